This is an optimization exercise on Yosys and OpenROAD, whose aim is small area and a short achievable clock period, not a production implementation.
RTL that was checked went through simulation tests only; none was proved equivalent to the original.
Order is by start time. A run may have started before the one above it ended, and the first run may already hold edits.
Some runs may be left out. An edit can pass the tests and still lose a function that they never use.
No functional check of the RTL was part of runs 2, 3, 9, 12, 15, 17, 18, 21, 25 and 28.
The clock port is modelled as an ideal driver; clocking choices that lean on that would not hold on a real chip.
No activity file was given, so power comes from the tool's default toggle rates.

==> design.v <==
`default_nettype none
module mult_28_pipe #(
    parameter int          LOGQ  = 28,
    parameter int unsigned PRIME = 32'h0FFF_0001,
    parameter int          TAGW  = 8
) (
    input  logic                CLK,
    input  logic                RSTN,
    input  logic                EN,
    input  logic                IN_VALID,
    input  logic [LOGQ-1:0]     A,
    input  logic [LOGQ-1:0]     B,
    input  logic [TAGW-1:0]     IN_TAG,
    output logic                OUT_VALID,
    output logic [2*LOGQ-1:0]   PROD,
    output logic [TAGW-1:0]     OUT_TAG,
    output logic                BUSY,
    output logic                RANGE_ERR
);
    localparam int c_half = LOGQ / 2;
    if (LOGQ != 28 || PRIME == 0 || PRIME >= (32'd1 << LOGQ)) begin : g_param_check
        $error("mult_28_pipe: unsupported LOGQ/PRIME");
    end
    logic              r_s1_valid;
    logic [LOGQ-1:0]   r_s1_a;
    logic [LOGQ-1:0]   r_s1_b;
    logic [TAGW-1:0]   r_s1_tag;
    always_ff @(posedge CLK or negedge RSTN) begin
        if (!RSTN) begin
            r_s1_valid <= 1'b0;
            r_s1_a     <= '0;
            r_s1_b     <= '0;
            r_s1_tag   <= '0;
        end else if (EN) begin
            r_s1_valid <= IN_VALID;
            r_s1_a     <= A;
            r_s1_b     <= B;
            r_s1_tag   <= IN_TAG;
        end
    end
    logic [c_half-1:0] w_ah, w_al, w_bh, w_bl;
    assign w_ah = r_s1_a[LOGQ-1:c_half];
    assign w_al = r_s1_a[c_half-1:0];
    assign w_bh = r_s1_b[LOGQ-1:c_half];
    assign w_bl = r_s1_b[c_half-1:0];
    logic [LOGQ-1:0] w_pll, w_plh, w_phl, w_phh;
    assign w_pll = {{c_half{1'b0}}, w_al} * {{c_half{1'b0}}, w_bl};
    assign w_plh = {{c_half{1'b0}}, w_al} * {{c_half{1'b0}}, w_bh};
    assign w_phl = {{c_half{1'b0}}, w_ah} * {{c_half{1'b0}}, w_bl};
    assign w_phh = {{c_half{1'b0}}, w_ah} * {{c_half{1'b0}}, w_bh};
    logic              r_s2_valid;
    logic [LOGQ-1:0]   r_s2_pll, r_s2_plh, r_s2_phl, r_s2_phh;
    logic [TAGW-1:0]   r_s2_tag;
    always_ff @(posedge CLK or negedge RSTN) begin
        if (!RSTN) begin
            r_s2_valid <= 1'b0;
            r_s2_pll   <= '0;
            r_s2_plh   <= '0;
            r_s2_phl   <= '0;
            r_s2_phh   <= '0;
            r_s2_tag   <= '0;
        end else if (EN) begin
            r_s2_valid <= r_s1_valid;
            r_s2_pll   <= w_pll;
            r_s2_plh   <= w_plh;
            r_s2_phl   <= w_phl;
            r_s2_phh   <= w_phh;
            r_s2_tag   <= r_s1_tag;
        end
    end
    logic [LOGQ:0]     w_mid;
    assign w_mid = {1'b0, r_s2_plh} + {1'b0, r_s2_phl};
    logic [2*LOGQ-1:0] w_prod;
    assign w_prod = {{LOGQ{1'b0}}, r_s2_pll}
                  + {{(c_half-1){1'b0}}, w_mid, {c_half{1'b0}}}
                  + {r_s2_phh, {LOGQ{1'b0}}};
    logic              r_s3_valid;
    logic [2*LOGQ-1:0] r_s3_prod;
    logic [TAGW-1:0]   r_s3_tag;
    always_ff @(posedge CLK or negedge RSTN) begin
        if (!RSTN) begin
            r_s3_valid <= 1'b0;
            r_s3_prod  <= '0;
            r_s3_tag   <= '0;
        end else if (EN) begin
            r_s3_valid <= r_s2_valid;
            r_s3_prod  <= w_prod;
            r_s3_tag   <= r_s2_tag;
        end
    end
    assign OUT_VALID = r_s3_valid;
    assign PROD      = r_s3_prod;
    assign OUT_TAG   = r_s3_tag;
    assign BUSY      = r_s1_valid | r_s2_valid | r_s3_valid;
    localparam logic [LOGQ-1:0] c_prime = PRIME[LOGQ-1:0];
    logic r_range_err;
    always_ff @(posedge CLK or negedge RSTN) begin
        if (!RSTN) begin
            r_range_err <= 1'b0;
        end else if (EN && IN_VALID && (A >= c_prime || B >= c_prime)) begin
            r_range_err <= 1'b1;
        end
    end
    assign RANGE_ERR = r_range_err;
endmodule
`default_nettype wire
==> run.sh <==
#!/bin/bash
# synth_recipe.tcl (not shown) runs the flow's synth.tcl, then flattens the netlist and writes it again
# the make line also repeats each setting of config.mk as NAME=value (left out here)
make -C /OpenROAD-flow-scripts/flow DESIGN_CONFIG=/design/flow/config.mk WORK_HOME=/design/flow/orfs CLKGATE_MAP_FILE= SYNTH_SCRIPT=/design/flow/synth_recipe.tcl finish
==> config.mk <==
export PLATFORM = sky130hd
export DESIGN_NAME = mult_28_pipe
export DESIGN_NICKNAME = mult_28_pipe
export VERILOG_FILES = /design/flow/design.v
export SDC_FILE = /design/flow/constraint.sdc
export NUM_CORES = 4
export LEC_CHECK = 0
export CAP_MARGIN = 20
export CORE_MARGIN = 2
export CORE_UTILIZATION = 40
export SLEW_MARGIN = 20
==> constraint.sdc <==
create_clock -name core_clock -period 6.5 [get_ports {CLK}]
set_input_delay 1.3000 -clock core_clock [delete_from_list [all_inputs] [get_ports {CLK}]]
set_output_delay 1.3000 -clock core_clock [all_outputs]
set_load 0.01 [all_outputs]
==> results of run 1 <==
sequential cells by signal (all words and copies together), names as in the netlist, 8 cells and up:
name / cells
r_s1_b: 28
r_s2_phh: 28
r_s2_plh: 28
r_s1_a: 28
r_s3_tag: 8
r_s2_phl: 28
r_s2_tag: 8
r_s1_tag: 8
r_s2_pll: 28
r_s3_prod: 56
worst max-delay path by stage:
| stage | from | endpoint | slack [ns] | cells past startpoint |
|---|---|---|---|---|
| 3_5_place_dp | r_s1_b[16] | r_s2_phh[23] | 0.17 | 21 |
| 6_report | r_s1_a[5] | r_s2_plh[22] | 0.24 | 22 |
| 3_3_place_gp | r_s1_b[16] | r_s2_phh[22] | 0.21 | 22 |
| 4_1_cts | r_s1_b[17] | r_s2_phh[23] | 0.13 | 22 |
| 2_1_floorplan | r_s1_b[4] | r_s2_pll[25] | 0.46 | 24 |
| 5_1_grt | r_s1_b[16] | r_s2_phh[23] | -0.04 | 21 |
logic make-up after synthesis:
kind of cell               Yosys count  share of synthesized area
AOI/OAI and AO/OA                  522                     0.0885
and+or+nand+nor                   1192                      0.152
adders and majority gates          991                      0.425
xor gates and xnor gates           134                     0.0300
buffers and inverters              921                     0.0885
DFF                                252                      0.161
muxes                              191                     0.0549
metal layers:
layer	up-vias	global-route usage	part of all wire
met4	0	0.0812	0.040
li1	13531	-	-
met3	159	0.0247	0.042
met2	641	0.388	0.50
met1	14815	0.278	0.42
met5	-	0	0
stage by stage:
step / hold WS [ns] / cell area (µm²) / instances
2_1_floorplan: 0.449 / 39200 / 4203
5_1_grt: 0.496 / 43700 / 5574
3_3_place_gp: 0.465 / 42400 / 5505
4_1_cts: 0.484 / 43700 / 5573
3_5_place_dp: 0.470 / 42400 / 5505
6_report: 0.477 / 43700 / 5576
repair_timing:
action,in CTS,in global routing
gates resized for setup,0,19
setup buffers,0,1
endpoints found under the setup margin,0,18
cell type report:
class / count / area, µm²
diodes: 2 / 5.00
clock buffers: 47 / 1040
clock inverters: 21 / 250
fillers: 9314 / 53100
inverters: 692 / 2600
multi-input cells: 3030 / 29400
flip-flops and latches: 252 / 6320
well taps: 1276 / 1600
repair buffers: 256 / 2490
Yosys cell counts, types with 20 or more instances:
library cell and n:
xor2_1 32, nor3_1 25, inv_1 692, a31oi_1 27, nand2_1 490, clkbuf_1 217, nand3_1 49, fa_1 566
and3_1 20, xnor2_1 102, mux2_2 190, nor2_1 96, and2_1 390, a21oi_1 162, ha_1 425, o21ai_0 83
nand4_1 29, dfrtp_1 252, o21bai_1 24, a21o_1 73
worst register-to-register path, stage by stage (launching register included):
cell      delay [ns]
dfrtp_2         0.48
buf_4           0.23
and2_1          0.19
fa_1            0.53
inv_1           0.05
fa_1            0.52
inv_1           0.05
fa_1            0.49
fa_1            0.43
fa_1            0.54
inv_1           0.07
fa_1            0.48
inv_1           0.04
ha_1            0.38
a21oi_1         0.22
nor2b_1         0.07
nor2_1          0.11
nand3b_1        0.12
o211ai_1        0.37
buf_4           0.18
nand3_1         0.13
a21o_1          0.19
a221o_1         0.28
==> results.ini, run 1 <==
[timing]
hold_viol = 0
clock.fmax_mhz = 160
slew_headroom = 0.357
setup_slack_ns = 0.237
fin_setup_tns_ns = 0
fin_crit_sh = 0.964
setup_viol = 0
finalCriticalPeriod_ns = 6.26
drv_slew = 0
worstMarginPinSlew_ns = 0.964
clock-skew-final_ns = 0.0265

[clock_tree]
numCtsBuffers = 37
cts_tree = built
htree_levels = 2
clk_pin_slew_worst_paths_ns = 0.07
clk_path_buf_depth = 3
clock_latency_ns = 0.59
clock-sinks = 252
cts_root_buf = clkbuf_16
cts_hold_buf = 0

[global_routing]
grt_max_degree = 154
antenna_found_initial = 0
grt_pass1_vias = 30980
grt_use_total = 0.220
grt_pass1_wl_mm = 173
gr-total-overflow = 0

[logic_synthesis]
async_reset_ff_frac = 1.00
synth_cell_types = 79
yosysSeqAreaShare = 0.161
synth_cells = 4203
synth_edf_count = 0
syn_nets = 5262
avgSynthCellArea_um2 = 9.32
syn-cell-area_um2 = 39200
netlist.area_leader.share = 0.289
synth_top_area_cell = fa_1
ys.flop_type = dfrtp_1
ys.warnings.count = 1
synth.area.top_cells = fa_1 29%, dfrtp_1 16%, ha_1 14%
ys_ff_latch = 252

[final_layout]
fin_nets = 5328
final_util = 0.452
drive_above_1_share = 0.0987
final_common_cell = inv_1
final_cell_mix = 691 x inv_1, 566 x fa_1, 490 x nand2_1, 425 x ha_1, 390 x and2_1
syn_to_final_growth_pct = 11.7

[job]
maxCapViolCount = 0

[worst_setup_path]
r2r_start = r_s1_a[5]
cp_top_family = adder cells
crit_path_start_kind = register
path_common_cell = fa_1
critPathBufInv = 6
crit_fanout = 12
endpoint_kind = register
rrSetupSlack_ns = 0.24
r2r_end = r_s2_plh[22]
path_cells = buf_4 > and2_1 > fa_1 > inv_1 > fa_1 > inv_1 > fa_1 > fa_1 > fa_1 > inv_1 > fa_1 > inv_1 > ha_1 > a21oi_1 > nor2b_1 > nor2_1 > nand3b_1 > o211ai_1 > buf_4 > nand3_1 > a21o_1 > a221o_1
worstPathRequired_ns = 6.98
crit_slowest_cell = fa_1
cp_slowest_stage_delay_ns = 0.54
reg2reg_depth = 22
criticalPathCategory = register to register
worstPathArrival_ns = 6.74

[outcome]
outcome = finished clean

[die]
die_height_um = 317
initial_core_util = 0.404
core_um2 = 96900
rows = 114
die_w_um = 317
dieArea_um2 = 100000
ios = 135

[place]
hpwl_mm = 84.0
gp_congestion = 0.853
pre_cts_slack_ns = 0.174
port_buffers = 134

[detailed_routing]
drc_errors = 0
firstDrtPassIters = 7
via_count = 29146
first_iter_violations = 1453
routed_wl_mm = 105
postRouteAntennaNets = 0
wl_per_cell_um = 18.9
routed_via_density = 5.23

[hold_path]
worstHoldStart = r_range_err
whs_path_depth = 1
min_to = r_range_err
hp-class = register to register

Power of run 1 is left out: the tool's default activity adds up to more than one toggle a clock period on the data nets, which glitch-free logic cannot reach.
## Run 2: large edit since run 1, in outline
design.v: 106 -> 1648 lines; modules unchanged: 0
  mult_28_pipe: edited, 104 -> 1646 lines, shown in part
==> module mult_28_pipe, changes in run 2, first 49 of 1683 lines <==
@@ -18,3 +18,2 @@
 );
-    localparam int c_half = LOGQ / 2;
     if (LOGQ != 28 || PRIME == 0 || PRIME >= (32'd1 << LOGQ)) begin : g_param_check
@@ -22,73 +21,1616 @@
     end
-    logic              r_s1_valid;
-    logic [LOGQ-1:0]   r_s1_a;
-    logic [LOGQ-1:0]   r_s1_b;
-    logic [TAGW-1:0]   r_s1_tag;
+    logic r_v1, r_v2, r_v3;
     always_ff @(posedge CLK or negedge RSTN) begin
         if (!RSTN) begin
-            r_s1_valid <= 1'b0;
-            r_s1_a     <= '0;
-            r_s1_b     <= '0;
-            r_s1_tag   <= '0;
+            r_v1 <= 1'b0;
+            r_v2 <= 1'b0;
+            r_v3 <= 1'b0;
         end else if (EN) begin
-            r_s1_valid <= IN_VALID;
-            r_s1_a     <= A;
-            r_s1_b     <= B;
-            r_s1_tag   <= IN_TAG;
+            r_v1 <= IN_VALID;
+            r_v2 <= r_v1;
+            r_v3 <= r_v2;
         end
     end
-    logic [c_half-1:0] w_ah, w_al, w_bh, w_bl;
-    assign w_ah = r_s1_a[LOGQ-1:c_half];
-    assign w_al = r_s1_a[c_half-1:0];
-    assign w_bh = r_s1_b[LOGQ-1:c_half];
-    assign w_bl = r_s1_b[c_half-1:0];
-    logic [LOGQ-1:0] w_pll, w_plh, w_phl, w_phh;
-    assign w_pll = {{c_half{1'b0}}, w_al} * {{c_half{1'b0}}, w_bl};
-    assign w_plh = {{c_half{1'b0}}, w_al} * {{c_half{1'b0}}, w_bh};
-    assign w_phl = {{c_half{1'b0}}, w_ah} * {{c_half{1'b0}}, w_bl};
-    assign w_phh = {{c_half{1'b0}}, w_ah} * {{c_half{1'b0}}, w_bh};
-    logic              r_s2_valid;
-    logic [LOGQ-1:0]   r_s2_pll, r_s2_plh, r_s2_phl, r_s2_phh;
-    logic [TAGW-1:0]   r_s2_tag;
-    always_ff @(posedge CLK or negedge RSTN) begin
-        if (!RSTN) begin
-            r_s2_valid <= 1'b0;
-            r_s2_pll   <= '0;
-            r_s2_plh   <= '0;
-            r_s2_phl   <= '0;
removed: run.sh
==> flow/run.sh (new file) <==
#!/bin/bash
# Own layout flow: the standard flow (standard.sh), except that synthesis
# runs ORFS's synth.tcl with Yosys's "synth -run fine:" given -noabc, so the
# generic ABC pass does not restructure the carry-save adders before
# extract_fa maps them onto full-adder cells (it otherwise leaves an inverter
# on many adder-to-adder nets). Everything else is the standard flow.
set -euo pipefail
here=$(pwd)
# Modified copy of ORFS's synth.tcl
sed 's/synth -top $::env(DESIGN_NAME) -run fine: {\*}$synth_full_args/synth -top $::env(DESIGN_NAME) -run fine: -noabc {*}$synth_full_args/' \
    "$FLOW_HOME/scripts/synth.tcl" > "$here/flow_synth.tcl"
grep -q -- '-run fine: -noabc' "$here/flow_synth.tcl"
# synth_recipe.tcl with the modified synth.tcl in place of ORFS's
sed "s#source \$::env(SCRIPTS_DIR)/synth.tcl#source $here/flow_synth.tcl#" \
    "$here/synth_recipe.tcl" > "$here/flow_synth_recipe.tcl"
grep -q "flow_synth.tcl" "$here/flow_synth_recipe.tcl"
# standard.sh with that synthesis script
sed "s#SYNTH_SCRIPT=$here/synth_recipe.tcl#SYNTH_SCRIPT=$here/flow_synth_recipe.tcl#" \
    "$here/standard.sh" > "$here/flow_standard.sh"
grep -q "flow_synth_recipe.tcl" "$here/flow_standard.sh"
bash "$here/flow_standard.sh" > "$here/flow_make.log" 2>&1
==> standard.sh (new file) <==
#!/bin/bash
# synth_recipe.tcl (not shown) runs the flow's synth.tcl, then flattens the netlist and writes it again
# the make line also repeats each setting of config.mk as NAME=value (left out here)
make -C /OpenROAD-flow-scripts/flow DESIGN_CONFIG=/design/flow/config.mk WORK_HOME=/design/flow/orfs CLKGATE_MAP_FILE= SYNTH_SCRIPT=/design/flow/synth_recipe.tcl "${@:-finish}"
--- a/config.mk
+++ b/config.mk
@@ -7,2 +7,3 @@
 export LEC_CHECK = 0
+export ABC_AREA = 1
 export CAP_MARGIN = 20
@@ -10,2 +11,3 @@
 export CORE_UTILIZATION = 40
+export SETUP_SLACK_MARGIN = 3.0
 export SLEW_MARGIN = 20
==> results.ini, run 2 <==
[final_layout]
final_area_um2 = 33600  ; was 43700 µm²
largest_reg_flops = 113  ; was 56
drive_above_1_share = 0.213  ; was 0.0987
nFillCells = 5837  ; was 9314
max_flop_register = r2_q  ; was r_s3_prod
final_common_cell = nand2_1  ; was inv_1
top_regs = r2_q (113), r_p3 (56), a3 (30)
final_cell_mix = 345 x nand2_1, 297 x edfxtp_1, 280 x xor2_1, 247 x inv_1, 247 x o22ai_1  ; was 691 x inv_1, 566 x fa_1, 490 x nand2_1, 425 x ha_1, 390 x and2_1
fin_nets = 3337  ; was 5328
syn_to_final_growth_pct = 24.9  ; was 11.7%

[power]
p_sw_frac = 0.444
power_frac_clock = 0.137
powerDensity_nw_per_um2 = 454
power.leakage_nw = 13.5
p_seq_frac = 0.249
combPwrFrac = 0.615
p_total_mw = 15.3
ir_drop_mv = 0.210
p_sw_mw = 6.79
p_int_mw = 8.49

[timing]
drv_slew = 0  ; unchanged
hold_ws_ns = 0.417  ; was 0.477 ns
hold_viol = 0  ; unchanged
fin_crit_sh = 0.567  ; was 0.964
clock-skew-final_ns = 0.0326  ; was 0.0265 ns
rsz0062_at_grt = true
clock.fmax_mhz = 271  ; was 160 MHz
fin_setup_tns_ns = 0  ; unchanged
slew_headroom = 0.400  ; was 0.357
finalCriticalPeriod_ns = 3.68  ; was 6.26 ns
worstMarginPinSlew_ns = 0.901  ; was 0.964 ns
setup_viol = 0  ; unchanged

[detailed_routing]
first_iter_violations = 3851  ; was 1453
postRouteAntennaNets = 0  ; unchanged
via_count = 24176  ; was 29146
drc_errors = 0  ; unchanged
routed_wl_mm = 104  ; was 105 mm
firstDrtPassIters = 12  ; was 7
routed_via_density = 6.36  ; was 5.23
wl_per_cell_um = 27.3  ; was 18.9 µm

[clock_tree]
clock-sinks = 301  ; was 252
numCtsBuffers = 38  ; was 37
cts_root_buf = clkbuf_16  ; unchanged
cts_hold_buf = 0  ; unchanged
clk_path_buf_depth = 3  ; unchanged
cts_tree = built  ; unchanged
clk_pin_slew_worst_paths_ns = 0.07  ; about the same
htree_levels = 2  ; unchanged
clock_latency_ns = 0.59  ; about the same

[place]
port_buffers = 134  ; unchanged
gp_congestion = 0.964  ; was 0.853
hpwl_mm = 66.0  ; was 84.0 mm
dpl_cell_area_um2 = 28700  ; was 42400 µm²

[hold_path]
min_to = r_t2[2]  ; was r_range_err
worstHoldStart = r_t1[2]  ; was r_range_err
hp-class = register to register  ; unchanged
whs_path_depth = 0  ; was 1

[logic_synthesis]
ys_ff_latch = 301  ; was 252
ys.flop_type = edfxtp_1  ; was dfrtp_1
avgSynthCellArea_um2 = 9.97  ; was 9.32 µm²
synth.area.top_cells = edfxtp_1 33%, fa_1 16%, xor2_1 9.6%  ; was fa_1 29%, dfrtp_1 16%, ha_1 14%
synth_top_area_cell = edfxtp_1  ; was fa_1
async_reset_ff_frac = 0.0133  ; was 1.00
synth_edf_count = 297  ; was 0
netlist.area_leader.share = 0.331  ; was 0.289
syn-cell-area_um2 = 26900  ; was 39200 µm²
ys.warnings.count = 1  ; unchanged
synth_cell_types = 47  ; was 79
synthTopCellsByCount = 347 x nand2_1, 297 x edfxtp_1, 296 x xor2_1, 275 x inv_1, 265 x o22ai_1  ; was 692 x inv_1, 566 x fa_1, 490 x nand2_1, 425 x ha_1, 390 x and2_1
syn_nets = 3140  ; was 5262
yosysSeqAreaShare = 0.335  ; was 0.161
synth_cells = 2700  ; was 4203
yosysMostFrequentCell = nand2_1  ; was inv_1

[outcome]
outcome = finished clean  ; unchanged

[die]
dieArea_um2 = 69400  ; was 100000 µm²
rows = 95  ; was 114
core_um2 = 66900  ; was 96900 µm²
initial_core_util = 0.402  ; was 0.404
die_height_um = 263  ; was 317 µm
die_w_um = 263  ; was 317 µm
ios = 135  ; unchanged

[job]
maxCapViolCount = 0  ; unchanged

[worst_setup_path]
reg2reg_depth = 10  ; was 22
worstPathArrival_ns = 3.98  ; was 6.74 ns
criticalPathCategory = register to register  ; unchanged
worstPathRequired_ns = 6.80  ; was 6.98 ns
endpoint_kind = register  ; unchanged
rrSetupSlack_ns = 2.82  ; was 0.24 ns
crit_path_start_kind = register  ; unchanged
crit_fanout = 7  ; was 12
r2r_start = d_m1[6]  ; was r_s1_a[5]
r2r_end = r2_q[68]  ; was r_s2_plh[22]

[global_routing]
antenna_found_initial = 1  ; was 0
grt_use_total = 0.284  ; was 0.220
grt_pass1_vias = 23032  ; was 30980
grt_max_degree = 122  ; was 154
gr-total-overflow = 0  ; unchanged
grt_pass1_wl_mm = 148  ; was 173 mm

[run 2: worst max-delay path: stages (launching register included)]
cell and delay (ns):
edfxtp_1 0.50, clkinv_4 0.13, buf_12 0.12, clkbuf_16 0.16, o22ai_1 0.09, a221oi_2 0.27
xor2_1 0.30, fa_2 0.36, fa_2 0.47, fa_2 0.55, fa_2 0.43
[run 2: per-stage QoR]
stage                     std cells   util  setup WS (ns)
after global placement         3510  0.428           2.03
after CTS                      3720  0.478           2.94
after floorplan                2700      -           3.06
after detailed placement       3513  0.429           2.11
final                          3801  0.502           2.82
after global routing           3800  0.502           2.80
[run 2: what timing repair did]
action | 4_1_cts | 5_1_grt
setup buffers | 105 | 69
pin swaps | 14 | 34
endpoints found under the setup margin | 85 | 61
resized for setup | 226 | 190
cloned | 32 | 11
[run 2: kinds of logic (layout without fill, tap and decap cells)]
family	count (synthesis)	after routing	share of synthesized area
AO/OA/AOI/OAI	651	651	0.171
flip-flops	301	301	0.335
AND/OR/NAND/NOR	543	543	0.0844
adder cells (fa/ha/maj)	372	372	0.234
XOR/XNOR	299	299	0.0973
buffers and inverters	534	761	0.0781
other	0	1	0
[run 2: how the worst max path moves through the flow]
stage | startpoint | end
6_report | d_m1[6] | r2_q[68]
5_1_grt | d_m3[4] | r2_q[68]
4_1_cts | d_m1[7] | r2_q[72]
3_5_place_dp | A[1] | a3[18]
3_3_place_gp | d_m1[6] | r2_q[72]
2_1_floorplan | d_neg[3] | r2_q[46]
[run 2: metal layers]
metal | up-vias | share of wire | global-route usage
met3 | 616 | 0.15 | 0.111
met1 | 11577 | 0.37 | 0.368
met2 | 1937 | 0.41 | 0.424
li1 | 10040 | - | -
met4 | 6 | 0.070 | 0.114
met5 | - | 0.0010 | 0.00554
[run 2: layout make-up]
type / instances / area [µm²] / area share
Sequential cell: 301 / 9020 / 0.268
Timing Repair Buffer: 346 / 3330 / 0.0989
Inverter: 306 / 1470 / 0.0439
Multi-Input combinational cell: 1865 / 17200 / 0.512
Clock inverter: 28 / 248 / 0.00737
Antenna cell: 1 / 2.50 / 0.0000745
Tap cell: 873 / 1090 / 0.0325
Clock buffer: 42 / 966 / 0.0287
Timing Repair inverter: 39 / 282 / 0.00838
[run 2: power groups by stage]
stage               registers [mW]  clock network [mW]  logic (mW)
global placement              3.83                   0        8.23
global route                  3.85                2.20        10.4
finish                        3.80                2.09        9.39
floorplan                     3.73                   0        5.80
detailed placement            3.84                   0        8.53
CTS                           3.78                2.13        8.88
--- run 3: outline of the changes from run 2 ---
design.v: 1648 -> 1650 lines; modules unchanged: 0
  mult_28_pipe: edited, 1646 -> 1648 lines, shown in part
==> module mult_28_pipe as of run 3, first 49 of 1648 lines <==
module mult_28_pipe #(
    parameter int          LOGQ  = 28,
    parameter int unsigned PRIME = 32'h0FFF_0001,
    parameter int          TAGW  = 8
) (
    input  logic                CLK,
    input  logic                RSTN,
    input  logic                EN,
    input  logic                IN_VALID,
    input  logic [LOGQ-1:0]     A,
    input  logic [LOGQ-1:0]     B,
    input  logic [TAGW-1:0]     IN_TAG,
    output logic                OUT_VALID,
    output logic [2*LOGQ-1:0]   PROD,
    output logic [TAGW-1:0]     OUT_TAG,
    output logic                BUSY,
    output logic                RANGE_ERR
);
    if (LOGQ != 28 || PRIME == 0 || PRIME >= (32'd1 << LOGQ)) begin : g_param_check
        $error("mult_28_pipe: unsupported LOGQ/PRIME");
    end
    logic r_v1, r_v2, r_v3;
    always_ff @(posedge CLK or negedge RSTN) begin
        if (!RSTN) begin
            r_v1 <= 1'b0;
            r_v2 <= 1'b0;
            r_v3 <= 1'b0;
        end else if (EN) begin
            r_v1 <= IN_VALID;
            r_v2 <= r_v1;
            r_v3 <= r_v2;
        end
    end
    logic [30:0] w_bx;
    assign w_bx = {2'b0, B, 1'b0};
    logic [9:0] w_m1, w_m2, w_m3, w_m4;
    logic [8:0] w_neg;
    for (genvar j = 0; j < 10; j++) begin : g_enc
        logic [3:0] w_q;
        assign w_q = w_bx[3*j+3:3*j];
        assign w_m1[j] = (w_q == 4'b0001) | (w_q == 4'b0010) | (w_q == 4'b1101) | (w_q == 4'b1110);
        assign w_m2[j] = (w_q == 4'b0011) | (w_q == 4'b0100) | (w_q == 4'b1011) | (w_q == 4'b1100);
        assign w_m3[j] = (w_q == 4'b0101) | (w_q == 4'b0110) | (w_q == 4'b1001) | (w_q == 4'b1010);
        assign w_m4[j] = (w_q == 4'b0111) | (w_q == 4'b1000);
        if (j < 9) begin : g_neg
            assign w_neg[j] = w_q[3];
        end
    end
    logic [LOGQ+1:0] w_a3;
==> results.ini, run 3 <==
[timing]
fin_setup_tns_ns = 0  ; unchanged
clock.fmax_mhz = 273  ; was 271 MHz
slew_headroom = 0.360  ; was 0.400
drv_slew = 0  ; unchanged
fin_crit_sh = 0.563  ; was 0.567
hold_viol = 0  ; unchanged
clock-skew-final_ns = 0.0287  ; was 0.0326 ns
rsz0062_at_grt = true  ; unchanged
finalCriticalPeriod_ns = 3.66  ; was 3.68 ns
setup_slack_ns = 2.84  ; was 2.82 ns
setup_viol = 0  ; unchanged
worstMarginPinSlew_ns = 0.949  ; was 0.901 ns

[logic_synthesis]
netlist.area_leader.share = 0.346  ; was 0.331
yosysMostFrequentCell = inv_1  ; was nand2_1
async_reset_ff_frac = 0.0122  ; was 0.0133
synth.area.top_cells = edfxtp_1 35%, fa_1 16%, xor2_1 9.2%  ; was edfxtp_1 33%, fa_1 16%, xor2_1 9.6%
ys.warnings.count = 1  ; unchanged
syn_nets = 3266  ; was 3140
ys_ff_latch = 327  ; was 301
syn-cell-area_um2 = 28100  ; was 26900 µm²
synthTopCellsByCount = 364 x inv_1, 342 x nand2_1, 323 x edfxtp_1, 295 x xor2_1, 266 x o22ai_1  ; was 347 x nand2_1, 297 x edfxtp_1, 296 x xor2_1, 275 x inv_1, 265 x o22ai_1
ys.flop_type = edfxtp_1  ; unchanged
yosysSeqAreaShare = 0.349  ; was 0.335
synth_top_area_cell = edfxtp_1  ; unchanged
avgSynthCellArea_um2 = 9.93  ; was 9.97 µm²
synth_edf_count = 323  ; was 297
synth_cells = 2826  ; was 2700
synth_cell_types = 46  ; was 47

[detailed_routing]
first_iter_violations = 3397  ; was 3851
drc_errors = 0  ; unchanged
postRouteAntennaNets = 0  ; unchanged
routed_via_density = 6.10  ; was 6.36
routed_wl_mm = 104  ; about the same
wl_per_cell_um = 26.8  ; was 27.3 µm
firstDrtPassIters = 9  ; was 12
via_count = 23745  ; was 24176

[clock_tree]
clk_pin_slew_worst_paths_ns = 0.06  ; was 0.07 ns
htree_levels = 2  ; unchanged
clock_latency_ns = 0.58  ; was 0.59 ns
clock-sinks = 327  ; was 301
cts_root_buf = clkbuf_16  ; unchanged
numCtsBuffers = 40  ; was 38
clk_path_buf_depth = 3  ; unchanged
cts_tree = built  ; unchanged

[worst_setup_path]
endpoint_kind = register  ; unchanged
worstPathRequired_ns = 6.81  ; was 6.80 ns
worstPathArrival_ns = 3.97  ; was 3.98 ns
criticalPathCategory = register to register  ; unchanged
crit_fanout = 10  ; was 7
crit_path_start_kind = register  ; unchanged

[global_routing]
gr-total-overflow = 0  ; unchanged
grt_use_total = 0.287  ; was 0.284
grt_max_degree = 146  ; was 122
grt_pass1_wl_mm = 153  ; was 148 mm
antenna_found_initial = 1  ; unchanged
grt_pass1_vias = 23524  ; was 23032

[final_layout]
top_regs = r2_q (130), r_p3 (56), a3 (30)  ; was r2_q (113), r_p3 (56), a3 (30)
final_cell_mix = 339 x inv_1, 337 x nand2_1, 323 x edfxtp_1, 293 x xor2_1, 266 x o22ai_1  ; was 345 x nand2_1, 297 x edfxtp_1, 280 x xor2_1, 247 x inv_1, 247 x o22ai_1
nFillCells = 6408  ; was 5837
final_common_cell = inv_1  ; was nand2_1
fin_nets = 3362  ; was 3337
antenna_cells = 0  ; was 1
syn_to_final_growth_pct = 16.3  ; was 24.9%
final-seq-area_um2 = 9800  ; was 9020 µm²
max_flop_register = r2_q  ; unchanged
final_area_um2 = 32600  ; was 33600 µm²
multiInputGateArea_um2 = 16100  ; was 17200 µm²
drive_above_1_share = 0.113  ; was 0.213
largest_reg_flops = 130  ; was 113

[place]
port_buffers = 134  ; unchanged
dpl_cell_area_um2 = 30000  ; was 28700 µm²
hpwl_mm = 70.5  ; was 66.0 mm
gp_congestion = 0.977  ; was 0.964
pre_cts_slack_ns = 2.21  ; was 2.11 ns

[die]
rows = 97  ; was 95
die_w_um = 269  ; was 263 µm
die_height_um = 269  ; was 263 µm
ios = 135  ; unchanged
initial_core_util = 0.402  ; about the same
core_um2 = 69800  ; was 66900 µm²
dieArea_um2 = 72300  ; was 69400 µm²

[power]
p_total_mw = 17.4  ; was 15.3 mW
powerDensity_nw_per_um2 = 533  ; was 454 nW/µm²
ir_drop_mv = 0.661  ; was 0.210 mV
power.leakage_nw = 13.5  ; about the same

[outcome]
outcome = finished clean  ; unchanged

[hold_path]
hp-class = register to register  ; unchanged

[job]
maxCapViolCount = 0  ; unchanged

==> run 3: cell families after synthesis <==
| kind of cell | count (synthesis) | share of synthesized area |
|---|---|---|
| XOR/XNOR | 298 | 0.0930 |
| adder cells (fa/ha/maj) | 372 | 0.225 |
| AND/OR/NAND/NOR | 545 | 0.0813 |
| AO/OA/AOI/OAI | 653 | 0.164 |
| flip-flops | 327 | 0.349 |
| buffers and inverters | 631 | 0.0877 |
==> run 3: final timing paths <==
check | cells after the start | slack (ns) | endpoint | startpoint
max | 8 | 2.84 | r2_q[36] | a1[5]
min reg2reg | 0 | 0.42 | r_t2[4] | r_t1[4]
min in group asynchronous | 1 | 0.92 | r_v2 | RSTN
min | 0 | 0.42 | r_t2[4] | r_t1[4]
max reg2reg | 8 | 2.84 | r2_q[36] | a1[5]
max in group asynchronous | 1 | 5.41 | r_v3 | RSTN
==> run 3: per-stage QoR <==
step | utilization | instances | hold WS, ns
3_5_place_dp | 0.429 | 3709 | 0.405
3_3_place_gp | 0.429 | 3708 | 0.401
5_1_grt | 0.468 | 3892 | 0.427
6_report | 0.468 | 3892 | 0.418
4_1_cts | 0.460 | 3861 | 0.419
2_1_floorplan | - | 2826 | 0.400
==> run 3: critical path, stage by stage, from the launching register on <==
cell and delay (ns):
edfxtp_1 0.52, clkinvlp_4 0.42, o22ai_1 0.31, a221oi_2 0.07, xor2_1 0.20, fa_1 0.42, fa_1 0.41, fa_1 0.61
fa_1 0.43
==> run 3: timing repair <==
| item | in CTS | in global routing |
|---|---|---|
| endpoints found under the setup margin | 90 | 60 |
| hold buffers | 0 | 0 |
| gates resized for setup | 75 | 81 |
| setup buffers | 57 | 29 |
| endpoints found under the hold margin | 0 | 0 |
| gates cloned | 23 | 2 |
| pin swaps | 3 | 13 |
==> run 3: layer usage <==
| metal | global-route usage | vias to the layer above | share of wire |
|---|---|---|---|
| met5 | 0 | - | 0 |
| met2 | 0.440 | 1617 | 0.43 |
| li1 | - | 10141 | - |
| met4 | 0.141 | 0 | 0.061 |
| met3 | 0.0820 | 420 | 0.12 |
| met1 | 0.372 | 11567 | 0.39 |
==> run 3: power breakdown <==
part	internal (mW)	total, mW	switching, mW
clock	1.35	2.27	0.918
combinational	4.51	11.0	6.46
sequential	3.71	4.14	0.424
==> run 3: cell type report <==
type,count,area share
Timing Repair Buffer,259,0.0741
Clock inverter,25,0.00794
Sequential cell,327,0.300
Tap cell,940,0.0360
Inverter,402,0.0515
Multi-Input combinational cell,1869,0.493
Clock buffer,47,0.0321
Timing Repair inverter,23,0.00445
==> run 4: changes to the inputs <==
--- a/design.v
+++ b/design.v
@@ -276,3 +276,2 @@
     logic [8:0]      d_neg;
-    logic [8:0]      d_negn;
     logic [TAGW-1:0] r_t1, r_t2, r_t3;
@@ -287,3 +286,2 @@
             d_neg <= w_neg;
-            d_negn <= ~w_neg;
             r_t1  <= IN_TAG;
@@ -308,17 +306,17 @@
     wire pp_0_14 = ((d_m1[0] & a1[14]) | (d_m2[0] & a1[13]) | (d_m3[0] & a3[14]) | (d_m4[0] & a1[12])) ^ d_neg[0];
-    wire pp_0_15 = ~(((d_m1[0] & a1[15]) | (d_m2[0] & a1[14]) | (d_m3[0] & a3[15]) | (d_m4[0] & a1[13])) ^ d_negn[0]);
-    wire pp_0_16 = ~(((d_m1[0] & a1[16]) | (d_m2[0] & a1[15]) | (d_m3[0] & a3[16]) | (d_m4[0] & a1[14])) ^ d_negn[0]);
-    wire pp_0_17 = ~(((d_m1[0] & a1[17]) | (d_m2[0] & a1[16]) | (d_m3[0] & a3[17]) | (d_m4[0] & a1[15])) ^ d_negn[0]);
-    wire pp_0_18 = ~(((d_m1[0] & a1[18]) | (d_m2[0] & a1[17]) | (d_m3[0] & a3[18]) | (d_m4[0] & a1[16])) ^ d_negn[0]);
-    wire pp_0_19 = ~(((d_m1[0] & a1[19]) | (d_m2[0] & a1[18]) | (d_m3[0] & a3[19]) | (d_m4[0] & a1[17])) ^ d_negn[0]);
-    wire pp_0_20 = ~(((d_m1[0] & a1[20]) | (d_m2[0] & a1[19]) | (d_m3[0] & a3[20]) | (d_m4[0] & a1[18])) ^ d_negn[0]);
-    wire pp_0_21 = ~(((d_m1[0] & a1[21]) | (d_m2[0] & a1[20]) | (d_m3[0] & a3[21]) | (d_m4[0] & a1[19])) ^ d_negn[0]);
-    wire pp_0_22 = ~(((d_m1[0] & a1[22]) | (d_m2[0] & a1[21]) | (d_m3[0] & a3[22]) | (d_m4[0] & a1[20])) ^ d_negn[0]);
-    wire pp_0_23 = ~(((d_m1[0] & a1[23]) | (d_m2[0] & a1[22]) | (d_m3[0] & a3[23]) | (d_m4[0] & a1[21])) ^ d_negn[0]);
-    wire pp_0_24 = ~(((d_m1[0] & a1[24]) | (d_m2[0] & a1[23]) | (d_m3[0] & a3[24]) | (d_m4[0] & a1[22])) ^ d_negn[0]);
-    wire pp_0_25 = ~(((d_m1[0] & a1[25]) | (d_m2[0] & a1[24]) | (d_m3[0] & a3[25]) | (d_m4[0] & a1[23])) ^ d_negn[0]);
-    wire pp_0_26 = ~(((d_m1[0] & a1[26]) | (d_m2[0] & a1[25]) | (d_m3[0] & a3[26]) | (d_m4[0] & a1[24])) ^ d_negn[0]);
-    wire pp_0_27 = ~(((d_m1[0] & a1[27]) | (d_m2[0] & a1[26]) | (d_m3[0] & a3[27]) | (d_m4[0] & a1[25])) ^ d_negn[0]);
-    wire pp_0_28 = ~(((d_m2[0] & a1[27]) | (d_m3[0] & a3[28]) | (d_m4[0] & a1[26])) ^ d_negn[0]);
-    wire pp_0_29 = ~(((d_m3[0] & a3[29]) | (d_m4[0] & a1[27])) ^ d_negn[0]);
+    wire pp_0_15 = ((d_m1[0] & a1[15]) | (d_m2[0] & a1[14]) | (d_m3[0] & a3[15]) | (d_m4[0] & a1[13])) ^ d_neg[0];
+    wire pp_0_16 = ((d_m1[0] & a1[16]) | (d_m2[0] & a1[15]) | (d_m3[0] & a3[16]) | (d_m4[0] & a1[14])) ^ d_neg[0];
+    wire pp_0_17 = ((d_m1[0] & a1[17]) | (d_m2[0] & a1[16]) | (d_m3[0] & a3[17]) | (d_m4[0] & a1[15])) ^ d_neg[0];
+    wire pp_0_18 = ((d_m1[0] & a1[18]) | (d_m2[0] & a1[17]) | (d_m3[0] & a3[18]) | (d_m4[0] & a1[16])) ^ d_neg[0];
+    wire pp_0_19 = ((d_m1[0] & a1[19]) | (d_m2[0] & a1[18]) | (d_m3[0] & a3[19]) | (d_m4[0] & a1[17])) ^ d_neg[0];
+    wire pp_0_20 = ((d_m1[0] & a1[20]) | (d_m2[0] & a1[19]) | (d_m3[0] & a3[20]) | (d_m4[0] & a1[18])) ^ d_neg[0];
+    wire pp_0_21 = ((d_m1[0] & a1[21]) | (d_m2[0] & a1[20]) | (d_m3[0] & a3[21]) | (d_m4[0] & a1[19])) ^ d_neg[0];
+    wire pp_0_22 = ((d_m1[0] & a1[22]) | (d_m2[0] & a1[21]) | (d_m3[0] & a3[22]) | (d_m4[0] & a1[20])) ^ d_neg[0];
+    wire pp_0_23 = ((d_m1[0] & a1[23]) | (d_m2[0] & a1[22]) | (d_m3[0] & a3[23]) | (d_m4[0] & a1[21])) ^ d_neg[0];
+    wire pp_0_24 = ((d_m1[0] & a1[24]) | (d_m2[0] & a1[23]) | (d_m3[0] & a3[24]) | (d_m4[0] & a1[22])) ^ d_neg[0];
+    wire pp_0_25 = ((d_m1[0] & a1[25]) | (d_m2[0] & a1[24]) | (d_m3[0] & a3[25]) | (d_m4[0] & a1[23])) ^ d_neg[0];
+    wire pp_0_26 = ((d_m1[0] & a1[26]) | (d_m2[0] & a1[25]) | (d_m3[0] & a3[26]) | (d_m4[0] & a1[24])) ^ d_neg[0];
+    wire pp_0_27 = ((d_m1[0] & a1[27]) | (d_m2[0] & a1[26]) | (d_m3[0] & a3[27]) | (d_m4[0] & a1[25])) ^ d_neg[0];
+    wire pp_0_28 = ((d_m2[0] & a1[27]) | (d_m3[0] & a3[28]) | (d_m4[0] & a1[26])) ^ d_neg[0];
+    wire pp_0_29 = ((d_m3[0] & a3[29]) | (d_m4[0] & a1[27])) ^ d_neg[0];
     wire ppn_0 = ~d_neg[0];
@@ -340,17 +338,17 @@
     wire pp_1_14 = ((d_m1[1] & a1[14]) | (d_m2[1] & a1[13]) | (d_m3[1] & a3[14]) | (d_m4[1] & a1[12])) ^ d_neg[1];
-    wire pp_1_15 = ~(((d_m1[1] & a1[15]) | (d_m2[1] & a1[14]) | (d_m3[1] & a3[15]) | (d_m4[1] & a1[13])) ^ d_negn[1]);
-    wire pp_1_16 = ~(((d_m1[1] & a1[16]) | (d_m2[1] & a1[15]) | (d_m3[1] & a3[16]) | (d_m4[1] & a1[14])) ^ d_negn[1]);
-    wire pp_1_17 = ~(((d_m1[1] & a1[17]) | (d_m2[1] & a1[16]) | (d_m3[1] & a3[17]) | (d_m4[1] & a1[15])) ^ d_negn[1]);
-    wire pp_1_18 = ~(((d_m1[1] & a1[18]) | (d_m2[1] & a1[17]) | (d_m3[1] & a3[18]) | (d_m4[1] & a1[16])) ^ d_negn[1]);
-    wire pp_1_19 = ~(((d_m1[1] & a1[19]) | (d_m2[1] & a1[18]) | (d_m3[1] & a3[19]) | (d_m4[1] & a1[17])) ^ d_negn[1]);
-    wire pp_1_20 = ~(((d_m1[1] & a1[20]) | (d_m2[1] & a1[19]) | (d_m3[1] & a3[20]) | (d_m4[1] & a1[18])) ^ d_negn[1]);
-    wire pp_1_21 = ~(((d_m1[1] & a1[21]) | (d_m2[1] & a1[20]) | (d_m3[1] & a3[21]) | (d_m4[1] & a1[19])) ^ d_negn[1]);
-    wire pp_1_22 = ~(((d_m1[1] & a1[22]) | (d_m2[1] & a1[21]) | (d_m3[1] & a3[22]) | (d_m4[1] & a1[20])) ^ d_negn[1]);
-    wire pp_1_23 = ~(((d_m1[1] & a1[23]) | (d_m2[1] & a1[22]) | (d_m3[1] & a3[23]) | (d_m4[1] & a1[21])) ^ d_negn[1]);
-    wire pp_1_24 = ~(((d_m1[1] & a1[24]) | (d_m2[1] & a1[23]) | (d_m3[1] & a3[24]) | (d_m4[1] & a1[22])) ^ d_negn[1]);
-    wire pp_1_25 = ~(((d_m1[1] & a1[25]) | (d_m2[1] & a1[24]) | (d_m3[1] & a3[25]) | (d_m4[1] & a1[23])) ^ d_negn[1]);
-    wire pp_1_26 = ~(((d_m1[1] & a1[26]) | (d_m2[1] & a1[25]) | (d_m3[1] & a3[26]) | (d_m4[1] & a1[24])) ^ d_negn[1]);
-    wire pp_1_27 = ~(((d_m1[1] & a1[27]) | (d_m2[1] & a1[26]) | (d_m3[1] & a3[27]) | (d_m4[1] & a1[25])) ^ d_negn[1]);
-    wire pp_1_28 = ~(((d_m2[1] & a1[27]) | (d_m3[1] & a3[28]) | (d_m4[1] & a1[26])) ^ d_negn[1]);
-    wire pp_1_29 = ~(((d_m3[1] & a3[29]) | (d_m4[1] & a1[27])) ^ d_negn[1]);
+    wire pp_1_15 = ((d_m1[1] & a1[15]) | (d_m2[1] & a1[14]) | (d_m3[1] & a3[15]) | (d_m4[1] & a1[13])) ^ d_neg[1];
+    wire pp_1_16 = ((d_m1[1] & a1[16]) | (d_m2[1] & a1[15]) | (d_m3[1] & a3[16]) | (d_m4[1] & a1[14])) ^ d_neg[1];
+    wire pp_1_17 = ((d_m1[1] & a1[17]) | (d_m2[1] & a1[16]) | (d_m3[1] & a3[17]) | (d_m4[1] & a1[15])) ^ d_neg[1];
+    wire pp_1_18 = ((d_m1[1] & a1[18]) | (d_m2[1] & a1[17]) | (d_m3[1] & a3[18]) | (d_m4[1] & a1[16])) ^ d_neg[1];
+    wire pp_1_19 = ((d_m1[1] & a1[19]) | (d_m2[1] & a1[18]) | (d_m3[1] & a3[19]) | (d_m4[1] & a1[17])) ^ d_neg[1];
+    wire pp_1_20 = ((d_m1[1] & a1[20]) | (d_m2[1] & a1[19]) | (d_m3[1] & a3[20]) | (d_m4[1] & a1[18])) ^ d_neg[1];
+    wire pp_1_21 = ((d_m1[1] & a1[21]) | (d_m2[1] & a1[20]) | (d_m3[1] & a3[21]) | (d_m4[1] & a1[19])) ^ d_neg[1];
+    wire pp_1_22 = ((d_m1[1] & a1[22]) | (d_m2[1] & a1[21]) | (d_m3[1] & a3[22]) | (d_m4[1] & a1[20])) ^ d_neg[1];
+    wire pp_1_23 = ((d_m1[1] & a1[23]) | (d_m2[1] & a1[22]) | (d_m3[1] & a3[23]) | (d_m4[1] & a1[21])) ^ d_neg[1];
+    wire pp_1_24 = ((d_m1[1] & a1[24]) | (d_m2[1] & a1[23]) | (d_m3[1] & a3[24]) | (d_m4[1] & a1[22])) ^ d_neg[1];
+    wire pp_1_25 = ((d_m1[1] & a1[25]) | (d_m2[1] & a1[24]) | (d_m3[1] & a3[25]) | (d_m4[1] & a1[23])) ^ d_neg[1];
+    wire pp_1_26 = ((d_m1[1] & a1[26]) | (d_m2[1] & a1[25]) | (d_m3[1] & a3[26]) | (d_m4[1] & a1[24])) ^ d_neg[1];
+    wire pp_1_27 = ((d_m1[1] & a1[27]) | (d_m2[1] & a1[26]) | (d_m3[1] & a3[27]) | (d_m4[1] & a1[25])) ^ d_neg[1];
+    wire pp_1_28 = ((d_m2[1] & a1[27]) | (d_m3[1] & a3[28]) | (d_m4[1] & a1[26])) ^ d_neg[1];
+    wire pp_1_29 = ((d_m3[1] & a3[29]) | (d_m4[1] & a1[27])) ^ d_neg[1];
     wire ppn_1 = ~d_neg[1];
@@ -372,17 +370,17 @@
     wire pp_2_14 = ((d_m1[2] & a1[14]) | (d_m2[2] & a1[13]) | (d_m3[2] & a3[14]) | (d_m4[2] & a1[12])) ^ d_neg[2];
-    wire pp_2_15 = ~(((d_m1[2] & a1[15]) | (d_m2[2] & a1[14]) | (d_m3[2] & a3[15]) | (d_m4[2] & a1[13])) ^ d_negn[2]);
-    wire pp_2_16 = ~(((d_m1[2] & a1[16]) | (d_m2[2] & a1[15]) | (d_m3[2] & a3[16]) | (d_m4[2] & a1[14])) ^ d_negn[2]);
-    wire pp_2_17 = ~(((d_m1[2] & a1[17]) | (d_m2[2] & a1[16]) | (d_m3[2] & a3[17]) | (d_m4[2] & a1[15])) ^ d_negn[2]);
-    wire pp_2_18 = ~(((d_m1[2] & a1[18]) | (d_m2[2] & a1[17]) | (d_m3[2] & a3[18]) | (d_m4[2] & a1[16])) ^ d_negn[2]);
-    wire pp_2_19 = ~(((d_m1[2] & a1[19]) | (d_m2[2] & a1[18]) | (d_m3[2] & a3[19]) | (d_m4[2] & a1[17])) ^ d_negn[2]);
-    wire pp_2_20 = ~(((d_m1[2] & a1[20]) | (d_m2[2] & a1[19]) | (d_m3[2] & a3[20]) | (d_m4[2] & a1[18])) ^ d_negn[2]);
-    wire pp_2_21 = ~(((d_m1[2] & a1[21]) | (d_m2[2] & a1[20]) | (d_m3[2] & a3[21]) | (d_m4[2] & a1[19])) ^ d_negn[2]);
-    wire pp_2_22 = ~(((d_m1[2] & a1[22]) | (d_m2[2] & a1[21]) | (d_m3[2] & a3[22]) | (d_m4[2] & a1[20])) ^ d_negn[2]);
-    wire pp_2_23 = ~(((d_m1[2] & a1[23]) | (d_m2[2] & a1[22]) | (d_m3[2] & a3[23]) | (d_m4[2] & a1[21])) ^ d_negn[2]);
-    wire pp_2_24 = ~(((d_m1[2] & a1[24]) | (d_m2[2] & a1[23]) | (d_m3[2] & a3[24]) | (d_m4[2] & a1[22])) ^ d_negn[2]);
-    wire pp_2_25 = ~(((d_m1[2] & a1[25]) | (d_m2[2] & a1[24]) | (d_m3[2] & a3[25]) | (d_m4[2] & a1[23])) ^ d_negn[2]);
-    wire pp_2_26 = ~(((d_m1[2] & a1[26]) | (d_m2[2] & a1[25]) | (d_m3[2] & a3[26]) | (d_m4[2] & a1[24])) ^ d_negn[2]);
-    wire pp_2_27 = ~(((d_m1[2] & a1[27]) | (d_m2[2] & a1[26]) | (d_m3[2] & a3[27]) | (d_m4[2] & a1[25])) ^ d_negn[2]);
-    wire pp_2_28 = ~(((d_m2[2] & a1[27]) | (d_m3[2] & a3[28]) | (d_m4[2] & a1[26])) ^ d_negn[2]);
-    wire pp_2_29 = ~(((d_m3[2] & a3[29]) | (d_m4[2] & a1[27])) ^ d_negn[2]);
+    wire pp_2_15 = ((d_m1[2] & a1[15]) | (d_m2[2] & a1[14]) | (d_m3[2] & a3[15]) | (d_m4[2] & a1[13])) ^ d_neg[2];
+    wire pp_2_16 = ((d_m1[2] & a1[16]) | (d_m2[2] & a1[15]) | (d_m3[2] & a3[16]) | (d_m4[2] & a1[14])) ^ d_neg[2];
+    wire pp_2_17 = ((d_m1[2] & a1[17]) | (d_m2[2] & a1[16]) | (d_m3[2] & a3[17]) | (d_m4[2] & a1[15])) ^ d_neg[2];
+    wire pp_2_18 = ((d_m1[2] & a1[18]) | (d_m2[2] & a1[17]) | (d_m3[2] & a3[18]) | (d_m4[2] & a1[16])) ^ d_neg[2];
+    wire pp_2_19 = ((d_m1[2] & a1[19]) | (d_m2[2] & a1[18]) | (d_m3[2] & a3[19]) | (d_m4[2] & a1[17])) ^ d_neg[2];
+    wire pp_2_20 = ((d_m1[2] & a1[20]) | (d_m2[2] & a1[19]) | (d_m3[2] & a3[20]) | (d_m4[2] & a1[18])) ^ d_neg[2];
+    wire pp_2_21 = ((d_m1[2] & a1[21]) | (d_m2[2] & a1[20]) | (d_m3[2] & a3[21]) | (d_m4[2] & a1[19])) ^ d_neg[2];
+    wire pp_2_22 = ((d_m1[2] & a1[22]) | (d_m2[2] & a1[21]) | (d_m3[2] & a3[22]) | (d_m4[2] & a1[20])) ^ d_neg[2];
+    wire pp_2_23 = ((d_m1[2] & a1[23]) | (d_m2[2] & a1[22]) | (d_m3[2] & a3[23]) | (d_m4[2] & a1[21])) ^ d_neg[2];
+    wire pp_2_24 = ((d_m1[2] & a1[24]) | (d_m2[2] & a1[23]) | (d_m3[2] & a3[24]) | (d_m4[2] & a1[22])) ^ d_neg[2];
+    wire pp_2_25 = ((d_m1[2] & a1[25]) | (d_m2[2] & a1[24]) | (d_m3[2] & a3[25]) | (d_m4[2] & a1[23])) ^ d_neg[2];
+    wire pp_2_26 = ((d_m1[2] & a1[26]) | (d_m2[2] & a1[25]) | (d_m3[2] & a3[26]) | (d_m4[2] & a1[24])) ^ d_neg[2];
+    wire pp_2_27 = ((d_m1[2] & a1[27]) | (d_m2[2] & a1[26]) | (d_m3[2] & a3[27]) | (d_m4[2] & a1[25])) ^ d_neg[2];
+    wire pp_2_28 = ((d_m2[2] & a1[27]) | (d_m3[2] & a3[28]) | (d_m4[2] & a1[26])) ^ d_neg[2];
+    wire pp_2_29 = ((d_m3[2] & a3[29]) | (d_m4[2] & a1[27])) ^ d_neg[2];
     wire ppn_2 = ~d_neg[2];
@@ -404,17 +402,17 @@
     wire pp_3_14 = ((d_m1[3] & a1[14]) | (d_m2[3] & a1[13]) | (d_m3[3] & a3[14]) | (d_m4[3] & a1[12])) ^ d_neg[3];
-    wire pp_3_15 = ~(((d_m1[3] & a1[15]) | (d_m2[3] & a1[14]) | (d_m3[3] & a3[15]) | (d_m4[3] & a1[13])) ^ d_negn[3]);
-    wire pp_3_16 = ~(((d_m1[3] & a1[16]) | (d_m2[3] & a1[15]) | (d_m3[3] & a3[16]) | (d_m4[3] & a1[14])) ^ d_negn[3]);
-    wire pp_3_17 = ~(((d_m1[3] & a1[17]) | (d_m2[3] & a1[16]) | (d_m3[3] & a3[17]) | (d_m4[3] & a1[15])) ^ d_negn[3]);
-    wire pp_3_18 = ~(((d_m1[3] & a1[18]) | (d_m2[3] & a1[17]) | (d_m3[3] & a3[18]) | (d_m4[3] & a1[16])) ^ d_negn[3]);
-    wire pp_3_19 = ~(((d_m1[3] & a1[19]) | (d_m2[3] & a1[18]) | (d_m3[3] & a3[19]) | (d_m4[3] & a1[17])) ^ d_negn[3]);
-    wire pp_3_20 = ~(((d_m1[3] & a1[20]) | (d_m2[3] & a1[19]) | (d_m3[3] & a3[20]) | (d_m4[3] & a1[18])) ^ d_negn[3]);
-    wire pp_3_21 = ~(((d_m1[3] & a1[21]) | (d_m2[3] & a1[20]) | (d_m3[3] & a3[21]) | (d_m4[3] & a1[19])) ^ d_negn[3]);
-    wire pp_3_22 = ~(((d_m1[3] & a1[22]) | (d_m2[3] & a1[21]) | (d_m3[3] & a3[22]) | (d_m4[3] & a1[20])) ^ d_negn[3]);
-    wire pp_3_23 = ~(((d_m1[3] & a1[23]) | (d_m2[3] & a1[22]) | (d_m3[3] & a3[23]) | (d_m4[3] & a1[21])) ^ d_negn[3]);
-    wire pp_3_24 = ~(((d_m1[3] & a1[24]) | (d_m2[3] & a1[23]) | (d_m3[3] & a3[24]) | (d_m4[3] & a1[22])) ^ d_negn[3]);
-    wire pp_3_25 = ~(((d_m1[3] & a1[25]) | (d_m2[3] & a1[24]) | (d_m3[3] & a3[25]) | (d_m4[3] & a1[23])) ^ d_negn[3]);
-    wire pp_3_26 = ~(((d_m1[3] & a1[26]) | (d_m2[3] & a1[25]) | (d_m3[3] & a3[26]) | (d_m4[3] & a1[24])) ^ d_negn[3]);
-    wire pp_3_27 = ~(((d_m1[3] & a1[27]) | (d_m2[3] & a1[26]) | (d_m3[3] & a3[27]) | (d_m4[3] & a1[25])) ^ d_negn[3]);
-    wire pp_3_28 = ~(((d_m2[3] & a1[27]) | (d_m3[3] & a3[28]) | (d_m4[3] & a1[26])) ^ d_negn[3]);
-    wire pp_3_29 = ~(((d_m3[3] & a3[29]) | (d_m4[3] & a1[27])) ^ d_negn[3]);
+    wire pp_3_15 = ((d_m1[3] & a1[15]) | (d_m2[3] & a1[14]) | (d_m3[3] & a3[15]) | (d_m4[3] & a1[13])) ^ d_neg[3];
+    wire pp_3_16 = ((d_m1[3] & a1[16]) | (d_m2[3] & a1[15]) | (d_m3[3] & a3[16]) | (d_m4[3] & a1[14])) ^ d_neg[3];
+    wire pp_3_17 = ((d_m1[3] & a1[17]) | (d_m2[3] & a1[16]) | (d_m3[3] & a3[17]) | (d_m4[3] & a1[15])) ^ d_neg[3];
+    wire pp_3_18 = ((d_m1[3] & a1[18]) | (d_m2[3] & a1[17]) | (d_m3[3] & a3[18]) | (d_m4[3] & a1[16])) ^ d_neg[3];
+    wire pp_3_19 = ((d_m1[3] & a1[19]) | (d_m2[3] & a1[18]) | (d_m3[3] & a3[19]) | (d_m4[3] & a1[17])) ^ d_neg[3];
+    wire pp_3_20 = ((d_m1[3] & a1[20]) | (d_m2[3] & a1[19]) | (d_m3[3] & a3[20]) | (d_m4[3] & a1[18])) ^ d_neg[3];
+    wire pp_3_21 = ((d_m1[3] & a1[21]) | (d_m2[3] & a1[20]) | (d_m3[3] & a3[21]) | (d_m4[3] & a1[19])) ^ d_neg[3];
+    wire pp_3_22 = ((d_m1[3] & a1[22]) | (d_m2[3] & a1[21]) | (d_m3[3] & a3[22]) | (d_m4[3] & a1[20])) ^ d_neg[3];
+    wire pp_3_23 = ((d_m1[3] & a1[23]) | (d_m2[3] & a1[22]) | (d_m3[3] & a3[23]) | (d_m4[3] & a1[21])) ^ d_neg[3];
+    wire pp_3_24 = ((d_m1[3] & a1[24]) | (d_m2[3] & a1[23]) | (d_m3[3] & a3[24]) | (d_m4[3] & a1[22])) ^ d_neg[3];
+    wire pp_3_25 = ((d_m1[3] & a1[25]) | (d_m2[3] & a1[24]) | (d_m3[3] & a3[25]) | (d_m4[3] & a1[23])) ^ d_neg[3];
+    wire pp_3_26 = ((d_m1[3] & a1[26]) | (d_m2[3] & a1[25]) | (d_m3[3] & a3[26]) | (d_m4[3] & a1[24])) ^ d_neg[3];
+    wire pp_3_27 = ((d_m1[3] & a1[27]) | (d_m2[3] & a1[26]) | (d_m3[3] & a3[27]) | (d_m4[3] & a1[25])) ^ d_neg[3];
+    wire pp_3_28 = ((d_m2[3] & a1[27]) | (d_m3[3] & a3[28]) | (d_m4[3] & a1[26])) ^ d_neg[3];
+    wire pp_3_29 = ((d_m3[3] & a3[29]) | (d_m4[3] & a1[27])) ^ d_neg[3];
     wire ppn_3 = ~d_neg[3];
@@ -436,17 +434,17 @@
     wire pp_4_14 = ((d_m1[4] & a1[14]) | (d_m2[4] & a1[13]) | (d_m3[4] & a3[14]) | (d_m4[4] & a1[12])) ^ d_neg[4];
-    wire pp_4_15 = ~(((d_m1[4] & a1[15]) | (d_m2[4] & a1[14]) | (d_m3[4] & a3[15]) | (d_m4[4] & a1[13])) ^ d_negn[4]);
-    wire pp_4_16 = ~(((d_m1[4] & a1[16]) | (d_m2[4] & a1[15]) | (d_m3[4] & a3[16]) | (d_m4[4] & a1[14])) ^ d_negn[4]);
-    wire pp_4_17 = ~(((d_m1[4] & a1[17]) | (d_m2[4] & a1[16]) | (d_m3[4] & a3[17]) | (d_m4[4] & a1[15])) ^ d_negn[4]);
-    wire pp_4_18 = ~(((d_m1[4] & a1[18]) | (d_m2[4] & a1[17]) | (d_m3[4] & a3[18]) | (d_m4[4] & a1[16])) ^ d_negn[4]);
-    wire pp_4_19 = ~(((d_m1[4] & a1[19]) | (d_m2[4] & a1[18]) | (d_m3[4] & a3[19]) | (d_m4[4] & a1[17])) ^ d_negn[4]);
-    wire pp_4_20 = ~(((d_m1[4] & a1[20]) | (d_m2[4] & a1[19]) | (d_m3[4] & a3[20]) | (d_m4[4] & a1[18])) ^ d_negn[4]);
-    wire pp_4_21 = ~(((d_m1[4] & a1[21]) | (d_m2[4] & a1[20]) | (d_m3[4] & a3[21]) | (d_m4[4] & a1[19])) ^ d_negn[4]);
-    wire pp_4_22 = ~(((d_m1[4] & a1[22]) | (d_m2[4] & a1[21]) | (d_m3[4] & a3[22]) | (d_m4[4] & a1[20])) ^ d_negn[4]);
-    wire pp_4_23 = ~(((d_m1[4] & a1[23]) | (d_m2[4] & a1[22]) | (d_m3[4] & a3[23]) | (d_m4[4] & a1[21])) ^ d_negn[4]);
-    wire pp_4_24 = ~(((d_m1[4] & a1[24]) | (d_m2[4] & a1[23]) | (d_m3[4] & a3[24]) | (d_m4[4] & a1[22])) ^ d_negn[4]);
-    wire pp_4_25 = ~(((d_m1[4] & a1[25]) | (d_m2[4] & a1[24]) | (d_m3[4] & a3[25]) | (d_m4[4] & a1[23])) ^ d_negn[4]);
-    wire pp_4_26 = ~(((d_m1[4] & a1[26]) | (d_m2[4] & a1[25]) | (d_m3[4] & a3[26]) | (d_m4[4] & a1[24])) ^ d_negn[4]);
-    wire pp_4_27 = ~(((d_m1[4] & a1[27]) | (d_m2[4] & a1[26]) | (d_m3[4] & a3[27]) | (d_m4[4] & a1[25])) ^ d_negn[4]);
-    wire pp_4_28 = ~(((d_m2[4] & a1[27]) | (d_m3[4] & a3[28]) | (d_m4[4] & a1[26])) ^ d_negn[4]);
-    wire pp_4_29 = ~(((d_m3[4] & a3[29]) | (d_m4[4] & a1[27])) ^ d_negn[4]);
+    wire pp_4_15 = ((d_m1[4] & a1[15]) | (d_m2[4] & a1[14]) | (d_m3[4] & a3[15]) | (d_m4[4] & a1[13])) ^ d_neg[4];
+    wire pp_4_16 = ((d_m1[4] & a1[16]) | (d_m2[4] & a1[15]) | (d_m3[4] & a3[16]) | (d_m4[4] & a1[14])) ^ d_neg[4];
+    wire pp_4_17 = ((d_m1[4] & a1[17]) | (d_m2[4] & a1[16]) | (d_m3[4] & a3[17]) | (d_m4[4] & a1[15])) ^ d_neg[4];
+    wire pp_4_18 = ((d_m1[4] & a1[18]) | (d_m2[4] & a1[17]) | (d_m3[4] & a3[18]) | (d_m4[4] & a1[16])) ^ d_neg[4];
+    wire pp_4_19 = ((d_m1[4] & a1[19]) | (d_m2[4] & a1[18]) | (d_m3[4] & a3[19]) | (d_m4[4] & a1[17])) ^ d_neg[4];
+    wire pp_4_20 = ((d_m1[4] & a1[20]) | (d_m2[4] & a1[19]) | (d_m3[4] & a3[20]) | (d_m4[4] & a1[18])) ^ d_neg[4];
+    wire pp_4_21 = ((d_m1[4] & a1[21]) | (d_m2[4] & a1[20]) | (d_m3[4] & a3[21]) | (d_m4[4] & a1[19])) ^ d_neg[4];
+    wire pp_4_22 = ((d_m1[4] & a1[22]) | (d_m2[4] & a1[21]) | (d_m3[4] & a3[22]) | (d_m4[4] & a1[20])) ^ d_neg[4];
+    wire pp_4_23 = ((d_m1[4] & a1[23]) | (d_m2[4] & a1[22]) | (d_m3[4] & a3[23]) | (d_m4[4] & a1[21])) ^ d_neg[4];
+    wire pp_4_24 = ((d_m1[4] & a1[24]) | (d_m2[4] & a1[23]) | (d_m3[4] & a3[24]) | (d_m4[4] & a1[22])) ^ d_neg[4];
+    wire pp_4_25 = ((d_m1[4] & a1[25]) | (d_m2[4] & a1[24]) | (d_m3[4] & a3[25]) | (d_m4[4] & a1[23])) ^ d_neg[4];
+    wire pp_4_26 = ((d_m1[4] & a1[26]) | (d_m2[4] & a1[25]) | (d_m3[4] & a3[26]) | (d_m4[4] & a1[24])) ^ d_neg[4];
+    wire pp_4_27 = ((d_m1[4] & a1[27]) | (d_m2[4] & a1[26]) | (d_m3[4] & a3[27]) | (d_m4[4] & a1[25])) ^ d_neg[4];
+    wire pp_4_28 = ((d_m2[4] & a1[27]) | (d_m3[4] & a3[28]) | (d_m4[4] & a1[26])) ^ d_neg[4];
+    wire pp_4_29 = ((d_m3[4] & a3[29]) | (d_m4[4] & a1[27])) ^ d_neg[4];
     wire ppn_4 = ~d_neg[4];
@@ -468,17 +466,17 @@
     wire pp_5_14 = ((d_m1[5] & a1[14]) | (d_m2[5] & a1[13]) | (d_m3[5] & a3[14]) | (d_m4[5] & a1[12])) ^ d_neg[5];
-    wire pp_5_15 = ~(((d_m1[5] & a1[15]) | (d_m2[5] & a1[14]) | (d_m3[5] & a3[15]) | (d_m4[5] & a1[13])) ^ d_negn[5]);
-    wire pp_5_16 = ~(((d_m1[5] & a1[16]) | (d_m2[5] & a1[15]) | (d_m3[5] & a3[16]) | (d_m4[5] & a1[14])) ^ d_negn[5]);
-    wire pp_5_17 = ~(((d_m1[5] & a1[17]) | (d_m2[5] & a1[16]) | (d_m3[5] & a3[17]) | (d_m4[5] & a1[15])) ^ d_negn[5]);
-    wire pp_5_18 = ~(((d_m1[5] & a1[18]) | (d_m2[5] & a1[17]) | (d_m3[5] & a3[18]) | (d_m4[5] & a1[16])) ^ d_negn[5]);
-    wire pp_5_19 = ~(((d_m1[5] & a1[19]) | (d_m2[5] & a1[18]) | (d_m3[5] & a3[19]) | (d_m4[5] & a1[17])) ^ d_negn[5]);
-    wire pp_5_20 = ~(((d_m1[5] & a1[20]) | (d_m2[5] & a1[19]) | (d_m3[5] & a3[20]) | (d_m4[5] & a1[18])) ^ d_negn[5]);
-    wire pp_5_21 = ~(((d_m1[5] & a1[21]) | (d_m2[5] & a1[20]) | (d_m3[5] & a3[21]) | (d_m4[5] & a1[19])) ^ d_negn[5]);
-    wire pp_5_22 = ~(((d_m1[5] & a1[22]) | (d_m2[5] & a1[21]) | (d_m3[5] & a3[22]) | (d_m4[5] & a1[20])) ^ d_negn[5]);
-    wire pp_5_23 = ~(((d_m1[5] & a1[23]) | (d_m2[5] & a1[22]) | (d_m3[5] & a3[23]) | (d_m4[5] & a1[21])) ^ d_negn[5]);
-    wire pp_5_24 = ~(((d_m1[5] & a1[24]) | (d_m2[5] & a1[23]) | (d_m3[5] & a3[24]) | (d_m4[5] & a1[22])) ^ d_negn[5]);
-    wire pp_5_25 = ~(((d_m1[5] & a1[25]) | (d_m2[5] & a1[24]) | (d_m3[5] & a3[25]) | (d_m4[5] & a1[23])) ^ d_negn[5]);
-    wire pp_5_26 = ~(((d_m1[5] & a1[26]) | (d_m2[5] & a1[25]) | (d_m3[5] & a3[26]) | (d_m4[5] & a1[24])) ^ d_negn[5]);
-    wire pp_5_27 = ~(((d_m1[5] & a1[27]) | (d_m2[5] & a1[26]) | (d_m3[5] & a3[27]) | (d_m4[5] & a1[25])) ^ d_negn[5]);
-    wire pp_5_28 = ~(((d_m2[5] & a1[27]) | (d_m3[5] & a3[28]) | (d_m4[5] & a1[26])) ^ d_negn[5]);
-    wire pp_5_29 = ~(((d_m3[5] & a3[29]) | (d_m4[5] & a1[27])) ^ d_negn[5]);
+    wire pp_5_15 = ((d_m1[5] & a1[15]) | (d_m2[5] & a1[14]) | (d_m3[5] & a3[15]) | (d_m4[5] & a1[13])) ^ d_neg[5];
+    wire pp_5_16 = ((d_m1[5] & a1[16]) | (d_m2[5] & a1[15]) | (d_m3[5] & a3[16]) | (d_m4[5] & a1[14])) ^ d_neg[5];
+    wire pp_5_17 = ((d_m1[5] & a1[17]) | (d_m2[5] & a1[16]) | (d_m3[5] & a3[17]) | (d_m4[5] & a1[15])) ^ d_neg[5];
+    wire pp_5_18 = ((d_m1[5] & a1[18]) | (d_m2[5] & a1[17]) | (d_m3[5] & a3[18]) | (d_m4[5] & a1[16])) ^ d_neg[5];
+    wire pp_5_19 = ((d_m1[5] & a1[19]) | (d_m2[5] & a1[18]) | (d_m3[5] & a3[19]) | (d_m4[5] & a1[17])) ^ d_neg[5];
+    wire pp_5_20 = ((d_m1[5] & a1[20]) | (d_m2[5] & a1[19]) | (d_m3[5] & a3[20]) | (d_m4[5] & a1[18])) ^ d_neg[5];
+    wire pp_5_21 = ((d_m1[5] & a1[21]) | (d_m2[5] & a1[20]) | (d_m3[5] & a3[21]) | (d_m4[5] & a1[19])) ^ d_neg[5];
+    wire pp_5_22 = ((d_m1[5] & a1[22]) | (d_m2[5] & a1[21]) | (d_m3[5] & a3[22]) | (d_m4[5] & a1[20])) ^ d_neg[5];
+    wire pp_5_23 = ((d_m1[5] & a1[23]) | (d_m2[5] & a1[22]) | (d_m3[5] & a3[23]) | (d_m4[5] & a1[21])) ^ d_neg[5];
+    wire pp_5_24 = ((d_m1[5] & a1[24]) | (d_m2[5] & a1[23]) | (d_m3[5] & a3[24]) | (d_m4[5] & a1[22])) ^ d_neg[5];
+    wire pp_5_25 = ((d_m1[5] & a1[25]) | (d_m2[5] & a1[24]) | (d_m3[5] & a3[25]) | (d_m4[5] & a1[23])) ^ d_neg[5];
+    wire pp_5_26 = ((d_m1[5] & a1[26]) | (d_m2[5] & a1[25]) | (d_m3[5] & a3[26]) | (d_m4[5] & a1[24])) ^ d_neg[5];
+    wire pp_5_27 = ((d_m1[5] & a1[27]) | (d_m2[5] & a1[26]) | (d_m3[5] & a3[27]) | (d_m4[5] & a1[25])) ^ d_neg[5];
+    wire pp_5_28 = ((d_m2[5] & a1[27]) | (d_m3[5] & a3[28]) | (d_m4[5] & a1[26])) ^ d_neg[5];
+    wire pp_5_29 = ((d_m3[5] & a3[29]) | (d_m4[5] & a1[27])) ^ d_neg[5];
     wire ppn_5 = ~d_neg[5];
@@ -500,17 +498,17 @@
     wire pp_6_14 = ((d_m1[6] & a1[14]) | (d_m2[6] & a1[13]) | (d_m3[6] & a3[14]) | (d_m4[6] & a1[12])) ^ d_neg[6];
-    wire pp_6_15 = ~(((d_m1[6] & a1[15]) | (d_m2[6] & a1[14]) | (d_m3[6] & a3[15]) | (d_m4[6] & a1[13])) ^ d_negn[6]);
-    wire pp_6_16 = ~(((d_m1[6] & a1[16]) | (d_m2[6] & a1[15]) | (d_m3[6] & a3[16]) | (d_m4[6] & a1[14])) ^ d_negn[6]);
-    wire pp_6_17 = ~(((d_m1[6] & a1[17]) | (d_m2[6] & a1[16]) | (d_m3[6] & a3[17]) | (d_m4[6] & a1[15])) ^ d_negn[6]);
-    wire pp_6_18 = ~(((d_m1[6] & a1[18]) | (d_m2[6] & a1[17]) | (d_m3[6] & a3[18]) | (d_m4[6] & a1[16])) ^ d_negn[6]);
-    wire pp_6_19 = ~(((d_m1[6] & a1[19]) | (d_m2[6] & a1[18]) | (d_m3[6] & a3[19]) | (d_m4[6] & a1[17])) ^ d_negn[6]);
-    wire pp_6_20 = ~(((d_m1[6] & a1[20]) | (d_m2[6] & a1[19]) | (d_m3[6] & a3[20]) | (d_m4[6] & a1[18])) ^ d_negn[6]);
-    wire pp_6_21 = ~(((d_m1[6] & a1[21]) | (d_m2[6] & a1[20]) | (d_m3[6] & a3[21]) | (d_m4[6] & a1[19])) ^ d_negn[6]);
-    wire pp_6_22 = ~(((d_m1[6] & a1[22]) | (d_m2[6] & a1[21]) | (d_m3[6] & a3[22]) | (d_m4[6] & a1[20])) ^ d_negn[6]);
-    wire pp_6_23 = ~(((d_m1[6] & a1[23]) | (d_m2[6] & a1[22]) | (d_m3[6] & a3[23]) | (d_m4[6] & a1[21])) ^ d_negn[6]);
-    wire pp_6_24 = ~(((d_m1[6] & a1[24]) | (d_m2[6] & a1[23]) | (d_m3[6] & a3[24]) | (d_m4[6] & a1[22])) ^ d_negn[6]);
-    wire pp_6_25 = ~(((d_m1[6] & a1[25]) | (d_m2[6] & a1[24]) | (d_m3[6] & a3[25]) | (d_m4[6] & a1[23])) ^ d_negn[6]);
-    wire pp_6_26 = ~(((d_m1[6] & a1[26]) | (d_m2[6] & a1[25]) | (d_m3[6] & a3[26]) | (d_m4[6] & a1[24])) ^ d_negn[6]);
-    wire pp_6_27 = ~(((d_m1[6] & a1[27]) | (d_m2[6] & a1[26]) | (d_m3[6] & a3[27]) | (d_m4[6] & a1[25])) ^ d_negn[6]);
-    wire pp_6_28 = ~(((d_m2[6] & a1[27]) | (d_m3[6] & a3[28]) | (d_m4[6] & a1[26])) ^ d_negn[6]);
-    wire pp_6_29 = ~(((d_m3[6] & a3[29]) | (d_m4[6] & a1[27])) ^ d_negn[6]);
+    wire pp_6_15 = ((d_m1[6] & a1[15]) | (d_m2[6] & a1[14]) | (d_m3[6] & a3[15]) | (d_m4[6] & a1[13])) ^ d_neg[6];
+    wire pp_6_16 = ((d_m1[6] & a1[16]) | (d_m2[6] & a1[15]) | (d_m3[6] & a3[16]) | (d_m4[6] & a1[14])) ^ d_neg[6];
+    wire pp_6_17 = ((d_m1[6] & a1[17]) | (d_m2[6] & a1[16]) | (d_m3[6] & a3[17]) | (d_m4[6] & a1[15])) ^ d_neg[6];
+    wire pp_6_18 = ((d_m1[6] & a1[18]) | (d_m2[6] & a1[17]) | (d_m3[6] & a3[18]) | (d_m4[6] & a1[16])) ^ d_neg[6];
+    wire pp_6_19 = ((d_m1[6] & a1[19]) | (d_m2[6] & a1[18]) | (d_m3[6] & a3[19]) | (d_m4[6] & a1[17])) ^ d_neg[6];
+    wire pp_6_20 = ((d_m1[6] & a1[20]) | (d_m2[6] & a1[19]) | (d_m3[6] & a3[20]) | (d_m4[6] & a1[18])) ^ d_neg[6];
+    wire pp_6_21 = ((d_m1[6] & a1[21]) | (d_m2[6] & a1[20]) | (d_m3[6] & a3[21]) | (d_m4[6] & a1[19])) ^ d_neg[6];
+    wire pp_6_22 = ((d_m1[6] & a1[22]) | (d_m2[6] & a1[21]) | (d_m3[6] & a3[22]) | (d_m4[6] & a1[20])) ^ d_neg[6];
+    wire pp_6_23 = ((d_m1[6] & a1[23]) | (d_m2[6] & a1[22]) | (d_m3[6] & a3[23]) | (d_m4[6] & a1[21])) ^ d_neg[6];
+    wire pp_6_24 = ((d_m1[6] & a1[24]) | (d_m2[6] & a1[23]) | (d_m3[6] & a3[24]) | (d_m4[6] & a1[22])) ^ d_neg[6];
+    wire pp_6_25 = ((d_m1[6] & a1[25]) | (d_m2[6] & a1[24]) | (d_m3[6] & a3[25]) | (d_m4[6] & a1[23])) ^ d_neg[6];
+    wire pp_6_26 = ((d_m1[6] & a1[26]) | (d_m2[6] & a1[25]) | (d_m3[6] & a3[26]) | (d_m4[6] & a1[24])) ^ d_neg[6];
+    wire pp_6_27 = ((d_m1[6] & a1[27]) | (d_m2[6] & a1[26]) | (d_m3[6] & a3[27]) | (d_m4[6] & a1[25])) ^ d_neg[6];
+    wire pp_6_28 = ((d_m2[6] & a1[27]) | (d_m3[6] & a3[28]) | (d_m4[6] & a1[26])) ^ d_neg[6];
+    wire pp_6_29 = ((d_m3[6] & a3[29]) | (d_m4[6] & a1[27])) ^ d_neg[6];
     wire ppn_6 = ~d_neg[6];
@@ -532,17 +530,17 @@
     wire pp_7_14 = ((d_m1[7] & a1[14]) | (d_m2[7] & a1[13]) | (d_m3[7] & a3[14]) | (d_m4[7] & a1[12])) ^ d_neg[7];
-    wire pp_7_15 = ~(((d_m1[7] & a1[15]) | (d_m2[7] & a1[14]) | (d_m3[7] & a3[15]) | (d_m4[7] & a1[13])) ^ d_negn[7]);
-    wire pp_7_16 = ~(((d_m1[7] & a1[16]) | (d_m2[7] & a1[15]) | (d_m3[7] & a3[16]) | (d_m4[7] & a1[14])) ^ d_negn[7]);
-    wire pp_7_17 = ~(((d_m1[7] & a1[17]) | (d_m2[7] & a1[16]) | (d_m3[7] & a3[17]) | (d_m4[7] & a1[15])) ^ d_negn[7]);
-    wire pp_7_18 = ~(((d_m1[7] & a1[18]) | (d_m2[7] & a1[17]) | (d_m3[7] & a3[18]) | (d_m4[7] & a1[16])) ^ d_negn[7]);
-    wire pp_7_19 = ~(((d_m1[7] & a1[19]) | (d_m2[7] & a1[18]) | (d_m3[7] & a3[19]) | (d_m4[7] & a1[17])) ^ d_negn[7]);
-    wire pp_7_20 = ~(((d_m1[7] & a1[20]) | (d_m2[7] & a1[19]) | (d_m3[7] & a3[20]) | (d_m4[7] & a1[18])) ^ d_negn[7]);
-    wire pp_7_21 = ~(((d_m1[7] & a1[21]) | (d_m2[7] & a1[20]) | (d_m3[7] & a3[21]) | (d_m4[7] & a1[19])) ^ d_negn[7]);
-    wire pp_7_22 = ~(((d_m1[7] & a1[22]) | (d_m2[7] & a1[21]) | (d_m3[7] & a3[22]) | (d_m4[7] & a1[20])) ^ d_negn[7]);
-    wire pp_7_23 = ~(((d_m1[7] & a1[23]) | (d_m2[7] & a1[22]) | (d_m3[7] & a3[23]) | (d_m4[7] & a1[21])) ^ d_negn[7]);
-    wire pp_7_24 = ~(((d_m1[7] & a1[24]) | (d_m2[7] & a1[23]) | (d_m3[7] & a3[24]) | (d_m4[7] & a1[22])) ^ d_negn[7]);
-    wire pp_7_25 = ~(((d_m1[7] & a1[25]) | (d_m2[7] & a1[24]) | (d_m3[7] & a3[25]) | (d_m4[7] & a1[23])) ^ d_negn[7]);
-    wire pp_7_26 = ~(((d_m1[7] & a1[26]) | (d_m2[7] & a1[25]) | (d_m3[7] & a3[26]) | (d_m4[7] & a1[24])) ^ d_negn[7]);
-    wire pp_7_27 = ~(((d_m1[7] & a1[27]) | (d_m2[7] & a1[26]) | (d_m3[7] & a3[27]) | (d_m4[7] & a1[25])) ^ d_negn[7]);
-    wire pp_7_28 = ~(((d_m2[7] & a1[27]) | (d_m3[7] & a3[28]) | (d_m4[7] & a1[26])) ^ d_negn[7]);
-    wire pp_7_29 = ~(((d_m3[7] & a3[29]) | (d_m4[7] & a1[27])) ^ d_negn[7]);
+    wire pp_7_15 = ((d_m1[7] & a1[15]) | (d_m2[7] & a1[14]) | (d_m3[7] & a3[15]) | (d_m4[7] & a1[13])) ^ d_neg[7];
+    wire pp_7_16 = ((d_m1[7] & a1[16]) | (d_m2[7] & a1[15]) | (d_m3[7] & a3[16]) | (d_m4[7] & a1[14])) ^ d_neg[7];
+    wire pp_7_17 = ((d_m1[7] & a1[17]) | (d_m2[7] & a1[16]) | (d_m3[7] & a3[17]) | (d_m4[7] & a1[15])) ^ d_neg[7];
+    wire pp_7_18 = ((d_m1[7] & a1[18]) | (d_m2[7] & a1[17]) | (d_m3[7] & a3[18]) | (d_m4[7] & a1[16])) ^ d_neg[7];
+    wire pp_7_19 = ((d_m1[7] & a1[19]) | (d_m2[7] & a1[18]) | (d_m3[7] & a3[19]) | (d_m4[7] & a1[17])) ^ d_neg[7];
+    wire pp_7_20 = ((d_m1[7] & a1[20]) | (d_m2[7] & a1[19]) | (d_m3[7] & a3[20]) | (d_m4[7] & a1[18])) ^ d_neg[7];
+    wire pp_7_21 = ((d_m1[7] & a1[21]) | (d_m2[7] & a1[20]) | (d_m3[7] & a3[21]) | (d_m4[7] & a1[19])) ^ d_neg[7];
+    wire pp_7_22 = ((d_m1[7] & a1[22]) | (d_m2[7] & a1[21]) | (d_m3[7] & a3[22]) | (d_m4[7] & a1[20])) ^ d_neg[7];
+    wire pp_7_23 = ((d_m1[7] & a1[23]) | (d_m2[7] & a1[22]) | (d_m3[7] & a3[23]) | (d_m4[7] & a1[21])) ^ d_neg[7];
+    wire pp_7_24 = ((d_m1[7] & a1[24]) | (d_m2[7] & a1[23]) | (d_m3[7] & a3[24]) | (d_m4[7] & a1[22])) ^ d_neg[7];
+    wire pp_7_25 = ((d_m1[7] & a1[25]) | (d_m2[7] & a1[24]) | (d_m3[7] & a3[25]) | (d_m4[7] & a1[23])) ^ d_neg[7];
+    wire pp_7_26 = ((d_m1[7] & a1[26]) | (d_m2[7] & a1[25]) | (d_m3[7] & a3[26]) | (d_m4[7] & a1[24])) ^ d_neg[7];
+    wire pp_7_27 = ((d_m1[7] & a1[27]) | (d_m2[7] & a1[26]) | (d_m3[7] & a3[27]) | (d_m4[7] & a1[25])) ^ d_neg[7];
+    wire pp_7_28 = ((d_m2[7] & a1[27]) | (d_m3[7] & a3[28]) | (d_m4[7] & a1[26])) ^ d_neg[7];
+    wire pp_7_29 = ((d_m3[7] & a3[29]) | (d_m4[7] & a1[27])) ^ d_neg[7];
     wire ppn_7 = ~d_neg[7];
@@ -564,17 +562,17 @@
     wire pp_8_14 = ((d_m1[8] & a1[14]) | (d_m2[8] & a1[13]) | (d_m3[8] & a3[14]) | (d_m4[8] & a1[12])) ^ d_neg[8];
-    wire pp_8_15 = ~(((d_m1[8] & a1[15]) | (d_m2[8] & a1[14]) | (d_m3[8] & a3[15]) | (d_m4[8] & a1[13])) ^ d_negn[8]);
-    wire pp_8_16 = ~(((d_m1[8] & a1[16]) | (d_m2[8] & a1[15]) | (d_m3[8] & a3[16]) | (d_m4[8] & a1[14])) ^ d_negn[8]);
-    wire pp_8_17 = ~(((d_m1[8] & a1[17]) | (d_m2[8] & a1[16]) | (d_m3[8] & a3[17]) | (d_m4[8] & a1[15])) ^ d_negn[8]);
-    wire pp_8_18 = ~(((d_m1[8] & a1[18]) | (d_m2[8] & a1[17]) | (d_m3[8] & a3[18]) | (d_m4[8] & a1[16])) ^ d_negn[8]);
-    wire pp_8_19 = ~(((d_m1[8] & a1[19]) | (d_m2[8] & a1[18]) | (d_m3[8] & a3[19]) | (d_m4[8] & a1[17])) ^ d_negn[8]);
-    wire pp_8_20 = ~(((d_m1[8] & a1[20]) | (d_m2[8] & a1[19]) | (d_m3[8] & a3[20]) | (d_m4[8] & a1[18])) ^ d_negn[8]);
-    wire pp_8_21 = ~(((d_m1[8] & a1[21]) | (d_m2[8] & a1[20]) | (d_m3[8] & a3[21]) | (d_m4[8] & a1[19])) ^ d_negn[8]);
-    wire pp_8_22 = ~(((d_m1[8] & a1[22]) | (d_m2[8] & a1[21]) | (d_m3[8] & a3[22]) | (d_m4[8] & a1[20])) ^ d_negn[8]);
-    wire pp_8_23 = ~(((d_m1[8] & a1[23]) | (d_m2[8] & a1[22]) | (d_m3[8] & a3[23]) | (d_m4[8] & a1[21])) ^ d_negn[8]);
-    wire pp_8_24 = ~(((d_m1[8] & a1[24]) | (d_m2[8] & a1[23]) | (d_m3[8] & a3[24]) | (d_m4[8] & a1[22])) ^ d_negn[8]);
-    wire pp_8_25 = ~(((d_m1[8] & a1[25]) | (d_m2[8] & a1[24]) | (d_m3[8] & a3[25]) | (d_m4[8] & a1[23])) ^ d_negn[8]);
-    wire pp_8_26 = ~(((d_m1[8] & a1[26]) | (d_m2[8] & a1[25]) | (d_m3[8] & a3[26]) | (d_m4[8] & a1[24])) ^ d_negn[8]);
-    wire pp_8_27 = ~(((d_m1[8] & a1[27]) | (d_m2[8] & a1[26]) | (d_m3[8] & a3[27]) | (d_m4[8] & a1[25])) ^ d_negn[8]);
-    wire pp_8_28 = ~(((d_m2[8] & a1[27]) | (d_m3[8] & a3[28]) | (d_m4[8] & a1[26])) ^ d_negn[8]);
-    wire pp_8_29 = ~(((d_m3[8] & a3[29]) | (d_m4[8] & a1[27])) ^ d_negn[8]);
+    wire pp_8_15 = ((d_m1[8] & a1[15]) | (d_m2[8] & a1[14]) | (d_m3[8] & a3[15]) | (d_m4[8] & a1[13])) ^ d_neg[8];
+    wire pp_8_16 = ((d_m1[8] & a1[16]) | (d_m2[8] & a1[15]) | (d_m3[8] & a3[16]) | (d_m4[8] & a1[14])) ^ d_neg[8];
+    wire pp_8_17 = ((d_m1[8] & a1[17]) | (d_m2[8] & a1[16]) | (d_m3[8] & a3[17]) | (d_m4[8] & a1[15])) ^ d_neg[8];
+    wire pp_8_18 = ((d_m1[8] & a1[18]) | (d_m2[8] & a1[17]) | (d_m3[8] & a3[18]) | (d_m4[8] & a1[16])) ^ d_neg[8];
+    wire pp_8_19 = ((d_m1[8] & a1[19]) | (d_m2[8] & a1[18]) | (d_m3[8] & a3[19]) | (d_m4[8] & a1[17])) ^ d_neg[8];
+    wire pp_8_20 = ((d_m1[8] & a1[20]) | (d_m2[8] & a1[19]) | (d_m3[8] & a3[20]) | (d_m4[8] & a1[18])) ^ d_neg[8];
+    wire pp_8_21 = ((d_m1[8] & a1[21]) | (d_m2[8] & a1[20]) | (d_m3[8] & a3[21]) | (d_m4[8] & a1[19])) ^ d_neg[8];
+    wire pp_8_22 = ((d_m1[8] & a1[22]) | (d_m2[8] & a1[21]) | (d_m3[8] & a3[22]) | (d_m4[8] & a1[20])) ^ d_neg[8];
+    wire pp_8_23 = ((d_m1[8] & a1[23]) | (d_m2[8] & a1[22]) | (d_m3[8] & a3[23]) | (d_m4[8] & a1[21])) ^ d_neg[8];
+    wire pp_8_24 = ((d_m1[8] & a1[24]) | (d_m2[8] & a1[23]) | (d_m3[8] & a3[24]) | (d_m4[8] & a1[22])) ^ d_neg[8];
+    wire pp_8_25 = ((d_m1[8] & a1[25]) | (d_m2[8] & a1[24]) | (d_m3[8] & a3[25]) | (d_m4[8] & a1[23])) ^ d_neg[8];
+    wire pp_8_26 = ((d_m1[8] & a1[26]) | (d_m2[8] & a1[25]) | (d_m3[8] & a3[26]) | (d_m4[8] & a1[24])) ^ d_neg[8];
+    wire pp_8_27 = ((d_m1[8] & a1[27]) | (d_m2[8] & a1[26]) | (d_m3[8] & a3[27]) | (d_m4[8] & a1[25])) ^ d_neg[8];
+    wire pp_8_28 = ((d_m2[8] & a1[27]) | (d_m3[8] & a3[28]) | (d_m4[8] & a1[26])) ^ d_neg[8];
+    wire pp_8_29 = ((d_m3[8] & a3[29]) | (d_m4[8] & a1[27])) ^ d_neg[8];
     wire ppn_8 = ~d_neg[8];
==> results.ini, run 4 <==
[final_layout]
top_regs = r2_q (130), r_p3 (56), a3 (30)  ; unchanged
drive_above_1_share = 0.117  ; was 0.113
antenna_cells = 0  ; unchanged
final_common_cell = nand2_1  ; was inv_1
final_area_um2 = 32000  ; was 32600 µm²
largest_reg_flops = 130  ; unchanged
fin_nets = 3266  ; was 3362
max_flop_register = r2_q  ; unchanged
final_cell_mix = 344 x nand2_1, 314 x edfxtp_1, 294 x xor2_1, 265 x o22ai_1, 251 x inv_1  ; was 339 x inv_1, 337 x nand2_1, 323 x edfxtp_1, 293 x xor2_1, 266 x o22ai_1
syn_to_final_growth_pct = 17.0  ; was 16.3%

[detailed_routing]
routed_wl_mm = 103  ; was 104 mm
wl_per_cell_um = 27.5  ; was 26.8 µm
firstDrtPassIters = 8  ; was 9
first_iter_violations = 3115  ; was 3397
routed_via_density = 6.26  ; was 6.10
drc_errors = 0  ; unchanged
postRouteAntennaNets = 0  ; unchanged
via_count = 23332  ; was 23745

[worst_setup_path]
worstPathRequired_ns = 6.80  ; was 6.81 ns
cp_top_family = adder cells  ; unchanged
worstPathArrival_ns = 3.88  ; was 3.97 ns
crit_slowest_cell = fa_2  ; was fa_1
criticalPathCategory = register to register  ; unchanged
critPathBufInv = 3  ; was 1
cp_slowest_stage_delay_ns = 0.63  ; was 0.61 ns
endpoint_kind = register  ; unchanged
path_cells = buf_4 > clkinv_2 > buf_6 > xor2_1 > fa_2 > fa_1 > fa_2 > fa_1  ; was clkinvlp_4 > o22ai_1 > a221oi_2 > xor2_1 > fa_1 > fa_1 > fa_1 > fa_1
crit_path_start_kind = register  ; unchanged
crit_fanout = 28  ; was 10

[power]
p_total_mw = 16.7  ; was 17.4 mW
p_sw_frac = 0.451  ; was 0.449
combPwrFrac = 0.623  ; was 0.631
p_int_mw = 9.19  ; was 9.58 mW
p_seq_frac = 0.241  ; was 0.238
power_frac_clock = 0.137  ; was 0.131
powerDensity_nw_per_um2 = 522  ; was 533 nW/µm²
ir_drop_mv = 0.321  ; was 0.661 mV
power.leakage_nw = 13.0  ; was 13.5 nW
p_sw_mw = 7.54  ; was 7.80 mW

[global_routing]
antenna_found_initial = 0  ; was 1
gr-total-overflow = 0  ; unchanged
grt_pass1_wl_mm = 149  ; was 153 mm
grt_max_degree = 168  ; was 146
grt_use_total = 0.283  ; was 0.287
grt_pass1_vias = 22575  ; was 23524

[place]
pre_cts_slack_ns = 2.20  ; was 2.21 ns
dpl_cell_area_um2 = 29200  ; was 30000 µm²
port_buffers = 134  ; unchanged
hpwl_mm = 68.5  ; was 70.5 mm
gp_congestion = 0.954  ; was 0.977

[hold_path]
hp-class = register to register  ; unchanged

[timing]
setup_slack_ns = 2.93  ; was 2.84 ns
fin_crit_sh = 0.550  ; was 0.563
setup_viol = 0  ; unchanged
finalCriticalPeriod_ns = 3.57  ; was 3.66 ns
fin_setup_tns_ns = 0  ; unchanged
hold_ws_ns = 0.416  ; was 0.418 ns
rsz0062_at_grt = true  ; unchanged
drv_slew = 0  ; unchanged
clock-skew-final_ns = 0.0315  ; was 0.0287 ns
hold_viol = 0  ; unchanged
worstMarginPinSlew_ns = 1.09  ; was 0.949 ns
slew_headroom = 0.273  ; was 0.360
clock.fmax_mhz = 280  ; was 273 MHz

[clock_tree]
htree_levels = 2  ; unchanged
numCtsBuffers = 40  ; unchanged
clock_latency_ns = 0.58  ; about the same
cts_tree = built  ; unchanged
clock-sinks = 318  ; was 327
clk_pin_slew_worst_paths_ns = 0.06  ; about the same
cts_hold_buf = 0  ; unchanged
clk_path_buf_depth = 3  ; unchanged
cts_root_buf = clkbuf_16  ; unchanged

[logic_synthesis]
ys_ff_latch = 318  ; was 327
netlist.area_leader.share = 0.344  ; was 0.346
synth_cells = 2714  ; was 2826
ys.flop_type = edfxtp_1  ; unchanged
avgSynthCellArea_um2 = 10.1  ; was 9.93 µm²
async_reset_ff_frac = 0.0126  ; was 0.0122
yosysSeqAreaShare = 0.348  ; was 0.349
synth_edf_count = 314  ; was 323
syn_nets = 3154  ; was 3266
synth_top_area_cell = edfxtp_1  ; unchanged
synth.area.top_cells = edfxtp_1 34%, fa_1 16%, xor2_1 9.5%  ; was edfxtp_1 35%, fa_1 16%, xor2_1 9.2%
synthTopCellsByCount = 347 x nand2_1, 314 x edfxtp_1, 296 x xor2_1, 276 x inv_1, 265 x o22ai_1  ; was 364 x inv_1, 342 x nand2_1, 323 x edfxtp_1, 295 x xor2_1, 266 x o22ai_1
ys.warnings.count = 1  ; unchanged
synth_cell_types = 44  ; was 46
yosysMostFrequentCell = nand2_1  ; was inv_1
syn-cell-area_um2 = 27400  ; was 28100 µm²

[die]
dieArea_um2 = 70600  ; was 72300 µm²
ios = 135  ; unchanged
die_height_um = 266  ; was 269 µm
core_um2 = 67500  ; was 69800 µm²
die_w_um = 266  ; was 269 µm
rows = 95  ; was 97
initial_core_util = 0.406  ; was 0.402

[outcome]
outcome = finished clean  ; unchanged

[job]
maxCapViolCount = 0  ; unchanged

==> run 4: cells by family after synthesis <==
| kind of cell | share of synthesized area |
|---|---|
| and+or+nand+nor | 0.0817 |
| xor gates and xnor gates | 0.0956 |
| adders and majority gates | 0.230 |
| DFF | 0.348 |
| buffers and inverters | 0.0767 |
| AOI/OAI and AO/OA | 0.168 |
==> run 4: layout make-up <==
class	instances	area, µm²
well taps	873	1090
flip-flops and latches	318	9530
clock inverters	20	254
repair buffers	273	2540
inverters	306	1350
repair inverters	23	134
clock buffers	52	1090
multi-input cells	1864	16000
fillers	6151	35500
==> run 4: power groups by stage <==
stage / Clock (mW) / Sequential (mW) / Combinational, mW
finish: 2.28 / 4.03 / 10.4
global placement: 0 / 4.09 / 9.18
global route: 2.41 / 4.09 / 11.7
detailed placement: 0 / 4.10 / 9.49
floorplan: 0 / 3.96 / 6.63
CTS: 2.34 / 4.02 / 9.80
==> run 4: what timing repair did <==
action	in CTS	in global routing
endpoints found under the setup margin	80	64
resized for setup	75	74
gates cloned	23	3
setup buffers	65	29
pin swaps	1	2
==> run 4: worst paths after layout <==
path                           from       end  slack (ns)  cells past startpoint
hold reg to reg             r_t1[2]   r_t2[2]        0.42                      0
setup reg to reg           d_neg[0]  r2_q[36]        2.93                      8
min in group asynchronous      RSTN      r_v1        0.92                      1
hold / removal              r_t1[2]   r_t2[2]        0.42                      0
setup / recovery           d_neg[0]  r2_q[36]        2.93                      8
max in group asynchronous      RSTN      r_v3        5.39                      1
==> run 4: stage by stage <==
stage | cells | utilization
floorplan | 2714 | -
global placement | 3536 | 0.433
detailed placement | 3537 | 0.433
CTS | 3697 | 0.466
global route | 3729 | 0.475
finish | 3729 | 0.475
==> run 4: metal layers <==
| metal | up-vias | routed length, µm | part of all wire | global-route usage |
|---|---|---|---|---|
| li1 | 9905 | - | - | - |
| met1 | 11305 | 41300 | 0.40 | 0.377 |
| met2 | 1709 | 43000 | 0.42 | 0.412 |
| met3 | 413 | 13300 | 0.13 | 0.113 |
| met4 | 0 | 5160 | 0.050 | 0.113 |
| met5 | - | 0 | 0 | 0.000693 |
==> run 4: worst reg2reg max path, cell delays in order (launching register included) <==
cell and delay (ns):
edfxtp_1 0.37, buf_4 0.22, clkinv_2 0.06, buf_6 0.38, xor2_1 0.29, fa_2 0.49
fa_1 0.44, fa_2 0.63, fa_1 0.42
==> run 5: changes to the inputs <==
--- a/flow/run.sh
+++ b/flow/run.sh
@@ -5,3 +5,5 @@
 # extract_fa maps them onto full-adder cells (it otherwise leaves an inverter
-# on many adder-to-adder nets). Everything else is the standard flow.
+# on many adder-to-adder nets). Port buffers are plain buf_1 cells instead of
+# delay buffers, and clock tree synthesis adds no dummy loads and builds the
+# tree from clkbuf_4/clkbuf_8. Everything else is the standard flow.
 set -euo pipefail
@@ -20,2 +22,4 @@
 grep -q "flow_synth_recipe.tcl" "$here/flow_standard.sh"
+export BUFFER_PORTS_ARGS="-buffer_cell sky130_fd_sc_hd__buf_1"
+export CTS_ARGS="-sink_clustering_enable -repair_clock_nets -dont_use_dummy_load -buf_list {sky130_fd_sc_hd__clkbuf_4 sky130_fd_sc_hd__clkbuf_8}"
 bash "$here/flow_standard.sh" > "$here/flow_make.log" 2>&1
==> results.ini, run 5 <==
[logic_synthesis]
synthTopCellsByCount = 347 x nand2_1, 314 x edfxtp_1, 296 x xor2_1, 276 x inv_1, 265 x o22ai_1  ; unchanged
synth-simple-area-share = 0.0817  ; unchanged
synth_xor_area_frac = 0.0956  ; unchanged
syn_nets = 3154  ; unchanged
yosysMostFrequentCell = nand2_1  ; unchanged
synth_top_area_cell = edfxtp_1  ; unchanged
synth_cells = 2714  ; unchanged
synth_compound_area_frac = 0.168  ; unchanged
avgSynthCellArea_um2 = 10.1  ; unchanged
synthMuxAreaShare = 0  ; unchanged
netlist.area_leader.share = 0.344  ; unchanged
async_reset_ff_frac = 0.0126  ; unchanged
syn-cell-area_um2 = 27400  ; unchanged
synth_edf_count = 314  ; unchanged
ys.warnings.count = 1  ; unchanged
ys_ff_latch = 318  ; unchanged
synth_cell_types = 44  ; unchanged
synth_comb_area_leader = adder cells  ; unchanged
yosysSeqAreaShare = 0.348  ; unchanged
ys.flop_type = edfxtp_1  ; unchanged
synth.area.top_cells = edfxtp_1 34%, fa_1 16%, xor2_1 9.5%  ; unchanged
synthAdderAreaFrac = 0.230  ; unchanged

[worst_setup_path]
endpoint = r2_q[30]  ; was r2_q[36]
endpoint_kind = register  ; unchanged
cp_slowest_stage_delay_ns = 0.60  ; was 0.63 ns
criticalPathCategory = register to register  ; unchanged
crit_path_start_kind = register  ; unchanged
worstPathArrival_ns = 3.93  ; was 3.88 ns
cp_top_family = adder cells  ; unchanged
critPathBufInv = 2  ; was 3
crit_fanout = 20  ; was 28
r2r_start = a3[0]  ; was d_neg[0]
crit_path_start = a3[0]  ; was d_neg[0]
path_depth = 7  ; was 8
path_common_cell = fa_1
crit_slowest_cell = fa_1  ; was fa_2
rrSetupSlack_ns = 2.95  ; was 2.93 ns
r2r_end = r2_q[30]  ; was r2_q[36]
reg2reg_depth = 7  ; was 8
worstPathRequired_ns = 6.87  ; was 6.80 ns
path_cells = buf_4 > clkinv_1 > o221ai_1 > xor2_1 > fa_1 > fa_1 > fa_1  ; was buf_4 > clkinv_2 > buf_6 > xor2_1 > fa_2 > fa_1 > fa_2 > fa_1

[clock_tree]
clock_latency_ns = 0.66  ; was 0.58 ns
cts_root_buf = clkbuf_8  ; was clkbuf_16
cts_hold_buf = 0  ; unchanged
clk_pin_slew_worst_paths_ns = 0.05  ; was 0.06 ns
htree_levels = 2  ; unchanged
cts_tree = built  ; unchanged
numCtsBuffers = 58  ; was 40
clock-sinks = 318  ; unchanged
clk_path_buf_depth = 3  ; unchanged

[place]
dp.cells = 3534  ; was 3537
gp_congestion = 0.994  ; was 0.954
hpwl_mm = 71.9  ; was 68.5 mm
port_buffers = 134  ; unchanged
dpl_cell_area_um2 = 28400  ; was 29200 µm²

[global_routing]
gr-total-overflow = 0  ; unchanged
grt_use_total = 0.296  ; was 0.283
grt_max_degree = 164  ; was 168
antenna_found_initial = 4  ; was 0
grt_pass1_vias = 22862  ; was 22575
grt_pass1_wl_mm = 154  ; was 149 mm

[detailed_routing]
via_count = 23465  ; was 23332
firstDrtPassIters = 9  ; was 8
first_iter_violations = 3265  ; was 3115
wirelength_met1_mm = 42.8  ; was 41.3 mm
drc_errors = 0  ; unchanged
routed_via_density = 6.29  ; was 6.26
route.met3.wl_mm = 14.2  ; was 13.3 mm
top_layer = met5  ; was met4
wl_per_cell_um = 28.7  ; was 27.5 µm
postRouteAntennaNets = 0  ; unchanged
routed_wl_mm = 107  ; was 103 mm
wl_met2_mm = 44.0  ; was 43.0 mm

[timing]
setup_viol = 0  ; unchanged
worstMarginPinSlew_ns = 1.15  ; was 1.09 ns
fin_crit_sh = 0.546  ; was 0.550
clock-skew-final_ns = 0.0473  ; was 0.0315 ns
fin_setup_tns_ns = 0  ; unchanged
rsz0062_at_grt = true  ; unchanged
slew_headroom = 0.233  ; was 0.273
drv_slew = 0  ; unchanged
finalCriticalPeriod_ns = 3.55  ; was 3.57 ns
clock.fmax_mhz = 282  ; was 280 MHz
hold_viol = 0  ; unchanged

[power]
p_sw_frac = 0.469  ; was 0.451
p_seq_frac = 0.262  ; was 0.241
p_sw_mw = 7.28  ; was 7.54 mW
powerDensity_nw_per_um2 = 501  ; was 522 nW/µm²
power.leakage_nw = 12.5  ; was 13.0 nW
p_int_mw = 8.23  ; was 9.19 mW
p_total_mw = 15.5  ; was 16.7 mW
power_frac_clock = 0.100  ; was 0.137
ir_drop_mv = 0.306  ; was 0.321 mV
combPwrFrac = 0.638  ; was 0.623

[final_layout]
max_flop_register = r2_q  ; unchanged
fin_nets = 3296  ; was 3266
syn_to_final_growth_pct = 13.0  ; was 17.0%
nFillCells = 6364  ; was 6151
drive_above_1_share = 0.125  ; was 0.117
final_util = 0.458  ; was 0.475
final_cell_mix = 345 x nand2_1, 314 x edfxtp_1, 292 x xor2_1, 264 x o22ai_1, 251 x inv_1  ; was 344 x nand2_1, 314 x edfxtp_1, 294 x xor2_1, 265 x o22ai_1, 251 x inv_1
largest_reg_flops = 130  ; unchanged
top_regs = r2_q (130), r_p3 (56), a3 (30)  ; unchanged
final_area_um2 = 30900  ; was 32000 µm²
layoutNonFillerInstCount = 3728  ; was 3729
final_common_cell = nand2_1  ; unchanged

[die]
die_height_um = 266  ; unchanged
rows = 95  ; unchanged
ios = 135  ; unchanged
core_um2 = 67500  ; unchanged
initial_core_util = 0.406  ; unchanged
die_w_um = 266  ; unchanged
dieArea_um2 = 70600  ; unchanged

[hold_path]
whs_path_depth = 0  ; unchanged
hp-class = register to register  ; unchanged

[outcome]
outcome = finished clean  ; unchanged

[job]
maxCapViolCount = 0  ; unchanged

[run 5: layer usage]
| layer | vias up | GRT usage |
|---|---|---|
| met5 | - | 0 |
| met4 | 6 | 0.126 |
| met3 | 415 | 0.111 |
| met2 | 1718 | 0.429 |
| met1 | 11395 | 0.397 |
| li1 | 9931 | - |
[run 5: through the flow]
step	setup WS, ns	hold WS (ns)
floorplan	3.12	0.400
global placement	2.25	0.401
detailed placement	2.29	0.406
CTS	2.95	0.404
global route	2.95	0.419
finish	2.95	0.406
[run 5: cell type report]
type                    instances  area, µm²  share of cell area
flip-flops and latches        318       9530               0.308
inverters                     306       1340              0.0432
well taps                     873       1090              0.0353
repair buffers                283       1870              0.0606
repair inverters               26        153             0.00493
clock buffers                  58        798              0.0258
multi-input cells            1863      16200               0.522
diodes                          1       2.50           0.0000809
[run 5: how the worst min path moves through the flow]
stage,from,end,slack (ns)
2_1_floorplan,r_t1[0],r_t2[0],0.40
3_3_place_gp,r_t1[5],r_t2[5],0.40
3_5_place_dp,r_t1[1],r_t2[1],0.41
4_1_cts,r_t2[2],r_t3[2],0.40
5_1_grt,r_t2[2],r_t3[2],0.42
6_report,r_t2[2],r_t3[2],0.41
[run 5: power groups by stage]
stage               Clock (mW)  Combinational [mW]  Sequential [mW]
floorplan                    0                6.63             3.96
global placement             0                8.88             4.11
detailed placement           0                9.15             4.12
CTS                       1.61                9.41             4.05
global route              1.68                11.2             4.12
finish                    1.56                9.90             4.06
[run 5: kinds of logic (layout without fill, tap and decap cells)]
group                      after synthesis  after routing
buffers and inverters                  534            673
other                                    0              1
DFF                                    318            318
adders and majority gates              372            372
AOI/OAI and AO/OA                      650            650
and+or+nand+nor                        541            542
xor gates and xnor gates               299            299
[run 5: what timing repair did]
action                                  4_1_cts  5_1_grt
endpoints found under the setup margin       84       71
setup buffers                                63       43
endpoints found under the hold margin         0        0
cloned                                       25        4
pin swaps                                     0        4
resized for setup                            75       87
==> run 6: changes to the inputs <==
--- a/flow/run.sh
+++ b/flow/run.sh
@@ -7,3 +7,3 @@
 # delay buffers, and clock tree synthesis adds no dummy loads and builds the
-# tree from clkbuf_4/clkbuf_8. Everything else is the standard flow.
+# tree from clkbuf_4. Everything else is the standard flow.
 set -euo pipefail
@@ -23,3 +23,3 @@
 export BUFFER_PORTS_ARGS="-buffer_cell sky130_fd_sc_hd__buf_1"
-export CTS_ARGS="-sink_clustering_enable -repair_clock_nets -dont_use_dummy_load -buf_list {sky130_fd_sc_hd__clkbuf_4 sky130_fd_sc_hd__clkbuf_8}"
+export CTS_ARGS="-sink_clustering_enable -repair_clock_nets -dont_use_dummy_load -buf_list {sky130_fd_sc_hd__clkbuf_4}"
 bash "$here/flow_standard.sh" > "$here/flow_make.log" 2>&1
--- a/config.mk
+++ b/config.mk
@@ -11,3 +11,3 @@
 export CORE_UTILIZATION = 40
-export SETUP_SLACK_MARGIN = 3.0
+export SETUP_SLACK_MARGIN = 2.5
 export SLEW_MARGIN = 20
==> results.ini, run 6 <==
[outcome]
outcome = finished clean  ; unchanged

[timing]
slew_headroom = 0.190  ; was 0.233
setup_slack_ns = 2.48  ; was 2.95 ns
clock.fmax_mhz = 249  ; was 282 MHz
fin_setup_tns_ns = 0  ; unchanged
hold_viol = 0  ; unchanged
worstMarginPinSlew_ns = 1.22  ; was 1.15 ns
drv_slew = 0  ; unchanged
finalCriticalPeriod_ns = 4.02  ; was 3.55 ns
setup_viol = 0  ; unchanged
hold_ws_ns = 0.215  ; was 0.406 ns
clock-skew-final_ns = 0.109  ; was 0.0473 ns
fin_crit_sh = 0.619  ; was 0.546
rsz0062_at_grt = true  ; unchanged

[logic_synthesis]
synthTopCellsByCount = 347 x nand2_1, 314 x edfxtp_1, 296 x xor2_1, 276 x inv_1, 265 x o22ai_1  ; unchanged
synth.area.top_cells = edfxtp_1 34%, fa_1 16%, xor2_1 9.5%  ; unchanged
ys.flop_type = edfxtp_1  ; unchanged
async_reset_ff_frac = 0.0126  ; unchanged
yosysSeqAreaShare = 0.348  ; unchanged
avgSynthCellArea_um2 = 10.1  ; unchanged
synth_edf_count = 314  ; unchanged
ys.warnings.count = 1  ; unchanged
synth_cells = 2714  ; unchanged
synth_cell_types = 44  ; unchanged
syn-cell-area_um2 = 27400  ; unchanged
yosysMostFrequentCell = nand2_1  ; unchanged
synth_top_area_cell = edfxtp_1  ; unchanged
netlist.area_leader.share = 0.344  ; unchanged
syn_nets = 3154  ; unchanged
ys_ff_latch = 318  ; unchanged

[die]
die_w_um = 266  ; unchanged
die_height_um = 266  ; unchanged
ios = 135  ; unchanged
core_um2 = 67500  ; unchanged
initial_core_util = 0.406  ; unchanged
dieArea_um2 = 70600  ; unchanged
rows = 95  ; unchanged

[clock_tree]
cts_hold_buf = 0  ; unchanged
clk_pin_slew_worst_paths_ns = 0.06  ; was 0.05 ns
clock_latency_ns = 0.92  ; was 0.66 ns
cts_tree = built  ; unchanged
clock-sinks = 318  ; unchanged
htree_levels = 3  ; was 2
clk_path_buf_depth = 3  ; unchanged
numCtsBuffers = 92  ; was 58
cts_root_buf = clkbuf_4  ; was clkbuf_8

[global_routing]
grt_max_degree = 164  ; unchanged
gr-total-overflow = 0  ; unchanged
grt_pass1_wl_mm = 149  ; was 154 mm
grt_use_total = 0.287  ; was 0.296
grt_pass1_vias = 22400  ; was 22862
antenna_found_initial = 3  ; was 4

[detailed_routing]
via_count = 22942  ; was 23465
wl_met2_mm = 43.0  ; was 44.0 mm
wirelength_met1_mm = 42.0  ; was 42.8 mm
route.met3.wl_mm = 13.4  ; was 14.2 mm
top_layer = met5  ; unchanged
drc_errors = 0  ; unchanged
wl_per_cell_um = 28.2  ; was 28.7 µm
postRouteAntennaNets = 0  ; unchanged
routed_via_density = 6.27  ; was 6.29
routed_wl_mm = 103  ; was 107 mm
firstDrtPassIters = 9  ; unchanged
first_iter_violations = 3108  ; was 3265

[worst_setup_path]
worstPathArrival_ns = 4.65  ; was 3.93 ns
crit_path_start_kind = register  ; unchanged
path_common_cell = fa_1  ; unchanged
crit_slowest_cell = a221oi_1  ; was fa_1
endpoint_kind = register  ; unchanged
worstPathRequired_ns = 7.12  ; was 6.87 ns
crit_fanout = 11  ; was 20
criticalPathCategory = register to register  ; unchanged
cp_slowest_stage_delay_ns = 0.86  ; was 0.60 ns
rrSetupSlack_ns = 2.48  ; was 2.95 ns
path_cells = clkinvlp_2 > o22ai_1 > a221oi_1 > xor2_1 > fa_1 > fa_1 > fa_1  ; was buf_4 > clkinv_1 > o221ai_1 > xor2_1 > fa_1 > fa_1 > fa_1

[place]
gp_congestion = 0.994  ; unchanged
pre_cts_slack_ns = 2.29  ; unchanged
port_buffers = 134  ; unchanged
hpwl_mm = 71.9  ; unchanged
dp.cells = 3534  ; unchanged

[final_layout]
drive_above_1_share = 0.0834  ; was 0.125
fin_nets = 3223  ; was 3296
layoutNonFillerInstCount = 3658  ; was 3728
max_flop_register = r2_q  ; unchanged
final_common_cell = nand2_1  ; unchanged
syn_to_final_growth_pct = 7.36  ; was 13.0%
largest_reg_flops = 130  ; unchanged
top_regs = r2_q (130), r_p3 (56), a3 (30)  ; unchanged
final_cell_mix = 347 x nand2_1, 314 x edfxtp_1, 296 x xor2_1, 265 x o22ai_1, 253 x inv_1  ; was 345 x nand2_1, 314 x edfxtp_1, 292 x xor2_1, 264 x o22ai_1, 251 x inv_1

[power]
powerDensity_nw_per_um2 = 503  ; was 501 nW/µm²
p_total_mw = 14.8  ; was 15.5 mW
ir_drop_mv = 0.281  ; was 0.306 mV
power.leakage_nw = 11.9  ; was 12.5 nW

[hold_path]
hp-class = input pin to asynchronous set/reset pin  ; was register to register

[job]
maxCapViolCount = 0  ; unchanged

[run 6: changes by cell type in the layout (fill, tap and decap cells not counted), moves of 5 or more]
cell,change
buf_12,-10
clkbuf_4,+92
buf_6,-5
a221oi_2,-38
inv_4,-7
inv_2,+14
clkinv_4,-5
a221oi_1,+40
clkinvlp_4,-11
inv_6,-5
clkbuf_8,-58
buf_4,-75
[run 6: critical path, delay by kind of cell (launching register included)]
kind | cells | cell delay [ns]
adders and majority gates | 3 | 1.33
AOI/OAI and AO/OA | 2 | 1.02
DFF | 1 | 0.61
buffers and inverters | 1 | 0.50
xor gates and xnor gates | 1 | 0.27
[run 6: final cells by class]
cell class                      instances  area, µm²
Multi-Input combinational cell       1862      15800
Clock buffer                           92        691
Antenna cell                            4       10.0
Timing Repair inverter                 15       75.1
Fill cell                            6474      38100
Timing Repair Buffer                  188        962
Tap cell                              873       1090
Inverter                              306       1240
Sequential cell                       318       9530
[run 6: timing repair]
item | in CTS | in global routing
endpoints found under the hold margin | 0 | 0
endpoints found under the setup margin | 14 | 38
pin swaps | 0 | 0
setup buffers | 0 | 13
gates resized for setup | 14 | 18
gates cloned | 3 | 12
[run 6: final timing paths]
path	start	endpoint	cells past startpoint
setup / recovery	a1[15]	r2_q[67]	7
max in group asynchronous	RSTN	r_v2	1
hold reg to reg	r_t1[2]	r_t2[2]	0
setup reg to reg	a1[15]	r2_q[67]	7
hold / removal	RSTN	r_range_err	1
min in group core_clock	r_t1[2]	r_t2[2]	0
[run 6: cell families (layout without fill, tap and decap cells)]
logic type | Yosys count | in the layout | synth area share
flops | 318 | 318 | 0.348
fa+ha+maj | 372 | 372 | 0.230
simple gates | 541 | 541 | 0.0817
buf+inv | 534 | 601 | 0.0767
other cells | 0 | 4 | 0
compound gates | 650 | 650 | 0.168
xor+xnor | 299 | 299 | 0.0956
[run 6: power breakdown]
group	total (mW)	internal [mW]	switching [mW]	leakage (nW)
clock network	1.43	0.634	0.792	0.423
registers	4.10	3.65	0.450	3.11
logic	9.26	3.50	5.76	8.35
[run 6: per-layer routing]
layer	GRT usage	vias up
li1	-	9803
met1	0.388	11155
met2	0.414	1634
met3	0.103	348
met4	0.120	2
met5	0.00624	-
[run 6: metrics by stage]
| step | util | area [µm²] |
|---|---|---|
| final | 0.435 | 29400 |
| after global placement | 0.420 | 28400 |
| after floorplan | - | 27400 |
| after detailed placement | 0.420 | 28400 |
| after CTS | 0.431 | 29100 |
| after global routing | 0.435 | 29400 |
==> run 7: changes to the inputs <==
--- a/config.mk
+++ b/config.mk
@@ -11,3 +11,3 @@
 export CORE_UTILIZATION = 40
-export SETUP_SLACK_MARGIN = 2.5
+export SETUP_SLACK_MARGIN = 3.5
 export SLEW_MARGIN = 20
==> results.ini, run 7 <==
[logic_synthesis]
synth_top_area_cell = edfxtp_1  ; unchanged
yosysMostFrequentCell = nand2_1  ; unchanged
avgSynthCellArea_um2 = 10.1  ; unchanged
synthTopCellsByCount = 347 x nand2_1, 314 x edfxtp_1, 296 x xor2_1, 276 x inv_1, 265 x o22ai_1  ; unchanged
async_reset_ff_frac = 0.0126  ; unchanged
ys.warnings.count = 1  ; unchanged
synth_cells = 2714  ; unchanged
synth_cell_types = 44  ; unchanged
netlist.area_leader.share = 0.344  ; unchanged
ys_ff_latch = 318  ; unchanged
synth_edf_count = 314  ; unchanged
syn_nets = 3154  ; unchanged
syn-cell-area_um2 = 27400  ; unchanged
yosysSeqAreaShare = 0.348  ; unchanged
ys.flop_type = edfxtp_1  ; unchanged
synth.area.top_cells = edfxtp_1 34%, fa_1 16%, xor2_1 9.5%  ; unchanged

[timing]
clock.fmax_mhz = 298  ; was 249 MHz
hold_viol = 0  ; unchanged
clock-skew-final_ns = 0.109  ; about the same
setup_viol = 0  ; unchanged
fin_crit_sh = 0.516  ; was 0.619
rsz0062_at_grt = true  ; unchanged
worstMarginPinSlew_ns = 1.03  ; was 1.22 ns
drv_slew = 0  ; unchanged
slew_headroom = 0.311  ; was 0.190
fin_setup_tns_ns = 0  ; unchanged
finalCriticalPeriod_ns = 3.35  ; was 4.02 ns

[place]
gp_congestion = 0.983  ; was 0.994
port_buffers = 134  ; unchanged
hpwl_mm = 69.8  ; was 71.9 mm

[die]
initial_core_util = 0.406  ; unchanged
ios = 135  ; unchanged
die_w_um = 266  ; unchanged
die_height_um = 266  ; unchanged
rows = 95  ; unchanged
dieArea_um2 = 70600  ; unchanged
core_um2 = 67500  ; unchanged

[clock_tree]
clk_path_buf_depth = 3  ; unchanged
clock-sinks = 318  ; unchanged
clk_pin_slew_worst_paths_ns = 0.07  ; was 0.06 ns
cts_root_buf = clkbuf_4  ; unchanged
cts_hold_buf = 0  ; unchanged
htree_levels = 3  ; unchanged
clock_latency_ns = 0.86  ; was 0.92 ns
numCtsBuffers = 88  ; was 92
cts_tree = built  ; unchanged

[worst_setup_path]
worstPathArrival_ns = 3.95  ; was 4.65 ns
crit_path_start_kind = register  ; unchanged
crit_slowest_cell = fa_2  ; was a221oi_1
criticalPathCategory = register to register  ; unchanged
endpoint_kind = register  ; unchanged
crit_fanout = 10  ; was 11
path_common_cell = fa_2  ; was fa_1
cp_top_family = adder cells  ; unchanged
critPathBufInv = 2  ; was 1
cp_slowest_stage_delay_ns = 0.60  ; was 0.86 ns
path_cells = buf_4 > inv_4 > o22ai_4 > a221oi_2 > xor2_2 > fa_2 > fa_2 > fa_2  ; was clkinvlp_2 > o22ai_1 > a221oi_1 > xor2_1 > fa_1 > fa_1 > fa_1
worstPathRequired_ns = 7.10  ; was 7.12 ns

[global_routing]
grt_use_total = 0.313  ; was 0.287
grt_pass1_wl_mm = 162  ; was 149 mm
gr-total-overflow = 0  ; unchanged
grt_pass1_vias = 24486  ; was 22400
grt_max_degree = 135  ; was 164
antenna_found_initial = 6  ; was 3

[final_layout]
max_flop_register = r2_q  ; unchanged
fin_nets = 3465  ; was 3223
final_cell_mix = 314 x edfxtp_1, 289 x nand2_1, 269 x xor2_1, 240 x inv_1, 230 x o22ai_1  ; was 347 x nand2_1, 314 x edfxtp_1, 296 x xor2_1, 265 x o22ai_1, 253 x inv_1
final_common_cell = edfxtp_1  ; was nand2_1
largest_reg_flops = 130  ; unchanged
syn_to_final_growth_pct = 27.6  ; was 7.36%
nFillCells = 5970  ; was 6474
top_regs = r2_q (130), r_p3 (56), a3 (30)  ; unchanged
drive_above_1_share = 0.306  ; was 0.0834

[detailed_routing]
via_count = 24541  ; was 22942
drc_errors = 0  ; unchanged
first_iter_violations = 3419  ; was 3108
postRouteAntennaNets = 0  ; unchanged
routed_wl_mm = 113  ; was 103 mm
firstDrtPassIters = 9  ; unchanged
routed_via_density = 6.29  ; was 6.27
wl_per_cell_um = 29.0  ; was 28.2 µm

[power]
power.leakage_nw = 14.1  ; was 11.9 nW
p_total_mw = 18.9  ; was 14.8 mW
ir_drop_mv = 0.450  ; was 0.281 mV
powerDensity_nw_per_um2 = 542  ; was 503 nW/µm²

[hold_path]
hp-class = input pin to asynchronous set/reset pin  ; unchanged

[outcome]
outcome = finished clean  ; unchanged

[job]
maxCapViolCount = 0  ; unchanged

run 7: cell counts after synthesis:
Identical to the previous run, type by type.
run 7: kinds of logic (layout without fill, tap and decap cells):
| family | after synthesis | count (layout) | share of synthesized area |
|---|---|---|---|
| and+or+nand+nor | 541 | 543 | 0.0817 |
| other | 0 | 5 | 0 |
| xor gates and xnor gates | 299 | 299 | 0.0956 |
| AOI/OAI and AO/OA | 650 | 650 | 0.168 |
| DFF | 318 | 318 | 0.348 |
| adders and majority gates | 372 | 372 | 0.230 |
| buffers and inverters | 534 | 841 | 0.0767 |
run 7: per-stage QoR:
stage                     hold WS, ns  area, µm²   util  worst slack [ns]  cells
after detailed placement        0.408      28500  0.422              2.35   3528
after global placement          0.400      28500  0.422              2.30   3528
after global routing            0.317      34900  0.518              3.12   3900
after CTS                       0.286      33300  0.494              3.23   3844
final                           0.328      34900  0.518              3.15   3901
after floorplan                 0.400      27900      -              3.39   2714
run 7: where the power goes:
group	total, mW	internal (mW)	leakage [nW]	switching (mW)
combinational	13.5	5.79	10.6	7.72
clock	1.37	0.609	0.405	0.757
sequential	4.07	3.65	3.11	0.423
run 7: path summary, 6_finish.rpt:
check	start	to	slack, ns	depth (start not counted)
setup / recovery	a1[10]	r2_q[28]	3.15	8
hold / removal	RSTN	r_v3	0.33	1
setup reg to reg	a1[10]	r2_q[28]	3.15	8
hold reg to reg	r_t1[7]	r_t2[7]	0.42	0
max in group asynchronous	RSTN	r_v2	5.98	1
min in group core_clock	r_t1[7]	r_t2[7]	0.42	0
run 7: layer usage:
metal	GRT usage	routed length, µm
met2	0.448	46000
met3	0.144	16600
met5	0.00762	163
met4	0.157	7650
met1	0.398	42600
run 7: layout make-up:
cell class | count | area, µm² | share of cell area
Multi-Input combinational cell | 1864 | 18400 | 0.527
Sequential cell | 318 | 9530 | 0.273
Timing Repair Buffer | 417 | 3510 | 0.100
Inverter | 306 | 1490 | 0.0428
Tap cell | 873 | 1090 | 0.0313
Clock buffer | 88 | 661 | 0.0189
Timing Repair inverter | 30 | 231 | 0.00662
Antenna cell | 5 | 12.5 | 0.000358
run 7: timing repair:
item,4_1_cts,5_1_grt
gates resized for setup,479,247
endpoints found under the setup margin,137,107
pin swaps,102,111
cloned,39,2
endpoints found under the hold margin,0,0
setup buffers,189,50
==> run 8: changes to the inputs <==
--- a/flow/run.sh
+++ b/flow/run.sh
@@ -7,3 +7,4 @@
 # delay buffers, and clock tree synthesis adds no dummy loads and builds the
-# tree from clkbuf_4. Everything else is the standard flow.
+# tree from clkbuf_4. Gate resizing may change a cell's footprint
+# (MATCH_CELL_FOOTPRINT=0). Everything else is the standard flow.
 set -euo pipefail
@@ -19,5 +20,7 @@
 # standard.sh with that synthesis script
-sed "s#SYNTH_SCRIPT=$here/synth_recipe.tcl#SYNTH_SCRIPT=$here/flow_synth_recipe.tcl#" \
+sed -e "s#SYNTH_SCRIPT=$here/synth_recipe.tcl#SYNTH_SCRIPT=$here/flow_synth_recipe.tcl#" \
+    -e "s#CLKGATE_MAP_FILE= #CLKGATE_MAP_FILE= MATCH_CELL_FOOTPRINT=0 #" \
     "$here/standard.sh" > "$here/flow_standard.sh"
 grep -q "flow_synth_recipe.tcl" "$here/flow_standard.sh"
+grep -q "MATCH_CELL_FOOTPRINT=0" "$here/flow_standard.sh"
 export BUFFER_PORTS_ARGS="-buffer_cell sky130_fd_sc_hd__buf_1"
--- a/config.mk
+++ b/config.mk
@@ -11,3 +11,3 @@
 export CORE_UTILIZATION = 40
-export SETUP_SLACK_MARGIN = 3.5
+export SETUP_SLACK_MARGIN = 3.0
 export SLEW_MARGIN = 20
==> results.ini, run 8 <==
[die]
core_um2 = 67500  ; unchanged
die_w_um = 266  ; unchanged
die_height_um = 266  ; unchanged
dieArea_um2 = 70600  ; unchanged
initial_core_util = 0.406  ; unchanged
ios = 135  ; unchanged
rows = 95  ; unchanged

[clock_tree]
cts_root_buf = clkbuf_4  ; unchanged
htree_levels = 3  ; unchanged
clock-sinks = 318  ; unchanged
clk_pin_slew_worst_paths_ns = 0.06  ; was 0.07 ns
clock_latency_ns = 0.93  ; was 0.86 ns
numCtsBuffers = 92  ; was 88
clk_path_buf_depth = 3  ; unchanged
cts_tree = built  ; unchanged

[logic_synthesis]
synthMuxAreaShare = 0  ; unchanged
synthTopCellsByCount = 347 x nand2_1, 314 x edfxtp_1, 296 x xor2_1, 276 x inv_1, 265 x o22ai_1  ; unchanged
synth_comb_area_leader = adder cells  ; unchanged
synth_cells = 2714  ; unchanged
netlist.area_leader.share = 0.344  ; unchanged
synth_edf_count = 314  ; unchanged
ys.flop_type = edfxtp_1  ; unchanged
synth_compound_area_frac = 0.168  ; unchanged
synth_top_area_cell = edfxtp_1  ; unchanged
synthAdderAreaFrac = 0.230  ; unchanged
synth_cell_types = 44  ; unchanged
synth.area.top_cells = edfxtp_1 34%, fa_1 16%, xor2_1 9.5%  ; unchanged
ys.warnings.count = 1  ; unchanged
syn-cell-area_um2 = 27400  ; unchanged
yosysSeqAreaShare = 0.348  ; unchanged
synth_xor_area_frac = 0.0956  ; unchanged
async_reset_ff_frac = 0.0126  ; unchanged
ys_ff_latch = 318  ; unchanged
avgSynthCellArea_um2 = 10.1  ; unchanged
syn_nets = 3154  ; unchanged
yosysMostFrequentCell = nand2_1  ; unchanged
synth-simple-area-share = 0.0817  ; unchanged

[global_routing]
grt_use_total = 0.299  ; was 0.313
antenna_found_initial = 3  ; was 6
grt_pass1_wl_mm = 154  ; was 162 mm
gr-total-overflow = 0  ; unchanged
met3_usage = 0.117  ; was 0.144
grt_pass1_vias = 23089  ; was 24486
busiest_layer = met2  ; unchanged
met2_usage = 0.429  ; was 0.448
grt_max_degree = 164  ; was 135
grt.met1_usage = 0.397  ; was 0.398

[final_layout]
fin_nets = 3338  ; was 3465
max_flop_register = r2_q  ; unchanged
top_regs = r2_q (130), r_p3 (56), a3 (30)  ; unchanged
final_common_cell = nand2_1  ; was edfxtp_1
layoutNonFillerInstCount = 3776  ; was 3901
drive_above_1_share = 0.140  ; was 0.306
final_cell_mix = 346 x nand2_1, 314 x edfxtp_1, 294 x xor2_1, 265 x o22ai_1, 251 x inv_1  ; was 314 x edfxtp_1, 289 x nand2_1, 269 x xor2_1, 240 x inv_1, 230 x o22ai_1
largest_reg_flops = 130  ; unchanged
final_util = 0.458  ; was 0.518
syn_to_final_growth_pct = 12.9  ; was 27.6%
nFillCells = 6408  ; was 5970

[power]
power.leakage_nw = 12.5  ; was 14.1 nW
ir_drop_mv = 0.269  ; was 0.450 mV
powerDensity_nw_per_um2 = 492  ; was 542 nW/µm²

[worst_setup_path]
reg2reg_depth = 7  ; was 8
crit_path_start_kind = register  ; unchanged
crit_fanout = 10  ; unchanged
endpoint_kind = register  ; unchanged
criticalPathCategory = register to register  ; unchanged
worstPathRequired_ns = 7.13  ; was 7.10 ns
worstPathArrival_ns = 4.16  ; was 3.95 ns

[timing]
drv_slew = 0  ; unchanged
finalCriticalPeriod_ns = 3.53  ; was 3.35 ns
setup_viol = 0  ; unchanged
rsz0062_at_grt = true  ; unchanged
hold_ws_ns = 0.204  ; was 0.328 ns
clock-skew-final_ns = 0.110  ; was 0.109 ns
hold_viol = 0  ; unchanged
clock.fmax_mhz = 283  ; was 298 MHz
worstMarginPinSlew_ns = 1.14  ; was 1.03 ns
slew_headroom = 0.241  ; was 0.311
fin_crit_sh = 0.544  ; was 0.516
fin_setup_tns_ns = 0  ; unchanged

[outcome]
outcome = finished clean  ; unchanged

[hold_path]
hp-class = input pin to asynchronous set/reset pin  ; unchanged

[detailed_routing]
via_count = 23670  ; was 24541
postRouteAntennaNets = 0  ; unchanged
routed_wl_mm = 108  ; was 113 mm
drc_errors = 0  ; unchanged
firstDrtPassIters = 8  ; was 9
routed_via_density = 6.27  ; was 6.29
wl_per_cell_um = 28.5  ; was 29.0 µm
first_iter_violations = 3143  ; was 3419

[place]
dp.cells = 3534  ; was 3528
port_buffers = 134  ; unchanged
gp_congestion = 0.994  ; was 0.983
hpwl_mm = 71.9  ; was 69.8 mm

[job]
maxCapViolCount = 0  ; unchanged

[run 8: cell counts after synthesis]
No cell type changed its count.
[run 8: where the power goes]
group | switching (mW) | total, mW | internal, mW | leakage (nW)
clock | 0.795 | 1.43 | 0.634 | 0.423
sequential | 0.407 | 4.05 | 3.65 | 3.11
combinational | 6.02 | 9.72 | 3.70 | 9.00
total | 7.22 | 15.2 | 7.98 | 12.5
[run 8: final cells by class]
cell class	instances	area, µm²	share of cell area
Inverter	306	1320	0.0427
Sequential cell	318	9530	0.308
Timing Repair Buffer	290	1910	0.0619
Multi-Input combinational cell	1863	16200	0.524
Timing Repair inverter	27	163	0.00526
Clock buffer	92	691	0.0223
Tap cell	873	1090	0.0353
Antenna cell	7	17.5	0.000567
[run 8: metrics by stage]
stage,power [mW],setup slack (ns),instance area (µm²)
3_3_place_gp,13.0,2.25,28400
4_1_cts,14.9,2.94,30200
3_5_place_dp,13.3,2.29,28400
2_1_floorplan,10.6,3.12,27400
6_report,15.2,2.97,30900
5_1_grt,16.7,2.92,30900
[run 8: worst max-delay path, cell delays in order (launching register included)]
cell and delay, ns:
edfxtp_1 0.51, clkinvlp_2 0.48, o22ai_1 0.24, a221oi_1 0.08, xor2_1 0.50, fa_1 0.54
fa_1 0.43, fa_1 0.46
[run 8: path summary, 6_finish.rpt]
path | from | to | slack, ns
max in group asynchronous | RSTN | r_v2 | 6.05
hold / removal | RSTN | r_range_err | 0.20
min in group core_clock | r_t1[2] | r_t2[2] | 0.42
setup reg to reg | a1[16] | r2_q[76] | 2.97
hold reg to reg | r_t1[2] | r_t2[2] | 0.42
setup / recovery | a1[16] | r2_q[76] | 2.97
[run 8: layer usage]
metal  up-vias  share of wire  routed length [µm]
met5         -        0.00046                  50
met4         4          0.050                5370
met3       372           0.14               15400
met2      1787           0.41               44300
met1     11464           0.39               42500
li1      10043              -                   -
[run 8: timing repair]
action,in CTS,in global routing
hold buffers,0,0
setup endpoints to repair,86,66
setup buffers,71,41
resized for setup,97,75
cloned,26,5
pin swaps,2,3
[run 8: logic make-up (layout without fill, tap and decap cells)]
family,after synthesis,count (layout)
flops,318,318
simple gates,541,542
fa+ha+maj,372,372
other cells,0,7
buf+inv,534,715
compound gates,650,650
xor+xnor,299,299
==> run 9: too many edits to list; what changed since run 8 <==
design.v: 1648 -> 1648 lines; modules unchanged: 0
  mult_28_pipe: edited, 1646 -> 1646 lines, shown in part
==> module mult_28_pipe, changes in run 9, first 33 of 1058 lines <==
@@ -615,288 +615,288 @@
     wire c8 = (negb_2 & pp_0_6) | (negb_2 & pp_1_3) | (pp_0_6 & pp_1_3);
-    wire s9 = pp_2_0 ^ s7 ^ c6;
-    wire c10 = (pp_2_0 & s7) | (pp_2_0 & c6) | (s7 & c6);
-    wire s11 = pp_0_7 ^ pp_1_4 ^ pp_2_1;
-    wire c12 = (pp_0_7 & pp_1_4) | (pp_0_7 & pp_2_1) | (pp_1_4 & pp_2_1);
-    wire s13 = pp_0_8 ^ pp_1_5 ^ pp_2_2;
-    wire c14 = (pp_0_8 & pp_1_5) | (pp_0_8 & pp_2_2) | (pp_1_5 & pp_2_2);
-    wire s15 = negb_3 ^ pp_0_9 ^ pp_1_6;
-    wire c16 = (negb_3 & pp_0_9) | (negb_3 & pp_1_6) | (pp_0_9 & pp_1_6);
-    wire s17 = pp_2_3 ^ pp_3_0 ^ c14;
-    wire c18 = (pp_2_3 & pp_3_0) | (pp_2_3 & c14) | (pp_3_0 & c14);
-    wire s19 = pp_0_10 ^ pp_1_7 ^ pp_2_4;
-    wire c20 = (pp_0_10 & pp_1_7) | (pp_0_10 & pp_2_4) | (pp_1_7 & pp_2_4);
-    wire s21 = pp_3_1 ^ c16 ^ s19;
-    wire c22 = (pp_3_1 & c16) | (pp_3_1 & s19) | (c16 & s19);
-    wire s23 = pp_0_11 ^ pp_1_8 ^ pp_2_5;
-    wire c24 = (pp_0_11 & pp_1_8) | (pp_0_11 & pp_2_5) | (pp_1_8 & pp_2_5);
-    wire s25 = pp_3_2 ^ c20 ^ s23;
-    wire c26 = (pp_3_2 & c20) | (pp_3_2 & s23) | (c20 & s23);
-    wire s27 = negb_4 ^ pp_0_12 ^ pp_1_9;
-    wire c28 = (negb_4 & pp_0_12) | (negb_4 & pp_1_9) | (pp_0_12 & pp_1_9);
-    wire s29 = pp_2_6 ^ pp_3_3 ^ pp_4_0;
-    wire c30 = (pp_2_6 & pp_3_3) | (pp_2_6 & pp_4_0) | (pp_3_3 & pp_4_0);
-    wire s31 = c24 ^ s27 ^ s29;
-    wire c32 = (c24 & s27) | (c24 & s29) | (s27 & s29);
-    wire s33 = pp_0_13 ^ pp_1_10 ^ pp_2_7;
-    wire c34 = (pp_0_13 & pp_1_10) | (pp_0_13 & pp_2_7) | (pp_1_10 & pp_2_7);
-    wire s35 = pp_3_4 ^ pp_4_1 ^ c28;
-    wire c36 = (pp_3_4 & pp_4_1) | (pp_3_4 & c28) | (pp_4_1 & c28);
-    wire s37 = c30 ^ s33 ^ s35;
-    wire c38 = (c30 & s33) | (c30 & s35) | (s33 & s35);
-    wire s39 = pp_0_14 ^ pp_1_11 ^ pp_2_8;
==> results.ini, run 9 <==
[worst_setup_path]
worstPathArrival_ns = 4.15  ; was 4.16 ns
criticalPathCategory = register to register  ; unchanged
crit_fanout = 28  ; was 10
endpoint = r2_q[108]  ; was r2_q[76]
crit_path_start_kind = register  ; unchanged
endpoint_kind = register  ; unchanged
reg2reg_depth = 7  ; unchanged
r2r_end = r2_q[108]  ; was r2_q[76]
crit_path_start = d_m2[4]  ; was a1[16]
rrSetupSlack_ns = 2.93  ; was 2.97 ns
worstPathRequired_ns = 7.09  ; was 7.13 ns
r2r_start = d_m2[4]  ; was a1[16]

[global_routing]
grt_max_degree = 157  ; was 164
grt_pass1_wl_mm = 150  ; was 154 mm
grt_use_total = 0.288  ; was 0.299
gr-total-overflow = 0  ; unchanged
grt_pass1_vias = 22885  ; was 23089
antenna_found_initial = 1  ; was 3

[clock_tree]
cts_hold_buf = 0  ; unchanged
clock_latency_ns = 0.88  ; was 0.93 ns
cts_tree = built  ; unchanged
cts_root_buf = clkbuf_4  ; unchanged
clock-sinks = 328  ; was 318
htree_levels = 3  ; unchanged
clk_pin_slew_worst_paths_ns = 0.06  ; about the same
clk_path_buf_depth = 3  ; unchanged
numCtsBuffers = 96  ; was 92

[logic_synthesis]
synthTopCellsByCount = 333 x nand2_1, 324 x edfxtp_1, 294 x xor2_1, 268 x o22ai_1, 256 x inv_1  ; was 347 x nand2_1, 314 x edfxtp_1, 296 x xor2_1, 276 x inv_1, 265 x o22ai_1
async_reset_ff_frac = 0.0122  ; was 0.0126
synth_top_area_cell = edfxtp_1  ; unchanged
syn-cell-area_um2 = 27800  ; was 27400 µm²
netlist.area_leader.share = 0.351  ; was 0.344
synth_cell_types = 46  ; was 44
ys_ff_latch = 328  ; was 318
yosysSeqAreaShare = 0.354  ; was 0.348
synth.area.top_cells = edfxtp_1 35%, fa_1 16%, xor2_1 9.3%  ; was edfxtp_1 34%, fa_1 16%, xor2_1 9.5%
ys.flop_type = edfxtp_1  ; unchanged
yosysMostFrequentCell = nand2_1  ; unchanged
synth_cells = 2713  ; was 2714
synth_edf_count = 324  ; was 314
ys.warnings.count = 1  ; unchanged
avgSynthCellArea_um2 = 10.2  ; was 10.1 µm²
syn_nets = 3155  ; was 3154

[timing]
finalCriticalPeriod_ns = 3.57  ; was 3.53 ns
hold_viol = 0  ; unchanged
worstMarginPinSlew_ns = 1.18  ; was 1.14 ns
setup_viol = 0  ; unchanged
rsz0062_at_grt = true  ; unchanged
hold_ws_ns = 0.269  ; was 0.204 ns
setup_slack_ns = 2.93  ; was 2.97 ns
clock.fmax_mhz = 280  ; was 283 MHz
fin_setup_tns_ns = 0  ; unchanged
clock-skew-final_ns = 0.0864  ; was 0.110 ns
fin_crit_sh = 0.549  ; was 0.544
slew_headroom = 0.213  ; was 0.241
drv_slew = 0  ; unchanged

[detailed_routing]
postRouteAntennaNets = 0  ; unchanged
routed_via_density = 6.31  ; was 6.27
wl_per_cell_um = 27.9  ; was 28.5 µm
firstDrtPassIters = 7  ; was 8
routed_wl_mm = 105  ; was 108 mm
drc_errors = 0  ; unchanged
via_count = 23832  ; was 23670
first_iter_violations = 3349  ; was 3143

[final_layout]
largest_reg_flops = 140  ; was 130
final-seq-area_um2 = 9830  ; was 9530 µm²
final_cell_mix = 333 x nand2_1, 324 x edfxtp_1, 291 x xor2_1, 268 x o22ai_1, 233 x inv_1  ; was 346 x nand2_1, 314 x edfxtp_1, 294 x xor2_1, 265 x o22ai_1, 251 x inv_1
final_area_um2 = 30600  ; was 30900 µm²
drive_above_1_share = 0.121  ; was 0.140
top_regs = r2_q (140), r_p3 (56), a3 (30)  ; was r2_q (130), r_p3 (56), a3 (30)
nFillCells = 6589  ; was 6408
final_common_cell = nand2_1  ; unchanged
layoutNonFillerInstCount = 3776  ; unchanged
syn_to_final_growth_pct = 10.4  ; was 12.9%
final_util = 0.446  ; was 0.458
multiInputGateArea_um2 = 16100  ; was 16200 µm²
max_flop_register = r2_q  ; unchanged
fin_nets = 3287  ; was 3338

[die]
die_height_um = 267  ; was 266 µm
die_w_um = 267  ; was 266 µm
ios = 135  ; unchanged
initial_core_util = 0.404  ; was 0.406
core_um2 = 68700  ; was 67500 µm²
rows = 96  ; was 95
dieArea_um2 = 71500  ; was 70600 µm²

[place]
dpl_cell_area_um2 = 28800  ; was 28400 µm²
pre_cts_slack_ns = 2.40  ; was 2.29 ns
hpwl_mm = 69.0  ; was 71.9 mm
gp_congestion = 0.947  ; was 0.994
dp.cells = 3583  ; was 3534
port_buffers = 134  ; unchanged

[job]
maxCapViolCount = 0  ; unchanged

[outcome]
outcome = finished clean  ; unchanged

[power]
p_total_mw = 16.4  ; was 15.2 mW
powerDensity_nw_per_um2 = 535  ; was 492 nW/µm²
ir_drop_mv = 0.446  ; was 0.269 mV
power.leakage_nw = 12.3  ; was 12.5 nW

[hold_path]
hp-class = input pin to asynchronous set/reset pin  ; unchanged

-- run 9: cell families after synthesis --
group                    synth area share
AO/OA/AOI/OAI                       0.168
XOR/XNOR                           0.0950
adder cells (fa/ha/maj)             0.228
buffers and inverters              0.0737
flip-flops                          0.354
AND/OR/NAND/NOR                    0.0816
-- run 9: worst max-delay path: stages (launching register included) --
cell and delay [ns]:
edfxtp_1 0.39, clkinv_2 0.50, o22ai_1 0.15, a221oi_1 0.64, xor2_1 0.20, fa_1 0.50, fa_1 0.41, fa_1 0.49
-- run 9: power breakdown --
part	switching, mW	internal [mW]	leakage (nW)
Clock	0.789	0.661	0.442
Combinational	6.50	4.24	8.60
Sequential	0.443	3.74	3.21
Total	7.74	8.65	12.3
-- run 9: per-layer routing --
| metal | up-vias | routed length (µm) | track usage |
|---|---|---|---|
| met3 | 439 | 15400 | 0.116 |
| met2 | 1913 | 43600 | 0.414 |
| met4 | 2 | 5570 | 0.133 |
| met1 | 11496 | 40800 | 0.378 |
| li1 | 9982 | - | - |
| met5 | - | 26 | 0 |
-- run 9: cell type report --
type                    count  area share
multi-input cells        1869       0.524
flip-flops and latches    328       0.321
repair buffers            234      0.0466
inverters                 290      0.0407
well taps                 931      0.0380
clock buffers              96      0.0235
repair inverters           26     0.00564
diodes                      2    0.000163
-- run 9: worst min-delay path by stage --
stage | slack [ns] | cells after the start | to | from
finish | 0.27 | 1 | r_v3 | RSTN
floorplan | 0.40 | 0 | r_t2[0] | r_t1[0]
detailed placement | 0.41 | 0 | r_t3[7] | r_t2[7]
CTS | 0.20 | 1 | r_v3 | RSTN
global placement | 0.40 | 0 | r_t3[2] | r_t2[2]
global route | 0.25 | 1 | r_v3 | RSTN
-- run 9: repair_timing --
item | 4_1_cts | 5_1_grt
endpoints found under the setup margin | 82 | 60
gates cloned | 18 | 9
setup buffers | 30 | 38
resized for setup | 65 | 44
pin swaps | 1 | 4
endpoints found under the hold margin | 0 | 0
==> run 10: changes to the inputs <==
==> design.v: back to that of run 4 <==
--- a/config.mk
+++ b/config.mk
@@ -10,3 +10,4 @@
 export CORE_MARGIN = 2
-export CORE_UTILIZATION = 40
+export CORE_UTILIZATION = 55
+export PLACE_DENSITY = 0.7
 export SETUP_SLACK_MARGIN = 3.0
==> results.ini, run 10 <==
[outcome]
outcome = finished clean  ; unchanged

[global_routing]
grt_max_degree = 172  ; was 157
antenna_found_initial = 2  ; was 1
grt_use_total = 0.407  ; was 0.288
grt_pass1_wl_mm = 150  ; about the same
met3_usage = 0.176  ; was 0.116
grt.met1_usage = 0.541  ; was 0.378
met2_usage = 0.568  ; was 0.414
grt_pass1_vias = 23199  ; was 22885
gr-total-overflow = 0  ; unchanged
busiest_layer = met2  ; unchanged

[final_layout]
fin_nets = 3316  ; was 3287
final_cell_mix = 345 x nand2_1, 314 x edfxtp_1, 294 x xor2_1, 265 x o22ai_1, 249 x inv_1  ; was 333 x nand2_1, 324 x edfxtp_1, 291 x xor2_1, 268 x o22ai_1, 233 x inv_1
nFillCells = 4103  ; was 6589
final-seq-area_um2 = 9530  ; was 9830 µm²
syn_to_final_growth_pct = 11.1  ; was 10.4%
drive_above_1_share = 0.137  ; was 0.121
multiInputGateArea_um2 = 16200  ; was 16100 µm²
largest_reg_flops = 130  ; was 140
final_common_cell = nand2_1  ; unchanged
max_flop_register = r2_q  ; unchanged
top_regs = r2_q (130), r_p3 (56), a3 (30)  ; was r2_q (140), r_p3 (56), a3 (30)

[hold_path]
hp-class = input pin to asynchronous set/reset pin  ; unchanged

[logic_synthesis]
synthTopCellsByCount = 347 x nand2_1, 314 x edfxtp_1, 296 x xor2_1, 276 x inv_1, 265 x o22ai_1  ; was 333 x nand2_1, 324 x edfxtp_1, 294 x xor2_1, 268 x o22ai_1, 256 x inv_1
syn_nets = 3154  ; was 3155
ys_ff_latch = 318  ; was 328
synth_cells = 2714  ; was 2713
synth.area.top_cells = edfxtp_1 34%, fa_1 16%, xor2_1 9.5%  ; was edfxtp_1 35%, fa_1 16%, xor2_1 9.3%
avgSynthCellArea_um2 = 10.1  ; was 10.2 µm²
synth_cell_types = 44  ; was 46
ys.warnings.count = 1  ; unchanged
synth_top_area_cell = edfxtp_1  ; unchanged
netlist.area_leader.share = 0.344  ; was 0.351
yosysMostFrequentCell = nand2_1  ; unchanged
syn-cell-area_um2 = 27400  ; was 27800 µm²
yosysSeqAreaShare = 0.348  ; was 0.354
ys.flop_type = edfxtp_1  ; unchanged
synth_edf_count = 314  ; was 324
async_reset_ff_frac = 0.0126  ; was 0.0122

[worst_setup_path]
cp_top_family = adder cells  ; unchanged
critPathBufInv = 3  ; was 1
crit_path_start_kind = register  ; unchanged
worstPathArrival_ns = 4.09  ; was 4.15 ns
criticalPathCategory = register to register  ; unchanged
crit_slowest_cell = clkinvlp_2  ; was a221oi_1
crit_fanout = 10  ; was 28
cp_slowest_stage_delay_ns = 0.77  ; was 0.64 ns
path_cells = clkinvlp_2 > o22ai_1 > inv_1 > ha_1 > inv_1 > fa_1 > fa_1  ; was clkinv_2 > o22ai_1 > a221oi_1 > xor2_1 > fa_1 > fa_1 > fa_1
endpoint_kind = register  ; unchanged
worstPathRequired_ns = 7.00  ; was 7.09 ns

[timing]
fin_crit_sh = 0.553  ; was 0.549
clock.fmax_mhz = 278  ; was 280 MHz
worstMarginPinSlew_ns = 1.06  ; was 1.18 ns
rsz0062_at_grt = true  ; unchanged
hold_ws_ns = 0.237  ; was 0.269 ns
clock-skew-final_ns = 0.146  ; was 0.0864 ns
finalCriticalPeriod_ns = 3.59  ; was 3.57 ns
fin_setup_tns_ns = 0  ; unchanged
setup_viol = 0  ; unchanged
drv_slew = 0  ; unchanged
slew_headroom = 0.292  ; was 0.213
hold_viol = 0  ; unchanged

[clock_tree]
cts_root_buf = clkbuf_4  ; unchanged
clock-sinks = 318  ; was 328
htree_levels = 3  ; unchanged
cts_tree = built  ; unchanged
cts_hold_buf = 0  ; unchanged
clock_latency_ns = 0.89  ; was 0.88 ns
clk_pin_slew_worst_paths_ns = 0.06  ; about the same
numCtsBuffers = 90  ; was 96
clk_path_buf_depth = 3  ; unchanged

[die]
rows = 81  ; was 96
initial_core_util = 0.558  ; was 0.404
dieArea_um2 = 51600  ; was 71500 µm²
die_w_um = 227  ; was 267 µm
ios = 135  ; unchanged
die_height_um = 227  ; was 267 µm
core_um2 = 49100  ; was 68700 µm²

[detailed_routing]
routed_via_density = 6.82  ; was 6.31
wl_per_cell_um = 30.0  ; was 27.9 µm
via_count = 24147  ; was 23832
routed_wl_mm = 106  ; was 105 mm
drc_errors = 0  ; unchanged
firstDrtPassIters = 9  ; was 7
first_iter_violations = 3836  ; was 3349
postRouteAntennaNets = 0  ; unchanged

[power]
combPwrFrac = 0.652  ; was 0.656
p_sw_mw = 7.46  ; was 7.74 mW
powerDensity_nw_per_um2 = 512  ; was 535 nW/µm²
power.leakage_nw = 12.4  ; was 12.3 nW
p_int_mw = 8.10  ; was 8.65 mW
p_sw_frac = 0.479  ; was 0.472
ir_drop_mv = 0.326  ; was 0.446 mV
power_frac_clock = 0.089  ; about the same
p_seq_frac = 0.259  ; was 0.255

[place]
port_buffers = 134  ; unchanged
gp_congestion = 1.03  ; was 0.947
hpwl_mm = 69.2  ; was 69.0 mm

[job]
maxCapViolCount = 0  ; unchanged

==> run 10: changes by cell type after synthesis, sizes merged, moves of 3 or more <==
cell | before | now
inv | 277 | 292
clkbuf | 108 | 120
buf | 119 | 108
edfxtp | 324 | 314
nor2 | 82 | 89
a21oi | 80 | 76
ha | 156 | 152
nand3 | 63 | 59
xnor2 | 7 | 3
a31oi | 4 | 1
nor4 | 5 | 8
o22ai | 268 | 265
or2 | 10 | 7
==> run 10: final timing paths <==
| kind | startpoint | to | slack, ns | cells after the start |
|---|---|---|---|---|
| min | RSTN | r_range_err | 0.24 | 1 |
| max | d_m2[9] | r2_q[86] | 2.91 | 7 |
| min reg2reg | r_t2[6] | r_t3[6] | 0.42 | 0 |
| max reg2reg | d_m2[9] | r2_q[86] | 2.91 | 7 |
| max in group asynchronous | RSTN | r_v1 | 6.07 | 1 |
| min in group core_clock | r_t2[6] | r_t3[6] | 0.42 | 0 |
==> run 10: kinds of logic after synthesis <==
logic type / after synthesis / share of synthesized area
buf+inv: 534 / 0.0767
xor+xnor: 299 / 0.0956
simple gates: 541 / 0.0817
compound gates: 650 / 0.168
flops: 318 / 0.348
fa+ha+maj: 372 / 0.230
==> run 10: stage by stage <==
step,power [mW],utilization,area (µm²),worst slack [ns],std cells
after floorplan,10.6,-,27400,3.12,2714
after global placement,12.8,0.573,28100,2.34,3323
after detailed placement,13.3,0.573,28100,2.33,3323
after CTS,15.1,0.608,29800,2.93,3509
after global routing,16.8,0.620,30400,2.94,3539
final,15.6,0.620,30400,2.91,3541
==> run 10: worst register-to-register path: stages, from the launching register on <==
cell and delay [ns]:
edfxtp_1 0.60, clkinvlp_2 0.78, o22ai_1 0.49, inv_1 0.16
ha_1 0.31, inv_1 0.06, fa_1 0.44, fa_1 0.45
==> run 10: area by class of cell <==
class | instances | area share
multi-input combinational | 1863 | 0.532
timing repair buffer | 268 | 0.0554
antenna | 3 | 0.000247
tap | 664 | 0.0273
timing repair inverter | 29 | 0.00547
clock buffer | 90 | 0.0222
sequential | 318 | 0.313
inverter | 306 | 0.0445
==> run 10: repair_timing <==
item / 4_1_cts / 5_1_grt
hold endpoints to repair: 0 / 0
setup endpoints to repair: 87 / 54
setup buffers: 68 / 25
cloned: 28 / 4
gates resized for setup: 113 / 67
pin swaps: 1 / 4
==> run 10: metal layers <==
layer  vias to the layer above  routed length [µm]
met4                         4                5670
met3                       445               16300
met1                     11667               40700
met5                         -                  84
li1                      10005                   -
met2                      2026               43500
==> run 10: power groups by stage <==
stage | Clock, mW | Combinational, mW | Sequential, mW
after global routing | 1.52 | 11.2 | 4.10
after detailed placement | 0 | 9.24 | 4.09
after floorplan | 0 | 6.63 | 3.96
after CTS | 1.42 | 9.69 | 4.03
after global placement | 0 | 8.72 | 4.06
final | 1.38 | 10.1 | 4.04
==> run 11: changes to the inputs <==
--- a/flow/run.sh
+++ b/flow/run.sh
@@ -1,10 +1,2 @@
 #!/bin/bash
-# Own layout flow: the standard flow (standard.sh), except that synthesis
-# runs ORFS's synth.tcl with Yosys's "synth -run fine:" given -noabc, so the
-# generic ABC pass does not restructure the carry-save adders before
-# extract_fa maps them onto full-adder cells (it otherwise leaves an inverter
-# on many adder-to-adder nets). Port buffers are plain buf_1 cells instead of
-# delay buffers, and clock tree synthesis adds no dummy loads and builds the
-# tree from clkbuf_4. Gate resizing may change a cell's footprint
-# (MATCH_CELL_FOOTPRINT=0). Everything else is the standard flow.
 set -euo pipefail
@@ -27,2 +19,6 @@
 export CTS_ARGS="-sink_clustering_enable -repair_clock_nets -dont_use_dummy_load -buf_list {sky130_fd_sc_hd__clkbuf_4}"
+bash "$here/flow_standard.sh" cts > "$here/flow_make_cts.log" 2>&1
+RES="$here/orfs/results/sky130hd/mult_28_pipe/base" PLATFORM_DIR="$FLOW_HOME/platforms/sky130hd" \
+SKEW_CELL2=sky130_fd_sc_hd__clkdlybuf4s18_1 SKEW_CELL3=sky130_fd_sc_hd__clkdlybuf4s50_1 \
+    openroad -no_init -exit "$here/flow/skew.tcl" > "$here/flow_skew.log" 2>&1
 bash "$here/flow_standard.sh" > "$here/flow_make.log" 2>&1
==> flow/skew.tcl (new file) <==
set R $::env(RES)
set P $::env(PLATFORM_DIR)
read_lef $P/lef/sky130_fd_sc_hd.tlef
read_lef $P/lef/sky130_fd_sc_hd_merged.lef
read_liberty $P/lib/sky130_fd_sc_hd__tt_025C_1v80.lib
read_db $R/4_cts.odb
read_sdc $R/4_cts.sdc
source $P/setRC.tcl
set_propagated_clock [all_clocks]
estimate_parasitics -placement
report_worst_slack -max
set block [ord::get_db_block]
set groups [list [list r2_q $::env(SKEW_CELL2)] [list r_p3 $::env(SKEW_CELL3)]]
set n 0
set leafnets {}
foreach net [$block getNets] {
  if {[$net getSigType] ne "CLOCK"} continue
  lappend leafnets [$net getName]
}
# Per leaf clock net and per group: if the group owns every sink of the net,
# the delay cell goes on the input of the net's leaf buffer (the leaf buffer
# still drives the sinks); otherwise the group's sinks get a clkbuf_4 of their
# own, with the delay cell on its input.
foreach nname $leafnets {
  set allpins {}
  foreach pin [get_pins -quiet -of_objects [get_nets $nname]] {
    if {[get_property $pin direction] eq "input"} { lappend allpins $pin }
  }
  set drvpin ""
  foreach pin [get_pins -quiet -of_objects [get_nets $nname]] {
    if {[get_property $pin direction] eq "output"} { set drvpin $pin }
  }
  if {$drvpin eq ""} continue
  foreach g $groups {
    lassign $g prefix cell
    if {$cell eq "none"} continue
    set pins {}
    set xs 0.0; set ys 0.0
    foreach pin $allpins {
      set pname [get_full_name $pin]
      if {[string first $prefix $pname] == 0 && [string match "*/CLK" $pname]} {
        lappend pins $pin
        set loc [sta::pin_location $pin]
        set xs [expr {$xs + 1e6 * [lindex $loc 0]}]; set ys [expr {$ys + 1e6 * [lindex $loc 1]}]
      }
    }
    if {[llength $pins] == 0} continue
    set k [llength $pins]
    set x [expr {$xs / $k}]; set y [expr {$ys / $k}]
    if {$k == [llength $allpins]} {
      # the leaf buffer's input
      set lb [get_full_name [get_cells -of_objects $drvpin]]
      set lbin [get_pins $lb/A]
      set loc [sta::pin_location $lbin]
      set innet [get_full_name [get_nets -of_objects $lbin]]
      insert_buffer -buffer_cell $cell -net $innet -load_pins [list $lbin] -location [list [expr {1e6*[lindex $loc 0]}] [expr {1e6*[lindex $loc 1]}]] -buffer_name skew_${prefix}_$n
    } else {
      insert_buffer -buffer_cell sky130_fd_sc_hd__clkbuf_4 -net $nname -load_pins $pins -location [list $x $y] -buffer_name skewb_${prefix}_$n
      set bin [get_pins skewb_${prefix}_$n/A]
      insert_buffer -buffer_cell $cell -net $nname -load_pins [list $bin] -location [list $x $y] -buffer_name skew_${prefix}_$n
    }
    incr n
  }
}
puts "skew buffers inserted: $n"
# new nets carry the clock
foreach net [$block getNets] {
  set drv [$net getFirstOutput]
  if {$drv ne "NULL" && $drv ne "" && [string match "skew_*" [[$drv getInst] getName]]} { $net setSigType CLOCK }
}
detailed_placement
check_placement
estimate_parasitics -placement
report_worst_slack -max
report_worst_slack -min
write_db $R/4_cts.odb
--- a/config.mk
+++ b/config.mk
@@ -10,4 +10,3 @@
 export CORE_MARGIN = 2
-export CORE_UTILIZATION = 55
-export PLACE_DENSITY = 0.7
+export CORE_UTILIZATION = 40
 export SETUP_SLACK_MARGIN = 3.0
==> results.ini, run 11 <==
[final_layout]
max_flop_register = r2_q  ; unchanged
final_common_cell = nand2_1  ; unchanged
top_regs = r2_q (130), r_p3 (56), a3 (30)  ; unchanged
final_cell_mix = 345 x nand2_1, 314 x edfxtp_1, 295 x xor2_1, 265 x o22ai_1, 251 x inv_1  ; was 345 x nand2_1, 314 x edfxtp_1, 294 x xor2_1, 265 x o22ai_1, 249 x inv_1
largest_reg_flops = 130  ; unchanged
layoutNonFillerInstCount = 3796  ; was 3541
fin_nets = 3362  ; was 3316
syn_to_final_growth_pct = 12.6  ; was 11.1%
final_util = 0.457  ; was 0.620
drive_above_1_share = 0.127  ; was 0.137

[worst_setup_path]
worstPathArrival_ns = 4.25  ; was 4.09 ns
criticalPathCategory = register to register  ; unchanged
reg2reg_depth = 8  ; was 7
crit_fanout = 10  ; unchanged
worstPathRequired_ns = 7.25  ; was 7.00 ns
endpoint_kind = register  ; unchanged
crit_path_start_kind = register  ; unchanged

[clock_tree]
clk_path_buf_depth = 3  ; unchanged
clock-sinks = 318  ; unchanged
numCtsBuffers = 92  ; was 90
clk_pin_slew_worst_paths_ns = 0.06  ; about the same
cts_tree = built  ; unchanged
cts_root_buf = clkbuf_4  ; unchanged
clock_latency_ns = 1.32  ; was 0.89 ns
htree_levels = 3  ; unchanged

[logic_synthesis]
syn-cell-area_um2 = 27400  ; unchanged
synthAdderAreaFrac = 0.230  ; unchanged
synth_xor_area_frac = 0.0956  ; unchanged
netlist.area_leader.share = 0.344  ; unchanged
ys_ff_latch = 318  ; unchanged
yosysSeqAreaShare = 0.348  ; unchanged
synth_top_area_cell = edfxtp_1  ; unchanged
ys.flop_type = edfxtp_1  ; unchanged
synth-simple-area-share = 0.0817  ; unchanged
avgSynthCellArea_um2 = 10.1  ; unchanged
yosysMostFrequentCell = nand2_1  ; unchanged
synth.area.top_cells = edfxtp_1 34%, fa_1 16%, xor2_1 9.5%  ; unchanged
synth_comb_area_leader = adder cells  ; unchanged
synthTopCellsByCount = 347 x nand2_1, 314 x edfxtp_1, 296 x xor2_1, 276 x inv_1, 265 x o22ai_1  ; unchanged
syn_nets = 3154  ; unchanged
synth_cells = 2714  ; unchanged
synth_edf_count = 314  ; unchanged
synth_compound_area_frac = 0.168  ; unchanged
synthMuxAreaShare = 0  ; unchanged
ys.warnings.count = 1  ; unchanged
synth_cell_types = 44  ; unchanged
async_reset_ff_frac = 0.0126  ; unchanged

[power]
powerDensity_nw_per_um2 = 509  ; was 512 nW/µm²
p_total_mw = 15.7  ; was 15.6 mW
ir_drop_mv = 0.322  ; was 0.326 mV
power.leakage_nw = 12.5  ; was 12.4 nW

[detailed_routing]
routed_via_density = 6.23  ; was 6.82
wl_per_cell_um = 28.2  ; was 30.0 µm
postRouteAntennaNets = 0  ; unchanged
via_count = 23649  ; was 24147
firstDrtPassIters = 8  ; was 9
drc_errors = 0  ; unchanged
first_iter_violations = 3091  ; was 3836
routed_wl_mm = 107  ; was 106 mm

[die]
ios = 135  ; unchanged
rows = 95  ; was 81
initial_core_util = 0.406  ; was 0.558
die_w_um = 266  ; was 227 µm
dieArea_um2 = 70600  ; was 51600 µm²
die_height_um = 266  ; was 227 µm
core_um2 = 67500  ; was 49100 µm²

[timing]
drv_slew = 0  ; unchanged
clock.fmax_mhz = 286  ; was 278 MHz
setup_viol = 0  ; unchanged
worstMarginPinSlew_ns = 1.20  ; was 1.06 ns
slew_headroom = 0.198  ; was 0.292
clock-skew-final_ns = 0.443  ; was 0.146 ns
finalCriticalPeriod_ns = 3.49  ; was 3.59 ns
hold_viol = 0  ; unchanged
setup_slack_ns = 3.01  ; was 2.91 ns
fin_crit_sh = 0.538  ; was 0.553
fin_setup_tns_ns = 0  ; unchanged
rsz0062_at_grt = false  ; was true

[global_routing]
grt_use_total = 0.301  ; was 0.407
grt_max_degree = 164  ; was 172
grt_pass1_wl_mm = 155  ; was 150 mm
gr-total-overflow = 0  ; unchanged
grt_pass1_vias = 23602  ; was 23199
antenna_found_initial = 3  ; was 2

[outcome]
outcome = finished clean  ; unchanged

[hold_path]
whs_path_depth = 1
hp-class = register to register  ; was input pin to asynchronous set/reset pin

[place]
pre_cts_slack_ns = 2.29  ; was 2.33 ns
port_buffers = 134  ; unchanged
hpwl_mm = 71.9  ; was 69.2 mm
gp_congestion = 0.994  ; was 1.03
dp.cells = 3534  ; was 3323

[job]
maxCapViolCount = 0  ; unchanged

## run 11: cell count changes in the layout (fill, tap and decap cells not counted), moves of 4 or more
cell,delta
clkbuf_4,+36
a221oi_2,-21
clkinv_1,+4
clkdlybuf4s50_1,+7
clkinvlp_4,-9
clkdlybuf4s18_1,+26
fa_2,-6
a221oi_1,+21
buf_4,-19
fa_1,+6
clkinv_2,+4
inv_6,-5
## run 11: worst paths after layout
path	from	endpoint	slack, ns
hold / removal	r2_q[3]	r_p3[2]	0.21
max in group asynchronous	RSTN	r_v2	5.99
min in group asynchronous	RSTN	r_range_err	0.26
setup / recovery	a1[7]	r2_q[76]	3.01
hold reg to reg	r2_q[3]	r_p3[2]	0.21
setup reg to reg	a1[7]	r2_q[76]	3.01
## run 11: cell families after synthesis
group / Yosys count
AOI/OAI and AO/OA: 650
xor gates and xnor gates: 299
adders and majority gates: 372
buffers and inverters: 534
DFF: 318
and+or+nand+nor: 541
## run 11: where the power goes
| part | leakage [nW] | internal (mW) | total [mW] | switching, mW |
|---|---|---|---|---|
| logic | 8.72 | 3.62 | 9.61 | 5.98 |
| registers | 3.11 | 3.65 | 4.06 | 0.407 |
| clock network | 0.718 | 1.13 | 2.03 | 0.899 |
| total | 12.5 | 8.40 | 15.7 | 7.29 |
## run 11: area by class of cell
| cell class | count | area (µm²) |
|---|---|---|
| Antenna cell | 3 | 7.51 |
| Clock buffer | 159 | 1280 |
| Fill cell | 6426 | 36700 |
| Inverter | 306 | 1290 |
| Multi-Input combinational cell | 1863 | 16000 |
| Sequential cell | 318 | 9530 |
| Tap cell | 873 | 1090 |
| Timing Repair Buffer | 249 | 1530 |
| Timing Repair inverter | 25 | 133 |
## run 11: worst max-delay path, cell delays in order, from the launching register on
cell	delay, ns
edfxtp_1	0.54
clkinvlp_4	0.31
o22ai_1	0.14
a221oi_1	0.53
xor2_1	0.16
fa_1	0.42
fa_1	0.40
fa_1	0.44
fa_1	0.46
## run 11: per-layer routing
layer	GRT usage	vias to the layer above	share of wire
met3	0.121	396	0.14
met5	0.00624	-	0.00010
met4	0.133	2	0.050
met1	0.397	11440	0.40
met2	0.432	1718	0.41
li1	-	10093	-
## run 11: stage by stage
step / instance area (µm²) / hold slack [ns]
3_3_place_gp: 28400 / 0.401
3_5_place_dp: 28400 / 0.406
2_1_floorplan: 27400 / 0.400
6_report: 30800 / 0.215
4_1_cts: 30200 / 0.206
5_1_grt: 30800 / 0.226
## run 11: repair_timing
action,in CTS,in global routing
setup buffers,71,2
endpoints found under the hold margin,0,0
gates cloned,26,1
endpoints found under the setup margin,86,17
pin swaps,2,2
hold buffers,0,0
gates resized for setup,97,11
==> run 12: changes to the inputs <==
==> design.v: back to that of run 9 <==
==> results.ini, run 12 <==
[timing]
drv_slew = 0  ; unchanged
clock.fmax_mhz = 287  ; was 286 MHz
worstMarginPinSlew_ns = 1.11  ; was 1.20 ns
finalCriticalPeriod_ns = 3.48  ; was 3.49 ns
fin_crit_sh = 0.536  ; was 0.538
hold_viol = 0  ; unchanged
clock-skew-final_ns = 0.374  ; was 0.443 ns
setup_slack_ns = 3.02  ; was 3.01 ns
slew_headroom = 0.261  ; was 0.198
setup_viol = 0  ; unchanged
rsz0062_at_grt = true  ; was false
hold_ws_ns = 0.255  ; was 0.215 ns
fin_setup_tns_ns = 0  ; unchanged

[logic_synthesis]
avgSynthCellArea_um2 = 10.2  ; was 10.1 µm²
ys.flop_type = edfxtp_1  ; unchanged
synth_edf_count = 324  ; was 314
synth_cells = 2713  ; was 2714
syn_nets = 3155  ; was 3154
synth_top_area_cell = edfxtp_1  ; unchanged
synth.area.top_cells = edfxtp_1 35%, fa_1 16%, xor2_1 9.3%  ; was edfxtp_1 34%, fa_1 16%, xor2_1 9.5%
yosysSeqAreaShare = 0.354  ; was 0.348
synth_cell_types = 46  ; was 44
yosysMostFrequentCell = nand2_1  ; unchanged
ys.warnings.count = 1  ; unchanged
netlist.area_leader.share = 0.351  ; was 0.344
async_reset_ff_frac = 0.0122  ; was 0.0126
syn-cell-area_um2 = 27800  ; was 27400 µm²
synthTopCellsByCount = 333 x nand2_1, 324 x edfxtp_1, 294 x xor2_1, 268 x o22ai_1, 256 x inv_1  ; was 347 x nand2_1, 314 x edfxtp_1, 296 x xor2_1, 276 x inv_1, 265 x o22ai_1
ys_ff_latch = 328  ; was 318

[place]
hpwl_mm = 69.0  ; was 71.9 mm
dpl_cell_area_um2 = 28800  ; was 28400 µm²
pre_cts_slack_ns = 2.40  ; was 2.29 ns
gp_congestion = 0.947  ; was 0.994
dp.cells = 3583  ; was 3534
port_buffers = 134  ; unchanged

[power]
p_sw_frac = 0.467  ; was 0.465
p_total_mw = 16.7  ; was 15.7 mW
p_int_mw = 8.89  ; was 8.40 mW
power_frac_clock = 0.126  ; was 0.129
p_sw_mw = 7.80  ; was 7.29 mW
powerDensity_nw_per_um2 = 542  ; was 509 nW/µm²
p_seq_frac = 0.251  ; was 0.258
combPwrFrac = 0.622  ; was 0.612
power.leakage_nw = 12.4  ; was 12.5 nW
ir_drop_mv = 0.460  ; was 0.322 mV

[final_layout]
syn_to_final_growth_pct = 10.9  ; was 12.6%
final_area_um2 = 30800  ; about the same
largest_reg_flops = 140  ; was 130
final_common_cell = nand2_1  ; unchanged
fin_nets = 3316  ; was 3362
max_flop_register = r2_q  ; unchanged
layoutNonFillerInstCount = 3806  ; was 3796
drive_above_1_share = 0.117  ; was 0.127
nFillCells = 6597  ; was 6426
top_regs = r2_q (140), r_p3 (56), a3 (30)  ; was r2_q (130), r_p3 (56), a3 (30)
final_cell_mix = 333 x nand2_1, 324 x edfxtp_1, 293 x xor2_1, 268 x o22ai_1, 233 x inv_1  ; was 345 x nand2_1, 314 x edfxtp_1, 295 x xor2_1, 265 x o22ai_1, 251 x inv_1
final_util = 0.448  ; was 0.457

[die]
core_um2 = 68700  ; was 67500 µm²
die_height_um = 267  ; was 266 µm
ios = 135  ; unchanged
initial_core_util = 0.404  ; was 0.406
die_w_um = 267  ; was 266 µm
rows = 96  ; was 95
dieArea_um2 = 71500  ; was 70600 µm²

[hold_path]
worstHoldStart = r2_q[6]  ; was r2_q[3]
hp-class = register to register  ; unchanged
min_to = r_p3[5]  ; was r_p3[2]
whs_path_depth = 1  ; unchanged

[worst_setup_path]
crit_fanout = 11  ; was 10
crit_path_start_kind = register  ; unchanged
worstPathArrival_ns = 4.22  ; was 4.25 ns
criticalPathCategory = register to register  ; unchanged
r2r_end = r2_q[82]  ; was r2_q[76]
worstPathRequired_ns = 7.24  ; was 7.25 ns
cp_top_family = adder cells  ; unchanged
r2r_start = a1[25]  ; was a1[7]
critPathBufInv = 1  ; unchanged
endpoint_kind = register  ; unchanged
crit_slowest_cell = edfxtp_1  ; unchanged
cp_slowest_stage_delay_ns = 0.70  ; was 0.54 ns
rrSetupSlack_ns = 3.02  ; was 3.01 ns
path_cells = clkinvlp_2 > o22ai_1 > a221oi_1 > xor2_1 > fa_1 > fa_1 > fa_1  ; was clkinvlp_4 > o22ai_1 > a221oi_1 > xor2_1 > fa_1 > fa_1 > fa_1 > fa_1
reg2reg_depth = 7  ; was 8
path_common_cell = fa_1  ; unchanged

[global_routing]
gr-total-overflow = 0  ; unchanged
grt_max_degree = 157  ; was 164
grt_pass1_wl_mm = 151  ; was 155 mm
grt_pass1_vias = 23500  ; was 23602
grt_use_total = 0.290  ; was 0.301
antenna_found_initial = 2  ; was 3

[detailed_routing]
routed_via_density = 6.26  ; was 6.23
wl_per_cell_um = 27.6  ; was 28.2 µm
drc_errors = 0  ; unchanged
firstDrtPassIters = 8  ; unchanged
routed_wl_mm = 105  ; was 107 mm
first_iter_violations = 3191  ; was 3091
postRouteAntennaNets = 0  ; unchanged
via_count = 23830  ; was 23649

[clock_tree]
clk_path_buf_depth = 3  ; unchanged
htree_levels = 3  ; unchanged
clock-sinks = 328  ; was 318
cts_hold_buf = 0  ; unchanged
numCtsBuffers = 96  ; was 92
cts_tree = built  ; unchanged
clock_latency_ns = 1.32  ; about the same
cts_root_buf = clkbuf_4  ; unchanged
clk_pin_slew_worst_paths_ns = 0.06  ; about the same

[outcome]
outcome = finished clean  ; unchanged

[job]
maxCapViolCount = 0  ; unchanged

[run 12: changes by cell type after synthesis, sizes merged, moves of 7 or more]
| cell | before | now |
|---|---|---|
| nor2 | 89 | 82 |
| edfxtp | 314 | 324 |
| buf | 108 | 119 |
| clkbuf | 120 | 108 |
| inv | 292 | 277 |
[run 12: worst max path at each step]
stage,from,end,cells past startpoint
6_report,a1[25],r2_q[82],7
5_1_grt,r2_q[75],r_p3[55],13
4_1_cts,d_m2[6],r2_q[91],7
3_5_place_dp,d_m1[7],r2_q[91],7
3_3_place_gp,d_m1[7],r2_q[91],7
2_1_floorplan,A[0],a3[18],11
[run 12: cell families after synthesis]
family | count (synthesis) | share of synthesized area
flops | 328 | 0.354
xor+xnor | 301 | 0.0950
buf+inv | 517 | 0.0737
fa+ha+maj | 374 | 0.228
compound gates | 660 | 0.168
simple gates | 533 | 0.0816
[run 12: final cells by class]
cell class,instances,area (µm²),area share
Sequential cell,328,9830,0.319
Timing Repair inverter,18,115,0.00374
Clock buffer,169,1340,0.0436
Antenna cell,3,7.51,0.000244
Tap cell,931,1160,0.0378
Inverter,290,1230,0.0398
Multi-Input combinational cell,1869,16000,0.520
Timing Repair Buffer,198,1090,0.0355
[run 12: worst reg2reg max path, stage by stage, from the launching register on]
cell	delay [ns]
edfxtp_1	0.70
clkinvlp_2	0.64
o22ai_1	0.27
a221oi_1	0.09
xor2_1	0.23
fa_1	0.52
fa_1	0.52
fa_1	0.42
[run 12: power groups by stage]
stage | clock network [mW] | logic [mW] | registers (mW)
2_1_floorplan | 0 | 7.23 | 4.07
3_3_place_gp | 0 | 9.51 | 4.22
3_5_place_dp | 0 | 9.79 | 4.23
4_1_cts | 1.53 | 10.3 | 4.18
5_1_grt | 2.32 | 11.8 | 4.25
6_report | 2.11 | 10.4 | 4.19
[run 12: layer usage]
layer  global-route usage  routed length [µm]
met5                    0                   0
met2                0.415               43500
met4                0.135                5510
met1                0.378               41000
met3                0.121               14800
[run 12: repair_timing]
action                                  CTS  global route
endpoints found under the setup margin   82            16
gates resized for setup                  65            15
gates cloned                             18             1
pin swaps                                 1             1
setup buffers                            30             2
hold endpoints to repair                  0             0
==> run 13: changes to the inputs <==
==> design.v: back to that of run 4 <==
--- a/flow/run.sh
+++ b/flow/run.sh
@@ -21,3 +21,3 @@
 RES="$here/orfs/results/sky130hd/mult_28_pipe/base" PLATFORM_DIR="$FLOW_HOME/platforms/sky130hd" \
-SKEW_CELL2=sky130_fd_sc_hd__clkdlybuf4s18_1 SKEW_CELL3=sky130_fd_sc_hd__clkdlybuf4s50_1 \
+SKEW_CELL2=sky130_fd_sc_hd__clkdlybuf4s25_1 SKEW_CELL3=sky130_fd_sc_hd__clkdlybuf4s50_1 \
     openroad -no_init -exit "$here/flow/skew.tcl" > "$here/flow_skew.log" 2>&1
==> results.ini, run 13 <==
[power]
p_int_mw = 8.46  ; was 8.89 mW
p_sw_mw = 7.32  ; was 7.80 mW
power.leakage_nw = 12.5  ; was 12.4 nW
powerDensity_nw_per_um2 = 512  ; was 542 nW/µm²
p_total_mw = 15.8  ; was 16.7 mW
p_seq_frac = 0.257  ; was 0.251
p_sw_frac = 0.464  ; was 0.467
ir_drop_mv = 0.349  ; was 0.460 mV
combPwrFrac = 0.613  ; was 0.622
power_frac_clock = 0.130  ; was 0.126

[detailed_routing]
drc_errors = 0  ; unchanged
wl_per_cell_um = 28.2  ; was 27.6 µm
via_count = 23715  ; was 23830
routed_wl_mm = 107  ; was 105 mm
postRouteAntennaNets = 0  ; unchanged
first_iter_violations = 3194  ; was 3191
firstDrtPassIters = 11  ; was 8
routed_via_density = 6.24  ; was 6.26

[clock_tree]
clock_latency_ns = 1.33  ; was 1.32 ns
cts_root_buf = clkbuf_4  ; unchanged
cts_tree = built  ; unchanged
clk_pin_slew_worst_paths_ns = 0.06  ; about the same
htree_levels = 3  ; unchanged
cts_hold_buf = 0  ; unchanged
clk_path_buf_depth = 3  ; unchanged
clock-sinks = 318  ; was 328
numCtsBuffers = 92  ; was 96

[outcome]
outcome = finished clean  ; unchanged

[final_layout]
layoutNonFillerInstCount = 3798  ; was 3806
final_cell_mix = 345 x nand2_1, 314 x edfxtp_1, 295 x xor2_1, 265 x o22ai_1, 251 x inv_1  ; was 333 x nand2_1, 324 x edfxtp_1, 293 x xor2_1, 268 x o22ai_1, 233 x inv_1
final_util = 0.457  ; was 0.448
fin_nets = 3363  ; was 3316
top_regs = r2_q (130), r_p3 (56), a3 (30)  ; was r2_q (140), r_p3 (56), a3 (30)
max_flop_register = r2_q  ; unchanged
final_common_cell = nand2_1  ; unchanged
syn_to_final_growth_pct = 12.6  ; was 10.9%
drive_above_1_share = 0.127  ; was 0.117
largest_reg_flops = 130  ; was 140

[timing]
fin_setup_tns_ns = 0  ; unchanged
slew_headroom = 0.234  ; was 0.261
finalCriticalPeriod_ns = 3.46  ; was 3.48 ns
fin_crit_sh = 0.532  ; was 0.536
clock.fmax_mhz = 289  ; was 287 MHz
rsz0062_at_grt = false  ; was true
clock-skew-final_ns = 0.440  ; was 0.374 ns
setup_viol = 0  ; unchanged
hold_viol = 0  ; unchanged
drv_slew = 0  ; unchanged
hold_ws_ns = 0.215  ; was 0.255 ns
worstMarginPinSlew_ns = 1.15  ; was 1.11 ns

[job]
maxCapViolCount = 0  ; unchanged

[logic_synthesis]
synth_xor_area_frac = 0.0956  ; was 0.0950
avgSynthCellArea_um2 = 10.1  ; was 10.2 µm²
async_reset_ff_frac = 0.0126  ; was 0.0122
syn_nets = 3154  ; was 3155
synth_comb_area_leader = adder cells  ; unchanged
synth_compound_area_frac = 0.168  ; about the same
ys_ff_latch = 318  ; was 328
synth_cells = 2714  ; was 2713
syn-cell-area_um2 = 27400  ; was 27800 µm²
synthMuxAreaShare = 0  ; unchanged
netlist.area_leader.share = 0.344  ; was 0.351
synth.area.top_cells = edfxtp_1 34%, fa_1 16%, xor2_1 9.5%  ; was edfxtp_1 35%, fa_1 16%, xor2_1 9.3%
ys.warnings.count = 1  ; unchanged
synthTopCellsByCount = 347 x nand2_1, 314 x edfxtp_1, 296 x xor2_1, 276 x inv_1, 265 x o22ai_1  ; was 333 x nand2_1, 324 x edfxtp_1, 294 x xor2_1, 268 x o22ai_1, 256 x inv_1
yosysSeqAreaShare = 0.348  ; was 0.354
synth_top_area_cell = edfxtp_1  ; unchanged
ys.flop_type = edfxtp_1  ; unchanged
synth_edf_count = 314  ; was 324
yosysMostFrequentCell = nand2_1  ; unchanged
synthAdderAreaFrac = 0.230  ; was 0.228
synth-simple-area-share = 0.0817  ; was 0.0816
synth_cell_types = 44  ; was 46

[die]
die_height_um = 266  ; was 267 µm
ios = 135  ; unchanged
core_um2 = 67500  ; was 68700 µm²
dieArea_um2 = 70600  ; was 71500 µm²
rows = 95  ; was 96
die_w_um = 266  ; was 267 µm
initial_core_util = 0.406  ; was 0.404

[place]
gp_congestion = 0.994  ; was 0.947
port_buffers = 134  ; unchanged
dp.cells = 3534  ; was 3583
hpwl_mm = 71.9  ; was 69.0 mm

[worst_setup_path]
crit_fanout = 20  ; was 11
worstPathArrival_ns = 4.17  ; was 4.22 ns
path_cells = buf_4 > clkinv_1 > o221ai_1 > xor2_1 > fa_1 > fa_1 > fa_1  ; was clkinvlp_2 > o22ai_1 > a221oi_1 > xor2_1 > fa_1 > fa_1 > fa_1
worstPathRequired_ns = 7.21  ; was 7.24 ns
path_common_cell = fa_1  ; unchanged
r2r_start = a3[0]  ; was a1[25]
crit_path_start = a3[0]  ; was a1[25]
endpoint_kind = register  ; unchanged
cp_slowest_stage_delay_ns = 0.60  ; was 0.70 ns
criticalPathCategory = register to register  ; unchanged
crit_slowest_cell = fa_1  ; was edfxtp_1
crit_path_start_kind = register  ; unchanged

[global_routing]
gr-total-overflow = 0  ; unchanged
grt_pass1_wl_mm = 156  ; was 151 mm
grt_max_degree = 164  ; was 157
antenna_found_initial = 3  ; was 2
grt_pass1_vias = 23611  ; was 23500
grt_use_total = 0.301  ; was 0.290

[hold_path]
worstHoldStart = r2_q[3]  ; was r2_q[6]
hp-class = register to register  ; unchanged

-- run 13: changes by cell type after synthesis, moves of 4 or more --
| cell | delta |
|---|---|
| a21oi_2 | -4 |
| buf_1 | -9 |
| clkbuf_1 | +12 |
| edfxtp_1 | -10 |
| ha_1 | -4 |
| inv_1 | +20 |
| inv_2 | -5 |
| nand2_1 | +14 |
| nand2_2 | -10 |
| nor2_1 | +7 |
| xnor2_1 | -4 |
-- run 13: metal layers --
| metal | GRT usage | up-vias | part of all wire |
|---|---|---|---|
| li1 | - | 10091 | - |
| met1 | 0.397 | 11473 | 0.40 |
| met2 | 0.433 | 1734 | 0.41 |
| met3 | 0.120 | 415 | 0.13 |
| met4 | 0.134 | 2 | 0.052 |
| met5 | 0.00624 | - | 0.00010 |
-- run 13: cell type report --
class | instances | area, µm²
Fill cell | 6430 | 36700
Clock buffer | 159 | 1280
Timing Repair inverter | 25 | 133
Sequential cell | 318 | 9530
Multi-Input combinational cell | 1863 | 16000
Timing Repair Buffer | 250 | 1520
Inverter | 306 | 1290
Tap cell | 873 | 1090
Antenna cell | 4 | 10.0
-- run 13: through the flow --
stage          setup slack, ns  instance area [µm²]
2_1_floorplan             3.12                27400
3_3_place_gp              2.25                28400
3_5_place_dp              2.29                28400
4_1_cts                   2.94                30200
5_1_grt                   3.00                30800
6_report                  3.04                30800
-- run 13: final timing paths --
kind	depth (start not counted)	slack (ns)	endpoint
max	7	3.04	r2_q[30]
min	1	0.21	r_p3[2]
max reg2reg	7	3.04	r2_q[30]
min reg2reg	1	0.21	r_p3[2]
max in group asynchronous	1	6.00	r_v2
min in group asynchronous	1	0.25	r_range_err
-- run 13: critical path, delay by kind of cell (launching register included) --
| kind | cells | cell delay [ns] |
|---|---|---|
| buffers and inverters | 2 | 0.86 |
| flip-flops | 1 | 0.33 |
| XOR/XNOR | 1 | 0.17 |
| AO/OA/AOI/OAI | 1 | 0.41 |
| adder cells (fa/ha/maj) | 3 | 1.51 |
-- run 13: kinds of logic (layout without fill, tap and decap cells) --
family / count (synthesis) / after routing
compound gates: 650 / 650
buf+inv: 534 / 740
simple gates: 541 / 542
other cells: 0 / 4
fa+ha+maj: 372 / 372
flops: 318 / 318
xor+xnor: 299 / 299
-- run 13: repair_timing --
item                                    CTS  global route
endpoints found under the setup margin   86            13
pin swaps                                 2             2
gates resized for setup                  97            11
setup buffers                            71             3
cloned                                   26             1
-- run 13: power by group through the flow --
stage | Sequential, mW | Clock (mW) | Combinational (mW)
global placement | 4.11 | 0 | 8.88
global route | 4.11 | 2.25 | 11.0
CTS | 4.04 | 1.49 | 9.39
detailed placement | 4.12 | 0 | 9.15
floorplan | 3.96 | 0 | 6.63
finish | 4.05 | 2.05 | 9.68
==> run 14: changes to the inputs <==
--- a/flow/run.sh
+++ b/flow/run.sh
@@ -21,3 +21,3 @@
 RES="$here/orfs/results/sky130hd/mult_28_pipe/base" PLATFORM_DIR="$FLOW_HOME/platforms/sky130hd" \
-SKEW_CELL2=sky130_fd_sc_hd__clkdlybuf4s25_1 SKEW_CELL3=sky130_fd_sc_hd__clkdlybuf4s50_1 \
+SKEW_CELL2=sky130_fd_sc_hd__clkdlybuf4s18_1 SKEW_CELL3=sky130_fd_sc_hd__clkdlybuf4s50_1 \
     openroad -no_init -exit "$here/flow/skew.tcl" > "$here/flow_skew.log" 2>&1
--- a/config.mk
+++ b/config.mk
@@ -11,3 +11,3 @@
 export CORE_UTILIZATION = 40
-export SETUP_SLACK_MARGIN = 3.0
+export SETUP_SLACK_MARGIN = 3.25
 export SLEW_MARGIN = 20
==> results.ini, run 14 <==
[worst_setup_path]
rrSetupSlack_ns = 3.22  ; was 3.04 ns
criticalPathCategory = register to register  ; unchanged
endpoint_kind = register  ; unchanged
crit_slowest_cell = a221oi_1  ; was fa_1
r2r_start = a1[12]  ; was a3[0]
crit_fanout = 10  ; was 20
path_cells = buf_4 > clkinvlp_4 > buf_4 > o22ai_1 > a221oi_1 > xor2_1 > fa_1 > fa_1  ; was buf_4 > clkinv_1 > o221ai_1 > xor2_1 > fa_1 > fa_1 > fa_1
worstPathRequired_ns = 7.28  ; was 7.21 ns
crit_path_start_kind = register  ; unchanged
endpoint = r2_q[93]  ; was r2_q[30]
crit_path_start = a1[12]  ; was a3[0]
r2r_end = r2_q[93]  ; was r2_q[30]
reg2reg_depth = 8  ; was 7
cp_slowest_stage_delay_ns = 0.72  ; was 0.60 ns
worstPathArrival_ns = 4.06  ; was 4.17 ns

[power]
power_frac_clock = 0.118  ; was 0.130
power.leakage_nw = 13.2  ; was 12.5 nW
ir_drop_mv = 0.473  ; was 0.349 mV
p_total_mw = 16.8  ; was 15.8 mW
p_int_mw = 8.99  ; was 8.46 mW
p_sw_mw = 7.80  ; was 7.32 mW
p_seq_frac = 0.242  ; was 0.257
combPwrFrac = 0.640  ; was 0.613
p_sw_frac = 0.465  ; was 0.464
powerDensity_nw_per_um2 = 514  ; was 512 nW/µm²

[detailed_routing]
routed_via_density = 6.24  ; about the same
drc_errors = 0  ; unchanged
via_count = 24270  ; was 23715
postRouteAntennaNets = 0  ; unchanged
routed_wl_mm = 111  ; was 107 mm
firstDrtPassIters = 6  ; was 11
first_iter_violations = 3204  ; was 3194
wl_per_cell_um = 28.6  ; was 28.2 µm

[outcome]
outcome = finished clean  ; unchanged

[logic_synthesis]
avgSynthCellArea_um2 = 10.1  ; unchanged
ys.flop_type = edfxtp_1  ; unchanged
syn-cell-area_um2 = 27400  ; unchanged
synth.area.top_cells = edfxtp_1 34%, fa_1 16%, xor2_1 9.5%  ; unchanged
yosysMostFrequentCell = nand2_1  ; unchanged
netlist.area_leader.share = 0.344  ; unchanged
yosysSeqAreaShare = 0.348  ; unchanged
syn_nets = 3154  ; unchanged
ys_ff_latch = 318  ; unchanged
async_reset_ff_frac = 0.0126  ; unchanged
synth_edf_count = 314  ; unchanged
synthTopCellsByCount = 347 x nand2_1, 314 x edfxtp_1, 296 x xor2_1, 276 x inv_1, 265 x o22ai_1  ; unchanged
synth_cells = 2714  ; unchanged
ys.warnings.count = 1  ; unchanged
synth_cell_types = 44  ; unchanged
synth_top_area_cell = edfxtp_1  ; unchanged

[place]
gp_congestion = 0.973  ; was 0.994
hpwl_mm = 72.9  ; was 71.9 mm
port_buffers = 134  ; unchanged

[die]
rows = 95  ; unchanged
core_um2 = 67500  ; unchanged
dieArea_um2 = 70600  ; unchanged
ios = 135  ; unchanged
initial_core_util = 0.406  ; unchanged
die_w_um = 266  ; unchanged
die_height_um = 266  ; unchanged

[clock_tree]
cts_hold_buf = 0  ; unchanged
clock-sinks = 318  ; unchanged
clk_pin_slew_worst_paths_ns = 0.06  ; about the same
numCtsBuffers = 90  ; was 92
cts_tree = built  ; unchanged
cts_root_buf = clkbuf_4  ; unchanged
clk_path_buf_depth = 3  ; unchanged
clock_latency_ns = 1.35  ; was 1.33 ns
htree_levels = 3  ; unchanged

[global_routing]
grt_max_degree = 132  ; was 164
gr-total-overflow = 0  ; unchanged
grt_pass1_wl_mm = 161  ; was 156 mm
grt_pass1_vias = 24087  ; was 23611
antenna_found_initial = 2  ; was 3
grt_use_total = 0.313  ; was 0.301

[hold_path]
hp-class = input pin to asynchronous set/reset pin  ; was register to register

[job]
maxCapViolCount = 0  ; unchanged

[timing]
finalCriticalPeriod_ns = 3.28  ; was 3.46 ns
slew_headroom = 0.350  ; was 0.234
drv_slew = 0  ; unchanged
clock.fmax_mhz = 305  ; was 289 MHz
clock-skew-final_ns = 0.430  ; was 0.440 ns
rsz0062_at_grt = true  ; was false
worstMarginPinSlew_ns = 0.976  ; was 1.15 ns
fin_crit_sh = 0.505  ; was 0.532
fin_setup_tns_ns = 0  ; unchanged
hold_viol = 0  ; unchanged
setup_viol = 0  ; unchanged

[final_layout]
largest_reg_flops = 130  ; unchanged
drive_above_1_share = 0.200  ; was 0.127
final_cell_mix = 335 x nand2_1, 314 x edfxtp_1, 285 x xor2_1, 265 x o22ai_1, 250 x inv_1  ; was 345 x nand2_1, 314 x edfxtp_1, 295 x xor2_1, 265 x o22ai_1, 251 x inv_1
top_regs = r2_q (130), r_p3 (56), a3 (30)  ; unchanged
fin_nets = 3455  ; was 3363
max_flop_register = r2_q  ; unchanged
syn_to_final_growth_pct = 19.3  ; was 12.6%
final_common_cell = nand2_1  ; unchanged

==> run 14: cells by family after synthesis <==
kind of cell	after synthesis	share of synthesized area
AOI/OAI and AO/OA	650	0.168
xor gates and xnor gates	299	0.0956
adders and majority gates	372	0.230
buffers and inverters	534	0.0767
DFF	318	0.348
and+or+nand+nor	541	0.0817
==> run 14: worst min-delay path by stage <==
stage | depth (start not counted) | endpoint
3_3_place_gp | 0 | r_t2[6]
6_report | 1 | r_range_err
5_1_grt | 1 | r_range_err
4_1_cts | 1 | r_range_err
2_1_floorplan | 0 | r_t2[0]
3_5_place_dp | 0 | r_t2[6]
==> run 14: stage by stage <==
stage	hold WS [ns]	instance area (µm²)	setup slack, ns	instances	util
after CTS	0.217	31900	3.19	3820	0.473
after global routing	0.267	32700	3.22	3890	0.484
after floorplan	0.400	27400	3.21	2714	-
final	0.260	32700	3.22	3891	0.484
after global placement	0.401	28400	2.02	3533	0.420
after detailed placement	0.407	28400	2.07	3533	0.420
==> run 14: power by group through the flow <==
stage          logic [mW]  clock network, mW  registers [mW]
2_1_floorplan        6.64                  0            3.96
3_3_place_gp         8.86                  0            4.11
3_5_place_dp         9.15                  0            4.13
4_1_cts              10.0               1.46            4.05
5_1_grt              12.0               2.17            4.12
6_report             10.8               1.98            4.07
==> run 14: what timing repair did <==
action                                  CTS  global route
cloned                                   34             0
resized for setup                       295            40
endpoints found under the setup margin  127            18
setup buffers                           163             3
pin swaps                                33            11
==> run 14: layout make-up <==
type / count / area (µm²)
Antenna cell: 5 / 12.5
Clock buffer: 153 / 1230
Fill cell: 6306 / 34800
Inverter: 306 / 1380
Multi-Input combinational cell: 1863 / 16900
Sequential cell: 318 / 9530
Tap cell: 873 / 1090
Timing Repair Buffer: 343 / 2380
Timing Repair inverter: 30 / 210
==> run 14: metal layers <==
metal / up-vias / track usage / share of wire
met5: - / 0.00347 / 0
met1: 11894 / 0.426 / 0.41
met3: 377 / 0.128 / 0.13
met4: 0 / 0.133 / 0.048
li1: 10319 / - / -
met2: 1680 / 0.436 / 0.41
==> run 14: worst max-delay path, delay by kind of cell (launching register included) <==
| family | cells | cell delay (ns) |
|---|---|---|
| adders and majority gates | 2 | 1.02 |
| xor gates and xnor gates | 1 | 0.30 |
| AOI/OAI and AO/OA | 2 | 0.80 |
| DFF | 1 | 0.50 |
| buffers and inverters | 3 | 0.57 |
==> run 15: changes to the inputs <==
--- a/design.v
+++ b/design.v
@@ -276,2 +276,3 @@
     logic [8:0]      d_neg;
+    logic [LOGQ-1:0] a1n;
     logic [TAGW-1:0] r_t1, r_t2, r_t3;
@@ -286,2 +287,3 @@
             d_neg <= w_neg;
+            a1n   <= ~A;
             r_t1  <= IN_TAG;
@@ -451,159 +453,159 @@
     wire negb_4 = d_neg[4];
-    wire pp_5_0 = ((d_m1[5] & a1[0]) | (d_m3[5] & a3[0])) ^ d_neg[5];
-    wire pp_5_1 = ((d_m1[5] & a1[1]) | (d_m2[5] & a1[0]) | (d_m3[5] & a3[1])) ^ d_neg[5];
-    wire pp_5_2 = ((d_m1[5] & a1[2]) | (d_m2[5] & a1[1]) | (d_m3[5] & a3[2]) | (d_m4[5] & a1[0])) ^ d_neg[5];
-    wire pp_5_3 = ((d_m1[5] & a1[3]) | (d_m2[5] & a1[2]) | (d_m3[5] & a3[3]) | (d_m4[5] & a1[1])) ^ d_neg[5];
-    wire pp_5_4 = ((d_m1[5] & a1[4]) | (d_m2[5] & a1[3]) | (d_m3[5] & a3[4]) | (d_m4[5] & a1[2])) ^ d_neg[5];
-    wire pp_5_5 = ((d_m1[5] & a1[5]) | (d_m2[5] & a1[4]) | (d_m3[5] & a3[5]) | (d_m4[5] & a1[3])) ^ d_neg[5];
-    wire pp_5_6 = ((d_m1[5] & a1[6]) | (d_m2[5] & a1[5]) | (d_m3[5] & a3[6]) | (d_m4[5] & a1[4])) ^ d_neg[5];
-    wire pp_5_7 = ((d_m1[5] & a1[7]) | (d_m2[5] & a1[6]) | (d_m3[5] & a3[7]) | (d_m4[5] & a1[5])) ^ d_neg[5];
-    wire pp_5_8 = ((d_m1[5] & a1[8]) | (d_m2[5] & a1[7]) | (d_m3[5] & a3[8]) | (d_m4[5] & a1[6])) ^ d_neg[5];
-    wire pp_5_9 = ((d_m1[5] & a1[9]) | (d_m2[5] & a1[8]) | (d_m3[5] & a3[9]) | (d_m4[5] & a1[7])) ^ d_neg[5];
-    wire pp_5_10 = ((d_m1[5] & a1[10]) | (d_m2[5] & a1[9]) | (d_m3[5] & a3[10]) | (d_m4[5] & a1[8])) ^ d_neg[5];
-    wire pp_5_11 = ((d_m1[5] & a1[11]) | (d_m2[5] & a1[10]) | (d_m3[5] & a3[11]) | (d_m4[5] & a1[9])) ^ d_neg[5];
-    wire pp_5_12 = ((d_m1[5] & a1[12]) | (d_m2[5] & a1[11]) | (d_m3[5] & a3[12]) | (d_m4[5] & a1[10])) ^ d_neg[5];
-    wire pp_5_13 = ((d_m1[5] & a1[13]) | (d_m2[5] & a1[12]) | (d_m3[5] & a3[13]) | (d_m4[5] & a1[11])) ^ d_neg[5];
-    wire pp_5_14 = ((d_m1[5] & a1[14]) | (d_m2[5] & a1[13]) | (d_m3[5] & a3[14]) | (d_m4[5] & a1[12])) ^ d_neg[5];
-    wire pp_5_15 = ((d_m1[5] & a1[15]) | (d_m2[5] & a1[14]) | (d_m3[5] & a3[15]) | (d_m4[5] & a1[13])) ^ d_neg[5];
-    wire pp_5_16 = ((d_m1[5] & a1[16]) | (d_m2[5] & a1[15]) | (d_m3[5] & a3[16]) | (d_m4[5] & a1[14])) ^ d_neg[5];
-    wire pp_5_17 = ((d_m1[5] & a1[17]) | (d_m2[5] & a1[16]) | (d_m3[5] & a3[17]) | (d_m4[5] & a1[15])) ^ d_neg[5];
-    wire pp_5_18 = ((d_m1[5] & a1[18]) | (d_m2[5] & a1[17]) | (d_m3[5] & a3[18]) | (d_m4[5] & a1[16])) ^ d_neg[5];
-    wire pp_5_19 = ((d_m1[5] & a1[19]) | (d_m2[5] & a1[18]) | (d_m3[5] & a3[19]) | (d_m4[5] & a1[17])) ^ d_neg[5];
-    wire pp_5_20 = ((d_m1[5] & a1[20]) | (d_m2[5] & a1[19]) | (d_m3[5] & a3[20]) | (d_m4[5] & a1[18])) ^ d_neg[5];
-    wire pp_5_21 = ((d_m1[5] & a1[21]) | (d_m2[5] & a1[20]) | (d_m3[5] & a3[21]) | (d_m4[5] & a1[19])) ^ d_neg[5];
-    wire pp_5_22 = ((d_m1[5] & a1[22]) | (d_m2[5] & a1[21]) | (d_m3[5] & a3[22]) | (d_m4[5] & a1[20])) ^ d_neg[5];
-    wire pp_5_23 = ((d_m1[5] & a1[23]) | (d_m2[5] & a1[22]) | (d_m3[5] & a3[23]) | (d_m4[5] & a1[21])) ^ d_neg[5];
-    wire pp_5_24 = ((d_m1[5] & a1[24]) | (d_m2[5] & a1[23]) | (d_m3[5] & a3[24]) | (d_m4[5] & a1[22])) ^ d_neg[5];
-    wire pp_5_25 = ((d_m1[5] & a1[25]) | (d_m2[5] & a1[24]) | (d_m3[5] & a3[25]) | (d_m4[5] & a1[23])) ^ d_neg[5];
-    wire pp_5_26 = ((d_m1[5] & a1[26]) | (d_m2[5] & a1[25]) | (d_m3[5] & a3[26]) | (d_m4[5] & a1[24])) ^ d_neg[5];
-    wire pp_5_27 = ((d_m1[5] & a1[27]) | (d_m2[5] & a1[26]) | (d_m3[5] & a3[27]) | (d_m4[5] & a1[25])) ^ d_neg[5];
-    wire pp_5_28 = ((d_m2[5] & a1[27]) | (d_m3[5] & a3[28]) | (d_m4[5] & a1[26])) ^ d_neg[5];
-    wire pp_5_29 = ((d_m3[5] & a3[29]) | (d_m4[5] & a1[27])) ^ d_neg[5];
+    wire pp_5_0 = ((d_m1[5] & ~a1n[0]) | (d_m3[5] & a3[0])) ^ d_neg[5];
+    wire pp_5_1 = ((d_m1[5] & ~a1n[1]) | (d_m2[5] & ~a1n[0]) | (d_m3[5] & a3[1])) ^ d_neg[5];
+    wire pp_5_2 = ((d_m1[5] & ~a1n[2]) | (d_m2[5] & ~a1n[1]) | (d_m3[5] & a3[2]) | (d_m4[5] & ~a1n[0])) ^ d_neg[5];
+    wire pp_5_3 = ((d_m1[5] & ~a1n[3]) | (d_m2[5] & ~a1n[2]) | (d_m3[5] & a3[3]) | (d_m4[5] & ~a1n[1])) ^ d_neg[5];
+    wire pp_5_4 = ((d_m1[5] & ~a1n[4]) | (d_m2[5] & ~a1n[3]) | (d_m3[5] & a3[4]) | (d_m4[5] & ~a1n[2])) ^ d_neg[5];
+    wire pp_5_5 = ((d_m1[5] & ~a1n[5]) | (d_m2[5] & ~a1n[4]) | (d_m3[5] & a3[5]) | (d_m4[5] & ~a1n[3])) ^ d_neg[5];
+    wire pp_5_6 = ((d_m1[5] & ~a1n[6]) | (d_m2[5] & ~a1n[5]) | (d_m3[5] & a3[6]) | (d_m4[5] & ~a1n[4])) ^ d_neg[5];
+    wire pp_5_7 = ((d_m1[5] & ~a1n[7]) | (d_m2[5] & ~a1n[6]) | (d_m3[5] & a3[7]) | (d_m4[5] & ~a1n[5])) ^ d_neg[5];
+    wire pp_5_8 = ((d_m1[5] & ~a1n[8]) | (d_m2[5] & ~a1n[7]) | (d_m3[5] & a3[8]) | (d_m4[5] & ~a1n[6])) ^ d_neg[5];
+    wire pp_5_9 = ((d_m1[5] & ~a1n[9]) | (d_m2[5] & ~a1n[8]) | (d_m3[5] & a3[9]) | (d_m4[5] & ~a1n[7])) ^ d_neg[5];
+    wire pp_5_10 = ((d_m1[5] & ~a1n[10]) | (d_m2[5] & ~a1n[9]) | (d_m3[5] & a3[10]) | (d_m4[5] & ~a1n[8])) ^ d_neg[5];
+    wire pp_5_11 = ((d_m1[5] & ~a1n[11]) | (d_m2[5] & ~a1n[10]) | (d_m3[5] & a3[11]) | (d_m4[5] & ~a1n[9])) ^ d_neg[5];
+    wire pp_5_12 = ((d_m1[5] & ~a1n[12]) | (d_m2[5] & ~a1n[11]) | (d_m3[5] & a3[12]) | (d_m4[5] & ~a1n[10])) ^ d_neg[5];
+    wire pp_5_13 = ((d_m1[5] & ~a1n[13]) | (d_m2[5] & ~a1n[12]) | (d_m3[5] & a3[13]) | (d_m4[5] & ~a1n[11])) ^ d_neg[5];
+    wire pp_5_14 = ((d_m1[5] & ~a1n[14]) | (d_m2[5] & ~a1n[13]) | (d_m3[5] & a3[14]) | (d_m4[5] & ~a1n[12])) ^ d_neg[5];
+    wire pp_5_15 = ((d_m1[5] & ~a1n[15]) | (d_m2[5] & ~a1n[14]) | (d_m3[5] & a3[15]) | (d_m4[5] & ~a1n[13])) ^ d_neg[5];
+    wire pp_5_16 = ((d_m1[5] & ~a1n[16]) | (d_m2[5] & ~a1n[15]) | (d_m3[5] & a3[16]) | (d_m4[5] & ~a1n[14])) ^ d_neg[5];
+    wire pp_5_17 = ((d_m1[5] & ~a1n[17]) | (d_m2[5] & ~a1n[16]) | (d_m3[5] & a3[17]) | (d_m4[5] & ~a1n[15])) ^ d_neg[5];
+    wire pp_5_18 = ((d_m1[5] & ~a1n[18]) | (d_m2[5] & ~a1n[17]) | (d_m3[5] & a3[18]) | (d_m4[5] & ~a1n[16])) ^ d_neg[5];
+    wire pp_5_19 = ((d_m1[5] & ~a1n[19]) | (d_m2[5] & ~a1n[18]) | (d_m3[5] & a3[19]) | (d_m4[5] & ~a1n[17])) ^ d_neg[5];
+    wire pp_5_20 = ((d_m1[5] & ~a1n[20]) | (d_m2[5] & ~a1n[19]) | (d_m3[5] & a3[20]) | (d_m4[5] & ~a1n[18])) ^ d_neg[5];
+    wire pp_5_21 = ((d_m1[5] & ~a1n[21]) | (d_m2[5] & ~a1n[20]) | (d_m3[5] & a3[21]) | (d_m4[5] & ~a1n[19])) ^ d_neg[5];
+    wire pp_5_22 = ((d_m1[5] & ~a1n[22]) | (d_m2[5] & ~a1n[21]) | (d_m3[5] & a3[22]) | (d_m4[5] & ~a1n[20])) ^ d_neg[5];
+    wire pp_5_23 = ((d_m1[5] & ~a1n[23]) | (d_m2[5] & ~a1n[22]) | (d_m3[5] & a3[23]) | (d_m4[5] & ~a1n[21])) ^ d_neg[5];
+    wire pp_5_24 = ((d_m1[5] & ~a1n[24]) | (d_m2[5] & ~a1n[23]) | (d_m3[5] & a3[24]) | (d_m4[5] & ~a1n[22])) ^ d_neg[5];
+    wire pp_5_25 = ((d_m1[5] & ~a1n[25]) | (d_m2[5] & ~a1n[24]) | (d_m3[5] & a3[25]) | (d_m4[5] & ~a1n[23])) ^ d_neg[5];
+    wire pp_5_26 = ((d_m1[5] & ~a1n[26]) | (d_m2[5] & ~a1n[25]) | (d_m3[5] & a3[26]) | (d_m4[5] & ~a1n[24])) ^ d_neg[5];
+    wire pp_5_27 = ((d_m1[5] & ~a1n[27]) | (d_m2[5] & ~a1n[26]) | (d_m3[5] & a3[27]) | (d_m4[5] & ~a1n[25])) ^ d_neg[5];
+    wire pp_5_28 = ((d_m2[5] & ~a1n[27]) | (d_m3[5] & a3[28]) | (d_m4[5] & ~a1n[26])) ^ d_neg[5];
+    wire pp_5_29 = ((d_m3[5] & a3[29]) | (d_m4[5] & ~a1n[27])) ^ d_neg[5];
     wire ppn_5 = ~d_neg[5];
     wire negb_5 = d_neg[5];
-    wire pp_6_0 = ((d_m1[6] & a1[0]) | (d_m3[6] & a3[0])) ^ d_neg[6];
-    wire pp_6_1 = ((d_m1[6] & a1[1]) | (d_m2[6] & a1[0]) | (d_m3[6] & a3[1])) ^ d_neg[6];
-    wire pp_6_2 = ((d_m1[6] & a1[2]) | (d_m2[6] & a1[1]) | (d_m3[6] & a3[2]) | (d_m4[6] & a1[0])) ^ d_neg[6];
-    wire pp_6_3 = ((d_m1[6] & a1[3]) | (d_m2[6] & a1[2]) | (d_m3[6] & a3[3]) | (d_m4[6] & a1[1])) ^ d_neg[6];
-    wire pp_6_4 = ((d_m1[6] & a1[4]) | (d_m2[6] & a1[3]) | (d_m3[6] & a3[4]) | (d_m4[6] & a1[2])) ^ d_neg[6];
-    wire pp_6_5 = ((d_m1[6] & a1[5]) | (d_m2[6] & a1[4]) | (d_m3[6] & a3[5]) | (d_m4[6] & a1[3])) ^ d_neg[6];
-    wire pp_6_6 = ((d_m1[6] & a1[6]) | (d_m2[6] & a1[5]) | (d_m3[6] & a3[6]) | (d_m4[6] & a1[4])) ^ d_neg[6];
-    wire pp_6_7 = ((d_m1[6] & a1[7]) | (d_m2[6] & a1[6]) | (d_m3[6] & a3[7]) | (d_m4[6] & a1[5])) ^ d_neg[6];
-    wire pp_6_8 = ((d_m1[6] & a1[8]) | (d_m2[6] & a1[7]) | (d_m3[6] & a3[8]) | (d_m4[6] & a1[6])) ^ d_neg[6];
-    wire pp_6_9 = ((d_m1[6] & a1[9]) | (d_m2[6] & a1[8]) | (d_m3[6] & a3[9]) | (d_m4[6] & a1[7])) ^ d_neg[6];
-    wire pp_6_10 = ((d_m1[6] & a1[10]) | (d_m2[6] & a1[9]) | (d_m3[6] & a3[10]) | (d_m4[6] & a1[8])) ^ d_neg[6];
-    wire pp_6_11 = ((d_m1[6] & a1[11]) | (d_m2[6] & a1[10]) | (d_m3[6] & a3[11]) | (d_m4[6] & a1[9])) ^ d_neg[6];
-    wire pp_6_12 = ((d_m1[6] & a1[12]) | (d_m2[6] & a1[11]) | (d_m3[6] & a3[12]) | (d_m4[6] & a1[10])) ^ d_neg[6];
-    wire pp_6_13 = ((d_m1[6] & a1[13]) | (d_m2[6] & a1[12]) | (d_m3[6] & a3[13]) | (d_m4[6] & a1[11])) ^ d_neg[6];
-    wire pp_6_14 = ((d_m1[6] & a1[14]) | (d_m2[6] & a1[13]) | (d_m3[6] & a3[14]) | (d_m4[6] & a1[12])) ^ d_neg[6];
-    wire pp_6_15 = ((d_m1[6] & a1[15]) | (d_m2[6] & a1[14]) | (d_m3[6] & a3[15]) | (d_m4[6] & a1[13])) ^ d_neg[6];
-    wire pp_6_16 = ((d_m1[6] & a1[16]) | (d_m2[6] & a1[15]) | (d_m3[6] & a3[16]) | (d_m4[6] & a1[14])) ^ d_neg[6];
-    wire pp_6_17 = ((d_m1[6] & a1[17]) | (d_m2[6] & a1[16]) | (d_m3[6] & a3[17]) | (d_m4[6] & a1[15])) ^ d_neg[6];
-    wire pp_6_18 = ((d_m1[6] & a1[18]) | (d_m2[6] & a1[17]) | (d_m3[6] & a3[18]) | (d_m4[6] & a1[16])) ^ d_neg[6];
-    wire pp_6_19 = ((d_m1[6] & a1[19]) | (d_m2[6] & a1[18]) | (d_m3[6] & a3[19]) | (d_m4[6] & a1[17])) ^ d_neg[6];
-    wire pp_6_20 = ((d_m1[6] & a1[20]) | (d_m2[6] & a1[19]) | (d_m3[6] & a3[20]) | (d_m4[6] & a1[18])) ^ d_neg[6];
-    wire pp_6_21 = ((d_m1[6] & a1[21]) | (d_m2[6] & a1[20]) | (d_m3[6] & a3[21]) | (d_m4[6] & a1[19])) ^ d_neg[6];
-    wire pp_6_22 = ((d_m1[6] & a1[22]) | (d_m2[6] & a1[21]) | (d_m3[6] & a3[22]) | (d_m4[6] & a1[20])) ^ d_neg[6];
-    wire pp_6_23 = ((d_m1[6] & a1[23]) | (d_m2[6] & a1[22]) | (d_m3[6] & a3[23]) | (d_m4[6] & a1[21])) ^ d_neg[6];
-    wire pp_6_24 = ((d_m1[6] & a1[24]) | (d_m2[6] & a1[23]) | (d_m3[6] & a3[24]) | (d_m4[6] & a1[22])) ^ d_neg[6];
-    wire pp_6_25 = ((d_m1[6] & a1[25]) | (d_m2[6] & a1[24]) | (d_m3[6] & a3[25]) | (d_m4[6] & a1[23])) ^ d_neg[6];
-    wire pp_6_26 = ((d_m1[6] & a1[26]) | (d_m2[6] & a1[25]) | (d_m3[6] & a3[26]) | (d_m4[6] & a1[24])) ^ d_neg[6];
-    wire pp_6_27 = ((d_m1[6] & a1[27]) | (d_m2[6] & a1[26]) | (d_m3[6] & a3[27]) | (d_m4[6] & a1[25])) ^ d_neg[6];
-    wire pp_6_28 = ((d_m2[6] & a1[27]) | (d_m3[6] & a3[28]) | (d_m4[6] & a1[26])) ^ d_neg[6];
-    wire pp_6_29 = ((d_m3[6] & a3[29]) | (d_m4[6] & a1[27])) ^ d_neg[6];
+    wire pp_6_0 = ((d_m1[6] & ~a1n[0]) | (d_m3[6] & a3[0])) ^ d_neg[6];
+    wire pp_6_1 = ((d_m1[6] & ~a1n[1]) | (d_m2[6] & ~a1n[0]) | (d_m3[6] & a3[1])) ^ d_neg[6];
+    wire pp_6_2 = ((d_m1[6] & ~a1n[2]) | (d_m2[6] & ~a1n[1]) | (d_m3[6] & a3[2]) | (d_m4[6] & ~a1n[0])) ^ d_neg[6];
+    wire pp_6_3 = ((d_m1[6] & ~a1n[3]) | (d_m2[6] & ~a1n[2]) | (d_m3[6] & a3[3]) | (d_m4[6] & ~a1n[1])) ^ d_neg[6];
+    wire pp_6_4 = ((d_m1[6] & ~a1n[4]) | (d_m2[6] & ~a1n[3]) | (d_m3[6] & a3[4]) | (d_m4[6] & ~a1n[2])) ^ d_neg[6];
+    wire pp_6_5 = ((d_m1[6] & ~a1n[5]) | (d_m2[6] & ~a1n[4]) | (d_m3[6] & a3[5]) | (d_m4[6] & ~a1n[3])) ^ d_neg[6];
+    wire pp_6_6 = ((d_m1[6] & ~a1n[6]) | (d_m2[6] & ~a1n[5]) | (d_m3[6] & a3[6]) | (d_m4[6] & ~a1n[4])) ^ d_neg[6];
+    wire pp_6_7 = ((d_m1[6] & ~a1n[7]) | (d_m2[6] & ~a1n[6]) | (d_m3[6] & a3[7]) | (d_m4[6] & ~a1n[5])) ^ d_neg[6];
+    wire pp_6_8 = ((d_m1[6] & ~a1n[8]) | (d_m2[6] & ~a1n[7]) | (d_m3[6] & a3[8]) | (d_m4[6] & ~a1n[6])) ^ d_neg[6];
+    wire pp_6_9 = ((d_m1[6] & ~a1n[9]) | (d_m2[6] & ~a1n[8]) | (d_m3[6] & a3[9]) | (d_m4[6] & ~a1n[7])) ^ d_neg[6];
+    wire pp_6_10 = ((d_m1[6] & ~a1n[10]) | (d_m2[6] & ~a1n[9]) | (d_m3[6] & a3[10]) | (d_m4[6] & ~a1n[8])) ^ d_neg[6];
+    wire pp_6_11 = ((d_m1[6] & ~a1n[11]) | (d_m2[6] & ~a1n[10]) | (d_m3[6] & a3[11]) | (d_m4[6] & ~a1n[9])) ^ d_neg[6];
+    wire pp_6_12 = ((d_m1[6] & ~a1n[12]) | (d_m2[6] & ~a1n[11]) | (d_m3[6] & a3[12]) | (d_m4[6] & ~a1n[10])) ^ d_neg[6];
+    wire pp_6_13 = ((d_m1[6] & ~a1n[13]) | (d_m2[6] & ~a1n[12]) | (d_m3[6] & a3[13]) | (d_m4[6] & ~a1n[11])) ^ d_neg[6];
+    wire pp_6_14 = ((d_m1[6] & ~a1n[14]) | (d_m2[6] & ~a1n[13]) | (d_m3[6] & a3[14]) | (d_m4[6] & ~a1n[12])) ^ d_neg[6];
+    wire pp_6_15 = ((d_m1[6] & ~a1n[15]) | (d_m2[6] & ~a1n[14]) | (d_m3[6] & a3[15]) | (d_m4[6] & ~a1n[13])) ^ d_neg[6];
+    wire pp_6_16 = ((d_m1[6] & ~a1n[16]) | (d_m2[6] & ~a1n[15]) | (d_m3[6] & a3[16]) | (d_m4[6] & ~a1n[14])) ^ d_neg[6];
+    wire pp_6_17 = ((d_m1[6] & ~a1n[17]) | (d_m2[6] & ~a1n[16]) | (d_m3[6] & a3[17]) | (d_m4[6] & ~a1n[15])) ^ d_neg[6];
+    wire pp_6_18 = ((d_m1[6] & ~a1n[18]) | (d_m2[6] & ~a1n[17]) | (d_m3[6] & a3[18]) | (d_m4[6] & ~a1n[16])) ^ d_neg[6];
+    wire pp_6_19 = ((d_m1[6] & ~a1n[19]) | (d_m2[6] & ~a1n[18]) | (d_m3[6] & a3[19]) | (d_m4[6] & ~a1n[17])) ^ d_neg[6];
+    wire pp_6_20 = ((d_m1[6] & ~a1n[20]) | (d_m2[6] & ~a1n[19]) | (d_m3[6] & a3[20]) | (d_m4[6] & ~a1n[18])) ^ d_neg[6];
+    wire pp_6_21 = ((d_m1[6] & ~a1n[21]) | (d_m2[6] & ~a1n[20]) | (d_m3[6] & a3[21]) | (d_m4[6] & ~a1n[19])) ^ d_neg[6];
+    wire pp_6_22 = ((d_m1[6] & ~a1n[22]) | (d_m2[6] & ~a1n[21]) | (d_m3[6] & a3[22]) | (d_m4[6] & ~a1n[20])) ^ d_neg[6];
+    wire pp_6_23 = ((d_m1[6] & ~a1n[23]) | (d_m2[6] & ~a1n[22]) | (d_m3[6] & a3[23]) | (d_m4[6] & ~a1n[21])) ^ d_neg[6];
+    wire pp_6_24 = ((d_m1[6] & ~a1n[24]) | (d_m2[6] & ~a1n[23]) | (d_m3[6] & a3[24]) | (d_m4[6] & ~a1n[22])) ^ d_neg[6];
+    wire pp_6_25 = ((d_m1[6] & ~a1n[25]) | (d_m2[6] & ~a1n[24]) | (d_m3[6] & a3[25]) | (d_m4[6] & ~a1n[23])) ^ d_neg[6];
+    wire pp_6_26 = ((d_m1[6] & ~a1n[26]) | (d_m2[6] & ~a1n[25]) | (d_m3[6] & a3[26]) | (d_m4[6] & ~a1n[24])) ^ d_neg[6];
+    wire pp_6_27 = ((d_m1[6] & ~a1n[27]) | (d_m2[6] & ~a1n[26]) | (d_m3[6] & a3[27]) | (d_m4[6] & ~a1n[25])) ^ d_neg[6];
+    wire pp_6_28 = ((d_m2[6] & ~a1n[27]) | (d_m3[6] & a3[28]) | (d_m4[6] & ~a1n[26])) ^ d_neg[6];
+    wire pp_6_29 = ((d_m3[6] & a3[29]) | (d_m4[6] & ~a1n[27])) ^ d_neg[6];
     wire ppn_6 = ~d_neg[6];
     wire negb_6 = d_neg[6];
-    wire pp_7_0 = ((d_m1[7] & a1[0]) | (d_m3[7] & a3[0])) ^ d_neg[7];
-    wire pp_7_1 = ((d_m1[7] & a1[1]) | (d_m2[7] & a1[0]) | (d_m3[7] & a3[1])) ^ d_neg[7];
-    wire pp_7_2 = ((d_m1[7] & a1[2]) | (d_m2[7] & a1[1]) | (d_m3[7] & a3[2]) | (d_m4[7] & a1[0])) ^ d_neg[7];
-    wire pp_7_3 = ((d_m1[7] & a1[3]) | (d_m2[7] & a1[2]) | (d_m3[7] & a3[3]) | (d_m4[7] & a1[1])) ^ d_neg[7];
-    wire pp_7_4 = ((d_m1[7] & a1[4]) | (d_m2[7] & a1[3]) | (d_m3[7] & a3[4]) | (d_m4[7] & a1[2])) ^ d_neg[7];
-    wire pp_7_5 = ((d_m1[7] & a1[5]) | (d_m2[7] & a1[4]) | (d_m3[7] & a3[5]) | (d_m4[7] & a1[3])) ^ d_neg[7];
-    wire pp_7_6 = ((d_m1[7] & a1[6]) | (d_m2[7] & a1[5]) | (d_m3[7] & a3[6]) | (d_m4[7] & a1[4])) ^ d_neg[7];
-    wire pp_7_7 = ((d_m1[7] & a1[7]) | (d_m2[7] & a1[6]) | (d_m3[7] & a3[7]) | (d_m4[7] & a1[5])) ^ d_neg[7];
-    wire pp_7_8 = ((d_m1[7] & a1[8]) | (d_m2[7] & a1[7]) | (d_m3[7] & a3[8]) | (d_m4[7] & a1[6])) ^ d_neg[7];
-    wire pp_7_9 = ((d_m1[7] & a1[9]) | (d_m2[7] & a1[8]) | (d_m3[7] & a3[9]) | (d_m4[7] & a1[7])) ^ d_neg[7];
-    wire pp_7_10 = ((d_m1[7] & a1[10]) | (d_m2[7] & a1[9]) | (d_m3[7] & a3[10]) | (d_m4[7] & a1[8])) ^ d_neg[7];
-    wire pp_7_11 = ((d_m1[7] & a1[11]) | (d_m2[7] & a1[10]) | (d_m3[7] & a3[11]) | (d_m4[7] & a1[9])) ^ d_neg[7];
-    wire pp_7_12 = ((d_m1[7] & a1[12]) | (d_m2[7] & a1[11]) | (d_m3[7] & a3[12]) | (d_m4[7] & a1[10])) ^ d_neg[7];
-    wire pp_7_13 = ((d_m1[7] & a1[13]) | (d_m2[7] & a1[12]) | (d_m3[7] & a3[13]) | (d_m4[7] & a1[11])) ^ d_neg[7];
-    wire pp_7_14 = ((d_m1[7] & a1[14]) | (d_m2[7] & a1[13]) | (d_m3[7] & a3[14]) | (d_m4[7] & a1[12])) ^ d_neg[7];
-    wire pp_7_15 = ((d_m1[7] & a1[15]) | (d_m2[7] & a1[14]) | (d_m3[7] & a3[15]) | (d_m4[7] & a1[13])) ^ d_neg[7];
-    wire pp_7_16 = ((d_m1[7] & a1[16]) | (d_m2[7] & a1[15]) | (d_m3[7] & a3[16]) | (d_m4[7] & a1[14])) ^ d_neg[7];
-    wire pp_7_17 = ((d_m1[7] & a1[17]) | (d_m2[7] & a1[16]) | (d_m3[7] & a3[17]) | (d_m4[7] & a1[15])) ^ d_neg[7];
-    wire pp_7_18 = ((d_m1[7] & a1[18]) | (d_m2[7] & a1[17]) | (d_m3[7] & a3[18]) | (d_m4[7] & a1[16])) ^ d_neg[7];
-    wire pp_7_19 = ((d_m1[7] & a1[19]) | (d_m2[7] & a1[18]) | (d_m3[7] & a3[19]) | (d_m4[7] & a1[17])) ^ d_neg[7];
-    wire pp_7_20 = ((d_m1[7] & a1[20]) | (d_m2[7] & a1[19]) | (d_m3[7] & a3[20]) | (d_m4[7] & a1[18])) ^ d_neg[7];
-    wire pp_7_21 = ((d_m1[7] & a1[21]) | (d_m2[7] & a1[20]) | (d_m3[7] & a3[21]) | (d_m4[7] & a1[19])) ^ d_neg[7];
-    wire pp_7_22 = ((d_m1[7] & a1[22]) | (d_m2[7] & a1[21]) | (d_m3[7] & a3[22]) | (d_m4[7] & a1[20])) ^ d_neg[7];
-    wire pp_7_23 = ((d_m1[7] & a1[23]) | (d_m2[7] & a1[22]) | (d_m3[7] & a3[23]) | (d_m4[7] & a1[21])) ^ d_neg[7];
-    wire pp_7_24 = ((d_m1[7] & a1[24]) | (d_m2[7] & a1[23]) | (d_m3[7] & a3[24]) | (d_m4[7] & a1[22])) ^ d_neg[7];
-    wire pp_7_25 = ((d_m1[7] & a1[25]) | (d_m2[7] & a1[24]) | (d_m3[7] & a3[25]) | (d_m4[7] & a1[23])) ^ d_neg[7];
-    wire pp_7_26 = ((d_m1[7] & a1[26]) | (d_m2[7] & a1[25]) | (d_m3[7] & a3[26]) | (d_m4[7] & a1[24])) ^ d_neg[7];
-    wire pp_7_27 = ((d_m1[7] & a1[27]) | (d_m2[7] & a1[26]) | (d_m3[7] & a3[27]) | (d_m4[7] & a1[25])) ^ d_neg[7];
-    wire pp_7_28 = ((d_m2[7] & a1[27]) | (d_m3[7] & a3[28]) | (d_m4[7] & a1[26])) ^ d_neg[7];
-    wire pp_7_29 = ((d_m3[7] & a3[29]) | (d_m4[7] & a1[27])) ^ d_neg[7];
+    wire pp_7_0 = ((d_m1[7] & ~a1n[0]) | (d_m3[7] & a3[0])) ^ d_neg[7];
+    wire pp_7_1 = ((d_m1[7] & ~a1n[1]) | (d_m2[7] & ~a1n[0]) | (d_m3[7] & a3[1])) ^ d_neg[7];
+    wire pp_7_2 = ((d_m1[7] & ~a1n[2]) | (d_m2[7] & ~a1n[1]) | (d_m3[7] & a3[2]) | (d_m4[7] & ~a1n[0])) ^ d_neg[7];
+    wire pp_7_3 = ((d_m1[7] & ~a1n[3]) | (d_m2[7] & ~a1n[2]) | (d_m3[7] & a3[3]) | (d_m4[7] & ~a1n[1])) ^ d_neg[7];
+    wire pp_7_4 = ((d_m1[7] & ~a1n[4]) | (d_m2[7] & ~a1n[3]) | (d_m3[7] & a3[4]) | (d_m4[7] & ~a1n[2])) ^ d_neg[7];
+    wire pp_7_5 = ((d_m1[7] & ~a1n[5]) | (d_m2[7] & ~a1n[4]) | (d_m3[7] & a3[5]) | (d_m4[7] & ~a1n[3])) ^ d_neg[7];
+    wire pp_7_6 = ((d_m1[7] & ~a1n[6]) | (d_m2[7] & ~a1n[5]) | (d_m3[7] & a3[6]) | (d_m4[7] & ~a1n[4])) ^ d_neg[7];
+    wire pp_7_7 = ((d_m1[7] & ~a1n[7]) | (d_m2[7] & ~a1n[6]) | (d_m3[7] & a3[7]) | (d_m4[7] & ~a1n[5])) ^ d_neg[7];
+    wire pp_7_8 = ((d_m1[7] & ~a1n[8]) | (d_m2[7] & ~a1n[7]) | (d_m3[7] & a3[8]) | (d_m4[7] & ~a1n[6])) ^ d_neg[7];
+    wire pp_7_9 = ((d_m1[7] & ~a1n[9]) | (d_m2[7] & ~a1n[8]) | (d_m3[7] & a3[9]) | (d_m4[7] & ~a1n[7])) ^ d_neg[7];
+    wire pp_7_10 = ((d_m1[7] & ~a1n[10]) | (d_m2[7] & ~a1n[9]) | (d_m3[7] & a3[10]) | (d_m4[7] & ~a1n[8])) ^ d_neg[7];
+    wire pp_7_11 = ((d_m1[7] & ~a1n[11]) | (d_m2[7] & ~a1n[10]) | (d_m3[7] & a3[11]) | (d_m4[7] & ~a1n[9])) ^ d_neg[7];
+    wire pp_7_12 = ((d_m1[7] & ~a1n[12]) | (d_m2[7] & ~a1n[11]) | (d_m3[7] & a3[12]) | (d_m4[7] & ~a1n[10])) ^ d_neg[7];
+    wire pp_7_13 = ((d_m1[7] & ~a1n[13]) | (d_m2[7] & ~a1n[12]) | (d_m3[7] & a3[13]) | (d_m4[7] & ~a1n[11])) ^ d_neg[7];
+    wire pp_7_14 = ((d_m1[7] & ~a1n[14]) | (d_m2[7] & ~a1n[13]) | (d_m3[7] & a3[14]) | (d_m4[7] & ~a1n[12])) ^ d_neg[7];
+    wire pp_7_15 = ((d_m1[7] & ~a1n[15]) | (d_m2[7] & ~a1n[14]) | (d_m3[7] & a3[15]) | (d_m4[7] & ~a1n[13])) ^ d_neg[7];
+    wire pp_7_16 = ((d_m1[7] & ~a1n[16]) | (d_m2[7] & ~a1n[15]) | (d_m3[7] & a3[16]) | (d_m4[7] & ~a1n[14])) ^ d_neg[7];
+    wire pp_7_17 = ((d_m1[7] & ~a1n[17]) | (d_m2[7] & ~a1n[16]) | (d_m3[7] & a3[17]) | (d_m4[7] & ~a1n[15])) ^ d_neg[7];
+    wire pp_7_18 = ((d_m1[7] & ~a1n[18]) | (d_m2[7] & ~a1n[17]) | (d_m3[7] & a3[18]) | (d_m4[7] & ~a1n[16])) ^ d_neg[7];
+    wire pp_7_19 = ((d_m1[7] & ~a1n[19]) | (d_m2[7] & ~a1n[18]) | (d_m3[7] & a3[19]) | (d_m4[7] & ~a1n[17])) ^ d_neg[7];
+    wire pp_7_20 = ((d_m1[7] & ~a1n[20]) | (d_m2[7] & ~a1n[19]) | (d_m3[7] & a3[20]) | (d_m4[7] & ~a1n[18])) ^ d_neg[7];
+    wire pp_7_21 = ((d_m1[7] & ~a1n[21]) | (d_m2[7] & ~a1n[20]) | (d_m3[7] & a3[21]) | (d_m4[7] & ~a1n[19])) ^ d_neg[7];
+    wire pp_7_22 = ((d_m1[7] & ~a1n[22]) | (d_m2[7] & ~a1n[21]) | (d_m3[7] & a3[22]) | (d_m4[7] & ~a1n[20])) ^ d_neg[7];
+    wire pp_7_23 = ((d_m1[7] & ~a1n[23]) | (d_m2[7] & ~a1n[22]) | (d_m3[7] & a3[23]) | (d_m4[7] & ~a1n[21])) ^ d_neg[7];
+    wire pp_7_24 = ((d_m1[7] & ~a1n[24]) | (d_m2[7] & ~a1n[23]) | (d_m3[7] & a3[24]) | (d_m4[7] & ~a1n[22])) ^ d_neg[7];
+    wire pp_7_25 = ((d_m1[7] & ~a1n[25]) | (d_m2[7] & ~a1n[24]) | (d_m3[7] & a3[25]) | (d_m4[7] & ~a1n[23])) ^ d_neg[7];
+    wire pp_7_26 = ((d_m1[7] & ~a1n[26]) | (d_m2[7] & ~a1n[25]) | (d_m3[7] & a3[26]) | (d_m4[7] & ~a1n[24])) ^ d_neg[7];
+    wire pp_7_27 = ((d_m1[7] & ~a1n[27]) | (d_m2[7] & ~a1n[26]) | (d_m3[7] & a3[27]) | (d_m4[7] & ~a1n[25])) ^ d_neg[7];
+    wire pp_7_28 = ((d_m2[7] & ~a1n[27]) | (d_m3[7] & a3[28]) | (d_m4[7] & ~a1n[26])) ^ d_neg[7];
+    wire pp_7_29 = ((d_m3[7] & a3[29]) | (d_m4[7] & ~a1n[27])) ^ d_neg[7];
     wire ppn_7 = ~d_neg[7];
     wire negb_7 = d_neg[7];
-    wire pp_8_0 = ((d_m1[8] & a1[0]) | (d_m3[8] & a3[0])) ^ d_neg[8];
-    wire pp_8_1 = ((d_m1[8] & a1[1]) | (d_m2[8] & a1[0]) | (d_m3[8] & a3[1])) ^ d_neg[8];
-    wire pp_8_2 = ((d_m1[8] & a1[2]) | (d_m2[8] & a1[1]) | (d_m3[8] & a3[2]) | (d_m4[8] & a1[0])) ^ d_neg[8];
-    wire pp_8_3 = ((d_m1[8] & a1[3]) | (d_m2[8] & a1[2]) | (d_m3[8] & a3[3]) | (d_m4[8] & a1[1])) ^ d_neg[8];
-    wire pp_8_4 = ((d_m1[8] & a1[4]) | (d_m2[8] & a1[3]) | (d_m3[8] & a3[4]) | (d_m4[8] & a1[2])) ^ d_neg[8];
-    wire pp_8_5 = ((d_m1[8] & a1[5]) | (d_m2[8] & a1[4]) | (d_m3[8] & a3[5]) | (d_m4[8] & a1[3])) ^ d_neg[8];
-    wire pp_8_6 = ((d_m1[8] & a1[6]) | (d_m2[8] & a1[5]) | (d_m3[8] & a3[6]) | (d_m4[8] & a1[4])) ^ d_neg[8];
-    wire pp_8_7 = ((d_m1[8] & a1[7]) | (d_m2[8] & a1[6]) | (d_m3[8] & a3[7]) | (d_m4[8] & a1[5])) ^ d_neg[8];
-    wire pp_8_8 = ((d_m1[8] & a1[8]) | (d_m2[8] & a1[7]) | (d_m3[8] & a3[8]) | (d_m4[8] & a1[6])) ^ d_neg[8];
-    wire pp_8_9 = ((d_m1[8] & a1[9]) | (d_m2[8] & a1[8]) | (d_m3[8] & a3[9]) | (d_m4[8] & a1[7])) ^ d_neg[8];
-    wire pp_8_10 = ((d_m1[8] & a1[10]) | (d_m2[8] & a1[9]) | (d_m3[8] & a3[10]) | (d_m4[8] & a1[8])) ^ d_neg[8];
-    wire pp_8_11 = ((d_m1[8] & a1[11]) | (d_m2[8] & a1[10]) | (d_m3[8] & a3[11]) | (d_m4[8] & a1[9])) ^ d_neg[8];
-    wire pp_8_12 = ((d_m1[8] & a1[12]) | (d_m2[8] & a1[11]) | (d_m3[8] & a3[12]) | (d_m4[8] & a1[10])) ^ d_neg[8];
-    wire pp_8_13 = ((d_m1[8] & a1[13]) | (d_m2[8] & a1[12]) | (d_m3[8] & a3[13]) | (d_m4[8] & a1[11])) ^ d_neg[8];
-    wire pp_8_14 = ((d_m1[8] & a1[14]) | (d_m2[8] & a1[13]) | (d_m3[8] & a3[14]) | (d_m4[8] & a1[12])) ^ d_neg[8];
-    wire pp_8_15 = ((d_m1[8] & a1[15]) | (d_m2[8] & a1[14]) | (d_m3[8] & a3[15]) | (d_m4[8] & a1[13])) ^ d_neg[8];
-    wire pp_8_16 = ((d_m1[8] & a1[16]) | (d_m2[8] & a1[15]) | (d_m3[8] & a3[16]) | (d_m4[8] & a1[14])) ^ d_neg[8];
-    wire pp_8_17 = ((d_m1[8] & a1[17]) | (d_m2[8] & a1[16]) | (d_m3[8] & a3[17]) | (d_m4[8] & a1[15])) ^ d_neg[8];
-    wire pp_8_18 = ((d_m1[8] & a1[18]) | (d_m2[8] & a1[17]) | (d_m3[8] & a3[18]) | (d_m4[8] & a1[16])) ^ d_neg[8];
-    wire pp_8_19 = ((d_m1[8] & a1[19]) | (d_m2[8] & a1[18]) | (d_m3[8] & a3[19]) | (d_m4[8] & a1[17])) ^ d_neg[8];
-    wire pp_8_20 = ((d_m1[8] & a1[20]) | (d_m2[8] & a1[19]) | (d_m3[8] & a3[20]) | (d_m4[8] & a1[18])) ^ d_neg[8];
-    wire pp_8_21 = ((d_m1[8] & a1[21]) | (d_m2[8] & a1[20]) | (d_m3[8] & a3[21]) | (d_m4[8] & a1[19])) ^ d_neg[8];
-    wire pp_8_22 = ((d_m1[8] & a1[22]) | (d_m2[8] & a1[21]) | (d_m3[8] & a3[22]) | (d_m4[8] & a1[20])) ^ d_neg[8];
-    wire pp_8_23 = ((d_m1[8] & a1[23]) | (d_m2[8] & a1[22]) | (d_m3[8] & a3[23]) | (d_m4[8] & a1[21])) ^ d_neg[8];
-    wire pp_8_24 = ((d_m1[8] & a1[24]) | (d_m2[8] & a1[23]) | (d_m3[8] & a3[24]) | (d_m4[8] & a1[22])) ^ d_neg[8];
-    wire pp_8_25 = ((d_m1[8] & a1[25]) | (d_m2[8] & a1[24]) | (d_m3[8] & a3[25]) | (d_m4[8] & a1[23])) ^ d_neg[8];
-    wire pp_8_26 = ((d_m1[8] & a1[26]) | (d_m2[8] & a1[25]) | (d_m3[8] & a3[26]) | (d_m4[8] & a1[24])) ^ d_neg[8];
-    wire pp_8_27 = ((d_m1[8] & a1[27]) | (d_m2[8] & a1[26]) | (d_m3[8] & a3[27]) | (d_m4[8] & a1[25])) ^ d_neg[8];
-    wire pp_8_28 = ((d_m2[8] & a1[27]) | (d_m3[8] & a3[28]) | (d_m4[8] & a1[26])) ^ d_neg[8];
-    wire pp_8_29 = ((d_m3[8] & a3[29]) | (d_m4[8] & a1[27])) ^ d_neg[8];
+    wire pp_8_0 = ((d_m1[8] & ~a1n[0]) | (d_m3[8] & a3[0])) ^ d_neg[8];
+    wire pp_8_1 = ((d_m1[8] & ~a1n[1]) | (d_m2[8] & ~a1n[0]) | (d_m3[8] & a3[1])) ^ d_neg[8];
+    wire pp_8_2 = ((d_m1[8] & ~a1n[2]) | (d_m2[8] & ~a1n[1]) | (d_m3[8] & a3[2]) | (d_m4[8] & ~a1n[0])) ^ d_neg[8];
+    wire pp_8_3 = ((d_m1[8] & ~a1n[3]) | (d_m2[8] & ~a1n[2]) | (d_m3[8] & a3[3]) | (d_m4[8] & ~a1n[1])) ^ d_neg[8];
+    wire pp_8_4 = ((d_m1[8] & ~a1n[4]) | (d_m2[8] & ~a1n[3]) | (d_m3[8] & a3[4]) | (d_m4[8] & ~a1n[2])) ^ d_neg[8];
+    wire pp_8_5 = ((d_m1[8] & ~a1n[5]) | (d_m2[8] & ~a1n[4]) | (d_m3[8] & a3[5]) | (d_m4[8] & ~a1n[3])) ^ d_neg[8];
+    wire pp_8_6 = ((d_m1[8] & ~a1n[6]) | (d_m2[8] & ~a1n[5]) | (d_m3[8] & a3[6]) | (d_m4[8] & ~a1n[4])) ^ d_neg[8];
+    wire pp_8_7 = ((d_m1[8] & ~a1n[7]) | (d_m2[8] & ~a1n[6]) | (d_m3[8] & a3[7]) | (d_m4[8] & ~a1n[5])) ^ d_neg[8];
+    wire pp_8_8 = ((d_m1[8] & ~a1n[8]) | (d_m2[8] & ~a1n[7]) | (d_m3[8] & a3[8]) | (d_m4[8] & ~a1n[6])) ^ d_neg[8];
+    wire pp_8_9 = ((d_m1[8] & ~a1n[9]) | (d_m2[8] & ~a1n[8]) | (d_m3[8] & a3[9]) | (d_m4[8] & ~a1n[7])) ^ d_neg[8];
+    wire pp_8_10 = ((d_m1[8] & ~a1n[10]) | (d_m2[8] & ~a1n[9]) | (d_m3[8] & a3[10]) | (d_m4[8] & ~a1n[8])) ^ d_neg[8];
+    wire pp_8_11 = ((d_m1[8] & ~a1n[11]) | (d_m2[8] & ~a1n[10]) | (d_m3[8] & a3[11]) | (d_m4[8] & ~a1n[9])) ^ d_neg[8];
+    wire pp_8_12 = ((d_m1[8] & ~a1n[12]) | (d_m2[8] & ~a1n[11]) | (d_m3[8] & a3[12]) | (d_m4[8] & ~a1n[10])) ^ d_neg[8];
+    wire pp_8_13 = ((d_m1[8] & ~a1n[13]) | (d_m2[8] & ~a1n[12]) | (d_m3[8] & a3[13]) | (d_m4[8] & ~a1n[11])) ^ d_neg[8];
+    wire pp_8_14 = ((d_m1[8] & ~a1n[14]) | (d_m2[8] & ~a1n[13]) | (d_m3[8] & a3[14]) | (d_m4[8] & ~a1n[12])) ^ d_neg[8];
+    wire pp_8_15 = ((d_m1[8] & ~a1n[15]) | (d_m2[8] & ~a1n[14]) | (d_m3[8] & a3[15]) | (d_m4[8] & ~a1n[13])) ^ d_neg[8];
+    wire pp_8_16 = ((d_m1[8] & ~a1n[16]) | (d_m2[8] & ~a1n[15]) | (d_m3[8] & a3[16]) | (d_m4[8] & ~a1n[14])) ^ d_neg[8];
+    wire pp_8_17 = ((d_m1[8] & ~a1n[17]) | (d_m2[8] & ~a1n[16]) | (d_m3[8] & a3[17]) | (d_m4[8] & ~a1n[15])) ^ d_neg[8];
+    wire pp_8_18 = ((d_m1[8] & ~a1n[18]) | (d_m2[8] & ~a1n[17]) | (d_m3[8] & a3[18]) | (d_m4[8] & ~a1n[16])) ^ d_neg[8];
+    wire pp_8_19 = ((d_m1[8] & ~a1n[19]) | (d_m2[8] & ~a1n[18]) | (d_m3[8] & a3[19]) | (d_m4[8] & ~a1n[17])) ^ d_neg[8];
+    wire pp_8_20 = ((d_m1[8] & ~a1n[20]) | (d_m2[8] & ~a1n[19]) | (d_m3[8] & a3[20]) | (d_m4[8] & ~a1n[18])) ^ d_neg[8];
+    wire pp_8_21 = ((d_m1[8] & ~a1n[21]) | (d_m2[8] & ~a1n[20]) | (d_m3[8] & a3[21]) | (d_m4[8] & ~a1n[19])) ^ d_neg[8];
+    wire pp_8_22 = ((d_m1[8] & ~a1n[22]) | (d_m2[8] & ~a1n[21]) | (d_m3[8] & a3[22]) | (d_m4[8] & ~a1n[20])) ^ d_neg[8];
+    wire pp_8_23 = ((d_m1[8] & ~a1n[23]) | (d_m2[8] & ~a1n[22]) | (d_m3[8] & a3[23]) | (d_m4[8] & ~a1n[21])) ^ d_neg[8];
+    wire pp_8_24 = ((d_m1[8] & ~a1n[24]) | (d_m2[8] & ~a1n[23]) | (d_m3[8] & a3[24]) | (d_m4[8] & ~a1n[22])) ^ d_neg[8];
+    wire pp_8_25 = ((d_m1[8] & ~a1n[25]) | (d_m2[8] & ~a1n[24]) | (d_m3[8] & a3[25]) | (d_m4[8] & ~a1n[23])) ^ d_neg[8];
+    wire pp_8_26 = ((d_m1[8] & ~a1n[26]) | (d_m2[8] & ~a1n[25]) | (d_m3[8] & a3[26]) | (d_m4[8] & ~a1n[24])) ^ d_neg[8];
+    wire pp_8_27 = ((d_m1[8] & ~a1n[27]) | (d_m2[8] & ~a1n[26]) | (d_m3[8] & a3[27]) | (d_m4[8] & ~a1n[25])) ^ d_neg[8];
+    wire pp_8_28 = ((d_m2[8] & ~a1n[27]) | (d_m3[8] & a3[28]) | (d_m4[8] & ~a1n[26])) ^ d_neg[8];
+    wire pp_8_29 = ((d_m3[8] & a3[29]) | (d_m4[8] & ~a1n[27])) ^ d_neg[8];
     wire ppn_8 = ~d_neg[8];
     wire negb_8 = d_neg[8];
-    wire pp_9_0 = (d_m1[9] & a1[0]);
-    wire pp_9_1 = (d_m1[9] & a1[1]) | (d_m2[9] & a1[0]);
-    wire pp_9_2 = (d_m1[9] & a1[2]) | (d_m2[9] & a1[1]);
-    wire pp_9_3 = (d_m1[9] & a1[3]) | (d_m2[9] & a1[2]);
-    wire pp_9_4 = (d_m1[9] & a1[4]) | (d_m2[9] & a1[3]);
-    wire pp_9_5 = (d_m1[9] & a1[5]) | (d_m2[9] & a1[4]);
-    wire pp_9_6 = (d_m1[9] & a1[6]) | (d_m2[9] & a1[5]);
-    wire pp_9_7 = (d_m1[9] & a1[7]) | (d_m2[9] & a1[6]);
-    wire pp_9_8 = (d_m1[9] & a1[8]) | (d_m2[9] & a1[7]);
-    wire pp_9_9 = (d_m1[9] & a1[9]) | (d_m2[9] & a1[8]);
-    wire pp_9_10 = (d_m1[9] & a1[10]) | (d_m2[9] & a1[9]);
-    wire pp_9_11 = (d_m1[9] & a1[11]) | (d_m2[9] & a1[10]);
-    wire pp_9_12 = (d_m1[9] & a1[12]) | (d_m2[9] & a1[11]);
-    wire pp_9_13 = (d_m1[9] & a1[13]) | (d_m2[9] & a1[12]);
-    wire pp_9_14 = (d_m1[9] & a1[14]) | (d_m2[9] & a1[13]);
-    wire pp_9_15 = (d_m1[9] & a1[15]) | (d_m2[9] & a1[14]);
-    wire pp_9_16 = (d_m1[9] & a1[16]) | (d_m2[9] & a1[15]);
-    wire pp_9_17 = (d_m1[9] & a1[17]) | (d_m2[9] & a1[16]);
-    wire pp_9_18 = (d_m1[9] & a1[18]) | (d_m2[9] & a1[17]);
-    wire pp_9_19 = (d_m1[9] & a1[19]) | (d_m2[9] & a1[18]);
-    wire pp_9_20 = (d_m1[9] & a1[20]) | (d_m2[9] & a1[19]);
-    wire pp_9_21 = (d_m1[9] & a1[21]) | (d_m2[9] & a1[20]);
-    wire pp_9_22 = (d_m1[9] & a1[22]) | (d_m2[9] & a1[21]);
-    wire pp_9_23 = (d_m1[9] & a1[23]) | (d_m2[9] & a1[22]);
-    wire pp_9_24 = (d_m1[9] & a1[24]) | (d_m2[9] & a1[23]);
-    wire pp_9_25 = (d_m1[9] & a1[25]) | (d_m2[9] & a1[24]);
-    wire pp_9_26 = (d_m1[9] & a1[26]) | (d_m2[9] & a1[25]);
-    wire pp_9_27 = (d_m1[9] & a1[27]) | (d_m2[9] & a1[26]);
-    wire pp_9_28 = (d_m2[9] & a1[27]);
+    wire pp_9_0 = (d_m1[9] & ~a1n[0]);
+    wire pp_9_1 = (d_m1[9] & ~a1n[1]) | (d_m2[9] & ~a1n[0]);
+    wire pp_9_2 = (d_m1[9] & ~a1n[2]) | (d_m2[9] & ~a1n[1]);
+    wire pp_9_3 = (d_m1[9] & ~a1n[3]) | (d_m2[9] & ~a1n[2]);
+    wire pp_9_4 = (d_m1[9] & ~a1n[4]) | (d_m2[9] & ~a1n[3]);
+    wire pp_9_5 = (d_m1[9] & ~a1n[5]) | (d_m2[9] & ~a1n[4]);
+    wire pp_9_6 = (d_m1[9] & ~a1n[6]) | (d_m2[9] & ~a1n[5]);
+    wire pp_9_7 = (d_m1[9] & ~a1n[7]) | (d_m2[9] & ~a1n[6]);
+    wire pp_9_8 = (d_m1[9] & ~a1n[8]) | (d_m2[9] & ~a1n[7]);
+    wire pp_9_9 = (d_m1[9] & ~a1n[9]) | (d_m2[9] & ~a1n[8]);
+    wire pp_9_10 = (d_m1[9] & ~a1n[10]) | (d_m2[9] & ~a1n[9]);
+    wire pp_9_11 = (d_m1[9] & ~a1n[11]) | (d_m2[9] & ~a1n[10]);
+    wire pp_9_12 = (d_m1[9] & ~a1n[12]) | (d_m2[9] & ~a1n[11]);
+    wire pp_9_13 = (d_m1[9] & ~a1n[13]) | (d_m2[9] & ~a1n[12]);
+    wire pp_9_14 = (d_m1[9] & ~a1n[14]) | (d_m2[9] & ~a1n[13]);
+    wire pp_9_15 = (d_m1[9] & ~a1n[15]) | (d_m2[9] & ~a1n[14]);
+    wire pp_9_16 = (d_m1[9] & ~a1n[16]) | (d_m2[9] & ~a1n[15]);
+    wire pp_9_17 = (d_m1[9] & ~a1n[17]) | (d_m2[9] & ~a1n[16]);
+    wire pp_9_18 = (d_m1[9] & ~a1n[18]) | (d_m2[9] & ~a1n[17]);
+    wire pp_9_19 = (d_m1[9] & ~a1n[19]) | (d_m2[9] & ~a1n[18]);
+    wire pp_9_20 = (d_m1[9] & ~a1n[20]) | (d_m2[9] & ~a1n[19]);
+    wire pp_9_21 = (d_m1[9] & ~a1n[21]) | (d_m2[9] & ~a1n[20]);
+    wire pp_9_22 = (d_m1[9] & ~a1n[22]) | (d_m2[9] & ~a1n[21]);
+    wire pp_9_23 = (d_m1[9] & ~a1n[23]) | (d_m2[9] & ~a1n[22]);
+    wire pp_9_24 = (d_m1[9] & ~a1n[24]) | (d_m2[9] & ~a1n[23]);
+    wire pp_9_25 = (d_m1[9] & ~a1n[25]) | (d_m2[9] & ~a1n[24]);
+    wire pp_9_26 = (d_m1[9] & ~a1n[26]) | (d_m2[9] & ~a1n[25]);
+    wire pp_9_27 = (d_m1[9] & ~a1n[27]) | (d_m2[9] & ~a1n[26]);
+    wire pp_9_28 = (d_m2[9] & ~a1n[27]);
     wire s1 = negb_1 ^ pp_0_3 ^ pp_1_0;
==> results.ini, run 15 <==
[outcome]
outcome = finished clean  ; unchanged

[clock_tree]
clock-sinks = 346  ; was 318
cts_hold_buf = 0  ; unchanged
cts_tree = built  ; unchanged
numCtsBuffers = 99  ; was 90
clk_pin_slew_worst_paths_ns = 0.05  ; was 0.06 ns
clk_path_buf_depth = 3  ; unchanged
htree_levels = 3  ; unchanged
cts_root_buf = clkbuf_4  ; unchanged
clock_latency_ns = 1.29  ; was 1.35 ns

[final_layout]
final_cell_mix = 367 x o22ai_1, 342 x edfxtp_1, 317 x nand2_1, 288 x xor2_1, 269 x inv_1  ; was 335 x nand2_1, 314 x edfxtp_1, 285 x xor2_1, 265 x o22ai_1, 250 x inv_1
max_flop_register = r2_q  ; unchanged
fin_nets = 3553  ; was 3455
final_area_um2 = 33000  ; was 32700 µm²
final_common_cell = o22ai_1  ; was nand2_1
top_regs = r2_q (130), r_p3 (56), a3 (30)  ; unchanged
drive_above_1_share = 0.163  ; was 0.200
syn_to_final_growth_pct = 16.6  ; was 19.3%
largest_reg_flops = 130  ; unchanged

[die]
ios = 135  ; unchanged
die_w_um = 270  ; was 266 µm
dieArea_um2 = 73000  ; was 70600 µm²
die_height_um = 270  ; was 266 µm
rows = 97  ; was 95
core_um2 = 70000  ; was 67500 µm²
initial_core_util = 0.404  ; was 0.406

[power]
ir_drop_mv = 0.438  ; was 0.473 mV
powerDensity_nw_per_um2 = 535  ; was 514 nW/µm²
power.leakage_nw = 13.5  ; was 13.2 nW
p_total_mw = 17.7  ; was 16.8 mW

[timing]
setup_slack_ns = 3.20  ; was 3.22 ns
finalCriticalPeriod_ns = 3.30  ; was 3.28 ns
clock-skew-final_ns = 0.416  ; was 0.430 ns
fin_setup_tns_ns = 0  ; unchanged
hold_ws_ns = 0.246  ; was 0.260 ns
rsz0062_at_grt = true  ; unchanged
hold_viol = 0  ; unchanged
setup_viol = 0  ; unchanged
fin_crit_sh = 0.508  ; was 0.505
clock.fmax_mhz = 303  ; was 305 MHz
drv_slew = 0  ; unchanged
worstMarginPinSlew_ns = 0.854  ; was 0.976 ns
slew_headroom = 0.425  ; was 0.350

[logic_synthesis]
ys.flop_type = edfxtp_1  ; unchanged
avgSynthCellArea_um2 = 10.2  ; was 10.1 µm²
synth_edf_count = 342  ; was 314
synth_top_area_cell = edfxtp_1  ; unchanged
ys_ff_latch = 346  ; was 318
synth_cell_types = 47  ; was 44
synth.area.top_cells = edfxtp_1 36%, fa_1 16%, xor2_1 9.1%  ; was edfxtp_1 34%, fa_1 16%, xor2_1 9.5%
synthTopCellsByCount = 368 x o22ai_1, 342 x edfxtp_1, 325 x nand2_1, 295 x xor2_1, 271 x inv_1  ; was 347 x nand2_1, 314 x edfxtp_1, 296 x xor2_1, 276 x inv_1, 265 x o22ai_1
yosysMostFrequentCell = o22ai_1  ; was nand2_1
syn-cell-area_um2 = 28300  ; was 27400 µm²
synth_cells = 2783  ; was 2714
async_reset_ff_frac = 0.0116  ; was 0.0126
syn_nets = 3223  ; was 3154
ys.warnings.count = 1  ; unchanged
yosysSeqAreaShare = 0.366  ; was 0.348
netlist.area_leader.share = 0.363  ; was 0.344

[global_routing]
grt_max_degree = 139  ; was 132
antenna_found_initial = 1  ; was 2
gr-total-overflow = 0  ; unchanged
grt_pass1_vias = 24116  ; was 24087
grt_use_total = 0.288  ; was 0.313
grt_pass1_wl_mm = 157  ; was 161 mm

[worst_setup_path]
crit_path_start_kind = register  ; unchanged
cp_top_family = adder cells  ; unchanged
cp_slowest_stage_delay_ns = 0.77  ; was 0.72 ns
crit_slowest_cell = clkinvlp_2  ; was a221oi_1
path_common_cell = fa_1
worstPathArrival_ns = 3.99  ; was 4.06 ns
criticalPathCategory = register to register  ; unchanged
path_cells = clkinvlp_2 > o22ai_1 > nor2_1 > xor2_1 > fa_1 > fa_1  ; was buf_4 > clkinvlp_4 > buf_4 > o22ai_1 > a221oi_1 > xor2_1 > fa_1 > fa_1
r2r_end = r2_q[70]  ; was r2_q[93]
worstPathRequired_ns = 7.19  ; was 7.28 ns
r2r_start = d_m4[8]  ; was a1[12]
critPathBufInv = 1  ; was 3
rrSetupSlack_ns = 3.20  ; was 3.22 ns
crit_fanout = 13  ; was 10
reg2reg_depth = 6  ; was 8
endpoint_kind = register  ; unchanged

[hold_path]
min_to = r_p3[3]
hp-class = register to register  ; was input pin to asynchronous set/reset pin
worstHoldStart = r2_q[4]
whs_path_depth = 1

[job]
maxCapViolCount = 0  ; unchanged

[detailed_routing]
routed_via_density = 5.98  ; was 6.24
postRouteAntennaNets = 0  ; unchanged
first_iter_violations = 2873  ; was 3204
routed_wl_mm = 107  ; was 111 mm
firstDrtPassIters = 6  ; unchanged
drc_errors = 0  ; unchanged
wl_per_cell_um = 26.5  ; was 28.6 µm
via_count = 24231  ; was 24270

[place]
port_buffers = 134  ; unchanged
hpwl_mm = 73.6  ; was 72.9 mm
dpl_cell_area_um2 = 29600  ; was 28400 µm²
pre_cts_slack_ns = 2.42  ; was 2.07 ns
gp_congestion = 0.951  ; was 0.973

run 15: what timing repair did:
action,4_1_cts,5_1_grt
setup buffers,127,10
gates cloned,14,5
resized for setup,173,37
pin swaps,13,12
setup endpoints to repair,106,29
run 15: worst reg2reg max path: cells and delay by family, from the launching register on:
family | cells | cell delay (ns)
AOI/OAI and AO/OA | 1 | 0.49
xor gates and xnor gates | 1 | 0.19
buffers and inverters | 1 | 0.77
and+or+nand+nor | 1 | 0.15
adders and majority gates | 2 | 1.03
DFF | 1 | 0.51
run 15: metal layers:
| metal | GRT usage | share of wire | wire length (µm) | vias up |
|---|---|---|---|---|
| li1 | - | - | - | 10547 |
| met1 | 0.400 | 0.42 | 45200 | 11893 |
| met2 | 0.429 | 0.43 | 46300 | 1461 |
| met3 | 0.0560 | 0.093 | 9980 | 330 |
| met4 | 0.144 | 0.053 | 5700 | 0 |
| met5 | 0 | 0 | 0 | - |
run 15: cell families (layout without fill, tap and decap cells):
kind of cell	after synthesis	after routing	share of synthesized area
flops	346	346	0.366
simple gates	623	625	0.0952
buf+inv	488	814	0.0673
other cells	0	1	0
compound gates	653	653	0.156
xor+xnor	301	301	0.0931
fa+ha+maj	372	372	0.223
run 15: worst max path at each step:
stage          startpoint         to  slack, ns  depth (start not counted)
6_report          d_m4[8]   r2_q[70]       3.20                          6
5_1_grt          r2_q[77]   r_p3[53]       3.11                         12
4_1_cts           d_m3[8]  r2_q[124]       3.14                          8
3_5_place_dp      d_m1[2]   r2_q[76]       2.42                          8
3_3_place_gp      d_m1[2]   r2_q[36]       2.44                          8
2_1_floorplan     d_m4[0]   r2_q[36]       3.23                          8
run 15: where the power goes:
part / leakage (nW) / total, mW / internal (mW) / switching (mW)
combinational: 9.38 / 11.3 / 4.59 / 6.70
clock: 0.722 / 2.08 / 1.14 / 0.939
sequential: 3.39 / 4.29 / 3.87 / 0.421
run 15: area by class of cell:
type / instances / area, µm²
Fill cell: 6619 / 37000
Antenna cell: 1 / 2.50
Sequential cell: 346 / 10400
Clock buffer: 160 / 1290
Inverter: 340 / 1560
Timing Repair Buffer: 299 / 2000
Tap cell: 940 / 1180
Timing Repair inverter: 15 / 114
Multi-Input combinational cell: 1951 / 16500
run 15: metrics by stage:
stage,cells,util
after global placement,3735,0.423
after global routing,4052,0.471
after CTS,3975,0.459
after detailed placement,3735,0.423
final,4052,0.471
after floorplan,2783,-
==> run 16: changes to the inputs <==
==> design.v: back to that of run 4 <==
--- a/flow/run.sh
+++ b/flow/run.sh
@@ -18,3 +18,3 @@
 export BUFFER_PORTS_ARGS="-buffer_cell sky130_fd_sc_hd__buf_1"
-export CTS_ARGS="-sink_clustering_enable -repair_clock_nets -dont_use_dummy_load -buf_list {sky130_fd_sc_hd__clkbuf_4}"
+export CTS_ARGS="-sink_clustering_enable -repair_clock_nets -dont_use_dummy_load -buf_list {sky130_fd_sc_hd__clkbuf_8}"
 bash "$here/flow_standard.sh" cts > "$here/flow_make_cts.log" 2>&1
==> results.ini, run 16 <==
[outcome]
outcome = finished clean  ; unchanged

[logic_synthesis]
syn_nets = 3154  ; was 3223
yosysMostFrequentCell = nand2_1  ; was o22ai_1
async_reset_ff_frac = 0.0126  ; was 0.0116
netlist.area_leader.share = 0.344  ; was 0.363
synth.area.top_cells = edfxtp_1 34%, fa_1 16%, xor2_1 9.5%  ; was edfxtp_1 36%, fa_1 16%, xor2_1 9.1%
ys.warnings.count = 1  ; unchanged
yosysSeqAreaShare = 0.348  ; was 0.366
synth_cell_types = 44  ; was 47
synthTopCellsByCount = 347 x nand2_1, 314 x edfxtp_1, 296 x xor2_1, 276 x inv_1, 265 x o22ai_1  ; was 368 x o22ai_1, 342 x edfxtp_1, 325 x nand2_1, 295 x xor2_1, 271 x inv_1
ys.flop_type = edfxtp_1  ; unchanged
avgSynthCellArea_um2 = 10.1  ; was 10.2 µm²
synth_edf_count = 314  ; was 342
ys_ff_latch = 318  ; was 346
synth_cells = 2714  ; was 2783
syn-cell-area_um2 = 27400  ; was 28300 µm²
synth_top_area_cell = edfxtp_1  ; unchanged

[worst_setup_path]
cp_slowest_stage_delay_ns = 0.62  ; was 0.77 ns
crit_path_start_kind = register  ; unchanged
path_depth = 7  ; was 6
cp_top_family = adder cells  ; unchanged
critPathBufInv = 1  ; unchanged
path_cells = clkinvlp_4 > o22ai_1 > a221oi_1 > xor2_1 > fa_1 > fa_1 > fa_1  ; was clkinvlp_2 > o22ai_1 > nor2_1 > xor2_1 > fa_1 > fa_1
worstPathRequired_ns = 6.99  ; was 7.19 ns
r2r_start = a1[4]  ; was d_m4[8]
worstPathArrival_ns = 3.83  ; was 3.99 ns
reg2reg_depth = 7  ; was 6
crit_fanout = 10  ; was 13
rrSetupSlack_ns = 3.16  ; was 3.20 ns
crit_slowest_cell = fa_1  ; was clkinvlp_2
path_common_cell = fa_1  ; unchanged
r2r_end = r2_q[32]  ; was r2_q[70]
criticalPathCategory = register to register  ; unchanged
endpoint_kind = register  ; unchanged

[clock_tree]
clk_path_buf_depth = 3  ; unchanged
cts_tree = built  ; unchanged
htree_levels = 2  ; was 3
clock-sinks = 318  ; was 346
clock_latency_ns = 1.11  ; was 1.29 ns
cts_root_buf = clkbuf_8  ; was clkbuf_4
clk_pin_slew_worst_paths_ns = 0.06  ; was 0.05 ns
numCtsBuffers = 56  ; was 99

[timing]
rsz0062_at_grt = true  ; unchanged
fin_crit_sh = 0.514  ; was 0.508
drv_slew = 0  ; unchanged
clock.fmax_mhz = 299  ; was 303 MHz
finalCriticalPeriod_ns = 3.34  ; was 3.30 ns
fin_setup_tns_ns = 0  ; unchanged
setup_viol = 0  ; unchanged
hold_viol = 0  ; unchanged
hold_ws_ns = 0.392  ; was 0.246 ns
slew_headroom = 0.342  ; was 0.425
clock-skew-final_ns = 0.383  ; was 0.416 ns
worstMarginPinSlew_ns = 0.987  ; was 0.854 ns

[global_routing]
grt_max_degree = 132  ; was 139
grt_pass1_vias = 23785  ; was 24116
gr-total-overflow = 0  ; unchanged
grt_use_total = 0.311  ; was 0.288
grt_pass1_wl_mm = 161  ; was 157 mm
antenna_found_initial = 3  ; was 1

[final_layout]
top_regs = r2_q (130), r_p3 (56), a3 (30)  ; unchanged
syn_to_final_growth_pct = 20.3  ; was 16.6%
fin_nets = 3421  ; was 3553
final_util = 0.488  ; was 0.471
drive_above_1_share = 0.204  ; was 0.163
layoutNonFillerInstCount = 3854  ; was 4052
largest_reg_flops = 130  ; unchanged
final_cell_mix = 325 x nand2_1, 314 x edfxtp_1, 285 x xor2_1, 261 x o22ai_1, 248 x inv_1  ; was 367 x o22ai_1, 342 x edfxtp_1, 317 x nand2_1, 288 x xor2_1, 269 x inv_1
final_common_cell = nand2_1  ; was o22ai_1
max_flop_register = r2_q  ; unchanged

[job]
maxCapViolCount = 0  ; unchanged

[detailed_routing]
postRouteAntennaNets = 0  ; unchanged
route.met3.wl_mm = 15.5  ; was 9.98 mm
wl_per_cell_um = 29.0  ; was 26.5 µm
top_layer = met5  ; was met4
firstDrtPassIters = 9  ; was 6
routed_wl_mm = 112  ; was 107 mm
first_iter_violations = 3059  ; was 2873
via_count = 24026  ; was 24231
routed_via_density = 6.23  ; was 5.98
drc_errors = 0  ; unchanged
wirelength_met1_mm = 45.2  ; about the same
wl_met2_mm = 45.7  ; was 46.3 mm

[place]
dp.cells = 3533  ; was 3735
port_buffers = 134  ; unchanged
hpwl_mm = 72.9  ; was 73.6 mm
gp_congestion = 0.973  ; was 0.951

[hold_path]
whs_path_depth = 0  ; was 1
min_to = r_t3[4]  ; was r_p3[3]
worstHoldStart = r_t2[4]  ; was r2_q[4]
hp-class = register to register  ; unchanged

[die]
rows = 95  ; was 97
initial_core_util = 0.406  ; was 0.404
die_height_um = 266  ; was 270 µm
core_um2 = 67500  ; was 70000 µm²
ios = 135  ; unchanged
die_w_um = 266  ; was 270 µm
dieArea_um2 = 70600  ; was 73000 µm²

[power]
p_total_mw = 17.7  ; about the same
power.leakage_nw = 13.3  ; was 13.5 nW
ir_drop_mv = 0.419  ; was 0.438 mV
powerDensity_nw_per_um2 = 538  ; was 535 nW/µm²

==> run 16: changes by cell type in the layout (fill, tap and decap cells not counted), moves of 21 or more <==
cell | previous run | this run
a221oi_2 | 32 | 81
buf_4 | 141 | 187
edfxtp_1 | 342 | 314
clkbuf_8 | 0 | 56
clkbuf_4 | 126 | 39
a221oi_1 | 110 | 137
inv_1 | 269 | 248
nor2_1 | 168 | 82
o22ai_1 | 367 | 261
==> run 16: timing repair <==
| item | CTS | global route |
|---|---|---|
| hold buffers | 0 | 0 |
| cloned | 35 | 2 |
| setup buffers | 156 | 20 |
| resized for setup | 276 | 86 |
| pin swaps | 35 | 24 |
| setup endpoints to repair | 129 | 32 |
==> run 16: final cells by class <==
cell class                 instances  area (µm²)
antenna                            2        5.00
clock buffer                     106        1180
fill                            6287       34600
inverter                         306        1370
multi-input combinational       1864       17100
sequential                       318        9530
tap                              873        1090
timing repair buffer             353        2480
timing repair inverter            32         221
==> run 16: how the worst max path moves through the flow <==
stage	startpoint	endpoint	slack [ns]
2_1_floorplan	a1[18]	r2_q[36]	3.21
3_3_place_gp	a1[18]	r2_q[36]	2.02
3_5_place_dp	a1[18]	r2_q[36]	2.07
4_1_cts	a1[12]	r2_q[83]	3.16
5_1_grt	r2_q[79]	r_p3[49]	3.17
6_report	a1[4]	r2_q[32]	3.16
==> run 16: logic make-up after synthesis <==
| logic type | Yosys count | synth area share |
|---|---|---|
| compound gates | 650 | 0.168 |
| xor+xnor | 299 | 0.0956 |
| fa+ha+maj | 372 | 0.230 |
| buf+inv | 534 | 0.0767 |
| flops | 318 | 0.348 |
| simple gates | 541 | 0.0817 |
==> run 16: per-stage QoR <==
stage	setup slack [ns]	cell area, µm²
floorplan	3.21	27400
global placement	2.02	28400
detailed placement	2.07	28400
CTS	3.16	31900
global route	3.17	33000
finish	3.16	33000
==> run 16: report_power, final <==
part | switching (mW) | total [mW] | internal [mW]
combinational | 6.84 | 11.7 | 4.88
sequential | 0.422 | 4.07 | 3.65
clock | 0.865 | 1.97 | 1.10
total | 8.12 | 17.7 | 9.62
==> run 16: per-layer routing <==
layer	track usage	vias up
li1	-	10220
met1	0.422	11775
met2	0.443	1667
met3	0.124	360
met4	0.122	4
met5	0.00693	-
==> run 17: changes to the inputs <==
--- a/design.v
+++ b/design.v
@@ -50,224 +50,3 @@
     logic [LOGQ+1:0] w_a3;
-    assign w_a3[0] = A[0];
-    wire tg533 = A[1] & A[0];
-    wire tp534 = A[1] ^ A[0];
-    wire tg535 = A[2] & A[1];
-    wire tp536 = A[2] ^ A[1];
-    wire tg537 = A[3] & A[2];
-    wire tp538 = A[3] ^ A[2];
-    wire tg539 = A[4] & A[3];
-    wire tp540 = A[4] ^ A[3];
-    wire tg541 = A[5] & A[4];
-    wire tp542 = A[5] ^ A[4];
-    wire tg543 = A[6] & A[5];
-    wire tp544 = A[6] ^ A[5];
-    wire tg545 = A[7] & A[6];
-    wire tp546 = A[7] ^ A[6];
-    wire tg547 = A[8] & A[7];
-    wire tp548 = A[8] ^ A[7];
-    wire tg549 = A[9] & A[8];
-    wire tp550 = A[9] ^ A[8];
-    wire tg551 = A[10] & A[9];
-    wire tp552 = A[10] ^ A[9];
-    wire tg553 = A[11] & A[10];
-    wire tp554 = A[11] ^ A[10];
-    wire tg555 = A[12] & A[11];
-    wire tp556 = A[12] ^ A[11];
-    wire tg557 = A[13] & A[12];
-    wire tp558 = A[13] ^ A[12];
-    wire tg559 = A[14] & A[13];
-    wire tp560 = A[14] ^ A[13];
-    wire tg561 = A[15] & A[14];
-    wire tp562 = A[15] ^ A[14];
-    wire tg563 = A[16] & A[15];
-    wire tp564 = A[16] ^ A[15];
-    wire tg565 = A[17] & A[16];
-    wire tp566 = A[17] ^ A[16];
-    wire tg567 = A[18] & A[17];
-    wire tp568 = A[18] ^ A[17];
-    wire tg569 = A[19] & A[18];
-    wire tp570 = A[19] ^ A[18];
-    wire tg571 = A[20] & A[19];
-    wire tp572 = A[20] ^ A[19];
-    wire tg573 = A[21] & A[20];
-    wire tp574 = A[21] ^ A[20];
-    wire tg575 = A[22] & A[21];
-    wire tp576 = A[22] ^ A[21];
-    wire tg577 = A[23] & A[22];
-    wire tp578 = A[23] ^ A[22];
-    wire tg579 = A[24] & A[23];
-    wire tp580 = A[24] ^ A[23];
-    wire tg581 = A[25] & A[24];
-    wire tp582 = A[25] ^ A[24];
-    wire tg583 = A[26] & A[25];
-    wire tp584 = A[26] ^ A[25];
-    wire tg585 = A[27] & A[26];
-    wire tp586 = A[27] ^ A[26];
-    wire tg587 = 1'b0 & A[27];
-    wire tp588 = 1'b0 ^ A[27];
-    wire tg589 = 1'b0 & 1'b0;
-    wire tp590 = 1'b0 ^ 1'b0;
-    wire tG591 = tg535 | (tp536 & tg533);
-    wire tP592 = tp536 & tp534;
-    wire tG593 = tg539 | (tp540 & tg537);
-    wire tP594 = tp540 & tp538;
-    wire tG595 = tg543 | (tp544 & tg541);
-    wire tP596 = tp544 & tp542;
-    wire tG597 = tg547 | (tp548 & tg545);
-    wire tP598 = tp548 & tp546;
-    wire tG599 = tg551 | (tp552 & tg549);
-    wire tP600 = tp552 & tp550;
-    wire tG601 = tg555 | (tp556 & tg553);
-    wire tP602 = tp556 & tp554;
-    wire tG603 = tg559 | (tp560 & tg557);
-    wire tP604 = tp560 & tp558;
-    wire tG605 = tg563 | (tp564 & tg561);
-    wire tP606 = tp564 & tp562;
-    wire tG607 = tg567 | (tp568 & tg565);
-    wire tP608 = tp568 & tp566;
-    wire tG609 = tg571 | (tp572 & tg569);
-    wire tP610 = tp572 & tp570;
-    wire tG611 = tg575 | (tp576 & tg573);
-    wire tP612 = tp576 & tp574;
-    wire tG613 = tg579 | (tp580 & tg577);
-    wire tP614 = tp580 & tp578;
-    wire tG615 = tg583 | (tp584 & tg581);
-    wire tP616 = tp584 & tp582;
-    wire tG617 = tg587 | (tp588 & tg585);
-    wire tP618 = tp588 & tp586;
-    wire tG619 = tg537 | (tp538 & tG591);
-    wire tP620 = tp538 & tP592;
-    wire tG621 = tG593 | (tP594 & tG591);
-    wire tP622 = tP594 & tP592;
-    wire tG623 = tg545 | (tp546 & tG595);
-    wire tP624 = tp546 & tP596;
-    wire tG625 = tG597 | (tP598 & tG595);
-    wire tP626 = tP598 & tP596;
-    wire tG627 = tg553 | (tp554 & tG599);
-    wire tP628 = tp554 & tP600;
-    wire tG629 = tG601 | (tP602 & tG599);
-    wire tP630 = tP602 & tP600;
-    wire tG631 = tg561 | (tp562 & tG603);
-    wire tP632 = tp562 & tP604;
-    wire tG633 = tG605 | (tP606 & tG603);
-    wire tP634 = tP606 & tP604;
-    wire tG635 = tg569 | (tp570 & tG607);
-    wire tP636 = tp570 & tP608;
-    wire tG637 = tG609 | (tP610 & tG607);
-    wire tP638 = tP610 & tP608;
-    wire tG639 = tg577 | (tp578 & tG611);
-    wire tP640 = tp578 & tP612;
-    wire tG641 = tG613 | (tP614 & tG611);
-    wire tP642 = tP614 & tP612;
-    wire tG643 = tg585 | (tp586 & tG615);
-    wire tP644 = tp586 & tP616;
-    wire tG645 = tG617 | (tP618 & tG615);
-    wire tP646 = tP618 & tP616;
-    wire tG647 = tg541 | (tp542 & tG621);
-    wire tP648 = tp542 & tP622;
-    wire tG649 = tG595 | (tP596 & tG621);
-    wire tP650 = tP596 & tP622;
-    wire tG651 = tG623 | (tP624 & tG621);
-    wire tP652 = tP624 & tP622;
-    wire tG653 = tG625 | (tP626 & tG621);
-    wire tP654 = tP626 & tP622;
-    wire tG655 = tg557 | (tp558 & tG629);
-    wire tP656 = tp558 & tP630;
-    wire tG657 = tG603 | (tP604 & tG629);
-    wire tP658 = tP604 & tP630;
-    wire tG659 = tG631 | (tP632 & tG629);
-    wire tP660 = tP632 & tP630;
-    wire tG661 = tG633 | (tP634 & tG629);
-    wire tP662 = tP634 & tP630;
-    wire tG663 = tg573 | (tp574 & tG637);
-    wire tP664 = tp574 & tP638;
-    wire tG665 = tG611 | (tP612 & tG637);
-    wire tP666 = tP612 & tP638;
-    wire tG667 = tG639 | (tP640 & tG637);
-    wire tP668 = tP640 & tP638;
-    wire tG669 = tG641 | (tP642 & tG637);
-    wire tP670 = tP642 & tP638;
-    wire tG671 = tg589 | (tp590 & tG645);
-    wire tP672 = tp590 & tP646;
-    wire tG673 = tg549 | (tp550 & tG653);
-    wire tP674 = tp550 & tP654;
-    wire tG675 = tG599 | (tP600 & tG653);
-    wire tP676 = tP600 & tP654;
-    wire tG677 = tG627 | (tP628 & tG653);
-    wire tP678 = tP628 & tP654;
-    wire tG679 = tG629 | (tP630 & tG653);
-    wire tP680 = tP630 & tP654;
-    wire tG681 = tG655 | (tP656 & tG653);
-    wire tP682 = tP656 & tP654;
-    wire tG683 = tG657 | (tP658 & tG653);
-    wire tP684 = tP658 & tP654;
-    wire tG685 = tG659 | (tP660 & tG653);
-    wire tP686 = tP660 & tP654;
-    wire tG687 = tG661 | (tP662 & tG653);
-    wire tP688 = tP662 & tP654;
-    wire tG689 = tg581 | (tp582 & tG669);
-    wire tP690 = tp582 & tP670;
-    wire tG691 = tG615 | (tP616 & tG669);
-    wire tP692 = tP616 & tP670;
-    wire tG693 = tG643 | (tP644 & tG669);
-    wire tP694 = tP644 & tP670;
-    wire tG695 = tG645 | (tP646 & tG669);
-    wire tP696 = tP646 & tP670;
-    wire tG697 = tG671 | (tP672 & tG669);
-    wire tP698 = tP672 & tP670;
-    wire tG699 = tg565 | (tp566 & tG687);
-    wire tP700 = tp566 & tP688;
-    wire tG701 = tG607 | (tP608 & tG687);
-    wire tP702 = tP608 & tP688;
-    wire tG703 = tG635 | (tP636 & tG687);
-    wire tP704 = tP636 & tP688;
-    wire tG705 = tG637 | (tP638 & tG687);
-    wire tP706 = tP638 & tP688;
-    wire tG707 = tG663 | (tP664 & tG687);
-    wire tP708 = tP664 & tP688;
-    wire tG709 = tG665 | (tP666 & tG687);
-    wire tP710 = tP666 & tP688;
-    wire tG711 = tG667 | (tP668 & tG687);
-    wire tP712 = tP668 & tP688;
-    wire tG713 = tG669 | (tP670 & tG687);
-    wire tP714 = tP670 & tP688;
-    wire tG715 = tG689 | (tP690 & tG687);
-    wire tP716 = tP690 & tP688;
-    wire tG717 = tG691 | (tP692 & tG687);
-    wire tP718 = tP692 & tP688;
-    wire tG719 = tG693 | (tP694 & tG687);
-    wire tP720 = tP694 & tP688;
-    wire tG721 = tG695 | (tP696 & tG687);
-    wire tP722 = tP696 & tP688;
-    wire tG723 = tG697 | (tP698 & tG687);
-    wire tP724 = tP698 & tP688;
-    assign w_a3[1] = tp534;
-    assign w_a3[2] = tp536 ^ tg533;
-    assign w_a3[3] = tp538 ^ tG591;
-    assign w_a3[4] = tp540 ^ tG619;
-    assign w_a3[5] = tp542 ^ tG621;
-    assign w_a3[6] = tp544 ^ tG647;
-    assign w_a3[7] = tp546 ^ tG649;
-    assign w_a3[8] = tp548 ^ tG651;
-    assign w_a3[9] = tp550 ^ tG653;
-    assign w_a3[10] = tp552 ^ tG673;
-    assign w_a3[11] = tp554 ^ tG675;
-    assign w_a3[12] = tp556 ^ tG677;
-    assign w_a3[13] = tp558 ^ tG679;
-    assign w_a3[14] = tp560 ^ tG681;
-    assign w_a3[15] = tp562 ^ tG683;
-    assign w_a3[16] = tp564 ^ tG685;
-    assign w_a3[17] = tp566 ^ tG687;
-    assign w_a3[18] = tp568 ^ tG699;
-    assign w_a3[19] = tp570 ^ tG701;
-    assign w_a3[20] = tp572 ^ tG703;
-    assign w_a3[21] = tp574 ^ tG705;
-    assign w_a3[22] = tp576 ^ tG707;
-    assign w_a3[23] = tp578 ^ tG709;
-    assign w_a3[24] = tp580 ^ tG711;
-    assign w_a3[25] = tp582 ^ tG713;
-    assign w_a3[26] = tp584 ^ tG715;
-    assign w_a3[27] = tp586 ^ tG717;
-    assign w_a3[28] = tp588 ^ tG719;
-    assign w_a3[29] = tp590 ^ tG721;
+    mult_28_pipe_x3 u_x3 (.a(A), .p(w_a3));
     logic [LOGQ-1:0] a1;
@@ -1148,114 +927,139 @@
     assign w_y = {1'b0, c532, s531, 1'b0, c530, s529, s527, c526, s525, c522, s521, s519, c516, s515, s513, c510, c508, s507, c504, s503, s501, c498, s497, s495, s493, c490, s489, s487, s485, s483, s481, s479, s477, s475, s473, s471, s469, s467, s465, s463, s461, s459, s457, s455, s453, s451, s449, s447, s445, 1'b0, 1'b0, 1'b0, 1'b0, 1'b0, 1'b0, r2_q[1]};
-    wire fg725 = w_x[0] & w_y[0];
-    wire fp726 = w_x[0] ^ w_y[0];
-    wire fg727 = w_x[1] & w_y[1];
-    wire fp728 = w_x[1] ^ w_y[1];
-    wire fg729 = w_x[2] & w_y[2];
-    wire fp730 = w_x[2] ^ w_y[2];
-    wire fg731 = w_x[3] & w_y[3];
-    wire fp732 = w_x[3] ^ w_y[3];
-    wire fg733 = w_x[4] & w_y[4];
-    wire fp734 = w_x[4] ^ w_y[4];
-    wire fg735 = w_x[5] & w_y[5];
-    wire fp736 = w_x[5] ^ w_y[5];
-    wire fg737 = w_x[6] & w_y[6];
-    wire fp738 = w_x[6] ^ w_y[6];
-    wire fg739 = w_x[7] & w_y[7];
-    wire fp740 = w_x[7] ^ w_y[7];
-    wire fg741 = w_x[8] & w_y[8];
-    wire fp742 = w_x[8] ^ w_y[8];
-    wire fg743 = w_x[9] & w_y[9];
-    wire fp744 = w_x[9] ^ w_y[9];
-    wire fg745 = w_x[10] & w_y[10];
-    wire fp746 = w_x[10] ^ w_y[10];
-    wire fg747 = w_x[11] & w_y[11];
-    wire fp748 = w_x[11] ^ w_y[11];
-    wire fg749 = w_x[12] & w_y[12];
-    wire fp750 = w_x[12] ^ w_y[12];
-    wire fg751 = w_x[13] & w_y[13];
-    wire fp752 = w_x[13] ^ w_y[13];
-    wire fg753 = w_x[14] & w_y[14];
-    wire fp754 = w_x[14] ^ w_y[14];
-    wire fg755 = w_x[15] & w_y[15];
-    wire fp756 = w_x[15] ^ w_y[15];
-    wire fg757 = w_x[16] & w_y[16];
-    wire fp758 = w_x[16] ^ w_y[16];
-    wire fg759 = w_x[17] & w_y[17];
-    wire fp760 = w_x[17] ^ w_y[17];
-    wire fg761 = w_x[18] & w_y[18];
-    wire fp762 = w_x[18] ^ w_y[18];
-    wire fg763 = w_x[19] & w_y[19];
-    wire fp764 = w_x[19] ^ w_y[19];
-    wire fg765 = w_x[20] & w_y[20];
-    wire fp766 = w_x[20] ^ w_y[20];
-    wire fg767 = w_x[21] & w_y[21];
-    wire fp768 = w_x[21] ^ w_y[21];
-    wire fg769 = w_x[22] & w_y[22];
-    wire fp770 = w_x[22] ^ w_y[22];
-    wire fg771 = w_x[23] & w_y[23];
-    wire fp772 = w_x[23] ^ w_y[23];
-    wire fg773 = w_x[24] & w_y[24];
-    wire fp774 = w_x[24] ^ w_y[24];
-    wire fg775 = w_x[25] & w_y[25];
-    wire fp776 = w_x[25] ^ w_y[25];
-    wire fg777 = w_x[26] & w_y[26];
-    wire fp778 = w_x[26] ^ w_y[26];
-    wire fg779 = w_x[27] & w_y[27];
-    wire fp780 = w_x[27] ^ w_y[27];
-    wire fg781 = w_x[28] & w_y[28];
-    wire fp782 = w_x[28] ^ w_y[28];
-    wire fg783 = w_x[29] & w_y[29];
-    wire fp784 = w_x[29] ^ w_y[29];
-    wire fg785 = w_x[30] & w_y[30];
-    wire fp786 = w_x[30] ^ w_y[30];
-    wire fg787 = w_x[31] & w_y[31];
-    wire fp788 = w_x[31] ^ w_y[31];
-    wire fg789 = w_x[32] & w_y[32];
-    wire fp790 = w_x[32] ^ w_y[32];
-    wire fg791 = w_x[33] & w_y[33];
-    wire fp792 = w_x[33] ^ w_y[33];
-    wire fg793 = w_x[34] & w_y[34];
-    wire fp794 = w_x[34] ^ w_y[34];
-    wire fg795 = w_x[35] & w_y[35];
-    wire fp796 = w_x[35] ^ w_y[35];
-    wire fg797 = w_x[36] & w_y[36];
-    wire fp798 = w_x[36] ^ w_y[36];
-    wire fg799 = w_x[37] & w_y[37];
-    wire fp800 = w_x[37] ^ w_y[37];
-    wire fg801 = w_x[38] & w_y[38];
-    wire fp802 = w_x[38] ^ w_y[38];
-    wire fg803 = w_x[39] & w_y[39];
-    wire fp804 = w_x[39] ^ w_y[39];
-    wire fg805 = w_x[40] & w_y[40];
-    wire fp806 = w_x[40] ^ w_y[40];
-    wire fg807 = w_x[41] & w_y[41];
-    wire fp808 = w_x[41] ^ w_y[41];
-    wire fg809 = w_x[42] & w_y[42];
-    wire fp810 = w_x[42] ^ w_y[42];
-    wire fg811 = w_x[43] & w_y[43];
-    wire fp812 = w_x[43] ^ w_y[43];
-    wire fg813 = w_x[44] & w_y[44];
-    wire fp814 = w_x[44] ^ w_y[44];
-    wire fg815 = w_x[45] & w_y[45];
-    wire fp816 = w_x[45] ^ w_y[45];
-    wire fg817 = w_x[46] & w_y[46];
-    wire fp818 = w_x[46] ^ w_y[46];
-    wire fg819 = w_x[47] & w_y[47];
-    wire fp820 = w_x[47] ^ w_y[47];
-    wire fg821 = w_x[48] & w_y[48];
-    wire fp822 = w_x[48] ^ w_y[48];
-    wire fg823 = w_x[49] & w_y[49];
-    wire fp824 = w_x[49] ^ w_y[49];
-    wire fg825 = w_x[50] & w_y[50];
-    wire fp826 = w_x[50] ^ w_y[50];
-    wire fg827 = w_x[51] & w_y[51];
-    wire fp828 = w_x[51] ^ w_y[51];
-    wire fg829 = w_x[52] & w_y[52];
-    wire fp830 = w_x[52] ^ w_y[52];
-    wire fg831 = w_x[53] & w_y[53];
-    wire fp832 = w_x[53] ^ w_y[53];
-    wire fg833 = w_x[54] & w_y[54];
-    wire fp834 = w_x[54] ^ w_y[54];
-    wire fg835 = w_x[55] & w_y[55];
-    wire fp836 = w_x[55] ^ w_y[55];
+    mult_28_pipe_cpa u_cpa (.x(w_x), .y(w_y), .s(w_prod));
+    logic [2*LOGQ-1:0] r_p3;
+    always_ff @(posedge CLK) begin
+        if (EN) r_p3 <= w_prod;
+    end
+    assign OUT_VALID = r_v3;
+    assign PROD      = r_p3;
+    assign OUT_TAG   = r_t3;
+    assign BUSY      = r_v1 | r_v2 | r_v3;
+    localparam logic [LOGQ-1:0] c_prime = PRIME[LOGQ-1:0];
+    logic r_range_err;
+    always_ff @(posedge CLK or negedge RSTN) begin
+        if (!RSTN) begin
+            r_range_err <= 1'b0;
+        end else if (EN && IN_VALID && (A >= c_prime || B >= c_prime)) begin
+            r_range_err <= 1'b1;
+        end
+    end
+    assign RANGE_ERR = r_range_err;
+endmodule
+module mult_28_pipe_cpa (
+    input  logic [55:0] x,
+    input  logic [55:0] y,
+    output logic [55:0] s
+);
+    wire fg725 = x[0] & y[0];
+    wire fp726 = x[0] ^ y[0];
+    wire fg727 = x[1] & y[1];
+    wire fp728 = x[1] ^ y[1];
+    wire fg729 = x[2] & y[2];
+    wire fp730 = x[2] ^ y[2];
+    wire fg731 = x[3] & y[3];
+    wire fp732 = x[3] ^ y[3];
+    wire fg733 = x[4] & y[4];
+    wire fp734 = x[4] ^ y[4];
+    wire fg735 = x[5] & y[5];
+    wire fp736 = x[5] ^ y[5];
+    wire fg737 = x[6] & y[6];
+    wire fp738 = x[6] ^ y[6];
+    wire fg739 = x[7] & y[7];
+    wire fp740 = x[7] ^ y[7];
+    wire fg741 = x[8] & y[8];
+    wire fp742 = x[8] ^ y[8];
+    wire fg743 = x[9] & y[9];
+    wire fp744 = x[9] ^ y[9];
+    wire fg745 = x[10] & y[10];
+    wire fp746 = x[10] ^ y[10];
+    wire fg747 = x[11] & y[11];
+    wire fp748 = x[11] ^ y[11];
+    wire fg749 = x[12] & y[12];
+    wire fp750 = x[12] ^ y[12];
+    wire fg751 = x[13] & y[13];
+    wire fp752 = x[13] ^ y[13];
+    wire fg753 = x[14] & y[14];
+    wire fp754 = x[14] ^ y[14];
+    wire fg755 = x[15] & y[15];
+    wire fp756 = x[15] ^ y[15];
+    wire fg757 = x[16] & y[16];
+    wire fp758 = x[16] ^ y[16];
+    wire fg759 = x[17] & y[17];
+    wire fp760 = x[17] ^ y[17];
+    wire fg761 = x[18] & y[18];
+    wire fp762 = x[18] ^ y[18];
+    wire fg763 = x[19] & y[19];
+    wire fp764 = x[19] ^ y[19];
+    wire fg765 = x[20] & y[20];
+    wire fp766 = x[20] ^ y[20];
+    wire fg767 = x[21] & y[21];
+    wire fp768 = x[21] ^ y[21];
+    wire fg769 = x[22] & y[22];
+    wire fp770 = x[22] ^ y[22];
+    wire fg771 = x[23] & y[23];
+    wire fp772 = x[23] ^ y[23];
+    wire fg773 = x[24] & y[24];
+    wire fp774 = x[24] ^ y[24];
+    wire fg775 = x[25] & y[25];
+    wire fp776 = x[25] ^ y[25];
+    wire fg777 = x[26] & y[26];
+    wire fp778 = x[26] ^ y[26];
+    wire fg779 = x[27] & y[27];
+    wire fp780 = x[27] ^ y[27];
+    wire fg781 = x[28] & y[28];
+    wire fp782 = x[28] ^ y[28];
+    wire fg783 = x[29] & y[29];
+    wire fp784 = x[29] ^ y[29];
+    wire fg785 = x[30] & y[30];
+    wire fp786 = x[30] ^ y[30];
+    wire fg787 = x[31] & y[31];
+    wire fp788 = x[31] ^ y[31];
+    wire fg789 = x[32] & y[32];
+    wire fp790 = x[32] ^ y[32];
+    wire fg791 = x[33] & y[33];
+    wire fp792 = x[33] ^ y[33];
+    wire fg793 = x[34] & y[34];
+    wire fp794 = x[34] ^ y[34];
+    wire fg795 = x[35] & y[35];
+    wire fp796 = x[35] ^ y[35];
+    wire fg797 = x[36] & y[36];
+    wire fp798 = x[36] ^ y[36];
+    wire fg799 = x[37] & y[37];
+    wire fp800 = x[37] ^ y[37];
+    wire fg801 = x[38] & y[38];
+    wire fp802 = x[38] ^ y[38];
+    wire fg803 = x[39] & y[39];
+    wire fp804 = x[39] ^ y[39];
+    wire fg805 = x[40] & y[40];
+    wire fp806 = x[40] ^ y[40];
+    wire fg807 = x[41] & y[41];
+    wire fp808 = x[41] ^ y[41];
+    wire fg809 = x[42] & y[42];
+    wire fp810 = x[42] ^ y[42];
+    wire fg811 = x[43] & y[43];
+    wire fp812 = x[43] ^ y[43];
+    wire fg813 = x[44] & y[44];
+    wire fp814 = x[44] ^ y[44];
+    wire fg815 = x[45] & y[45];
+    wire fp816 = x[45] ^ y[45];
+    wire fg817 = x[46] & y[46];
+    wire fp818 = x[46] ^ y[46];
+    wire fg819 = x[47] & y[47];
+    wire fp820 = x[47] ^ y[47];
+    wire fg821 = x[48] & y[48];
+    wire fp822 = x[48] ^ y[48];
+    wire fg823 = x[49] & y[49];
+    wire fp824 = x[49] ^ y[49];
+    wire fg825 = x[50] & y[50];
+    wire fp826 = x[50] ^ y[50];
+    wire fg827 = x[51] & y[51];
+    wire fp828 = x[51] ^ y[51];
+    wire fg829 = x[52] & y[52];
+    wire fp830 = x[52] ^ y[52];
+    wire fg831 = x[53] & y[53];
+    wire fp832 = x[53] ^ y[53];
+    wire fg833 = x[54] & y[54];
+    wire fp834 = x[54] ^ y[54];
+    wire fg835 = x[55] & y[55];
+    wire fp836 = x[55] ^ y[55];
     wire fG837 = fg727 | (fp728 & fg725);
@@ -1572,76 +1376,285 @@
     wire fP1148 = fP1100 & fP1084;
-    assign w_prod[0] = fp726;
-    assign w_prod[1] = fp728 ^ fg725;
-    assign w_prod[2] = fp730 ^ fG837;
-    assign w_prod[3] = fp732 ^ fG893;
-    assign w_prod[4] = fp734 ^ fG895;
-    assign w_prod[5] = fp736 ^ fG949;
-    assign w_prod[6] = fp738 ^ fG951;
-    assign w_prod[7] = fp740 ^ fG953;
-    assign w_prod[8] = fp742 ^ fG955;
-    assign w_prod[9] = fp744 ^ fG1005;
-    assign w_prod[10] = fp746 ^ fG1007;
-    assign w_prod[11] = fp748 ^ fG1009;
-    assign w_prod[12] = fp750 ^ fG1011;
-    assign w_prod[13] = fp752 ^ fG1013;
-    assign w_prod[14] = fp754 ^ fG1015;
-    assign w_prod[15] = fp756 ^ fG1017;
-    assign w_prod[16] = fp758 ^ fG1019;
-    assign w_prod[17] = fp760 ^ fG1053;
-    assign w_prod[18] = fp762 ^ fG1055;
-    assign w_prod[19] = fp764 ^ fG1057;
-    assign w_prod[20] = fp766 ^ fG1059;
-    assign w_prod[21] = fp768 ^ fG1061;
-    assign w_prod[22] = fp770 ^ fG1063;
-    assign w_prod[23] = fp772 ^ fG1065;
-    assign w_prod[24] = fp774 ^ fG1067;
-    assign w_prod[25] = fp776 ^ fG1069;
-    assign w_prod[26] = fp778 ^ fG1071;
-    assign w_prod[27] = fp780 ^ fG1073;
-    assign w_prod[28] = fp782 ^ fG1075;
-    assign w_prod[29] = fp784 ^ fG1077;
-    assign w_prod[30] = fp786 ^ fG1079;
-    assign w_prod[31] = fp788 ^ fG1081;
-    assign w_prod[32] = fp790 ^ fG1083;
-    assign w_prod[33] = fp792 ^ fG1101;
-    assign w_prod[34] = fp794 ^ fG1103;
-    assign w_prod[35] = fp796 ^ fG1105;
-    assign w_prod[36] = fp798 ^ fG1107;
-    assign w_prod[37] = fp800 ^ fG1109;
-    assign w_prod[38] = fp802 ^ fG1111;
-    assign w_prod[39] = fp804 ^ fG1113;
-    assign w_prod[40] = fp806 ^ fG1115;
-    assign w_prod[41] = fp808 ^ fG1117;
-    assign w_prod[42] = fp810 ^ fG1119;
-    assign w_prod[43] = fp812 ^ fG1121;
-    assign w_prod[44] = fp814 ^ fG1123;
-    assign w_prod[45] = fp816 ^ fG1125;
-    assign w_prod[46] = fp818 ^ fG1127;
-    assign w_prod[47] = fp820 ^ fG1129;
-    assign w_prod[48] = fp822 ^ fG1131;
-    assign w_prod[49] = fp824 ^ fG1133;
-    assign w_prod[50] = fp826 ^ fG1135;
-    assign w_prod[51] = fp828 ^ fG1137;
-    assign w_prod[52] = fp830 ^ fG1139;
-    assign w_prod[53] = fp832 ^ fG1141;
-    assign w_prod[54] = fp834 ^ fG1143;
-    assign w_prod[55] = fp836 ^ fG1145;
-    logic [2*LOGQ-1:0] r_p3;
-    always_ff @(posedge CLK) begin
-        if (EN) r_p3 <= w_prod;
-    end
-    assign OUT_VALID = r_v3;
-    assign PROD      = r_p3;
-    assign OUT_TAG   = r_t3;
-    assign BUSY      = r_v1 | r_v2 | r_v3;
-    localparam logic [LOGQ-1:0] c_prime = PRIME[LOGQ-1:0];
-    logic r_range_err;
-    always_ff @(posedge CLK or negedge RSTN) begin
-        if (!RSTN) begin
-            r_range_err <= 1'b0;
-        end else if (EN && IN_VALID && (A >= c_prime || B >= c_prime)) begin
-            r_range_err <= 1'b1;
-        end
-    end
-    assign RANGE_ERR = r_range_err;
+    assign s[0] = fp726;
+    assign s[1] = fp728 ^ fg725;
+    assign s[2] = fp730 ^ fG837;
+    assign s[3] = fp732 ^ fG893;
+    assign s[4] = fp734 ^ fG895;
+    assign s[5] = fp736 ^ fG949;
+    assign s[6] = fp738 ^ fG951;
+    assign s[7] = fp740 ^ fG953;
+    assign s[8] = fp742 ^ fG955;
+    assign s[9] = fp744 ^ fG1005;
+    assign s[10] = fp746 ^ fG1007;
+    assign s[11] = fp748 ^ fG1009;
+    assign s[12] = fp750 ^ fG1011;
+    assign s[13] = fp752 ^ fG1013;
+    assign s[14] = fp754 ^ fG1015;
+    assign s[15] = fp756 ^ fG1017;
+    assign s[16] = fp758 ^ fG1019;
+    assign s[17] = fp760 ^ fG1053;
+    assign s[18] = fp762 ^ fG1055;
+    assign s[19] = fp764 ^ fG1057;
+    assign s[20] = fp766 ^ fG1059;
+    assign s[21] = fp768 ^ fG1061;
+    assign s[22] = fp770 ^ fG1063;
+    assign s[23] = fp772 ^ fG1065;
+    assign s[24] = fp774 ^ fG1067;
+    assign s[25] = fp776 ^ fG1069;
+    assign s[26] = fp778 ^ fG1071;
+    assign s[27] = fp780 ^ fG1073;
+    assign s[28] = fp782 ^ fG1075;
+    assign s[29] = fp784 ^ fG1077;
+    assign s[30] = fp786 ^ fG1079;
+    assign s[31] = fp788 ^ fG1081;
+    assign s[32] = fp790 ^ fG1083;
+    assign s[33] = fp792 ^ fG1101;
+    assign s[34] = fp794 ^ fG1103;
+    assign s[35] = fp796 ^ fG1105;
+    assign s[36] = fp798 ^ fG1107;
+    assign s[37] = fp800 ^ fG1109;
+    assign s[38] = fp802 ^ fG1111;
+    assign s[39] = fp804 ^ fG1113;
+    assign s[40] = fp806 ^ fG1115;
+    assign s[41] = fp808 ^ fG1117;
+    assign s[42] = fp810 ^ fG1119;
+    assign s[43] = fp812 ^ fG1121;
+    assign s[44] = fp814 ^ fG1123;
+    assign s[45] = fp816 ^ fG1125;
+    assign s[46] = fp818 ^ fG1127;
+    assign s[47] = fp820 ^ fG1129;
+    assign s[48] = fp822 ^ fG1131;
+    assign s[49] = fp824 ^ fG1133;
+    assign s[50] = fp826 ^ fG1135;
+    assign s[51] = fp828 ^ fG1137;
+    assign s[52] = fp830 ^ fG1139;
+    assign s[53] = fp832 ^ fG1141;
+    assign s[54] = fp834 ^ fG1143;
+    assign s[55] = fp836 ^ fG1145;
+endmodule
+module mult_28_pipe_x3 (
+    input  logic [27:0] a,
+    output logic [29:0] p
+);
+    assign p[0] = a[0];
+    wire tg533 = a[1] & a[0];
+    wire tp534 = a[1] ^ a[0];
+    wire tg535 = a[2] & a[1];
+    wire tp536 = a[2] ^ a[1];
+    wire tg537 = a[3] & a[2];
+    wire tp538 = a[3] ^ a[2];
+    wire tg539 = a[4] & a[3];
+    wire tp540 = a[4] ^ a[3];
+    wire tg541 = a[5] & a[4];
+    wire tp542 = a[5] ^ a[4];
+    wire tg543 = a[6] & a[5];
+    wire tp544 = a[6] ^ a[5];
+    wire tg545 = a[7] & a[6];
+    wire tp546 = a[7] ^ a[6];
+    wire tg547 = a[8] & a[7];
+    wire tp548 = a[8] ^ a[7];
+    wire tg549 = a[9] & a[8];
+    wire tp550 = a[9] ^ a[8];
+    wire tg551 = a[10] & a[9];
+    wire tp552 = a[10] ^ a[9];
+    wire tg553 = a[11] & a[10];
+    wire tp554 = a[11] ^ a[10];
+    wire tg555 = a[12] & a[11];
+    wire tp556 = a[12] ^ a[11];
+    wire tg557 = a[13] & a[12];
+    wire tp558 = a[13] ^ a[12];
+    wire tg559 = a[14] & a[13];
+    wire tp560 = a[14] ^ a[13];
+    wire tg561 = a[15] & a[14];
+    wire tp562 = a[15] ^ a[14];
+    wire tg563 = a[16] & a[15];
+    wire tp564 = a[16] ^ a[15];
+    wire tg565 = a[17] & a[16];
+    wire tp566 = a[17] ^ a[16];
+    wire tg567 = a[18] & a[17];
+    wire tp568 = a[18] ^ a[17];
+    wire tg569 = a[19] & a[18];
+    wire tp570 = a[19] ^ a[18];
+    wire tg571 = a[20] & a[19];
+    wire tp572 = a[20] ^ a[19];
+    wire tg573 = a[21] & a[20];
+    wire tp574 = a[21] ^ a[20];
+    wire tg575 = a[22] & a[21];
+    wire tp576 = a[22] ^ a[21];
+    wire tg577 = a[23] & a[22];
+    wire tp578 = a[23] ^ a[22];
+    wire tg579 = a[24] & a[23];
+    wire tp580 = a[24] ^ a[23];
+    wire tg581 = a[25] & a[24];
+    wire tp582 = a[25] ^ a[24];
+    wire tg583 = a[26] & a[25];
+    wire tp584 = a[26] ^ a[25];
+    wire tg585 = a[27] & a[26];
+    wire tp586 = a[27] ^ a[26];
+    wire tg587 = 1'b0 & a[27];
+    wire tp588 = 1'b0 ^ a[27];
+    wire tg589 = 1'b0 & 1'b0;
+    wire tp590 = 1'b0 ^ 1'b0;
+    wire tG591 = tg535 | (tp536 & tg533);
+    wire tP592 = tp536 & tp534;
+    wire tG593 = tg539 | (tp540 & tg537);
+    wire tP594 = tp540 & tp538;
+    wire tG595 = tg543 | (tp544 & tg541);
+    wire tP596 = tp544 & tp542;
+    wire tG597 = tg547 | (tp548 & tg545);
+    wire tP598 = tp548 & tp546;
+    wire tG599 = tg551 | (tp552 & tg549);
+    wire tP600 = tp552 & tp550;
+    wire tG601 = tg555 | (tp556 & tg553);
+    wire tP602 = tp556 & tp554;
+    wire tG603 = tg559 | (tp560 & tg557);
+    wire tP604 = tp560 & tp558;
+    wire tG605 = tg563 | (tp564 & tg561);
+    wire tP606 = tp564 & tp562;
+    wire tG607 = tg567 | (tp568 & tg565);
+    wire tP608 = tp568 & tp566;
+    wire tG609 = tg571 | (tp572 & tg569);
+    wire tP610 = tp572 & tp570;
+    wire tG611 = tg575 | (tp576 & tg573);
+    wire tP612 = tp576 & tp574;
+    wire tG613 = tg579 | (tp580 & tg577);
+    wire tP614 = tp580 & tp578;
+    wire tG615 = tg583 | (tp584 & tg581);
+    wire tP616 = tp584 & tp582;
+    wire tG617 = tg587 | (tp588 & tg585);
+    wire tP618 = tp588 & tp586;
+    wire tG619 = tg537 | (tp538 & tG591);
+    wire tP620 = tp538 & tP592;
+    wire tG621 = tG593 | (tP594 & tG591);
+    wire tP622 = tP594 & tP592;
+    wire tG623 = tg545 | (tp546 & tG595);
+    wire tP624 = tp546 & tP596;
+    wire tG625 = tG597 | (tP598 & tG595);
+    wire tP626 = tP598 & tP596;
+    wire tG627 = tg553 | (tp554 & tG599);
+    wire tP628 = tp554 & tP600;
+    wire tG629 = tG601 | (tP602 & tG599);
+    wire tP630 = tP602 & tP600;
+    wire tG631 = tg561 | (tp562 & tG603);
+    wire tP632 = tp562 & tP604;
+    wire tG633 = tG605 | (tP606 & tG603);
+    wire tP634 = tP606 & tP604;
+    wire tG635 = tg569 | (tp570 & tG607);
+    wire tP636 = tp570 & tP608;
+    wire tG637 = tG609 | (tP610 & tG607);
+    wire tP638 = tP610 & tP608;
+    wire tG639 = tg577 | (tp578 & tG611);
+    wire tP640 = tp578 & tP612;
+    wire tG641 = tG613 | (tP614 & tG611);
+    wire tP642 = tP614 & tP612;
+    wire tG643 = tg585 | (tp586 & tG615);
+    wire tP644 = tp586 & tP616;
+    wire tG645 = tG617 | (tP618 & tG615);
+    wire tP646 = tP618 & tP616;
+    wire tG647 = tg541 | (tp542 & tG621);
+    wire tP648 = tp542 & tP622;
+    wire tG649 = tG595 | (tP596 & tG621);
+    wire tP650 = tP596 & tP622;
+    wire tG651 = tG623 | (tP624 & tG621);
+    wire tP652 = tP624 & tP622;
+    wire tG653 = tG625 | (tP626 & tG621);
+    wire tP654 = tP626 & tP622;
+    wire tG655 = tg557 | (tp558 & tG629);
+    wire tP656 = tp558 & tP630;
+    wire tG657 = tG603 | (tP604 & tG629);
+    wire tP658 = tP604 & tP630;
+    wire tG659 = tG631 | (tP632 & tG629);
+    wire tP660 = tP632 & tP630;
+    wire tG661 = tG633 | (tP634 & tG629);
+    wire tP662 = tP634 & tP630;
+    wire tG663 = tg573 | (tp574 & tG637);
+    wire tP664 = tp574 & tP638;
+    wire tG665 = tG611 | (tP612 & tG637);
+    wire tP666 = tP612 & tP638;
+    wire tG667 = tG639 | (tP640 & tG637);
+    wire tP668 = tP640 & tP638;
+    wire tG669 = tG641 | (tP642 & tG637);
+    wire tP670 = tP642 & tP638;
+    wire tG671 = tg589 | (tp590 & tG645);
+    wire tP672 = tp590 & tP646;
+    wire tG673 = tg549 | (tp550 & tG653);
+    wire tP674 = tp550 & tP654;
+    wire tG675 = tG599 | (tP600 & tG653);
+    wire tP676 = tP600 & tP654;
+    wire tG677 = tG627 | (tP628 & tG653);
+    wire tP678 = tP628 & tP654;
+    wire tG679 = tG629 | (tP630 & tG653);
+    wire tP680 = tP630 & tP654;
+    wire tG681 = tG655 | (tP656 & tG653);
+    wire tP682 = tP656 & tP654;
+    wire tG683 = tG657 | (tP658 & tG653);
+    wire tP684 = tP658 & tP654;
+    wire tG685 = tG659 | (tP660 & tG653);
+    wire tP686 = tP660 & tP654;
+    wire tG687 = tG661 | (tP662 & tG653);
+    wire tP688 = tP662 & tP654;
+    wire tG689 = tg581 | (tp582 & tG669);
+    wire tP690 = tp582 & tP670;
+    wire tG691 = tG615 | (tP616 & tG669);
+    wire tP692 = tP616 & tP670;
+    wire tG693 = tG643 | (tP644 & tG669);
+    wire tP694 = tP644 & tP670;
+    wire tG695 = tG645 | (tP646 & tG669);
+    wire tP696 = tP646 & tP670;
+    wire tG697 = tG671 | (tP672 & tG669);
+    wire tP698 = tP672 & tP670;
+    wire tG699 = tg565 | (tp566 & tG687);
+    wire tP700 = tp566 & tP688;
+    wire tG701 = tG607 | (tP608 & tG687);
+    wire tP702 = tP608 & tP688;
+    wire tG703 = tG635 | (tP636 & tG687);
+    wire tP704 = tP636 & tP688;
+    wire tG705 = tG637 | (tP638 & tG687);
+    wire tP706 = tP638 & tP688;
+    wire tG707 = tG663 | (tP664 & tG687);
+    wire tP708 = tP664 & tP688;
+    wire tG709 = tG665 | (tP666 & tG687);
+    wire tP710 = tP666 & tP688;
+    wire tG711 = tG667 | (tP668 & tG687);
+    wire tP712 = tP668 & tP688;
+    wire tG713 = tG669 | (tP670 & tG687);
+    wire tP714 = tP670 & tP688;
+    wire tG715 = tG689 | (tP690 & tG687);
+    wire tP716 = tP690 & tP688;
+    wire tG717 = tG691 | (tP692 & tG687);
+    wire tP718 = tP692 & tP688;
+    wire tG719 = tG693 | (tP694 & tG687);
+    wire tP720 = tP694 & tP688;
+    wire tG721 = tG695 | (tP696 & tG687);
+    wire tP722 = tP696 & tP688;
+    wire tG723 = tG697 | (tP698 & tG687);
+    wire tP724 = tP698 & tP688;
+    assign p[1] = tp534;
+    assign p[2] = tp536 ^ tg533;
+    assign p[3] = tp538 ^ tG591;
+    assign p[4] = tp540 ^ tG619;
+    assign p[5] = tp542 ^ tG621;
+    assign p[6] = tp544 ^ tG647;
+    assign p[7] = tp546 ^ tG649;
+    assign p[8] = tp548 ^ tG651;
+    assign p[9] = tp550 ^ tG653;
+    assign p[10] = tp552 ^ tG673;
+    assign p[11] = tp554 ^ tG675;
+    assign p[12] = tp556 ^ tG677;
+    assign p[13] = tp558 ^ tG679;
+    assign p[14] = tp560 ^ tG681;
+    assign p[15] = tp562 ^ tG683;
+    assign p[16] = tp564 ^ tG685;
+    assign p[17] = tp566 ^ tG687;
+    assign p[18] = tp568 ^ tG699;
+    assign p[19] = tp570 ^ tG701;
+    assign p[20] = tp572 ^ tG703;
+    assign p[21] = tp574 ^ tG705;
+    assign p[22] = tp576 ^ tG707;
+    assign p[23] = tp578 ^ tG709;
+    assign p[24] = tp580 ^ tG711;
+    assign p[25] = tp582 ^ tG713;
+    assign p[26] = tp584 ^ tG715;
+    assign p[27] = tp586 ^ tG717;
+    assign p[28] = tp588 ^ tG719;
+    assign p[29] = tp590 ^ tG721;
 endmodule
--- a/flow/run.sh
+++ b/flow/run.sh
@@ -4,5 +4,12 @@
 # Modified copy of ORFS's synth.tcl
-sed 's/synth -top $::env(DESIGN_NAME) -run fine: {\*}$synth_full_args/synth -top $::env(DESIGN_NAME) -run fine: -noabc {*}$synth_full_args/' \
+# The design is flattened only after extract_fa, which runs on the top module
+# alone: the final carry-propagate adder (module mult_28_pipe_cpa) stays plain
+# logic for ABC instead of ending in full-adder cells.
+sed -e 's/synth -top $::env(DESIGN_NAME) -run fine: {\*}$synth_full_args/synth -top $::env(DESIGN_NAME) -run fine: -noabc {*}$synth_full_args/' \
+    -e 's/^  synth -flatten -run :fine {\*}$synth_full_args/  synth -run :fine {*}$synth_full_args/' \
+    -e 's/^  extract_fa {\*}\[dont_use_extract_fa_args\]$/  extract_fa {*}[dont_use_extract_fa_args] $::env(DESIGN_NAME)\n  flatten/' \
     "$FLOW_HOME/scripts/synth.tcl" > "$here/flow_synth.tcl"
 grep -q -- '-run fine: -noabc' "$here/flow_synth.tcl"
+grep -q -- '^  synth -run :fine' "$here/flow_synth.tcl"
+grep -q -- 'dont_use_extract_fa_args\] $::env(DESIGN_NAME)' "$here/flow_synth.tcl"
 # synth_recipe.tcl with the modified synth.tcl in place of ORFS's
@@ -18,3 +25,3 @@
 export BUFFER_PORTS_ARGS="-buffer_cell sky130_fd_sc_hd__buf_1"
-export CTS_ARGS="-sink_clustering_enable -repair_clock_nets -dont_use_dummy_load -buf_list {sky130_fd_sc_hd__clkbuf_8}"
+export CTS_ARGS="-sink_clustering_enable -repair_clock_nets -dont_use_dummy_load -buf_list {sky130_fd_sc_hd__clkbuf_4}"
 bash "$here/flow_standard.sh" cts > "$here/flow_make_cts.log" 2>&1
==> results.ini, run 17 <==
[place]
pre_cts_slack_ns = 2.06  ; was 2.07 ns
gp_congestion = 0.959  ; was 0.973
port_buffers = 134  ; unchanged
hpwl_mm = 73.1  ; was 72.9 mm

[detailed_routing]
routed_via_density = 6.17  ; was 6.23
routed_wl_mm = 113  ; was 112 mm
wl_per_cell_um = 28.2  ; was 29.0 µm
postRouteAntennaNets = 0  ; unchanged
firstDrtPassIters = 8  ; was 9
route.met3.wl_mm = 14.6  ; was 15.5 mm
via_count = 24829  ; was 24026
wl_met2_mm = 47.0  ; was 45.7 mm
first_iter_violations = 3104  ; was 3059
drc_errors = 0  ; unchanged
top_layer = met5  ; unchanged
wirelength_met1_mm = 46.4  ; was 45.2 mm

[timing]
rsz0062_at_grt = true  ; unchanged
hold_ws_ns = 0.288  ; was 0.392 ns
drv_slew = 0  ; unchanged
finalCriticalPeriod_ns = 3.29  ; was 3.34 ns
fin_crit_sh = 0.507  ; was 0.514
fin_setup_tns_ns = 0  ; unchanged
setup_viol = 0  ; unchanged
clock-skew-final_ns = 0.396  ; was 0.383 ns
setup_slack_ns = 3.21  ; was 3.16 ns
hold_viol = 0  ; unchanged
slew_headroom = 0.245  ; was 0.342
worstMarginPinSlew_ns = 1.12  ; was 0.987 ns
clock.fmax_mhz = 304  ; was 299 MHz

[final_layout]
fin_nets = 3487  ; was 3421
final_common_cell = nand2_1  ; unchanged
drive_above_1_share = 0.205  ; was 0.204
final_cell_mix = 412 x nand2_1, 314 x edfxtp_1, 298 x xor2_1, 260 x o22ai_1, 256 x inv_1  ; was 325 x nand2_1, 314 x edfxtp_1, 285 x xor2_1, 261 x o22ai_1, 248 x inv_1
top_regs = r2_q (130), r_p3 (56), a3 (30)  ; unchanged
largest_reg_flops = 130  ; unchanged
max_flop_register = r2_q  ; unchanged
syn_to_final_growth_pct = 20.3  ; about the same
nFillCells = 6405  ; was 6287

[power]
ir_drop_mv = 0.641  ; was 0.419 mV
p_total_mw = 16.8  ; was 17.7 mW
power.leakage_nw = 13.2  ; was 13.3 nW
powerDensity_nw_per_um2 = 515  ; was 538 nW/µm²

[clock_tree]
clock_latency_ns = 1.29  ; was 1.11 ns
cts_root_buf = clkbuf_4  ; was clkbuf_8
clock-sinks = 318  ; unchanged
cts_hold_buf = 0  ; unchanged
cts_tree = built  ; unchanged
clk_path_buf_depth = 3  ; unchanged
clk_pin_slew_worst_paths_ns = 0.06  ; about the same
htree_levels = 3  ; was 2
numCtsBuffers = 92  ; was 56

[logic_synthesis]
ys.warnings.count = 1  ; unchanged
synthTopCellsByCount = 426 x nand2_1, 314 x edfxtp_1, 308 x xor2_1, 281 x inv_1, 266 x o22ai_1  ; was 347 x nand2_1, 314 x edfxtp_1, 296 x xor2_1, 276 x inv_1, 265 x o22ai_1
synth_edf_count = 314  ; unchanged
yosysMostFrequentCell = nand2_1  ; unchanged
synthAdderAreaFrac = 0.184  ; was 0.230
async_reset_ff_frac = 0.0126  ; unchanged
synth_cell_types = 47  ; was 44
netlist.area_leader.share = 0.348  ; was 0.344
ys_ff_latch = 318  ; unchanged
yosysSeqAreaShare = 0.352  ; was 0.348
avgSynthCellArea_um2 = 9.53  ; was 10.1 µm²
synth_compound_area_frac = 0.171  ; was 0.168
synth_top_area_cell = edfxtp_1  ; unchanged
ys.flop_type = edfxtp_1  ; unchanged
synth_comb_area_leader = adder cells  ; unchanged
syn-cell-area_um2 = 27100  ; was 27400 µm²
synth_cells = 2840  ; was 2714
synth.area.top_cells = edfxtp_1 35%, fa_1 16%, xor2_1 10%  ; was edfxtp_1 34%, fa_1 16%, xor2_1 9.5%
synth_xor_area_frac = 0.107  ; was 0.0956
synthMuxAreaShare = 0  ; unchanged
syn_nets = 3178  ; was 3154
synth-simple-area-share = 0.110  ; was 0.0817

[worst_setup_path]
rrSetupSlack_ns = 3.21  ; was 3.16 ns
crit_fanout = 30  ; was 10
crit_path_start_kind = register  ; unchanged
reg2reg_depth = 6  ; was 7
worstPathArrival_ns = 4.03  ; was 3.83 ns
r2r_start = d_m3[7]  ; was a1[4]
endpoint = r2_q[46]  ; was r2_q[32]
worstPathRequired_ns = 7.24  ; was 6.99 ns
r2r_end = r2_q[46]  ; was r2_q[32]
criticalPathCategory = register to register  ; unchanged
endpoint_kind = register  ; unchanged
crit_path_start = d_m3[7]  ; was a1[4]

[global_routing]
grt_use_total = 0.318  ; was 0.311
grt_max_degree = 153  ; was 132
antenna_found_initial = 1  ; was 3
grt_pass1_vias = 24783  ; was 23785
grt_pass1_wl_mm = 163  ; was 161 mm
gr-total-overflow = 0  ; unchanged

[die]
core_um2 = 67000  ; was 67500 µm²
ios = 135  ; unchanged
die_height_um = 264  ; was 266 µm
initial_core_util = 0.404  ; was 0.406
die_w_um = 264  ; was 266 µm
dieArea_um2 = 69800  ; was 70600 µm²
rows = 95  ; unchanged

[hold_path]
hp-class = input pin to asynchronous set/reset pin  ; was register to register

[outcome]
outcome = finished clean  ; unchanged

[job]
maxCapViolCount = 0  ; unchanged

==> run 17: cell types whose count changed after synthesis, moves of 12 or more <==
cell and change:
ha_1 -94, nor2_1 +84, nand2_1 +79, buf_2 -52, clkbuf_1 +48, o21ai_0 +19
xnor2_1 +19, a21oi_1 -14, xor2_1 +12
==> run 17: cells by family after synthesis <==
family          count (synthesis)
simple gates                  719
xor+xnor                      330
fa+ha+maj                     270
buf+inv                       545
flops                         318
compound gates                658
==> run 17: worst min-delay path by stage <==
| stage | startpoint | to | depth (start not counted) |
|---|---|---|---|
| 6_report | RSTN | r_range_err | 1 |
| 5_1_grt | RSTN | r_v1 | 1 |
| 4_1_cts | RSTN | r_range_err | 1 |
| 3_5_place_dp | r_t1[2] | r_t2[2] | 0 |
| 3_3_place_gp | r_t1[3] | r_t2[3] | 0 |
| 2_1_floorplan | r_t1[0] | r_t2[0] | 0 |
==> run 17: power breakdown <==
group	switching, mW	internal (mW)	total, mW
clock	0.904	1.15	2.05
sequential	0.381	3.60	3.98
combinational	6.67	4.05	10.7
==> run 17: repair_timing <==
item,in CTS,in global routing
resized for setup,275,68
pin swaps,14,20
gates cloned,30,3
endpoints found under the setup margin,100,34
setup buffers,133,26
==> run 17: per-layer routing <==
layer,up-vias,track usage
met5,-,0.0132
met4,4,0.139
met3,394,0.119
met2,1711,0.453
li1,10622,-
met1,12098,0.430
==> run 17: final cells by class <==
type / instances / area (µm²) / area share
tap: 873 / 1090 / 0.0335
sequential: 318 / 9530 / 0.293
multi-input combinational: 1979 / 16600 / 0.511
clock buffer: 163 / 1290 / 0.0397
antenna: 4 / 10.0 / 0.000307
timing repair inverter: 27 / 188 / 0.00576
timing repair buffer: 343 / 2440 / 0.0748
inverter: 317 / 1380 / 0.0425
==> run 17: critical path, cell delays in order, from the launching register on <==
cell,delay [ns]
edfxtp_1,0.36
buf_4,0.33
o21ai_0,0.85
xor2_1,0.25
fa_1,0.46
fa_1,0.47
fa_1,0.48
==> run 17: metrics by stage <==
step           std cells  area, µm²  utilization
2_1_floorplan       2840      27200            -
3_3_place_gp        3665      28100        0.420
3_5_place_dp        3665      28100        0.420
4_1_cts             3920      31300        0.468
5_1_grt             4024      32600        0.486
6_report            4024      32600        0.486
==> run 18: changes to the inputs <==
--- a/flow/run.sh
+++ b/flow/run.sh
@@ -24,2 +24,5 @@
 grep -q "MATCH_CELL_FOOTPRINT=0" "$here/flow_standard.sh"
+# The weakest gate sizes (*_0, the same area as *_1) and the low-power clock
+# inverters are left out of synthesis and repair.
+export DONT_USE_CELLS="sky130_fd_sc_hd__a2111oi_0 sky130_fd_sc_hd__a21boi_0 sky130_fd_sc_hd__and2_0 sky130_fd_sc_hd__o21ai_0 sky130_fd_sc_hd__o311ai_0 sky130_fd_sc_hd__or2_0 sky130_fd_sc_hd__clkinvlp_2 sky130_fd_sc_hd__clkinvlp_4"
 export BUFFER_PORTS_ARGS="-buffer_cell sky130_fd_sc_hd__buf_1"
==> results.ini, run 18 <==
[global_routing]
grt_pass1_wl_mm = 163  ; unchanged
gr-total-overflow = 0  ; unchanged
antenna_found_initial = 1  ; unchanged
grt_pass1_vias = 24783  ; unchanged
grt_max_degree = 153  ; unchanged
grt_use_total = 0.318  ; unchanged

[timing]
slew_headroom = 0.245  ; unchanged
drv_slew = 0  ; unchanged
rsz0062_at_grt = true  ; unchanged
finalCriticalPeriod_ns = 3.29  ; unchanged
fin_setup_tns_ns = 0  ; unchanged
worstMarginPinSlew_ns = 1.12  ; unchanged
setup_viol = 0  ; unchanged
clock-skew-final_ns = 0.396  ; unchanged
clock.fmax_mhz = 304  ; unchanged
fin_crit_sh = 0.507  ; unchanged
hold_viol = 0  ; unchanged

[worst_setup_path]
crit_slowest_cell = o21ai_0  ; unchanged
path_common_cell = fa_1  ; unchanged
rrSetupSlack_ns = 3.21  ; about the same
cp_slowest_stage_delay_ns = 0.85  ; about the same
worstPathRequired_ns = 7.24  ; about the same
crit_path_start = d_m3[7]  ; unchanged
crit_fanout = 30  ; unchanged
r2r_start = d_m3[7]  ; unchanged
criticalPathCategory = register to register  ; unchanged
cp_top_family = adder cells  ; unchanged
worstPathArrival_ns = 4.03  ; about the same
endpoint_kind = register  ; unchanged
crit_path_start_kind = register  ; unchanged
path_cells = buf_4 > o21ai_0 > xor2_1 > fa_1 > fa_1 > fa_1  ; unchanged
critPathBufInv = 1  ; unchanged

[logic_synthesis]
syn-cell-area_um2 = 27100  ; unchanged
synth_cell_types = 47  ; unchanged
netlist.area_leader.share = 0.348  ; unchanged
yosysMostFrequentCell = nand2_1  ; unchanged
synth_top_area_cell = edfxtp_1  ; unchanged
ys.warnings.count = 1  ; unchanged
synthTopCellsByCount = 426 x nand2_1, 314 x edfxtp_1, 308 x xor2_1, 281 x inv_1, 266 x o22ai_1  ; unchanged
async_reset_ff_frac = 0.0126  ; unchanged
yosysSeqAreaShare = 0.352  ; unchanged
synth_edf_count = 314  ; unchanged
syn_nets = 3178  ; unchanged
synth.area.top_cells = edfxtp_1 35%, fa_1 16%, xor2_1 10%  ; unchanged
ys.flop_type = edfxtp_1  ; unchanged
avgSynthCellArea_um2 = 9.53  ; unchanged
synth_cells = 2840  ; unchanged
ys_ff_latch = 318  ; unchanged

[place]
dpl_cell_area_um2 = 28100  ; unchanged
port_buffers = 134  ; unchanged
hpwl_mm = 73.1  ; unchanged
gp_congestion = 0.959  ; unchanged
dp.cells = 3665  ; unchanged

[die]
dieArea_um2 = 69800  ; unchanged
initial_core_util = 0.404  ; unchanged
core_um2 = 67000  ; unchanged
ios = 135  ; unchanged
rows = 95  ; unchanged
die_height_um = 264  ; unchanged
die_w_um = 264  ; unchanged

[final_layout]
final_area_um2 = 32600  ; unchanged
max_flop_register = r2_q  ; unchanged
multiInputGateArea_um2 = 16600  ; unchanged
fin_nets = 3487  ; unchanged
drive_above_1_share = 0.205  ; unchanged
final_util = 0.486  ; unchanged
final_common_cell = nand2_1  ; unchanged
nFillCells = 6405  ; unchanged
top_regs = r2_q (130), r_p3 (56), a3 (30)  ; unchanged
final_cell_mix = 412 x nand2_1, 314 x edfxtp_1, 298 x xor2_1, 260 x o22ai_1, 256 x inv_1  ; unchanged
syn_to_final_growth_pct = 20.3  ; unchanged
layoutNonFillerInstCount = 4024  ; unchanged
final-seq-area_um2 = 9530  ; unchanged
largest_reg_flops = 130  ; unchanged

[detailed_routing]
drc_errors = 0  ; unchanged
routed_wl_mm = 113  ; unchanged
postRouteAntennaNets = 0  ; unchanged
wl_per_cell_um = 28.2  ; unchanged
via_count = 24829  ; unchanged
firstDrtPassIters = 8  ; unchanged
first_iter_violations = 3104  ; unchanged
routed_via_density = 6.17  ; unchanged

[clock_tree]
clk_path_buf_depth = 3  ; unchanged
clock_latency_ns = 1.29  ; about the same
numCtsBuffers = 92  ; unchanged
htree_levels = 3  ; unchanged
cts_tree = built  ; unchanged
cts_root_buf = clkbuf_4  ; unchanged
clock-sinks = 318  ; unchanged
clk_pin_slew_worst_paths_ns = 0.06  ; about the same

[job]
maxCapViolCount = 0  ; unchanged

[hold_path]
hp-class = input pin to asynchronous set/reset pin  ; unchanged

[outcome]
outcome = finished clean  ; unchanged

[power]
powerDensity_nw_per_um2 = 515  ; unchanged
ir_drop_mv = 0.641  ; unchanged
power.leakage_nw = 13.2  ; unchanged

[run 18: power by group]
group,internal [mW],switching (mW),total [mW]
combinational,4.05,6.67,10.7
clock,1.15,0.904,2.05
sequential,3.60,0.381,3.98
total,8.80,7.96,16.8
[run 18: path summary, 6_finish.rpt]
check                              end  depth (start not counted)
setup / recovery              r2_q[46]                          6
hold / removal             r_range_err                          1
setup reg to reg              r2_q[46]                          6
min in group core_clock        r_t2[6]                          0
max in group asynchronous         r_v3                          1
hold reg to reg                r_t2[6]                          0
[run 18: kinds of logic after synthesis]
logic type / after synthesis / share of synthesized area
simple gates: 719 / 0.110
compound gates: 658 / 0.171
buf+inv: 545 / 0.0769
xor+xnor: 330 / 0.107
flops: 318 / 0.352
fa+ha+maj: 270 / 0.184
[run 18: what timing repair did]
action                     4_1_cts  5_1_grt
hold buffers                     0        0
gates cloned                    30        3
setup buffers                  133       26
pin swaps                       14       20
gates resized for setup        275       68
setup endpoints to repair      100       34
[run 18: cell type report]
class,count,share of cell area
Clock buffer,163,0.0397
Timing Repair inverter,27,0.00576
Timing Repair Buffer,343,0.0748
Sequential cell,318,0.293
Inverter,317,0.0425
Tap cell,873,0.0335
Antenna cell,4,0.000307
Multi-Input combinational cell,1979,0.511
[run 18: metrics by stage]
stage / power, mW / hold WS [ns] / setup slack, ns
floorplan: 10.6 / 0.400 / 3.22
global placement: 12.9 / 0.401 / 2.03
detailed placement: 13.1 / 0.405 / 2.06
CTS: 15.0 / 0.244 / 3.13
global route: 18.3 / 0.289 / 3.21
finish: 16.8 / 0.288 / 3.21
[run 18: routing by layer]
metal	track usage	share of wire	wire [µm]
met3	0.119	0.13	14600
met2	0.453	0.41	47000
met5	0.0132	0.0014	162
met1	0.430	0.41	46400
met4	0.139	0.046	5260
==> run 19: too many edits to list; what changed since run 18 <==
design.v: 1661 -> 1661 lines; modules unchanged: 2
  mult_28_pipe: edited, 946 -> 946 lines, shown in part
==> module mult_28_pipe as of run 19, first 49 of 946 lines <==
module mult_28_pipe #(
    parameter int          LOGQ  = 28,
    parameter int unsigned PRIME = 32'h0FFF_0001,
    parameter int          TAGW  = 8
) (
    input  logic                CLK,
    input  logic                RSTN,
    input  logic                EN,
    input  logic                IN_VALID,
    input  logic [LOGQ-1:0]     A,
    input  logic [LOGQ-1:0]     B,
    input  logic [TAGW-1:0]     IN_TAG,
    output logic                OUT_VALID,
    output logic [2*LOGQ-1:0]   PROD,
    output logic [TAGW-1:0]     OUT_TAG,
    output logic                BUSY,
    output logic                RANGE_ERR
);
    if (LOGQ != 28 || PRIME == 0 || PRIME >= (32'd1 << LOGQ)) begin : g_param_check
        $error("mult_28_pipe: unsupported LOGQ/PRIME");
    end
    logic r_v1, r_v2, r_v3;
    always_ff @(posedge CLK or negedge RSTN) begin
        if (!RSTN) begin
            r_v1 <= 1'b0;
            r_v2 <= 1'b0;
            r_v3 <= 1'b0;
        end else if (EN) begin
            r_v1 <= IN_VALID;
            r_v2 <= r_v1;
            r_v3 <= r_v2;
        end
    end
    logic [30:0] w_bx;
    assign w_bx = {2'b0, B, 1'b0};
    logic [9:0] w_m1, w_m2, w_m3, w_m4;
    logic [8:0] w_neg;
    for (genvar j = 0; j < 10; j++) begin : g_enc
        logic [3:0] w_q;
        assign w_q = w_bx[3*j+3:3*j];
        assign w_m1[j] = (w_q == 4'b0001) | (w_q == 4'b0010) | (w_q == 4'b1101) | (w_q == 4'b1110);
        assign w_m2[j] = (w_q == 4'b0011) | (w_q == 4'b0100) | (w_q == 4'b1011) | (w_q == 4'b1100);
        assign w_m3[j] = (w_q == 4'b0101) | (w_q == 4'b0110) | (w_q == 4'b1001) | (w_q == 4'b1010);
        assign w_m4[j] = (w_q == 4'b0111) | (w_q == 4'b1000);
        if (j < 9) begin : g_neg
            assign w_neg[j] = w_q[3];
        end
    end
    logic [LOGQ+1:0] w_a3;
--- a/flow/run.sh
+++ b/flow/run.sh
@@ -24,5 +24,2 @@
 grep -q "MATCH_CELL_FOOTPRINT=0" "$here/flow_standard.sh"
-# The weakest gate sizes (*_0, the same area as *_1) and the low-power clock
-# inverters are left out of synthesis and repair.
-export DONT_USE_CELLS="sky130_fd_sc_hd__a2111oi_0 sky130_fd_sc_hd__a21boi_0 sky130_fd_sc_hd__and2_0 sky130_fd_sc_hd__o21ai_0 sky130_fd_sc_hd__o311ai_0 sky130_fd_sc_hd__or2_0 sky130_fd_sc_hd__clkinvlp_2 sky130_fd_sc_hd__clkinvlp_4"
 export BUFFER_PORTS_ARGS="-buffer_cell sky130_fd_sc_hd__buf_1"
==> results.ini, run 19 <==
[logic_synthesis]
ys.warnings.count = 1  ; unchanged
syn_nets = 3230  ; was 3178
synthTopCellsByCount = 425 x nand2_1, 324 x edfxtp_1, 308 x inv_1, 297 x xor2_1, 265 x o22ai_1  ; was 426 x nand2_1, 314 x edfxtp_1, 308 x xor2_1, 281 x inv_1, 266 x o22ai_1
ys.flop_type = edfxtp_1  ; unchanged
synth_edf_count = 324  ; was 314
syn-cell-area_um2 = 27600  ; was 27100 µm²
ys_ff_latch = 328  ; was 318
synth_top_area_cell = edfxtp_1  ; unchanged
yosysSeqAreaShare = 0.356  ; was 0.352
synth_cells = 2892  ; was 2840
synth.area.top_cells = edfxtp_1 35%, fa_1 15%, xor2_1 9.4%  ; was edfxtp_1 35%, fa_1 16%, xor2_1 10%
yosysMostFrequentCell = nand2_1  ; unchanged
async_reset_ff_frac = 0.0122  ; was 0.0126
netlist.area_leader.share = 0.353  ; was 0.348
synth_cell_types = 49  ; was 47
avgSynthCellArea_um2 = 9.54  ; was 9.53 µm²

[timing]
finalCriticalPeriod_ns = 3.25  ; was 3.29 ns
rsz0062_at_grt = true  ; unchanged
worstMarginPinSlew_ns = 0.945  ; was 1.12 ns
clock-skew-final_ns = 0.411  ; was 0.396 ns
setup_viol = 0  ; unchanged
clock.fmax_mhz = 308  ; was 304 MHz
fin_crit_sh = 0.500  ; was 0.507
setup_slack_ns = 3.25  ; was 3.21 ns
fin_setup_tns_ns = 0  ; unchanged
slew_headroom = 0.370  ; was 0.245
drv_slew = 0  ; unchanged
hold_viol = 0  ; unchanged

[final_layout]
final_cell_mix = 422 x nand2_1, 324 x edfxtp_1, 295 x xor2_1, 281 x inv_1, 265 x o22ai_1  ; was 412 x nand2_1, 314 x edfxtp_1, 298 x xor2_1, 260 x o22ai_1, 256 x inv_1
final_common_cell = nand2_1  ; unchanged
syn_to_final_growth_pct = 13.6  ; was 20.3%
final_util = 0.458  ; was 0.486
top_regs = r2_q (140), r_p3 (56), a3 (30)  ; was r2_q (130), r_p3 (56), a3 (30)
nFillCells = 6558  ; was 6405
drive_above_1_share = 0.147  ; was 0.205
max_flop_register = r2_q  ; unchanged
fin_nets = 3455  ; was 3487
largest_reg_flops = 140  ; was 130

[worst_setup_path]
worstPathRequired_ns = 7.17  ; was 7.24 ns
reg2reg_depth = 5  ; was 6
r2r_start = d_neg[6]  ; was d_m3[7]
crit_path_start_kind = register  ; unchanged
endpoint_kind = register  ; unchanged
criticalPathCategory = register to register  ; unchanged
crit_fanout = 28  ; was 30
crit_path_start = d_neg[6]  ; was d_m3[7]
rrSetupSlack_ns = 3.25  ; was 3.21 ns
endpoint = r2_q[98]  ; was r2_q[46]
r2r_end = r2_q[98]  ; was r2_q[46]
worstPathArrival_ns = 3.92  ; was 4.03 ns

[die]
initial_core_util = 0.403  ; was 0.404
ios = 135  ; unchanged
die_height_um = 267  ; was 264 µm
die_w_um = 267  ; was 264 µm
core_um2 = 68500  ; was 67000 µm²
rows = 96  ; was 95
dieArea_um2 = 71100  ; was 69800 µm²

[power]
power.leakage_nw = 12.8  ; was 13.2 nW
powerDensity_nw_per_um2 = 545  ; was 515 nW/µm²
ir_drop_mv = 0.506  ; was 0.641 mV
p_total_mw = 17.1  ; was 16.8 mW

[hold_path]
hp-class = input pin to asynchronous set/reset pin  ; unchanged

[global_routing]
grt_max_degree = 155  ; was 153
grt_pass1_wl_mm = 158  ; was 163 mm
grt_pass1_vias = 24863  ; was 24783
antenna_found_initial = 1  ; unchanged
grt_use_total = 0.302  ; was 0.318
gr-total-overflow = 0  ; unchanged

[clock_tree]
cts_tree = built  ; unchanged
clock-sinks = 328  ; was 318
clock_latency_ns = 1.33  ; was 1.29 ns
numCtsBuffers = 95  ; was 92
htree_levels = 3  ; unchanged
clk_path_buf_depth = 3  ; unchanged
cts_hold_buf = 0  ; unchanged
clk_pin_slew_worst_paths_ns = 0.06  ; about the same
cts_root_buf = clkbuf_4  ; unchanged

[detailed_routing]
drc_errors = 0  ; unchanged
firstDrtPassIters = 10  ; was 8
routed_via_density = 6.25  ; was 6.17
via_count = 25003  ; was 24829
postRouteAntennaNets = 0  ; unchanged
wl_per_cell_um = 27.3  ; was 28.2 µm
routed_wl_mm = 109  ; was 113 mm
first_iter_violations = 3347  ; was 3104

[place]
port_buffers = 134  ; unchanged
gp_congestion = 0.998  ; was 0.959
pre_cts_slack_ns = 2.43  ; was 2.06 ns
hpwl_mm = 68.6  ; was 73.1 mm

[outcome]
outcome = finished clean  ; unchanged

[job]
maxCapViolCount = 0  ; unchanged

run 19: cell count changes in the layout (fill, tap and decap cells not counted), moves of 9 or more:
| cell | before | now |
|---|---|---|
| a221oi_1 | 124 | 203 |
| a221oi_2 | 100 | 30 |
| buf_4 | 172 | 113 |
| inv_1 | 256 | 281 |
| fa_2 | 24 | 2 |
| fa_1 | 188 | 208 |
| nand2_2 | 17 | 37 |
| buf_12 | 19 | 6 |
| buf_6 | 14 | 2 |
| inv_4 | 5 | 16 |
| edfxtp_1 | 314 | 324 |
| nand2_1 | 412 | 422 |
| a221oi_4 | 10 | 1 |
run 19: metrics by stage:
stage	hold slack [ns]	cells	instance area [µm²]
2_1_floorplan	0.400	2892	27600
3_3_place_gp	0.400	3712	28600
3_5_place_dp	0.405	3712	28600
4_1_cts	0.226	3923	30500
5_1_grt	0.252	3998	31300
6_report	0.286	4000	31400
run 19: worst min path at each step:
stage               startpoint  cells past startpoint           to
floorplan              r_t1[0]                      0      r_t2[0]
finish                    RSTN                      1  r_range_err
CTS                       RSTN                      1         r_v3
global placement       r_t2[6]                      0      r_t3[6]
detailed placement     r_t2[4]                      0      r_t3[4]
global route              RSTN                      1         r_v3
run 19: repair_timing:
| action | CTS | global route |
|---|---|---|
| setup endpoints to repair | 116 | 21 |
| pin swaps | 5 | 6 |
| setup buffers | 89 | 2 |
| cloned | 27 | 2 |
| gates resized for setup | 127 | 32 |
run 19: final cells by class:
class | instances | area [µm²] | share of cell area
Multi-Input combinational cell | 1998 | 15900 | 0.509
Sequential cell | 328 | 9830 | 0.314
Timing Repair Buffer | 257 | 1530 | 0.0488
Inverter | 340 | 1430 | 0.0456
Clock buffer | 165 | 1320 | 0.0421
Tap cell | 882 | 1100 | 0.0352
Timing Repair inverter | 27 | 185 | 0.00591
Antenna cell | 3 | 7.51 | 0.000239
run 19: report_power, final:
group	internal, mW	switching, mW
registers	3.69	0.426
clock network	1.17	0.925
logic	3.94	6.95
run 19: cell families (layout without fill, tap and decap cells):
| family | count (synthesis) | after routing | share of synthesized area |
|---|---|---|---|
| DFF | 328 | 328 | 0.356 |
| AOI/OAI and AO/OA | 659 | 659 | 0.168 |
| adders and majority gates | 271 | 271 | 0.180 |
| buffers and inverters | 568 | 789 | 0.0789 |
| and+or+nand+nor | 742 | 744 | 0.114 |
| other | 0 | 3 | 0 |
| xor gates and xnor gates | 324 | 324 | 0.103 |
run 19: layer usage:
| layer | global-route usage | wire, µm | vias to the layer above |
|---|---|---|---|
| met3 | 0.138 | 16000 | 485 |
| met4 | 0.159 | 6040 | 0 |
| met1 | 0.387 | 42600 | 11960 |
| met2 | 0.424 | 44400 | 1964 |
| li1 | - | - | 10594 |
| met5 | 0.00693 | 0 | - |
run 19: critical path, stage by stage (launching register included):
cell      delay (ns)
edfxtp_1        0.80
inv_4           0.41
xor2_1          0.29
fa_1            0.51
fa_1            0.53
fa_1            0.50
==> run 20: changes to the inputs <==
--- a/config.mk
+++ b/config.mk
@@ -11,3 +11,3 @@
 export CORE_UTILIZATION = 40
-export SETUP_SLACK_MARGIN = 3.25
+export SETUP_SLACK_MARGIN = 3.4
 export SLEW_MARGIN = 20
==> results.ini, run 20 <==
[die]
initial_core_util = 0.403  ; unchanged
core_um2 = 68500  ; unchanged
ios = 135  ; unchanged
dieArea_um2 = 71100  ; unchanged
die_height_um = 267  ; unchanged
rows = 96  ; unchanged
die_w_um = 267  ; unchanged

[power]
ir_drop_mv = 0.484  ; was 0.506 mV
powerDensity_nw_per_um2 = 553  ; was 545 nW/µm²
power.leakage_nw = 13.3  ; was 12.8 nW

[final_layout]
syn_to_final_growth_pct = 17.6  ; was 13.6%
largest_reg_flops = 140  ; unchanged
final_cell_mix = 414 x nand2_1, 324 x edfxtp_1, 295 x xor2_1, 280 x inv_1, 264 x o22ai_1  ; was 422 x nand2_1, 324 x edfxtp_1, 295 x xor2_1, 281 x inv_1, 265 x o22ai_1
fin_nets = 3522  ; was 3455
final_util = 0.474  ; was 0.458
final_common_cell = nand2_1  ; unchanged
top_regs = r2_q (140), r_p3 (56), a3 (30)  ; unchanged
nFillCells = 6471  ; was 6558
max_flop_register = r2_q  ; unchanged
drive_above_1_share = 0.188  ; was 0.147

[clock_tree]
htree_levels = 3  ; unchanged
clk_pin_slew_worst_paths_ns = 0.06  ; about the same
numCtsBuffers = 94  ; was 95
cts_tree = built  ; unchanged
clock_latency_ns = 1.33  ; about the same
cts_hold_buf = 0  ; unchanged
cts_root_buf = clkbuf_4  ; unchanged
clk_path_buf_depth = 3  ; unchanged
clock-sinks = 328  ; unchanged

[logic_synthesis]
avgSynthCellArea_um2 = 9.54  ; unchanged
synth_cell_types = 49  ; unchanged
synth_top_area_cell = edfxtp_1  ; unchanged
synth.area.top_cells = edfxtp_1 35%, fa_1 15%, xor2_1 9.4%  ; unchanged
synthTopCellsByCount = 425 x nand2_1, 324 x edfxtp_1, 308 x inv_1, 297 x xor2_1, 265 x o22ai_1  ; unchanged
ys_ff_latch = 328  ; unchanged
yosysMostFrequentCell = nand2_1  ; unchanged
synth_cells = 2892  ; unchanged
syn_nets = 3230  ; unchanged
syn-cell-area_um2 = 27600  ; unchanged
async_reset_ff_frac = 0.0122  ; unchanged
yosysSeqAreaShare = 0.356  ; unchanged
ys.flop_type = edfxtp_1  ; unchanged
ys.warnings.count = 1  ; unchanged
netlist.area_leader.share = 0.353  ; unchanged
synth_edf_count = 324  ; unchanged

[worst_setup_path]
criticalPathCategory = register to register  ; unchanged
reg2reg_depth = 13  ; was 5
endpoint_kind = register  ; unchanged
crit_path_start_kind = register  ; unchanged
worstPathRequired_ns = 7.17  ; about the same
rrSetupSlack_ns = 3.31  ; was 3.25 ns
worstPathArrival_ns = 3.86  ; was 3.92 ns
crit_fanout = 3  ; was 28

[timing]
finalCriticalPeriod_ns = 3.19  ; was 3.25 ns
worstMarginPinSlew_ns = 1.08  ; was 0.945 ns
setup_viol = 0  ; unchanged
fin_setup_tns_ns = 0  ; unchanged
setup_slack_ns = 3.31  ; was 3.25 ns
clock-skew-final_ns = 0.401  ; was 0.411 ns
hold_viol = 0  ; unchanged
drv_slew = 0  ; unchanged
fin_crit_sh = 0.491  ; was 0.500
clock.fmax_mhz = 313  ; was 308 MHz
rsz0062_at_grt = true  ; unchanged
slew_headroom = 0.281  ; was 0.370

[detailed_routing]
drc_errors = 0  ; unchanged
first_iter_violations = 3638  ; was 3347
via_count = 25185  ; was 25003
postRouteAntennaNets = 0  ; unchanged
routed_via_density = 6.19  ; was 6.25
wl_per_cell_um = 26.4  ; was 27.3 µm
firstDrtPassIters = 10  ; unchanged
routed_wl_mm = 107  ; was 109 mm

[global_routing]
antenna_found_initial = 2  ; was 1
grt_use_total = 0.300  ; was 0.302
grt_max_degree = 164  ; was 155
grt_pass1_vias = 24995  ; was 24863
grt_pass1_wl_mm = 157  ; was 158 mm
gr-total-overflow = 0  ; unchanged

[place]
gp_congestion = 0.961  ; was 0.998
hpwl_mm = 68.1  ; was 68.6 mm
port_buffers = 134  ; unchanged
pre_cts_slack_ns = 2.51  ; was 2.43 ns

[hold_path]
hp-class = input pin to asynchronous set/reset pin  ; unchanged

[outcome]
outcome = finished clean  ; unchanged

[job]
maxCapViolCount = 0  ; unchanged

[run 20: cells by family (layout without fill, tap and decap cells)]
logic type                 Yosys count  after routing  share of synthesized area
DFF                                328            328                      0.356
other                                0              3                          0
adders and majority gates          271            271                      0.180
xor gates and xnor gates           324            324                      0.103
buffers and inverters              568            856                     0.0789
and+or+nand+nor                    742            744                      0.114
AOI/OAI and AO/OA                  659            659                      0.168
[run 20: path summary, 6_finish.rpt]
path,from,end
min in group core_clock,r_t2[0],r_t3[0]
min,RSTN,r_range_err
min reg2reg,r_t2[0],r_t3[0]
max,r2_q[75],r_p3[51]
max reg2reg,r2_q[75],r_p3[51]
max in group asynchronous,RSTN,r_v3
[run 20: metrics by stage]
| step | area (µm²) | hold WS [ns] | power, mW | std cells |
|---|---|---|---|---|
| final | 32500 | 0.275 | 18.0 | 4067 |
| after global routing | 32500 | 0.262 | 19.6 | 4067 |
| after CTS | 31600 | 0.212 | 16.7 | 3986 |
| after detailed placement | 28600 | 0.405 | 13.9 | 3708 |
| after global placement | 28500 | 0.401 | 13.6 | 3707 |
| after floorplan | 27600 | 0.400 | 11.4 | 2892 |
[run 20: final cells by class]
type	instances	area, µm²	area share
antenna	3	7.51	0.000231
inverter	340	1520	0.0467
sequential	328	9830	0.303
timing repair buffer	320	2220	0.0684
timing repair inverter	36	256	0.00790
clock buffer	160	1290	0.0397
tap	882	1100	0.0340
multi-input combinational	1998	16200	0.500
[run 20: where the power goes]
group | leakage [nW] | internal (mW) | switching [mW]
Clock | 0.722 | 1.14 | 0.906
Combinational | 9.35 | 4.56 | 7.26
Sequential | 3.21 | 3.69 | 0.390
Total | 13.3 | 9.39 | 8.56
[run 20: layer usage]
layer	track usage	part of all wire	vias up	routed length, µm
met5	0	0	-	0
met2	0.424	0.41	1963	43700
met3	0.135	0.15	482	16000
met1	0.391	0.39	12029	41700
li1	-	-	10711	-
met4	0.138	0.054	0	5820
[run 20: timing repair]
action,in CTS,in global routing
gates resized for setup,221,61
cloned,38,0
setup buffers,146,12
setup endpoints to repair,140,44
pin swaps,16,13
[run 20: critical path, cell delays in order (launching register included)]
cell and delay (ns):
edfxtp_1 0.39, ha_2 0.19, fa_1 0.45, fa_1 0.56
xor2_2 0.18, nand2_2 0.11, inv_2 0.09, nand2_4 0.07
nor2_4 0.19, nand4_1 0.22, nor2_2 0.19, nand2_2 0.07
nand3_1 0.07, nand2_1 0.06
==> run 21: too many edits to list; what changed since run 20 <==
design.v: 1661 -> 1661 lines; modules unchanged: 2
  mult_28_pipe: edited, 946 -> 946 lines, shown in part
==> module mult_28_pipe as of run 21, first 49 of 946 lines <==
module mult_28_pipe #(
    parameter int          LOGQ  = 28,
    parameter int unsigned PRIME = 32'h0FFF_0001,
    parameter int          TAGW  = 8
) (
    input  logic                CLK,
    input  logic                RSTN,
    input  logic                EN,
    input  logic                IN_VALID,
    input  logic [LOGQ-1:0]     A,
    input  logic [LOGQ-1:0]     B,
    input  logic [TAGW-1:0]     IN_TAG,
    output logic                OUT_VALID,
    output logic [2*LOGQ-1:0]   PROD,
    output logic [TAGW-1:0]     OUT_TAG,
    output logic                BUSY,
    output logic                RANGE_ERR
);
    if (LOGQ != 28 || PRIME == 0 || PRIME >= (32'd1 << LOGQ)) begin : g_param_check
        $error("mult_28_pipe: unsupported LOGQ/PRIME");
    end
    logic r_v1, r_v2, r_v3;
    always_ff @(posedge CLK or negedge RSTN) begin
        if (!RSTN) begin
            r_v1 <= 1'b0;
            r_v2 <= 1'b0;
            r_v3 <= 1'b0;
        end else if (EN) begin
            r_v1 <= IN_VALID;
            r_v2 <= r_v1;
            r_v3 <= r_v2;
        end
    end
    logic [30:0] w_bx;
    assign w_bx = {2'b0, B, 1'b0};
    logic [9:0] w_m1, w_m2, w_m3, w_m4;
    logic [8:0] w_neg;
    for (genvar j = 0; j < 10; j++) begin : g_enc
        logic [3:0] w_q;
        assign w_q = w_bx[3*j+3:3*j];
        assign w_m1[j] = (w_q == 4'b0001) | (w_q == 4'b0010) | (w_q == 4'b1101) | (w_q == 4'b1110);
        assign w_m2[j] = (w_q == 4'b0011) | (w_q == 4'b0100) | (w_q == 4'b1011) | (w_q == 4'b1100);
        assign w_m3[j] = (w_q == 4'b0101) | (w_q == 4'b0110) | (w_q == 4'b1001) | (w_q == 4'b1010);
        assign w_m4[j] = (w_q == 4'b0111) | (w_q == 4'b1000);
        if (j < 9) begin : g_neg
            assign w_neg[j] = w_q[3];
        end
    end
    logic [LOGQ+1:0] w_a3;
--- a/config.mk
+++ b/config.mk
@@ -11,3 +11,3 @@
 export CORE_UTILIZATION = 40
-export SETUP_SLACK_MARGIN = 3.4
+export SETUP_SLACK_MARGIN = 3.25
 export SLEW_MARGIN = 20
==> results.ini, run 21 <==
[global_routing]
grt_pass1_vias = 25006  ; was 24995
grt_use_total = 0.301  ; was 0.300
grt.met1_usage = 0.377  ; was 0.391
gr-total-overflow = 0  ; unchanged
antenna_found_initial = 7  ; was 2
met2_usage = 0.423  ; was 0.424
grt_max_degree = 152  ; was 164
grt_pass1_wl_mm = 157  ; about the same
met3_usage = 0.142  ; was 0.135
busiest_layer = met2  ; unchanged

[clock_tree]
cts_hold_buf = 0  ; unchanged
numCtsBuffers = 95  ; was 94
cts_root_buf = clkbuf_4  ; unchanged
clk_path_buf_depth = 3  ; unchanged
clk_pin_slew_worst_paths_ns = 0.05  ; was 0.06 ns
clock_latency_ns = 1.33  ; about the same
htree_levels = 3  ; unchanged
clock-sinks = 334  ; was 328
cts_tree = built  ; unchanged

[final_layout]
syn_to_final_growth_pct = 14.6  ; was 17.6%
largest_reg_flops = 146  ; was 140
final_area_um2 = 31700  ; was 32500 µm²
fin_nets = 3478  ; was 3522
final_common_cell = nand2_1  ; unchanged
final_cell_mix = 440 x nand2_1, 330 x edfxtp_1, 293 x xor2_1, 287 x inv_1, 265 x o22ai_1  ; was 414 x nand2_1, 324 x edfxtp_1, 295 x xor2_1, 280 x inv_1, 264 x o22ai_1
top_regs = r2_q (146), r_p3 (56), a3 (30)  ; was r2_q (140), r_p3 (56), a3 (30)
max_flop_register = r2_q  ; unchanged
drive_above_1_share = 0.144  ; was 0.188

[place]
pre_cts_slack_ns = 2.46  ; was 2.51 ns
dpl_cell_area_um2 = 28700  ; was 28600 µm²
hpwl_mm = 66.9  ; was 68.1 mm
port_buffers = 134  ; unchanged
gp_congestion = 0.988  ; was 0.961

[timing]
slew_headroom = 0.310  ; was 0.281
setup_slack_ns = 3.14  ; was 3.31 ns
finalCriticalPeriod_ns = 3.36  ; was 3.19 ns
hold_viol = 0  ; unchanged
rsz0062_at_grt = true  ; unchanged
drv_slew = 0  ; unchanged
worstMarginPinSlew_ns = 1.02  ; was 1.08 ns
setup_viol = 0  ; unchanged
fin_crit_sh = 0.517  ; was 0.491
fin_setup_tns_ns = 0  ; unchanged
clock-skew-final_ns = 0.390  ; was 0.401 ns
clock.fmax_mhz = 297  ; was 313 MHz

[worst_setup_path]
rrSetupSlack_ns = 3.14  ; was 3.31 ns
crit_fanout = 6  ; was 3
endpoint_kind = register  ; unchanged
path_common_cell = nand2_2
cp_slowest_stage_delay_ns = 0.56  ; about the same
crit_path_start = r2_q[52]  ; was r2_q[75]
crit_path_start_kind = register  ; unchanged
r2r_start = r2_q[52]  ; was r2_q[75]
worstPathRequired_ns = 7.15  ; was 7.17 ns
crit_slowest_cell = fa_1  ; unchanged
criticalPathCategory = register to register  ; unchanged
worstPathArrival_ns = 4.01  ; was 3.86 ns
path_cells = ha_2 > fa_1 > fa_1 > nand2_2 > inv_2 > nor3_4 > nand2_2 > nor2_4 > inv_2 > nor2_4 > nand2_8 > nand2_8 > nand2_2 > nand3_1 > nand2_1  ; was ha_2 > fa_1 > fa_1 > xor2_2 > nand2_2 > inv_2 > nand2_4 > nor2_4 > nand4_1 > nor2_2 > nand2_2 > nand3_1 > nand2_1

[logic_synthesis]
syn_nets = 3236  ; was 3230
avgSynthCellArea_um2 = 9.54  ; about the same
synthAdderAreaFrac = 0.180  ; about the same
ys_ff_latch = 334  ; was 328
synth_compound_area_frac = 0.168  ; about the same
synthTopCellsByCount = 461 x nand2_1, 330 x edfxtp_1, 309 x inv_1, 294 x xor2_1, 266 x o22ai_1  ; was 425 x nand2_1, 324 x edfxtp_1, 308 x inv_1, 297 x xor2_1, 265 x o22ai_1
synth_top_area_cell = edfxtp_1  ; unchanged
synth_xor_area_frac = 0.103  ; about the same
synth.area.top_cells = edfxtp_1 36%, fa_1 15%, xor2_1 9.3%  ; was edfxtp_1 35%, fa_1 15%, xor2_1 9.4%
yosysSeqAreaShare = 0.362  ; was 0.356
synth_edf_count = 330  ; was 324
ys.flop_type = edfxtp_1  ; unchanged
synthMuxAreaShare = 0  ; unchanged
synth_cells = 2898  ; was 2892
syn-cell-area_um2 = 27700  ; was 27600 µm²
synth-simple-area-share = 0.109  ; was 0.114
ys.warnings.count = 1  ; unchanged
netlist.area_leader.share = 0.358  ; was 0.353
async_reset_ff_frac = 0.0120  ; was 0.0122
synth_cell_types = 44  ; was 49
yosysMostFrequentCell = nand2_1  ; unchanged
synth_comb_area_leader = adder cells  ; unchanged

[detailed_routing]
wl_per_cell_um = 26.8  ; was 26.4 µm
drc_errors = 0  ; unchanged
postRouteAntennaNets = 0  ; unchanged
via_count = 25286  ; was 25185
routed_via_density = 6.29  ; was 6.19
routed_wl_mm = 108  ; was 107 mm
firstDrtPassIters = 9  ; was 10
first_iter_violations = 3904  ; was 3638

[die]
ios = 135  ; unchanged
die_height_um = 267  ; about the same
die_w_um = 267  ; about the same
dieArea_um2 = 71300  ; was 71100 µm²
rows = 96  ; unchanged
core_um2 = 68500  ; unchanged
initial_core_util = 0.404  ; was 0.403

[power]
power.leakage_nw = 13.0  ; was 13.3 nW
p_total_mw = 17.8  ; was 18.0 mW
ir_drop_mv = 0.575  ; was 0.484 mV
powerDensity_nw_per_um2 = 562  ; was 553 nW/µm²

[hold_path]
worstHoldStart = r2_q[4]
hp-class = register to register  ; was input pin to asynchronous set/reset pin

[job]
maxCapViolCount = 0  ; unchanged

[outcome]
outcome = finished clean  ; unchanged

run 21: cell types whose count changed after synthesis, sizes merged, moves of 6 or more:
cell	before	now
buf	55	62
clkbuf	173	167
edfxtp	324	330
nand2	465	478
nor2	176	160
run 21: stage by stage:
step,std cells,utilization,hold slack (ns)
after CTS,3942,0.450,0.186
after global routing,4021,0.463,0.228
after global placement,3718,0.418,0.400
final,4022,0.463,0.224
after floorplan,2898,-,0.400
after detailed placement,3721,0.419,0.405
run 21: cells by family (layout without fill, tap and decap cells):
logic type | count (synthesis) | in the layout
buffers and inverters | 574 | 812
flip-flops | 334 | 334
AO/OA/AOI/OAI | 659 | 659
other | 0 | 2
AND/OR/NAND/NOR | 736 | 738
adder cells (fa/ha/maj) | 271 | 271
XOR/XNOR | 324 | 324
run 21: path summary, 6_finish.rpt:
path                               end  cells past startpoint
max reg2reg                   r_p3[54]                     15
max in group asynchronous  r_range_err                      1
min reg2reg                    r_p3[3]                      2
min in group asynchronous         r_v1                      1
max                           r_p3[54]                     15
min                            r_p3[3]                      2
run 21: worst max-delay path, delay by kind of cell (launching register included):
family / cells / cell delay (ns)
fa+ha+maj: 3 / 1.25
simple gates: 10 / 1.22
flops: 1 / 0.37
buf+inv: 2 / 0.10
run 21: layout make-up:
class	instances	area (µm²)
Timing Repair inverter	25	180
Tap cell	882	1100
Timing Repair Buffer	276	1790
Fill cell	6508	36800
Antenna cell	2	5.00
Clock buffer	166	1330
Inverter	345	1450
Multi-Input combinational cell	1992	15800
Sequential cell	334	10000
run 21: layer usage:
| metal | up-vias | share of wire |
|---|---|---|
| met5 | - | 0.00057 |
| met4 | 8 | 0.063 |
| met3 | 617 | 0.15 |
| met2 | 1986 | 0.41 |
| met1 | 12045 | 0.38 |
| li1 | 10630 | - |
run 21: where the power goes:
part	switching, mW	total [mW]	leakage (nW)	internal (mW)
registers	0.441	4.19	3.27	3.75
clock network	0.940	2.12	0.750	1.18
logic	7.13	11.5	8.93	4.37
total	8.51	17.8	13.0	9.30
run 21: what timing repair did:
action	4_1_cts	5_1_grt
setup buffers	99	7
cloned	27	0
setup endpoints to repair	135	25
pin swaps	5	16
resized for setup	125	53
==> run 22: changes to the inputs <==
==> design.v: back to that of run 19 <==
--- a/flow/run.sh
+++ b/flow/run.sh
@@ -18,5 +18,8 @@
 grep -q "flow_synth.tcl" "$here/flow_synth_recipe.tcl"
+# The platform's don't-use cells plus the weakest gate sizes (*_0, the same
+# area as *_1) and the low-power clock inverters.
+DONT_USE="sky130_fd_sc_hd__a2111oi_0 sky130_fd_sc_hd__a21boi_0 sky130_fd_sc_hd__and2_0 sky130_fd_sc_hd__o21ai_0 sky130_fd_sc_hd__o311ai_0 sky130_fd_sc_hd__or2_0 sky130_fd_sc_hd__clkinvlp_2 sky130_fd_sc_hd__clkinvlp_4 sky130_fd_sc_hd__probe_p_8 sky130_fd_sc_hd__probec_p_8 sky130_fd_sc_hd__lpflow_bleeder_1 sky130_fd_sc_hd__lpflow_clkbufkapwr_1 sky130_fd_sc_hd__lpflow_clkbufkapwr_16 sky130_fd_sc_hd__lpflow_clkbufkapwr_2 sky130_fd_sc_hd__lpflow_clkbufkapwr_4 sky130_fd_sc_hd__lpflow_clkbufkapwr_8 sky130_fd_sc_hd__lpflow_clkinvkapwr_1 sky130_fd_sc_hd__lpflow_clkinvkapwr_16 sky130_fd_sc_hd__lpflow_clkinvkapwr_2 sky130_fd_sc_hd__lpflow_clkinvkapwr_4 sky130_fd_sc_hd__lpflow_clkinvkapwr_8 sky130_fd_sc_hd__lpflow_decapkapwr_12 sky130_fd_sc_hd__lpflow_decapkapwr_3 sky130_fd_sc_hd__lpflow_decapkapwr_4 sky130_fd_sc_hd__lpflow_decapkapwr_6 sky130_fd_sc_hd__lpflow_decapkapwr_8 sky130_fd_sc_hd__lpflow_inputiso0n_1 sky130_fd_sc_hd__lpflow_inputiso0p_1 sky130_fd_sc_hd__lpflow_inputiso1n_1 sky130_fd_sc_hd__lpflow_inputiso1p_1 sky130_fd_sc_hd__lpflow_inputisolatch_1 sky130_fd_sc_hd__lpflow_isobufsrc_1 sky130_fd_sc_hd__lpflow_isobufsrc_16 sky130_fd_sc_hd__lpflow_isobufsrc_2 sky130_fd_sc_hd__lpflow_isobufsrc_4 sky130_fd_sc_hd__lpflow_isobufsrc_8 sky130_fd_sc_hd__lpflow_isobufsrckapwr_16 sky130_fd_sc_hd__lpflow_lsbuf_lh_hl_isowell_tap_1 sky130_fd_sc_hd__lpflow_lsbuf_lh_hl_isowell_tap_2 sky130_fd_sc_hd__lpflow_lsbuf_lh_hl_isowell_tap_4 sky130_fd_sc_hd__lpflow_lsbuf_lh_isowell_4 sky130_fd_sc_hd__lpflow_lsbuf_lh_isowell_tap_1 sky130_fd_sc_hd__lpflow_lsbuf_lh_isowell_tap_2 sky130_fd_sc_hd__lpflow_lsbuf_lh_isowell_tap_4"
 # standard.sh with that synthesis script
 sed -e "s#SYNTH_SCRIPT=$here/synth_recipe.tcl#SYNTH_SCRIPT=$here/flow_synth_recipe.tcl#" \
-    -e "s#CLKGATE_MAP_FILE= #CLKGATE_MAP_FILE= MATCH_CELL_FOOTPRINT=0 #" \
+    -e "s#CLKGATE_MAP_FILE= #CLKGATE_MAP_FILE= MATCH_CELL_FOOTPRINT=0 DONT_USE_CELLS='$DONT_USE' #" \
     "$here/standard.sh" > "$here/flow_standard.sh"
==> results.ini, run 22 <==
[outcome]
outcome = finished clean  ; unchanged

[logic_synthesis]
yosysSeqAreaShare = 0.354  ; was 0.362
syn_nets = 3400  ; was 3236
avgSynthCellArea_um2 = 9.07  ; was 9.54 µm²
synth_xor_area_frac = 0.102  ; was 0.103
yosysMostFrequentCell = nand2_1  ; unchanged
async_reset_ff_frac = 0.0122  ; was 0.0120
synth_top_area_cell = edfxtp_1  ; unchanged
ys_ff_latch = 328  ; was 334
synth_edf_count = 324  ; was 330
synthMuxAreaShare = 0  ; unchanged
ys.warnings.count = 1  ; unchanged
netlist.area_leader.share = 0.350  ; was 0.358
synth_cells = 3062  ; was 2898
ys.flop_type = edfxtp_1  ; unchanged
synth.area.top_cells = edfxtp_1 35%, fa_1 15%, xor2_1 9.4%  ; was edfxtp_1 36%, fa_1 15%, xor2_1 9.3%
synth_comb_area_leader = adder cells  ; unchanged
synth_compound_area_frac = 0.173  ; was 0.168
synth_cell_types = 49  ; was 44
synthAdderAreaFrac = 0.179  ; was 0.180
syn-cell-area_um2 = 27800  ; was 27700 µm²
synthTopCellsByCount = 456 x nand2_1, 324 x edfxtp_1, 297 x xor2_1, 281 x inv_1, 265 x o22ai_1  ; was 461 x nand2_1, 330 x edfxtp_1, 309 x inv_1, 294 x xor2_1, 266 x o22ai_1
synth-simple-area-share = 0.117  ; was 0.109

[detailed_routing]
first_iter_violations = 3067  ; was 3904
routed_wl_mm = 91.3  ; was 108 mm
routed_via_density = 5.76  ; was 6.29
drc_errors = 0  ; unchanged
postRouteAntennaNets = 0  ; unchanged
wl_per_cell_um = 22.1  ; was 26.8 µm
firstDrtPassIters = 7  ; was 9
via_count = 23847  ; was 25286

[worst_setup_path]
r2r_start = a1[13]  ; was r2_q[52]
crit_slowest_cell = fa_1  ; unchanged
endpoint_kind = register  ; unchanged
critPathBufInv = 1  ; was 2
criticalPathCategory = register to register  ; unchanged
crit_fanout = 27  ; was 6
r2r_end = r2_q[30]  ; was r_p3[54]
reg2reg_depth = 7  ; was 15
path_common_cell = fa_1  ; was nand2_2
worstPathArrival_ns = 3.87  ; was 4.01 ns
cp_slowest_stage_delay_ns = 0.52  ; was 0.56 ns
crit_path_start_kind = register  ; unchanged
path_cells = inv_4 > o22ai_1 > a221oi_2 > xor2_1 > fa_1 > fa_1 > fa_1  ; was ha_2 > fa_1 > fa_1 > nand2_2 > inv_2 > nor3_4 > nand2_2 > nor2_4 > inv_2 > nor2_4 > nand2_8 > nand2_8 > nand2_2 > nand3_1 > nand2_1
worstPathRequired_ns = 7.17  ; was 7.15 ns
cp_top_family = adder cells  ; unchanged
rrSetupSlack_ns = 3.30  ; was 3.14 ns

[place]
hpwl_mm = 61.0  ; was 66.9 mm
dpl_cell_area_um2 = 28900  ; was 28700 µm²
port_buffers = 134  ; unchanged
gp_congestion = 0.970  ; was 0.988
pre_cts_slack_ns = 2.43  ; was 2.46 ns

[die]
die_height_um = 268  ; was 267 µm
initial_core_util = 0.404  ; about the same
die_w_um = 268  ; was 267 µm
rows = 96  ; unchanged
core_um2 = 68700  ; was 68500 µm²
dieArea_um2 = 71600  ; was 71300 µm²
ios = 135  ; unchanged

[global_routing]
met2_usage = 0.355  ; was 0.423
grt_pass1_vias = 22850  ; was 25006
grt.met1_usage = 0.334  ; was 0.377
grt_pass1_wl_mm = 137  ; was 157 mm
antenna_found_initial = 2  ; was 7
gr-total-overflow = 0  ; unchanged
met3_usage = 0.0913  ; was 0.142
grt_use_total = 0.252  ; was 0.301
grt_max_degree = 137  ; was 152
busiest_layer = met2  ; unchanged

[timing]
rsz0062_at_grt = true  ; unchanged
finalCriticalPeriod_ns = 3.20  ; was 3.36 ns
slew_headroom = 0.347  ; was 0.310
clock-skew-final_ns = 0.421  ; was 0.390 ns
hold_viol = 0  ; unchanged
fin_crit_sh = 0.492  ; was 0.517
clock.fmax_mhz = 313  ; was 297 MHz
setup_slack_ns = 3.30  ; was 3.14 ns
fin_setup_tns_ns = 0  ; unchanged
worstMarginPinSlew_ns = 0.976  ; was 1.02 ns
drv_slew = 0  ; unchanged
setup_viol = 0  ; unchanged

[clock_tree]
clock-sinks = 328  ; was 334
clock_latency_ns = 1.31  ; was 1.33 ns
cts_root_buf = clkbuf_4  ; unchanged
htree_levels = 3  ; unchanged
numCtsBuffers = 93  ; was 95
cts_tree = built  ; unchanged
cts_hold_buf = 0  ; unchanged
clk_pin_slew_worst_paths_ns = 0.06  ; was 0.05 ns
clk_path_buf_depth = 3  ; unchanged

[power]
combPwrFrac = 0.636  ; was 0.646
p_int_mw = 8.85  ; was 9.30 mW
p_seq_frac = 0.243  ; was 0.235
p_sw_frac = 0.473  ; was 0.478
ir_drop_mv = 0.731  ; was 0.575 mV
power.leakage_nw = 12.5  ; was 13.0 nW
powerDensity_nw_per_um2 = 547  ; was 562 nW/µm²
power_frac_clock = 0.120  ; was 0.119
p_sw_mw = 7.96  ; was 8.51 mW

[final_layout]
largest_reg_flops = 140  ; was 146
nFillCells = 6746  ; was 6508
final_util = 0.448  ; was 0.463
final_common_cell = nand2_1  ; unchanged
max_flop_register = r2_q  ; unchanged
final_cell_mix = 447 x nand2_1, 324 x edfxtp_1, 295 x xor2_1, 281 x inv_1, 265 x o22ai_1  ; was 440 x nand2_1, 330 x edfxtp_1, 293 x xor2_1, 287 x inv_1, 265 x o22ai_1
drive_above_1_share = 0.105  ; was 0.144
syn_to_final_growth_pct = 10.7  ; was 14.6%
top_regs = r2_q (140), r_p3 (56), a3 (30)  ; was r2_q (146), r_p3 (56), a3 (30)
final_area_um2 = 30800  ; was 31700 µm²
fin_nets = 3547  ; was 3478

[hold_path]
hp-class = input pin to asynchronous set/reset pin  ; was register to register

[job]
maxCapViolCount = 0  ; unchanged

run 22: cell count changes after synthesis, moves of 28 or more:
cell | previous run | this run
o21ai_0 | 59 | 0
inv_1 | 309 | 281
clkbuf_1 | 167 | 121
a221oi_1 | 234 | 52
o21ai_1 | 1 | 242
a21oi_1 | 59 | 229
run 22: worst register-to-register path: stages (launching register included):
cell and delay, ns:
edfxtp_1 0.48, inv_4 0.34, o22ai_1 0.17, a221oi_2 0.43, xor2_1 0.20, fa_1 0.53
fa_1 0.46, fa_1 0.47
run 22: layout make-up:
cell class                 count  area, µm²  share of cell area
multi-input combinational   2188      16100               0.523
antenna                        3       7.51            0.000244
sequential                   328       9830               0.320
timing repair buffer         186        971              0.0316
timing repair inverter         2       10.0            0.000325
inverter                     345       1420              0.0461
clock buffer                 158       1280              0.0417
tap                          931       1160              0.0379
run 22: power by group through the flow:
stage	registers [mW]	logic (mW)	clock network (mW)
after CTS	4.09	9.90	1.49
after detailed placement	4.13	9.82	0
after global placement	4.12	9.65	0
final	4.09	10.7	2.02
after global routing	4.16	12.1	2.24
after floorplan	4.02	7.37	0
run 22: logic make-up after synthesis:
kind of cell,after synthesis
buf+inv,547
fa+ha+maj,271
compound gates,831
xor+xnor,322
simple gates,763
flops,328
run 22: worst max path at each step:
| stage | start | to | slack (ns) | cells after the start |
|---|---|---|---|---|
| final | a1[13] | r2_q[30] | 3.30 | 7 |
| after global routing | r2_q[75] | r_p3[54] | 3.22 | 16 |
| after CTS | a1[18] | r2_q[33] | 3.24 | 7 |
| after detailed placement | a1[17] | r2_q[33] | 2.43 | 7 |
| after global placement | a1[17] | r2_q[33] | 2.42 | 7 |
| after floorplan | d_neg[0] | r2_q[33] | 3.45 | 7 |
run 22: layer usage:
metal	share of wire	routed length (µm)
met4	0.056	5090
met3	0.12	11400
met1	0.40	36800
met5	0	0
met2	0.42	38000
run 22: metrics by stage:
stage / hold WS, ns / std cells / power (mW)
2_1_floorplan: 0.400 / 3062 / 11.4
3_3_place_gp: 0.400 / 3958 / 13.8
3_5_place_dp: 0.405 / 3958 / 14.0
4_1_cts: 0.223 / 4065 / 15.5
5_1_grt: 0.259 / 4140 / 18.5
6_report: 0.281 / 4141 / 16.8
run 22: repair_timing:
action / 4_1_cts / 5_1_grt
setup buffers: 12 / 7
cloned: 2 / 1
pin swaps: 1 / 6
endpoints found under the setup margin: 108 / 23
resized for setup: 131 / 31
==> run 23: changes to the inputs <==
--- a/config.mk
+++ b/config.mk
@@ -10,3 +10,3 @@
 export CORE_MARGIN = 2
-export CORE_UTILIZATION = 40
+export CORE_UTILIZATION = 50
 export SETUP_SLACK_MARGIN = 3.25
==> results.ini, run 23 <==
[global_routing]
gr-total-overflow = 0  ; unchanged
grt_pass1_wl_mm = 148  ; was 137 mm
grt_use_total = 0.349  ; was 0.252
grt_pass1_vias = 24038  ; was 22850
grt_max_degree = 173  ; was 137
antenna_found_initial = 2  ; unchanged

[clock_tree]
htree_levels = 3  ; unchanged
clock_latency_ns = 1.31  ; about the same
cts_tree = built  ; unchanged
cts_root_buf = clkbuf_4  ; unchanged
numCtsBuffers = 91  ; was 93
clk_path_buf_depth = 3  ; unchanged
clk_pin_slew_worst_paths_ns = 0.06  ; about the same
clock-sinks = 328  ; unchanged

[worst_setup_path]
r2r_end = r2_q[70]  ; was r2_q[30]
cp_top_family = adder cells  ; unchanged
path_depth = 7  ; unchanged
criticalPathCategory = register to register  ; unchanged
crit_path_start_kind = register  ; unchanged
endpoint = r2_q[70]  ; was r2_q[30]
r2r_start = d_m2[7]  ; was a1[13]
critPathBufInv = 1  ; unchanged
crit_path_start = d_m2[7]  ; was a1[13]
worstPathRequired_ns = 7.13  ; was 7.17 ns
cp_slowest_stage_delay_ns = 0.50  ; was 0.52 ns
path_common_cell = fa_1  ; unchanged
crit_fanout = 28  ; was 27
path_cells = inv_4 > o22ai_1 > a221oi_2 > xor2_1 > fa_1 > fa_1 > fa_1  ; unchanged
rrSetupSlack_ns = 3.24  ; was 3.30 ns
endpoint_kind = register  ; unchanged
crit_slowest_cell = fa_1  ; unchanged
worstPathArrival_ns = 3.89  ; was 3.87 ns
reg2reg_depth = 7  ; unchanged

[timing]
fin_crit_sh = 0.501  ; was 0.492
clock-skew-final_ns = 0.424  ; was 0.421 ns
rsz0062_at_grt = false  ; was true
drv_slew = 0  ; unchanged
hold_viol = 0  ; unchanged
clock.fmax_mhz = 307  ; was 313 MHz
setup_viol = 0  ; unchanged
fin_setup_tns_ns = 0  ; unchanged
worstMarginPinSlew_ns = 1.19  ; was 0.976 ns
slew_headroom = 0.209  ; was 0.347
finalCriticalPeriod_ns = 3.26  ; was 3.20 ns

[hold_path]
worstHoldStart = r2_q[139]
hp-class = register to register  ; was input pin to asynchronous set/reset pin

[logic_synthesis]
ys.warnings.count = 1  ; unchanged
ys_ff_latch = 328  ; unchanged
synth_edf_count = 324  ; unchanged
synthTopCellsByCount = 456 x nand2_1, 324 x edfxtp_1, 297 x xor2_1, 281 x inv_1, 265 x o22ai_1  ; unchanged
synth_top_area_cell = edfxtp_1  ; unchanged
syn_nets = 3400  ; unchanged
synth.area.top_cells = edfxtp_1 35%, fa_1 15%, xor2_1 9.4%  ; unchanged
ys.flop_type = edfxtp_1  ; unchanged
synth_cell_types = 49  ; unchanged
avgSynthCellArea_um2 = 9.07  ; unchanged
syn-cell-area_um2 = 27800  ; unchanged
synth_cells = 3062  ; unchanged
netlist.area_leader.share = 0.350  ; unchanged
yosysMostFrequentCell = nand2_1  ; unchanged
yosysSeqAreaShare = 0.354  ; unchanged
async_reset_ff_frac = 0.0122  ; unchanged

[place]
gp_congestion = 1.03  ; was 0.970
port_buffers = 134  ; unchanged
dpl_cell_area_um2 = 28700  ; was 28900 µm²
hpwl_mm = 65.9  ; was 61.0 mm

[final_layout]
final_area_um2 = 30700  ; was 30800 µm²
syn_to_final_growth_pct = 10.3  ; was 10.7%
max_flop_register = r2_q  ; unchanged
nFillCells = 5014  ; was 6746
fin_nets = 3564  ; was 3547
top_regs = r2_q (140), r_p3 (56), a3 (30)  ; unchanged
final_cell_mix = 452 x nand2_1, 324 x edfxtp_1, 292 x xor2_1, 281 x inv_1, 265 x o22ai_1  ; was 447 x nand2_1, 324 x edfxtp_1, 295 x xor2_1, 281 x inv_1, 265 x o22ai_1
drive_above_1_share = 0.108  ; was 0.105
largest_reg_flops = 140  ; unchanged
final_common_cell = nand2_1  ; unchanged
final_util = 0.558  ; was 0.448

[detailed_routing]
postRouteAntennaNets = 0  ; unchanged
routed_via_density = 6.16  ; was 5.76
routed_wl_mm = 100  ; was 91.3 mm
via_count = 24485  ; was 23847
first_iter_violations = 2993  ; was 3067
wl_per_cell_um = 25.2  ; was 22.1 µm
firstDrtPassIters = 6  ; was 7
drc_errors = 0  ; unchanged

[die]
die_height_um = 240  ; was 268 µm
rows = 86  ; was 96
dieArea_um2 = 57500  ; was 71600 µm²
core_um2 = 55000  ; was 68700 µm²
die_w_um = 240  ; was 268 µm
initial_core_util = 0.505  ; was 0.404
ios = 135  ; unchanged

[power]
ir_drop_mv = 1.16  ; was 0.731 mV
powerDensity_nw_per_um2 = 552  ; was 547 nW/µm²
power.leakage_nw = 12.6  ; was 12.5 nW

[outcome]
outcome = finished clean  ; unchanged

[job]
maxCapViolCount = 0  ; unchanged

-- run 23: stage by stage --
| stage | power, mW | setup slack, ns | instances | hold slack (ns) |
|---|---|---|---|---|
| 3_3_place_gp | 13.7 | 2.34 | 3773 | 0.409 |
| 2_1_floorplan | 11.4 | 3.45 | 3062 | 0.400 |
| 5_1_grt | 18.5 | 3.25 | 3973 | 0.270 |
| 4_1_cts | 15.6 | 3.25 | 3895 | 0.235 |
| 6_report | 16.9 | 3.24 | 3973 | 0.269 |
| 3_5_place_dp | 14.0 | 2.35 | 3775 | 0.405 |
-- run 23: area by class of cell --
class                      instances  area (µm²)  area share
inverter                         345        1450      0.0473
timing repair buffer             194        1070      0.0348
multi-input combinational       2188       16000       0.523
tap                              748         936      0.0305
sequential                       328        9830       0.321
timing repair inverter             8        43.8     0.00143
clock buffer                     161        1290      0.0420
antenna                            1        2.50   0.0000816
-- run 23: cells by family after synthesis --
| logic type | Yosys count | share of synthesized area |
|---|---|---|
| simple gates | 763 | 0.117 |
| buf+inv | 547 | 0.0756 |
| fa+ha+maj | 271 | 0.179 |
| flops | 328 | 0.354 |
| compound gates | 831 | 0.173 |
| xor+xnor | 322 | 0.102 |
-- run 23: routing by layer --
metal	vias up	track usage	wire (µm)
met2	1588	0.492	41800
met3	323	0.119	12400
li1	10817	-	-
met4	2	0.179	4950
met1	11755	0.475	41100
met5	-	0	13
-- run 23: worst min path at each step --
| stage | to | slack [ns] | cells past startpoint |
|---|---|---|---|
| 2_1_floorplan | r_t2[0] | 0.40 | 0 |
| 3_3_place_gp | r_t2[3] | 0.41 | 0 |
| 3_5_place_dp | r_t3[2] | 0.41 | 0 |
| 4_1_cts | r_v3 | 0.24 | 1 |
| 5_1_grt | r_v3 | 0.27 | 1 |
| 6_report | r_p3[55] | 0.27 | 2 |
-- run 23: tightest hold or removal path: stages, from the launching register on --
cell	delay, ns
edfxtp_1	0.34
nand3_1	0.08
nand2_1	0.06
-- run 23: timing repair --
action                     CTS  global route
setup endpoints to repair  115            12
pin swaps                    1             2
cloned                       8             1
hold buffers                 0             0
gates resized for setup    132            19
setup buffers               21             6
-- run 23: where the power goes --
group	switching (mW)	internal, mW	total (mW)
Combinational	6.80	3.99	10.8
Clock	0.897	1.14	2.04
Sequential	0.419	3.69	4.11
Total	8.11	8.82	16.9
==> run 24: changes to the inputs <==
--- a/flow/run.sh
+++ b/flow/run.sh
@@ -31,3 +31,3 @@
 RES="$here/orfs/results/sky130hd/mult_28_pipe/base" PLATFORM_DIR="$FLOW_HOME/platforms/sky130hd" \
-SKEW_CELL2=sky130_fd_sc_hd__clkdlybuf4s18_1 SKEW_CELL3=sky130_fd_sc_hd__clkdlybuf4s50_1 \
+SKEW_CELL2=sky130_fd_sc_hd__clkdlybuf4s25_1 SKEW_CELL3=sky130_fd_sc_hd__clkdlybuf4s50_1 \
     openroad -no_init -exit "$here/flow/skew.tcl" > "$here/flow_skew.log" 2>&1
--- a/config.mk
+++ b/config.mk
@@ -10,3 +10,3 @@
 export CORE_MARGIN = 2
-export CORE_UTILIZATION = 50
+export CORE_UTILIZATION = 40
 export SETUP_SLACK_MARGIN = 3.25
==> results.ini, run 24 <==
[outcome]
outcome = finished clean  ; unchanged

[clock_tree]
numCtsBuffers = 93  ; was 91
htree_levels = 3  ; unchanged
clk_path_buf_depth = 3  ; unchanged
clk_pin_slew_worst_paths_ns = 0.06  ; about the same
cts_tree = built  ; unchanged
cts_root_buf = clkbuf_4  ; unchanged
clock_latency_ns = 1.31  ; about the same
clock-sinks = 328  ; unchanged

[place]
gp_congestion = 0.970  ; was 1.03
port_buffers = 134  ; unchanged
hpwl_mm = 61.0  ; was 65.9 mm
pre_cts_slack_ns = 2.43  ; was 2.35 ns
dpl_cell_area_um2 = 28900  ; was 28700 µm²

[timing]
drv_slew = 0  ; unchanged
fin_crit_sh = 0.494  ; was 0.501
setup_viol = 0  ; unchanged
hold_ws_ns = 0.281  ; was 0.269 ns
slew_headroom = 0.332  ; was 0.209
clock.fmax_mhz = 312  ; was 307 MHz
setup_slack_ns = 3.29  ; was 3.24 ns
worstMarginPinSlew_ns = 0.998  ; was 1.19 ns
fin_setup_tns_ns = 0  ; unchanged
finalCriticalPeriod_ns = 3.21  ; was 3.26 ns
rsz0062_at_grt = true  ; was false
hold_viol = 0  ; unchanged
clock-skew-final_ns = 0.421  ; was 0.424 ns

[power]
p_seq_frac = 0.242  ; about the same
p_total_mw = 16.9  ; about the same
power.leakage_nw = 12.5  ; was 12.6 nW
combPwrFrac = 0.638  ; was 0.637
p_sw_frac = 0.474  ; was 0.479
p_int_mw = 8.91  ; was 8.82 mW
ir_drop_mv = 0.537  ; was 1.16 mV
power_frac_clock = 0.120  ; about the same
powerDensity_nw_per_um2 = 550  ; was 552 nW/µm²
p_sw_mw = 8.02  ; was 8.11 mW

[global_routing]
busiest_layer = met2  ; unchanged
grt_pass1_vias = 22850  ; was 24038
grt_use_total = 0.252  ; was 0.349
met2_usage = 0.355  ; was 0.492
grt_max_degree = 137  ; was 173
met3_usage = 0.0913  ; was 0.119
grt.met1_usage = 0.334  ; was 0.475
antenna_found_initial = 2  ; unchanged
grt_pass1_wl_mm = 137  ; was 148 mm
gr-total-overflow = 0  ; unchanged

[logic_synthesis]
synth_edf_count = 324  ; unchanged
async_reset_ff_frac = 0.0122  ; unchanged
syn-cell-area_um2 = 27800  ; unchanged
synthTopCellsByCount = 456 x nand2_1, 324 x edfxtp_1, 297 x xor2_1, 281 x inv_1, 265 x o22ai_1  ; unchanged
syn_nets = 3400  ; unchanged
synth_cell_types = 49  ; unchanged
yosysSeqAreaShare = 0.354  ; unchanged
synth_cells = 3062  ; unchanged
netlist.area_leader.share = 0.350  ; unchanged
synth.area.top_cells = edfxtp_1 35%, fa_1 15%, xor2_1 9.4%  ; unchanged
synth_top_area_cell = edfxtp_1  ; unchanged
ys.flop_type = edfxtp_1  ; unchanged
ys.warnings.count = 1  ; unchanged
ys_ff_latch = 328  ; unchanged
yosysMostFrequentCell = nand2_1  ; unchanged
avgSynthCellArea_um2 = 9.07  ; unchanged

[worst_setup_path]
worstPathArrival_ns = 3.87  ; was 3.89 ns
worstPathRequired_ns = 7.17  ; was 7.13 ns
crit_path_start_kind = register  ; unchanged
criticalPathCategory = register to register  ; unchanged
crit_fanout = 27  ; was 28
endpoint_kind = register  ; unchanged

[detailed_routing]
wl_per_cell_um = 22.1  ; was 25.2 µm
drc_errors = 0  ; unchanged
postRouteAntennaNets = 0  ; unchanged
first_iter_violations = 3179  ; was 2993
routed_wl_mm = 91.4  ; was 100 mm
firstDrtPassIters = 7  ; was 6
via_count = 23905  ; was 24485
routed_via_density = 5.77  ; was 6.16

[final_layout]
top_regs = r2_q (140), r_p3 (56), a3 (30)  ; unchanged
final_area_um2 = 30800  ; was 30700 µm²
drive_above_1_share = 0.108  ; about the same
syn_to_final_growth_pct = 10.8  ; was 10.3%
max_flop_register = r2_q  ; unchanged
multiInputGateArea_um2 = 16100  ; was 16000 µm²
nFillCells = 6741  ; was 5014
final_cell_mix = 444 x nand2_1, 324 x edfxtp_1, 295 x xor2_1, 279 x inv_1, 265 x o22ai_1  ; was 452 x nand2_1, 324 x edfxtp_1, 292 x xor2_1, 281 x inv_1, 265 x o22ai_1
final_common_cell = nand2_1  ; unchanged
fin_nets = 3548  ; was 3564
final-seq-area_um2 = 9830  ; unchanged
largest_reg_flops = 140  ; unchanged

[die]
rows = 96  ; was 86
die_w_um = 268  ; was 240 µm
core_um2 = 68700  ; was 55000 µm²
ios = 135  ; unchanged
dieArea_um2 = 71600  ; was 57500 µm²
die_height_um = 268  ; was 240 µm
initial_core_util = 0.404  ; was 0.505

[hold_path]
hp-class = input pin to asynchronous set/reset pin  ; was register to register

[job]
maxCapViolCount = 0  ; unchanged

==> run 24: cell counts after synthesis <==
Identical to the previous run, type by type.
==> run 24: what timing repair did <==
item,CTS,global route
hold buffers,0,0
gates cloned,2,1
endpoints found under the setup margin,108,19
setup buffers,12,8
pin swaps,1,9
gates resized for setup,131,39
==> run 24: stage by stage <==
stage | instances | util
detailed placement | 3958 | 0.421
global route | 4141 | 0.448
finish | 4142 | 0.448
CTS | 4065 | 0.436
global placement | 3958 | 0.421
floorplan | 3062 | -
==> run 24: cell families (layout without fill, tap and decap cells) <==
group | count (synthesis) | after routing | synth area share
XOR/XNOR | 322 | 322 | 0.102
flip-flops | 328 | 328 | 0.354
AND/OR/NAND/NOR | 763 | 764 | 0.117
buffers and inverters | 547 | 692 | 0.0756
AO/OA/AOI/OAI | 831 | 831 | 0.173
other | 0 | 3 | 0
adder cells (fa/ha/maj) | 271 | 271 | 0.179
==> run 24: final timing paths <==
path | start | endpoint | slack (ns) | cells past startpoint
worst max-delay path | a1[14] | r2_q[30] | 3.29 | 7
worst min-delay path | RSTN | r_v2 | 0.28 | 1
worst max register to register | a1[14] | r2_q[30] | 3.29 | 7
worst min register to register | r2_q[3] | r_p3[2] | 0.29 | 1
max in group asynchronous | RSTN | r_v3 | 6.02 | 1
min in group core_clock | r2_q[3] | r_p3[2] | 0.29 | 1
==> run 24: cell type report <==
class                   count  share of cell area
repair inverters            2            0.000325
repair buffers            187              0.0318
flip-flops and latches    328               0.319
well taps                 931              0.0378
inverters                 345              0.0460
clock buffers             158              0.0417
multi-input cells        2188               0.523
diodes                      3            0.000244
==> run 24: per-layer routing <==
layer	wire length (µm)	vias up	part of all wire
met5	0	-	0
met4	5020	0	0.055
met3	11300	370	0.12
met2	38100	1576	0.42
met1	36900	11162	0.40
li1	-	10797	-
==> run 24: worst max-delay path: stages (launching register included) <==
cell and delay (ns):
edfxtp_1 0.51, inv_6 0.29, o22ai_1 0.15, a221oi_2 0.43
xor2_1 0.20, fa_1 0.53, fa_1 0.45, fa_1 0.47
==> run 24: power groups by stage <==
stage / clock, mW / sequential [mW] / combinational [mW]
floorplan: 0 / 4.02 / 7.37
global placement: 0 / 4.12 / 9.65
detailed placement: 0 / 4.13 / 9.82
CTS: 1.49 / 4.09 / 9.90
global route: 2.26 / 4.16 / 12.2
finish: 2.04 / 4.09 / 10.8
==> run 25: changes to the inputs <==
--- a/design.v
+++ b/design.v
@@ -55,2 +55,3 @@
     logic [8:0]      d_neg;
+    logic [LOGQ-1:0] a1n;
     logic [TAGW-1:0] r_t1, r_t2, r_t3;
@@ -65,2 +66,3 @@
             d_neg <= w_neg;
+            a1n   <= ~A;
             r_t1  <= IN_TAG;
@@ -230,159 +232,159 @@
     wire negb_4 = d_neg[4];
-    wire pp_5_0 = ((d_m1[5] & a1[0]) | (d_m3[5] & a3[0])) ^ d_neg[5];
-    wire pp_5_1 = ((d_m1[5] & a1[1]) | (d_m2[5] & a1[0]) | (d_m3[5] & a3[1])) ^ d_neg[5];
-    wire pp_5_2 = ((d_m1[5] & a1[2]) | (d_m2[5] & a1[1]) | (d_m3[5] & a3[2]) | (d_m4[5] & a1[0])) ^ d_neg[5];
-    wire pp_5_3 = ((d_m1[5] & a1[3]) | (d_m2[5] & a1[2]) | (d_m3[5] & a3[3]) | (d_m4[5] & a1[1])) ^ d_neg[5];
-    wire pp_5_4 = ((d_m1[5] & a1[4]) | (d_m2[5] & a1[3]) | (d_m3[5] & a3[4]) | (d_m4[5] & a1[2])) ^ d_neg[5];
-    wire pp_5_5 = ((d_m1[5] & a1[5]) | (d_m2[5] & a1[4]) | (d_m3[5] & a3[5]) | (d_m4[5] & a1[3])) ^ d_neg[5];
-    wire pp_5_6 = ((d_m1[5] & a1[6]) | (d_m2[5] & a1[5]) | (d_m3[5] & a3[6]) | (d_m4[5] & a1[4])) ^ d_neg[5];
-    wire pp_5_7 = ((d_m1[5] & a1[7]) | (d_m2[5] & a1[6]) | (d_m3[5] & a3[7]) | (d_m4[5] & a1[5])) ^ d_neg[5];
-    wire pp_5_8 = ((d_m1[5] & a1[8]) | (d_m2[5] & a1[7]) | (d_m3[5] & a3[8]) | (d_m4[5] & a1[6])) ^ d_neg[5];
-    wire pp_5_9 = ((d_m1[5] & a1[9]) | (d_m2[5] & a1[8]) | (d_m3[5] & a3[9]) | (d_m4[5] & a1[7])) ^ d_neg[5];
-    wire pp_5_10 = ((d_m1[5] & a1[10]) | (d_m2[5] & a1[9]) | (d_m3[5] & a3[10]) | (d_m4[5] & a1[8])) ^ d_neg[5];
-    wire pp_5_11 = ((d_m1[5] & a1[11]) | (d_m2[5] & a1[10]) | (d_m3[5] & a3[11]) | (d_m4[5] & a1[9])) ^ d_neg[5];
-    wire pp_5_12 = ((d_m1[5] & a1[12]) | (d_m2[5] & a1[11]) | (d_m3[5] & a3[12]) | (d_m4[5] & a1[10])) ^ d_neg[5];
-    wire pp_5_13 = ((d_m1[5] & a1[13]) | (d_m2[5] & a1[12]) | (d_m3[5] & a3[13]) | (d_m4[5] & a1[11])) ^ d_neg[5];
-    wire pp_5_14 = ((d_m1[5] & a1[14]) | (d_m2[5] & a1[13]) | (d_m3[5] & a3[14]) | (d_m4[5] & a1[12])) ^ d_neg[5];
-    wire pp_5_15 = ((d_m1[5] & a1[15]) | (d_m2[5] & a1[14]) | (d_m3[5] & a3[15]) | (d_m4[5] & a1[13])) ^ d_neg[5];
-    wire pp_5_16 = ((d_m1[5] & a1[16]) | (d_m2[5] & a1[15]) | (d_m3[5] & a3[16]) | (d_m4[5] & a1[14])) ^ d_neg[5];
-    wire pp_5_17 = ((d_m1[5] & a1[17]) | (d_m2[5] & a1[16]) | (d_m3[5] & a3[17]) | (d_m4[5] & a1[15])) ^ d_neg[5];
-    wire pp_5_18 = ((d_m1[5] & a1[18]) | (d_m2[5] & a1[17]) | (d_m3[5] & a3[18]) | (d_m4[5] & a1[16])) ^ d_neg[5];
-    wire pp_5_19 = ((d_m1[5] & a1[19]) | (d_m2[5] & a1[18]) | (d_m3[5] & a3[19]) | (d_m4[5] & a1[17])) ^ d_neg[5];
-    wire pp_5_20 = ((d_m1[5] & a1[20]) | (d_m2[5] & a1[19]) | (d_m3[5] & a3[20]) | (d_m4[5] & a1[18])) ^ d_neg[5];
-    wire pp_5_21 = ((d_m1[5] & a1[21]) | (d_m2[5] & a1[20]) | (d_m3[5] & a3[21]) | (d_m4[5] & a1[19])) ^ d_neg[5];
-    wire pp_5_22 = ((d_m1[5] & a1[22]) | (d_m2[5] & a1[21]) | (d_m3[5] & a3[22]) | (d_m4[5] & a1[20])) ^ d_neg[5];
-    wire pp_5_23 = ((d_m1[5] & a1[23]) | (d_m2[5] & a1[22]) | (d_m3[5] & a3[23]) | (d_m4[5] & a1[21])) ^ d_neg[5];
-    wire pp_5_24 = ((d_m1[5] & a1[24]) | (d_m2[5] & a1[23]) | (d_m3[5] & a3[24]) | (d_m4[5] & a1[22])) ^ d_neg[5];
-    wire pp_5_25 = ((d_m1[5] & a1[25]) | (d_m2[5] & a1[24]) | (d_m3[5] & a3[25]) | (d_m4[5] & a1[23])) ^ d_neg[5];
-    wire pp_5_26 = ((d_m1[5] & a1[26]) | (d_m2[5] & a1[25]) | (d_m3[5] & a3[26]) | (d_m4[5] & a1[24])) ^ d_neg[5];
-    wire pp_5_27 = ((d_m1[5] & a1[27]) | (d_m2[5] & a1[26]) | (d_m3[5] & a3[27]) | (d_m4[5] & a1[25])) ^ d_neg[5];
-    wire pp_5_28 = ((d_m2[5] & a1[27]) | (d_m3[5] & a3[28]) | (d_m4[5] & a1[26])) ^ d_neg[5];
-    wire pp_5_29 = ((d_m3[5] & a3[29]) | (d_m4[5] & a1[27])) ^ d_neg[5];
+    wire pp_5_0 = ((d_m1[5] & ~a1n[0]) | (d_m3[5] & a3[0])) ^ d_neg[5];
+    wire pp_5_1 = ((d_m1[5] & ~a1n[1]) | (d_m2[5] & ~a1n[0]) | (d_m3[5] & a3[1])) ^ d_neg[5];
+    wire pp_5_2 = ((d_m1[5] & ~a1n[2]) | (d_m2[5] & ~a1n[1]) | (d_m3[5] & a3[2]) | (d_m4[5] & ~a1n[0])) ^ d_neg[5];
+    wire pp_5_3 = ((d_m1[5] & ~a1n[3]) | (d_m2[5] & ~a1n[2]) | (d_m3[5] & a3[3]) | (d_m4[5] & ~a1n[1])) ^ d_neg[5];
+    wire pp_5_4 = ((d_m1[5] & ~a1n[4]) | (d_m2[5] & ~a1n[3]) | (d_m3[5] & a3[4]) | (d_m4[5] & ~a1n[2])) ^ d_neg[5];
+    wire pp_5_5 = ((d_m1[5] & ~a1n[5]) | (d_m2[5] & ~a1n[4]) | (d_m3[5] & a3[5]) | (d_m4[5] & ~a1n[3])) ^ d_neg[5];
+    wire pp_5_6 = ((d_m1[5] & ~a1n[6]) | (d_m2[5] & ~a1n[5]) | (d_m3[5] & a3[6]) | (d_m4[5] & ~a1n[4])) ^ d_neg[5];
+    wire pp_5_7 = ((d_m1[5] & ~a1n[7]) | (d_m2[5] & ~a1n[6]) | (d_m3[5] & a3[7]) | (d_m4[5] & ~a1n[5])) ^ d_neg[5];
+    wire pp_5_8 = ((d_m1[5] & ~a1n[8]) | (d_m2[5] & ~a1n[7]) | (d_m3[5] & a3[8]) | (d_m4[5] & ~a1n[6])) ^ d_neg[5];
+    wire pp_5_9 = ((d_m1[5] & ~a1n[9]) | (d_m2[5] & ~a1n[8]) | (d_m3[5] & a3[9]) | (d_m4[5] & ~a1n[7])) ^ d_neg[5];
+    wire pp_5_10 = ((d_m1[5] & ~a1n[10]) | (d_m2[5] & ~a1n[9]) | (d_m3[5] & a3[10]) | (d_m4[5] & ~a1n[8])) ^ d_neg[5];
+    wire pp_5_11 = ((d_m1[5] & ~a1n[11]) | (d_m2[5] & ~a1n[10]) | (d_m3[5] & a3[11]) | (d_m4[5] & ~a1n[9])) ^ d_neg[5];
+    wire pp_5_12 = ((d_m1[5] & ~a1n[12]) | (d_m2[5] & ~a1n[11]) | (d_m3[5] & a3[12]) | (d_m4[5] & ~a1n[10])) ^ d_neg[5];
+    wire pp_5_13 = ((d_m1[5] & ~a1n[13]) | (d_m2[5] & ~a1n[12]) | (d_m3[5] & a3[13]) | (d_m4[5] & ~a1n[11])) ^ d_neg[5];
+    wire pp_5_14 = ((d_m1[5] & ~a1n[14]) | (d_m2[5] & ~a1n[13]) | (d_m3[5] & a3[14]) | (d_m4[5] & ~a1n[12])) ^ d_neg[5];
+    wire pp_5_15 = ((d_m1[5] & ~a1n[15]) | (d_m2[5] & ~a1n[14]) | (d_m3[5] & a3[15]) | (d_m4[5] & ~a1n[13])) ^ d_neg[5];
+    wire pp_5_16 = ((d_m1[5] & ~a1n[16]) | (d_m2[5] & ~a1n[15]) | (d_m3[5] & a3[16]) | (d_m4[5] & ~a1n[14])) ^ d_neg[5];
+    wire pp_5_17 = ((d_m1[5] & ~a1n[17]) | (d_m2[5] & ~a1n[16]) | (d_m3[5] & a3[17]) | (d_m4[5] & ~a1n[15])) ^ d_neg[5];
+    wire pp_5_18 = ((d_m1[5] & ~a1n[18]) | (d_m2[5] & ~a1n[17]) | (d_m3[5] & a3[18]) | (d_m4[5] & ~a1n[16])) ^ d_neg[5];
+    wire pp_5_19 = ((d_m1[5] & ~a1n[19]) | (d_m2[5] & ~a1n[18]) | (d_m3[5] & a3[19]) | (d_m4[5] & ~a1n[17])) ^ d_neg[5];
+    wire pp_5_20 = ((d_m1[5] & ~a1n[20]) | (d_m2[5] & ~a1n[19]) | (d_m3[5] & a3[20]) | (d_m4[5] & ~a1n[18])) ^ d_neg[5];
+    wire pp_5_21 = ((d_m1[5] & ~a1n[21]) | (d_m2[5] & ~a1n[20]) | (d_m3[5] & a3[21]) | (d_m4[5] & ~a1n[19])) ^ d_neg[5];
+    wire pp_5_22 = ((d_m1[5] & ~a1n[22]) | (d_m2[5] & ~a1n[21]) | (d_m3[5] & a3[22]) | (d_m4[5] & ~a1n[20])) ^ d_neg[5];
+    wire pp_5_23 = ((d_m1[5] & ~a1n[23]) | (d_m2[5] & ~a1n[22]) | (d_m3[5] & a3[23]) | (d_m4[5] & ~a1n[21])) ^ d_neg[5];
+    wire pp_5_24 = ((d_m1[5] & ~a1n[24]) | (d_m2[5] & ~a1n[23]) | (d_m3[5] & a3[24]) | (d_m4[5] & ~a1n[22])) ^ d_neg[5];
+    wire pp_5_25 = ((d_m1[5] & ~a1n[25]) | (d_m2[5] & ~a1n[24]) | (d_m3[5] & a3[25]) | (d_m4[5] & ~a1n[23])) ^ d_neg[5];
+    wire pp_5_26 = ((d_m1[5] & ~a1n[26]) | (d_m2[5] & ~a1n[25]) | (d_m3[5] & a3[26]) | (d_m4[5] & ~a1n[24])) ^ d_neg[5];
+    wire pp_5_27 = ((d_m1[5] & ~a1n[27]) | (d_m2[5] & ~a1n[26]) | (d_m3[5] & a3[27]) | (d_m4[5] & ~a1n[25])) ^ d_neg[5];
+    wire pp_5_28 = ((d_m2[5] & ~a1n[27]) | (d_m3[5] & a3[28]) | (d_m4[5] & ~a1n[26])) ^ d_neg[5];
+    wire pp_5_29 = ((d_m3[5] & a3[29]) | (d_m4[5] & ~a1n[27])) ^ d_neg[5];
     wire ppn_5 = ~d_neg[5];
     wire negb_5 = d_neg[5];
-    wire pp_6_0 = ((d_m1[6] & a1[0]) | (d_m3[6] & a3[0])) ^ d_neg[6];
-    wire pp_6_1 = ((d_m1[6] & a1[1]) | (d_m2[6] & a1[0]) | (d_m3[6] & a3[1])) ^ d_neg[6];
-    wire pp_6_2 = ((d_m1[6] & a1[2]) | (d_m2[6] & a1[1]) | (d_m3[6] & a3[2]) | (d_m4[6] & a1[0])) ^ d_neg[6];
-    wire pp_6_3 = ((d_m1[6] & a1[3]) | (d_m2[6] & a1[2]) | (d_m3[6] & a3[3]) | (d_m4[6] & a1[1])) ^ d_neg[6];
-    wire pp_6_4 = ((d_m1[6] & a1[4]) | (d_m2[6] & a1[3]) | (d_m3[6] & a3[4]) | (d_m4[6] & a1[2])) ^ d_neg[6];
-    wire pp_6_5 = ((d_m1[6] & a1[5]) | (d_m2[6] & a1[4]) | (d_m3[6] & a3[5]) | (d_m4[6] & a1[3])) ^ d_neg[6];
-    wire pp_6_6 = ((d_m1[6] & a1[6]) | (d_m2[6] & a1[5]) | (d_m3[6] & a3[6]) | (d_m4[6] & a1[4])) ^ d_neg[6];
-    wire pp_6_7 = ((d_m1[6] & a1[7]) | (d_m2[6] & a1[6]) | (d_m3[6] & a3[7]) | (d_m4[6] & a1[5])) ^ d_neg[6];
-    wire pp_6_8 = ((d_m1[6] & a1[8]) | (d_m2[6] & a1[7]) | (d_m3[6] & a3[8]) | (d_m4[6] & a1[6])) ^ d_neg[6];
-    wire pp_6_9 = ((d_m1[6] & a1[9]) | (d_m2[6] & a1[8]) | (d_m3[6] & a3[9]) | (d_m4[6] & a1[7])) ^ d_neg[6];
-    wire pp_6_10 = ((d_m1[6] & a1[10]) | (d_m2[6] & a1[9]) | (d_m3[6] & a3[10]) | (d_m4[6] & a1[8])) ^ d_neg[6];
-    wire pp_6_11 = ((d_m1[6] & a1[11]) | (d_m2[6] & a1[10]) | (d_m3[6] & a3[11]) | (d_m4[6] & a1[9])) ^ d_neg[6];
-    wire pp_6_12 = ((d_m1[6] & a1[12]) | (d_m2[6] & a1[11]) | (d_m3[6] & a3[12]) | (d_m4[6] & a1[10])) ^ d_neg[6];
-    wire pp_6_13 = ((d_m1[6] & a1[13]) | (d_m2[6] & a1[12]) | (d_m3[6] & a3[13]) | (d_m4[6] & a1[11])) ^ d_neg[6];
-    wire pp_6_14 = ((d_m1[6] & a1[14]) | (d_m2[6] & a1[13]) | (d_m3[6] & a3[14]) | (d_m4[6] & a1[12])) ^ d_neg[6];
-    wire pp_6_15 = ((d_m1[6] & a1[15]) | (d_m2[6] & a1[14]) | (d_m3[6] & a3[15]) | (d_m4[6] & a1[13])) ^ d_neg[6];
-    wire pp_6_16 = ((d_m1[6] & a1[16]) | (d_m2[6] & a1[15]) | (d_m3[6] & a3[16]) | (d_m4[6] & a1[14])) ^ d_neg[6];
-    wire pp_6_17 = ((d_m1[6] & a1[17]) | (d_m2[6] & a1[16]) | (d_m3[6] & a3[17]) | (d_m4[6] & a1[15])) ^ d_neg[6];
-    wire pp_6_18 = ((d_m1[6] & a1[18]) | (d_m2[6] & a1[17]) | (d_m3[6] & a3[18]) | (d_m4[6] & a1[16])) ^ d_neg[6];
-    wire pp_6_19 = ((d_m1[6] & a1[19]) | (d_m2[6] & a1[18]) | (d_m3[6] & a3[19]) | (d_m4[6] & a1[17])) ^ d_neg[6];
-    wire pp_6_20 = ((d_m1[6] & a1[20]) | (d_m2[6] & a1[19]) | (d_m3[6] & a3[20]) | (d_m4[6] & a1[18])) ^ d_neg[6];
-    wire pp_6_21 = ((d_m1[6] & a1[21]) | (d_m2[6] & a1[20]) | (d_m3[6] & a3[21]) | (d_m4[6] & a1[19])) ^ d_neg[6];
-    wire pp_6_22 = ((d_m1[6] & a1[22]) | (d_m2[6] & a1[21]) | (d_m3[6] & a3[22]) | (d_m4[6] & a1[20])) ^ d_neg[6];
-    wire pp_6_23 = ((d_m1[6] & a1[23]) | (d_m2[6] & a1[22]) | (d_m3[6] & a3[23]) | (d_m4[6] & a1[21])) ^ d_neg[6];
-    wire pp_6_24 = ((d_m1[6] & a1[24]) | (d_m2[6] & a1[23]) | (d_m3[6] & a3[24]) | (d_m4[6] & a1[22])) ^ d_neg[6];
-    wire pp_6_25 = ((d_m1[6] & a1[25]) | (d_m2[6] & a1[24]) | (d_m3[6] & a3[25]) | (d_m4[6] & a1[23])) ^ d_neg[6];
-    wire pp_6_26 = ((d_m1[6] & a1[26]) | (d_m2[6] & a1[25]) | (d_m3[6] & a3[26]) | (d_m4[6] & a1[24])) ^ d_neg[6];
-    wire pp_6_27 = ((d_m1[6] & a1[27]) | (d_m2[6] & a1[26]) | (d_m3[6] & a3[27]) | (d_m4[6] & a1[25])) ^ d_neg[6];
-    wire pp_6_28 = ((d_m2[6] & a1[27]) | (d_m3[6] & a3[28]) | (d_m4[6] & a1[26])) ^ d_neg[6];
-    wire pp_6_29 = ((d_m3[6] & a3[29]) | (d_m4[6] & a1[27])) ^ d_neg[6];
+    wire pp_6_0 = ((d_m1[6] & ~a1n[0]) | (d_m3[6] & a3[0])) ^ d_neg[6];
+    wire pp_6_1 = ((d_m1[6] & ~a1n[1]) | (d_m2[6] & ~a1n[0]) | (d_m3[6] & a3[1])) ^ d_neg[6];
+    wire pp_6_2 = ((d_m1[6] & ~a1n[2]) | (d_m2[6] & ~a1n[1]) | (d_m3[6] & a3[2]) | (d_m4[6] & ~a1n[0])) ^ d_neg[6];
+    wire pp_6_3 = ((d_m1[6] & ~a1n[3]) | (d_m2[6] & ~a1n[2]) | (d_m3[6] & a3[3]) | (d_m4[6] & ~a1n[1])) ^ d_neg[6];
+    wire pp_6_4 = ((d_m1[6] & ~a1n[4]) | (d_m2[6] & ~a1n[3]) | (d_m3[6] & a3[4]) | (d_m4[6] & ~a1n[2])) ^ d_neg[6];
+    wire pp_6_5 = ((d_m1[6] & ~a1n[5]) | (d_m2[6] & ~a1n[4]) | (d_m3[6] & a3[5]) | (d_m4[6] & ~a1n[3])) ^ d_neg[6];
+    wire pp_6_6 = ((d_m1[6] & ~a1n[6]) | (d_m2[6] & ~a1n[5]) | (d_m3[6] & a3[6]) | (d_m4[6] & ~a1n[4])) ^ d_neg[6];
+    wire pp_6_7 = ((d_m1[6] & ~a1n[7]) | (d_m2[6] & ~a1n[6]) | (d_m3[6] & a3[7]) | (d_m4[6] & ~a1n[5])) ^ d_neg[6];
+    wire pp_6_8 = ((d_m1[6] & ~a1n[8]) | (d_m2[6] & ~a1n[7]) | (d_m3[6] & a3[8]) | (d_m4[6] & ~a1n[6])) ^ d_neg[6];
+    wire pp_6_9 = ((d_m1[6] & ~a1n[9]) | (d_m2[6] & ~a1n[8]) | (d_m3[6] & a3[9]) | (d_m4[6] & ~a1n[7])) ^ d_neg[6];
+    wire pp_6_10 = ((d_m1[6] & ~a1n[10]) | (d_m2[6] & ~a1n[9]) | (d_m3[6] & a3[10]) | (d_m4[6] & ~a1n[8])) ^ d_neg[6];
+    wire pp_6_11 = ((d_m1[6] & ~a1n[11]) | (d_m2[6] & ~a1n[10]) | (d_m3[6] & a3[11]) | (d_m4[6] & ~a1n[9])) ^ d_neg[6];
+    wire pp_6_12 = ((d_m1[6] & ~a1n[12]) | (d_m2[6] & ~a1n[11]) | (d_m3[6] & a3[12]) | (d_m4[6] & ~a1n[10])) ^ d_neg[6];
+    wire pp_6_13 = ((d_m1[6] & ~a1n[13]) | (d_m2[6] & ~a1n[12]) | (d_m3[6] & a3[13]) | (d_m4[6] & ~a1n[11])) ^ d_neg[6];
+    wire pp_6_14 = ((d_m1[6] & ~a1n[14]) | (d_m2[6] & ~a1n[13]) | (d_m3[6] & a3[14]) | (d_m4[6] & ~a1n[12])) ^ d_neg[6];
+    wire pp_6_15 = ((d_m1[6] & ~a1n[15]) | (d_m2[6] & ~a1n[14]) | (d_m3[6] & a3[15]) | (d_m4[6] & ~a1n[13])) ^ d_neg[6];
+    wire pp_6_16 = ((d_m1[6] & ~a1n[16]) | (d_m2[6] & ~a1n[15]) | (d_m3[6] & a3[16]) | (d_m4[6] & ~a1n[14])) ^ d_neg[6];
+    wire pp_6_17 = ((d_m1[6] & ~a1n[17]) | (d_m2[6] & ~a1n[16]) | (d_m3[6] & a3[17]) | (d_m4[6] & ~a1n[15])) ^ d_neg[6];
+    wire pp_6_18 = ((d_m1[6] & ~a1n[18]) | (d_m2[6] & ~a1n[17]) | (d_m3[6] & a3[18]) | (d_m4[6] & ~a1n[16])) ^ d_neg[6];
+    wire pp_6_19 = ((d_m1[6] & ~a1n[19]) | (d_m2[6] & ~a1n[18]) | (d_m3[6] & a3[19]) | (d_m4[6] & ~a1n[17])) ^ d_neg[6];
+    wire pp_6_20 = ((d_m1[6] & ~a1n[20]) | (d_m2[6] & ~a1n[19]) | (d_m3[6] & a3[20]) | (d_m4[6] & ~a1n[18])) ^ d_neg[6];
+    wire pp_6_21 = ((d_m1[6] & ~a1n[21]) | (d_m2[6] & ~a1n[20]) | (d_m3[6] & a3[21]) | (d_m4[6] & ~a1n[19])) ^ d_neg[6];
+    wire pp_6_22 = ((d_m1[6] & ~a1n[22]) | (d_m2[6] & ~a1n[21]) | (d_m3[6] & a3[22]) | (d_m4[6] & ~a1n[20])) ^ d_neg[6];
+    wire pp_6_23 = ((d_m1[6] & ~a1n[23]) | (d_m2[6] & ~a1n[22]) | (d_m3[6] & a3[23]) | (d_m4[6] & ~a1n[21])) ^ d_neg[6];
+    wire pp_6_24 = ((d_m1[6] & ~a1n[24]) | (d_m2[6] & ~a1n[23]) | (d_m3[6] & a3[24]) | (d_m4[6] & ~a1n[22])) ^ d_neg[6];
+    wire pp_6_25 = ((d_m1[6] & ~a1n[25]) | (d_m2[6] & ~a1n[24]) | (d_m3[6] & a3[25]) | (d_m4[6] & ~a1n[23])) ^ d_neg[6];
+    wire pp_6_26 = ((d_m1[6] & ~a1n[26]) | (d_m2[6] & ~a1n[25]) | (d_m3[6] & a3[26]) | (d_m4[6] & ~a1n[24])) ^ d_neg[6];
+    wire pp_6_27 = ((d_m1[6] & ~a1n[27]) | (d_m2[6] & ~a1n[26]) | (d_m3[6] & a3[27]) | (d_m4[6] & ~a1n[25])) ^ d_neg[6];
+    wire pp_6_28 = ((d_m2[6] & ~a1n[27]) | (d_m3[6] & a3[28]) | (d_m4[6] & ~a1n[26])) ^ d_neg[6];
+    wire pp_6_29 = ((d_m3[6] & a3[29]) | (d_m4[6] & ~a1n[27])) ^ d_neg[6];
     wire ppn_6 = ~d_neg[6];
     wire negb_6 = d_neg[6];
-    wire pp_7_0 = ((d_m1[7] & a1[0]) | (d_m3[7] & a3[0])) ^ d_neg[7];
-    wire pp_7_1 = ((d_m1[7] & a1[1]) | (d_m2[7] & a1[0]) | (d_m3[7] & a3[1])) ^ d_neg[7];
-    wire pp_7_2 = ((d_m1[7] & a1[2]) | (d_m2[7] & a1[1]) | (d_m3[7] & a3[2]) | (d_m4[7] & a1[0])) ^ d_neg[7];
-    wire pp_7_3 = ((d_m1[7] & a1[3]) | (d_m2[7] & a1[2]) | (d_m3[7] & a3[3]) | (d_m4[7] & a1[1])) ^ d_neg[7];
-    wire pp_7_4 = ((d_m1[7] & a1[4]) | (d_m2[7] & a1[3]) | (d_m3[7] & a3[4]) | (d_m4[7] & a1[2])) ^ d_neg[7];
-    wire pp_7_5 = ((d_m1[7] & a1[5]) | (d_m2[7] & a1[4]) | (d_m3[7] & a3[5]) | (d_m4[7] & a1[3])) ^ d_neg[7];
-    wire pp_7_6 = ((d_m1[7] & a1[6]) | (d_m2[7] & a1[5]) | (d_m3[7] & a3[6]) | (d_m4[7] & a1[4])) ^ d_neg[7];
-    wire pp_7_7 = ((d_m1[7] & a1[7]) | (d_m2[7] & a1[6]) | (d_m3[7] & a3[7]) | (d_m4[7] & a1[5])) ^ d_neg[7];
-    wire pp_7_8 = ((d_m1[7] & a1[8]) | (d_m2[7] & a1[7]) | (d_m3[7] & a3[8]) | (d_m4[7] & a1[6])) ^ d_neg[7];
-    wire pp_7_9 = ((d_m1[7] & a1[9]) | (d_m2[7] & a1[8]) | (d_m3[7] & a3[9]) | (d_m4[7] & a1[7])) ^ d_neg[7];
-    wire pp_7_10 = ((d_m1[7] & a1[10]) | (d_m2[7] & a1[9]) | (d_m3[7] & a3[10]) | (d_m4[7] & a1[8])) ^ d_neg[7];
-    wire pp_7_11 = ((d_m1[7] & a1[11]) | (d_m2[7] & a1[10]) | (d_m3[7] & a3[11]) | (d_m4[7] & a1[9])) ^ d_neg[7];
-    wire pp_7_12 = ((d_m1[7] & a1[12]) | (d_m2[7] & a1[11]) | (d_m3[7] & a3[12]) | (d_m4[7] & a1[10])) ^ d_neg[7];
-    wire pp_7_13 = ((d_m1[7] & a1[13]) | (d_m2[7] & a1[12]) | (d_m3[7] & a3[13]) | (d_m4[7] & a1[11])) ^ d_neg[7];
-    wire pp_7_14 = ((d_m1[7] & a1[14]) | (d_m2[7] & a1[13]) | (d_m3[7] & a3[14]) | (d_m4[7] & a1[12])) ^ d_neg[7];
-    wire pp_7_15 = ((d_m1[7] & a1[15]) | (d_m2[7] & a1[14]) | (d_m3[7] & a3[15]) | (d_m4[7] & a1[13])) ^ d_neg[7];
-    wire pp_7_16 = ((d_m1[7] & a1[16]) | (d_m2[7] & a1[15]) | (d_m3[7] & a3[16]) | (d_m4[7] & a1[14])) ^ d_neg[7];
-    wire pp_7_17 = ((d_m1[7] & a1[17]) | (d_m2[7] & a1[16]) | (d_m3[7] & a3[17]) | (d_m4[7] & a1[15])) ^ d_neg[7];
-    wire pp_7_18 = ((d_m1[7] & a1[18]) | (d_m2[7] & a1[17]) | (d_m3[7] & a3[18]) | (d_m4[7] & a1[16])) ^ d_neg[7];
-    wire pp_7_19 = ((d_m1[7] & a1[19]) | (d_m2[7] & a1[18]) | (d_m3[7] & a3[19]) | (d_m4[7] & a1[17])) ^ d_neg[7];
-    wire pp_7_20 = ((d_m1[7] & a1[20]) | (d_m2[7] & a1[19]) | (d_m3[7] & a3[20]) | (d_m4[7] & a1[18])) ^ d_neg[7];
-    wire pp_7_21 = ((d_m1[7] & a1[21]) | (d_m2[7] & a1[20]) | (d_m3[7] & a3[21]) | (d_m4[7] & a1[19])) ^ d_neg[7];
-    wire pp_7_22 = ((d_m1[7] & a1[22]) | (d_m2[7] & a1[21]) | (d_m3[7] & a3[22]) | (d_m4[7] & a1[20])) ^ d_neg[7];
-    wire pp_7_23 = ((d_m1[7] & a1[23]) | (d_m2[7] & a1[22]) | (d_m3[7] & a3[23]) | (d_m4[7] & a1[21])) ^ d_neg[7];
-    wire pp_7_24 = ((d_m1[7] & a1[24]) | (d_m2[7] & a1[23]) | (d_m3[7] & a3[24]) | (d_m4[7] & a1[22])) ^ d_neg[7];
-    wire pp_7_25 = ((d_m1[7] & a1[25]) | (d_m2[7] & a1[24]) | (d_m3[7] & a3[25]) | (d_m4[7] & a1[23])) ^ d_neg[7];
-    wire pp_7_26 = ((d_m1[7] & a1[26]) | (d_m2[7] & a1[25]) | (d_m3[7] & a3[26]) | (d_m4[7] & a1[24])) ^ d_neg[7];
-    wire pp_7_27 = ((d_m1[7] & a1[27]) | (d_m2[7] & a1[26]) | (d_m3[7] & a3[27]) | (d_m4[7] & a1[25])) ^ d_neg[7];
-    wire pp_7_28 = ((d_m2[7] & a1[27]) | (d_m3[7] & a3[28]) | (d_m4[7] & a1[26])) ^ d_neg[7];
-    wire pp_7_29 = ((d_m3[7] & a3[29]) | (d_m4[7] & a1[27])) ^ d_neg[7];
+    wire pp_7_0 = ((d_m1[7] & ~a1n[0]) | (d_m3[7] & a3[0])) ^ d_neg[7];
+    wire pp_7_1 = ((d_m1[7] & ~a1n[1]) | (d_m2[7] & ~a1n[0]) | (d_m3[7] & a3[1])) ^ d_neg[7];
+    wire pp_7_2 = ((d_m1[7] & ~a1n[2]) | (d_m2[7] & ~a1n[1]) | (d_m3[7] & a3[2]) | (d_m4[7] & ~a1n[0])) ^ d_neg[7];
+    wire pp_7_3 = ((d_m1[7] & ~a1n[3]) | (d_m2[7] & ~a1n[2]) | (d_m3[7] & a3[3]) | (d_m4[7] & ~a1n[1])) ^ d_neg[7];
+    wire pp_7_4 = ((d_m1[7] & ~a1n[4]) | (d_m2[7] & ~a1n[3]) | (d_m3[7] & a3[4]) | (d_m4[7] & ~a1n[2])) ^ d_neg[7];
+    wire pp_7_5 = ((d_m1[7] & ~a1n[5]) | (d_m2[7] & ~a1n[4]) | (d_m3[7] & a3[5]) | (d_m4[7] & ~a1n[3])) ^ d_neg[7];
+    wire pp_7_6 = ((d_m1[7] & ~a1n[6]) | (d_m2[7] & ~a1n[5]) | (d_m3[7] & a3[6]) | (d_m4[7] & ~a1n[4])) ^ d_neg[7];
+    wire pp_7_7 = ((d_m1[7] & ~a1n[7]) | (d_m2[7] & ~a1n[6]) | (d_m3[7] & a3[7]) | (d_m4[7] & ~a1n[5])) ^ d_neg[7];
+    wire pp_7_8 = ((d_m1[7] & ~a1n[8]) | (d_m2[7] & ~a1n[7]) | (d_m3[7] & a3[8]) | (d_m4[7] & ~a1n[6])) ^ d_neg[7];
+    wire pp_7_9 = ((d_m1[7] & ~a1n[9]) | (d_m2[7] & ~a1n[8]) | (d_m3[7] & a3[9]) | (d_m4[7] & ~a1n[7])) ^ d_neg[7];
+    wire pp_7_10 = ((d_m1[7] & ~a1n[10]) | (d_m2[7] & ~a1n[9]) | (d_m3[7] & a3[10]) | (d_m4[7] & ~a1n[8])) ^ d_neg[7];
+    wire pp_7_11 = ((d_m1[7] & ~a1n[11]) | (d_m2[7] & ~a1n[10]) | (d_m3[7] & a3[11]) | (d_m4[7] & ~a1n[9])) ^ d_neg[7];
+    wire pp_7_12 = ((d_m1[7] & ~a1n[12]) | (d_m2[7] & ~a1n[11]) | (d_m3[7] & a3[12]) | (d_m4[7] & ~a1n[10])) ^ d_neg[7];
+    wire pp_7_13 = ((d_m1[7] & ~a1n[13]) | (d_m2[7] & ~a1n[12]) | (d_m3[7] & a3[13]) | (d_m4[7] & ~a1n[11])) ^ d_neg[7];
+    wire pp_7_14 = ((d_m1[7] & ~a1n[14]) | (d_m2[7] & ~a1n[13]) | (d_m3[7] & a3[14]) | (d_m4[7] & ~a1n[12])) ^ d_neg[7];
+    wire pp_7_15 = ((d_m1[7] & ~a1n[15]) | (d_m2[7] & ~a1n[14]) | (d_m3[7] & a3[15]) | (d_m4[7] & ~a1n[13])) ^ d_neg[7];
+    wire pp_7_16 = ((d_m1[7] & ~a1n[16]) | (d_m2[7] & ~a1n[15]) | (d_m3[7] & a3[16]) | (d_m4[7] & ~a1n[14])) ^ d_neg[7];
+    wire pp_7_17 = ((d_m1[7] & ~a1n[17]) | (d_m2[7] & ~a1n[16]) | (d_m3[7] & a3[17]) | (d_m4[7] & ~a1n[15])) ^ d_neg[7];
+    wire pp_7_18 = ((d_m1[7] & ~a1n[18]) | (d_m2[7] & ~a1n[17]) | (d_m3[7] & a3[18]) | (d_m4[7] & ~a1n[16])) ^ d_neg[7];
+    wire pp_7_19 = ((d_m1[7] & ~a1n[19]) | (d_m2[7] & ~a1n[18]) | (d_m3[7] & a3[19]) | (d_m4[7] & ~a1n[17])) ^ d_neg[7];
+    wire pp_7_20 = ((d_m1[7] & ~a1n[20]) | (d_m2[7] & ~a1n[19]) | (d_m3[7] & a3[20]) | (d_m4[7] & ~a1n[18])) ^ d_neg[7];
+    wire pp_7_21 = ((d_m1[7] & ~a1n[21]) | (d_m2[7] & ~a1n[20]) | (d_m3[7] & a3[21]) | (d_m4[7] & ~a1n[19])) ^ d_neg[7];
+    wire pp_7_22 = ((d_m1[7] & ~a1n[22]) | (d_m2[7] & ~a1n[21]) | (d_m3[7] & a3[22]) | (d_m4[7] & ~a1n[20])) ^ d_neg[7];
+    wire pp_7_23 = ((d_m1[7] & ~a1n[23]) | (d_m2[7] & ~a1n[22]) | (d_m3[7] & a3[23]) | (d_m4[7] & ~a1n[21])) ^ d_neg[7];
+    wire pp_7_24 = ((d_m1[7] & ~a1n[24]) | (d_m2[7] & ~a1n[23]) | (d_m3[7] & a3[24]) | (d_m4[7] & ~a1n[22])) ^ d_neg[7];
+    wire pp_7_25 = ((d_m1[7] & ~a1n[25]) | (d_m2[7] & ~a1n[24]) | (d_m3[7] & a3[25]) | (d_m4[7] & ~a1n[23])) ^ d_neg[7];
+    wire pp_7_26 = ((d_m1[7] & ~a1n[26]) | (d_m2[7] & ~a1n[25]) | (d_m3[7] & a3[26]) | (d_m4[7] & ~a1n[24])) ^ d_neg[7];
+    wire pp_7_27 = ((d_m1[7] & ~a1n[27]) | (d_m2[7] & ~a1n[26]) | (d_m3[7] & a3[27]) | (d_m4[7] & ~a1n[25])) ^ d_neg[7];
+    wire pp_7_28 = ((d_m2[7] & ~a1n[27]) | (d_m3[7] & a3[28]) | (d_m4[7] & ~a1n[26])) ^ d_neg[7];
+    wire pp_7_29 = ((d_m3[7] & a3[29]) | (d_m4[7] & ~a1n[27])) ^ d_neg[7];
     wire ppn_7 = ~d_neg[7];
     wire negb_7 = d_neg[7];
-    wire pp_8_0 = ((d_m1[8] & a1[0]) | (d_m3[8] & a3[0])) ^ d_neg[8];
-    wire pp_8_1 = ((d_m1[8] & a1[1]) | (d_m2[8] & a1[0]) | (d_m3[8] & a3[1])) ^ d_neg[8];
-    wire pp_8_2 = ((d_m1[8] & a1[2]) | (d_m2[8] & a1[1]) | (d_m3[8] & a3[2]) | (d_m4[8] & a1[0])) ^ d_neg[8];
-    wire pp_8_3 = ((d_m1[8] & a1[3]) | (d_m2[8] & a1[2]) | (d_m3[8] & a3[3]) | (d_m4[8] & a1[1])) ^ d_neg[8];
-    wire pp_8_4 = ((d_m1[8] & a1[4]) | (d_m2[8] & a1[3]) | (d_m3[8] & a3[4]) | (d_m4[8] & a1[2])) ^ d_neg[8];
-    wire pp_8_5 = ((d_m1[8] & a1[5]) | (d_m2[8] & a1[4]) | (d_m3[8] & a3[5]) | (d_m4[8] & a1[3])) ^ d_neg[8];
-    wire pp_8_6 = ((d_m1[8] & a1[6]) | (d_m2[8] & a1[5]) | (d_m3[8] & a3[6]) | (d_m4[8] & a1[4])) ^ d_neg[8];
-    wire pp_8_7 = ((d_m1[8] & a1[7]) | (d_m2[8] & a1[6]) | (d_m3[8] & a3[7]) | (d_m4[8] & a1[5])) ^ d_neg[8];
-    wire pp_8_8 = ((d_m1[8] & a1[8]) | (d_m2[8] & a1[7]) | (d_m3[8] & a3[8]) | (d_m4[8] & a1[6])) ^ d_neg[8];
-    wire pp_8_9 = ((d_m1[8] & a1[9]) | (d_m2[8] & a1[8]) | (d_m3[8] & a3[9]) | (d_m4[8] & a1[7])) ^ d_neg[8];
-    wire pp_8_10 = ((d_m1[8] & a1[10]) | (d_m2[8] & a1[9]) | (d_m3[8] & a3[10]) | (d_m4[8] & a1[8])) ^ d_neg[8];
-    wire pp_8_11 = ((d_m1[8] & a1[11]) | (d_m2[8] & a1[10]) | (d_m3[8] & a3[11]) | (d_m4[8] & a1[9])) ^ d_neg[8];
-    wire pp_8_12 = ((d_m1[8] & a1[12]) | (d_m2[8] & a1[11]) | (d_m3[8] & a3[12]) | (d_m4[8] & a1[10])) ^ d_neg[8];
-    wire pp_8_13 = ((d_m1[8] & a1[13]) | (d_m2[8] & a1[12]) | (d_m3[8] & a3[13]) | (d_m4[8] & a1[11])) ^ d_neg[8];
-    wire pp_8_14 = ((d_m1[8] & a1[14]) | (d_m2[8] & a1[13]) | (d_m3[8] & a3[14]) | (d_m4[8] & a1[12])) ^ d_neg[8];
-    wire pp_8_15 = ((d_m1[8] & a1[15]) | (d_m2[8] & a1[14]) | (d_m3[8] & a3[15]) | (d_m4[8] & a1[13])) ^ d_neg[8];
-    wire pp_8_16 = ((d_m1[8] & a1[16]) | (d_m2[8] & a1[15]) | (d_m3[8] & a3[16]) | (d_m4[8] & a1[14])) ^ d_neg[8];
-    wire pp_8_17 = ((d_m1[8] & a1[17]) | (d_m2[8] & a1[16]) | (d_m3[8] & a3[17]) | (d_m4[8] & a1[15])) ^ d_neg[8];
-    wire pp_8_18 = ((d_m1[8] & a1[18]) | (d_m2[8] & a1[17]) | (d_m3[8] & a3[18]) | (d_m4[8] & a1[16])) ^ d_neg[8];
-    wire pp_8_19 = ((d_m1[8] & a1[19]) | (d_m2[8] & a1[18]) | (d_m3[8] & a3[19]) | (d_m4[8] & a1[17])) ^ d_neg[8];
-    wire pp_8_20 = ((d_m1[8] & a1[20]) | (d_m2[8] & a1[19]) | (d_m3[8] & a3[20]) | (d_m4[8] & a1[18])) ^ d_neg[8];
-    wire pp_8_21 = ((d_m1[8] & a1[21]) | (d_m2[8] & a1[20]) | (d_m3[8] & a3[21]) | (d_m4[8] & a1[19])) ^ d_neg[8];
-    wire pp_8_22 = ((d_m1[8] & a1[22]) | (d_m2[8] & a1[21]) | (d_m3[8] & a3[22]) | (d_m4[8] & a1[20])) ^ d_neg[8];
-    wire pp_8_23 = ((d_m1[8] & a1[23]) | (d_m2[8] & a1[22]) | (d_m3[8] & a3[23]) | (d_m4[8] & a1[21])) ^ d_neg[8];
-    wire pp_8_24 = ((d_m1[8] & a1[24]) | (d_m2[8] & a1[23]) | (d_m3[8] & a3[24]) | (d_m4[8] & a1[22])) ^ d_neg[8];
-    wire pp_8_25 = ((d_m1[8] & a1[25]) | (d_m2[8] & a1[24]) | (d_m3[8] & a3[25]) | (d_m4[8] & a1[23])) ^ d_neg[8];
-    wire pp_8_26 = ((d_m1[8] & a1[26]) | (d_m2[8] & a1[25]) | (d_m3[8] & a3[26]) | (d_m4[8] & a1[24])) ^ d_neg[8];
-    wire pp_8_27 = ((d_m1[8] & a1[27]) | (d_m2[8] & a1[26]) | (d_m3[8] & a3[27]) | (d_m4[8] & a1[25])) ^ d_neg[8];
-    wire pp_8_28 = ((d_m2[8] & a1[27]) | (d_m3[8] & a3[28]) | (d_m4[8] & a1[26])) ^ d_neg[8];
-    wire pp_8_29 = ((d_m3[8] & a3[29]) | (d_m4[8] & a1[27])) ^ d_neg[8];
+    wire pp_8_0 = ((d_m1[8] & ~a1n[0]) | (d_m3[8] & a3[0])) ^ d_neg[8];
+    wire pp_8_1 = ((d_m1[8] & ~a1n[1]) | (d_m2[8] & ~a1n[0]) | (d_m3[8] & a3[1])) ^ d_neg[8];
+    wire pp_8_2 = ((d_m1[8] & ~a1n[2]) | (d_m2[8] & ~a1n[1]) | (d_m3[8] & a3[2]) | (d_m4[8] & ~a1n[0])) ^ d_neg[8];
+    wire pp_8_3 = ((d_m1[8] & ~a1n[3]) | (d_m2[8] & ~a1n[2]) | (d_m3[8] & a3[3]) | (d_m4[8] & ~a1n[1])) ^ d_neg[8];
+    wire pp_8_4 = ((d_m1[8] & ~a1n[4]) | (d_m2[8] & ~a1n[3]) | (d_m3[8] & a3[4]) | (d_m4[8] & ~a1n[2])) ^ d_neg[8];
+    wire pp_8_5 = ((d_m1[8] & ~a1n[5]) | (d_m2[8] & ~a1n[4]) | (d_m3[8] & a3[5]) | (d_m4[8] & ~a1n[3])) ^ d_neg[8];
+    wire pp_8_6 = ((d_m1[8] & ~a1n[6]) | (d_m2[8] & ~a1n[5]) | (d_m3[8] & a3[6]) | (d_m4[8] & ~a1n[4])) ^ d_neg[8];
+    wire pp_8_7 = ((d_m1[8] & ~a1n[7]) | (d_m2[8] & ~a1n[6]) | (d_m3[8] & a3[7]) | (d_m4[8] & ~a1n[5])) ^ d_neg[8];
+    wire pp_8_8 = ((d_m1[8] & ~a1n[8]) | (d_m2[8] & ~a1n[7]) | (d_m3[8] & a3[8]) | (d_m4[8] & ~a1n[6])) ^ d_neg[8];
+    wire pp_8_9 = ((d_m1[8] & ~a1n[9]) | (d_m2[8] & ~a1n[8]) | (d_m3[8] & a3[9]) | (d_m4[8] & ~a1n[7])) ^ d_neg[8];
+    wire pp_8_10 = ((d_m1[8] & ~a1n[10]) | (d_m2[8] & ~a1n[9]) | (d_m3[8] & a3[10]) | (d_m4[8] & ~a1n[8])) ^ d_neg[8];
+    wire pp_8_11 = ((d_m1[8] & ~a1n[11]) | (d_m2[8] & ~a1n[10]) | (d_m3[8] & a3[11]) | (d_m4[8] & ~a1n[9])) ^ d_neg[8];
+    wire pp_8_12 = ((d_m1[8] & ~a1n[12]) | (d_m2[8] & ~a1n[11]) | (d_m3[8] & a3[12]) | (d_m4[8] & ~a1n[10])) ^ d_neg[8];
+    wire pp_8_13 = ((d_m1[8] & ~a1n[13]) | (d_m2[8] & ~a1n[12]) | (d_m3[8] & a3[13]) | (d_m4[8] & ~a1n[11])) ^ d_neg[8];
+    wire pp_8_14 = ((d_m1[8] & ~a1n[14]) | (d_m2[8] & ~a1n[13]) | (d_m3[8] & a3[14]) | (d_m4[8] & ~a1n[12])) ^ d_neg[8];
+    wire pp_8_15 = ((d_m1[8] & ~a1n[15]) | (d_m2[8] & ~a1n[14]) | (d_m3[8] & a3[15]) | (d_m4[8] & ~a1n[13])) ^ d_neg[8];
+    wire pp_8_16 = ((d_m1[8] & ~a1n[16]) | (d_m2[8] & ~a1n[15]) | (d_m3[8] & a3[16]) | (d_m4[8] & ~a1n[14])) ^ d_neg[8];
+    wire pp_8_17 = ((d_m1[8] & ~a1n[17]) | (d_m2[8] & ~a1n[16]) | (d_m3[8] & a3[17]) | (d_m4[8] & ~a1n[15])) ^ d_neg[8];
+    wire pp_8_18 = ((d_m1[8] & ~a1n[18]) | (d_m2[8] & ~a1n[17]) | (d_m3[8] & a3[18]) | (d_m4[8] & ~a1n[16])) ^ d_neg[8];
+    wire pp_8_19 = ((d_m1[8] & ~a1n[19]) | (d_m2[8] & ~a1n[18]) | (d_m3[8] & a3[19]) | (d_m4[8] & ~a1n[17])) ^ d_neg[8];
+    wire pp_8_20 = ((d_m1[8] & ~a1n[20]) | (d_m2[8] & ~a1n[19]) | (d_m3[8] & a3[20]) | (d_m4[8] & ~a1n[18])) ^ d_neg[8];
+    wire pp_8_21 = ((d_m1[8] & ~a1n[21]) | (d_m2[8] & ~a1n[20]) | (d_m3[8] & a3[21]) | (d_m4[8] & ~a1n[19])) ^ d_neg[8];
+    wire pp_8_22 = ((d_m1[8] & ~a1n[22]) | (d_m2[8] & ~a1n[21]) | (d_m3[8] & a3[22]) | (d_m4[8] & ~a1n[20])) ^ d_neg[8];
+    wire pp_8_23 = ((d_m1[8] & ~a1n[23]) | (d_m2[8] & ~a1n[22]) | (d_m3[8] & a3[23]) | (d_m4[8] & ~a1n[21])) ^ d_neg[8];
+    wire pp_8_24 = ((d_m1[8] & ~a1n[24]) | (d_m2[8] & ~a1n[23]) | (d_m3[8] & a3[24]) | (d_m4[8] & ~a1n[22])) ^ d_neg[8];
+    wire pp_8_25 = ((d_m1[8] & ~a1n[25]) | (d_m2[8] & ~a1n[24]) | (d_m3[8] & a3[25]) | (d_m4[8] & ~a1n[23])) ^ d_neg[8];
+    wire pp_8_26 = ((d_m1[8] & ~a1n[26]) | (d_m2[8] & ~a1n[25]) | (d_m3[8] & a3[26]) | (d_m4[8] & ~a1n[24])) ^ d_neg[8];
+    wire pp_8_27 = ((d_m1[8] & ~a1n[27]) | (d_m2[8] & ~a1n[26]) | (d_m3[8] & a3[27]) | (d_m4[8] & ~a1n[25])) ^ d_neg[8];
+    wire pp_8_28 = ((d_m2[8] & ~a1n[27]) | (d_m3[8] & a3[28]) | (d_m4[8] & ~a1n[26])) ^ d_neg[8];
+    wire pp_8_29 = ((d_m3[8] & a3[29]) | (d_m4[8] & ~a1n[27])) ^ d_neg[8];
     wire ppn_8 = ~d_neg[8];
     wire negb_8 = d_neg[8];
-    wire pp_9_0 = (d_m1[9] & a1[0]);
-    wire pp_9_1 = (d_m1[9] & a1[1]) | (d_m2[9] & a1[0]);
-    wire pp_9_2 = (d_m1[9] & a1[2]) | (d_m2[9] & a1[1]);
-    wire pp_9_3 = (d_m1[9] & a1[3]) | (d_m2[9] & a1[2]);
-    wire pp_9_4 = (d_m1[9] & a1[4]) | (d_m2[9] & a1[3]);
-    wire pp_9_5 = (d_m1[9] & a1[5]) | (d_m2[9] & a1[4]);
-    wire pp_9_6 = (d_m1[9] & a1[6]) | (d_m2[9] & a1[5]);
-    wire pp_9_7 = (d_m1[9] & a1[7]) | (d_m2[9] & a1[6]);
-    wire pp_9_8 = (d_m1[9] & a1[8]) | (d_m2[9] & a1[7]);
-    wire pp_9_9 = (d_m1[9] & a1[9]) | (d_m2[9] & a1[8]);
-    wire pp_9_10 = (d_m1[9] & a1[10]) | (d_m2[9] & a1[9]);
-    wire pp_9_11 = (d_m1[9] & a1[11]) | (d_m2[9] & a1[10]);
-    wire pp_9_12 = (d_m1[9] & a1[12]) | (d_m2[9] & a1[11]);
-    wire pp_9_13 = (d_m1[9] & a1[13]) | (d_m2[9] & a1[12]);
-    wire pp_9_14 = (d_m1[9] & a1[14]) | (d_m2[9] & a1[13]);
-    wire pp_9_15 = (d_m1[9] & a1[15]) | (d_m2[9] & a1[14]);
-    wire pp_9_16 = (d_m1[9] & a1[16]) | (d_m2[9] & a1[15]);
-    wire pp_9_17 = (d_m1[9] & a1[17]) | (d_m2[9] & a1[16]);
-    wire pp_9_18 = (d_m1[9] & a1[18]) | (d_m2[9] & a1[17]);
-    wire pp_9_19 = (d_m1[9] & a1[19]) | (d_m2[9] & a1[18]);
-    wire pp_9_20 = (d_m1[9] & a1[20]) | (d_m2[9] & a1[19]);
-    wire pp_9_21 = (d_m1[9] & a1[21]) | (d_m2[9] & a1[20]);
-    wire pp_9_22 = (d_m1[9] & a1[22]) | (d_m2[9] & a1[21]);
-    wire pp_9_23 = (d_m1[9] & a1[23]) | (d_m2[9] & a1[22]);
-    wire pp_9_24 = (d_m1[9] & a1[24]) | (d_m2[9] & a1[23]);
-    wire pp_9_25 = (d_m1[9] & a1[25]) | (d_m2[9] & a1[24]);
-    wire pp_9_26 = (d_m1[9] & a1[26]) | (d_m2[9] & a1[25]);
-    wire pp_9_27 = (d_m1[9] & a1[27]) | (d_m2[9] & a1[26]);
-    wire pp_9_28 = (d_m2[9] & a1[27]);
+    wire pp_9_0 = (d_m1[9] & ~a1n[0]);
+    wire pp_9_1 = (d_m1[9] & ~a1n[1]) | (d_m2[9] & ~a1n[0]);
+    wire pp_9_2 = (d_m1[9] & ~a1n[2]) | (d_m2[9] & ~a1n[1]);
+    wire pp_9_3 = (d_m1[9] & ~a1n[3]) | (d_m2[9] & ~a1n[2]);
+    wire pp_9_4 = (d_m1[9] & ~a1n[4]) | (d_m2[9] & ~a1n[3]);
+    wire pp_9_5 = (d_m1[9] & ~a1n[5]) | (d_m2[9] & ~a1n[4]);
+    wire pp_9_6 = (d_m1[9] & ~a1n[6]) | (d_m2[9] & ~a1n[5]);
+    wire pp_9_7 = (d_m1[9] & ~a1n[7]) | (d_m2[9] & ~a1n[6]);
+    wire pp_9_8 = (d_m1[9] & ~a1n[8]) | (d_m2[9] & ~a1n[7]);
+    wire pp_9_9 = (d_m1[9] & ~a1n[9]) | (d_m2[9] & ~a1n[8]);
+    wire pp_9_10 = (d_m1[9] & ~a1n[10]) | (d_m2[9] & ~a1n[9]);
+    wire pp_9_11 = (d_m1[9] & ~a1n[11]) | (d_m2[9] & ~a1n[10]);
+    wire pp_9_12 = (d_m1[9] & ~a1n[12]) | (d_m2[9] & ~a1n[11]);
+    wire pp_9_13 = (d_m1[9] & ~a1n[13]) | (d_m2[9] & ~a1n[12]);
+    wire pp_9_14 = (d_m1[9] & ~a1n[14]) | (d_m2[9] & ~a1n[13]);
+    wire pp_9_15 = (d_m1[9] & ~a1n[15]) | (d_m2[9] & ~a1n[14]);
+    wire pp_9_16 = (d_m1[9] & ~a1n[16]) | (d_m2[9] & ~a1n[15]);
+    wire pp_9_17 = (d_m1[9] & ~a1n[17]) | (d_m2[9] & ~a1n[16]);
+    wire pp_9_18 = (d_m1[9] & ~a1n[18]) | (d_m2[9] & ~a1n[17]);
+    wire pp_9_19 = (d_m1[9] & ~a1n[19]) | (d_m2[9] & ~a1n[18]);
+    wire pp_9_20 = (d_m1[9] & ~a1n[20]) | (d_m2[9] & ~a1n[19]);
+    wire pp_9_21 = (d_m1[9] & ~a1n[21]) | (d_m2[9] & ~a1n[20]);
+    wire pp_9_22 = (d_m1[9] & ~a1n[22]) | (d_m2[9] & ~a1n[21]);
+    wire pp_9_23 = (d_m1[9] & ~a1n[23]) | (d_m2[9] & ~a1n[22]);
+    wire pp_9_24 = (d_m1[9] & ~a1n[24]) | (d_m2[9] & ~a1n[23]);
+    wire pp_9_25 = (d_m1[9] & ~a1n[25]) | (d_m2[9] & ~a1n[24]);
+    wire pp_9_26 = (d_m1[9] & ~a1n[26]) | (d_m2[9] & ~a1n[25]);
+    wire pp_9_27 = (d_m1[9] & ~a1n[27]) | (d_m2[9] & ~a1n[26]);
+    wire pp_9_28 = (d_m2[9] & ~a1n[27]);
     wire s1 = negb_1 ^ pp_0_3 ^ pp_1_0;
--- a/flow/run.sh
+++ b/flow/run.sh
@@ -31,3 +31,3 @@
 RES="$here/orfs/results/sky130hd/mult_28_pipe/base" PLATFORM_DIR="$FLOW_HOME/platforms/sky130hd" \
-SKEW_CELL2=sky130_fd_sc_hd__clkdlybuf4s25_1 SKEW_CELL3=sky130_fd_sc_hd__clkdlybuf4s50_1 \
+SKEW_CELL2=sky130_fd_sc_hd__clkdlybuf4s18_1 SKEW_CELL3=sky130_fd_sc_hd__clkdlybuf4s50_1 \
     openroad -no_init -exit "$here/flow/skew.tcl" > "$here/flow_skew.log" 2>&1
==> results.ini, run 25 <==
[outcome]
outcome = finished clean  ; unchanged

[die]
die_w_um = 272  ; was 268 µm
ios = 135  ; unchanged
core_um2 = 71200  ; was 68700 µm²
initial_core_util = 0.402  ; was 0.404
dieArea_um2 = 73800  ; was 71600 µm²
die_height_um = 272  ; was 268 µm
rows = 98  ; was 96

[logic_synthesis]
syn_nets = 3468  ; was 3400
ys.flop_type = edfxtp_1  ; unchanged
ys.warnings.count = 1  ; unchanged
netlist.area_leader.share = 0.369  ; was 0.350
synthTopCellsByCount = 432 x nand2_1, 352 x edfxtp_1, 325 x inv_1, 305 x xor2_1, 290 x o21ai_1  ; was 456 x nand2_1, 324 x edfxtp_1, 297 x xor2_1, 281 x inv_1, 265 x o22ai_1
synth_cells = 3130  ; was 3062
yosysMostFrequentCell = nand2_1  ; unchanged
synth_edf_count = 352  ; was 324
ys_ff_latch = 356  ; was 328
synth_cell_types = 46  ; was 49
yosysSeqAreaShare = 0.372  ; was 0.354
async_reset_ff_frac = 0.0112  ; was 0.0122
synth_top_area_cell = edfxtp_1  ; unchanged
synth.area.top_cells = edfxtp_1 37%, fa_1 15%, xor2_1 9.3%  ; was edfxtp_1 35%, fa_1 15%, xor2_1 9.4%
avgSynthCellArea_um2 = 9.15  ; was 9.07 µm²
syn-cell-area_um2 = 28700  ; was 27800 µm²

[global_routing]
grt_pass1_vias = 22813  ; was 22850
grt_max_degree = 164  ; was 137
grt_pass1_wl_mm = 131  ; was 137 mm
antenna_found_initial = 1  ; was 2
gr-total-overflow = 0  ; unchanged
grt_use_total = 0.225  ; was 0.252

[worst_setup_path]
crit_slowest_cell = edfxtp_1  ; was fa_1
rrSetupSlack_ns = 3.34  ; was 3.29 ns
cp_slowest_stage_delay_ns = 0.63  ; was 0.53 ns
cp_top_family = adder cells  ; unchanged
criticalPathCategory = register to register  ; unchanged
crit_path_start = d_neg[4]  ; was a1[14]
r2r_end = r2_q[115]  ; was r2_q[30]
worstPathArrival_ns = 3.90  ; was 3.87 ns
critPathBufInv = 3  ; was 1
path_cells = buf_4 > inv_1 > xor2_1 > ha_1 > inv_1 > fa_1 > fa_1  ; was inv_6 > o22ai_1 > a221oi_2 > xor2_1 > fa_1 > fa_1 > fa_1
r2r_start = d_neg[4]  ; was a1[14]
crit_path_start_kind = register  ; unchanged
worstPathRequired_ns = 7.24  ; was 7.17 ns
path_depth = 7  ; unchanged
reg2reg_depth = 7  ; unchanged
endpoint_kind = register  ; unchanged
crit_fanout = 24  ; was 27

[final_layout]
final_common_cell = nand2_1  ; unchanged
layoutNonFillerInstCount = 4196  ; was 4142
top_regs = r2_q (140), r_p3 (56), a3 (30)  ; unchanged
nFillCells = 6956  ; was 6741
final_cell_mix = 425 x nand2_1, 352 x edfxtp_1, 325 x inv_1, 304 x xor2_1, 289 x o21ai_1  ; was 444 x nand2_1, 324 x edfxtp_1, 295 x xor2_1, 279 x inv_1, 265 x o22ai_1
max_flop_register = r2_q  ; unchanged
drive_above_1_share = 0.0798  ; was 0.108
final_util = 0.437  ; was 0.448
largest_reg_flops = 140  ; unchanged
syn_to_final_growth_pct = 8.67  ; was 10.8%
fin_nets = 3585  ; was 3548

[timing]
hold_viol = 0  ; unchanged
fin_crit_sh = 0.486  ; was 0.494
rsz0062_at_grt = false  ; was true
slew_headroom = 0.300  ; was 0.332
clock-skew-final_ns = 0.385  ; was 0.421 ns
setup_viol = 0  ; unchanged
drv_slew = 0  ; unchanged
worstMarginPinSlew_ns = 1.05  ; was 0.998 ns
fin_setup_tns_ns = 0  ; unchanged
finalCriticalPeriod_ns = 3.16  ; was 3.21 ns
clock.fmax_mhz = 317  ; was 312 MHz
setup_slack_ns = 3.34  ; was 3.29 ns
hold_ws_ns = 0.253  ; was 0.281 ns

[clock_tree]
numCtsBuffers = 93  ; unchanged
htree_levels = 3  ; unchanged
cts_root_buf = clkbuf_4  ; unchanged
clk_path_buf_depth = 3  ; unchanged
cts_hold_buf = 0  ; unchanged
clk_pin_slew_worst_paths_ns = 0.05  ; was 0.06 ns
cts_tree = built  ; unchanged
clock-sinks = 356  ; was 328
clock_latency_ns = 1.29  ; was 1.31 ns

[power]
powerDensity_nw_per_um2 = 535  ; was 550 nW/µm²
p_sw_mw = 7.73  ; was 8.02 mW
power.leakage_nw = 12.6  ; was 12.5 nW
p_sw_frac = 0.464  ; was 0.474
ir_drop_mv = 0.402  ; was 0.537 mV
p_seq_frac = 0.262  ; was 0.242
power_frac_clock = 0.119  ; was 0.120
p_int_mw = 8.93  ; was 8.91 mW
combPwrFrac = 0.619  ; was 0.638

[place]
dp.cells = 4033  ; was 3958
gp_congestion = 0.941  ; was 0.970
hpwl_mm = 58.5  ; was 61.0 mm
port_buffers = 134  ; unchanged
pre_cts_slack_ns = 2.89  ; was 2.43 ns

[hold_path]
hp-class = register to register  ; was input pin to asynchronous set/reset pin
min_to = r_p3[55]
whs_path_depth = 2
worstHoldStart = r2_q[139]

[detailed_routing]
wl_per_cell_um = 20.1  ; was 22.1 µm
first_iter_violations = 2942  ; was 3179
via_count = 23468  ; was 23905
firstDrtPassIters = 10  ; was 7
routed_wl_mm = 84.5  ; was 91.4 mm
drc_errors = 0  ; unchanged
postRouteAntennaNets = 0  ; unchanged
routed_via_density = 5.59  ; was 5.77

[job]
maxCapViolCount = 0  ; unchanged

## run 25: kinds of logic (layout without fill, tap and decap cells)
family / after synthesis / count (layout) / share of synthesized area
other: 0 / 1 / 0
adder cells (fa/ha/maj): 270 / 270 / 0.173
flip-flops: 356 / 356 / 0.372
AO/OA/AOI/OAI: 902 / 902 / 0.175
buffers and inverters: 557 / 671 / 0.0748
XOR/XNOR: 324 / 324 / 0.0993
AND/OR/NAND/NOR: 721 / 722 / 0.106
## run 25: worst max path at each step
stage               slack (ns)        end
detailed placement        2.89   r2_q[88]
CTS                       3.27   r_p3[55]
finish                    3.34  r2_q[115]
floorplan                 3.52   r2_q[33]
global placement          2.94   r2_q[88]
global route              3.22   r_p3[51]
## run 25: worst min-delay path, delay by kind of cell (launching register included)
kind | cells | cell delay, ns
flip-flops | 1 | 0.34
AND/OR/NAND/NOR | 2 | 0.15
## run 25: layer usage
metal | wire (µm) | GRT usage | vias to the layer above
li1 | - | - | 10905
met5 | 0 | 0 | -
met2 | 35300 | 0.324 | 1319
met3 | 9890 | 0.0702 | 295
met4 | 3530 | 0.103 | 0
met1 | 35800 | 0.310 | 10949
## run 25: layout make-up
cell class | count | area [µm²] | share of cell area
sequential | 356 | 10700 | 0.343
timing repair buffer | 165 | 768 | 0.0247
multi-input combinational | 2218 | 16000 | 0.512
inverter | 356 | 1340 | 0.0429
antenna | 1 | 2.50 | 0.0000804
clock buffer | 150 | 1220 | 0.0391
tap | 950 | 1190 | 0.0382
## run 25: what timing repair did
action                     4_1_cts  5_1_grt
setup endpoints to repair       62        1
cloned                           0        1
pin swaps                        0        5
setup buffers                    3        8
gates resized for setup          7       27
## run 25: metrics by stage
step	power, mW	area, µm²
after floorplan	11.6	28700
after detailed placement	13.9	29700
after global placement	13.8	29700
final	16.7	31100
after global routing	18.4	31100
after CTS	15.4	30400
## run 25: power by group through the flow
stage	registers (mW)	clock network (mW)	logic [mW]
2_1_floorplan	4.25	0	7.37
3_3_place_gp	4.40	0	9.36
3_5_place_dp	4.42	0	9.53
4_1_cts	4.36	1.52	9.55
5_1_grt	4.43	2.19	11.8
6_report	4.37	1.98	10.3
==> run 26: changes to the inputs <==
==> design.v: back to that of run 19 <==
--- a/config.mk
+++ b/config.mk
@@ -11,3 +11,3 @@
 export CORE_UTILIZATION = 40
-export SETUP_SLACK_MARGIN = 3.25
+export SETUP_SLACK_MARGIN = 3.35
 export SLEW_MARGIN = 20
==> results.ini, run 26 <==
[detailed_routing]
drc_errors = 0  ; unchanged
routed_via_density = 5.82  ; was 5.59
firstDrtPassIters = 7  ; was 10
wl_per_cell_um = 22.4  ; was 20.1 µm
via_count = 24350  ; was 23468
postRouteAntennaNets = 0  ; unchanged
routed_wl_mm = 93.7  ; was 84.5 mm
first_iter_violations = 3175  ; was 2942

[final_layout]
multiInputGateArea_um2 = 16200  ; was 16000 µm²
nFillCells = 6714  ; was 6956
drive_above_1_share = 0.132  ; was 0.0798
syn_to_final_growth_pct = 12.7  ; was 8.67%
top_regs = r2_q (140), r_p3 (56), a3 (30)  ; unchanged
largest_reg_flops = 140  ; unchanged
max_flop_register = r2_q  ; unchanged
final_cell_mix = 434 x nand2_1, 324 x edfxtp_1, 293 x xor2_1, 277 x inv_1, 265 x o22ai_1  ; was 425 x nand2_1, 352 x edfxtp_1, 325 x inv_1, 304 x xor2_1, 289 x o21ai_1
final_common_cell = nand2_1  ; unchanged
layoutNonFillerInstCount = 4185  ; was 4196
final-seq-area_um2 = 9830  ; was 10700 µm²
fin_nets = 3592  ; was 3585

[clock_tree]
cts_hold_buf = 0  ; unchanged
clock_latency_ns = 1.29  ; about the same
clock-sinks = 328  ; was 356
htree_levels = 3  ; unchanged
clk_pin_slew_worst_paths_ns = 0.06  ; was 0.05 ns
numCtsBuffers = 93  ; unchanged
cts_tree = built  ; unchanged
clk_path_buf_depth = 3  ; unchanged
cts_root_buf = clkbuf_4  ; unchanged

[logic_synthesis]
ys_ff_latch = 328  ; was 356
syn_nets = 3400  ; was 3468
synthTopCellsByCount = 456 x nand2_1, 324 x edfxtp_1, 297 x xor2_1, 281 x inv_1, 265 x o22ai_1  ; was 432 x nand2_1, 352 x edfxtp_1, 325 x inv_1, 305 x xor2_1, 290 x o21ai_1
synth_top_area_cell = edfxtp_1  ; unchanged
synth_cells = 3062  ; was 3130
ys.warnings.count = 1  ; unchanged
synth.area.top_cells = edfxtp_1 35%, fa_1 15%, xor2_1 9.4%  ; was edfxtp_1 37%, fa_1 15%, xor2_1 9.3%
syn-cell-area_um2 = 27800  ; was 28700 µm²
synth_cell_types = 49  ; was 46
netlist.area_leader.share = 0.350  ; was 0.369
async_reset_ff_frac = 0.0122  ; was 0.0112
ys.flop_type = edfxtp_1  ; unchanged
yosysMostFrequentCell = nand2_1  ; unchanged
synth_edf_count = 324  ; was 352
yosysSeqAreaShare = 0.354  ; was 0.372
avgSynthCellArea_um2 = 9.07  ; was 9.15 µm²

[worst_setup_path]
r2r_end = r2_q[40]  ; was r2_q[115]
r2r_start = a3[18]  ; was d_neg[4]
worstPathRequired_ns = 7.18  ; was 7.24 ns
reg2reg_depth = 5  ; was 7
worstPathArrival_ns = 3.80  ; was 3.90 ns
crit_path_start_kind = register  ; unchanged
criticalPathCategory = register to register  ; unchanged
endpoint_kind = register  ; unchanged
crit_fanout = 9  ; was 24
rrSetupSlack_ns = 3.38  ; was 3.34 ns

[power]
ir_drop_mv = 0.594  ; was 0.402 mV
powerDensity_nw_per_um2 = 555  ; was 535 nW/µm²
power.leakage_nw = 12.8  ; was 12.6 nW

[place]
gp_congestion = 0.970  ; was 0.941
pre_cts_slack_ns = 2.43  ; was 2.89 ns
hpwl_mm = 61.0  ; was 58.5 mm
dp.cells = 3958  ; was 4033
port_buffers = 134  ; unchanged

[hold_path]
whs_path_depth = 1  ; was 2
hp-class = register to register  ; unchanged
worstHoldStart = r2_q[3]  ; was r2_q[139]
min_to = r_p3[2]  ; was r_p3[55]

[die]
initial_core_util = 0.404  ; was 0.402
die_w_um = 268  ; was 272 µm
die_height_um = 268  ; was 272 µm
core_um2 = 68700  ; was 71200 µm²
rows = 96  ; was 98
ios = 135  ; unchanged
dieArea_um2 = 71600  ; was 73800 µm²

[outcome]
outcome = finished clean  ; unchanged

[global_routing]
grt_use_total = 0.258  ; was 0.225
grt_pass1_wl_mm = 140  ; was 131 mm
antenna_found_initial = 2  ; was 1
grt_max_degree = 137  ; was 164
gr-total-overflow = 0  ; unchanged
grt_pass1_vias = 23326  ; was 22813

[timing]
drv_slew = 0  ; unchanged
setup_viol = 0  ; unchanged
slew_headroom = 0.398  ; was 0.300
finalCriticalPeriod_ns = 3.12  ; was 3.16 ns
clock.fmax_mhz = 320  ; was 317 MHz
clock-skew-final_ns = 0.424  ; was 0.385 ns
worstMarginPinSlew_ns = 0.900  ; was 1.05 ns
fin_crit_sh = 0.480  ; was 0.486
hold_viol = 0  ; unchanged
rsz0062_at_grt = true  ; was false
fin_setup_tns_ns = 0  ; unchanged
setup_slack_ns = 3.38  ; was 3.34 ns
hold_ws_ns = 0.289  ; was 0.253 ns

[job]
maxCapViolCount = 0  ; unchanged

run 26: cell count changes after synthesis, moves of 14 or more:
cell      delta
a21oi_1     -59
nand2_1     +24
inv_1       -44
buf_1       -14
edfxtp_1    -28
a221oi_1    +52
clkinv_1    +32
clkbuf_1    +14
o21ai_1     -48
run 26: per-stage QoR:
stage | power (mW) | instance area [µm²] | util
finish | 17.4 | 31300 | 0.456
CTS | 15.6 | 30300 | 0.441
global placement | 13.8 | 28900 | 0.421
floorplan | 11.4 | 27800 | -
detailed placement | 14.0 | 28900 | 0.421
global route | 19.1 | 31300 | 0.456
run 26: timing repair:
| action | CTS | global route |
|---|---|---|
| setup buffers | 37 | 15 |
| resized for setup | 181 | 82 |
| pin swaps | 7 | 27 |
| setup endpoints to repair | 122 | 43 |
| cloned | 14 | 1 |
run 26: power by group:
part	switching, mW	internal, mW	leakage (nW)
Clock	0.883	1.14	0.711
Sequential	0.401	3.69	3.21
Combinational	6.97	4.31	8.88
Total	8.25	9.13	12.8
run 26: logic make-up (layout without fill, tap and decap cells):
| group | count (synthesis) | after routing | share of synthesized area |
|---|---|---|---|
| and+or+nand+nor | 763 | 764 | 0.117 |
| other | 0 | 2 | 0 |
| xor gates and xnor gates | 322 | 322 | 0.102 |
| AOI/OAI and AO/OA | 831 | 831 | 0.173 |
| buffers and inverters | 547 | 736 | 0.0756 |
| DFF | 328 | 328 | 0.354 |
| adders and majority gates | 271 | 271 | 0.179 |
run 26: worst max-delay path by stage:
stage / startpoint / end / slack (ns) / depth (start not counted)
after CTS: a3[24] / r2_q[55] / 3.30 / 5
after detailed placement: a1[17] / r2_q[33] / 2.43 / 7
after global placement: a1[17] / r2_q[33] / 2.42 / 7
final: a3[18] / r2_q[40] / 3.38 / 5
after global routing: r2_q[75] / r_p3[54] / 3.25 / 14
after floorplan: d_neg[0] / r2_q[33] / 3.45 / 7
run 26: worst max-delay path, stage by stage, from the launching register on:
cell and delay [ns]:
edfxtp_1 0.72, a221oi_4 0.61, xor2_2 0.18, fa_1 0.47, fa_1 0.49, fa_1 0.50
run 26: layer usage:
| layer | vias up | track usage | part of all wire |
|---|---|---|---|
| li1 | 10890 | - | - |
| met1 | 11371 | 0.333 | 0.39 |
| met2 | 1640 | 0.361 | 0.41 |
| met3 | 444 | 0.107 | 0.13 |
| met4 | 5 | 0.148 | 0.061 |
| met5 | - | 0.0146 | 0.0015 |
run 26: area by class of cell:
type	count	area share
multi-input combinational	2188	0.518
sequential	328	0.314
inverter	345	0.0466
timing repair inverter	14	0.00224
tap	931	0.0372
clock buffer	158	0.0410
antenna	2	0.000160
timing repair buffer	219	0.0404
==> run 27: changes to the inputs <==
--- a/config.mk
+++ b/config.mk
@@ -11,3 +11,3 @@
 export CORE_UTILIZATION = 40
-export SETUP_SLACK_MARGIN = 3.35
+export SETUP_SLACK_MARGIN = 3.3
 export SLEW_MARGIN = 20
==> results.ini, run 27 <==
[clock_tree]
numCtsBuffers = 93  ; unchanged
clk_pin_slew_worst_paths_ns = 0.07  ; was 0.06 ns
clock-sinks = 328  ; unchanged
htree_levels = 3  ; unchanged
clock_latency_ns = 1.32  ; was 1.29 ns
cts_root_buf = clkbuf_4  ; unchanged
cts_hold_buf = 0  ; unchanged
clk_path_buf_depth = 3  ; unchanged
cts_tree = built  ; unchanged

[power]
p_total_mw = 16.9  ; was 17.4 mW
powerDensity_nw_per_um2 = 546  ; was 555 nW/µm²
ir_drop_mv = 0.534  ; was 0.594 mV
power.leakage_nw = 12.6  ; was 12.8 nW

[worst_setup_path]
r2r_end = r2_q[87]  ; was r2_q[40]
rrSetupSlack_ns = 3.36  ; was 3.38 ns
endpoint = r2_q[87]  ; was r2_q[40]
worstPathArrival_ns = 3.78  ; was 3.80 ns
crit_path_start_kind = register  ; unchanged
crit_path_start = a1[9]  ; was a3[18]
reg2reg_depth = 7  ; was 5
path_cells = clkinv_2 > o22ai_1 > a221oi_1 > xor2_1 > fa_1 > fa_1 > fa_1  ; was a221oi_4 > xor2_2 > fa_1 > fa_1 > fa_1
cp_slowest_stage_delay_ns = 0.53  ; was 0.72 ns
worstPathRequired_ns = 7.14  ; was 7.18 ns
criticalPathCategory = register to register  ; unchanged
path_depth = 7  ; was 5
path_common_cell = fa_1  ; unchanged
cp_top_family = adder cells  ; unchanged
crit_slowest_cell = fa_1  ; was edfxtp_1
r2r_start = a1[9]  ; was a3[18]
crit_fanout = 27  ; was 9
endpoint_kind = register  ; unchanged
critPathBufInv = 1  ; was 0

[die]
rows = 96  ; unchanged
initial_core_util = 0.404  ; unchanged
dieArea_um2 = 71600  ; unchanged
core_um2 = 68700  ; unchanged
die_height_um = 268  ; unchanged
die_w_um = 268  ; unchanged
ios = 135  ; unchanged

[timing]
drv_slew = 0  ; unchanged
worstMarginPinSlew_ns = 0.906  ; was 0.900 ns
hold_viol = 0  ; unchanged
fin_setup_tns_ns = 0  ; unchanged
clock.fmax_mhz = 318  ; was 320 MHz
fin_crit_sh = 0.483  ; was 0.480
hold_ws_ns = 0.266  ; was 0.289 ns
slew_headroom = 0.394  ; was 0.398
setup_viol = 0  ; unchanged
finalCriticalPeriod_ns = 3.14  ; was 3.12 ns
setup_slack_ns = 3.36  ; was 3.38 ns
rsz0062_at_grt = true  ; unchanged
clock-skew-final_ns = 0.421  ; was 0.424 ns

[final_layout]
final_common_cell = nand2_1  ; unchanged
final_area_um2 = 31000  ; was 31300 µm²
layoutNonFillerInstCount = 4165  ; was 4185
fin_nets = 3568  ; was 3592
top_regs = r2_q (140), r_p3 (56), a3 (30)  ; unchanged
largest_reg_flops = 140  ; unchanged
max_flop_register = r2_q  ; unchanged
drive_above_1_share = 0.114  ; was 0.132
syn_to_final_growth_pct = 11.5  ; was 12.7%
final_util = 0.451  ; was 0.456
final_cell_mix = 444 x nand2_1, 324 x edfxtp_1, 294 x xor2_1, 279 x inv_1, 265 x o22ai_1  ; was 434 x nand2_1, 324 x edfxtp_1, 293 x xor2_1, 277 x inv_1, 265 x o22ai_1

[logic_synthesis]
yosysSeqAreaShare = 0.354  ; unchanged
synth_cell_types = 49  ; unchanged
ys.flop_type = edfxtp_1  ; unchanged
syn_nets = 3400  ; unchanged
synthTopCellsByCount = 456 x nand2_1, 324 x edfxtp_1, 297 x xor2_1, 281 x inv_1, 265 x o22ai_1  ; unchanged
async_reset_ff_frac = 0.0122  ; unchanged
avgSynthCellArea_um2 = 9.07  ; unchanged
ys_ff_latch = 328  ; unchanged
ys.warnings.count = 1  ; unchanged
synth.area.top_cells = edfxtp_1 35%, fa_1 15%, xor2_1 9.4%  ; unchanged
synth_top_area_cell = edfxtp_1  ; unchanged
yosysMostFrequentCell = nand2_1  ; unchanged
syn-cell-area_um2 = 27800  ; unchanged
synth_edf_count = 324  ; unchanged
netlist.area_leader.share = 0.350  ; unchanged
synth_cells = 3062  ; unchanged

[place]
dp.cells = 3958  ; unchanged
port_buffers = 134  ; unchanged
gp_congestion = 0.970  ; unchanged
hpwl_mm = 61.0  ; unchanged
dpl_cell_area_um2 = 28900  ; unchanged
pre_cts_slack_ns = 2.43  ; unchanged

[detailed_routing]
wl_met2_mm = 38.5  ; was 38.7 mm
routed_via_density = 5.78  ; was 5.82
first_iter_violations = 3273  ; was 3175
firstDrtPassIters = 9  ; was 7
top_layer = met4  ; was met5
route.met3.wl_mm = 11.9  ; was 12.5 mm
wirelength_met1_mm = 36.7  ; about the same
routed_wl_mm = 92.4  ; was 93.7 mm
drc_errors = 0  ; unchanged
postRouteAntennaNets = 0  ; unchanged
via_count = 24057  ; was 24350
wl_per_cell_um = 22.2  ; was 22.4 µm

[global_routing]
grt_pass1_wl_mm = 138  ; was 140 mm
grt_pass1_vias = 23056  ; was 23326
grt_use_total = 0.255  ; was 0.258
antenna_found_initial = 2  ; unchanged
gr-total-overflow = 0  ; unchanged
grt_max_degree = 137  ; unchanged

[job]
maxCapViolCount = 0  ; unchanged

[hold_path]
hp-class = input pin to asynchronous set/reset pin  ; was register to register

[outcome]
outcome = finished clean  ; unchanged

run 27: cell count changes in the layout (fill, tap and decap cells not counted), moves of 5 or more:
cell	previous run	this run
buf_4	73	57
clkinv_4	20	15
nand2_2	49	41
clkbuf_2	19	3
buf_1	114	130
nand2_1	434	444
run 27: worst register-to-register path, cell delays in order, from the launching register on:
cell	delay (ns)
edfxtp_1	0.42
clkinv_2	0.39
o22ai_1	0.16
a221oi_1	0.40
xor2_1	0.17
fa_1	0.53
fa_1	0.49
fa_1	0.42
run 27: kinds of logic (layout without fill, tap and decap cells):
| family | after synthesis | in the layout | synth area share |
|---|---|---|---|
| flip-flops | 328 | 328 | 0.354 |
| other | 0 | 6 | 0 |
| buffers and inverters | 547 | 712 | 0.0756 |
| AO/OA/AOI/OAI | 831 | 831 | 0.173 |
| XOR/XNOR | 322 | 322 | 0.102 |
| adder cells (fa/ha/maj) | 271 | 271 | 0.179 |
| AND/OR/NAND/NOR | 763 | 764 | 0.117 |
run 27: power by group:
group          internal [mW]  leakage, nW  total (mW)  switching (mW)
clock                   1.14        0.711        2.03           0.890
combinational           4.07         8.69        10.8            6.72
sequential              3.69         3.21        4.09           0.407
total                   8.90         12.6        16.9            8.02
run 27: worst min-delay path by stage:
stage / endpoint / start / slack [ns]
floorplan: r_t2[0] / r_t1[0] / 0.40
global placement: r_t3[3] / r_t2[3] / 0.40
detailed placement: r_t2[1] / r_t1[1] / 0.41
CTS: r_v2 / RSTN / 0.22
global route: r_v2 / RSTN / 0.26
finish: r_v2 / RSTN / 0.27
run 27: timing repair:
action                     CTS  global route
setup endpoints to repair  114            25
resized for setup          159            40
setup buffers               23            10
gates cloned                 9             1
pin swaps                    4             9
run 27: per-layer routing:
layer	vias up	global-route usage
met3	429	0.0997
met2	1591	0.361
met4	0	0.139
met5	-	0
li1	10837	-
met1	11200	0.334
run 27: layout make-up:
class                           instances  area (µm²)
Fill cell                            6730       37700
Multi-Input combinational cell       2188       16100
Sequential cell                       328        9830
Inverter                              345        1440
Clock buffer                          158        1280
Tap cell                              931        1160
Timing Repair Buffer                  200        1090
Timing Repair inverter                  9        45.0
Antenna cell                            6        15.0
==> run 28: changes to the inputs <==
==> design.v: back to that of run 25 <==
--- a/config.mk
+++ b/config.mk
@@ -11,3 +11,3 @@
 export CORE_UTILIZATION = 40
-export SETUP_SLACK_MARGIN = 3.3
+export SETUP_SLACK_MARGIN = 3.35
 export SLEW_MARGIN = 20
==> results.ini, run 28 <==
[worst_setup_path]
crit_path_start_kind = register  ; unchanged
worstPathArrival_ns = 3.81  ; was 3.78 ns
worstPathRequired_ns = 7.19  ; was 7.14 ns
crit_fanout = 16  ; was 27
rrSetupSlack_ns = 3.38  ; was 3.36 ns
endpoint_kind = register  ; unchanged
criticalPathCategory = register to register  ; unchanged

[timing]
hold_ws_ns = 0.254  ; was 0.266 ns
worstMarginPinSlew_ns = 1.06  ; was 0.906 ns
clock-skew-final_ns = 0.384  ; was 0.421 ns
clock.fmax_mhz = 321  ; was 318 MHz
slew_headroom = 0.295  ; was 0.394
hold_viol = 0  ; unchanged
setup_viol = 0  ; unchanged
rsz0062_at_grt = true  ; unchanged
fin_setup_tns_ns = 0  ; unchanged
finalCriticalPeriod_ns = 3.12  ; was 3.14 ns
drv_slew = 0  ; unchanged
fin_crit_sh = 0.480  ; was 0.483
setup_slack_ns = 3.38  ; was 3.36 ns

[logic_synthesis]
async_reset_ff_frac = 0.0112  ; was 0.0122
avgSynthCellArea_um2 = 9.15  ; was 9.07 µm²
ys.warnings.count = 1  ; unchanged
syn-cell-area_um2 = 28700  ; was 27800 µm²
ys_ff_latch = 356  ; was 328
ys.flop_type = edfxtp_1  ; unchanged
synth_top_area_cell = edfxtp_1  ; unchanged
synth_cell_types = 46  ; was 49
syn_nets = 3468  ; was 3400
synth.area.top_cells = edfxtp_1 37%, fa_1 15%, xor2_1 9.3%  ; was edfxtp_1 35%, fa_1 15%, xor2_1 9.4%
synth_cells = 3130  ; was 3062
netlist.area_leader.share = 0.369  ; was 0.350
synth_edf_count = 352  ; was 324
yosysMostFrequentCell = nand2_1  ; unchanged
synthTopCellsByCount = 432 x nand2_1, 352 x edfxtp_1, 325 x inv_1, 305 x xor2_1, 290 x o21ai_1  ; was 456 x nand2_1, 324 x edfxtp_1, 297 x xor2_1, 281 x inv_1, 265 x o22ai_1
yosysSeqAreaShare = 0.372  ; was 0.354

[power]
power.leakage_nw = 12.7  ; was 12.6 nW
ir_drop_mv = 0.402  ; was 0.534 mV
powerDensity_nw_per_um2 = 538  ; was 546 nW/µm²

[clock_tree]
clock_latency_ns = 1.29  ; was 1.32 ns
clk_path_buf_depth = 3  ; unchanged
cts_root_buf = clkbuf_4  ; unchanged
cts_tree = built  ; unchanged
numCtsBuffers = 93  ; unchanged
clock-sinks = 356  ; was 328
clk_pin_slew_worst_paths_ns = 0.05  ; was 0.07 ns
htree_levels = 3  ; unchanged

[die]
rows = 98  ; was 96
core_um2 = 71200  ; was 68700 µm²
dieArea_um2 = 73800  ; was 71600 µm²
die_height_um = 272  ; was 268 µm
die_w_um = 272  ; was 268 µm
ios = 135  ; unchanged
initial_core_util = 0.402  ; was 0.404

[detailed_routing]
drc_errors = 0  ; unchanged
first_iter_violations = 2959  ; was 3273
routed_via_density = 5.62  ; was 5.78
firstDrtPassIters = 9  ; unchanged
wl_per_cell_um = 20.2  ; was 22.2 µm
routed_wl_mm = 84.6  ; was 92.4 mm
via_count = 23585  ; was 24057
postRouteAntennaNets = 0  ; unchanged

[final_layout]
drive_above_1_share = 0.0918  ; was 0.114
fin_nets = 3587  ; was 3568
nFillCells = 6945  ; was 6730
final_cell_mix = 424 x nand2_1, 352 x edfxtp_1, 314 x inv_1, 304 x xor2_1, 289 x o21ai_1  ; was 444 x nand2_1, 324 x edfxtp_1, 294 x xor2_1, 279 x inv_1, 265 x o22ai_1
largest_reg_flops = 140  ; unchanged
max_flop_register = r2_q  ; unchanged
top_regs = r2_q (140), r_p3 (56), a3 (30)  ; unchanged
final_area_um2 = 31200  ; was 31000 µm²
final_common_cell = nand2_1  ; unchanged
syn_to_final_growth_pct = 8.99  ; was 11.5%
final_util = 0.438  ; was 0.451

[place]
gp_congestion = 0.941  ; was 0.970
pre_cts_slack_ns = 2.89  ; was 2.43 ns
dpl_cell_area_um2 = 29700  ; was 28900 µm²
hpwl_mm = 58.5  ; was 61.0 mm
port_buffers = 134  ; unchanged

[global_routing]
grt_pass1_vias = 22804  ; was 23056
grt_max_degree = 164  ; was 137
antenna_found_initial = 1  ; was 2
gr-total-overflow = 0  ; unchanged
grt_use_total = 0.225  ; was 0.255
grt_pass1_wl_mm = 130  ; was 138 mm

[outcome]
outcome = finished clean  ; unchanged

[job]
maxCapViolCount = 0  ; unchanged

[hold_path]
hp-class = register to register  ; was input pin to asynchronous set/reset pin

## run 28: layout make-up
type	count	area, µm²	area share
timing repair buffer	167	827	0.0265
multi-input combinational	2218	16000	0.511
tap	950	1190	0.0381
antenna	1	2.50	0.0000801
inverter	356	1350	0.0433
clock buffer	150	1220	0.0389
sequential	356	10700	0.342
## run 28: where the power goes
part / internal [mW] / switching (mW)
clock: 1.08 / 0.898
sequential: 3.90 / 0.468
combinational: 4.04 / 6.40
total: 9.03 / 7.77
## run 28: worst max-delay path: stages (launching register included)
cell and delay, ns:
edfxtp_1 0.85, buf_6 0.29, a21oi_1 0.09, o21ai_1 0.12
xor2_1 0.20, fa_1 0.49, fa_1 0.54, fa_1 0.42
## run 28: per-layer routing
layer | part of all wire | global-route usage
met2 | 0.42 | 0.324
met4 | 0.037 | 0.103
met3 | 0.12 | 0.0700
met1 | 0.42 | 0.310
met5 | 0 | 0
## run 28: path summary, 6_finish.rpt
check,startpoint,to,cells past startpoint
worst min-delay path,r2_q[139],r_p3[55],2
max in group asynchronous,RSTN,r_v1,1
worst max register to register,d_m3[2],r2_q[29],7
worst max-delay path,d_m3[2],r2_q[29],7
worst min register to register,r2_q[139],r_p3[55],2
min in group asynchronous,RSTN,r_range_err,1
## run 28: cells by family (layout without fill, tap and decap cells)
logic type	Yosys count	count (layout)	synth area share
AOI/OAI and AO/OA	902	902	0.175
and+or+nand+nor	721	722	0.106
xor gates and xnor gates	324	324	0.0993
DFF	356	356	0.372
other	0	1	0
buffers and inverters	557	673	0.0748
adders and majority gates	270	270	0.173
## run 28: stage by stage
| stage | power, mW | cells |
|---|---|---|
| 5_1_grt | 18.5 | 4198 |
| 6_report | 16.8 | 4198 |
| 3_5_place_dp | 13.9 | 4033 |
| 2_1_floorplan | 11.6 | 3130 |
| 4_1_cts | 15.5 | 4129 |
| 3_3_place_gp | 13.8 | 4033 |
## run 28: what timing repair did
item / in CTS / in global routing
pin swaps: 0 / 5
gates resized for setup: 36 / 58
endpoints found under the setup margin: 94 / 31
hold buffers: 0 / 0
setup buffers: 3 / 10
gates cloned: 0 / 1
==> run 29: changes to the inputs <==
==> design.v: back to that of run 19 <==
--- a/config.mk
+++ b/config.mk
@@ -7,3 +7,3 @@
 export LEC_CHECK = 0
-export ABC_AREA = 1
+export ABC_AREA = 0
 export CAP_MARGIN = 20
@@ -11,3 +11,3 @@
 export CORE_UTILIZATION = 40
-export SETUP_SLACK_MARGIN = 3.35
+export SETUP_SLACK_MARGIN = 3.3
 export SLEW_MARGIN = 20
==> results.ini, run 29 <==
[power]
powerDensity_nw_per_um2 = 609  ; was 538 nW/µm²
ir_drop_mv = 0.371  ; was 0.402 mV
power.leakage_nw = 10.9  ; was 12.7 nW

[final_layout]
nFillCells = 6055  ; was 6945
final-seq-area_um2 = 9830  ; was 10700 µm²
fin_nets = 2839  ; was 3587
top_regs = r2_q (140), r_p3 (56), a3 (30)  ; unchanged
max_flop_register = r2_q  ; unchanged
largest_reg_flops = 140  ; unchanged
layoutNonFillerInstCount = 3373  ; was 4198
final_cell_mix = 356 x xnor2_1, 324 x edfxtp_1, 237 x a22o_1, 235 x a221oi_1, 197 x fa_1  ; was 424 x nand2_1, 352 x edfxtp_1, 314 x inv_1, 304 x xor2_1, 289 x o21ai_1
syn_to_final_growth_pct = 15.5  ; was 8.99%
drive_above_1_share = 0.178  ; was 0.0918
multiInputGateArea_um2 = 16500  ; was 16000 µm²
final_common_cell = xnor2_1  ; was nand2_1

[timing]
worstMarginPinSlew_ns = 0.864  ; was 1.06 ns
finalCriticalPeriod_ns = 4.15  ; was 3.12 ns
setup_slack_ns = 2.35  ; was 3.38 ns
hold_viol = 0  ; unchanged
hold_ws_ns = 0.195  ; was 0.254 ns
clock.fmax_mhz = 241  ; was 321 MHz
drv_slew = 0  ; unchanged
rsz0062_at_grt = true  ; unchanged
clock-skew-final_ns = 0.441  ; was 0.384 ns
fin_crit_sh = 0.638  ; was 0.480
setup_viol = 0  ; unchanged
slew_headroom = 0.424  ; was 0.295
fin_setup_tns_ns = 0  ; unchanged

[global_routing]
met2_usage = 0.355  ; was 0.324
grt_use_total = 0.242  ; was 0.225
gr-total-overflow = 0  ; unchanged
grt_pass1_wl_mm = 131  ; was 130 mm
grt.met1_usage = 0.314  ; was 0.310
grt_pass1_vias = 22069  ; was 22804
grt_max_degree = 143  ; was 164
met3_usage = 0.0871  ; was 0.0700
busiest_layer = met2  ; unchanged
antenna_found_initial = 3  ; was 1

[clock_tree]
clock_latency_ns = 1.33  ; was 1.29 ns
clk_pin_slew_worst_paths_ns = 0.06  ; was 0.05 ns
cts_tree = built  ; unchanged
cts_root_buf = clkbuf_4  ; unchanged
clock-sinks = 328  ; was 356
numCtsBuffers = 89  ; was 93
clk_path_buf_depth = 3  ; unchanged
htree_levels = 3  ; unchanged

[die]
rows = 95  ; was 98
ios = 135  ; unchanged
initial_core_util = 0.403  ; was 0.402
core_um2 = 66900  ; was 71200 µm²
dieArea_um2 = 69500  ; was 73800 µm²
die_height_um = 264  ; was 272 µm
die_w_um = 264  ; was 272 µm

[place]
gp_congestion = 0.930  ; was 0.941
port_buffers = 134  ; unchanged
hpwl_mm = 54.9  ; was 58.5 mm
dp.cells = 3109  ; was 4033
pre_cts_slack_ns = 2.16  ; was 2.89 ns

[worst_setup_path]
worstPathArrival_ns = 4.80  ; was 3.81 ns
crit_fanout = 2  ; was 16
criticalPathCategory = register to register  ; unchanged
crit_path_start_kind = register  ; unchanged
worstPathRequired_ns = 7.15  ; was 7.19 ns
reg2reg_depth = 14  ; was 7
endpoint_kind = register  ; unchanged

[logic_synthesis]
synthTopCellsByCount = 370 x xnor2_1, 324 x edfxtp_1, 237 x a221oi_1, 237 x a22o_1, 236 x clkbuf_1  ; was 432 x nand2_1, 352 x edfxtp_1, 325 x inv_1, 305 x xor2_1, 290 x o21ai_1
ys.warnings.count = 1  ; unchanged
syn-cell-area_um2 = 27000  ; was 28700 µm²
synth_edf_count = 324  ; was 352
ys_ff_latch = 328  ; was 356
synth_cells = 2319  ; was 3130
syn_nets = 2657  ; was 3468
async_reset_ff_frac = 0.0122  ; was 0.0112
yosysSeqAreaShare = 0.365  ; was 0.372
synth.area.top_cells = edfxtp_1 36%, fa_1 16%, xnor2_1 12%  ; was edfxtp_1 37%, fa_1 15%, xor2_1 9.3%
synth_top_area_cell = edfxtp_1  ; unchanged
ys.flop_type = edfxtp_1  ; unchanged
synth_cell_types = 73  ; was 46
yosysMostFrequentCell = xnor2_1  ; was nand2_1
netlist.area_leader.share = 0.361  ; was 0.369
avgSynthCellArea_um2 = 11.6  ; was 9.15 µm²

[detailed_routing]
postRouteAntennaNets = 0  ; unchanged
routed_wl_mm = 86.0  ; was 84.6 mm
routed_via_density = 6.34  ; was 5.62
first_iter_violations = 3232  ; was 2959
via_count = 21389  ; was 23585
wl_per_cell_um = 25.5  ; was 20.2 µm
drc_errors = 0  ; unchanged
firstDrtPassIters = 8  ; was 9

[outcome]
outcome = finished clean  ; unchanged

[hold_path]
whs_path_depth = 1  ; was 2
hp-class = register to register  ; unchanged

[job]
maxCapViolCount = 0  ; unchanged

-- run 29: cell count changes after synthesis, moves of 129 or more --
| cell | previous run | this run |
|---|---|---|
| nand2_1 | 432 | 59 |
| xnor2_1 | 18 | 370 |
| o22ai_1 | 273 | 8 |
| inv_1 | 325 | 66 |
| a21oi_1 | 288 | 30 |
| xor2_1 | 305 | 51 |
| o21ai_1 | 290 | 51 |
| a221oi_1 | 0 | 237 |
| a22o_1 | 0 | 237 |
| clkbuf_1 | 107 | 236 |
-- run 29: final timing paths --
kind | startpoint | end | slack [ns]
hold / removal | r2_q[139] | r_p3[55] | 0.20
min in group asynchronous | RSTN | r_v3 | 0.29
setup / recovery | r2_q[63] | r_p3[51] | 2.35
max in group asynchronous | RSTN | r_v2 | 5.99
setup reg to reg | r2_q[63] | r_p3[51] | 2.35
hold reg to reg | r2_q[139] | r_p3[55] | 0.20
-- run 29: final cells by class --
class / instances / area share
multi-input combinational: 1634 / 0.529
inverter: 66 / 0.00796
clock buffer: 155 / 0.0399
antenna: 1 / 0.0000804
timing repair buffer: 316 / 0.0725
tap: 873 / 0.0351
sequential: 328 / 0.316
-- run 29: worst max-delay path: stages, from the launching register on --
cell,delay (ns)
edfxtp_1,0.40
fa_1,0.58
fa_1,0.45
a22oi_1,0.19
nor2_1,0.08
maj3_2,0.31
maj3_2,0.35
nand2_4,0.12
a31oi_4,0.10
buf_12,0.16
o22ai_4,0.16
a31oi_4,0.12
maj3_2,0.33
maj3_2,0.31
xnor2_1,0.16
-- run 29: what timing repair did --
| action | 4_1_cts | 5_1_grt |
|---|---|---|
| setup buffers | 83 | 25 |
| pin swaps | 55 | 22 |
| endpoints found under the setup margin | 90 | 35 |
| resized for setup | 73 | 44 |
| hold buffers | 0 | 0 |
-- run 29: power by group --
part,internal (mW),switching (mW),leakage [nW]
clock network,1.10,0.840,0.701
registers,3.78,0.404,3.21
logic,6.38,6.45,6.95
-- run 29: per-layer routing --
layer,vias to the layer above,share of wire
met3,340,0.12
met2,1426,0.43
met1,10535,0.40
met5,-,0.00072
met4,4,0.045
li1,9084,-
-- run 29: stage by stage --
| stage | instance area, µm² | power (mW) | utilization |
|---|---|---|---|
| after floorplan | 27100 | 11.2 | - |
| after global placement | 28100 | 13.6 | 0.419 |
| after detailed placement | 28300 | 13.9 | 0.424 |
| after CTS | 30100 | 17.1 | 0.450 |
| after global routing | 31100 | 20.3 | 0.465 |
| final | 31100 | 19.0 | 0.465 |
-- run 29: cells by family after synthesis --
family          after synthesis  share of synthesized area
simple gates                229                     0.0423
buf+inv                     357                     0.0498
flops                       328                      0.365
fa+ha+maj                   302                      0.196
xor+xnor                    421                      0.137
mux                           8                    0.00306
compound gates              674                      0.207
==> run 30: changes to the inputs <==
--- a/config.mk
+++ b/config.mk
@@ -7,3 +7,3 @@
 export LEC_CHECK = 0
-export ABC_AREA = 0
+export ABC_AREA = 1
 export CAP_MARGIN = 20
@@ -11,2 +11,3 @@
 export CORE_UTILIZATION = 40
+export PLACE_DENSITY = 0.7
 export SETUP_SLACK_MARGIN = 3.3
==> results.ini, run 30 <==
[detailed_routing]
via_count = 24286  ; was 21389
drc_errors = 0  ; unchanged
routed_wl_mm = 92.4  ; was 86.0 mm
routed_via_density = 5.88  ; was 6.34
wl_per_cell_um = 22.4  ; was 25.5 µm
first_iter_violations = 3402  ; was 3232
postRouteAntennaNets = 0  ; unchanged
firstDrtPassIters = 9  ; was 8

[clock_tree]
cts_root_buf = clkbuf_4  ; unchanged
clock_latency_ns = 1.29  ; was 1.33 ns
clk_path_buf_depth = 3  ; unchanged
clk_pin_slew_worst_paths_ns = 0.06  ; about the same
htree_levels = 3  ; unchanged
numCtsBuffers = 90  ; was 89
cts_hold_buf = 0  ; unchanged
cts_tree = built  ; unchanged
clock-sinks = 328  ; unchanged

[logic_synthesis]
async_reset_ff_frac = 0.0122  ; unchanged
synth.area.top_cells = edfxtp_1 35%, fa_1 15%, xor2_1 9.4%  ; was edfxtp_1 36%, fa_1 16%, xnor2_1 12%
syn-cell-area_um2 = 27800  ; was 27000 µm²
synthTopCellsByCount = 456 x nand2_1, 324 x edfxtp_1, 297 x xor2_1, 281 x inv_1, 265 x o22ai_1  ; was 370 x xnor2_1, 324 x edfxtp_1, 237 x a221oi_1, 237 x a22o_1, 236 x clkbuf_1
avgSynthCellArea_um2 = 9.07  ; was 11.6 µm²
ys_ff_latch = 328  ; unchanged
ys.flop_type = edfxtp_1  ; unchanged
synth_cells = 3062  ; was 2319
ys.warnings.count = 1  ; unchanged
synth_edf_count = 324  ; unchanged
yosysMostFrequentCell = nand2_1  ; was xnor2_1
netlist.area_leader.share = 0.350  ; was 0.361
synth_cell_types = 49  ; was 73
synth_top_area_cell = edfxtp_1  ; unchanged
yosysSeqAreaShare = 0.354  ; was 0.365
syn_nets = 3400  ; was 2657

[global_routing]
grt_pass1_wl_mm = 139  ; was 131 mm
antenna_found_initial = 3  ; unchanged
gr-total-overflow = 0  ; unchanged
grt_max_degree = 129  ; was 143
grt_use_total = 0.255  ; was 0.242
grt_pass1_vias = 23459  ; was 22069

[power]
p_int_mw = 8.69  ; was 11.3 mW
p_total_mw = 16.7  ; was 19.0 mW
p_seq_frac = 0.248  ; was 0.221
combPwrFrac = 0.636  ; was 0.677
power.leakage_nw = 12.5  ; was 10.9 nW
p_sw_mw = 8.02  ; was 7.69 mW
ir_drop_mv = 0.397  ; was 0.371 mV
power_frac_clock = 0.117  ; was 0.102
p_sw_frac = 0.480  ; was 0.406
powerDensity_nw_per_um2 = 544  ; was 609 nW/µm²

[worst_setup_path]
cp_slowest_stage_delay_ns = 0.56  ; was 0.58 ns
cp_top_family = adder cells  ; unchanged
crit_path_start_kind = register  ; unchanged
worstPathArrival_ns = 3.89  ; was 4.80 ns
r2r_end = r2_q[88]  ; was r_p3[51]
crit_slowest_cell = edfxtp_1  ; was fa_1
reg2reg_depth = 7  ; was 14
path_cells = clkinv_4 > o22ai_1 > a221oi_1 > xor2_1 > fa_1 > fa_1 > fa_1  ; was fa_1 > fa_1 > a22oi_1 > nor2_1 > maj3_2 > maj3_2 > nand2_4 > a31oi_4 > buf_12 > o22ai_4 > a31oi_4 > maj3_2 > maj3_2 > xnor2_1
r2r_start = a1[12]  ; was r2_q[63]
endpoint_kind = register  ; unchanged
worstPathRequired_ns = 7.21  ; was 7.15 ns
crit_path_start = a1[12]  ; was r2_q[63]
path_depth = 7  ; was 14
rrSetupSlack_ns = 3.32  ; was 2.35 ns
crit_fanout = 14  ; was 2
endpoint = r2_q[88]  ; was r_p3[51]
critPathBufInv = 1  ; unchanged
path_common_cell = fa_1  ; was maj3_2
criticalPathCategory = register to register  ; unchanged

[timing]
hold_viol = 0  ; unchanged
worstMarginPinSlew_ns = 0.978  ; was 0.864 ns
clock.fmax_mhz = 315  ; was 241 MHz
rsz0062_at_grt = true  ; unchanged
fin_setup_tns_ns = 0  ; unchanged
fin_crit_sh = 0.489  ; was 0.638
slew_headroom = 0.346  ; was 0.424
hold_ws_ns = 0.317  ; was 0.195 ns
setup_viol = 0  ; unchanged
finalCriticalPeriod_ns = 3.18  ; was 4.15 ns
clock-skew-final_ns = 0.410  ; was 0.441 ns
drv_slew = 0  ; unchanged

[place]
hpwl_mm = 61.0  ; was 54.9 mm
dpl_cell_area_um2 = 28900  ; was 28300 µm²
port_buffers = 134  ; unchanged
gp_congestion = 0.992  ; was 0.930

[final_layout]
largest_reg_flops = 140  ; unchanged
final_area_um2 = 30700  ; was 31100 µm²
final_cell_mix = 451 x nand2_1, 324 x edfxtp_1, 291 x xor2_1, 281 x inv_1, 265 x o22ai_1  ; was 356 x xnor2_1, 324 x edfxtp_1, 237 x a22o_1, 235 x a221oi_1, 197 x fa_1
final_common_cell = nand2_1  ; was xnor2_1
drive_above_1_share = 0.104  ; was 0.178
max_flop_register = r2_q  ; unchanged
syn_to_final_growth_pct = 10.5  ; was 15.5%
top_regs = r2_q (140), r_p3 (56), a3 (30)  ; unchanged
fin_nets = 3538  ; was 2839
nFillCells = 6690  ; was 6055

[die]
ios = 135  ; unchanged
initial_core_util = 0.404  ; was 0.403
rows = 96  ; was 95
dieArea_um2 = 71600  ; was 69500 µm²
core_um2 = 68700  ; was 66900 µm²
die_w_um = 268  ; was 264 µm
die_height_um = 268  ; was 264 µm

[hold_path]
hp-class = input pin to asynchronous set/reset pin  ; was register to register

[job]
maxCapViolCount = 0  ; unchanged

[outcome]
outcome = finished clean  ; unchanged

==> run 30: what timing repair did <==
| item | in CTS | in global routing |
|---|---|---|
| gates resized for setup | 173 | 22 |
| endpoints found under the setup margin | 117 | 10 |
| gates cloned | 8 | 2 |
| pin swaps | 1 | 3 |
| setup buffers | 14 | 8 |
==> run 30: stage by stage <==
step / cells / setup WS [ns] / util
after CTS: 4061 / 3.26 / 0.437
after global placement: 3948 / 2.65 / 0.420
after floorplan: 3062 / 3.45 / -
after detailed placement: 3949 / 2.59 / 0.420
after global routing: 4131 / 3.26 / 0.447
final: 4131 / 3.32 / 0.447
==> run 30: logic make-up (layout without fill, tap and decap cells) <==
logic type | Yosys count | count (layout) | share of synthesized area
DFF | 328 | 328 | 0.354
and+or+nand+nor | 763 | 765 | 0.117
other | 0 | 2 | 0
buffers and inverters | 547 | 681 | 0.0756
AOI/OAI and AO/OA | 831 | 831 | 0.173
adders and majority gates | 271 | 271 | 0.179
xor gates and xnor gates | 322 | 322 | 0.102
==> run 30: how the worst min path moves through the flow <==
stage | end | cells past startpoint | slack [ns] | from
after floorplan | r_t2[0] | 0 | 0.40 | r_t1[0]
after global placement | r_t2[0] | 0 | 0.40 | r_t1[0]
after detailed placement | r_t3[3] | 0 | 0.40 | r_t2[3]
after CTS | r_v1 | 1 | 0.25 | RSTN
after global routing | r_v2 | 1 | 0.29 | RSTN
final | r_v1 | 1 | 0.32 | RSTN
==> run 30: worst register-to-register path: cells and delay by family (launching register included) <==
kind            cells  cell delay [ns]
compound gates      2             0.36
buf+inv             1             0.24
flops               1             0.56
xor+xnor            1             0.45
fa+ha+maj           3             1.47
==> run 30: power groups by stage <==
stage / Clock (mW) / Combinational [mW] / Sequential [mW]
after CTS: 1.46 / 9.93 / 4.12
after floorplan: 0 / 7.37 / 4.02
after detailed placement: 0 / 9.82 / 4.16
final: 1.95 / 10.6 / 4.14
after global placement: 0 / 9.59 / 4.14
after global routing: 2.15 / 12.0 / 4.19
==> run 30: per-layer routing <==
layer | global-route usage | part of all wire
met3 | 0.106 | 0.14
met4 | 0.137 | 0.061
met1 | 0.325 | 0.38
met5 | 0.00347 | 0.00095
met2 | 0.368 | 0.42
==> run 30: layout make-up <==
cell class / count / area, µm² / share of cell area
multi-input cells: 2189 / 16100 / 0.523
flip-flops and latches: 328 / 9830 / 0.320
inverters: 345 / 1450 / 0.0474
clock buffers: 148 / 1210 / 0.0395
well taps: 931 / 1160 / 0.0379
repair buffers: 180 / 930 / 0.0303
repair inverters: 8 / 40.0 / 0.00130
diodes: 2 / 5.00 / 0.000163

[what the ideal ports hide]
How much do the figures lean on ideal ports? The routed layouts below were timed once more, with nothing changed but the port constraints. Step 1 (the two cells are an assumption about what drives the block):
set clk [get_ports {CLK}]
set_driving_cell -lib_cell sky130_fd_sc_hd__clkbuf_16 $clk
set_driving_cell -lib_cell sky130_fd_sc_hd__buf_2 [delete_from_list [all_inputs] $clk]
Step 2, shift: input delay + t, output delay - t, t = (earliest + latest rising clock arrival at the registers) / 2. This alone moves slack from input paths to output paths. Three values: no drivers, after step 1, after step 2; two values: the first two.
| run | t, ns | slack for setup (ns) | hold slack, ns | latest minus earliest clock arrival (ns) |
|---|---|---|---|---|
| run 1 | 0.641 | 0.237 / 0.237 / 0.237 | 0.477 / 0.477 / 0.477 | 0.029 / 0.029 |
| run 2 | 0.631 | 2.816 / 2.816 / 2.559 | 0.417 / 0.417 / 0.417 | 0.033 / 0.032 |
| run 3 | 0.633 | 2.839 / 2.839 / 2.564 | 0.418 / 0.418 / 0.418 | 0.029 / 0.029 |
| run 4 | 0.636 | 2.926 / 2.926 / 2.568 | 0.416 / 0.416 / 0.416 | 0.032 / 0.032 |
| run 5 | 0.704 | 2.949 / 2.949 / 2.586 | 0.406 / 0.406 / 0.406 | 0.047 / 0.047 |
| run 6 | 0.929 | 2.476 / 2.476 / 2.476 | 0.215 / 0.175 / 0.417 | 0.109 / 0.109 |
| run 7 | 0.873 | 3.147 / 3.147 / 2.873 | 0.328 / 0.291 / 0.418 | 0.109 / 0.109 |
| run 8 | 0.938 | 2.967 / 2.967 / 2.596 | 0.204 / 0.162 / 0.417 | 0.111 / 0.110 |
| run 9 | 0.891 | 2.935 / 2.935 / 2.518 | 0.269 / 0.243 / 0.404 | 0.087 / 0.087 |
| run 10 | 0.865 | 2.905 / 2.905 / 2.488 | 0.237 / 0.226 / 0.418 | 0.146 / 0.146 |
| run 11 | 1.119 | 3.006 / 3.006 / 2.340 | 0.215 / 0.215 / 0.215 | 0.532 / 0.532 |
| run 12 | 1.121 | 3.016 / 3.016 / 2.297 | 0.255 / 0.242 / 0.255 | 0.533 / 0.533 |
| run 13 | 1.127 | 3.040 / 3.040 / 2.360 | 0.215 / 0.212 / 0.215 | 0.530 / 0.530 |
| run 14 | 1.115 | 3.219 / 3.219 / 2.364 | 0.260 / 0.228 / 0.324 | 0.576 / 0.576 |
| run 15 | 1.105 | 3.197 / 3.197 / 2.289 | 0.246 / 0.246 / 0.246 | 0.543 / 0.543 |
| run 16 | 0.910 | 3.156 / 3.156 / 2.570 | 0.392 / 0.392 / 0.392 | 0.504 / 0.503 |
| run 17 | 1.143 | 3.208 / 3.208 / 2.795 | 0.288 / 0.240 / 0.400 | 0.525 / 0.525 |
| run 18 | 1.143 | 3.208 / 3.208 / 2.795 | 0.288 / 0.240 / 0.400 | 0.525 / 0.525 |
| run 19 | 1.111 | 3.250 / 3.250 / 2.827 | 0.286 / 0.262 / 0.402 | 0.548 / 0.548 |
| run 20 | 1.117 | 3.306 / 3.306 / 2.805 | 0.275 / 0.242 / 0.416 | 0.541 / 0.541 |
| run 21 | 1.120 | 3.138 / 3.138 / 2.816 | 0.224 / 0.205 / 0.224 | 0.550 / 0.550 |
| run 22 | 1.097 | 3.300 / 3.300 / 2.979 | 0.281 / 0.248 / 0.284 | 0.543 / 0.543 |
| run 23 | 1.097 | 3.244 / 3.244 / 2.905 | 0.269 / 0.269 / 0.269 | 0.542 / 0.541 |
| run 24 | 1.093 | 3.292 / 3.292 / 2.976 | 0.281 / 0.249 / 0.287 | 0.545 / 0.545 |
| run 25 | 1.085 | 3.343 / 3.335 / 2.816 | 0.253 / 0.253 / 0.253 | 0.521 / 0.520 |
| run 26 | 1.086 | 3.378 / 3.326 / 2.996 | 0.289 / 0.257 / 0.289 | 0.544 / 0.544 |
| run 27 | 1.113 | 3.360 / 3.298 / 2.988 | 0.266 / 0.226 / 0.279 | 0.543 / 0.543 |
| run 28 | 1.085 | 3.383 / 3.334 / 2.827 | 0.254 / 0.254 / 0.254 | 0.519 / 0.519 |
| run 29 | 1.097 | 2.351 / 2.351 / 2.351 | 0.195 / 0.195 / 0.195 | 0.583 / 0.583 |
| run 30 | 1.098 | 3.321 / 3.321 / 2.970 | 0.317 / 0.286 / 0.341 | 0.514 / 0.513 |
In 20 of these runs the clock reaches the registers at very different times; t lies between them, and the last value is a rough guide only. For run 15, which loses most, drivers alone change the setup slack by 0.000 ns; drivers and shift together by -0.908 ns.
